Source: an optimization exercise on an open RTL-to-GDS flow (aim: small area, a short achievable clock period and few clock cycles per item). Production flows keep margins and buffers that such runs may drop. Only simulation tests tie the RTL to the original design; equivalence was not proved. The runs stand in the order in which they began. Some may have run side by side, so a run need not build on the results above it, and the first need not be the original design. Not every run is shown, and edits may drop behaviour that the tests do not exercise.

==> design.v <==
`default_nettype none
package itsp_pkg;
   localparam int unsigned CHAR_W  = 8;
   localparam int unsigned ACC_W   = 7;
   localparam int unsigned POS_W   = 5;
   localparam int unsigned EPOCH_W = 39;
   localparam int unsigned YEAR_W  = 14;
   localparam int unsigned DOY_W   = 9;
   localparam int unsigned HMS_W   = 17;
   localparam int unsigned DAY_W   = 25;
   localparam int unsigned QUEUE_DEPTH = 2;
   localparam int unsigned REC_W       = 1 + 7 * ACC_W;   
   localparam logic [POS_W-1:0] POS_YEAR_LO = 5'd2;
   localparam logic [POS_W-1:0] POS_DASH_A  = 5'd4;
   localparam logic [POS_W-1:0] POS_DASH_B  = 5'd7;
   localparam logic [POS_W-1:0] POS_T       = 5'd10;
   localparam logic [POS_W-1:0] POS_COLON_A = 5'd13;
   localparam logic [POS_W-1:0] POS_COLON_B = 5'd16;
   localparam logic [POS_W-1:0] POS_Z       = 5'd19;
   localparam logic [POS_W-1:0] STAMP_LEN   = 5'd20;
   localparam logic [POS_W-1:0] POS_MAX     = 5'd31;
   localparam logic [CHAR_W-1:0] CH_DASH  = 8'h2D;
   localparam logic [CHAR_W-1:0] CH_COLON = 8'h3A;
   localparam logic [CHAR_W-1:0] CH_T_UC  = 8'h54;
   localparam logic [CHAR_W-1:0] CH_T_LC  = 8'h74;
   localparam logic [CHAR_W-1:0] CH_Z_UC  = 8'h5A;
   localparam logic [CHAR_W-1:0] CH_Z_LC  = 8'h7A;
   localparam logic [CHAR_W-1:0] CH_0     = 8'h30;
   localparam logic [CHAR_W-1:0] CH_9     = 8'h39;
   localparam logic [DAY_W-1:0] DAY_OFFSET = 25'd865565;
   localparam logic signed [17:0] SEC_PER_DAY = 18'sd86400;
   typedef struct packed {
      logic             fmt_ok;
      logic [ACC_W-1:0] year_hi;
      logic [ACC_W-1:0] year_lo;
      logic [ACC_W-1:0] month;
      logic [ACC_W-1:0] day;
      logic [ACC_W-1:0] hour;
      logic [ACC_W-1:0] minute;
      logic [ACC_W-1:0] second;
   } stamp_rec_type;
   typedef enum logic [2:0] {
      BK_IDLE,
      BK_PREP,
      BK_DAYS,
      BK_SECS,
      BK_SEND
   } back_state_type;
   function automatic logic [ACC_W-1:0] push_digit(input logic [ACC_W-1:0] acc,
                                                    input logic [3:0] dig);
      logic [10:0] w;
      w = {4'd0, acc} * 11'd10 + {7'd0, dig};
      push_digit = w[ACC_W-1:0];
   endfunction
   function automatic logic [4:0] month_len(input logic [ACC_W-1:0] month,
                                            input logic leap);
      logic [4:0] n;
      case (month)
         7'd1, 7'd3, 7'd5, 7'd7, 7'd8, 7'd10, 7'd12: n = 5'd31;
         7'd4, 7'd6, 7'd9, 7'd11:                   n = 5'd30;
         7'd2:                                       n = leap ? 5'd29 : 5'd28;
         default:                                    n = 5'd0;
      endcase
      month_len = n;
   endfunction
   function automatic logic [DOY_W-1:0] doy_base(input logic [ACC_W-1:0] month);
      logic [DOY_W-1:0] n;
      case (month)
         7'd3:    n = 9'd0;
         7'd4:    n = 9'd31;
         7'd5:    n = 9'd61;
         7'd6:    n = 9'd92;
         7'd7:    n = 9'd122;
         7'd8:    n = 9'd153;
         7'd9:    n = 9'd184;
         7'd10:   n = 9'd214;
         7'd11:   n = 9'd245;
         7'd12:   n = 9'd275;
         7'd1:    n = 9'd306;
         7'd2:    n = 9'd337;
         default: n = 9'd0;
      endcase
      doy_base = n;
   endfunction
endpackage
`default_nettype wire
`default_nettype none
module itsp_front (
   input  wire logic                         clock,
   input  wire logic                         reset,
   input  wire logic                         char_valid,
   output      logic                         char_ready,
   input  wire logic [itsp_pkg::CHAR_W-1:0]  char_byte,
   input  wire logic                         last_char,
   input  wire logic                         queue_full,
   output      logic                         rec_push,
   output      itsp_pkg::stamp_rec_type      rec
);
   logic [itsp_pkg::POS_W-1:0] pos_ff, pos_in;
   logic                       err_ff, err_in;
   logic [itsp_pkg::ACC_W-1:0] yhi_ff, yhi_in, ylo_ff, ylo_in;
   logic [itsp_pkg::ACC_W-1:0] mon_ff, mon_in, day_ff, day_in;
   logic [itsp_pkg::ACC_W-1:0] hr_ff, hr_in, min_ff, min_in, sec_ff, sec_in;
   logic                       take;
   logic                       is_digit;
   logic [3:0]                 dig;
   logic [itsp_pkg::CHAR_W-1:0] dig_full;
   assign char_ready = !queue_full;
   assign take       = char_valid && char_ready;
   assign is_digit   = (char_byte >= itsp_pkg::CH_0) && (char_byte <= itsp_pkg::CH_9);
   assign dig_full   = char_byte - itsp_pkg::CH_0;
   assign dig        = dig_full[3:0];
   always_comb begin
      err_in = err_ff;
      yhi_in = yhi_ff;
      ylo_in = ylo_ff;
      mon_in = mon_ff;
      day_in = day_ff;
      hr_in  = hr_ff;
      min_in = min_ff;
      sec_in = sec_ff;
      if (pos_ff >= itsp_pkg::STAMP_LEN) begin
         err_in = 1'b1;
      end else if ((pos_ff == itsp_pkg::POS_DASH_A) || (pos_ff == itsp_pkg::POS_DASH_B)) begin
         if (char_byte != itsp_pkg::CH_DASH) err_in = 1'b1;
      end else if ((pos_ff == itsp_pkg::POS_COLON_A) || (pos_ff == itsp_pkg::POS_COLON_B)) begin
         if (char_byte != itsp_pkg::CH_COLON) err_in = 1'b1;
      end else if (pos_ff == itsp_pkg::POS_T) begin
         if ((char_byte != itsp_pkg::CH_T_UC) && (char_byte != itsp_pkg::CH_T_LC)) err_in = 1'b1;
      end else if (pos_ff == itsp_pkg::POS_Z) begin
         if ((char_byte != itsp_pkg::CH_Z_UC) && (char_byte != itsp_pkg::CH_Z_LC)) err_in = 1'b1;
      end else if (!is_digit) begin
         err_in = 1'b1;
      end else if (pos_ff < itsp_pkg::POS_YEAR_LO) begin
         yhi_in = itsp_pkg::push_digit(yhi_ff, dig);
      end else if (pos_ff < itsp_pkg::POS_DASH_A) begin
         ylo_in = itsp_pkg::push_digit(ylo_ff, dig);
      end else if (pos_ff < itsp_pkg::POS_DASH_B) begin
         mon_in = itsp_pkg::push_digit(mon_ff, dig);
      end else if (pos_ff < itsp_pkg::POS_T) begin
         day_in = itsp_pkg::push_digit(day_ff, dig);
      end else if (pos_ff < itsp_pkg::POS_COLON_A) begin
         hr_in = itsp_pkg::push_digit(hr_ff, dig);
      end else if (pos_ff < itsp_pkg::POS_COLON_B) begin
         min_in = itsp_pkg::push_digit(min_ff, dig);
      end else begin
         sec_in = itsp_pkg::push_digit(sec_ff, dig);
      end
   end
   always_comb begin
      rec.fmt_ok  = !err_in && (pos_ff == itsp_pkg::POS_Z);
      rec.year_hi = yhi_in;
      rec.year_lo = ylo_in;
      rec.month   = mon_in;
      rec.day     = day_in;
      rec.hour    = hr_in;
      rec.minute  = min_in;
      rec.second  = sec_in;
   end
   assign rec_push = take && last_char;
   always_comb begin
      pos_in = pos_ff;
      if (pos_ff != itsp_pkg::POS_MAX) pos_in = pos_ff + 5'd1;
   end
   always_ff @(posedge clock) begin
      if (reset || rec_push) begin
         pos_ff <= '0;
         err_ff <= 1'b0;
         yhi_ff <= '0;
         ylo_ff <= '0;
         mon_ff <= '0;
         day_ff <= '0;
         hr_ff  <= '0;
         min_ff <= '0;
         sec_ff <= '0;
      end else if (take) begin
         pos_ff <= pos_in;
         err_ff <= err_in;
         yhi_ff <= yhi_in;
         ylo_ff <= ylo_in;
         mon_ff <= mon_in;
         day_ff <= day_in;
         hr_ff  <= hr_in;
         min_ff <= min_in;
         sec_ff <= sec_in;
      end
   end
endmodule
`default_nettype wire
`default_nettype none
module itsp_queue #(
   parameter int unsigned DEPTH = itsp_pkg::QUEUE_DEPTH
) (
   input  wire logic                    clock,
   input  wire logic                    reset,
   input  wire logic                    push,
   input  wire itsp_pkg::stamp_rec_type push_rec,
   output      logic                    full,
   input  wire logic                    pop,
   output      itsp_pkg::stamp_rec_type pop_rec,
   output      logic                    not_empty
);
   localparam int unsigned PTR_W = (DEPTH > 1) ? $clog2(DEPTH) : 1;
   localparam int unsigned CNT_W = $clog2(DEPTH + 1);
   localparam logic [PTR_W-1:0] PTR_LAST = PTR_W'(DEPTH - 1);
   localparam logic [CNT_W-1:0] CNT_FULL = CNT_W'(DEPTH);
   logic [itsp_pkg::REC_W-1:0] slot_ff [DEPTH];
   logic [PTR_W-1:0] wr_ptr_ff, wr_ptr_in, rd_ptr_ff, rd_ptr_in;
   logic [CNT_W-1:0] count_ff, count_in;
   assign full      = (count_ff == CNT_FULL);
   assign not_empty = (count_ff != '0);
   assign pop_rec   = slot_ff[rd_ptr_ff];
   always_comb begin
      wr_ptr_in = wr_ptr_ff;
      rd_ptr_in = rd_ptr_ff;
      count_in  = count_ff;
      if (push) wr_ptr_in = (wr_ptr_ff == PTR_LAST) ? '0 : wr_ptr_ff + 1'b1;
      if (pop)  rd_ptr_in = (rd_ptr_ff == PTR_LAST) ? '0 : rd_ptr_ff + 1'b1;
      if (push && !pop) count_in = count_ff + 1'b1;
      if (pop && !push) count_in = count_ff - 1'b1;
   end
   always_ff @(posedge clock) begin
      if (reset) begin
         wr_ptr_ff <= '0;
         rd_ptr_ff <= '0;
         count_ff  <= '0;
      end else begin
         wr_ptr_ff <= wr_ptr_in;
         rd_ptr_ff <= rd_ptr_in;
         count_ff  <= count_in;
      end
   end
   always_ff @(posedge clock) begin
      if (push) slot_ff[wr_ptr_ff] <= push_rec;
   end
endmodule
`default_nettype wire
`default_nettype none
module itsp_back (
   input  wire logic                                clock,
   input  wire logic                                reset,
   input  wire logic                                rec_valid,
   input  wire itsp_pkg::stamp_rec_type             rec,
   output      logic                                rec_pop,
   output      logic                                rsp_valid,
   input  wire logic                                rsp_ready,
   output      logic                                rsp_ok,
   output      logic signed [itsp_pkg::EPOCH_W-1:0] rsp_epoch
);
   itsp_pkg::back_state_type state_ff, state_in;
   itsp_pkg::stamp_rec_type  rec_ff;
   logic                     load_rsp;
   logic                        leap_w, early_w, borrow_w, ok_w;
   logic [4:0]                  mdays_w;
   logic [itsp_pkg::ACC_W-1:0]  hp_w, lp_w;
   logic [itsp_pkg::YEAR_W-1:0] yp_w;
   logic [itsp_pkg::DOY_W-1:0]  doy_w;
   logic [itsp_pkg::HMS_W-1:0]  hms_w;
   logic                        ok_ff;
   logic [itsp_pkg::ACC_W-1:0]  hp_ff, lp_ff;
   logic [itsp_pkg::YEAR_W-1:0] yp_ff;
   logic [itsp_pkg::DOY_W-1:0]  doy_ff;
   logic [itsp_pkg::HMS_W-1:0]  hms_ff;
   logic [itsp_pkg::DAY_W-1:0]         day_sum_w;
   logic signed [itsp_pkg::DAY_W-1:0]  day_ff;
   logic signed [42:0]                 prod_w;
   logic [itsp_pkg::EPOCH_W-1:0]       sec_w, sec_ff;
   logic                                rsp_valid_ff;
   logic                                rsp_ok_ff;
   logic signed [itsp_pkg::EPOCH_W-1:0] rsp_epoch_ff;
   always_comb begin
      state_in = state_ff;
      case (state_ff)
         itsp_pkg::BK_IDLE: if (rec_valid) state_in = itsp_pkg::BK_PREP;
         itsp_pkg::BK_PREP: state_in = itsp_pkg::BK_DAYS;
         itsp_pkg::BK_DAYS: state_in = itsp_pkg::BK_SECS;
         itsp_pkg::BK_SECS: state_in = itsp_pkg::BK_SEND;
         itsp_pkg::BK_SEND: if (!rsp_valid_ff || rsp_ready) state_in = itsp_pkg::BK_IDLE;
         default:           state_in = itsp_pkg::BK_IDLE;
      endcase
   end
   always_comb begin
      rec_pop  = 1'b0;
      load_rsp = 1'b0;
      case (state_ff)
         itsp_pkg::BK_IDLE: rec_pop  = rec_valid;
         itsp_pkg::BK_SEND: load_rsp = !rsp_valid_ff || rsp_ready;
         default: begin
            rec_pop  = 1'b0;
            load_rsp = 1'b0;
         end
      endcase
   end
   always_ff @(posedge clock) begin
      if (reset) state_ff <= itsp_pkg::BK_IDLE;
      else       state_ff <= state_in;
   end
   always_comb begin
      leap_w   = (rec_ff.year_lo != '0) ? (rec_ff.year_lo[1:0] == 2'b00)
                                        : (rec_ff.year_hi[1:0] == 2'b00);
      mdays_w  = itsp_pkg::month_len(rec_ff.month, leap_w);
      ok_w     = rec_ff.fmt_ok &&
                 (rec_ff.month != '0) && (rec_ff.month <= 7'd12) &&
                 (rec_ff.day != '0) && (rec_ff.day <= {2'b00, mdays_w}) &&
                 (rec_ff.hour <= 7'd23) && (rec_ff.minute <= 7'd59) &&
                 (rec_ff.second <= 7'd60);
      early_w  = (rec_ff.month <= 7'd2);
      borrow_w = early_w && (rec_ff.year_lo == '0);
      hp_w     = rec_ff.year_hi + 7'd4 - {6'd0, borrow_w};
      if (!early_w)      lp_w = rec_ff.year_lo;
      else if (borrow_w) lp_w = 7'd99;
      else               lp_w = rec_ff.year_lo - 7'd1;
      yp_w     = itsp_pkg::YEAR_W'(hp_w) * 14'd100 + itsp_pkg::YEAR_W'(lp_w);
      doy_w    = itsp_pkg::doy_base(rec_ff.month) + itsp_pkg::DOY_W'(rec_ff.day) - 9'd1;
      hms_w    = itsp_pkg::HMS_W'(rec_ff.hour) * 17'd3600 +
                 itsp_pkg::HMS_W'(rec_ff.minute) * 17'd60 +
                 itsp_pkg::HMS_W'(rec_ff.second);
   end
   assign day_sum_w = itsp_pkg::DAY_W'(yp_ff) * 25'd365 +
                      itsp_pkg::DAY_W'(hp_ff) * 25'd24 +
                      itsp_pkg::DAY_W'(hp_ff >> 2) +
                      itsp_pkg::DAY_W'(lp_ff >> 2) +
                      itsp_pkg::DAY_W'(doy_ff) - itsp_pkg::DAY_OFFSET;
   assign prod_w = day_ff * itsp_pkg::SEC_PER_DAY;
   assign sec_w  = prod_w[itsp_pkg::EPOCH_W-1:0] +
                   {{(itsp_pkg::EPOCH_W - itsp_pkg::HMS_W){1'b0}}, hms_ff};
   always_ff @(posedge clock) begin
      if (rec_pop) rec_ff <= rec;
      if (state_ff == itsp_pkg::BK_PREP) begin
         ok_ff  <= ok_w;
         hp_ff  <= hp_w;
         lp_ff  <= lp_w;
         yp_ff  <= yp_w;
         doy_ff <= doy_w;
         hms_ff <= hms_w;
      end
      if (state_ff == itsp_pkg::BK_DAYS) day_ff <= $signed(day_sum_w);
      if (state_ff == itsp_pkg::BK_SECS) sec_ff <= sec_w;
      if (load_rsp) begin
         rsp_ok_ff    <= ok_ff;
         rsp_epoch_ff <= ok_ff ? $signed(sec_ff) : '0;
      end
   end
   always_ff @(posedge clock) begin
      if (reset)          rsp_valid_ff <= 1'b0;
      else if (load_rsp)  rsp_valid_ff <= 1'b1;
      else if (rsp_ready) rsp_valid_ff <= 1'b0;
   end
   assign rsp_valid = rsp_valid_ff;
   assign rsp_ok    = rsp_ok_ff;
   assign rsp_epoch = rsp_epoch_ff;
endmodule
`default_nettype wire
`default_nettype none
module iso8601_utc_timestamp_parser_unit #(
   parameter int unsigned QUEUE_DEPTH = itsp_pkg::QUEUE_DEPTH
) (
   input  wire logic        clock,
   input  wire logic        reset,
   input  wire logic        req_tvalid,
   output      logic        req_tready,
   input  wire logic [7:0]  req_tdata,    
   input  wire logic        req_tlast,    
   output      logic        rsp_tvalid,
   input  wire logic        rsp_tready,
   output      logic [39:0] rsp_tdata,    
   output      logic        rsp_tuser     
);
   itsp_pkg::stamp_rec_type push_rec, pop_rec;
   logic rec_push, rec_pop, q_full, q_not_empty;
   logic rsp_ok;
   logic signed [itsp_pkg::EPOCH_W-1:0] rsp_epoch;
   itsp_front u_front (
      .clock      (clock),
      .reset      (reset),
      .char_valid (req_tvalid),
      .char_ready (req_tready),
      .char_byte  (req_tdata),
      .last_char  (req_tlast),
      .queue_full (q_full),
      .rec_push   (rec_push),
      .rec        (push_rec)
   );
   itsp_queue #(
      .DEPTH (QUEUE_DEPTH)
   ) u_queue (
      .clock     (clock),
      .reset     (reset),
      .push      (rec_push),
      .push_rec  (push_rec),
      .full      (q_full),
      .pop       (rec_pop),
      .pop_rec   (pop_rec),
      .not_empty (q_not_empty)
   );
   itsp_back u_back (
      .clock     (clock),
      .reset     (reset),
      .rec_valid (q_not_empty),
      .rec       (pop_rec),
      .rec_pop   (rec_pop),
      .rsp_valid (rsp_tvalid),
      .rsp_ready (rsp_tready),
      .rsp_ok    (rsp_ok),
      .rsp_epoch (rsp_epoch)
   );
   assign rsp_tdata = {1'b0, rsp_epoch};
   assign rsp_tuser = rsp_ok;
endmodule
`default_nettype wire
==> run.sh <==
#!/bin/bash
# synth_recipe.tcl (not shown) runs the flow's synth.tcl, then flattens the netlist and writes it again
# the make line also repeats each setting of config.mk as NAME=value (left out here)
make -C /OpenROAD-flow-scripts/flow DESIGN_CONFIG=/design/flow/config.mk WORK_HOME=/design/flow/orfs CLKGATE_MAP_FILE= SYNTH_SCRIPT=/design/flow/synth_recipe.tcl finish
==> config.mk <==
export PLATFORM = sky130hd
export DESIGN_NAME = iso8601_utc_timestamp_parser_unit
export DESIGN_NICKNAME = iso8601_utc_timestamp_parser_unit
export VERILOG_FILES = /design/flow/design.v
export SDC_FILE = /design/flow/constraint.sdc
export NUM_CORES = 4
export LEC_CHECK = 0
export CAP_MARGIN = 20
export CORE_MARGIN = 2
export CORE_UTILIZATION = 40
export SLEW_MARGIN = 20
==> constraint.sdc <==
create_clock -name core_clock -period 7.0 [get_ports {clock}]
set_input_delay 1.4000 -clock core_clock [delete_from_list [all_inputs] [get_ports {clock}]]
set_output_delay 1.4000 -clock core_clock [all_outputs]
set_load 0.01 [all_outputs]
==> impl_summary.log, run 1 <==
[metrics] class of the most critical setup path: register to register
[metrics] wire length of the first global-routing pass: 91100 um
[metrics] area fraction of the dominant cell type after synthesis: 32.06%
[metrics] cell with the biggest individual delay on the critical path: fa_1
[metrics] max-slew violation count: 0
[metrics] dominant cells by area after synthesis: edfxtp_1 (32%), ha_1 (18%), fa_1 (11%)
[metrics] Overall Global Routing Usage: 14.74%
[metrics] register bit count reported by yosys: 370
[metrics] Initial DRC Count: 923
[metrics] worst slew pin tran: 0.8279 ns
[metrics] Final Setup Violations: 0
[metrics] Top-Level Pins: 56
[metrics] number of levels the H-tree was split into: 2
[metrics] CP max stage delay: 0.53 ns
[metrics] Worst Clk Skew: 0.03052 ns
[metrics] number of vias in the routed layout: 18.30k
[metrics] Die Wd: 272.1 um
[metrics] cell area after synthesis: 28750 um2
[metrics] DR vias/cell: 4.923
[metrics] Most used DFF post-synth: edfxtp_1
[metrics] number of nets in the final layout: 3323
[metrics] clock latency reported for the late side of the worst-skew pair: 0.60 ns
[metrics] buffers added on ports: 54
[metrics] data required time of the critical path: 7.33 ns
[metrics] CTS Buf Count: 44
[metrics] warnings from Yosys: 3
[metrics] n_diodes: 0
[metrics] total buffers and inverters traversed by the critical path: 5
[metrics] setup slack after layout: 0.3029 ns
[metrics] area of placed instances: 30470 um2
[metrics] number of buffers added to fix hold violations after cts: 0
[metrics] die outline height: 272.1 um
[metrics] sequential fraction of the synthesis area: 36.45%
[metrics] Core Box Area: 71360 um2
[metrics] Hold/Removal Path Class: register to register
[metrics] post-synthesis to final-layout area growth: 12.07%
[metrics] Maximum Capacitance Violations: 0
[metrics] most area-hungry cell type in the Yosys netlist: edfxtp_1
[metrics] drt wl/cell: 14.31 um
[metrics] critical path launch point type: register
[metrics] Distinct cells, synth: 94
[metrics] Critical Path Sink Type: register
[metrics] Post-synth EDFFs: 307
[metrics] Initial Util: 40.29%
[metrics] Worst path top cell family by delay: adder cells
[metrics] fraction of the core area covered by cells at the end of the flow: 45.15%
[metrics] fin crit period: 6.697 ns
[metrics] run status: timing/DRC/antenna clean
[metrics] Longest Clk Path Bufs: 3
[metrics] CTS tree: built
[metrics] clock transition at the register clock pins on the worst setup and hold paths after CTS: 0.06 ns
[metrics] cell count after synthesis: 2659
[metrics] floorplan row count: 98
[metrics] worst setup timing slack at the placement stage: 0.1416 ns
[metrics] RD Place Congestion: 0.8484
[metrics] pin count of the biggest net entering global routing: 56
[metrics] number of antenna violations at the first check in global routing: 0
[metrics] via count of the first global-routing pass: 19.32k
[metrics] worst endpoint data arrival time: 7.03 ns
[metrics] residual antenna-violating net count after detailed routing: 0
[metrics] hold violation total from the final report: 0
[metrics] number of clock sinks seen by CTS: 370
[metrics] sum of overflow across all layers after global routing: 0
[metrics] Min Hold Slack: 0.4184 ns
[metrics] total half-perimeter wirelength after legalization and detailed placement: 40680 um
[metrics] biggest fanout along the worst timing path: 4
[metrics] length of the first detailed-routing pass in iterations: 5
[metrics] relative slew slack: 44.64%
[metrics] post-route fraction of the period consumed by the critical path: 95.67%
[metrics] full die area: 74040 um2
[metrics] Post-Syn Nets: 3250
[metrics] ys async rst share: 0%
[metrics] fmax: 0.1493 GHz
[metrics] final std cell area, no fill: 32220 um2
[metrics] fraction of final layout cells with drive strength greater than 1: 8.168%
[metrics] final routed wirelength across all metal layers: 53200 um
[metrics] Residual DRC: 0
[metrics] cell at the root of the clock tree: clkbuf_16
[metrics] syn_area_per_cell: 10.81 um2
## cells in the final DEF (no fill, tap or decap), drive strengths merged, types with 59 or more instances in the layout
cell type and instances:
fa 159, nand2 112, edfxtp 307, nor2 150
inv 452, xnor2 148, a21oi 155, ha 419
mux2 78, xor2 59, o21ai 63, dfxtp 63
## flip-flops by register name (all words and copies together) (netlist names), 2 cells and up
register,flops
u_back.day_ff,25
u_back.doy_ff,9
u_back.hms_ff,17
u_back.hp_ff,7
u_back.lp_ff,7
u_back.rec_ff,50
u_back.rsp_epoch_ff,39
u_back.sec_ff,39
u_back.state_ff,3
u_back.yp_ff,12
u_front.day_ff,7
u_front.hr_ff,7
u_front.min_ff,7
u_front.mon_ff,7
u_front.pos_ff,5
u_front.sec_ff,7
u_front.yhi_ff,7
u_front.ylo_ff,7
u_queue.count_ff,2
u_queue.slot_ff,100
## timing repair
item	CTS	global route
gates resized for setup	0	9
setup endpoints to repair	0	4
setup buffers	0	4
endpoints found under the hold margin	0	0
## metrics by stage
step / TNS, ns / std cells
2_1_floorplan: 0 / 2659
3_3_place_gp: 0 / 3630
3_5_place_dp: 0 / 3630
4_1_cts: 0 / 3711
5_1_grt: -0.004663 / 3717
6_report: 0 / 3717
## layer usage
metal  track usage (%)  vias to the layer above  wire length [um]
li1                  -                     9236                 -
met1             17.58                     8712             23510
met2             27.44                      255             26820
met3             1.992                       94              1539
met4             4.381                        0              1329
met5                 0                        -                 0
## path summary, 6_finish.rpt
| kind | from | to | slack, ns | depth (start not counted) |
|---|---|---|---|---|
| setup / recovery | u_back.yp_ff[3] | u_back.day_ff[24] | 0.30 | 26 |
| hold / removal | u_back.hms_ff[4] | u_back.sec_ff[4] | 0.42 | 0 |
| setup reg to reg | u_back.yp_ff[3] | u_back.day_ff[24] | 0.30 | 26 |
| hold reg to reg | u_back.hms_ff[4] | u_back.sec_ff[4] | 0.42 | 0 |
## cell usage after synthesis, types with 47 or more instances
| cell type | instances |
|---|---|
| xnor2_1 | 148 |
| o21ai_0 | 59 |
| nand2_1 | 110 |
| nor3_1 | 47 |
| xor2_1 | 59 |
| ha_1 | 419 |
| inv_1 | 447 |
| a21oi_1 | 154 |
| nor2_1 | 150 |
| mux2_2 | 78 |
| edfxtp_1 | 307 |
| fa_1 | 159 |
| dfxtp_1 | 63 |
## worst reg2reg max path, cell delays in order, from the launching register on
cell      delay [ns]
edfxtp_1        0.43
ha_1            0.35
inv_1           0.08
fa_1            0.53
inv_1           0.05
fa_1            0.52
inv_1           0.05
fa_1            0.52
inv_1           0.04
ha_1            0.36
a21boi_0        0.21
o21a_1          0.15
nor2_1          0.05
xor2_1          0.16
ha_1            0.28
inv_1           0.04
ha_1            0.28
ha_1            0.33
ha_4            0.26
or2_2           0.31
a21oi_2         0.17
a211oi_1        0.09
o21a_1          0.23
a21bo_2         0.23
a221o_1         0.32
a31o_2          0.26
xor2_1          0.13
## layout make-up
type                    instances  area, um2
clock buffers                  49       1130
clock inverters                32      491.7
fillers                      6608      39140
inverters                     448       1682
multi-input cells            1792      16520
flip-flops and latches        370      10480
well taps                     950       1189
repair buffers                 76      725.7
## cell families (layout without fill, tap and decap cells)
logic type                 count (synthesis)  after routing  share of synthesized area, %
AOI/OAI and AO/OA                        395            395                         8.912
xor gates and xnor gates                 207            207                         6.305
adders and majority gates                578            578                         29.30
buffers and inverters                    497            605                         6.540
DFF                                      370            370                         36.45
muxes                                     84             84                         3.264
other                                      1              1                       0.01304
and+or+nand+nor                          527            527                         9.216
Testbench counts, summed over its fixed seeds: cycles 32,048, items 1,600.
Power of run 1 is left out: the tool's default activity adds up to more than one toggle a clock period on the data nets, which glitch-free logic cannot reach.
==> inputs of run 2 (changes only) <==
==> design.v (replaced) <==
`default_nettype none
package itsp_pkg;
   localparam int unsigned K_W = 23;   
   function automatic logic [K_W-1:0] ka(input logic [3:0] a);
      logic [K_W-1:0] n;
      case (a)
         4'd0: n = 23'd7669079;
         4'd1: n = 23'd8034321;
         4'd2: n = 23'd10956;
         4'd3: n = 23'd376198;
         4'd4: n = 23'd741441;
         4'd5: n = 23'd1106683;
         4'd6: n = 23'd1471926;
         4'd7: n = 23'd1837168;
         4'd8: n = 23'd2202411;
         4'd9: n = 23'd2567653;
         4'd10: n = 23'd2932896;
         4'd11: n = 23'd3298138;
         4'd12: n = 23'd3663381;
         4'd13: n = 23'd4028623;
         4'd14: n = 23'd4393866;
         default: n = 23'd4759108;
      endcase
      ka = n;
   endfunction
   function automatic logic [K_W-1:0] kb(input logic [3:0] b, input logic ao);
      logic [K_W-1:0] n;
      case ({ao, b})
         5'd0: n = 23'd0;
         5'd1: n = 23'd36524;
         5'd2: n = 23'd73048;
         5'd3: n = 23'd109572;
         5'd4: n = 23'd146097;
         5'd5: n = 23'd182621;
         5'd6: n = 23'd219145;
         5'd7: n = 23'd255669;
         5'd8: n = 23'd292194;
         5'd9: n = 23'd328718;
         5'd10: n = 23'd365242;
         5'd11: n = 23'd401766;
         5'd12: n = 23'd438291;
         5'd13: n = 23'd474815;
         5'd14: n = 23'd511339;
         5'd15: n = 23'd547863;
         5'd16: n = 23'd0;
         5'd17: n = 23'd36524;
         5'd18: n = 23'd73049;
         5'd19: n = 23'd109573;
         5'd20: n = 23'd146097;
         5'd21: n = 23'd182621;
         5'd22: n = 23'd219146;
         5'd23: n = 23'd255670;
         5'd24: n = 23'd292194;
         5'd25: n = 23'd328718;
         5'd26: n = 23'd365243;
         5'd27: n = 23'd401767;
         5'd28: n = 23'd438291;
         5'd29: n = 23'd474815;
         5'd30: n = 23'd511340;
         default: n = 23'd547864;
      endcase
      kb = n;
   endfunction
   function automatic logic [K_W-1:0] kc(input logic [3:0] c);
      logic [K_W-1:0] n;
      case (c)
         4'd0: n = 23'd0;
         4'd1: n = 23'd3652;
         4'd2: n = 23'd7305;
         4'd3: n = 23'd10957;
         4'd4: n = 23'd14610;
         4'd5: n = 23'd18262;
         4'd6: n = 23'd21915;
         4'd7: n = 23'd25567;
         4'd8: n = 23'd29220;
         4'd9: n = 23'd32872;
         4'd10: n = 23'd36525;
         4'd11: n = 23'd40177;
         4'd12: n = 23'd43830;
         4'd13: n = 23'd47482;
         4'd14: n = 23'd51135;
         default: n = 23'd54787;
      endcase
      kc = n;
   endfunction
   function automatic logic [K_W-1:0] kd(input logic [3:0] d, input logic co);
      logic [K_W-1:0] n;
      case ({co, d})
         5'd0: n = 23'd0;
         5'd1: n = 23'd366;
         5'd2: n = 23'd731;
         5'd3: n = 23'd1096;
         5'd4: n = 23'd1461;
         5'd5: n = 23'd1827;
         5'd6: n = 23'd2192;
         5'd7: n = 23'd2557;
         5'd8: n = 23'd2922;
         5'd9: n = 23'd3288;
         5'd10: n = 23'd3653;
         5'd11: n = 23'd4018;
         5'd12: n = 23'd4383;
         5'd13: n = 23'd4749;
         5'd14: n = 23'd5114;
         5'd15: n = 23'd5479;
         5'd16: n = 23'd1;
         5'd17: n = 23'd366;
         5'd18: n = 23'd731;
         5'd19: n = 23'd1097;
         5'd20: n = 23'd1462;
         5'd21: n = 23'd1827;
         5'd22: n = 23'd2192;
         5'd23: n = 23'd2558;
         5'd24: n = 23'd2923;
         5'd25: n = 23'd3288;
         5'd26: n = 23'd3653;
         5'd27: n = 23'd4019;
         5'd28: n = 23'd4384;
         5'd29: n = 23'd4749;
         5'd30: n = 23'd5114;
         default: n = 23'd5480;
      endcase
      kd = n;
   endfunction
   function automatic logic [K_W-1:0] kmon(input logic m1, input logic [3:0] m0, input logic lp);
      logic [K_W-1:0] n;
      case ({m1, m0, lp})
         6'd4: n = 23'd31;
         6'd5: n = 23'd31;
         6'd6: n = 23'd59;
         6'd7: n = 23'd60;
         6'd8: n = 23'd90;
         6'd9: n = 23'd91;
         6'd10: n = 23'd120;
         6'd11: n = 23'd121;
         6'd12: n = 23'd151;
         6'd13: n = 23'd152;
         6'd14: n = 23'd181;
         6'd15: n = 23'd182;
         6'd16: n = 23'd212;
         6'd17: n = 23'd213;
         6'd18: n = 23'd243;
         6'd19: n = 23'd244;
         6'd20: n = 23'd273;
         6'd21: n = 23'd274;
         6'd22: n = 23'd304;
         6'd23: n = 23'd305;
         6'd24: n = 23'd334;
         6'd25: n = 23'd335;
         6'd32: n = 23'd273;
         6'd33: n = 23'd274;
         6'd34: n = 23'd304;
         6'd35: n = 23'd305;
         6'd36: n = 23'd334;
         6'd37: n = 23'd335;
         default: n = 23'd0;
      endcase
      kmon = n;
   endfunction
endpackage
`default_nettype wire
`default_nettype none
module iso8601_utc_timestamp_parser_unit (
   input  wire logic        clock,
   input  wire logic        reset,
   input  wire logic        req_tvalid,
   output      logic        req_tready,
   input  wire logic [7:0]  req_tdata,    
   input  wire logic        req_tlast,    
   output      logic        rsp_tvalid,
   input  wire logic        rsp_tready,
   output      logic [39:0] rsp_tdata,    
   output      logic        rsp_tuser     
);
   localparam int unsigned W = 39;
   logic       in_v, in_last;
   logic [3:0] in_lo;
   logic [1:0] in_hi;
   logic [4:0] pos;              
   logic [3:0] prv;              
   logic       aodd;             
   logic [1:0] hm4;              
   logic       codd, cz;         
   logic       lp;               
   logic [1:0] mcls;             
   logic       err;              
   logic       rv, rok;          
   logic [W-1:0] acc;
   logic consume, is_final, take;
   logic isdig, isdash, iscolon, isT, isZ, bad, day_ok, ok;
   logic [3:0] dg;
   assign dg      = in_lo;
   assign isdig   = (in_hi == 2'd1) && (in_lo <= 4'd9);
   assign iscolon = (in_hi == 2'd1) && (in_lo == 4'hA);
   assign isdash  = (in_hi == 2'd2) && (in_lo == 4'hD);
   assign isT     = (in_hi == 2'd3) && (in_lo == 4'h4);
   assign isZ     = (in_hi == 2'd3) && (in_lo == 4'hA);
   assign consume    = in_v && (((pos == 5'd0) && !in_last) || !rv);
   assign is_final   = consume && in_last;
   assign req_tready = !in_v || consume;
   assign take       = req_tvalid && req_tready;
   always_ff @(posedge clock) begin
      if (reset)        in_v <= 1'b0;
      else if (take)    in_v <= 1'b1;
      else if (consume) in_v <= 1'b0;
      if (take) begin
         in_lo   <= req_tdata[3:0];
         in_last <= req_tlast;
         if (req_tdata[7:4] == 4'h3)                             in_hi <= 2'd1;
         else if (req_tdata[7:4] == 4'h2)                        in_hi <= 2'd2;
         else if (!req_tdata[7] && req_tdata[6] && req_tdata[4]) in_hi <= 2'd3;
         else                                                    in_hi <= 2'd0;
      end
   end
   always_comb begin
      case (prv[1:0])
         2'd0:    day_ok = (dg != 4'd0);
         2'd1:    day_ok = 1'b1;
         2'd2:    day_ok = (mcls != 2'd2) || (dg <= 4'd8) || lp;
         default: day_ok = (mcls == 2'd0) ? (dg <= 4'd1) : ((mcls == 2'd1) && (dg == 4'd0));
      endcase
   end
   always_comb begin
      case (pos)
         5'd0, 5'd1, 5'd2, 5'd3, 5'd15: bad = !isdig;
         5'd4, 5'd7:   bad = !isdash;
         5'd5:         bad = !isdig || (dg > 4'd1);
         5'd6:         bad = !isdig || (prv[0] ? (dg > 4'd2) : (dg == 4'd0));
         5'd8:         bad = !isdig || (dg > 4'd3);
         5'd9:         bad = !isdig || !day_ok;
         5'd10:        bad = !isT;
         5'd11:        bad = !isdig || (dg > 4'd2);
         5'd12:        bad = !isdig || (prv[1] && (dg > 4'd3));
         5'd13, 5'd16: bad = !iscolon;
         5'd14:        bad = !isdig || (dg > 4'd5);
         5'd17:        bad = !isdig || (dg > 4'd6);
         5'd18:        bad = !isdig || (prv[2] && prv[1] && (dg != 4'd0));
         5'd19:        bad = !isZ || !in_last;
         default:      bad = 1'b1;
      endcase
   end
   assign ok = !err && !bad && (pos == 5'd19);
   logic [W-1:0] a_op, b_op, acc_nx;
   logic         cin;
   logic [itsp_pkg::K_W-1:0] kv;
   always_comb begin
      a_op = acc;
      b_op = '0;
      cin  = 1'b0;
      kv   = '0;
      if (is_final) begin
         if (!ok) a_op = '0;
      end else if (consume) begin
         case (pos)
            5'd1: begin
               a_op = '0;
               kv   = itsp_pkg::ka(prv);
               b_op = {{(W - itsp_pkg::K_W){kv[itsp_pkg::K_W-1]}}, kv};
            end
            5'd2: b_op = W'(itsp_pkg::kb(prv, aodd));
            5'd3: b_op = W'(itsp_pkg::kc(prv));
            5'd4: begin
               b_op = W'(itsp_pkg::kd(prv, codd));
               cin  = cz && (prv == 4'd0) && (hm4 != 2'd0);
            end
            5'd6: b_op = W'(itsp_pkg::kmon(prv[0], dg, lp));
            5'd8, 5'd11, 5'd14, 5'd17: b_op = W'({dg[2:0], 3'b000}) + W'({dg[2:0], 1'b0});
            5'd9, 5'd12, 5'd15, 5'd18: b_op = W'(dg);
            5'd10: begin
               a_op = acc << 4;
               b_op = acc << 3;
            end
            5'd13, 5'd16: begin
               a_op = acc << 6;
               b_op = ~(acc << 2);
               cin  = 1'b1;
            end
            default: ;
         endcase
      end
   end
   assign acc_nx = a_op + b_op + W'(cin);
   always_ff @(posedge clock) begin
      acc <= acc_nx;
      if (consume) begin
         prv <= dg;
         case (pos)
            5'd1: aodd <= prv[0];
            5'd2: hm4  <= {prv[1] ^ aodd, prv[0]};
            5'd3: begin
               codd <= prv[0];
               cz   <= (prv == 4'd0);
            end
            5'd4: lp <= (cz && (prv == 4'd0)) ? (hm4 == 2'd0) : ({prv[1] ^ codd, prv[0]} == 2'd0);
            5'd6: begin
               if (prv[0])                                       mcls <= (dg == 4'd1) ? 2'd1 : 2'd0;
               else if (dg == 4'd2)                              mcls <= 2'd2;
               else if ((dg == 4'd4) || (dg == 4'd6) || (dg == 4'd9)) mcls <= 2'd1;
               else                                              mcls <= 2'd0;
            end
            default: ;
         endcase
      end
      if (is_final) rok <= ok;
   end
   always_ff @(posedge clock) begin
      if (reset) begin
         pos <= '0;
         err <= 1'b0;
         rv  <= 1'b0;
      end else begin
         if (consume) begin
            pos <= in_last ? 5'd0 : pos + 5'd1;
            err <= in_last ? 1'b0 : (err || bad);
         end
         if (is_final)        rv <= 1'b1;
         else if (rsp_tready) rv <= 1'b0;
      end
   end
   assign rsp_tvalid = rv;
   assign rsp_tdata  = {1'b0, acc};
   assign rsp_tuser  = rok;
endmodule
`default_nettype wire
==> run 2 against run 1 <==
Still clean on timing, DRC and antenna. First-iteration DRC count increased by 9.4%. Count of clock-buffer cells in the layout decreased by 39. Cell count decreased by 61%. Die area decreased by 68%. Critical endpoint is now acc[33].
==> impl_summary.log, run 2 <==
[metrics] run status: timing/DRC/antenna clean
[metrics] number of filler cells placed in the layout: 2250
[metrics] length of the first detailed-routing pass in iterations: 5
[metrics] fmax: 0.1701 GHz
[metrics] Final Setup Violations: 0
[metrics] fin crit period: 5.878 ns
[metrics] XOR/XNOR share of the synthesized area: 4.062%
[metrics] Hold/Removal Path Class: register to register
[metrics] critical path launch point type: register
[metrics] cell types with the highest counts after synthesis: nor2_1 (170), a21oi_1 (104), nand2_1 (88)
[metrics] pin count of the biggest net entering global routing: 71
[metrics] wire length of the first global-routing pass: 47340 um
[metrics] warnings from Yosys: 1
[metrics] die outline height: 154.5 um
[metrics] Die Wd: 154.5 um
[metrics] CTS Buf Count: 9
[metrics] fraction of final layout cells with drive strength greater than 1: 7.307%
[metrics] final cell count without fillers: 1462
[metrics] biggest fanout along the worst timing path: 23
[metrics] clock transition at the register clock pins on the worst setup and hold paths after CTS: 0.08 ns
[metrics] Post-CTS Setup Bufs: 0
[metrics] Min Hold Slack: 0.5113 ns
[metrics] cell area after synthesis: 9055 um2
[metrics] Critical Path Sink Type: register
[metrics] buffers added on ports: 54
[metrics] total half-perimeter wirelength after legalization and detailed placement: 21060 um
[metrics] compound-gate portion of the synthesized area: 30.01%
[metrics] cell count after synthesis: 1173
[metrics] share of synthesized cell area in and, or, nand and nor gates: 23.41%
[metrics] placed insts: 1446
[metrics] combinational family with the most area after synthesis: compound AO/OA/AOI/OAI gates
[metrics] number of nets in the final layout: 1258
[metrics] most area-hungry cell type in the Yosys netlist: dfxtp_1
[metrics] number of clock sinks seen by CTS: 106
[metrics] n_diodes: 0
[metrics] full die area: 23860 um2
[metrics] RD Place Congestion: 0.9337
[metrics] CTS tree: built
[metrics] data required time of the critical path: 7.25 ns
[metrics] Core Box Area: 22430 um2
[metrics] post-route fraction of the period consumed by the critical path: 83.97%
[metrics] Worst Clk Skew: 0.01623 ns
[metrics] class of the most critical setup path: register to register
[metrics] leading cell types in the layout, fill and taps excluded: nor2_1 (170), a21oi_1 (104), nand2_1 (88), dfxtp_1 (86), ha_1 (71)
[metrics] relative slew slack: 31.95%
[metrics] RSZ-0062 raised after global routing: false
[metrics] number of levels the H-tree was split into: 3
[metrics] most used standard cell by instance count after synthesis: nor2_1
[metrics] Longest Clk Path Bufs: 2
[metrics] Maximum Capacitance Violations: 0
[metrics] Post-Syn Nets: 1259
[metrics] arithmetic-cell share of the synthesized area counting full adders, half adders and majority gates: 10.36%
[metrics] sum of overflow across all layers after global routing: 0
[metrics] Initial Util: 40.36%
[metrics] drt wl/cell: 20.17 um
[metrics] cell at the root of the clock tree: clkbuf_16
[metrics] floorplan row count: 55
[metrics] Overall Global Routing Usage: 24.54%
[metrics] final routed wirelength across all metal layers: 29490 um
[metrics] Distinct cells, synth: 80
[metrics] fraction of the core area covered by cells at the end of the flow: 44.79%
[metrics] hold violation total from the final report: 0
[metrics] total negative slack: 0 ns
[metrics] area fraction of the dominant cell type after synthesis: 19.01%
[metrics] Post-synth EDFFs: 20
[metrics] syn_area_per_cell: 7.719 um2
[metrics] clock latency reported for the late side of the worst-skew pair: 0.37 ns
[metrics] Residual DRC: 0
[metrics] residual antenna-violating net count after detailed routing: 0
[metrics] DR vias/cell: 6.246
[metrics] max-slew violation count: 0
[metrics] Most used DFF post-synth: dfxtp_1
[metrics] multiplexer share of the synthesized area: 1.271%
[metrics] worst slew pin tran: 0.9950 ns
[metrics] dominant cells by area after synthesis: dfxtp_1 (19%), ha_1 (9.8%), nor2_1 (7.0%)
[metrics] ys async rst share: 0%
[metrics] number of antenna violations at the first check in global routing: 0
[metrics] number of vias in the routed layout: 9132
[metrics] number of resized instances in the post-cts repair step: 0
[metrics] sequential fraction of the synthesis area: 25.65%
[metrics] worst endpoint data arrival time: 6.13 ns
[metrics] Top-Level Pins: 56
[metrics] via count of the first global-routing pass: 8582
[metrics] number of buffers added to fix hold violations after cts: 0
[metrics] leading cell type in the layout, fill and taps excluded: nor2_1
[metrics] register bit count reported by yosys: 106
[metrics] post-synthesis to final-layout area growth: 10.97%
[metrics] Initial DRC Count: 1010
-- run 2: worst paths after layout --
| check | from | endpoint | slack [ns] | cells after the start |
|---|---|---|---|---|
| setup / recovery | in_lo[2] | acc[33] | 1.12 | 19 |
| hold / removal | rv | rv | 0.51 | 2 |
| setup reg to reg | in_lo[2] | acc[33] | 1.12 | 19 |
| hold reg to reg | rv | rv | 0.51 | 2 |
-- run 2: cell families (layout without fill, tap and decap cells) --
group | Yosys count | after routing
compound gates | 395 | 395
xor+xnor | 42 | 42
fa+ha+maj | 74 | 74
buf+inv | 115 | 119
flops | 106 | 106
mux | 10 | 10
other cells | 1 | 1
simple gates | 430 | 430
-- run 2: through the flow --
step	worst slack, ns	area, um2
final	1.122	10050
after global routing	0.5959	10050
after CTS	1.197	10050
after detailed placement	1.201	9762
after global placement	1.253	9762
after floorplan	1.908	9055
-- run 2: metal layers --
metal | track usage, % | share of wire (%) | routed length (um)
met4 | 7.540 | 1.9 | 573
met2 | 39.22 | 45 | 13320
met5 | 0 | 0 | 0
met1 | 34.59 | 46 | 13640
met3 | 3.082 | 6.6 | 1957
-- run 2: layout make-up --
class	instances	area, um2	area share (%)
Inverter	30	112.6	1.121
Tap cell	285	356.6	3.549
Clock buffer	10	239.0	2.378
Timing Repair Buffer	73	683.2	6.799
Clock inverter	6	47.55	0.4732
Multi-Input combinational cell	952	6287	62.57
Sequential cell	106	2322	23.11
-- run 2: worst max-delay path: stages, from the launching register on --
cell and delay [ns]:
edfxtp_1 0.88, inv_1 0.43, nor2_1 0.35, nor4b_1 0.37
nor3_1 0.09, a2111o_1 0.36, a2111oi_4 0.40, nor2_4 0.06
nor2_2 0.18, and2_1 0.15, ha_1 0.22, nor2b_1 0.14
o31a_1 0.26, o31a_1 0.28, a2111o_1 0.49, a31oi_1 0.32
o21ai_1 0.15, a41oi_1 0.32, a21oi_1 0.16, xor2_1 0.16
Testbench counts for the RTL of run 2, summed over its fixed seeds: cycles 32,016, items 1,600.
Power of run 2 is not shown: the default activity estimate is doubtful for this run.
==> inputs of run 3 (changes only) <==
==> design.v (replaced) <==
`default_nettype none
package itsp_pkg;
   localparam int unsigned K_W = 23;   
   function automatic logic [K_W-1:0] ka(input logic [3:0] a);
      ka =
         (a == 4'd0) ? 23'd7669079 :
         (a == 4'd1) ? 23'd8034321 :
         (a == 4'd2) ? 23'd10956 :
         (a == 4'd3) ? 23'd376198 :
         (a == 4'd4) ? 23'd741441 :
         (a == 4'd5) ? 23'd1106683 :
         (a == 4'd6) ? 23'd1471926 :
         (a == 4'd7) ? 23'd1837168 :
         (a == 4'd8) ? 23'd2202411 :
         (a == 4'd9) ? 23'd2567653 :
         (a == 4'd10) ? 23'd2932896 :
         (a == 4'd11) ? 23'd3298138 :
         (a == 4'd12) ? 23'd3663381 :
         (a == 4'd13) ? 23'd4028623 :
         (a == 4'd14) ? 23'd4393866 :
         23'd4759108;
   endfunction
   function automatic logic [K_W-1:0] kb(input logic [3:0] b, input logic ao);
      kb =
         ({ao, b} == 5'd0) ? 23'd0 :
         ({ao, b} == 5'd1) ? 23'd36524 :
         ({ao, b} == 5'd2) ? 23'd73048 :
         ({ao, b} == 5'd3) ? 23'd109572 :
         ({ao, b} == 5'd4) ? 23'd146097 :
         ({ao, b} == 5'd5) ? 23'd182621 :
         ({ao, b} == 5'd6) ? 23'd219145 :
         ({ao, b} == 5'd7) ? 23'd255669 :
         ({ao, b} == 5'd8) ? 23'd292194 :
         ({ao, b} == 5'd9) ? 23'd328718 :
         ({ao, b} == 5'd10) ? 23'd365242 :
         ({ao, b} == 5'd11) ? 23'd401766 :
         ({ao, b} == 5'd12) ? 23'd438291 :
         ({ao, b} == 5'd13) ? 23'd474815 :
         ({ao, b} == 5'd14) ? 23'd511339 :
         ({ao, b} == 5'd15) ? 23'd547863 :
         ({ao, b} == 5'd16) ? 23'd0 :
         ({ao, b} == 5'd17) ? 23'd36524 :
         ({ao, b} == 5'd18) ? 23'd73049 :
         ({ao, b} == 5'd19) ? 23'd109573 :
         ({ao, b} == 5'd20) ? 23'd146097 :
         ({ao, b} == 5'd21) ? 23'd182621 :
         ({ao, b} == 5'd22) ? 23'd219146 :
         ({ao, b} == 5'd23) ? 23'd255670 :
         ({ao, b} == 5'd24) ? 23'd292194 :
         ({ao, b} == 5'd25) ? 23'd328718 :
         ({ao, b} == 5'd26) ? 23'd365243 :
         ({ao, b} == 5'd27) ? 23'd401767 :
         ({ao, b} == 5'd28) ? 23'd438291 :
         ({ao, b} == 5'd29) ? 23'd474815 :
         ({ao, b} == 5'd30) ? 23'd511340 :
         23'd547864;
   endfunction
   function automatic logic [K_W-1:0] kc(input logic [3:0] c);
      kc =
         (c == 4'd0) ? 23'd0 :
         (c == 4'd1) ? 23'd3652 :
         (c == 4'd2) ? 23'd7305 :
         (c == 4'd3) ? 23'd10957 :
         (c == 4'd4) ? 23'd14610 :
         (c == 4'd5) ? 23'd18262 :
         (c == 4'd6) ? 23'd21915 :
         (c == 4'd7) ? 23'd25567 :
         (c == 4'd8) ? 23'd29220 :
         (c == 4'd9) ? 23'd32872 :
         (c == 4'd10) ? 23'd36525 :
         (c == 4'd11) ? 23'd40177 :
         (c == 4'd12) ? 23'd43830 :
         (c == 4'd13) ? 23'd47482 :
         (c == 4'd14) ? 23'd51135 :
         23'd54787;
   endfunction
   function automatic logic [K_W-1:0] kd(input logic [3:0] d, input logic co);
      kd =
         ({co, d} == 5'd0) ? 23'd0 :
         ({co, d} == 5'd1) ? 23'd366 :
         ({co, d} == 5'd2) ? 23'd731 :
         ({co, d} == 5'd3) ? 23'd1096 :
         ({co, d} == 5'd4) ? 23'd1461 :
         ({co, d} == 5'd5) ? 23'd1827 :
         ({co, d} == 5'd6) ? 23'd2192 :
         ({co, d} == 5'd7) ? 23'd2557 :
         ({co, d} == 5'd8) ? 23'd2922 :
         ({co, d} == 5'd9) ? 23'd3288 :
         ({co, d} == 5'd10) ? 23'd3653 :
         ({co, d} == 5'd11) ? 23'd4018 :
         ({co, d} == 5'd12) ? 23'd4383 :
         ({co, d} == 5'd13) ? 23'd4749 :
         ({co, d} == 5'd14) ? 23'd5114 :
         ({co, d} == 5'd15) ? 23'd5479 :
         ({co, d} == 5'd16) ? 23'd1 :
         ({co, d} == 5'd17) ? 23'd366 :
         ({co, d} == 5'd18) ? 23'd731 :
         ({co, d} == 5'd19) ? 23'd1097 :
         ({co, d} == 5'd20) ? 23'd1462 :
         ({co, d} == 5'd21) ? 23'd1827 :
         ({co, d} == 5'd22) ? 23'd2192 :
         ({co, d} == 5'd23) ? 23'd2558 :
         ({co, d} == 5'd24) ? 23'd2923 :
         ({co, d} == 5'd25) ? 23'd3288 :
         ({co, d} == 5'd26) ? 23'd3653 :
         ({co, d} == 5'd27) ? 23'd4019 :
         ({co, d} == 5'd28) ? 23'd4384 :
         ({co, d} == 5'd29) ? 23'd4749 :
         ({co, d} == 5'd30) ? 23'd5114 :
         23'd5480;
   endfunction
   function automatic logic [K_W-1:0] kmon(input logic m1, input logic [3:0] m0, input logic lp);
      kmon =
         ({m1, m0, lp} == 6'd4) ? 23'd31 :
         ({m1, m0, lp} == 6'd5) ? 23'd31 :
         ({m1, m0, lp} == 6'd6) ? 23'd59 :
         ({m1, m0, lp} == 6'd7) ? 23'd60 :
         ({m1, m0, lp} == 6'd8) ? 23'd90 :
         ({m1, m0, lp} == 6'd9) ? 23'd91 :
         ({m1, m0, lp} == 6'd10) ? 23'd120 :
         ({m1, m0, lp} == 6'd11) ? 23'd121 :
         ({m1, m0, lp} == 6'd12) ? 23'd151 :
         ({m1, m0, lp} == 6'd13) ? 23'd152 :
         ({m1, m0, lp} == 6'd14) ? 23'd181 :
         ({m1, m0, lp} == 6'd15) ? 23'd182 :
         ({m1, m0, lp} == 6'd16) ? 23'd212 :
         ({m1, m0, lp} == 6'd17) ? 23'd213 :
         ({m1, m0, lp} == 6'd18) ? 23'd243 :
         ({m1, m0, lp} == 6'd19) ? 23'd244 :
         ({m1, m0, lp} == 6'd20) ? 23'd273 :
         ({m1, m0, lp} == 6'd21) ? 23'd274 :
         ({m1, m0, lp} == 6'd22) ? 23'd304 :
         ({m1, m0, lp} == 6'd23) ? 23'd305 :
         ({m1, m0, lp} == 6'd24) ? 23'd334 :
         ({m1, m0, lp} == 6'd25) ? 23'd335 :
         ({m1, m0, lp} == 6'd32) ? 23'd273 :
         ({m1, m0, lp} == 6'd33) ? 23'd274 :
         ({m1, m0, lp} == 6'd34) ? 23'd304 :
         ({m1, m0, lp} == 6'd35) ? 23'd305 :
         ({m1, m0, lp} == 6'd36) ? 23'd334 :
         ({m1, m0, lp} == 6'd37) ? 23'd335 :
         23'd0;
   endfunction
endpackage
`default_nettype wire
`default_nettype none
module iso8601_utc_timestamp_parser_unit (
   input  wire logic        clock,
   input  wire logic        reset,
   input  wire logic        req_tvalid,
   output      logic        req_tready,
   input  wire logic [7:0]  req_tdata,    
   input  wire logic        req_tlast,    
   output      logic        rsp_tvalid,
   input  wire logic        rsp_tready,
   output      logic [39:0] rsp_tdata,    
   output      logic        rsp_tuser     
);
   localparam int unsigned W = 39;
   logic       in_v, in_last;
   logic [3:0] in_lo;
   logic [1:0] in_hi;
   logic [4:0] pos;              
   logic [3:0] prv;              
   logic       aodd;             
   logic [1:0] hm4;              
   logic       codd, cz;         
   logic       lp;               
   logic [1:0] mcls;             
   logic       err;              
   logic       rv, rok;          
   logic [W-1:0] acc;
   logic consume, is_final, take;
   logic isdig, isdash, iscolon, isT, isZ, bad, day_ok, ok;
   logic [3:0] dg;
   assign dg      = in_lo;
   assign isdig   = (in_hi == 2'd1) && (in_lo <= 4'd9);
   assign iscolon = (in_hi == 2'd1) && (in_lo == 4'hA);
   assign isdash  = (in_hi == 2'd2) && (in_lo == 4'hD);
   assign isT     = (in_hi == 2'd3) && (in_lo == 4'h4);
   assign isZ     = (in_hi == 2'd3) && (in_lo == 4'hA);
   assign consume    = in_v && (((pos == 5'd0) && !in_last) || !rv);
   assign is_final   = consume && in_last;
   assign req_tready = !in_v || consume;
   assign take       = req_tvalid && req_tready;
   always_ff @(posedge clock) begin
      if (reset)        in_v <= 1'b0;
      else if (take)    in_v <= 1'b1;
      else if (consume) in_v <= 1'b0;
      if (take) begin
         in_lo   <= req_tdata[3:0];
         in_last <= req_tlast;
         if (req_tdata[7:4] == 4'h3)                             in_hi <= 2'd1;
         else if (req_tdata[7:4] == 4'h2)                        in_hi <= 2'd2;
         else if (!req_tdata[7] && req_tdata[6] && req_tdata[4]) in_hi <= 2'd3;
         else                                                    in_hi <= 2'd0;
      end
   end
   always_comb begin
      case (prv[1:0])
         2'd0:    day_ok = (dg != 4'd0);
         2'd1:    day_ok = 1'b1;
         2'd2:    day_ok = (mcls != 2'd2) || (dg <= 4'd8) || lp;
         default: day_ok = (mcls == 2'd0) ? (dg <= 4'd1) : ((mcls == 2'd1) && (dg == 4'd0));
      endcase
   end
   always_comb begin
      case (pos)
         5'd0, 5'd1, 5'd2, 5'd3, 5'd15: bad = !isdig;
         5'd4, 5'd7:   bad = !isdash;
         5'd5:         bad = !isdig || (dg > 4'd1);
         5'd6:         bad = !isdig || (prv[0] ? (dg > 4'd2) : (dg == 4'd0));
         5'd8:         bad = !isdig || (dg > 4'd3);
         5'd9:         bad = !isdig || !day_ok;
         5'd10:        bad = !isT;
         5'd11:        bad = !isdig || (dg > 4'd2);
         5'd12:        bad = !isdig || (prv[1] && (dg > 4'd3));
         5'd13, 5'd16: bad = !iscolon;
         5'd14:        bad = !isdig || (dg > 4'd5);
         5'd17:        bad = !isdig || (dg > 4'd6);
         5'd18:        bad = !isdig || (prv[2] && prv[1] && (dg != 4'd0));
         5'd19:        bad = !isZ || !in_last;
         default:      bad = 1'b1;
      endcase
   end
   assign ok = !err && !bad && (pos == 5'd19);
   logic [W-1:0] a_op, b_op, acc_nx;
   logic [itsp_pkg::K_W-1:0] kv;
   logic [6:0]   tens;
   assign tens = (dg[2:0] == 3'd0) ? 7'd0  : (dg[2:0] == 3'd1) ? 7'd10 :
                 (dg[2:0] == 3'd2) ? 7'd20 : (dg[2:0] == 3'd3) ? 7'd30 :
                 (dg[2:0] == 3'd4) ? 7'd40 : (dg[2:0] == 3'd5) ? 7'd50 :
                 (dg[2:0] == 3'd6) ? 7'd60 : 7'd70;
   always_comb begin
      a_op = acc;
      b_op = '0;
      kv   = '0;
      if (is_final) begin
         if (!ok) a_op = '0;
      end else if (consume) begin
         case (pos)
            5'd1: begin
               a_op = '0;
               kv   = itsp_pkg::ka(prv);
               b_op = {{(W - itsp_pkg::K_W){kv[itsp_pkg::K_W-1]}}, kv};
            end
            5'd2: b_op = W'(itsp_pkg::kb(prv, aodd));
            5'd3: b_op = W'(itsp_pkg::kc(prv));
            5'd4: b_op = (prv == 4'd0) ? W'(codd || (cz && (hm4 != 2'd0)))
                                       : W'(itsp_pkg::kd(prv, codd));
            5'd6: b_op = W'(itsp_pkg::kmon(prv[0], dg, lp));
            5'd8, 5'd11, 5'd14, 5'd17: b_op = W'(tens);
            5'd9, 5'd12, 5'd15, 5'd18: b_op = W'(dg);
            5'd10: begin
               a_op = acc << 4;
               b_op = acc << 3;
            end
            5'd13, 5'd16: begin
               a_op = {acc[W-7:0], 6'd1};
               b_op = ~(acc << 2);
            end
            default: ;
         endcase
      end
   end
   assign acc_nx = a_op + b_op;
   always_ff @(posedge clock) begin
      acc <= acc_nx;
      if (consume) begin
         prv <= dg;
         case (pos)
            5'd1: aodd <= prv[0];
            5'd2: hm4  <= {prv[1] ^ aodd, prv[0]};
            5'd3: begin
               codd <= prv[0];
               cz   <= (prv == 4'd0);
            end
            5'd4: lp <= (cz && (prv == 4'd0)) ? (hm4 == 2'd0) : ({prv[1] ^ codd, prv[0]} == 2'd0);
            5'd6: begin
               if (prv[0])                                       mcls <= (dg == 4'd1) ? 2'd1 : 2'd0;
               else if (dg == 4'd2)                              mcls <= 2'd2;
               else if ((dg == 4'd4) || (dg == 4'd6) || (dg == 4'd9)) mcls <= 2'd1;
               else                                              mcls <= 2'd0;
            end
            default: ;
         endcase
      end
      if (is_final) rok <= ok;
   end
   always_ff @(posedge clock) begin
      if (reset) begin
         pos <= '0;
         err <= 1'b0;
         rv  <= 1'b0;
      end else begin
         if (consume) begin
            pos <= in_last ? 5'd0 : pos + 5'd1;
            err <= in_last ? 1'b0 : (err || bad);
         end
         if (is_final)        rv <= 1'b1;
         else if (rsp_tready) rv <= 1'b0;
      end
   end
   assign rsp_tvalid = rv;
   assign rsp_tdata  = {1'b0, acc};
   assign rsp_tuser  = rok;
endmodule
`default_nettype wire
==> run 3 against run 2 <==
Still clean. Worst hold slack improved by 0.020 ns. Cell area is 12% lower. Synthesized area is 12% lower. Worst setup slack got worse by 0.023 ns. Maximum frequency decreased by 0.39%. Routed wire length fell by 8.7%. Critical path depth decreased by 1. Count of clock-buffer cells in the layout is 1 lower. Die area shrank 12%. Highest routed layer unchanged.
==> impl_summary.log, run 3 <==
[metrics] hold violation total from the final report: 0
[metrics] Initial DRC Count: 1007
[metrics] max-slew violation count: 0
[metrics] clock transition at the register clock pins on the worst setup and hold paths after CTS: 0.06 ns
[metrics] CTS tree: built
[metrics] number of levels the H-tree was split into: 3
[metrics] Die Wd: 145.2 um
[metrics] number of buffers added to fix hold violations after cts: 0
[metrics] combinational family with the most area after synthesis: compound AO/OA/AOI/OAI gates
[metrics] cell at the root of the clock tree: clkbuf_16
[metrics] relative slew slack: 38.51%
[metrics] placed insts: 1372
[metrics] floorplan row count: 51
[metrics] flip-flop count of the largest register, all copies and words added: 39
[metrics] final routed wirelength across all metal layers: 26920 um
[metrics] Distinct cells, synth: 82
[metrics] Longest Clk Path Bufs: 2
[metrics] wire length of the first global-routing pass: 43390 um
[metrics] length of the first detailed-routing pass in iterations: 6
[metrics] sequential fraction of the synthesis area: 19.34%
[metrics] number of antenna violations at the first check in global routing: 0
[metrics] data required time of the critical path: 7.29 ns
[metrics] most area-hungry cell type in the Yosys netlist: dfxtp_1
[metrics] Residual DRC: 0
[metrics] drt wl/cell: 19.39 um
[metrics] storage element area: 1541 um2
[metrics] compound-gate portion of the synthesized area: 37.33%
[metrics] number of resized instances in the post-cts repair step: 0
[metrics] endpoint of the worst register-to-register path: acc[33]
[metrics] Initial Util: 40.82%
[metrics] fin crit period: 5.901 ns
[metrics] launch point of the critical path: pos[0]
[metrics] Most used DFF post-synth: dfxtp_1
[metrics] registers with the highest flip-flop counts: acc x39, pos x5
[metrics] most used standard cell by instance count after synthesis: nor2_1
[metrics] Maximum Capacitance Violations: 0
[metrics] leading cell type in the layout, fill and taps excluded: nor2_1
[metrics] Hold/Removal Path Class: register to register
[metrics] RSZ-0062 raised after global routing: false
[metrics] pin count of the biggest net entering global routing: 66
[metrics] dominant cells by area after synthesis: dfxtp_1 (12%), edfxtp_1 (7.5%), a21oi_1 (7.5%)
[metrics] clock latency reported for the late side of the worst-skew pair: 0.36 ns
[metrics] Core Box Area: 19530 um2
[metrics] Critical Path Sink Type: register
[metrics] area fraction of the dominant cell type after synthesis: 11.81%
[metrics] timing endpoint of the critical path: acc[33]
[metrics] buffers added on ports: 54
[metrics] Post-synth EDFFs: 20
[metrics] ys async rst share: 0%
[metrics] final cell count without fillers: 1388
[metrics] total negative slack: 0 ns
[metrics] register bit count reported by yosys: 67
[metrics] Final Setup Violations: 0
[metrics] fmax: 0.1695 GHz
[metrics] Post-Syn Nets: 1188
[metrics] Post-CTS Setup Bufs: 0
[metrics] share of synthesized cell area in and, or, nand and nor gates: 23.34%
[metrics] XOR/XNOR share of the synthesized area: 5.824%
[metrics] number of clock sinks seen by CTS: 67
[metrics] die outline height: 145.2 um
[metrics] leading cell types in the layout, fill and taps excluded: nor2_1 (139), a21oi_1 (119), nand2_1 (101), o21ai_0 (94), clkdlybuf4s50_1 (54)
[metrics] slack of the worst reg-to-reg path: 1.10 ns
[metrics] biggest fanout along the worst timing path: 20
[metrics] footprint of the multi-input gates: 5953 um2
[metrics] via count of the first global-routing pass: 7769
[metrics] n_diodes: 0
[metrics] arithmetic-cell share of the synthesized area counting full adders, half adders and majority gates: 7.002%
[metrics] warnings from Yosys: 1
[metrics] fraction of final layout cells with drive strength greater than 1: 5.254%
[metrics] reg2reg start: pos[0]
[metrics] RD Place Congestion: 0.9301
[metrics] Overall Global Routing Usage: 24.99%
[metrics] worst slew pin tran: 0.9185 ns
[metrics] Worst Clk Skew: 0.01060 ns
[metrics] number of vias in the routed layout: 8766
[metrics] critical path launch point type: register
[metrics] residual antenna-violating net count after detailed routing: 0
[metrics] Min Hold Slack: 0.5308 ns
[metrics] post-route fraction of the period consumed by the critical path: 84.29%
[metrics] total half-perimeter wirelength after legalization and detailed placement: 18910 um
[metrics] number of filler cells placed in the layout: 2025
[metrics] post-synthesis to final-layout area growth: 11.38%
[metrics] worst reg2reg path depth: 18
[metrics] syn_area_per_cell: 7.047 um2
[metrics] most flop-heavy register: acc
[metrics] fraction of the core area covered by cells at the end of the flow: 45.46%
[metrics] CTS Buf Count: 9
[metrics] cell types with the highest counts after synthesis: nor2_1 (139), a21oi_1 (119), nand2_1 (101)
[metrics] cell count after synthesis: 1131
[metrics] multiplexer share of the synthesized area: 0.6907%
[metrics] Top-Level Pins: 56
[metrics] sum of overflow across all layers after global routing: 0
[metrics] number of nets in the final layout: 1175
[metrics] DR vias/cell: 6.316
[metrics] full die area: 21070 um2
[metrics] worst endpoint data arrival time: 6.19 ns
[metrics] class of the most critical setup path: register to register
[metrics] run status: timing/DRC/antenna clean
[metrics] cell area after synthesis: 7970 um2
-- run 3: cell count changes after synthesis, moves of 18 or more --
cell      previous run  this run
a221oi_1            56         9
dfxtp_1             86        47
o21ai_0             62        94
nor2_1             170       139
ha_1                71        43
nor3_2              28         0
a211oi_1            17        35
xnor2_1             22        40
-- run 3: kinds of logic (layout without fill, tap and decap cells) --
| group | Yosys count | after routing |
|---|---|---|
| other | 1 | 1 |
| AND/OR/NAND/NOR | 386 | 386 |
| flip-flops | 67 | 67 |
| AO/OA/AOI/OAI | 455 | 455 |
| buffers and inverters | 120 | 112 |
| adder cells (fa/ha/maj) | 44 | 44 |
| XOR/XNOR | 53 | 53 |
| multiplexers | 5 | 5 |
-- run 3: final cells by class --
class / instances / share of cell area [%]
sequential: 67 / 17.36
timing repair buffer: 76 / 7.949
tap: 265 / 3.735
multi-input combinational: 944 / 67.06
inverter: 20 / 0.8457
clock inverter: 7 / 0.5074
clock buffer: 9 / 2.537
-- run 3: through the flow --
stage | setup WS (ns) | instance area, um2
6_report | 1.099 | 8877
3_5_place_dp | 1.208 | 8607
4_1_cts | 1.175 | 8877
3_3_place_gp | 1.266 | 8607
5_1_grt | 0.6864 | 8877
2_1_floorplan | 2.205 | 7970
-- run 3: worst min-delay path by stage --
stage | slack [ns] | startpoint | depth (start not counted) | to
floorplan | 0.42 | in_lo[3] | 0 | prv[3]
global placement | 0.52 | rv | 2 | rv
detailed placement | 0.52 | rv | 2 | rv
CTS | 0.54 | in_v | 2 | in_v
global route | 0.57 | in_v | 2 | in_v
finish | 0.53 | in_v | 2 | in_v
-- run 3: routing by layer --
layer  vias up  track usage [%]  part of all wire (%)
met5         -                0                     0
met1      4081            37.81                    47
met3        46            4.403                   9.1
met2       423            35.69                    41
met4         0            7.647                   2.2
li1       4216                -                     -
-- run 3: worst max-delay path, stage by stage (launching register included) --
cell       delay, ns
dfxtp_1         0.40
inv_1           0.12
ha_1            0.33
or3_1           0.38
a32o_1          0.38
nand4b_1        0.32
nand4bb_1       0.36
and2_1          0.52
buf_4           0.30
a311oi_1        0.25
ha_1            0.38
a21oi_1         0.14
o21ai_0         0.10
a221oi_2        0.29
nand4_1         0.26
a21oi_1         0.46
o21ai_0         0.33
a41oi_1         0.35
xnor2_1         0.14
Testbench counts for the RTL of run 3, summed over its fixed seeds: cycles 32,016, items 1,600.
Power of run 3 is not shown: the default activity estimate is doubtful for this run.
==> inputs of run 4 (changes only) <==
--- a/config.mk
+++ b/config.mk
@@ -9,3 +9,4 @@
 export CORE_MARGIN = 2
 export CORE_UTILIZATION = 40
+export SETUP_SLACK_MARGIN = 3.5
 export SLEW_MARGIN = 20
==> run 4 against run 3 <==
Routed wire length up 9.8%. Worst setup slack improved by 1.1 ns. Clock skew hardly changed. Synthesized cell count is the same. Core utilization is 7.6 points higher. Maximum frequency increased by 22%. Non-clock buffer count grew 81. Die area did not move. Synthesized area unchanged. Cell area is 17% higher. Register-to-register slack improved by 1.1 ns.
==> impl_summary.log, run 4 <==
[metrics] Longest Clk Path Bufs: 2
[metrics] floorplan row count: 51
[metrics] warnings from Yosys: 1
[metrics] buffers added on ports: 54
[metrics] hold path depth: 2
[metrics] pin count of the biggest net entering global routing: 60
[metrics] total negative slack: 0 ns
[metrics] met1 usage in global routing: 38.64%
[metrics] sum of overflow across all layers after global routing: 0
[metrics] registers with the highest flip-flop counts: acc x39, pos x5
[metrics] cell at the root of the clock tree: clkbuf_16
[metrics] Maximum Capacitance Violations: 0
[metrics] number of antenna violations at the first check in global routing: 0
[metrics] cell area after synthesis: 7970 um2
[metrics] ys async rst share: 0%
[metrics] wire length of the first global-routing pass: 46570 um
[metrics] syn_area_per_cell: 7.047 um2
[metrics] Overall Global Routing Usage: 26.93%
[metrics] number of clock sinks seen by CTS: 67
[metrics] residual antenna-violating net count after detailed routing: 0
[metrics] Distinct cells, synth: 82
[metrics] fmax: 0.2074 GHz
[metrics] GRT busiest layer: met2
[metrics] RD Place Congestion: 0.9544
[metrics] flip-flop count of the largest register, all copies and words added: 39
[metrics] leading cell type in the layout, fill and taps excluded: nor2_1
[metrics] post-route fraction of the period consumed by the critical path: 68.87%
[metrics] global-route track usage on met3: 5.126%
[metrics] number of filler cells placed in the layout: 1871
[metrics] final routed wirelength across all metal layers: 29570 um
[metrics] sequential fraction of the synthesis area: 19.34%
[metrics] length of the first detailed-routing pass in iterations: 6
[metrics] Initial Util: 40.82%
[metrics] fraction of final layout cells with drive strength greater than 1: 20.17%
[metrics] CTS tree: built
[metrics] number of nets in the final layout: 1257
[metrics] biggest fanout along the worst timing path: 5
[metrics] fin crit period: 4.821 ns
[metrics] Worst Clk Skew: 0.01102 ns
[metrics] Hold/Removal Path Class: register to register
[metrics] Most used DFF post-synth: dfxtp_1
[metrics] CTS Buf Count: 9
[metrics] cell types with the highest counts after synthesis: nor2_1 (139), a21oi_1 (119), nand2_1 (101)
[metrics] run status: timing/DRC/antenna clean
[metrics] dominant cells by area after synthesis: dfxtp_1 (12%), edfxtp_1 (7.5%), a21oi_1 (7.5%)
[metrics] clock latency reported for the late side of the worst-skew pair: 0.36 ns
[metrics] number of levels the H-tree was split into: 3
[metrics] full die area: 21070 um2
[metrics] n_diodes: 0
[metrics] Residual DRC: 0
[metrics] data required time of the critical path: 7.25 ns
[metrics] class of the most critical setup path: register to register
[metrics] DR vias/cell: 6.397
[metrics] worst reg2reg path depth: 19
[metrics] total half-perimeter wirelength after legalization and detailed placement: 18940 um
[metrics] Die Wd: 145.2 um
[metrics] leading cell types in the layout, fill and taps excluded: nor2_1 (131), a21oi_1 (108), nand2_1 (98), buf_4 (84), o21ai_0 (79)
[metrics] Critical Path Sink Type: register
[metrics] relative slew slack: 33.85%
[metrics] die outline height: 145.2 um
[metrics] post-synthesis to final-layout area growth: 29.95%
[metrics] critical path launch point type: register
[metrics] via count of the first global-routing pass: 8493
[metrics] most area-hungry cell type in the Yosys netlist: dfxtp_1
[metrics] most flop-heavy register: acc
[metrics] Final Setup Violations: 0
[metrics] worst slew pin tran: 0.9881 ns
[metrics] Post-Syn Nets: 1188
[metrics] Post-synth EDFFs: 20
[metrics] Initial DRC Count: 1240
[metrics] hold violation total from the final report: 0
[metrics] Core Box Area: 19530 um2
[metrics] register bit count reported by yosys: 67
[metrics] max-slew violation count: 0
[metrics] Top-Level Pins: 56
[metrics] grt met2 use: 40.33%
[metrics] clock transition at the register clock pins on the worst setup and hold paths after CTS: 0.06 ns
[metrics] most used standard cell by instance count after synthesis: nor2_1
[metrics] RSZ-0062 raised after global routing: true
[metrics] worst endpoint data arrival time: 5.07 ns
[metrics] area fraction of the dominant cell type after synthesis: 11.81%
[metrics] number of vias in the routed layout: 9403
[metrics] cell count after synthesis: 1131
[metrics] drt wl/cell: 20.12 um
[run 4: cell types whose count changed in the layout (fill, tap and decap cells not counted), sizes merged]
cell / delta
and4: +1
buf: +80
bufbuf: +1
clkbuf: +2
clkinv: -2
[run 4: cell families after synthesis]
kind of cell | count (synthesis) | share of synthesized area (%)
AO/OA/AOI/OAI | 455 | 37.33
AND/OR/NAND/NOR | 386 | 23.34
buffers and inverters | 120 | 6.421
flip-flops | 67 | 19.34
XOR/XNOR | 53 | 5.824
adder cells (fa/ha/maj) | 44 | 7.002
multiplexers | 5 | 0.6907
other | 1 | 0.04705
[run 4: worst max-delay path: stages (launching register included)]
cell	delay, ns
dfxtp_4	0.41
inv_4	0.06
ha_4	0.18
mux2_4	0.27
nand2_2	0.06
nand2_2	0.05
or2_4	0.23
or4_4	0.52
o41ai_4	0.29
bufbuf_16	0.34
buf_6	0.12
a31oi_1	0.09
ha_2	0.44
buf_4	0.13
o2111ai_1	0.25
o21ai_0	0.57
a31oi_1	0.15
o21bai_1	0.25
a31oi_1	0.15
xnor2_1	0.14
[run 4: routing by layer]
| layer | vias to the layer above | wire (um) |
|---|---|---|
| met4 | 0 | 734 |
| met3 | 64 | 2674 |
| li1 | 4381 | - |
| met5 | - | 0 |
| met2 | 487 | 12910 |
| met1 | 4471 | 13250 |
[run 4: final timing paths]
path,start,endpoint,slack (ns)
setup / recovery,pos[1],acc[22],2.18
hold / removal,err,err,0.55
setup reg to reg,pos[1],acc[22],2.18
hold reg to reg,err,err,0.55
[run 4: metrics by stage]
stage	instances	cell area [um2]	hold WS [ns]	util, %	worst slack [ns]
after floorplan	1131	8070	0.4244	-	2.474
after global placement	1374	8702	0.5082	44.57	1.361
after detailed placement	1374	8702	0.5118	44.57	1.318
after CTS	1453	10060	0.5467	51.50	2.196
after global routing	1470	10360	0.5865	53.04	2.024
final	1470	10360	0.5495	53.04	2.179
[run 4: cell type report]
class                      count  area (um2)  share of cell area, %
timing repair buffer         157        1453                  14.03
clock buffer                  11       275.3                  2.658
clock inverter                 5       32.53                 0.3141
multi-input combinational    945        6625                  63.96
tap                          265       331.6                  3.201
inverter                      20       80.08                 0.7731
sequential                    67        1560                  15.06
[run 4: timing repair]
item | in CTS | in global routing
gates cloned | 3 | 0
setup endpoints to repair | 39 | 39
hold buffers | 0 | 0
gates resized for setup | 113 | 35
pin swaps | 79 | 33
setup buffers | 60 | 17
Power of run 4 is not shown: the default activity estimate is doubtful for this run.
==> inputs of run 5 (changes only) <==
--- a/design.v
+++ b/design.v
@@ -145,4 +145,186 @@
 `default_nettype wire
 `default_nettype none
+module itsp_add (
+   input  wire logic [38:0] a,
+   input  wire logic [38:0] b,
+   output      logic [38:0] s
+);
+   logic [38:0] p0, g0;
+   assign p0 = a ^ b;
+   assign g0 = a & b;
+   logic g1_1, p1_1, g1_3, p1_3, g1_5, p1_5, g1_7, p1_7;
+   logic g1_9, p1_9, g1_11, p1_11, g1_13, p1_13, g1_15, p1_15;
+   logic g1_17, p1_17, g1_19, p1_19, g1_21, p1_21, g1_23, p1_23;
+   logic g1_25, p1_25, g1_27, p1_27, g1_29, p1_29, g1_31, p1_31;
+   logic g1_33, p1_33, g1_35, p1_35, g1_37, p1_37, g2_3, p2_3;
+   logic g2_7, p2_7, g2_11, p2_11, g2_15, p2_15, g2_19, p2_19;
+   logic g2_23, p2_23, g2_27, p2_27, g2_31, p2_31, g2_35, p2_35;
+   logic g3_7, p3_7, g3_15, p3_15, g3_23, p3_23, g3_31, p3_31;
+   logic g4_15, p4_15, g4_31, p4_31, g5_31, p5_31, g7_23, p7_23;
+   logic g8_11, p8_11, g8_19, p8_19, g8_27, p8_27, g8_35, p8_35;
+   logic g9_5, p9_5, g9_9, p9_9, g9_13, p9_13, g9_17, p9_17;
+   logic g9_21, p9_21, g9_25, p9_25, g9_29, p9_29, g9_33, p9_33;
+   logic g9_37, p9_37, g10_2, g10_4, g10_6, g10_8, g10_10, g10_12;
+   logic g10_14, g10_16, g10_18, g10_20, g10_22, g10_24, g10_26, g10_28;
+   logic g10_30, g10_32, g10_34, g10_36, g10_38;
+   assign g1_1 = g0[1] | (p0[1] & g0[0]);
+   assign p1_1 = p0[1] & p0[0];
+   assign g1_3 = g0[3] | (p0[3] & g0[2]);
+   assign p1_3 = p0[3] & p0[2];
+   assign g1_5 = g0[5] | (p0[5] & g0[4]);
+   assign p1_5 = p0[5] & p0[4];
+   assign g1_7 = g0[7] | (p0[7] & g0[6]);
+   assign p1_7 = p0[7] & p0[6];
+   assign g1_9 = g0[9] | (p0[9] & g0[8]);
+   assign p1_9 = p0[9] & p0[8];
+   assign g1_11 = g0[11] | (p0[11] & g0[10]);
+   assign p1_11 = p0[11] & p0[10];
+   assign g1_13 = g0[13] | (p0[13] & g0[12]);
+   assign p1_13 = p0[13] & p0[12];
+   assign g1_15 = g0[15] | (p0[15] & g0[14]);
+   assign p1_15 = p0[15] & p0[14];
+   assign g1_17 = g0[17] | (p0[17] & g0[16]);
+   assign p1_17 = p0[17] & p0[16];
+   assign g1_19 = g0[19] | (p0[19] & g0[18]);
+   assign p1_19 = p0[19] & p0[18];
+   assign g1_21 = g0[21] | (p0[21] & g0[20]);
+   assign p1_21 = p0[21] & p0[20];
+   assign g1_23 = g0[23] | (p0[23] & g0[22]);
+   assign p1_23 = p0[23] & p0[22];
+   assign g1_25 = g0[25] | (p0[25] & g0[24]);
+   assign p1_25 = p0[25] & p0[24];
+   assign g1_27 = g0[27] | (p0[27] & g0[26]);
+   assign p1_27 = p0[27] & p0[26];
+   assign g1_29 = g0[29] | (p0[29] & g0[28]);
+   assign p1_29 = p0[29] & p0[28];
+   assign g1_31 = g0[31] | (p0[31] & g0[30]);
+   assign p1_31 = p0[31] & p0[30];
+   assign g1_33 = g0[33] | (p0[33] & g0[32]);
+   assign p1_33 = p0[33] & p0[32];
+   assign g1_35 = g0[35] | (p0[35] & g0[34]);
+   assign p1_35 = p0[35] & p0[34];
+   assign g1_37 = g0[37] | (p0[37] & g0[36]);
+   assign p1_37 = p0[37] & p0[36];
+   assign g2_3 = g1_3 | (p1_3 & g1_1);
+   assign p2_3 = p1_3 & p1_1;
+   assign g2_7 = g1_7 | (p1_7 & g1_5);
+   assign p2_7 = p1_7 & p1_5;
+   assign g2_11 = g1_11 | (p1_11 & g1_9);
+   assign p2_11 = p1_11 & p1_9;
+   assign g2_15 = g1_15 | (p1_15 & g1_13);
+   assign p2_15 = p1_15 & p1_13;
+   assign g2_19 = g1_19 | (p1_19 & g1_17);
+   assign p2_19 = p1_19 & p1_17;
+   assign g2_23 = g1_23 | (p1_23 & g1_21);
+   assign p2_23 = p1_23 & p1_21;
+   assign g2_27 = g1_27 | (p1_27 & g1_25);
+   assign p2_27 = p1_27 & p1_25;
+   assign g2_31 = g1_31 | (p1_31 & g1_29);
+   assign p2_31 = p1_31 & p1_29;
+   assign g2_35 = g1_35 | (p1_35 & g1_33);
+   assign p2_35 = p1_35 & p1_33;
+   assign g3_7 = g2_7 | (p2_7 & g2_3);
+   assign p3_7 = p2_7 & p2_3;
+   assign g3_15 = g2_15 | (p2_15 & g2_11);
+   assign p3_15 = p2_15 & p2_11;
+   assign g3_23 = g2_23 | (p2_23 & g2_19);
+   assign p3_23 = p2_23 & p2_19;
+   assign g3_31 = g2_31 | (p2_31 & g2_27);
+   assign p3_31 = p2_31 & p2_27;
+   assign g4_15 = g3_15 | (p3_15 & g3_7);
+   assign p4_15 = p3_15 & p3_7;
+   assign g4_31 = g3_31 | (p3_31 & g3_23);
+   assign p4_31 = p3_31 & p3_23;
+   assign g5_31 = g4_31 | (p4_31 & g4_15);
+   assign p5_31 = p4_31 & p4_15;
+   assign g7_23 = g3_23 | (p3_23 & g4_15);
+   assign p7_23 = p3_23 & p4_15;
+   assign g8_11 = g2_11 | (p2_11 & g3_7);
+   assign p8_11 = p2_11 & p3_7;
+   assign g8_19 = g2_19 | (p2_19 & g4_15);
+   assign p8_19 = p2_19 & p4_15;
+   assign g8_27 = g2_27 | (p2_27 & g7_23);
+   assign p8_27 = p2_27 & p7_23;
+   assign g8_35 = g2_35 | (p2_35 & g5_31);
+   assign p8_35 = p2_35 & p5_31;
+   assign g9_5 = g1_5 | (p1_5 & g2_3);
+   assign p9_5 = p1_5 & p2_3;
+   assign g9_9 = g1_9 | (p1_9 & g3_7);
+   assign p9_9 = p1_9 & p3_7;
+   assign g9_13 = g1_13 | (p1_13 & g8_11);
+   assign p9_13 = p1_13 & p8_11;
+   assign g9_17 = g1_17 | (p1_17 & g4_15);
+   assign p9_17 = p1_17 & p4_15;
+   assign g9_21 = g1_21 | (p1_21 & g8_19);
+   assign p9_21 = p1_21 & p8_19;
+   assign g9_25 = g1_25 | (p1_25 & g7_23);
+   assign p9_25 = p1_25 & p7_23;
+   assign g9_29 = g1_29 | (p1_29 & g8_27);
+   assign p9_29 = p1_29 & p8_27;
+   assign g9_33 = g1_33 | (p1_33 & g5_31);
+   assign p9_33 = p1_33 & p5_31;
+   assign g9_37 = g1_37 | (p1_37 & g8_35);
+   assign p9_37 = p1_37 & p8_35;
+   assign g10_2 = g0[2] | (p0[2] & g1_1);
+   assign g10_4 = g0[4] | (p0[4] & g2_3);
+   assign g10_6 = g0[6] | (p0[6] & g9_5);
+   assign g10_8 = g0[8] | (p0[8] & g3_7);
+   assign g10_10 = g0[10] | (p0[10] & g9_9);
+   assign g10_12 = g0[12] | (p0[12] & g8_11);
+   assign g10_14 = g0[14] | (p0[14] & g9_13);
+   assign g10_16 = g0[16] | (p0[16] & g4_15);
+   assign g10_18 = g0[18] | (p0[18] & g9_17);
+   assign g10_20 = g0[20] | (p0[20] & g8_19);
+   assign g10_22 = g0[22] | (p0[22] & g9_21);
+   assign g10_24 = g0[24] | (p0[24] & g7_23);
+   assign g10_26 = g0[26] | (p0[26] & g9_25);
+   assign g10_28 = g0[28] | (p0[28] & g8_27);
+   assign g10_30 = g0[30] | (p0[30] & g9_29);
+   assign g10_32 = g0[32] | (p0[32] & g5_31);
+   assign g10_34 = g0[34] | (p0[34] & g9_33);
+   assign g10_36 = g0[36] | (p0[36] & g8_35);
+   assign g10_38 = g0[38] | (p0[38] & g9_37);
+   assign s[0] = p0[0];
+   assign s[1] = p0[1] ^ g0[0];
+   assign s[2] = p0[2] ^ g1_1;
+   assign s[3] = p0[3] ^ g10_2;
+   assign s[4] = p0[4] ^ g2_3;
+   assign s[5] = p0[5] ^ g10_4;
+   assign s[6] = p0[6] ^ g9_5;
+   assign s[7] = p0[7] ^ g10_6;
+   assign s[8] = p0[8] ^ g3_7;
+   assign s[9] = p0[9] ^ g10_8;
+   assign s[10] = p0[10] ^ g9_9;
+   assign s[11] = p0[11] ^ g10_10;
+   assign s[12] = p0[12] ^ g8_11;
+   assign s[13] = p0[13] ^ g10_12;
+   assign s[14] = p0[14] ^ g9_13;
+   assign s[15] = p0[15] ^ g10_14;
+   assign s[16] = p0[16] ^ g4_15;
+   assign s[17] = p0[17] ^ g10_16;
+   assign s[18] = p0[18] ^ g9_17;
+   assign s[19] = p0[19] ^ g10_18;
+   assign s[20] = p0[20] ^ g8_19;
+   assign s[21] = p0[21] ^ g10_20;
+   assign s[22] = p0[22] ^ g9_21;
+   assign s[23] = p0[23] ^ g10_22;
+   assign s[24] = p0[24] ^ g7_23;
+   assign s[25] = p0[25] ^ g10_24;
+   assign s[26] = p0[26] ^ g9_25;
+   assign s[27] = p0[27] ^ g10_26;
+   assign s[28] = p0[28] ^ g8_27;
+   assign s[29] = p0[29] ^ g10_28;
+   assign s[30] = p0[30] ^ g9_29;
+   assign s[31] = p0[31] ^ g10_30;
+   assign s[32] = p0[32] ^ g5_31;
+   assign s[33] = p0[33] ^ g10_32;
+   assign s[34] = p0[34] ^ g9_33;
+   assign s[35] = p0[35] ^ g10_34;
+   assign s[36] = p0[36] ^ g8_35;
+   assign s[37] = p0[37] ^ g10_36;
+   assign s[38] = p0[38] ^ g9_37;
+endmodule
+`default_nettype wire
+`default_nettype none
 module iso8601_utc_timestamp_parser_unit (
    input  wire logic        clock,
@@ -161,4 +343,5 @@
    logic [3:0] in_lo;
    logic [1:0] in_hi;
+   logic       st_ka, st_kb, st_kc, st_kd, st_mon, st_tens, st_unit, st_x24, st_x60;
    logic [4:0] pos;              
    logic [3:0] prv;              
@@ -171,5 +354,6 @@
    logic       rv, rok;          
    logic [W-1:0] acc;
-   logic consume, is_final, take;
+   logic consume, is_final, take, go;   
+   logic [4:0] pos_nx;
    logic isdig, isdash, iscolon, isT, isZ, bad, day_ok, ok;
    logic [3:0] dg;
@@ -181,7 +365,9 @@
    assign isZ     = (in_hi == 2'd3) && (in_lo == 4'hA);
    assign consume    = in_v && (((pos == 5'd0) && !in_last) || !rv);
+   assign go         = in_v && !rv && !in_last;    
    assign is_final   = consume && in_last;
    assign req_tready = !in_v || consume;
    assign take       = req_tvalid && req_tready;
+   assign pos_nx     = !consume ? pos : (in_last ? 5'd0 : pos + 5'd1);
    always_ff @(posedge clock) begin
       if (reset)        in_v <= 1'b0;
@@ -195,4 +381,13 @@
          else if (!req_tdata[7] && req_tdata[6] && req_tdata[4]) in_hi <= 2'd3;
          else                                                    in_hi <= 2'd0;
+         st_ka   <= (pos_nx == 5'd1);
+         st_kb   <= (pos_nx == 5'd2);
+         st_kc   <= (pos_nx == 5'd3);
+         st_kd   <= (pos_nx == 5'd4);
+         st_mon  <= (pos_nx == 5'd6);
+         st_tens <= (pos_nx == 5'd8) || (pos_nx == 5'd11) || (pos_nx == 5'd14) || (pos_nx == 5'd17);
+         st_unit <= (pos_nx == 5'd9) || (pos_nx == 5'd12) || (pos_nx == 5'd15) || (pos_nx == 5'd18);
+         st_x24  <= (pos_nx == 5'd10);
+         st_x60  <= (pos_nx == 5'd13) || (pos_nx == 5'd16);
       end
    end
@@ -224,45 +419,34 @@
       endcase
    end
-   assign ok = !err && !bad && (pos == 5'd19);
+   assign ok = !err && isZ && (pos == 5'd19);
    logic [W-1:0] a_op, b_op, acc_nx;
    logic [itsp_pkg::K_W-1:0] kv;
    logic [6:0]   tens;
+   logic         keep;
    assign tens = (dg[2:0] == 3'd0) ? 7'd0  : (dg[2:0] == 3'd1) ? 7'd10 :
                  (dg[2:0] == 3'd2) ? 7'd20 : (dg[2:0] == 3'd3) ? 7'd30 :
                  (dg[2:0] == 3'd4) ? 7'd40 : (dg[2:0] == 3'd5) ? 7'd50 :
                  (dg[2:0] == 3'd6) ? 7'd60 : 7'd70;
-   always_comb begin
-      a_op = acc;
-      b_op = '0;
-      kv   = '0;
-      if (is_final) begin
-         if (!ok) a_op = '0;
-      end else if (consume) begin
-         case (pos)
-            5'd1: begin
-               a_op = '0;
-               kv   = itsp_pkg::ka(prv);
-               b_op = {{(W - itsp_pkg::K_W){kv[itsp_pkg::K_W-1]}}, kv};
-            end
-            5'd2: b_op = W'(itsp_pkg::kb(prv, aodd));
-            5'd3: b_op = W'(itsp_pkg::kc(prv));
-            5'd4: b_op = (prv == 4'd0) ? W'(codd || (cz && (hm4 != 2'd0)))
-                                       : W'(itsp_pkg::kd(prv, codd));
-            5'd6: b_op = W'(itsp_pkg::kmon(prv[0], dg, lp));
-            5'd8, 5'd11, 5'd14, 5'd17: b_op = W'(tens);
-            5'd9, 5'd12, 5'd15, 5'd18: b_op = W'(dg);
-            5'd10: begin
-               a_op = acc << 4;
-               b_op = acc << 3;
-            end
-            5'd13, 5'd16: begin
-               a_op = {acc[W-7:0], 6'd1};
-               b_op = ~(acc << 2);
-            end
-            default: ;
-         endcase
-      end
-   end
-   assign acc_nx = a_op + b_op;
+   assign kv = ({itsp_pkg::K_W{go && st_ka}} & itsp_pkg::ka(prv)) |
+               ({itsp_pkg::K_W{go && st_kb}} & itsp_pkg::kb(prv, aodd)) |
+               ({itsp_pkg::K_W{go && st_kc}} & itsp_pkg::kc(prv)) |
+               ({itsp_pkg::K_W{go && st_kd}} &
+                ((prv == 4'd0) ? itsp_pkg::K_W'(codd || (cz && (hm4 != 2'd0)))
+                               : itsp_pkg::kd(prv, codd))) |
+               ({itsp_pkg::K_W{go && st_mon}} & itsp_pkg::K_W'(itsp_pkg::kmon(prv[0], dg, lp))) |
+               ({itsp_pkg::K_W{go && st_tens}} & itsp_pkg::K_W'(tens)) |
+               ({itsp_pkg::K_W{go && st_unit}} & itsp_pkg::K_W'(dg));
+   assign keep = !((go && (st_ka || st_x24 || st_x60)) || (is_final && !ok));
+   assign a_op = ({W{keep}} & acc) |
+                 ({W{go && st_x24}} & (acc << 4)) |
+                 ({W{go && st_x60}} & {acc[W-7:0], 6'd1});
+   assign b_op = {{(W - itsp_pkg::K_W){go && st_ka && kv[itsp_pkg::K_W-1]}}, kv} |
+                 ({W{go && st_x24}} & (acc << 3)) |
+                 ({W{go && st_x60}} & ~(acc << 2));
+   itsp_add u_add (
+      .a (a_op),
+      .b (b_op),
+      .s (acc_nx)
+   );
    always_ff @(posedge clock) begin
       acc <= acc_nx;
@@ -278,8 +462,8 @@
             5'd4: lp <= (cz && (prv == 4'd0)) ? (hm4 == 2'd0) : ({prv[1] ^ codd, prv[0]} == 2'd0);
             5'd6: begin
-               if (prv[0])                                       mcls <= (dg == 4'd1) ? 2'd1 : 2'd0;
-               else if (dg == 4'd2)                              mcls <= 2'd2;
+               if (prv[0])                                            mcls <= (dg == 4'd1) ? 2'd1 : 2'd0;
+               else if (dg == 4'd2)                                   mcls <= 2'd2;
                else if ((dg == 4'd4) || (dg == 4'd6) || (dg == 4'd9)) mcls <= 2'd1;
-               else                                              mcls <= 2'd0;
+               else                                                   mcls <= 2'd0;
             end
             default: ;
@@ -294,8 +478,6 @@
          rv  <= 1'b0;
       end else begin
-         if (consume) begin
-            pos <= in_last ? 5'd0 : pos + 5'd1;
-            err <= in_last ? 1'b0 : (err || bad);
-         end
+         pos <= pos_nx;
+         if (consume) err <= in_last ? 1'b0 : (err || bad);
          if (is_final)        rv <= 1'b1;
          else if (rsp_tready) rv <= 1'b0;
==> run 5 against run 4 <==
Cell area down 0.12%. Maximum frequency up 11%. Non-clock buffer count up 36. Routed wire length down 4.5%. Count of clock-buffer cells in the layout up 1. Via count down 9.2%. Cell count down 8.6%. Critical path depth unchanged. Flip-flop and latch count up 9. Critical path type unchanged. Critical endpoint is now acc[36].
==> impl_summary.log, run 5 <==
[metrics] Maximum Capacitance Violations: 0
[metrics] Post-synth EDFFs: 29
[metrics] hold violation total from the final report: 0
[metrics] fraction of final layout cells with drive strength greater than 1: 24.87%
[metrics] number of antenna violations at the first check in global routing: 0
[metrics] Core Box Area: 18090 um2
[metrics] leading cell types in the layout, fill and taps excluded: buf_4 (105), nand2_1 (102), a21oi_1 (75), nor2_1 (73), inv_1 (61)
[metrics] relative slew slack: 35.09%
[metrics] number of filler cells placed in the layout: 1538
[metrics] area fraction of the dominant cell type after synthesis: 12.64%
[metrics] worst endpoint data arrival time: 4.55 ns
[metrics] DR vias/cell: 6.355
[metrics] sum of overflow across all layers after global routing: 0
[metrics] pin count of the biggest net entering global routing: 34
[metrics] CTS Buf Count: 9
[metrics] registers with the highest flip-flop counts: acc x39, pos x5
[metrics] dominant cells by area after synthesis: dfxtp_1 (13%), edfxtp_1 (12%), ha_1 (7.2%)
[metrics] Final Setup Violations: 0
[metrics] cell area after synthesis: 7446 um2
[metrics] hold path depth: 2
[metrics] Worst Clk Skew: 0.01645 ns
[metrics] footprint of the multi-input gates: 5678 um2
[metrics] drt wl/cell: 21.03 um
[metrics] endpoint of the worst register-to-register path: acc[36]
[metrics] class of the most critical setup path: register to register
[metrics] final routed wirelength across all metal layers: 28240 um
[metrics] Post-Syn Nets: 1057
[metrics] flip-flop count of the largest register, all copies and words added: 39
[metrics] number of vias in the routed layout: 8535
[metrics] CP max stage delay: 0.44 ns
[metrics] RSZ-0062 raised after global routing: true
[metrics] buffers added on ports: 54
[metrics] CTS tree: built
[metrics] cell count after synthesis: 982
[metrics] clock latency reported for the late side of the worst-skew pair: 0.36 ns
[metrics] critical path launch point type: register
[metrics] number of levels the H-tree was split into: 3
[metrics] total buffers and inverters traversed by the critical path: 5
[metrics] n_diodes: 0
[metrics] post-synthesis to final-layout area growth: 38.93%
[metrics] register bit count reported by yosys: 76
[metrics] full die area: 19720 um2
[metrics] Die Wd: 140.4 um
[metrics] fin crit period: 4.325 ns
[metrics] via count of the first global-routing pass: 7884
[metrics] Initial DRC Count: 1282
[metrics] die outline height: 140.4 um
[metrics] cell with the biggest individual delay on the critical path: fa_2
[metrics] residual antenna-violating net count after detailed routing: 0
[metrics] number of buffers added to fix hold violations after cts: 0
[metrics] number of nets in the final layout: 1184
[metrics] cell at the root of the clock tree: clkbuf_16
[metrics] startpoint of the lowest-slack hold path: rv
[metrics] most flop-heavy register: acc
[metrics] number of clock sinks seen by CTS: 76
[metrics] ys async rst share: 0%
[metrics] Distinct cells, synth: 78
[metrics] Residual DRC: 0
[metrics] sequential fraction of the synthesis area: 24.33%
[metrics] worst reg2reg path depth: 19
[metrics] Hold/Removal Path Class: register to register
[metrics] Overall Global Routing Usage: 27.89%
[metrics] Initial Util: 41.17%
[metrics] post-route fraction of the period consumed by the critical path: 61.79%
[metrics] slack of the worst reg-to-reg path: 2.67 ns
[metrics] most area-hungry cell type in the Yosys netlist: dfxtp_1
[metrics] Critical Path Sink Type: register
[metrics] floorplan row count: 49
[metrics] syn_area_per_cell: 7.582 um2
[metrics] Longest Clk Path Bufs: 2
[metrics] storage element area: 1817 um2
[metrics] fmax: 0.2312 GHz
[metrics] wire length of the first global-routing pass: 43850 um
[metrics] reg2reg start: prv[0]
[metrics] leading cell type in the layout, fill and taps excluded: buf_4
[metrics] run status: timing/DRC/antenna clean
[metrics] most used standard cell by instance count after synthesis: nand2_1
[metrics] data required time of the critical path: 7.23 ns
[metrics] max-slew violation count: 0
[metrics] Most used DFF post-synth: dfxtp_1
[metrics] hold path endpoint: rv
[metrics] biggest fanout along the worst timing path: 8
[metrics] clock transition at the register clock pins on the worst setup and hold paths after CTS: 0.06 ns
[metrics] Top-Level Pins: 56
[metrics] total negative slack: 0 ns
[metrics] worst slew pin tran: 0.9737 ns
[metrics] total half-perimeter wirelength after legalization and detailed placement: 16870 um
[metrics] RD Place Congestion: 0.9151
[metrics] warnings from Yosys: 1
[metrics] Worst path top cell family by delay: compound AO/OA/AOI/OAI gates
[metrics] cell types with the highest counts after synthesis: nand2_1 (111), a21oi_1 (83), nor2_1 (79)
[metrics] critical path, cell by cell: buf_6 > clkinvlp_4 > buf_4 > maj3_1 > a221oi_2 > a221o_1 > ha_2 > inv_2 > fa_2 > nor2b_4 > o31a_1 > o21ai_4 > buf_6 > a21oi_4 > o21ai_2 > a21oi_2 > o211ai_1 > nand2_1 > fa_2
[metrics] length of the first detailed-routing pass in iterations: 9
-- run 5: final cells by class --
cell class                      instances  area share, %
Multi-Input combinational cell        759          54.89
Timing Repair Buffer                  193          19.09
Sequential cell                        76          17.56
Clock buffer                           12          2.794
Tap cell                              229          2.770
Inverter                               70          2.649
Clock inverter                          4         0.2540
-- run 5: worst max path at each step --
| stage | start | end | slack [ns] | depth (start not counted) |
|---|---|---|---|---|
| 3_3_place_gp | in_last | acc[22] | 1.94 | 18 |
| 6_report | prv[0] | acc[36] | 2.67 | 19 |
| 2_1_floorplan | in_lo[0] | acc[22] | 2.81 | 22 |
| 4_1_cts | in_lo[0] | acc[22] | 2.82 | 21 |
| 5_1_grt | in_lo[0] | acc[37] | 2.51 | 20 |
| 3_5_place_dp | in_last | acc[36] | 1.77 | 17 |
-- run 5: logic make-up (layout without fill, tap and decap cells) --
logic type | Yosys count | after routing | share of synthesized area, %
AO/OA/AOI/OAI | 332 | 332 | 30.25
AND/OR/NAND/NOR | 323 | 324 | 20.65
buffers and inverters | 148 | 279 | 7.629
flip-flops | 76 | 76 | 24.33
adder cells (fa/ha/maj) | 63 | 63 | 12.47
XOR/XNOR | 38 | 38 | 4.470
other | 1 | 1 | 0.05036
multiplexers | 1 | 1 | 0.1512
-- run 5: layer usage --
layer	part of all wire [%]	vias up	routed length (um)	track usage (%)
met2	45	560	12680	44.09
met4	3.1	0	872	8.453
met5	0	-	0	0
li1	-	3892	-	-
met1	42	3996	11870	39.19
met3	10	87	2820	4.513
-- run 5: repair_timing --
action	CTS	global route
pin swaps	50	24
resized for setup	134	41
cloned	11	0
setup buffers	97	19
setup endpoints to repair	40	36
-- run 5: worst min-delay path: cells and delay by family, from the launching register on --
kind,cells,cell delay [ns]
AOI/OAI and AO/OA,1,0.06
DFF,1,0.35
and+or+nand+nor,1,0.08
-- run 5: stage by stage --
stage | hold slack [ns] | worst slack, ns | cells | area (um2) | utilization (%)
floorplan | 0.4397 | 2.813 | 982 | 7586 | -
global placement | 0.5259 | 1.937 | 1200 | 8150 | 45.06
detailed placement | 0.5323 | 1.770 | 1200 | 8150 | 45.06
CTS | 0.5211 | 2.818 | 1324 | 10040 | 55.50
global route | 0.5575 | 2.513 | 1343 | 10340 | 57.20
finish | 0.5257 | 2.675 | 1343 | 10340 | 57.20
Testbench counts for the RTL of run 5, summed over its fixed seeds: cycles 32,016, items 1,600.
Power of run 5 is not shown: the default activity estimate is doubtful for this run.
==> inputs of run 6 (changes only) <==
--- a/config.mk
+++ b/config.mk
@@ -9,4 +9,4 @@
 export CORE_MARGIN = 2
 export CORE_UTILIZATION = 40
-export SETUP_SLACK_MARGIN = 3.5
+export SETUP_SLACK_MARGIN = 4.5
 export SLEW_MARGIN = 20
==> run 6 against run 5 <==
Critical endpoint is now acc[22]. Flip-flop and latch count unchanged. Cell count about the same. Non-clock buffer count down 3. Worst hold slack worse by 0.00096 ns. Global-route usage shrank 0.72 points. Routed wire length decreased by 1.2%. Still clean. Sequential share of layout area up 0.42 points. Critical path depth is 1 higher. Cell area grew 0.94%. Largest cell class unchanged. First-iteration DRC count fell by 8.7%. Core utilization is 0.54 points higher. Maximum frequency is 0.74% lower.
==> impl_summary.log, run 6 <==
[metrics] run status: timing/DRC/antenna clean
[metrics] floorplan row count: 49
[metrics] registers with the highest flip-flop counts: acc x39, pos x5
[metrics] cell at the root of the clock tree: clkbuf_16
[metrics] buffers added on ports: 54
[metrics] stages on the worst setup path: 20
[metrics] Residual DRC: 0
[metrics] post-synthesis to final-layout area growth: 40.25%
[metrics] total negative slack: 0 ns
[metrics] Longest Clk Path Bufs: 2
[metrics] Critical Path Sink Type: register
[metrics] hold violation total from the final report: 0
[metrics] cell area after synthesis: 7446 um2
[metrics] residual antenna-violating net count after detailed routing: 0
[metrics] worst setup timing slack at the placement stage: 1.630 ns
[metrics] clock latency reported for the late side of the worst-skew pair: 0.35 ns
[metrics] RD Place Congestion: 0.9130
[metrics] worst slew pin tran: 0.9940 ns
[metrics] endpoint of the worst register-to-register path: acc[22]
[metrics] Final Setup Violations: 0
[metrics] drt wl/cell: 20.76 um
[metrics] Worst path top cell family by delay: compound AO/OA/AOI/OAI gates
[metrics] Initial DRC Count: 1171
[metrics] max-slew violation count: 0
[metrics] CTS tree: built
[metrics] worst reg2reg path depth: 20
[metrics] pin count of the biggest net entering global routing: 68
[metrics] timing endpoint of the critical path: acc[22]
[metrics] Post-synth EDFFs: 29
[metrics] final routed wirelength across all metal layers: 27900 um
[metrics] topmost layer with routed signal wires: met4
[metrics] post-route fraction of the period consumed by the critical path: 62.25%
[metrics] sum of overflow across all layers after global routing: 0
[metrics] sum of met3 wire segment lengths after detailed routing: 2790 um
[metrics] warnings from Yosys: 1
[metrics] Distinct cells, synth: 78
[metrics] DR vias/cell: 6.287
[metrics] register bit count reported by yosys: 76
[metrics] total half-perimeter wirelength after legalization and detailed placement: 16930 um
[metrics] number of clock sinks seen by CTS: 76
[metrics] data required time of the critical path: 7.23 ns
[metrics] full die area: 19720 um2
[metrics] most used standard cell by instance count after synthesis: nand2_1
[metrics] syn_area_per_cell: 7.582 um2
[metrics] flip-flop count of the largest register, all copies and words added: 39
[metrics] Hold/Removal Path Class: register to register
[metrics] number of filler cells placed in the layout: 1575
[metrics] Overall Global Routing Usage: 27.17%
[metrics] die outline height: 140.4 um
[metrics] area fraction of the dominant cell type after synthesis: 12.64%
[metrics] ys async rst share: 0%
[metrics] cell repeated most along the worst path: o21a_1
[metrics] relative slew slack: 33.73%
[metrics] total buffers and inverters traversed by the critical path: 3
[metrics] cell types with the highest counts after synthesis: nand2_1 (111), a21oi_1 (83), nor2_1 (79)
[metrics] sequential fraction of the synthesis area: 24.33%
[metrics] fmax: 0.2295 GHz
[metrics] CP max stage delay: 0.44 ns
[metrics] via count of the first global-routing pass: 7795
[metrics] clock transition at the register clock pins on the worst setup and hold paths after CTS: 0.06 ns
[metrics] length of the first detailed-routing pass in iterations: 7
[metrics] number of vias in the routed layout: 8450
[metrics] setup slack after layout: 2.642 ns
[metrics] cell with the biggest individual delay on the critical path: fa_2
[metrics] metal1 wirelength: 11600 um
[metrics] wire length of the first global-routing pass: 42550 um
[metrics] Met2 Wirelength: 12630 um
[metrics] cell count after synthesis: 982
[metrics] number of nets in the final layout: 1185
[metrics] critical path, cell by cell: buf_12 > clkinvlp_4 > or3_4 > o21ai_1 > o21ai_1 > o22ai_1 > a221o_1 > ha_4 > inv_2 > fa_2 > nor2b_4 > o31a_1 > o21ai_2 > a211oi_2 > o21a_1 > o21a_1 > o21a_1 > o21ai_2 > a21oi_2 > fa_2
[metrics] fraction of final layout cells with drive strength greater than 1: 31.21%
[metrics] number of antenna violations at the first check in global routing: 0
[metrics] launch point of the critical path: prv[0]
[metrics] Maximum Capacitance Violations: 0
[metrics] slack of the worst reg-to-reg path: 2.64 ns
[metrics] dominant cells by area after synthesis: dfxtp_1 (13%), edfxtp_1 (12%), ha_1 (7.2%)
[metrics] Die Wd: 140.4 um
[metrics] Initial Util: 41.17%
[metrics] fin crit period: 4.358 ns
[metrics] Core Box Area: 18090 um2
[metrics] Post-Syn Nets: 1057
[metrics] RSZ-0062 raised after global routing: true
[metrics] Worst Clk Skew: 0.005372 ns
[metrics] biggest fanout along the worst timing path: 6
[metrics] critical path launch point type: register
[metrics] n_diodes: 0
[metrics] CTS Buf Count: 9
[metrics] number of levels the H-tree was split into: 3
[metrics] reg2reg start: prv[0]
[metrics] worst endpoint data arrival time: 4.59 ns
[metrics] most area-hungry cell type in the Yosys netlist: dfxtp_1
[metrics] class of the most critical setup path: register to register
[metrics] Most used DFF post-synth: dfxtp_1
[metrics] Top-Level Pins: 56
[metrics] most flop-heavy register: acc
[metrics] leading cell type in the layout, fill and taps excluded: buf_4
[metrics] leading cell types in the layout, fill and taps excluded: buf_4 (96), nand2_1 (94), a21oi_1 (72), nor2_1 (70), inv_1 (61)
==> run 6: changes by cell type in the layout (fill, tap and decap cells not counted), sizes merged, moves of 2 or more <==
cell           delta
o21a              +3
buf               +2
clkdlybuf4s50    -34
bufbuf            -5
clkinv            +3
clkinvlp          -2
dlygate4sd2      +34
==> run 6: worst min-delay path by stage <==
stage | from | end | cells after the start
after global placement | err | err | 1
after CTS | err | err | 1
final | err | err | 1
after global routing | err | err | 1
after detailed placement | err | err | 1
after floorplan | in_lo[2] | prv[2] | 0
==> run 6: metrics by stage <==
stage,util [%],area [um2],hold slack (ns),instances
detailed placement,45.20,8174,0.5176,1199
floorplan,-,7617,0.4397,982
finish,57.74,10440,0.5247,1344
global route,57.74,10440,0.5453,1344
CTS,53.68,9708,0.5296,1304
global placement,45.20,8174,0.5205,1199
==> run 6: cell families after synthesis <==
| kind of cell | after synthesis | share of synthesized area (%) |
|---|---|---|
| multiplexers | 1 | 0.1512 |
| flip-flops | 76 | 24.33 |
| other | 1 | 0.05036 |
| AO/OA/AOI/OAI | 332 | 30.25 |
| buffers and inverters | 148 | 7.629 |
| adder cells (fa/ha/maj) | 63 | 12.47 |
| XOR/XNOR | 38 | 4.470 |
| AND/OR/NAND/NOR | 323 | 20.65 |
==> run 6: layout make-up <==
cell class,instances,area [um2],area share [%]
clock inverters,5,51.30,0.4913
inverters,70,279.0,2.672
multi-input cells,763,5929,56.78
flip-flops and latches,76,1878,17.98
well taps,229,286.5,2.744
clock buffers,11,242.7,2.324
repair buffers,190,1775,17.00
==> run 6: timing repair <==
action                                  CTS  global route
pin swaps                                53            48
endpoints found under the setup margin  112            73
gates cloned                              7             1
hold buffers                              0             0
gates resized for setup                 217           100
setup buffers                            82            39
==> run 6: routing by layer <==
| metal | GRT usage, % | vias up |
|---|---|---|
| li1 | - | 3889 |
| met1 | 37.24 | 4004 |
| met2 | 41.15 | 492 |
| met3 | 5.607 | 65 |
| met4 | 12.44 | 0 |
| met5 | 0 | - |
Power of run 6 is not shown: the default activity estimate is doubtful for this run.
==> inputs of run 7 (changes only) <==
--- a/design.v
+++ b/design.v
@@ -14,10 +14,10 @@
          (a == 4'd8) ? 23'd2202411 :
          (a == 4'd9) ? 23'd2567653 :
-         (a == 4'd10) ? 23'd2932896 :
-         (a == 4'd11) ? 23'd3298138 :
-         (a == 4'd12) ? 23'd3663381 :
-         (a == 4'd13) ? 23'd4028623 :
-         (a == 4'd14) ? 23'd4393866 :
-         23'd4759108;
+         (a == 4'd10) ? 23'd2202411 :
+         (a == 4'd11) ? 23'd2567653 :
+         (a == 4'd12) ? 23'd2202411 :
+         (a == 4'd13) ? 23'd2567653 :
+         (a == 4'd14) ? 23'd2202411 :
+         23'd2567653;
    endfunction
    function automatic logic [K_W-1:0] kb(input logic [3:0] b, input logic ao);
@@ -33,10 +33,10 @@
          ({ao, b} == 5'd8) ? 23'd292194 :
          ({ao, b} == 5'd9) ? 23'd328718 :
-         ({ao, b} == 5'd10) ? 23'd365242 :
-         ({ao, b} == 5'd11) ? 23'd401766 :
-         ({ao, b} == 5'd12) ? 23'd438291 :
-         ({ao, b} == 5'd13) ? 23'd474815 :
-         ({ao, b} == 5'd14) ? 23'd511339 :
-         ({ao, b} == 5'd15) ? 23'd547863 :
+         ({ao, b} == 5'd10) ? 23'd292194 :
+         ({ao, b} == 5'd11) ? 23'd328718 :
+         ({ao, b} == 5'd12) ? 23'd292194 :
+         ({ao, b} == 5'd13) ? 23'd328718 :
+         ({ao, b} == 5'd14) ? 23'd292194 :
+         ({ao, b} == 5'd15) ? 23'd328718 :
          ({ao, b} == 5'd16) ? 23'd0 :
          ({ao, b} == 5'd17) ? 23'd36524 :
@@ -49,10 +49,10 @@
          ({ao, b} == 5'd24) ? 23'd292194 :
          ({ao, b} == 5'd25) ? 23'd328718 :
-         ({ao, b} == 5'd26) ? 23'd365243 :
-         ({ao, b} == 5'd27) ? 23'd401767 :
-         ({ao, b} == 5'd28) ? 23'd438291 :
-         ({ao, b} == 5'd29) ? 23'd474815 :
-         ({ao, b} == 5'd30) ? 23'd511340 :
-         23'd547864;
+         ({ao, b} == 5'd26) ? 23'd292194 :
+         ({ao, b} == 5'd27) ? 23'd328718 :
+         ({ao, b} == 5'd28) ? 23'd292194 :
+         ({ao, b} == 5'd29) ? 23'd328718 :
+         ({ao, b} == 5'd30) ? 23'd292194 :
+         23'd328718;
    endfunction
    function automatic logic [K_W-1:0] kc(input logic [3:0] c);
@@ -68,10 +68,10 @@
          (c == 4'd8) ? 23'd29220 :
          (c == 4'd9) ? 23'd32872 :
-         (c == 4'd10) ? 23'd36525 :
-         (c == 4'd11) ? 23'd40177 :
-         (c == 4'd12) ? 23'd43830 :
-         (c == 4'd13) ? 23'd47482 :
-         (c == 4'd14) ? 23'd51135 :
-         23'd54787;
+         (c == 4'd10) ? 23'd29220 :
+         (c == 4'd11) ? 23'd32872 :
+         (c == 4'd12) ? 23'd29220 :
+         (c == 4'd13) ? 23'd32872 :
+         (c == 4'd14) ? 23'd29220 :
+         23'd32872;
    endfunction
    function automatic logic [K_W-1:0] kd(input logic [3:0] d, input logic co);
@@ -87,10 +87,10 @@
          ({co, d} == 5'd8) ? 23'd2922 :
          ({co, d} == 5'd9) ? 23'd3288 :
-         ({co, d} == 5'd10) ? 23'd3653 :
-         ({co, d} == 5'd11) ? 23'd4018 :
-         ({co, d} == 5'd12) ? 23'd4383 :
-         ({co, d} == 5'd13) ? 23'd4749 :
-         ({co, d} == 5'd14) ? 23'd5114 :
-         ({co, d} == 5'd15) ? 23'd5479 :
+         ({co, d} == 5'd10) ? 23'd2922 :
+         ({co, d} == 5'd11) ? 23'd3288 :
+         ({co, d} == 5'd12) ? 23'd2922 :
+         ({co, d} == 5'd13) ? 23'd3288 :
+         ({co, d} == 5'd14) ? 23'd2922 :
+         ({co, d} == 5'd15) ? 23'd3288 :
          ({co, d} == 5'd16) ? 23'd1 :
          ({co, d} == 5'd17) ? 23'd366 :
@@ -103,13 +103,17 @@
          ({co, d} == 5'd24) ? 23'd2923 :
          ({co, d} == 5'd25) ? 23'd3288 :
-         ({co, d} == 5'd26) ? 23'd3653 :
-         ({co, d} == 5'd27) ? 23'd4019 :
-         ({co, d} == 5'd28) ? 23'd4384 :
-         ({co, d} == 5'd29) ? 23'd4749 :
-         ({co, d} == 5'd30) ? 23'd5114 :
-         23'd5480;
+         ({co, d} == 5'd26) ? 23'd2923 :
+         ({co, d} == 5'd27) ? 23'd3288 :
+         ({co, d} == 5'd28) ? 23'd2923 :
+         ({co, d} == 5'd29) ? 23'd3288 :
+         ({co, d} == 5'd30) ? 23'd2923 :
+         23'd3288;
    endfunction
    function automatic logic [K_W-1:0] kmon(input logic m1, input logic [3:0] m0, input logic lp);
       kmon =
+         ({m1, m0, lp} == 6'd0) ? 23'd0 :
+         ({m1, m0, lp} == 6'd1) ? 23'd0 :
+         ({m1, m0, lp} == 6'd2) ? 23'd0 :
+         ({m1, m0, lp} == 6'd3) ? 23'd0 :
          ({m1, m0, lp} == 6'd4) ? 23'd31 :
          ({m1, m0, lp} == 6'd5) ? 23'd31 :
@@ -128,10 +132,16 @@
          ({m1, m0, lp} == 6'd18) ? 23'd243 :
          ({m1, m0, lp} == 6'd19) ? 23'd244 :
-         ({m1, m0, lp} == 6'd20) ? 23'd273 :
-         ({m1, m0, lp} == 6'd21) ? 23'd274 :
-         ({m1, m0, lp} == 6'd22) ? 23'd304 :
-         ({m1, m0, lp} == 6'd23) ? 23'd305 :
-         ({m1, m0, lp} == 6'd24) ? 23'd334 :
-         ({m1, m0, lp} == 6'd25) ? 23'd335 :
+         ({m1, m0, lp} == 6'd20) ? 23'd212 :
+         ({m1, m0, lp} == 6'd21) ? 23'd213 :
+         ({m1, m0, lp} == 6'd22) ? 23'd243 :
+         ({m1, m0, lp} == 6'd23) ? 23'd244 :
+         ({m1, m0, lp} == 6'd24) ? 23'd212 :
+         ({m1, m0, lp} == 6'd25) ? 23'd213 :
+         ({m1, m0, lp} == 6'd26) ? 23'd243 :
+         ({m1, m0, lp} == 6'd27) ? 23'd244 :
+         ({m1, m0, lp} == 6'd28) ? 23'd212 :
+         ({m1, m0, lp} == 6'd29) ? 23'd213 :
+         ({m1, m0, lp} == 6'd30) ? 23'd243 :
+         ({m1, m0, lp} == 6'd31) ? 23'd244 :
          ({m1, m0, lp} == 6'd32) ? 23'd273 :
          ({m1, m0, lp} == 6'd33) ? 23'd274 :
@@ -140,5 +150,30 @@
          ({m1, m0, lp} == 6'd36) ? 23'd334 :
          ({m1, m0, lp} == 6'd37) ? 23'd335 :
-         23'd0;
+         ({m1, m0, lp} == 6'd38) ? 23'd304 :
+         ({m1, m0, lp} == 6'd39) ? 23'd305 :
+         ({m1, m0, lp} == 6'd40) ? 23'd334 :
+         ({m1, m0, lp} == 6'd41) ? 23'd335 :
+         ({m1, m0, lp} == 6'd42) ? 23'd304 :
+         ({m1, m0, lp} == 6'd43) ? 23'd305 :
+         ({m1, m0, lp} == 6'd44) ? 23'd334 :
+         ({m1, m0, lp} == 6'd45) ? 23'd335 :
+         ({m1, m0, lp} == 6'd46) ? 23'd304 :
+         ({m1, m0, lp} == 6'd47) ? 23'd305 :
+         ({m1, m0, lp} == 6'd48) ? 23'd334 :
+         ({m1, m0, lp} == 6'd49) ? 23'd335 :
+         ({m1, m0, lp} == 6'd50) ? 23'd304 :
+         ({m1, m0, lp} == 6'd51) ? 23'd305 :
+         ({m1, m0, lp} == 6'd52) ? 23'd334 :
+         ({m1, m0, lp} == 6'd53) ? 23'd335 :
+         ({m1, m0, lp} == 6'd54) ? 23'd304 :
+         ({m1, m0, lp} == 6'd55) ? 23'd305 :
+         ({m1, m0, lp} == 6'd56) ? 23'd334 :
+         ({m1, m0, lp} == 6'd57) ? 23'd335 :
+         ({m1, m0, lp} == 6'd58) ? 23'd304 :
+         ({m1, m0, lp} == 6'd59) ? 23'd305 :
+         ({m1, m0, lp} == 6'd60) ? 23'd334 :
+         ({m1, m0, lp} == 6'd61) ? 23'd335 :
+         ({m1, m0, lp} == 6'd62) ? 23'd304 :
+         23'd305;
    endfunction
 endpackage
@@ -341,4 +376,5 @@
    localparam int unsigned W = 39;
    logic       in_v, in_last;
+   logic       in_p0;            
    logic [3:0] in_lo;
    logic [1:0] in_hi;
@@ -364,8 +400,8 @@
    assign isT     = (in_hi == 2'd3) && (in_lo == 4'h4);
    assign isZ     = (in_hi == 2'd3) && (in_lo == 4'hA);
-   assign consume    = in_v && (((pos == 5'd0) && !in_last) || !rv);
+   assign consume    = in_v && (in_p0 || !rv);
    assign go         = in_v && !rv && !in_last;    
    assign is_final   = consume && in_last;
-   assign req_tready = !in_v || consume;
+   assign req_tready = !in_v || in_p0 || !rv;
    assign take       = req_tvalid && req_tready;
    assign pos_nx     = !consume ? pos : (in_last ? 5'd0 : pos + 5'd1);
@@ -377,4 +413,5 @@
          in_lo   <= req_tdata[3:0];
          in_last <= req_tlast;
+         in_p0   <= (pos_nx == 5'd0) && !req_tlast;
          if (req_tdata[7:4] == 4'h3)                             in_hi <= 2'd1;
          else if (req_tdata[7:4] == 4'h2)                        in_hi <= 2'd2;
--- a/config.mk
+++ b/config.mk
@@ -9,4 +9,3 @@
 export CORE_MARGIN = 2
 export CORE_UTILIZATION = 40
-export SETUP_SLACK_MARGIN = 4.5
 export SLEW_MARGIN = 20
==> run 7 against run 6 <==
Synthesized cell count down 13%. Worst setup slack worse by 1.3 ns. Worst hold slack worse by 0.0039 ns. Cell count down 18%. Critical endpoint is now acc[31]. Via count down 19%. Largest cell class unchanged. Die area down 7.0%. Synthesized area down 7.2%. Core utilization down 12 points. Routed wire length down 25%.
==> impl_summary.log, run 7 <==
[metrics] run status: timing/DRC/antenna clean
[metrics] Initial DRC Count: 893
[metrics] floorplan row count: 48
[metrics] final routed wirelength across all metal layers: 21020 um
[metrics] Post-Syn Nets: 928
[metrics] length of the first detailed-routing pass in iterations: 9
[metrics] Critical Path Sink Type: register
[metrics] share of synthesized cell area in and, or, nand and nor gates: 19.24%
[metrics] combinational family with the most area after synthesis: compound AO/OA/AOI/OAI gates
[metrics] cell at the root of the clock tree: clkbuf_16
[metrics] most used standard cell by instance count after synthesis: nand2_1
[metrics] Distinct cells, synth: 76
[metrics] grt met2 use: 35.73%
[metrics] RSZ-0062 raised after global routing: false
[metrics] wire length of the first global-routing pass: 34120 um
[metrics] endpoint of the worst register-to-register path: acc[31]
[metrics] relative slew slack: 39.29%
[metrics] cell with the biggest individual delay on the critical path: edfxtp_1
[metrics] residual antenna-violating net count after detailed routing: 0
[metrics] Post-synth EDFFs: 30
[metrics] critical path launch point type: register
[metrics] number of antenna violations at the first check in global routing: 0
[metrics] hold violation total from the final report: 0
[metrics] clock latency reported for the late side of the worst-skew pair: 0.35 ns
[metrics] most flop-heavy register: acc
[metrics] max-slew violation count: 0
[metrics] area fraction of the dominant cell type after synthesis: 13.62%
[metrics] buffers added on ports: 54
[metrics] launch point of the critical path: in_lo[1]
[metrics] pin count of the biggest net entering global routing: 69
[metrics] total buffers and inverters traversed by the critical path: 2
[metrics] class of the most critical setup path: register to register
[metrics] slack of the worst reg-to-reg path: 1.38 ns
[metrics] reg2reg start: in_lo[1]
[metrics] register bit count reported by yosys: 77
[metrics] cell repeated most along the worst path: a21o_1
[metrics] post-route fraction of the period consumed by the critical path: 80.22%
[metrics] cell types with the highest counts after synthesis: nand2_1 (81), inv_1 (60), a21oi_1 (59)
[metrics] CTS tree: built
[metrics] dominant cells by area after synthesis: dfxtp_1 (14%), edfxtp_1 (13%), ha_1 (7.6%)
[metrics] biggest fanout along the worst timing path: 25
[metrics] number of vias in the routed layout: 6827
[metrics] fmax: 0.1781 GHz
[metrics] warnings from Yosys: 1
[metrics] RD Place Congestion: 0.9442
[metrics] ys async rst share: 0%
[metrics] number of resized instances in the post-cts repair step: 0
[metrics] leading cell types in the layout, fill and taps excluded: nand2_1 (81), inv_1 (60), a21oi_1 (59), o21ai_0 (57), nor2_1 (55)
[metrics] Worst path top cell family by delay: compound AO/OA/AOI/OAI gates
[metrics] n_diodes: 0
[metrics] full die area: 18340 um2
[metrics] GRT busiest layer: met2
[metrics] total negative slack: 0 ns
[metrics] Most used DFF post-synth: dfxtp_1
[metrics] multiplexer share of the synthesized area: 0.2898%
[metrics] setup slack after layout: 1.384 ns
[metrics] die outline height: 135.4 um
[metrics] number of buffers added to fix hold violations after cts: 0
[metrics] worst reg2reg path depth: 18
[metrics] fin crit period: 5.616 ns
[metrics] number of filler cells placed in the layout: 1742
[metrics] global-route track usage on met3: 4.302%
[metrics] cell area after synthesis: 6908 um2
[metrics] arithmetic-cell share of the synthesized area counting full adders, half adders and majority gates: 13.26%
[metrics] compound-gate portion of the synthesized area: 29.49%
[metrics] Overall Global Routing Usage: 23.45%
[metrics] flip-flop count of the largest register, all copies and words added: 39
[metrics] cell count after synthesis: 854
[metrics] clock transition at the register clock pins on the worst setup and hold paths after CTS: 0.07 ns
[metrics] via count of the first global-routing pass: 6290
[metrics] number of clock sinks seen by CTS: 77
[metrics] stages on the worst setup path: 18
[metrics] sum of overflow across all layers after global routing: 0
[metrics] syn_area_per_cell: 8.089 um2
[metrics] fraction of the core area covered by cells at the end of the flow: 45.97%
[metrics] leading cell type in the layout, fill and taps excluded: nand2_1
[metrics] Core Box Area: 17120 um2
[metrics] data required time of the critical path: 7.23 ns
[metrics] drt wl/cell: 19.16 um
[metrics] critical path, cell by cell: nor3b_1 > and3_1 > and4b_1 > o21a_1 > buf_4 > a222oi_1 > inv_1 > ha_1 > a211o_1 > a2111oi_4 > a31oi_1 > a21boi_2 > or2_4 > o21ai_2 > a21o_1 > a21o_1 > fa_1 > xor2_1
[metrics] worst setup timing slack at the placement stage: 1.491 ns
[metrics] total half-perimeter wirelength after legalization and detailed placement: 15030 um
[metrics] Final Setup Violations: 0
[metrics] Initial Util: 40.36%
[metrics] Residual DRC: 0
[metrics] Worst Clk Skew: 0.01162 ns
[metrics] Die Wd: 135.4 um
[metrics] number of nets in the final layout: 941
[metrics] DR vias/cell: 6.223
[metrics] worst slew pin tran: 0.9052 ns
[metrics] post-synthesis to final-layout area growth: 13.91%
[metrics] registers with the highest flip-flop counts: acc x39, pos x5
[metrics] met1 usage in global routing: 33.39%
[metrics] worst endpoint data arrival time: 5.85 ns
[metrics] Top-Level Pins: 56
[metrics] timing endpoint of the critical path: acc[31]
[metrics] Hold/Removal Path Class: register to register
[metrics] number of levels the H-tree was split into: 3
[metrics] most area-hungry cell type in the Yosys netlist: dfxtp_1
[metrics] CTS Buf Count: 9
[metrics] Post-CTS Setup Bufs: 0
[metrics] fraction of final layout cells with drive strength greater than 1: 4.702%
[metrics] CP max stage delay: 0.83 ns
[metrics] Maximum Capacitance Violations: 0
[metrics] Longest Clk Path Bufs: 2
[metrics] XOR/XNOR share of the synthesized area: 4.057%
[metrics] sequential fraction of the synthesis area: 26.66%
## run 7: per-stage QoR
stage / area [um2] / cells / hold WS [ns]
2_1_floorplan: 6908 / 854 / 0.4357
3_3_place_gp: 7551 / 1081 / 0.5013
3_5_place_dp: 7551 / 1081 / 0.5056
4_1_cts: 7869 / 1097 / 0.5167
5_1_grt: 7869 / 1097 / 0.5588
6_report: 7869 / 1097 / 0.5208
## run 7: worst min-delay path: stages (launching register included)
cell	delay (ns)
dfxtp_1	0.31
a21oi_1	0.12
nor3_1	0.05
## run 7: how the worst min path moves through the flow
stage                     slack, ns  cells after the start     start     end
final                          0.52                      2       err     err
after global routing           0.56                      2       err     err
after CTS                      0.52                      2       err     err
after detailed placement       0.51                      2       err     err
after global placement         0.50                      2       err     err
after floorplan                0.44                      0  in_lo[3]  prv[3]
## run 7: area by class of cell
| class | count | area, um2 | share of cell area (%) |
|---|---|---|---|
| Clock buffer | 11 | 232.7 | 2.958 |
| Clock inverter | 5 | 85.08 | 1.081 |
| Inverter | 62 | 232.7 | 2.958 |
| Multi-Input combinational cell | 654 | 4587 | 58.29 |
| Sequential cell | 77 | 1842 | 23.41 |
| Tap cell | 225 | 281.5 | 3.578 |
| Timing Repair Buffer | 63 | 608.1 | 7.728 |
## run 7: kinds of logic (layout without fill, tap and decap cells)
group,count (synthesis),count (layout)
AO/OA/AOI/OAI,290,290
AND/OR/NAND/NOR,267,267
flip-flops,77,77
adder cells (fa/ha/maj),62,62
XOR/XNOR,32,32
other,1,1
buffers and inverters,123,141
multiplexers,2,2
## run 7: per-layer routing
layer  wire length, um  vias up  share of wire (%)
met4               589        0                2.8
met1              9324     3233                 44
li1                  -     3225                  -
met3              1714       56                8.2
met5                 0        -                  0
met2              9388      313                 45
Testbench counts for the RTL of run 7, summed over its fixed seeds: cycles 32,016, items 1,600.
Power of run 7 is not shown: the default activity estimate is doubtful for this run.
==> inputs of run 8 (changes only) <==
--- a/design.v
+++ b/design.v
@@ -377,9 +377,11 @@
    logic       in_v, in_last;
    logic       in_p0;            
+   logic       in_zend;          
    logic [3:0] in_lo;
    logic [1:0] in_hi;
-   logic       st_ka, st_kb, st_kc, st_kd, st_mon, st_tens, st_unit, st_x24, st_x60;
+   logic       st_ka, st_k, st_tens, st_unit, st_x24, st_x60;
    logic [4:0] pos;              
-   logic [3:0] prv;              
+   logic [2:0] prv;              
+   logic [itsp_pkg::K_W-1:0] kreg;    
    logic       aodd;             
    logic [1:0] hm4;              
@@ -414,4 +416,5 @@
          in_last <= req_tlast;
          in_p0   <= (pos_nx == 5'd0) && !req_tlast;
+         in_zend <= ((req_tdata & 8'hDF) == 8'h5A) && req_tlast && (pos_nx == 5'd19);
          if (req_tdata[7:4] == 4'h3)                             in_hi <= 2'd1;
          else if (req_tdata[7:4] == 4'h2)                        in_hi <= 2'd2;
@@ -419,8 +422,5 @@
          else                                                    in_hi <= 2'd0;
          st_ka   <= (pos_nx == 5'd1);
-         st_kb   <= (pos_nx == 5'd2);
-         st_kc   <= (pos_nx == 5'd3);
-         st_kd   <= (pos_nx == 5'd4);
-         st_mon  <= (pos_nx == 5'd6);
+         st_k    <= (pos_nx == 5'd2) || (pos_nx == 5'd3) || (pos_nx == 5'd4) || (pos_nx == 5'd7);
          st_tens <= (pos_nx == 5'd8) || (pos_nx == 5'd11) || (pos_nx == 5'd14) || (pos_nx == 5'd17);
          st_unit <= (pos_nx == 5'd9) || (pos_nx == 5'd12) || (pos_nx == 5'd15) || (pos_nx == 5'd18);
@@ -456,5 +456,5 @@
       endcase
    end
-   assign ok = !err && isZ && (pos == 5'd19);
+   assign ok = !err && in_zend;
    logic [W-1:0] a_op, b_op, acc_nx;
    logic [itsp_pkg::K_W-1:0] kv;
@@ -465,11 +465,5 @@
                  (dg[2:0] == 3'd4) ? 7'd40 : (dg[2:0] == 3'd5) ? 7'd50 :
                  (dg[2:0] == 3'd6) ? 7'd60 : 7'd70;
-   assign kv = ({itsp_pkg::K_W{go && st_ka}} & itsp_pkg::ka(prv)) |
-               ({itsp_pkg::K_W{go && st_kb}} & itsp_pkg::kb(prv, aodd)) |
-               ({itsp_pkg::K_W{go && st_kc}} & itsp_pkg::kc(prv)) |
-               ({itsp_pkg::K_W{go && st_kd}} &
-                ((prv == 4'd0) ? itsp_pkg::K_W'(codd || (cz && (hm4 != 2'd0)))
-                               : itsp_pkg::kd(prv, codd))) |
-               ({itsp_pkg::K_W{go && st_mon}} & itsp_pkg::K_W'(itsp_pkg::kmon(prv[0], dg, lp))) |
+   assign kv = ({itsp_pkg::K_W{go && (st_ka || st_k)}} & kreg) |
                ({itsp_pkg::K_W{go && st_tens}} & itsp_pkg::K_W'(tens)) |
                ({itsp_pkg::K_W{go && st_unit}} & itsp_pkg::K_W'(dg));
@@ -478,5 +472,5 @@
                  ({W{go && st_x24}} & (acc << 4)) |
                  ({W{go && st_x60}} & {acc[W-7:0], 6'd1});
-   assign b_op = {{(W - itsp_pkg::K_W){go && st_ka && kv[itsp_pkg::K_W-1]}}, kv} |
+   assign b_op = {{(W - itsp_pkg::K_W){go && st_ka && kreg[itsp_pkg::K_W-1]}}, kv} |
                  ({W{go && st_x24}} & (acc << 3)) |
                  ({W{go && st_x60}} & ~(acc << 2));
@@ -489,14 +483,26 @@
       acc <= acc_nx;
       if (consume) begin
-         prv <= dg;
+         prv <= dg[2:0];
          case (pos)
-            5'd1: aodd <= prv[0];
-            5'd2: hm4  <= {prv[1] ^ aodd, prv[0]};
+            5'd0: begin
+               aodd <= dg[0];
+               kreg <= itsp_pkg::ka(dg);
+            end
+            5'd1: begin
+               hm4  <= {dg[1] ^ aodd, dg[0]};
+               kreg <= itsp_pkg::kb(dg, aodd);
+            end
+            5'd2: begin
+               codd <= dg[0];
+               cz   <= (dg == 4'd0);
+               kreg <= itsp_pkg::kc(dg);
+            end
             5'd3: begin
-               codd <= prv[0];
-               cz   <= (prv == 4'd0);
+               lp   <= (cz && (dg == 4'd0)) ? (hm4 == 2'd0) : ({dg[1] ^ codd, dg[0]} == 2'd0);
+               kreg <= (dg == 4'd0) ? itsp_pkg::K_W'(codd || (cz && (hm4 != 2'd0)))
+                                    : itsp_pkg::kd(dg, codd);
             end
-            5'd4: lp <= (cz && (prv == 4'd0)) ? (hm4 == 2'd0) : ({prv[1] ^ codd, prv[0]} == 2'd0);
             5'd6: begin
+               kreg <= itsp_pkg::K_W'(itsp_pkg::kmon(prv[0], dg, lp));
                if (prv[0])                                            mcls <= (dg == 4'd1) ? 2'd1 : 2'd0;
                else if (dg == 4'd2)                                   mcls <= 2'd2;
--- a/config.mk
+++ b/config.mk
@@ -8,4 +8,5 @@
 export CAP_MARGIN = 20
 export CORE_MARGIN = 2
-export CORE_UTILIZATION = 40
+export CORE_UTILIZATION = 30
+export SETUP_SLACK_MARGIN = 3.0
 export SLEW_MARGIN = 20
==> run 8 against run 7 <==
Flip-flop and latch count increased by 20. Die area increased by 44%. Synthesized area up 9.0%. Critical path depth decreased by 1. Count of clock-buffer cells in the layout grew 2. Maximum frequency increased by 37%. Critical path type unchanged. Largest cell class unchanged.
==> impl_summary.log, run 8 <==
[metrics] run status: timing/DRC/antenna clean
[metrics] post-synthesis to final-layout area growth: 23.14%
[metrics] DR vias/cell: 5.867
[metrics] buffers added on ports: 54
[metrics] Final Setup Violations: 0
[metrics] biggest fanout along the worst timing path: 22
[metrics] wire length of the first global-routing pass: 38920 um
[metrics] dominant cells by area after synthesis: edfxtp_1 (20%), dfxtp_1 (12%), ha_1 (7.0%)
[metrics] Post-Syn Nets: 995
[metrics] Initial DRC Count: 687
[metrics] number of levels the H-tree was split into: 3
[metrics] class of the most critical setup path: register to register
[metrics] CTS tree: built
[metrics] die outline height: 162.4 um
[metrics] Core Box Area: 24460 um2
[metrics] drt wl/cell: 19.03 um
[metrics] critical path, cell by cell: nor3b_4 > buf_4 > buf_12 > buf_12 > nand2_8 > nand2_2 > ha_4 > fa_2 > a21o_1 > nand4_1 > a31oi_2 > o21a_1 > a221o_1 > a221o_1 > a31o_1 > or4_1 > and4_1
[metrics] cell area after synthesis: 7531 um2
[metrics] area fraction of the dominant cell type after synthesis: 19.94%
[metrics] ys async rst share: 0%
[metrics] via count of the first global-routing pass: 7080
[metrics] reg2reg start: in_last
[metrics] hold path endpoint: err
[metrics] Longest Clk Path Bufs: 2
[metrics] most used standard cell by instance count after synthesis: nand2_1
[metrics] Post-synth EDFFs: 50
[metrics] CTS Buf Count: 9
[metrics] setup slack after layout: 2.911 ns
[metrics] data required time of the critical path: 7.26 ns
[metrics] number of vias in the routed layout: 7656
[metrics] cell count after synthesis: 921
[metrics] Hold/Removal Path Class: register to register
[metrics] fin crit period: 4.089 ns
[metrics] max-slew violation count: 0
[metrics] total half-perimeter wirelength after legalization and detailed placement: 16050 um
[metrics] registers with the highest flip-flop counts: acc x39, kreg x23, pos x5
[metrics] Die Wd: 162.4 um
[metrics] Most used DFF post-synth: edfxtp_1
[metrics] pin count of the biggest net entering global routing: 53
[metrics] post-route fraction of the period consumed by the critical path: 58.42%
[metrics] Top-Level Pins: 56
[metrics] Critical Path Sink Type: register
[metrics] slack of the worst reg-to-reg path: 2.91 ns
[metrics] full die area: 26390 um2
[metrics] number of nets in the final layout: 1050
[metrics] Min Hold Slack: 0.5438 ns
[metrics] endpoint of the worst register-to-register path: acc[38]
[metrics] fraction of the core area covered by cells at the end of the flow: 37.91%
[metrics] relative slew slack: 30.22%
[metrics] leading cell types in the layout, fill and taps excluded: nand2_1 (112), nor2_1 (70), nand3_1 (63), o21ai_0 (60), a21oi_1 (60)
[metrics] cell at the root of the clock tree: clkbuf_16
[metrics] cell with the biggest individual delay on the critical path: or4_1
[metrics] sum of overflow across all layers after global routing: 0
[metrics] fraction of final layout cells with drive strength greater than 1: 12.33%
[metrics] critical path launch point type: register
[metrics] Maximum Capacitance Violations: 0
[metrics] worst endpoint data arrival time: 4.35 ns
[metrics] worst reg2reg path depth: 17
[metrics] Worst Clk Skew: 0.01063 ns
[metrics] register bit count reported by yosys: 97
[metrics] number of clock sinks seen by CTS: 97
[metrics] floorplan row count: 57
[metrics] most area-hungry cell type in the Yosys netlist: edfxtp_1
[metrics] cell types with the highest counts after synthesis: nand2_1 (119), nor2_1 (71), o21ai_0 (71)
[metrics] clock latency reported for the late side of the worst-skew pair: 0.36 ns
[metrics] final routed wirelength across all metal layers: 24830 um
[metrics] sequential fraction of the synthesis area: 32.43%
[metrics] total buffers and inverters traversed by the critical path: 3
[metrics] RSZ-0062 raised after global routing: true
[metrics] Distinct cells, synth: 75
[metrics] Overall Global Routing Usage: 18.42%
[metrics] total negative slack: 0 ns
[metrics] syn_area_per_cell: 8.177 um2
[metrics] Worst path top cell family by delay: compound AO/OA/AOI/OAI gates
[metrics] flip-flop count of the largest register, all copies and words added: 39
[metrics] most flop-heavy register: acc
[metrics] RD Place Congestion: 0.9301
[metrics] Residual DRC: 0
[metrics] hold path depth: 2
[metrics] leading cell type in the layout, fill and taps excluded: nand2_1
[metrics] CP max stage delay: 0.48 ns
[metrics] worst setup timing slack at the placement stage: 1.780 ns
[metrics] length of the first detailed-routing pass in iterations: 6
[metrics] warnings from Yosys: 1
[metrics] residual antenna-violating net count after detailed routing: 0
[metrics] clock transition at the register clock pins on the worst setup and hold paths after CTS: 0.07 ns
[metrics] Initial Util: 30.79%
[metrics] fmax: 0.2446 GHz
[metrics] n_diodes: 0
[metrics] hold violation total from the final report: 0
[metrics] number of antenna violations at the first check in global routing: 0
[metrics] worst slew pin tran: 1.042 ns
[metrics] startpoint of the lowest-slack hold path: err
run 8: changes by cell type in the layout (fill, tap and decap cells not counted), sizes merged, moves of 8 or more:
cell	previous run	this run
nor3	16	24
buf	9	46
o21ai	58	71
nor2	56	71
inv	61	23
edfxtp	30	50
nand2	84	121
a22oi	11	30
o22ai	16	6
nand3	19	64
a222oi	36	0
run 8: per-layer routing:
metal / vias up / wire length, um / global-route usage (%) / share of wire, %
met5: - / 0 / 0 / 0
met2: 409 / 11630 / 29.73 / 47
met4: 0 / 586 / 5.712 / 2.4
met1: 3664 / 10440 / 24.94 / 42
li1: 3538 / - / - / -
met3: 45 / 2178 / 3.591 / 8.8
run 8: worst max-delay path by stage:
| stage | cells past startpoint | slack (ns) | end | startpoint |
|---|---|---|---|---|
| detailed placement | 18 | 1.78 | acc[38] | in_p0 |
| floorplan | 18 | 2.95 | acc[38] | in_last |
| CTS | 14 | 2.86 | acc[38] | in_last |
| global route | 16 | 2.77 | acc[38] | in_last |
| global placement | 18 | 1.91 | acc[38] | in_p0 |
| finish | 17 | 2.91 | acc[38] | in_last |
run 8: cell type report:
| cell class | instances | area (um2) |
|---|---|---|
| inverters | 24 | 92.59 |
| clock inverters | 3 | 20.02 |
| multi-input cells | 743 | 5026 |
| well taps | 324 | 405.4 |
| flip-flops and latches | 97 | 2445 |
| fillers | 2485 | 15190 |
| repair buffers | 101 | 1003 |
| clock buffers | 13 | 281.5 |
run 8: cells by family (layout without fill, tap and decap cells):
group,count (synthesis),count (layout),synth area share (%)
adders and majority gates,61,61,12.03
buffers and inverters,90,141,4.569
and+or+nand+nor,353,361,22.01
xor gates and xnor gates,30,30,3.489
AOI/OAI and AO/OA,286,287,25.00
DFF,97,97,32.43
other,1,1,0.04979
muxes,3,3,0.4154
run 8: through the flow:
step,instances,instance area (um2)
global route,1305,9274
floorplan,921,7610
global placement,1245,8343
detailed placement,1245,8343
finish,1305,9274
CTS,1288,9045
run 8: what timing repair did:
item,in CTS,in global routing
hold endpoints to repair,0,0
resized for setup,41,21
pin swaps,18,11
setup buffers,21,13
hold buffers,0,0
cloned,6,4
endpoints found under the setup margin,28,20
run 8: worst min-delay path: stages, from the launching register on:
cell,delay [ns]
dfxtp_1,0.32
a21oi_1,0.13
nor3_1,0.05
Testbench counts for the RTL of run 8, summed over its fixed seeds: cycles 32,016, items 1,600.
Power of run 8 is not shown: the default activity estimate is doubtful for this run.
==> inputs of run 9 (changes only) <==
--- a/design.v
+++ b/design.v
@@ -392,5 +392,5 @@
    logic       rv, rok;          
    logic [W-1:0] acc;
-   logic consume, is_final, take, go;   
+   logic consume, is_final, take, go;
    logic [4:0] pos_nx;
    logic isdig, isdash, iscolon, isT, isZ, bad, day_ok, ok;
@@ -403,5 +403,5 @@
    assign isZ     = (in_hi == 2'd3) && (in_lo == 4'hA);
    assign consume    = in_v && (in_p0 || !rv);
-   assign go         = in_v && !rv && !in_last;    
+   assign go         = in_v && !rv;    
    assign is_final   = consume && in_last;
    assign req_tready = !in_v || in_p0 || !rv;
@@ -421,10 +421,13 @@
          else if (!req_tdata[7] && req_tdata[6] && req_tdata[4]) in_hi <= 2'd3;
          else                                                    in_hi <= 2'd0;
-         st_ka   <= (pos_nx == 5'd1);
-         st_k    <= (pos_nx == 5'd2) || (pos_nx == 5'd3) || (pos_nx == 5'd4) || (pos_nx == 5'd7);
-         st_tens <= (pos_nx == 5'd8) || (pos_nx == 5'd11) || (pos_nx == 5'd14) || (pos_nx == 5'd17);
-         st_unit <= (pos_nx == 5'd9) || (pos_nx == 5'd12) || (pos_nx == 5'd15) || (pos_nx == 5'd18);
-         st_x24  <= (pos_nx == 5'd10);
-         st_x60  <= (pos_nx == 5'd13) || (pos_nx == 5'd16);
+         st_ka   <= !req_tlast && (pos_nx == 5'd1);
+         st_k    <= !req_tlast && ((pos_nx == 5'd2) || (pos_nx == 5'd3) || (pos_nx == 5'd4) ||
+                                   (pos_nx == 5'd7));
+         st_tens <= !req_tlast && ((pos_nx == 5'd8) || (pos_nx == 5'd11) || (pos_nx == 5'd14) ||
+                                   (pos_nx == 5'd17));
+         st_unit <= !req_tlast && ((pos_nx == 5'd9) || (pos_nx == 5'd12) || (pos_nx == 5'd15) ||
+                                   (pos_nx == 5'd18));
+         st_x24  <= !req_tlast && (pos_nx == 5'd10);
+         st_x60  <= !req_tlast && ((pos_nx == 5'd13) || (pos_nx == 5'd16));
       end
    end
--- a/config.mk
+++ b/config.mk
@@ -9,4 +9,5 @@
 export CORE_MARGIN = 2
 export CORE_UTILIZATION = 30
-export SETUP_SLACK_MARGIN = 3.0
+export CTS_BUF_LIST = sky130_fd_sc_hd__clkbuf_8
+export SETUP_SLACK_MARGIN = 3.5
 export SLEW_MARGIN = 20
==> run 9 against run 8 <==
Count of clock-buffer cells in the layout decreased by 4. Still clean on timing, DRC and antenna. Sequential share of layout area is 0.14 points lower. Non-clock buffer count grew 4. Die area up 0.44%. Critical path depth unchanged. Worst hold slack worse by 0.036 ns. Largest cell class unchanged. Routed wire length is 4.9% lower. Cell area rose by 0.62%. Clock skew up 0.011 ns. Cell count shrank 2.0%. Highest routed layer unchanged. Synthesized area increased by 0.45%.
==> impl_summary.log, run 9 <==
[metrics] run status: timing/DRC/antenna clean
[metrics] total half-perimeter wirelength after legalization and detailed placement: 15360 um
[metrics] Maximum Capacitance Violations: 0
[metrics] sum of overflow across all layers after global routing: 0
[metrics] via count of the first global-routing pass: 6930
[metrics] slack of the worst reg-to-reg path: 3.10 ns
[metrics] relative slew slack: 34.87%
[metrics] number of nets in the final layout: 1018
[metrics] number of levels the H-tree was split into: 3
[metrics] fin crit period: 3.904 ns
[metrics] leading cell type in the layout, fill and taps excluded: nand2_1
[metrics] worst endpoint data arrival time: 4.21 ns
[metrics] worst slew pin tran: 0.9724 ns
[metrics] full die area: 26500 um2
[metrics] hold violation total from the final report: 0
[metrics] Residual DRC: 0
[metrics] endpoint of the worst register-to-register path: acc[27]
[metrics] number of antenna violations at the first check in global routing: 1
[metrics] Post-synth EDFFs: 50
[metrics] CTS tree: built
[metrics] most area-hungry cell type in the Yosys netlist: edfxtp_1
[metrics] number of filler cells placed in the layout: 2548
[metrics] max-slew violation count: 0
[metrics] RD Place Congestion: 0.9158
[metrics] post-synthesis to final-layout area growth: 23.35%
[metrics] cell types with the highest counts after synthesis: nand2_1 (83), nor2_1 (71), o21ai_0 (67)
[metrics] area of placed instances: 8406 um2
[metrics] Initial DRC Count: 1108
[metrics] final std cell area, no fill: 9331 um2
[metrics] worst reg2reg path depth: 17
[metrics] most used standard cell by instance count after synthesis: nand2_1
[metrics] clock latency reported for the late side of the worst-skew pair: 0.40 ns
[metrics] Hold/Removal Path Class: register to register
[metrics] die outline height: 162.8 um
[metrics] syn_area_per_cell: 8.443 um2
[metrics] Most used DFF post-synth: edfxtp_1
[metrics] area fraction of the dominant cell type after synthesis: 19.85%
[metrics] Initial Util: 30.30%
[metrics] biggest fanout along the worst timing path: 5
[metrics] cell at the root of the clock tree: clkbuf_8
[metrics] n_diodes: 0
[metrics] wire length of the first global-routing pass: 37220 um
[metrics] Distinct cells, synth: 70
[metrics] buffers added on ports: 54
[metrics] number of clock sinks seen by CTS: 97
[metrics] pin count of the biggest net entering global routing: 56
[metrics] post-route fraction of the period consumed by the critical path: 55.77%
[metrics] flip-flop count of the largest register, all copies and words added: 39
[metrics] setup slack after layout: 3.096 ns
[metrics] leading cell types in the layout, fill and taps excluded: nand2_1 (79), nor2_1 (69), o21ai_0 (58), inv_1 (56), a21oi_1 (55)
[metrics] register bit count reported by yosys: 97
[metrics] Longest Clk Path Bufs: 2
[metrics] dominant cells by area after synthesis: edfxtp_1 (20%), dfxtp_1 (12%), ha_1 (6.9%)
[metrics] total negative slack: 0 ns
[metrics] number of vias in the routed layout: 7447
[metrics] Top-Level Pins: 56
[metrics] sequential fraction of the synthesis area: 32.29%
[metrics] hold path depth: 2
[metrics] critical path launch point type: register
[metrics] fmax: 0.2562 GHz
[metrics] most flop-heavy register: acc
[metrics] ys async rst share: 0%
[metrics] clock transition at the register clock pins on the worst setup and hold paths after CTS: 0.11 ns
[metrics] Die Wd: 162.8 um
[metrics] topmost layer with routed signal wires: met4
[metrics] sum of met3 wire segment lengths after detailed routing: 1924 um
[metrics] data required time of the critical path: 7.31 ns
[metrics] hold path endpoint: err
[metrics] CTS Buf Count: 9
[metrics] registers with the highest flip-flop counts: acc x39, kreg x23, pos x5
[metrics] Worst Clk Skew: 0.02130 ns
[metrics] warnings from Yosys: 1
[metrics] Overall Global Routing Usage: 17.59%
[metrics] cell count after synthesis: 896
[metrics] Met2 Wirelength: 11170 um
[metrics] Post-Syn Nets: 970
[metrics] class of the most critical setup path: register to register
[metrics] reg2reg start: in_p0
[metrics] worst setup timing slack at the placement stage: 2.455 ns
[metrics] final routed wirelength across all metal layers: 23620 um
[metrics] drt wl/cell: 18.47 um
[metrics] DR vias/cell: 5.823
[metrics] Final Setup Violations: 0
[metrics] residual antenna-violating net count after detailed routing: 0
[metrics] fraction of final layout cells with drive strength greater than 1: 14.65%
[metrics] RSZ-0062 raised after global routing: true
[metrics] Critical Path Sink Type: register
[metrics] metal1 wirelength: 9930 um
[metrics] cell area after synthesis: 7565 um2
[metrics] length of the first detailed-routing pass in iterations: 10
[metrics] startpoint of the lowest-slack hold path: err
[metrics] Core Box Area: 24960 um2
[metrics] floorplan row count: 58
==> run 9: how the worst max path moves through the flow <==
stage | from | to | slack [ns] | depth (start not counted)
2_1_floorplan | in_lo[0] | acc[27] | 2.99 | 18
3_3_place_gp | in_v | acc[27] | 2.51 | 15
3_5_place_dp | in_v | acc[27] | 2.45 | 15
4_1_cts | in_p0 | acc[27] | 3.15 | 16
5_1_grt | in_p0 | acc[27] | 2.94 | 18
6_report | in_p0 | acc[27] | 3.10 | 17
==> run 9: metal layers <==
layer | vias to the layer above | GRT usage, %
met5 | - | 0
met4 | 0 | 5.591
met3 | 47 | 4.125
met2 | 371 | 28.22
met1 | 3559 | 23.39
li1 | 3470 | -
==> run 9: logic make-up after synthesis <==
group           count (synthesis)  share of synthesized area (%)
compound gates                316                          28.90
buf+inv                       124                          6.285
xor+xnor                       29                          3.358
flops                          97                          32.29
simple gates                  266                          16.89
mux                             2                         0.2646
fa+ha+maj                      61                          11.97
other cells                     1                        0.04957
==> run 9: critical path, cell delays in order (launching register included) <==
cell       delay (ns)
edfxtp_1         0.35
nand2b_4         0.14
nand3_4          0.08
o22a_4           0.28
buf_12           0.14
buf_16           0.12
and2_4           0.15
fa_2             0.42
a211oi_4         0.26
o21ai_2          0.13
a2111oi_4        0.42
a21oi_2          0.12
a21o_1           0.18
a21o_1           0.15
a21o_1           0.16
a31o_1           0.22
fa_2             0.33
xor2_1           0.14
==> run 9: through the flow <==
stage	hold WS [ns]	utilization (%)	instances
floorplan	0.4244	-	896
global placement	0.4465	33.67	1224
detailed placement	0.4645	33.67	1224
CTS	0.5124	35.98	1260
global route	0.5632	37.38	1279
finish	0.5081	37.38	1279
==> run 9: timing repair <==
action	4_1_cts	5_1_grt
hold buffers	0	0
setup buffers	16	18
endpoints found under the setup margin	28	27
pin swaps	14	30
gates resized for setup	34	46
gates cloned	4	1
==> run 9: area by class of cell <==
type / instances / area, um2 / share of cell area, %
repair buffers: 105 / 1057 / 11.33
inverters: 55 / 206.4 / 2.212
clock buffers: 9 / 123.9 / 1.327
multi-input cells: 676 / 5012 / 53.71
well taps: 330 / 412.9 / 4.425
clock inverters: 7 / 71.32 / 0.7643
flip-flops and latches: 97 / 2447 / 26.23
Testbench counts for the RTL of run 9, summed over its fixed seeds: cycles 32,016, items 1,600.
Power of run 9 is not shown: the default activity estimate is doubtful for this run.
==> inputs of run 10 (changes only) <==
==> flow/run.sh (new file) <==
#!/bin/bash
# The standard layout, with the port buffers made from the smallest buffer cell.
set -euo pipefail
export BUFFER_PORTS_ARGS="-buffer_cell sky130_fd_sc_hd__buf_1"
bash standard.sh > standard.log 2>&1
==> standard.sh (new file) <==
#!/bin/bash
# synth_recipe.tcl (not shown) runs the flow's synth.tcl, then flattens the netlist and writes it again
# the make line also repeats each setting of config.mk as NAME=value (left out here)
make -C /OpenROAD-flow-scripts/flow DESIGN_CONFIG=/design/flow/config.mk WORK_HOME=/design/flow/orfs CLKGATE_MAP_FILE= SYNTH_SCRIPT=/design/flow/synth_recipe.tcl "${@:-finish}"
--- a/config.mk
+++ b/config.mk
@@ -9,5 +9,4 @@
 export CORE_MARGIN = 2
 export CORE_UTILIZATION = 30
-export CTS_BUF_LIST = sky130_fd_sc_hd__clkbuf_8
 export SETUP_SLACK_MARGIN = 3.5
 export SLEW_MARGIN = 20
removed: run.sh
==> run 10 against run 9 <==
Still clean on timing, DRC and antenna. First-iteration DRC count is 12% lower. Synthesized area stayed put. Register-to-register slack barely moved. Synthesized cell count stayed put. Worst setup slack worse by 0.013 ns. Die area did not move. Largest cell class unchanged. Highest routed layer unchanged.
==> impl_summary.log, run 10 <==
[metrics] area fraction of the dominant cell type after synthesis: 19.85%
[metrics] Maximum Capacitance Violations: 0
[metrics] Initial Util: 30.30%
[metrics] clock latency reported for the late side of the worst-skew pair: 0.36 ns
[metrics] hold violation total from the final report: 0
[metrics] Worst path top cell family by delay: compound AO/OA/AOI/OAI gates
[metrics] cell at the root of the clock tree: clkbuf_16
[metrics] cell with the biggest individual delay on the critical path: edfxtp_1
[metrics] cell count after synthesis: 896
[metrics] worst slew pin tran: 0.9624 ns
[metrics] CP max stage delay: 0.34 ns
[metrics] Top-Level Pins: 56
[metrics] full die area: 26500 um2
[metrics] registers with the highest flip-flop counts: acc x39, kreg x23, pos x5
[metrics] final routed wirelength across all metal layers: 23270 um
[metrics] CTS tree: built
[metrics] RSZ-0062 raised after global routing: true
[metrics] worst reg2reg path depth: 17
[metrics] critical path, cell by cell: nand2b_4 > nand3_4 > o22a_4 > bufbuf_16 > a222oi_1 > inv_1 > ha_4 > and4_1 > a21boi_2 > o32ai_4 > a21oi_2 > a21o_1 > a21o_1 > a21o_1 > a31o_1 > fa_2 > xor2_1
[metrics] flip-flop count of the largest register, all copies and words added: 39
[metrics] critical path launch point type: register
[metrics] stages on the worst setup path: 17
[metrics] cell area after synthesis: 7565 um2
[metrics] Distinct cells, synth: 70
[metrics] Post-synth EDFFs: 50
[metrics] Hold/Removal Path Class: register to register
[metrics] total negative slack: 0 ns
[metrics] Overall Global Routing Usage: 17.16%
[metrics] pin count of the biggest net entering global routing: 56
[metrics] Critical Path Sink Type: register
[metrics] via count of the first global-routing pass: 6845
[metrics] Post-Syn Nets: 970
[metrics] max-slew violation count: 0
[metrics] Initial DRC Count: 979
[metrics] run status: timing/DRC/antenna clean
[metrics] post-route fraction of the period consumed by the critical path: 55.96%
[metrics] clock transition at the register clock pins on the worst setup and hold paths after CTS: 0.08 ns
[metrics] leading cell types in the layout, fill and taps excluded: nand2_1 (81), nor2_1 (68), o21ai_0 (60), a21oi_1 (57)
[metrics] warnings from Yosys: 1
[metrics] syn_area_per_cell: 8.443 um2
[metrics] fraction of final layout cells with drive strength greater than 1: 12.45%
[metrics] number of vias in the routed layout: 7325
[metrics] biggest fanout along the worst timing path: 10
[metrics] leading cell type in the layout, fill and taps excluded: nand2_1
[metrics] number of filler cells placed in the layout: 2606
[metrics] number of levels the H-tree was split into: 3
[metrics] die outline height: 162.8 um
[metrics] fmax: 0.2553 GHz
[metrics] most flop-heavy register: acc
[metrics] number of buffers added to fix hold violations after cts: 0
[metrics] number of clock sinks seen by CTS: 97
[metrics] number of nets in the final layout: 1001
[metrics] dominant cells by area after synthesis: edfxtp_1 (20%), dfxtp_1 (12%), ha_1 (6.9%)
[metrics] relative slew slack: 35.54%
[metrics] worst endpoint data arrival time: 4.17 ns
[metrics] number of antenna violations at the first check in global routing: 0
[metrics] sequential fraction of the synthesis area: 32.29%
[metrics] hold path depth: 0
[metrics] total half-perimeter wirelength after legalization and detailed placement: 15360 um
[metrics] data required time of the critical path: 7.25 ns
[metrics] cell repeated most along the worst path: a21o_1
[metrics] Final Setup Violations: 0
[metrics] Longest Clk Path Bufs: 2
[metrics] footprint of the multi-input gates: 4961 um2
[metrics] drt wl/cell: 18.44 um
[metrics] DR vias/cell: 5.804
[metrics] fin crit period: 3.917 ns
[metrics] most used standard cell by instance count after synthesis: nand2_1
[metrics] Worst Clk Skew: 0.01320 ns
[metrics] total buffers and inverters traversed by the critical path: 2
[metrics] register bit count reported by yosys: 97
[metrics] RD Place Congestion: 0.9573
[metrics] Residual DRC: 0
[metrics] class of the most critical setup path: register to register
[metrics] ys async rst share: 0%
[metrics] n_diodes: 0
[metrics] most area-hungry cell type in the Yosys netlist: edfxtp_1
[metrics] length of the first detailed-routing pass in iterations: 8
[metrics] cell types with the highest counts after synthesis: nand2_1 (83), nor2_1 (71), o21ai_0 (67)
[metrics] residual antenna-violating net count after detailed routing: 0
[metrics] CTS Buf Count: 9
[metrics] storage element area: 2447 um2
[metrics] floorplan row count: 58
[metrics] Core Box Area: 24960 um2
[metrics] post-synthesis to final-layout area growth: 17.75%
[metrics] Die Wd: 162.8 um
[metrics] wire length of the first global-routing pass: 36430 um
[metrics] Most used DFF post-synth: edfxtp_1
[metrics] buffers added on ports: 54
[metrics] sum of overflow across all layers after global routing: 0
## run 10: cell counts after synthesis
Identical to the previous run, type by type.
## run 10: routing by layer
metal,global-route usage [%],part of all wire [%],vias to the layer above
li1,-,-,3425
met1,23.46,43,3477
met2,27.06,47,385
met3,3.336,8.2,38
met4,5.953,2.2,0
met5,0,0,-
## run 10: logic make-up (layout without fill, tap and decap cells)
kind of cell / count (synthesis) / after routing / share of synthesized area [%]
fa+ha+maj: 61 / 61 / 11.97
mux: 2 / 2 / 0.2646
flops: 97 / 97 / 32.29
xor+xnor: 29 / 29 / 3.358
other cells: 1 / 1 / 0.04957
simple gates: 266 / 267 / 16.89
compound gates: 316 / 316 / 28.90
buf+inv: 124 / 159 / 6.285
## run 10: through the flow
stage / util [%] / hold slack, ns / setup slack (ns) / std cells / instance area (um2)
floorplan: - / 0.4244 / 2.990 / 896 / 7680
global placement: 32.34 / 0.4343 / 2.534 / 1226 / 8074
detailed placement: 32.34 / 0.4553 / 2.518 / 1226 / 8074
CTS: 34.60 / 0.4669 / 3.087 / 1254 / 8638
global route: 35.68 / 0.5212 / 2.887 / 1262 / 8907
finish: 35.68 / 0.4962 / 3.083 / 1262 / 8907
## run 10: path summary, 6_finish.rpt
path            start       to  slack, ns
max             in_p0  acc[27]       3.08
min          in_lo[0]   prv[0]       0.50
max reg2reg     in_p0  acc[27]       3.08
min reg2reg  in_lo[0]   prv[0]       0.50
## run 10: repair_timing
| item | 4_1_cts | 5_1_grt |
|---|---|---|
| gates cloned | 3 | 1 |
| gates resized for setup | 27 | 45 |
| setup endpoints to repair | 27 | 27 |
| pin swaps | 12 | 14 |
| setup buffers | 9 | 7 |
## run 10: area by class of cell
| class | count | area share (%) |
|---|---|---|
| tap | 330 | 4.635 |
| timing repair buffer | 88 | 6.462 |
| sequential | 97 | 27.48 |
| multi-input combinational | 676 | 55.70 |
| inverter | 55 | 2.318 |
| clock buffer | 11 | 2.739 |
| clock inverter | 5 | 0.6743 |
Power of run 10 is not shown: the default activity estimate is doubtful for this run.
==> inputs of run 11 (changes only) <==
--- a/design.v
+++ b/design.v
@@ -380,5 +380,5 @@
    logic [3:0] in_lo;
    logic [1:0] in_hi;
-   logic       st_ka, st_k, st_tens, st_unit, st_x24, st_x60;
+   logic       st_ka, st_k, st_x24, st_x60;
    logic [4:0] pos;              
    logic [2:0] prv;              
@@ -423,11 +423,9 @@
          st_ka   <= !req_tlast && (pos_nx == 5'd1);
          st_k    <= !req_tlast && ((pos_nx == 5'd2) || (pos_nx == 5'd3) || (pos_nx == 5'd4) ||
-                                   (pos_nx == 5'd7));
-         st_tens <= !req_tlast && ((pos_nx == 5'd8) || (pos_nx == 5'd11) || (pos_nx == 5'd14) ||
-                                   (pos_nx == 5'd17));
-         st_unit <= !req_tlast && ((pos_nx == 5'd9) || (pos_nx == 5'd12) || (pos_nx == 5'd15) ||
-                                   (pos_nx == 5'd18));
-         st_x24  <= !req_tlast && (pos_nx == 5'd10);
-         st_x60  <= !req_tlast && ((pos_nx == 5'd13) || (pos_nx == 5'd16));
+                                   (pos_nx == 5'd7) || (pos_nx == 5'd9) || (pos_nx == 5'd10) ||
+                                   (pos_nx == 5'd12) || (pos_nx == 5'd13) ||
+                                   (pos_nx == 5'd15) || (pos_nx == 5'd16) || (pos_nx == 5'd18));
+         st_x24  <= !req_tlast && (pos_nx == 5'd11);
+         st_x60  <= !req_tlast && ((pos_nx == 5'd14) || (pos_nx == 5'd17));
       end
    end
@@ -468,7 +466,5 @@
                  (dg[2:0] == 3'd4) ? 7'd40 : (dg[2:0] == 3'd5) ? 7'd50 :
                  (dg[2:0] == 3'd6) ? 7'd60 : 7'd70;
-   assign kv = ({itsp_pkg::K_W{go && (st_ka || st_k)}} & kreg) |
-               ({itsp_pkg::K_W{go && st_tens}} & itsp_pkg::K_W'(tens)) |
-               ({itsp_pkg::K_W{go && st_unit}} & itsp_pkg::K_W'(dg));
+   assign kv = {itsp_pkg::K_W{(go && (st_ka || st_k)) || (is_final && ok)}} & kreg;
    assign keep = !((go && (st_ka || st_x24 || st_x60)) || (is_final && !ok));
    assign a_op = ({W{keep}} & acc) |
@@ -506,4 +502,6 @@
                                     : itsp_pkg::kd(dg, codd);
             end
+            5'd8, 5'd11, 5'd14, 5'd17: kreg <= itsp_pkg::K_W'(tens);
+            5'd9, 5'd12, 5'd15, 5'd18: kreg <= itsp_pkg::K_W'(dg);
             5'd6: begin
                kreg <= itsp_pkg::K_W'(itsp_pkg::kmon(prv[0], dg, lp));
--- a/config.mk
+++ b/config.mk
@@ -9,4 +9,5 @@
 export CORE_MARGIN = 2
 export CORE_UTILIZATION = 30
+export CTS_BUF_LIST = sky130_fd_sc_hd__clkbuf_8
 export SETUP_SLACK_MARGIN = 3.5
 export SLEW_MARGIN = 20
==> run 11 against run 10 <==
Flip-flop and latch count is 2 lower. Non-clock buffer count is 21 higher. Critical path depth is 3 lower. Worst setup slack better by 0.0098 ns. Maximum frequency is 0.25% higher. Synthesized cell count is 0.45% higher. Die area is 0.11% higher. Critical path type unchanged. Largest cell class unchanged.
==> impl_summary.log, run 11 <==
[metrics] post-synthesis to final-layout area growth: 18.93%
[metrics] dominant cells by area after synthesis: edfxtp_1 (19%), dfxtp_1 (12%), ha_1 (7.1%)
[metrics] flip-flop count of the largest register, all copies and words added: 39
[metrics] RD Place Congestion: 0.8778
[metrics] Hold/Removal Path Class: register to register
[metrics] ys async rst share: 0%
[metrics] slack of the worst reg-to-reg path: 3.09 ns
[metrics] clock latency reported for the late side of the worst-skew pair: 0.38 ns
[metrics] reg2reg start: in_v
[metrics] floorplan row count: 58
[metrics] data required time of the critical path: 7.27 ns
[metrics] leading cell type in the layout, fill and taps excluded: nor2_1
[metrics] Post-Syn Nets: 975
[metrics] most used standard cell by instance count after synthesis: nor2_1
[metrics] setup slack after layout: 3.093 ns
[metrics] Maximum Capacitance Violations: 0
[metrics] n_diodes: 0
[metrics] Worst Clk Skew: 0.02158 ns
[metrics] number of antenna violations at the first check in global routing: 0
[metrics] full die area: 26530 um2
[metrics] registers with the highest flip-flop counts: acc x39, kreg x23, pos x5
[metrics] cell area after synthesis: 7574 um2
[metrics] most flop-heavy register: acc
[metrics] fraction of final layout cells with drive strength greater than 1: 15.42%
[metrics] Post-synth EDFFs: 48
[metrics] via count of the first global-routing pass: 6762
[metrics] RSZ-0062 raised after global routing: true
[metrics] Initial DRC Count: 1318
[metrics] register bit count reported by yosys: 95
[metrics] run status: timing/DRC/antenna clean
[metrics] pin count of the biggest net entering global routing: 53
[metrics] cell at the root of the clock tree: clkbuf_8
[metrics] startpoint of the lowest-slack hold path: rv
[metrics] Overall Global Routing Usage: 17.50%
[metrics] cell types with the highest counts after synthesis: nor2_1 (92), nand2_1 (89), clkbuf_1 (56)
[metrics] class of the most critical setup path: register to register
[metrics] biggest fanout along the worst timing path: 9
[metrics] clock transition at the register clock pins on the worst setup and hold paths after CTS: 0.11 ns
[metrics] total half-perimeter wirelength after legalization and detailed placement: 16090 um
[metrics] Initial Util: 30.34%
[metrics] Final Setup Violations: 0
[metrics] residual antenna-violating net count after detailed routing: 0
[metrics] die outline height: 162.9 um
[metrics] relative slew slack: 46.81%
[metrics] DR vias/cell: 5.731
[metrics] number of vias in the routed layout: 7393
[metrics] hold path depth: 2
[metrics] CTS tree: built
[metrics] worst setup timing slack at the placement stage: 2.569 ns
[metrics] CTS Buf Count: 9
[metrics] number of levels the H-tree was split into: 3
[metrics] syn_area_per_cell: 8.415 um2
[metrics] Residual DRC: 0
[metrics] hold violation total from the final report: 0
[metrics] max-slew violation count: 0
[metrics] endpoint of the worst register-to-register path: acc[36]
[metrics] length of the first detailed-routing pass in iterations: 7
[metrics] critical path launch point type: register
[metrics] leading cell types in the layout, fill and taps excluded: nor2_1 (90), nand2_1 (84), inv_1 (54), buf_1 (54)
[metrics] number of nets in the final layout: 1030
[metrics] fin crit period: 3.907 ns
[metrics] hold path endpoint: rv
[metrics] number of clock sinks seen by CTS: 95
[metrics] Top-Level Pins: 56
[metrics] total negative slack: 0 ns
[metrics] most area-hungry cell type in the Yosys netlist: edfxtp_1
[metrics] post-route fraction of the period consumed by the critical path: 55.82%
[metrics] Distinct cells, synth: 79
[metrics] fmax: 0.2559 GHz
[metrics] worst slew pin tran: 0.7896 ns
[metrics] worst endpoint data arrival time: 4.17 ns
[metrics] wire length of the first global-routing pass: 37350 um
[metrics] Most used DFF post-synth: edfxtp_1
[metrics] cell count after synthesis: 900
[metrics] Longest Clk Path Bufs: 2
[metrics] area fraction of the dominant cell type after synthesis: 19.03%
[metrics] number of buffers added to fix hold violations after cts: 0
[metrics] sum of overflow across all layers after global routing: 0
[metrics] worst reg2reg path depth: 14
[metrics] drt wl/cell: 18.52 um
[metrics] final routed wirelength across all metal layers: 23890 um
[metrics] Die Wd: 162.9 um
[metrics] Core Box Area: 24960 um2
[metrics] Critical Path Sink Type: register
[metrics] sequential fraction of the synthesis area: 31.46%
[metrics] buffers added on ports: 54
[metrics] warnings from Yosys: 1
==> run 11: cell count changes after synthesis, moves of 7 or more <==
cell      before  now
a221o_1        0   20
nand2b_1      13   21
a22oi_1       24    2
o21ai_0       67   53
nor2_1        71   92
a21oi_1       62   55
o21ai_1        4   11
==> run 11: repair_timing <==
item | in CTS | in global routing
endpoints found under the setup margin | 31 | 32
resized for setup | 34 | 31
pin swaps | 17 | 23
setup buffers | 26 | 16
gates cloned | 1 | 2
==> run 11: cells by family (layout without fill, tap and decap cells) <==
| group | Yosys count | count (layout) | share of synthesized area, % |
|---|---|---|---|
| AO/OA/AOI/OAI | 290 | 290 | 27.62 |
| XOR/XNOR | 27 | 27 | 3.122 |
| adder cells (fa/ha/maj) | 62 | 62 | 12.13 |
| buffers and inverters | 121 | 180 | 6.096 |
| flip-flops | 95 | 95 | 31.46 |
| multiplexers | 3 | 3 | 0.4295 |
| other | 1 | 1 | 0.04951 |
| AND/OR/NAND/NOR | 301 | 302 | 19.10 |
==> run 11: cell type report <==
type	instances	area, um2
fill	2575	15960
multi-input combinational	685	5121
sequential	95	2390
timing repair buffer	109	688.2
tap	330	412.9
inverter	55	206.4
clock buffer	9	123.9
clock inverter	7	65.06
==> run 11: metal layers <==
| layer | vias to the layer above | track usage, % | wire length, um |
|---|---|---|---|
| met1 | 3542 | 24.42 | 10470 |
| met5 | - | 0 | 0 |
| met4 | 0 | 5.310 | 535 |
| li1 | 3470 | - | - |
| met3 | 43 | 2.470 | 1626 |
| met2 | 338 | 28.02 | 11260 |
==> run 11: how the worst max path moves through the flow <==
stage	startpoint	endpoint	slack, ns	depth (start not counted)
final	in_v	acc[36]	3.09	14
after global routing	in_zend	acc[36]	2.94	14
after CTS	in_zend	acc[36]	3.07	14
after detailed placement	in_p0	acc[37]	2.57	18
after global placement	in_v	acc[37]	2.74	14
after floorplan	in_zend	acc[21]	3.28	17
==> run 11: worst max-delay path, cell delays in order (launching register included) <==
cell and delay, ns:
dfxtp_4 0.43, nor2b_4 0.21, o31ai_4 0.10, and2_4 0.18, buf_12 0.15, a222oi_1 0.26, inv_1 0.13, ha_4 0.31
nand4_4 0.11, or4_4 0.52, or4_4 0.52, o21ai_4 0.18, o311ai_4 0.13, nand2_2 0.13, fa_2 0.43
==> run 11: per-stage QoR <==
| step | util (%) | instances | cell area (um2) | hold slack [ns] |
|---|---|---|---|---|
| 2_1_floorplan | - | 900 | 7741 | 0.4244 |
| 3_3_place_gp | 32.64 | 1229 | 8148 | 0.5277 |
| 3_5_place_dp | 32.64 | 1229 | 8148 | 0.5245 |
| 4_1_cts | 34.85 | 1272 | 8701 | 0.5569 |
| 5_1_grt | 36.08 | 1290 | 9007 | 0.5983 |
| 6_report | 36.08 | 1290 | 9007 | 0.5650 |
Testbench counts for the RTL of run 11, summed over its fixed seeds: cycles 32,016, items 1,600.
Power of run 11 is not shown: the default activity estimate is doubtful for this run.
==> inputs of run 12 (changes only) <==
--- a/config.mk
+++ b/config.mk
@@ -12,2 +12,3 @@
 export SETUP_SLACK_MARGIN = 3.5
 export SLEW_MARGIN = 20
+export TNS_END_PERCENT = 5
==> run 12 against run 11 <==
Still clean on timing, DRC and antenna. Flip-flop and latch count unchanged. Synthesized area unchanged. Synthesized cell count is the same. Global-route usage down 0.11 points. First-iteration DRC count is 18% lower. Worst setup slack got worse by 0.017 ns. Non-clock buffer count decreased by 23. Cell count decreased by 1.7%. Count of clock-buffer cells in the layout is the same. Critical endpoint unchanged. Highest routed layer unchanged.
==> impl_summary.log, run 12 <==
[metrics] Overall Global Routing Usage: 17.39%
[metrics] Worst Clk Skew: 0.01594 ns
[metrics] dominant cells by area after synthesis: edfxtp_1 (19%), dfxtp_1 (12%), ha_1 (7.1%)
[metrics] cell at the root of the clock tree: clkbuf_8
[metrics] Core Box Area: 24960 um2
[metrics] worst slew pin tran: 0.9158 ns
[metrics] via count of the first global-routing pass: 6690
[metrics] critical path launch point type: register
[metrics] leading cell type in the layout, fill and taps excluded: nor2_1
[metrics] Initial DRC Count: 1085
[metrics] most flop-heavy register: acc
[metrics] class of the most critical setup path: register to register
[metrics] n_diodes: 0
[metrics] CTS Buf Count: 9
[metrics] cell area after synthesis: 7574 um2
[metrics] worst endpoint data arrival time: 4.19 ns
[metrics] endpoint of the worst register-to-register path: acc[36]
[metrics] register bit count reported by yosys: 95
[metrics] footprint of the multi-input gates: 4980 um2
[metrics] post-route fraction of the period consumed by the critical path: 56.06%
[metrics] launch point of the critical path: in_p0
[metrics] total negative slack: 0 ns
[metrics] die outline height: 162.9 um
[metrics] floorplan row count: 58
[metrics] metal1 wirelength: 10290 um
[metrics] hold violation total from the final report: 0
[metrics] CP max stage delay: 0.51 ns
[metrics] warnings from Yosys: 1
[metrics] Final Setup Violations: 0
[metrics] cell count after synthesis: 900
[metrics] wire length of the first global-routing pass: 36920 um
[metrics] startpoint of the lowest-slack hold path: in_v
[metrics] RD Place Congestion: 0.8583
[metrics] hold path endpoint: in_v
[metrics] Post-Syn Nets: 975
[metrics] total half-perimeter wirelength after legalization and detailed placement: 16130 um
[metrics] buffers added on ports: 54
[metrics] area fraction of the dominant cell type after synthesis: 19.03%
[metrics] number of buffers added to fix hold violations after cts: 0
[metrics] syn_area_per_cell: 8.415 um2
[metrics] number of vias in the routed layout: 7308
[metrics] final routed wirelength across all metal layers: 23480 um
[metrics] flip-flop count of the largest register, all copies and words added: 39
[metrics] pin count of the biggest net entering global routing: 72
[metrics] number of levels the H-tree was split into: 3
[metrics] run status: timing/DRC/antenna clean
[metrics] topmost layer with routed signal wires: met4
[metrics] critical path, cell by cell: nand2b_4 > nand4_1 > and2_4 > buf_4 > clkbuf_16 > a222oi_1 > inv_1 > ha_1 > nand3_1 > or4_1 > or4_4 > o21ai_2 > o311ai_2 > nand2_2 > fa_2
[metrics] slack of the worst reg-to-reg path: 3.08 ns
[metrics] number of filler cells placed in the layout: 2594
[metrics] CTS tree: built
[metrics] Residual DRC: 0
[metrics] data required time of the critical path: 7.27 ns
[metrics] clock transition at the register clock pins on the worst setup and hold paths after CTS: 0.10 ns
[metrics] cell with the biggest individual delay on the critical path: or4_4
[metrics] post-synthesis to final-layout area growth: 14.46%
[metrics] registers with the highest flip-flop counts: acc x39, kreg x23, pos x5
[metrics] clock latency reported for the late side of the worst-skew pair: 0.37 ns
[metrics] Longest Clk Path Bufs: 2
[metrics] sum of overflow across all layers after global routing: 0
[metrics] biggest fanout along the worst timing path: 18
[metrics] RSZ-0062 raised after global routing: true
[metrics] relative slew slack: 38.77%
[metrics] Maximum Capacitance Violations: 0
[metrics] ys async rst share: 0%
[metrics] fraction of final layout cells with drive strength greater than 1: 11.30%
[metrics] cell types with the highest counts after synthesis: nor2_1 (92), nand2_1 (89), clkbuf_1 (56)
[metrics] storage element area: 2389 um2
[metrics] number of nets in the final layout: 1008
[metrics] Initial Util: 30.34%
[metrics] sequential fraction of the synthesis area: 31.46%
[metrics] Post-synth EDFFs: 48
[metrics] full die area: 26530 um2
[metrics] fmax: 0.2548 GHz
[metrics] reg2reg start: in_p0
[metrics] drt wl/cell: 18.51 um
[metrics] Critical Path Sink Type: register
[metrics] DR vias/cell: 5.763
[metrics] Distinct cells, synth: 79
[metrics] most used standard cell by instance count after synthesis: nor2_1
[metrics] residual antenna-violating net count after detailed routing: 0
[metrics] Most used DFF post-synth: edfxtp_1
[metrics] hold path depth: 2
[metrics] Hold/Removal Path Class: register to register
[metrics] Top-Level Pins: 56
[metrics] worst reg2reg path depth: 15
[metrics] most area-hungry cell type in the Yosys netlist: edfxtp_1
[metrics] number of clock sinks seen by CTS: 95
[metrics] max-slew violation count: 0
[metrics] sum of met3 wire segment lengths after detailed routing: 1557 um
[metrics] fin crit period: 3.925 ns
[metrics] leading cell types in the layout, fill and taps excluded: nor2_1 (92), nand2_1 (85), buf_1 (54), a21oi_1 (53)
[metrics] Die Wd: 162.9 um
[metrics] Met2 Wirelength: 10910 um
[metrics] number of antenna violations at the first check in global routing: 0
[metrics] length of the first detailed-routing pass in iterations: 7
-- run 12: cell counts after synthesis --
Identical to the previous run, type by type.
-- run 12: kinds of logic after synthesis --
group           count (synthesis)  share of synthesized area, %
compound gates                290                         27.62
other cells                     1                       0.04951
simple gates                  301                         19.10
flops                          95                         31.46
xor+xnor                       27                         3.122
mux                             3                        0.4295
fa+ha+maj                      62                         12.13
buf+inv                       121                         6.096
-- run 12: area by class of cell --
| class | count | area share [%] |
|---|---|---|
| Inverter | 55 | 2.382 |
| Sequential cell | 95 | 27.55 |
| Tap cell | 330 | 4.763 |
| Clock buffer | 9 | 1.429 |
| Clock inverter | 7 | 0.8372 |
| Timing Repair Buffer | 86 | 5.586 |
| Multi-Input combinational cell | 686 | 57.45 |
-- run 12: how the worst max path moves through the flow --
stage | endpoint | cells after the start
final | acc[36] | 15
after global routing | acc[27] | 16
after CTS | acc[37] | 18
after detailed placement | acc[29] | 16
after global placement | acc[31] | 16
after floorplan | acc[36] | 15
-- run 12: timing repair --
item | in CTS | in global routing
pin swaps | 9 | 15
resized for setup | 27 | 7
setup buffers | 14 | 7
endpoints found under the hold margin | 0 | 0
gates cloned | 2 | 1
setup endpoints to repair | 34 | 37
-- run 12: routing by layer --
| layer | up-vias | global-route usage, % |
|---|---|---|
| li1 | 3432 | - |
| met1 | 3493 | 23.58 |
| met2 | 323 | 28.24 |
| met3 | 60 | 2.903 |
| met4 | 0 | 5.551 |
| met5 | - | 0 |
-- run 12: worst max-delay path, delay by kind of cell, from the launching register on --
kind	cells	cell delay (ns)
compound gates	3	0.56
buf+inv	3	0.44
simple gates	7	1.69
flops	1	0.36
fa+ha+maj	2	0.74
-- run 12: stage by stage --
stage               cells  setup WS (ns)  area [um2]  utilization [%]  hold WS, ns
global route         1268          2.893        8668            34.72       0.5720
detailed placement   1228          2.382        8112            32.49       0.5298
CTS                  1260          3.108        8568            34.32       0.5534
global placement     1228          2.483        8112            32.49       0.5268
floorplan             900          3.265        7704                -       0.4244
finish               1268          3.075        8668            34.72       0.5427
Power of run 12 is not shown: the default activity estimate is doubtful for this run.
==> inputs of run 13 (changes only) <==
--- a/config.mk
+++ b/config.mk
@@ -10,5 +10,5 @@
 export CORE_UTILIZATION = 30
 export CTS_BUF_LIST = sky130_fd_sc_hd__clkbuf_8
-export SETUP_SLACK_MARGIN = 3.5
+export SETUP_SLACK_MARGIN = 4.5
 export SLEW_MARGIN = 20
 export TNS_END_PERCENT = 5
==> run 13 against run 12 <==
Still clean on timing, DRC and antenna. Worst setup slack lost 0.084 ns. Worst hold slack gained 0.037 ns. Flip-flop and latch count is the same. Clock skew grew 0.016 ns. Cell count grew 0.16%. Largest cell class unchanged.
==> impl_summary.log, run 13 <==
[metrics] Initial Util: 30.34%
[metrics] RD Place Congestion: 0.8832
[metrics] Hold/Removal Path Class: register to register
[metrics] final routed wirelength across all metal layers: 23190 um
[metrics] post-synthesis to final-layout area growth: 14.31%
[metrics] critical path launch point type: register
[metrics] post-route fraction of the period consumed by the critical path: 57.26%
[metrics] sum of overflow across all layers after global routing: 0
[metrics] Residual DRC: 0
[metrics] clock transition at the register clock pins on the worst setup and hold paths after CTS: 0.10 ns
[metrics] Most used DFF post-synth: edfxtp_1
[metrics] die outline height: 162.9 um
[metrics] footprint of the multi-input gates: 4964 um2
[metrics] endpoint of the worst register-to-register path: acc[36]
[metrics] slack of the worst reg-to-reg path: 2.99 ns
[metrics] Top-Level Pins: 56
[metrics] worst reg2reg path depth: 14
[metrics] cell count after synthesis: 900
[metrics] data required time of the critical path: 7.27 ns
[metrics] cell types with the highest counts after synthesis: nor2_1 (92), nand2_1 (89), clkbuf_1 (56)
[metrics] max-slew violation count: 0
[metrics] register bit count reported by yosys: 95
[metrics] CTS Buf Count: 9
[metrics] number of antenna violations at the first check in global routing: 0
[metrics] Distinct cells, synth: 79
[metrics] Die Wd: 162.9 um
[metrics] residual antenna-violating net count after detailed routing: 0
[metrics] cell area after synthesis: 7574 um2
[metrics] total negative slack: 0 ns
[metrics] RSZ-0062 raised after global routing: true
[metrics] Initial DRC Count: 1083
[metrics] CTS tree: built
[metrics] n_diodes: 0
[metrics] total half-perimeter wirelength after legalization and detailed placement: 16070 um
[metrics] Longest Clk Path Bufs: 2
[metrics] drt wl/cell: 18.26 um
[metrics] relative slew slack: 37.87%
[metrics] number of clock sinks seen by CTS: 95
[metrics] class of the most critical setup path: register to register
[metrics] Core Box Area: 24960 um2
[metrics] Post-Syn Nets: 975
[metrics] length of the first detailed-routing pass in iterations: 9
[metrics] fmax: 0.2495 GHz
[metrics] launch point of the critical path: in_zend
[metrics] number of buffers added to fix hold violations after cts: 0
[metrics] most flop-heavy register: acc
[metrics] wire length of the first global-routing pass: 36700 um
[metrics] timing endpoint of the critical path: acc[36]
[metrics] biggest fanout along the worst timing path: 16
[metrics] clock latency reported for the late side of the worst-skew pair: 0.39 ns
[metrics] most area-hungry cell type in the Yosys netlist: edfxtp_1
[metrics] DR vias/cell: 5.746
[metrics] Worst Clk Skew: 0.03167 ns
[metrics] hold violation total from the final report: 0
[metrics] run status: timing/DRC/antenna clean
[metrics] cell at the root of the clock tree: clkbuf_8
[metrics] Post-synth EDFFs: 48
[metrics] Critical Path Sink Type: register
[metrics] dominant cells by area after synthesis: edfxtp_1 (19%), dfxtp_1 (12%), ha_1 (7.1%)
[metrics] via count of the first global-routing pass: 6764
[metrics] most used standard cell by instance count after synthesis: nor2_1
[metrics] pin count of the biggest net entering global routing: 53
[metrics] Overall Global Routing Usage: 17.34%
[metrics] registers with the highest flip-flop counts: acc x39, kreg x23, pos x5
[metrics] number of levels the H-tree was split into: 3
[metrics] number of nets in the final layout: 1010
[metrics] floorplan row count: 58
[metrics] full die area: 26530 um2
[metrics] number of vias in the routed layout: 7297
[metrics] worst endpoint data arrival time: 4.28 ns
[metrics] Maximum Capacitance Violations: 0
[metrics] area fraction of the dominant cell type after synthesis: 19.03%
[metrics] ys async rst share: 0%
[metrics] buffers added on ports: 54
[metrics] number of filler cells placed in the layout: 2599
[metrics] flip-flop count of the largest register, all copies and words added: 39
[metrics] leading cell types in the layout, fill and taps excluded: nor2_1 (92), nand2_1 (85), buf_1 (54)
[metrics] storage element area: 2390 um2
[metrics] fraction of final layout cells with drive strength greater than 1: 11.17%
[metrics] reg2reg start: in_zend
[metrics] Final Setup Violations: 0
[metrics] syn_area_per_cell: 8.415 um2
[metrics] worst slew pin tran: 0.9293 ns
[metrics] sequential fraction of the synthesis area: 31.46%
[metrics] warnings from Yosys: 1
[metrics] fin crit period: 4.008 ns
[metrics] leading cell type in the layout, fill and taps excluded: nor2_1
## run 13: cell counts after synthesis
No cell type changed its count.
## run 13: worst min path at each step
stage | from | end | cells after the start
after detailed placement | rv | rv | 2
final | rv | rv | 2
after floorplan | in_lo[1] | prv[1] | 0
after CTS | rv | rv | 2
after global routing | rv | rv | 2
after global placement | in_v | in_v | 2
## run 13: cells by family (layout without fill, tap and decap cells)
logic type / count (synthesis) / after routing / share of synthesized area (%)
simple gates: 301 / 302 / 19.10
compound gates: 290 / 290 / 27.62
buf+inv: 121 / 160 / 6.096
flops: 95 / 95 / 31.46
fa+ha+maj: 62 / 62 / 12.13
xor+xnor: 27 / 27 / 3.122
mux: 3 / 3 / 0.4295
other cells: 1 / 1 / 0.04951
## run 13: layout make-up
type	count	share of cell area [%]
Multi-Input combinational cell	685	57.33
Sequential cell	95	27.61
Timing Repair Buffer	89	5.984
Tap cell	330	4.769
Inverter	55	2.385
Clock buffer	9	1.431
Clock inverter	7	0.4914
## run 13: metal layers
metal	up-vias	wire (um)	part of all wire [%]	GRT usage (%)
li1	3432	-	-	-
met1	3507	10150	44	22.97
met2	321	11120	48	29.16
met3	37	1475	6.4	2.572
met4	0	441	1.9	5.390
met5	-	0	0	0
## run 13: worst max-delay path, stage by stage, from the launching register on
cell and delay (ns):
edfxtp_1 0.48, nand2b_4 0.11, nand4_1 0.13, and2_4 0.20, buf_12 0.15, a222oi_1 0.32
inv_1 0.11, ha_1 0.40, nand4_4 0.11, or4_4 0.53, or4_4 0.51, o21ai_4 0.17
o311ai_4 0.13, nand2_2 0.11, fa_2 0.41
## run 13: repair_timing
item / in CTS / in global routing
resized for setup: 26 / 8
setup endpoints to repair: 96 / 109
gates cloned: 2 / 0
pin swaps: 15 / 5
setup buffers: 18 / 5
## run 13: metrics by stage
stage	hold slack, ns	util, %	std cells	area [um2]	worst slack [ns]
2_1_floorplan	0.4244	-	900	7704	3.265
3_3_place_gp	0.5266	32.52	1229	8119	2.658
3_5_place_dp	0.5354	32.52	1229	8119	2.544
4_1_cts	0.5825	34.39	1265	8584	3.077
5_1_grt	0.6097	34.68	1270	8657	2.882
6_report	0.5802	34.68	1270	8657	2.992
Power of run 13 is not shown: the default activity estimate is doubtful for this run.
==> inputs of run 14 (changes only) <==
--- a/design.v
+++ b/design.v
@@ -188,175 +188,402 @@
    assign p0 = a ^ b;
    assign g0 = a & b;
-   logic g1_1, p1_1, g1_3, p1_3, g1_5, p1_5, g1_7, p1_7;
-   logic g1_9, p1_9, g1_11, p1_11, g1_13, p1_13, g1_15, p1_15;
-   logic g1_17, p1_17, g1_19, p1_19, g1_21, p1_21, g1_23, p1_23;
-   logic g1_25, p1_25, g1_27, p1_27, g1_29, p1_29, g1_31, p1_31;
-   logic g1_33, p1_33, g1_35, p1_35, g1_37, p1_37, g2_3, p2_3;
-   logic g2_7, p2_7, g2_11, p2_11, g2_15, p2_15, g2_19, p2_19;
-   logic g2_23, p2_23, g2_27, p2_27, g2_31, p2_31, g2_35, p2_35;
-   logic g3_7, p3_7, g3_15, p3_15, g3_23, p3_23, g3_31, p3_31;
-   logic g4_15, p4_15, g4_31, p4_31, g5_31, p5_31, g7_23, p7_23;
-   logic g8_11, p8_11, g8_19, p8_19, g8_27, p8_27, g8_35, p8_35;
-   logic g9_5, p9_5, g9_9, p9_9, g9_13, p9_13, g9_17, p9_17;
-   logic g9_21, p9_21, g9_25, p9_25, g9_29, p9_29, g9_33, p9_33;
-   logic g9_37, p9_37, g10_2, g10_4, g10_6, g10_8, g10_10, g10_12;
-   logic g10_14, g10_16, g10_18, g10_20, g10_22, g10_24, g10_26, g10_28;
-   logic g10_30, g10_32, g10_34, g10_36, g10_38;
+   logic g1_1, p1_1, g1_2, p1_2, g1_3, p1_3, g1_4, p1_4;
+   logic g1_5, p1_5, g1_6, p1_6, g1_7, p1_7, g1_8, p1_8;
+   logic g1_9, p1_9, g1_10, p1_10, g1_11, p1_11, g1_12, p1_12;
+   logic g1_13, p1_13, g1_14, p1_14, g1_15, p1_15, g1_16, p1_16;
+   logic g1_17, p1_17, g1_18, p1_18, g1_19, p1_19, g1_20, p1_20;
+   logic g1_21, p1_21, g1_22, p1_22, g1_23, p1_23, g1_24, p1_24;
+   logic g1_25, p1_25, g1_26, p1_26, g1_27, p1_27, g1_28, p1_28;
+   logic g1_29, p1_29, g1_30, p1_30, g1_31, p1_31, g1_32, p1_32;
+   logic g1_33, p1_33, g1_34, p1_34, g1_35, p1_35, g1_36, p1_36;
+   logic g1_37, p1_37, g1_38, p1_38, g2_2, p2_2, g2_3, p2_3;
+   logic g2_4, p2_4, g2_5, p2_5, g2_6, p2_6, g2_7, p2_7;
+   logic g2_8, p2_8, g2_9, p2_9, g2_10, p2_10, g2_11, p2_11;
+   logic g2_12, p2_12, g2_13, p2_13, g2_14, p2_14, g2_15, p2_15;
+   logic g2_16, p2_16, g2_17, p2_17, g2_18, p2_18, g2_19, p2_19;
+   logic g2_20, p2_20, g2_21, p2_21, g2_22, p2_22, g2_23, p2_23;
+   logic g2_24, p2_24, g2_25, p2_25, g2_26, p2_26, g2_27, p2_27;
+   logic g2_28, p2_28, g2_29, p2_29, g2_30, p2_30, g2_31, p2_31;
+   logic g2_32, p2_32, g2_33, p2_33, g2_34, p2_34, g2_35, p2_35;
+   logic g2_36, p2_36, g2_37, p2_37, g2_38, p2_38, g3_4, p3_4;
+   logic g3_5, p3_5, g3_6, p3_6, g3_7, p3_7, g3_8, p3_8;
+   logic g3_9, p3_9, g3_10, p3_10, g3_11, p3_11, g3_12, p3_12;
+   logic g3_13, p3_13, g3_14, p3_14, g3_15, p3_15, g3_16, p3_16;
+   logic g3_17, p3_17, g3_18, p3_18, g3_19, p3_19, g3_20, p3_20;
+   logic g3_21, p3_21, g3_22, p3_22, g3_23, p3_23, g3_24, p3_24;
+   logic g3_25, p3_25, g3_26, p3_26, g3_27, p3_27, g3_28, p3_28;
+   logic g3_29, p3_29, g3_30, p3_30, g3_31, p3_31, g3_32, p3_32;
+   logic g3_33, p3_33, g3_34, p3_34, g3_35, p3_35, g3_36, p3_36;
+   logic g3_37, p3_37, g3_38, p3_38, g4_8, p4_8, g4_9, p4_9;
+   logic g4_10, p4_10, g4_11, p4_11, g4_12, p4_12, g4_13, p4_13;
+   logic g4_14, p4_14, g4_15, p4_15, g4_16, p4_16, g4_17, p4_17;
+   logic g4_18, p4_18, g4_19, p4_19, g4_20, p4_20, g4_21, p4_21;
+   logic g4_22, p4_22, g4_23, p4_23, g4_24, p4_24, g4_25, p4_25;
+   logic g4_26, p4_26, g4_27, p4_27, g4_28, p4_28, g4_29, p4_29;
+   logic g4_30, p4_30, g4_31, p4_31, g4_32, p4_32, g4_33, p4_33;
+   logic g4_34, p4_34, g4_35, p4_35, g4_36, p4_36, g4_37, p4_37;
+   logic g4_38, p4_38, g5_16, g5_17, g5_18, g5_19, g5_20, g5_21;
+   logic g5_22, g5_23, g5_24, g5_25, g5_26, g5_27, g5_28, g5_29;
+   logic g5_30, g5_31, g5_32, p5_32, g5_33, p5_33, g5_34, p5_34;
+   logic g5_35, p5_35, g5_36, p5_36, g5_37, p5_37, g5_38, p5_38;
+   logic g6_32, g6_33, g6_34, g6_35, g6_36, g6_37, g6_38;
    assign g1_1 = g0[1] | (p0[1] & g0[0]);
    assign p1_1 = p0[1] & p0[0];
+   assign g1_2 = g0[2] | (p0[2] & g0[1]);
+   assign p1_2 = p0[2] & p0[1];
    assign g1_3 = g0[3] | (p0[3] & g0[2]);
    assign p1_3 = p0[3] & p0[2];
+   assign g1_4 = g0[4] | (p0[4] & g0[3]);
+   assign p1_4 = p0[4] & p0[3];
    assign g1_5 = g0[5] | (p0[5] & g0[4]);
    assign p1_5 = p0[5] & p0[4];
+   assign g1_6 = g0[6] | (p0[6] & g0[5]);
+   assign p1_6 = p0[6] & p0[5];
    assign g1_7 = g0[7] | (p0[7] & g0[6]);
    assign p1_7 = p0[7] & p0[6];
+   assign g1_8 = g0[8] | (p0[8] & g0[7]);
+   assign p1_8 = p0[8] & p0[7];
    assign g1_9 = g0[9] | (p0[9] & g0[8]);
    assign p1_9 = p0[9] & p0[8];
+   assign g1_10 = g0[10] | (p0[10] & g0[9]);
+   assign p1_10 = p0[10] & p0[9];
    assign g1_11 = g0[11] | (p0[11] & g0[10]);
    assign p1_11 = p0[11] & p0[10];
+   assign g1_12 = g0[12] | (p0[12] & g0[11]);
+   assign p1_12 = p0[12] & p0[11];
    assign g1_13 = g0[13] | (p0[13] & g0[12]);
    assign p1_13 = p0[13] & p0[12];
+   assign g1_14 = g0[14] | (p0[14] & g0[13]);
+   assign p1_14 = p0[14] & p0[13];
    assign g1_15 = g0[15] | (p0[15] & g0[14]);
    assign p1_15 = p0[15] & p0[14];
+   assign g1_16 = g0[16] | (p0[16] & g0[15]);
+   assign p1_16 = p0[16] & p0[15];
    assign g1_17 = g0[17] | (p0[17] & g0[16]);
    assign p1_17 = p0[17] & p0[16];
+   assign g1_18 = g0[18] | (p0[18] & g0[17]);
+   assign p1_18 = p0[18] & p0[17];
    assign g1_19 = g0[19] | (p0[19] & g0[18]);
    assign p1_19 = p0[19] & p0[18];
+   assign g1_20 = g0[20] | (p0[20] & g0[19]);
+   assign p1_20 = p0[20] & p0[19];
    assign g1_21 = g0[21] | (p0[21] & g0[20]);
    assign p1_21 = p0[21] & p0[20];
+   assign g1_22 = g0[22] | (p0[22] & g0[21]);
+   assign p1_22 = p0[22] & p0[21];
    assign g1_23 = g0[23] | (p0[23] & g0[22]);
    assign p1_23 = p0[23] & p0[22];
+   assign g1_24 = g0[24] | (p0[24] & g0[23]);
+   assign p1_24 = p0[24] & p0[23];
    assign g1_25 = g0[25] | (p0[25] & g0[24]);
    assign p1_25 = p0[25] & p0[24];
+   assign g1_26 = g0[26] | (p0[26] & g0[25]);
+   assign p1_26 = p0[26] & p0[25];
    assign g1_27 = g0[27] | (p0[27] & g0[26]);
    assign p1_27 = p0[27] & p0[26];
+   assign g1_28 = g0[28] | (p0[28] & g0[27]);
+   assign p1_28 = p0[28] & p0[27];
    assign g1_29 = g0[29] | (p0[29] & g0[28]);
    assign p1_29 = p0[29] & p0[28];
+   assign g1_30 = g0[30] | (p0[30] & g0[29]);
+   assign p1_30 = p0[30] & p0[29];
    assign g1_31 = g0[31] | (p0[31] & g0[30]);
    assign p1_31 = p0[31] & p0[30];
+   assign g1_32 = g0[32] | (p0[32] & g0[31]);
+   assign p1_32 = p0[32] & p0[31];
    assign g1_33 = g0[33] | (p0[33] & g0[32]);
    assign p1_33 = p0[33] & p0[32];
+   assign g1_34 = g0[34] | (p0[34] & g0[33]);
+   assign p1_34 = p0[34] & p0[33];
    assign g1_35 = g0[35] | (p0[35] & g0[34]);
    assign p1_35 = p0[35] & p0[34];
+   assign g1_36 = g0[36] | (p0[36] & g0[35]);
+   assign p1_36 = p0[36] & p0[35];
    assign g1_37 = g0[37] | (p0[37] & g0[36]);
    assign p1_37 = p0[37] & p0[36];
+   assign g1_38 = g0[38] | (p0[38] & g0[37]);
+   assign p1_38 = p0[38] & p0[37];
+   assign g2_2 = g1_2 | (p1_2 & g0[0]);
+   assign p2_2 = p1_2 & p0[0];
    assign g2_3 = g1_3 | (p1_3 & g1_1);
    assign p2_3 = p1_3 & p1_1;
+   assign g2_4 = g1_4 | (p1_4 & g1_2);
+   assign p2_4 = p1_4 & p1_2;
+   assign g2_5 = g1_5 | (p1_5 & g1_3);
+   assign p2_5 = p1_5 & p1_3;
+   assign g2_6 = g1_6 | (p1_6 & g1_4);
+   assign p2_6 = p1_6 & p1_4;
    assign g2_7 = g1_7 | (p1_7 & g1_5);
    assign p2_7 = p1_7 & p1_5;
+   assign g2_8 = g1_8 | (p1_8 & g1_6);
+   assign p2_8 = p1_8 & p1_6;
+   assign g2_9 = g1_9 | (p1_9 & g1_7);
+   assign p2_9 = p1_9 & p1_7;
+   assign g2_10 = g1_10 | (p1_10 & g1_8);
+   assign p2_10 = p1_10 & p1_8;
    assign g2_11 = g1_11 | (p1_11 & g1_9);
    assign p2_11 = p1_11 & p1_9;
+   assign g2_12 = g1_12 | (p1_12 & g1_10);
+   assign p2_12 = p1_12 & p1_10;
+   assign g2_13 = g1_13 | (p1_13 & g1_11);
+   assign p2_13 = p1_13 & p1_11;
+   assign g2_14 = g1_14 | (p1_14 & g1_12);
+   assign p2_14 = p1_14 & p1_12;
    assign g2_15 = g1_15 | (p1_15 & g1_13);
    assign p2_15 = p1_15 & p1_13;
+   assign g2_16 = g1_16 | (p1_16 & g1_14);
+   assign p2_16 = p1_16 & p1_14;
+   assign g2_17 = g1_17 | (p1_17 & g1_15);
+   assign p2_17 = p1_17 & p1_15;
+   assign g2_18 = g1_18 | (p1_18 & g1_16);
+   assign p2_18 = p1_18 & p1_16;
    assign g2_19 = g1_19 | (p1_19 & g1_17);
    assign p2_19 = p1_19 & p1_17;
+   assign g2_20 = g1_20 | (p1_20 & g1_18);
+   assign p2_20 = p1_20 & p1_18;
+   assign g2_21 = g1_21 | (p1_21 & g1_19);
+   assign p2_21 = p1_21 & p1_19;
+   assign g2_22 = g1_22 | (p1_22 & g1_20);
+   assign p2_22 = p1_22 & p1_20;
    assign g2_23 = g1_23 | (p1_23 & g1_21);
    assign p2_23 = p1_23 & p1_21;
+   assign g2_24 = g1_24 | (p1_24 & g1_22);
+   assign p2_24 = p1_24 & p1_22;
+   assign g2_25 = g1_25 | (p1_25 & g1_23);
+   assign p2_25 = p1_25 & p1_23;
+   assign g2_26 = g1_26 | (p1_26 & g1_24);
+   assign p2_26 = p1_26 & p1_24;
    assign g2_27 = g1_27 | (p1_27 & g1_25);
    assign p2_27 = p1_27 & p1_25;
+   assign g2_28 = g1_28 | (p1_28 & g1_26);
+   assign p2_28 = p1_28 & p1_26;
+   assign g2_29 = g1_29 | (p1_29 & g1_27);
+   assign p2_29 = p1_29 & p1_27;
+   assign g2_30 = g1_30 | (p1_30 & g1_28);
+   assign p2_30 = p1_30 & p1_28;
    assign g2_31 = g1_31 | (p1_31 & g1_29);
    assign p2_31 = p1_31 & p1_29;
+   assign g2_32 = g1_32 | (p1_32 & g1_30);
+   assign p2_32 = p1_32 & p1_30;
+   assign g2_33 = g1_33 | (p1_33 & g1_31);
+   assign p2_33 = p1_33 & p1_31;
+   assign g2_34 = g1_34 | (p1_34 & g1_32);
+   assign p2_34 = p1_34 & p1_32;
    assign g2_35 = g1_35 | (p1_35 & g1_33);
    assign p2_35 = p1_35 & p1_33;
+   assign g2_36 = g1_36 | (p1_36 & g1_34);
+   assign p2_36 = p1_36 & p1_34;
+   assign g2_37 = g1_37 | (p1_37 & g1_35);
+   assign p2_37 = p1_37 & p1_35;
+   assign g2_38 = g1_38 | (p1_38 & g1_36);
+   assign p2_38 = p1_38 & p1_36;
+   assign g3_4 = g2_4 | (p2_4 & g0[0]);
+   assign p3_4 = p2_4 & p0[0];
+   assign g3_5 = g2_5 | (p2_5 & g1_1);
+   assign p3_5 = p2_5 & p1_1;
+   assign g3_6 = g2_6 | (p2_6 & g2_2);
+   assign p3_6 = p2_6 & p2_2;
    assign g3_7 = g2_7 | (p2_7 & g2_3);
    assign p3_7 = p2_7 & p2_3;
+   assign g3_8 = g2_8 | (p2_8 & g2_4);
+   assign p3_8 = p2_8 & p2_4;
+   assign g3_9 = g2_9 | (p2_9 & g2_5);
+   assign p3_9 = p2_9 & p2_5;
+   assign g3_10 = g2_10 | (p2_10 & g2_6);
+   assign p3_10 = p2_10 & p2_6;
+   assign g3_11 = g2_11 | (p2_11 & g2_7);
+   assign p3_11 = p2_11 & p2_7;
+   assign g3_12 = g2_12 | (p2_12 & g2_8);
+   assign p3_12 = p2_12 & p2_8;
+   assign g3_13 = g2_13 | (p2_13 & g2_9);
+   assign p3_13 = p2_13 & p2_9;
+   assign g3_14 = g2_14 | (p2_14 & g2_10);
+   assign p3_14 = p2_14 & p2_10;
    assign g3_15 = g2_15 | (p2_15 & g2_11);
    assign p3_15 = p2_15 & p2_11;
+   assign g3_16 = g2_16 | (p2_16 & g2_12);
+   assign p3_16 = p2_16 & p2_12;
+   assign g3_17 = g2_17 | (p2_17 & g2_13);
+   assign p3_17 = p2_17 & p2_13;
+   assign g3_18 = g2_18 | (p2_18 & g2_14);
+   assign p3_18 = p2_18 & p2_14;
+   assign g3_19 = g2_19 | (p2_19 & g2_15);
+   assign p3_19 = p2_19 & p2_15;
+   assign g3_20 = g2_20 | (p2_20 & g2_16);
+   assign p3_20 = p2_20 & p2_16;
+   assign g3_21 = g2_21 | (p2_21 & g2_17);
+   assign p3_21 = p2_21 & p2_17;
+   assign g3_22 = g2_22 | (p2_22 & g2_18);
+   assign p3_22 = p2_22 & p2_18;
    assign g3_23 = g2_23 | (p2_23 & g2_19);
    assign p3_23 = p2_23 & p2_19;
+   assign g3_24 = g2_24 | (p2_24 & g2_20);
+   assign p3_24 = p2_24 & p2_20;
+   assign g3_25 = g2_25 | (p2_25 & g2_21);
+   assign p3_25 = p2_25 & p2_21;
+   assign g3_26 = g2_26 | (p2_26 & g2_22);
+   assign p3_26 = p2_26 & p2_22;
+   assign g3_27 = g2_27 | (p2_27 & g2_23);
+   assign p3_27 = p2_27 & p2_23;
+   assign g3_28 = g2_28 | (p2_28 & g2_24);
+   assign p3_28 = p2_28 & p2_24;
+   assign g3_29 = g2_29 | (p2_29 & g2_25);
+   assign p3_29 = p2_29 & p2_25;
+   assign g3_30 = g2_30 | (p2_30 & g2_26);
+   assign p3_30 = p2_30 & p2_26;
    assign g3_31 = g2_31 | (p2_31 & g2_27);
    assign p3_31 = p2_31 & p2_27;
+   assign g3_32 = g2_32 | (p2_32 & g2_28);
+   assign p3_32 = p2_32 & p2_28;
+   assign g3_33 = g2_33 | (p2_33 & g2_29);
+   assign p3_33 = p2_33 & p2_29;
+   assign g3_34 = g2_34 | (p2_34 & g2_30);
+   assign p3_34 = p2_34 & p2_30;
+   assign g3_35 = g2_35 | (p2_35 & g2_31);
+   assign p3_35 = p2_35 & p2_31;
+   assign g3_36 = g2_36 | (p2_36 & g2_32);
+   assign p3_36 = p2_36 & p2_32;
+   assign g3_37 = g2_37 | (p2_37 & g2_33);
+   assign p3_37 = p2_37 & p2_33;
+   assign g3_38 = g2_38 | (p2_38 & g2_34);
+   assign p3_38 = p2_38 & p2_34;
+   assign g4_8 = g3_8 | (p3_8 & g0[0]);
+   assign p4_8 = p3_8 & p0[0];
+   assign g4_9 = g3_9 | (p3_9 & g1_1);
+   assign p4_9 = p3_9 & p1_1;
+   assign g4_10 = g3_10 | (p3_10 & g2_2);
+   assign p4_10 = p3_10 & p2_2;
+   assign g4_11 = g3_11 | (p3_11 & g2_3);
+   assign p4_11 = p3_11 & p2_3;
+   assign g4_12 = g3_12 | (p3_12 & g3_4);
+   assign p4_12 = p3_12 & p3_4;
+   assign g4_13 = g3_13 | (p3_13 & g3_5);
+   assign p4_13 = p3_13 & p3_5;
+   assign g4_14 = g3_14 | (p3_14 & g3_6);
+   assign p4_14 = p3_14 & p3_6;
    assign g4_15 = g3_15 | (p3_15 & g3_7);
    assign p4_15 = p3_15 & p3_7;
+   assign g4_16 = g3_16 | (p3_16 & g3_8);
+   assign p4_16 = p3_16 & p3_8;
+   assign g4_17 = g3_17 | (p3_17 & g3_9);
+   assign p4_17 = p3_17 & p3_9;
+   assign g4_18 = g3_18 | (p3_18 & g3_10);
+   assign p4_18 = p3_18 & p3_10;
+   assign g4_19 = g3_19 | (p3_19 & g3_11);
+   assign p4_19 = p3_19 & p3_11;
+   assign g4_20 = g3_20 | (p3_20 & g3_12);
+   assign p4_20 = p3_20 & p3_12;
+   assign g4_21 = g3_21 | (p3_21 & g3_13);
+   assign p4_21 = p3_21 & p3_13;
+   assign g4_22 = g3_22 | (p3_22 & g3_14);
+   assign p4_22 = p3_22 & p3_14;
+   assign g4_23 = g3_23 | (p3_23 & g3_15);
+   assign p4_23 = p3_23 & p3_15;
+   assign g4_24 = g3_24 | (p3_24 & g3_16);
+   assign p4_24 = p3_24 & p3_16;
+   assign g4_25 = g3_25 | (p3_25 & g3_17);
+   assign p4_25 = p3_25 & p3_17;
+   assign g4_26 = g3_26 | (p3_26 & g3_18);
+   assign p4_26 = p3_26 & p3_18;
+   assign g4_27 = g3_27 | (p3_27 & g3_19);
+   assign p4_27 = p3_27 & p3_19;
+   assign g4_28 = g3_28 | (p3_28 & g3_20);
+   assign p4_28 = p3_28 & p3_20;
+   assign g4_29 = g3_29 | (p3_29 & g3_21);
+   assign p4_29 = p3_29 & p3_21;
+   assign g4_30 = g3_30 | (p3_30 & g3_22);
+   assign p4_30 = p3_30 & p3_22;
    assign g4_31 = g3_31 | (p3_31 & g3_23);
    assign p4_31 = p3_31 & p3_23;
+   assign g4_32 = g3_32 | (p3_32 & g3_24);
+   assign p4_32 = p3_32 & p3_24;
+   assign g4_33 = g3_33 | (p3_33 & g3_25);
+   assign p4_33 = p3_33 & p3_25;
+   assign g4_34 = g3_34 | (p3_34 & g3_26);
+   assign p4_34 = p3_34 & p3_26;
+   assign g4_35 = g3_35 | (p3_35 & g3_27);
+   assign p4_35 = p3_35 & p3_27;
+   assign g4_36 = g3_36 | (p3_36 & g3_28);
+   assign p4_36 = p3_36 & p3_28;
+   assign g4_37 = g3_37 | (p3_37 & g3_29);
+   assign p4_37 = p3_37 & p3_29;
+   assign g4_38 = g3_38 | (p3_38 & g3_30);
+   assign p4_38 = p3_38 & p3_30;
+   assign g5_16 = g4_16 | (p4_16 & g0[0]);
+   assign g5_17 = g4_17 | (p4_17 & g1_1);
+   assign g5_18 = g4_18 | (p4_18 & g2_2);
+   assign g5_19 = g4_19 | (p4_19 & g2_3);
+   assign g5_20 = g4_20 | (p4_20 & g3_4);
+   assign g5_21 = g4_21 | (p4_21 & g3_5);
+   assign g5_22 = g4_22 | (p4_22 & g3_6);
+   assign g5_23 = g4_23 | (p4_23 & g3_7);
+   assign g5_24 = g4_24 | (p4_24 & g4_8);
+   assign g5_25 = g4_25 | (p4_25 & g4_9);
+   assign g5_26 = g4_26 | (p4_26 & g4_10);
+   assign g5_27 = g4_27 | (p4_27 & g4_11);
+   assign g5_28 = g4_28 | (p4_28 & g4_12);
+   assign g5_29 = g4_29 | (p4_29 & g4_13);
+   assign g5_30 = g4_30 | (p4_30 & g4_14);
    assign g5_31 = g4_31 | (p4_31 & g4_15);
-   assign p5_31 = p4_31 & p4_15;
-   assign g7_23 = g3_23 | (p3_23 & g4_15);
-   assign p7_23 = p3_23 & p4_15;
-   assign g8_11 = g2_11 | (p2_11 & g3_7);
-   assign p8_11 = p2_11 & p3_7;
-   assign g8_19 = g2_19 | (p2_19 & g4_15);
-   assign p8_19 = p2_19 & p4_15;
-   assign g8_27 = g2_27 | (p2_27 & g7_23);
-   assign p8_27 = p2_27 & p7_23;
-   assign g8_35 = g2_35 | (p2_35 & g5_31);
-   assign p8_35 = p2_35 & p5_31;
-   assign g9_5 = g1_5 | (p1_5 & g2_3);
-   assign p9_5 = p1_5 & p2_3;
-   assign g9_9 = g1_9 | (p1_9 & g3_7);
-   assign p9_9 = p1_9 & p3_7;
-   assign g9_13 = g1_13 | (p1_13 & g8_11);
-   assign p9_13 = p1_13 & p8_11;
-   assign g9_17 = g1_17 | (p1_17 & g4_15);
-   assign p9_17 = p1_17 & p4_15;
-   assign g9_21 = g1_21 | (p1_21 & g8_19);
-   assign p9_21 = p1_21 & p8_19;
-   assign g9_25 = g1_25 | (p1_25 & g7_23);
-   assign p9_25 = p1_25 & p7_23;
-   assign g9_29 = g1_29 | (p1_29 & g8_27);
-   assign p9_29 = p1_29 & p8_27;
-   assign g9_33 = g1_33 | (p1_33 & g5_31);
-   assign p9_33 = p1_33 & p5_31;
-   assign g9_37 = g1_37 | (p1_37 & g8_35);
-   assign p9_37 = p1_37 & p8_35;
-   assign g10_2 = g0[2] | (p0[2] & g1_1);
-   assign g10_4 = g0[4] | (p0[4] & g2_3);
-   assign g10_6 = g0[6] | (p0[6] & g9_5);
-   assign g10_8 = g0[8] | (p0[8] & g3_7);
-   assign g10_10 = g0[10] | (p0[10] & g9_9);
-   assign g10_12 = g0[12] | (p0[12] & g8_11);
-   assign g10_14 = g0[14] | (p0[14] & g9_13);
-   assign g10_16 = g0[16] | (p0[16] & g4_15);
-   assign g10_18 = g0[18] | (p0[18] & g9_17);
-   assign g10_20 = g0[20] | (p0[20] & g8_19);
-   assign g10_22 = g0[22] | (p0[22] & g9_21);
-   assign g10_24 = g0[24] | (p0[24] & g7_23);
-   assign g10_26 = g0[26] | (p0[26] & g9_25);
-   assign g10_28 = g0[28] | (p0[28] & g8_27);
-   assign g10_30 = g0[30] | (p0[30] & g9_29);
-   assign g10_32 = g0[32] | (p0[32] & g5_31);
-   assign g10_34 = g0[34] | (p0[34] & g9_33);
-   assign g10_36 = g0[36] | (p0[36] & g8_35);
-   assign g10_38 = g0[38] | (p0[38] & g9_37);
+   assign g5_32 = g4_32 | (p4_32 & g4_16);
+   assign p5_32 = p4_32 & p4_16;
+   assign g5_33 = g4_33 | (p4_33 & g4_17);
+   assign p5_33 = p4_33 & p4_17;
+   assign g5_34 = g4_34 | (p4_34 & g4_18);
+   assign p5_34 = p4_34 & p4_18;
+   assign g5_35 = g4_35 | (p4_35 & g4_19);
+   assign p5_35 = p4_35 & p4_19;
+   assign g5_36 = g4_36 | (p4_36 & g4_20);
+   assign p5_36 = p4_36 & p4_20;
+   assign g5_37 = g4_37 | (p4_37 & g4_21);
+   assign p5_37 = p4_37 & p4_21;
+   assign g5_38 = g4_38 | (p4_38 & g4_22);
+   assign p5_38 = p4_38 & p4_22;
+   assign g6_32 = g5_32 | (p5_32 & g0[0]);
+   assign g6_33 = g5_33 | (p5_33 & g1_1);
+   assign g6_34 = g5_34 | (p5_34 & g2_2);
+   assign g6_35 = g5_35 | (p5_35 & g2_3);
+   assign g6_36 = g5_36 | (p5_36 & g3_4);
+   assign g6_37 = g5_37 | (p5_37 & g3_5);
+   assign g6_38 = g5_38 | (p5_38 & g3_6);
    assign s[0] = p0[0];
    assign s[1] = p0[1] ^ g0[0];
    assign s[2] = p0[2] ^ g1_1;
-   assign s[3] = p0[3] ^ g10_2;
+   assign s[3] = p0[3] ^ g2_2;
    assign s[4] = p0[4] ^ g2_3;
-   assign s[5] = p0[5] ^ g10_4;
-   assign s[6] = p0[6] ^ g9_5;
-   assign s[7] = p0[7] ^ g10_6;
+   assign s[5] = p0[5] ^ g3_4;
+   assign s[6] = p0[6] ^ g3_5;
+   assign s[7] = p0[7] ^ g3_6;
    assign s[8] = p0[8] ^ g3_7;
-   assign s[9] = p0[9] ^ g10_8;
-   assign s[10] = p0[10] ^ g9_9;
-   assign s[11] = p0[11] ^ g10_10;
-   assign s[12] = p0[12] ^ g8_11;
-   assign s[13] = p0[13] ^ g10_12;
-   assign s[14] = p0[14] ^ g9_13;
-   assign s[15] = p0[15] ^ g10_14;
+   assign s[9] = p0[9] ^ g4_8;
+   assign s[10] = p0[10] ^ g4_9;
+   assign s[11] = p0[11] ^ g4_10;
+   assign s[12] = p0[12] ^ g4_11;
+   assign s[13] = p0[13] ^ g4_12;
+   assign s[14] = p0[14] ^ g4_13;
+   assign s[15] = p0[15] ^ g4_14;
    assign s[16] = p0[16] ^ g4_15;
-   assign s[17] = p0[17] ^ g10_16;
-   assign s[18] = p0[18] ^ g9_17;
-   assign s[19] = p0[19] ^ g10_18;
-   assign s[20] = p0[20] ^ g8_19;
-   assign s[21] = p0[21] ^ g10_20;
-   assign s[22] = p0[22] ^ g9_21;
-   assign s[23] = p0[23] ^ g10_22;
-   assign s[24] = p0[24] ^ g7_23;
-   assign s[25] = p0[25] ^ g10_24;
-   assign s[26] = p0[26] ^ g9_25;
-   assign s[27] = p0[27] ^ g10_26;
-   assign s[28] = p0[28] ^ g8_27;
-   assign s[29] = p0[29] ^ g10_28;
-   assign s[30] = p0[30] ^ g9_29;
-   assign s[31] = p0[31] ^ g10_30;
+   assign s[17] = p0[17] ^ g5_16;
+   assign s[18] = p0[18] ^ g5_17;
+   assign s[19] = p0[19] ^ g5_18;
+   assign s[20] = p0[20] ^ g5_19;
+   assign s[21] = p0[21] ^ g5_20;
+   assign s[22] = p0[22] ^ g5_21;
+   assign s[23] = p0[23] ^ g5_22;
+   assign s[24] = p0[24] ^ g5_23;
+   assign s[25] = p0[25] ^ g5_24;
+   assign s[26] = p0[26] ^ g5_25;
+   assign s[27] = p0[27] ^ g5_26;
+   assign s[28] = p0[28] ^ g5_27;
+   assign s[29] = p0[29] ^ g5_28;
+   assign s[30] = p0[30] ^ g5_29;
+   assign s[31] = p0[31] ^ g5_30;
    assign s[32] = p0[32] ^ g5_31;
-   assign s[33] = p0[33] ^ g10_32;
-   assign s[34] = p0[34] ^ g9_33;
-   assign s[35] = p0[35] ^ g10_34;
-   assign s[36] = p0[36] ^ g8_35;
-   assign s[37] = p0[37] ^ g10_36;
-   assign s[38] = p0[38] ^ g9_37;
+   assign s[33] = p0[33] ^ g6_32;
+   assign s[34] = p0[34] ^ g6_33;
+   assign s[35] = p0[35] ^ g6_34;
+   assign s[36] = p0[36] ^ g6_35;
+   assign s[37] = p0[37] ^ g6_36;
+   assign s[38] = p0[38] ^ g6_37;
 endmodule
 `default_nettype wire
--- a/config.mk
+++ b/config.mk
@@ -10,5 +10,5 @@
 export CORE_UTILIZATION = 30
 export CTS_BUF_LIST = sky130_fd_sc_hd__clkbuf_8
-export SETUP_SLACK_MARGIN = 4.5
+export SETUP_SLACK_MARGIN = 3.5
 export SLEW_MARGIN = 20
 export TNS_END_PERCENT = 5
==> run 14 against run 13 <==
Core utilization up 0.30 points. Register-to-register slack better by 0.33 ns. First-iteration DRC count decreased by 5.5%. Cell area grew 2.0%. Flip-flop and latch count stayed put. Worst hold slack got worse by 0.098 ns. Synthesized area grew 2.4%. Sequential share of layout area is 0.61 points lower. Maximum frequency up 9.0%. Cell count up 5.3%. Non-clock buffer count shrank 5. Critical path type unchanged. Largest cell class unchanged.
==> impl_summary.log, run 14 <==
[metrics] run status: timing/DRC/antenna clean
[metrics] CP max stage delay: 0.45 ns
[metrics] Most used DFF post-synth: edfxtp_1
[metrics] number of vias in the routed layout: 7822
[metrics] length of the first detailed-routing pass in iterations: 6
[metrics] CTS Buf Count: 9
[metrics] max-slew violation count: 0
[metrics] DR vias/cell: 5.850
[metrics] clock latency reported for the late side of the worst-skew pair: 0.40 ns
[metrics] critical path launch point type: register
[metrics] cell repeated most along the worst path: nand2_8
[metrics] ys async rst share: 0%
[metrics] cell with the biggest individual delay on the critical path: or4b_1
[metrics] dominant cells by area after synthesis: edfxtp_1 (19%), dfxtp_1 (12%), ha_1 (6.9%)
[metrics] most used standard cell by instance count after synthesis: nor2_1
[metrics] flip-flop count of the largest register, all copies and words added: 39
[metrics] Die Wd: 164.8 um
[metrics] critical path, cell by cell: nand2b_4 > nand2_8 > inv_8 > nand2_8 > nor2_4 > a21oi_4 > buf_8 > a222oi_1 > inv_1 > ha_4 > nor2_1 > or4b_1 > a211oi_2 > nor2_2 > o31ai_4 > a31oi_4 > a211o_1 > a21oi_2 > xnor2_1
[metrics] die outline height: 164.8 um
[metrics] biggest fanout along the worst timing path: 17
[metrics] sum of overflow across all layers after global routing: 0
[metrics] sequential fraction of the synthesis area: 30.72%
[metrics] most area-hungry cell type in the Yosys netlist: edfxtp_1
[metrics] post-route fraction of the period consumed by the critical path: 52.53%
[metrics] drt wl/cell: 18.36 um
[metrics] cell count after synthesis: 969
[metrics] worst slew pin tran: 0.7414 ns
[metrics] total buffers and inverters traversed by the critical path: 3
[metrics] cell at the root of the clock tree: clkbuf_8
[metrics] wire length of the first global-routing pass: 39340 um
[metrics] Longest Clk Path Bufs: 2
[metrics] Worst path top cell family by delay: compound AO/OA/AOI/OAI gates
[metrics] clock transition at the register clock pins on the worst setup and hold paths after CTS: 0.10 ns
[metrics] Worst Clk Skew: 0.01179 ns
[metrics] Initial DRC Count: 1023
[metrics] residual antenna-violating net count after detailed routing: 0
[metrics] cell area after synthesis: 7755 um2
[metrics] fmax: 0.2719 GHz
[metrics] syn_area_per_cell: 8.003 um2
[metrics] floorplan row count: 58
[metrics] buffers added on ports: 54
[metrics] Critical Path Sink Type: register
[metrics] area fraction of the dominant cell type after synthesis: 18.59%
[metrics] registers with the highest flip-flop counts: acc x39, kreg x23, pos x5
[metrics] Overall Global Routing Usage: 18.24%
[metrics] number of antenna violations at the first check in global routing: 0
[metrics] Residual DRC: 0
[metrics] Post-synth EDFFs: 48
[metrics] class of the most critical setup path: register to register
[metrics] full die area: 27150 um2
[metrics] leading cell type in the layout, fill and taps excluded: nor2_1
[metrics] most flop-heavy register: acc
[metrics] relative slew slack: 50.57%
[metrics] Initial Util: 30.71%
[metrics] Maximum Capacitance Violations: 0
[metrics] Distinct cells, synth: 74
[metrics] total negative slack: 0 ns
[metrics] Min Hold Slack: 0.4823 ns
[metrics] number of levels the H-tree was split into: 3
[metrics] cell types with the highest counts after synthesis: nor2_1 (106), nand2_1 (94), a21oi_1 (74)
[metrics] register bit count reported by yosys: 95
[metrics] pin count of the biggest net entering global routing: 52
[metrics] Hold/Removal Path Class: register to register
[metrics] RSZ-0062 raised after global routing: true
[metrics] number of clock sinks seen by CTS: 95
[metrics] worst endpoint data arrival time: 4.01 ns
[metrics] n_diodes: 0
[metrics] number of buffers added to fix hold violations after cts: 0
[metrics] Top-Level Pins: 56
[metrics] via count of the first global-routing pass: 7232
[metrics] post-synthesis to final-layout area growth: 13.91%
[metrics] number of nets in the final layout: 1059
[metrics] warnings from Yosys: 1
[metrics] Core Box Area: 25250 um2
[metrics] fraction of final layout cells with drive strength greater than 1: 9.732%
[metrics] data required time of the critical path: 7.33 ns
[metrics] final routed wirelength across all metal layers: 24540 um
[metrics] total half-perimeter wirelength after legalization and detailed placement: 16660 um
[metrics] hold violation total from the final report: 0
[metrics] Final Setup Violations: 0
[metrics] fin crit period: 3.677 ns
[metrics] leading cell types in the layout, fill and taps excluded: nor2_1 (104), nand2_1 (90), a21oi_1 (70), inv_1 (56), buf_1 (54)
[metrics] RD Place Congestion: 0.9303
[metrics] Post-Syn Nets: 1026
[metrics] CTS tree: built
run 14: cell count changes in the layout (fill, tap and decap cells not counted), sizes merged, moves of 8 or more:
cell,change
nand3,+16
a21oi,+21
o21ai,-11
nor2,+14
o211ai,+8
xnor2,+20
fa,-18
run 14: area by class of cell:
class	count	area, um2
fillers	2631	16420
multi-input cells	755	5195
flip-flops and latches	95	2385
repair buffers	84	446.7
well taps	330	412.9
inverters	57	224.0
clock buffers	9	123.9
clock inverters	7	46.29
run 14: cells by family after synthesis:
group | count (synthesis) | share of synthesized area (%)
adder cells (fa/ha/maj) | 45 | 7.325
AO/OA/AOI/OAI | 337 | 30.91
XOR/XNOR | 42 | 4.744
flip-flops | 95 | 30.72
multiplexers | 4 | 0.5324
buffers and inverters | 122 | 6.212
other | 1 | 0.04836
AND/OR/NAND/NOR | 323 | 19.51
run 14: stage by stage:
step                      area [um2]  instances  setup slack (ns)  util [%]
after CTS                       8782       1337             3.363     34.78
after global routing            8833       1337             3.146     34.98
after detailed placement        8284       1303             2.486     32.80
after floorplan                 7843        969             3.286         -
final                           8833       1337             3.323     34.98
after global placement          8284       1303             2.636     32.80
run 14: path summary, 6_finish.rpt:
kind              slack (ns)  cells after the start   from       to
setup / recovery        3.32                     19  in_p0  acc[38]
hold / removal          0.48                      2    err      err
setup reg to reg        3.32                     19  in_p0  acc[38]
hold reg to reg         0.48                      2    err      err
run 14: repair_timing:
| item | in CTS | in global routing |
|---|---|---|
| gates cloned | 3 | 0 |
| endpoints found under the setup margin | 28 | 18 |
| pin swaps | 24 | 6 |
| resized for setup | 47 | 10 |
| hold endpoints to repair | 0 | 0 |
| setup buffers | 15 | 0 |
run 14: tightest hold or removal path: stages, from the launching register on:
cell	delay, ns
dfxtp_1	0.33
inv_1	0.06
a211oi_1	0.05
run 14: metal layers:
| metal | global-route usage, % | up-vias | part of all wire [%] |
|---|---|---|---|
| li1 | - | 3716 | - |
| met1 | 25.86 | 3673 | 44 |
| met2 | 28.03 | 392 | 46 |
| met3 | 3.390 | 41 | 8.5 |
| met4 | 5.613 | 0 | 1.8 |
| met5 | 0 | - | 0 |
Testbench counts for the RTL of run 14, summed over its fixed seeds: cycles 32,016, items 1,600.
Power of run 14 is not shown: the default activity estimate is doubtful for this run.
==> inputs of run 15 (changes only) <==
--- a/design.v
+++ b/design.v
@@ -605,7 +605,9 @@
    logic       in_p0;            
    logic       in_zend;          
+   logic       in_lbad;          
    logic [3:0] in_lo;
    logic [1:0] in_hi;
    logic       st_ka, st_k, st_x24, st_x60;
+   logic       st_a;             
    logic [4:0] pos;              
    logic [2:0] prv;              
@@ -631,5 +633,5 @@
    assign consume    = in_v && (in_p0 || !rv);
    assign go         = in_v && !rv;    
-   assign is_final   = consume && in_last;
+   assign is_final   = go && in_last;
    assign req_tready = !in_v || in_p0 || !rv;
    assign take       = req_tvalid && req_tready;
@@ -644,4 +646,5 @@
          in_p0   <= (pos_nx == 5'd0) && !req_tlast;
          in_zend <= ((req_tdata & 8'hDF) == 8'h5A) && req_tlast && (pos_nx == 5'd19);
+         in_lbad <= req_tlast && !(((req_tdata & 8'hDF) == 8'h5A) && (pos_nx == 5'd19));
          if (req_tdata[7:4] == 4'h3)                             in_hi <= 2'd1;
          else if (req_tdata[7:4] == 4'h2)                        in_hi <= 2'd2;
@@ -649,4 +652,6 @@
          else                                                    in_hi <= 2'd0;
          st_ka   <= !req_tlast && (pos_nx == 5'd1);
+         st_a    <= !req_tlast && ((pos_nx == 5'd1) || (pos_nx == 5'd11) || (pos_nx == 5'd14) ||
+                                   (pos_nx == 5'd17));
          st_k    <= !req_tlast && ((pos_nx == 5'd2) || (pos_nx == 5'd3) || (pos_nx == 5'd4) ||
                                    (pos_nx == 5'd7) || (pos_nx == 5'd9) || (pos_nx == 5'd10) ||
@@ -693,6 +698,6 @@
                  (dg[2:0] == 3'd4) ? 7'd40 : (dg[2:0] == 3'd5) ? 7'd50 :
                  (dg[2:0] == 3'd6) ? 7'd60 : 7'd70;
-   assign kv = {itsp_pkg::K_W{(go && (st_ka || st_k)) || (is_final && ok)}} & kreg;
-   assign keep = !((go && (st_ka || st_x24 || st_x60)) || (is_final && !ok));
+   assign kv = {itsp_pkg::K_W{go && (st_ka || st_k || (in_zend && !err))}} & kreg;
+   assign keep = !(go && (st_a || in_lbad || (in_zend && err)));
    assign a_op = ({W{keep}} & acc) |
                  ({W{go && st_x24}} & (acc << 4)) |
==> run 15 against run 14 <==
Core utilization increased by 0.19 points. Register-to-register slack hardly changed. First-iteration DRC count is 24% lower. Synthesized area rose by 1.7%. Die area grew 1.7%. Still clean. Routed wire length decreased by 2.7%. Worst hold slack improved by 0.084 ns. Largest cell class unchanged.
==> impl_summary.log, run 15 <==
[metrics] total half-perimeter wirelength after legalization and detailed placement: 15920 um
[metrics] run status: timing/DRC/antenna clean
[metrics] number of levels the H-tree was split into: 3
[metrics] most area-hungry cell type in the Yosys netlist: edfxtp_1
[metrics] fmax: 0.2712 GHz
[metrics] pin count of the biggest net entering global routing: 56
[metrics] clock latency reported for the late side of the worst-skew pair: 0.39 ns
[metrics] cell at the root of the clock tree: clkbuf_8
[metrics] number of antenna violations at the first check in global routing: 0
[metrics] Worst path top cell family by delay: compound AO/OA/AOI/OAI gates
[metrics] registers with the highest flip-flop counts: acc x39, kreg x23, pos x5
[metrics] total negative slack: 0 ns
[metrics] leading cell type in the layout, fill and taps excluded: nor2_1
[metrics] hold violation total from the final report: 0
[metrics] leading cell types in the layout, fill and taps excluded: nor2_1 (96), nand2_1 (87), a21oi_1 (84), inv_1 (63), buf_1 (54)
[metrics] register bit count reported by yosys: 97
[metrics] fin crit period: 3.687 ns
[metrics] sequential fraction of the synthesis area: 30.95%
[metrics] buffers added on ports: 54
[metrics] max-slew violation count: 0
[metrics] area fraction of the dominant cell type after synthesis: 19.03%
[metrics] Worst Clk Skew: 0.01390 ns
[metrics] Core Box Area: 25910 um2
[metrics] class of the most critical setup path: register to register
[metrics] final std cell area, no fill: 9112 um2
[metrics] Initial DRC Count: 776
[metrics] full die area: 27610 um2
[metrics] Residual DRC: 0
[metrics] Distinct cells, synth: 77
[metrics] floorplan row count: 59
[metrics] number of clock sinks seen by CTS: 97
[metrics] worst slew pin tran: 0.7977 ns
[metrics] data required time of the critical path: 7.32 ns
[metrics] Die Wd: 166.2 um
[metrics] wire length of the first global-routing pass: 37230 um
[metrics] Final Setup Violations: 0
[metrics] dominant cells by area after synthesis: edfxtp_1 (19%), dfxtp_1 (12%), ha_1 (6.8%)
[metrics] cell types with the highest counts after synthesis: nor2_1 (97), a21oi_1 (92), nand2_1 (89)
[metrics] cell count after synthesis: 970
[metrics] Hold/Removal Path Class: register to register
[metrics] syn_area_per_cell: 8.134 um2
[metrics] RD Place Congestion: 0.9131
[metrics] total buffers and inverters traversed by the critical path: 1
[metrics] die outline height: 166.2 um
[metrics] post-synthesis to final-layout area growth: 15.49%
[metrics] warnings from Yosys: 1
[metrics] Top-Level Pins: 56
[metrics] Maximum Capacitance Violations: 0
[metrics] RSZ-0062 raised after global routing: true
[metrics] CP max stage delay: 0.40 ns
[metrics] clock transition at the register clock pins on the worst setup and hold paths after CTS: 0.09 ns
[metrics] final routed wirelength across all metal layers: 23870 um
[metrics] relative slew slack: 46.63%
[metrics] Longest Clk Path Bufs: 2
[metrics] Most used DFF post-synth: edfxtp_1
[metrics] biggest fanout along the worst timing path: 7
[metrics] Min Hold Slack: 0.5662 ns
[metrics] via count of the first global-routing pass: 7019
[metrics] CTS Buf Count: 9
[metrics] n_diodes: 0
[metrics] Overall Global Routing Usage: 16.21%
[metrics] fraction of the core area covered by cells at the end of the flow: 35.17%
[metrics] area of placed instances: 8379 um2
[metrics] number of filler cells placed in the layout: 2656
[metrics] Critical Path Sink Type: register
[metrics] Post-Syn Nets: 1027
[metrics] most used standard cell by instance count after synthesis: nor2_1
[metrics] DR vias/cell: 5.801
[metrics] flip-flop count of the largest register, all copies and words added: 39
[metrics] number of vias in the routed layout: 7796
[metrics] most flop-heavy register: acc
[metrics] cell with the biggest individual delay on the critical path: edfxtp_1
[metrics] CTS tree: built
[metrics] Initial Util: 30.45%
[metrics] critical path, cell by cell: nor2b_4 > o31a_1 > buf_12 > a221o_1 > ha_4 > and3_4 > a221oi_4 > a21boi_2 > o311a_4 > o2bb2ai_4 > a211oi_4 > o311ai_2 > a21oi_2 > xnor2_1
[metrics] critical path launch point type: register
[metrics] fraction of final layout cells with drive strength greater than 1: 11.69%
[metrics] ys async rst share: 0%
[metrics] post-route fraction of the period consumed by the critical path: 52.68%
[metrics] number of nets in the final layout: 1061
[metrics] drt wl/cell: 17.76 um
[metrics] sum of overflow across all layers after global routing: 0
[metrics] residual antenna-violating net count after detailed routing: 0
[metrics] length of the first detailed-routing pass in iterations: 7
[metrics] Post-synth EDFFs: 50
[metrics] worst endpoint data arrival time: 4.00 ns
[metrics] cell area after synthesis: 7890 um2
run 15: changes by cell type after synthesis, moves of 5 or more:
cell / before / now
nand2_1: 94 / 89
and3_1: 8 / 2
inv_1: 56 / 62
nor2_1: 106 / 97
and2_1: 8 / 16
nand3_1: 28 / 14
xor2_1: 14 / 7
a21oi_1: 74 / 92
run 15: metal layers:
| layer | GRT usage (%) | wire length [um] |
|---|---|---|
| met1 | 23.37 | 11000 |
| met2 | 24.72 | 10730 |
| met3 | 2.979 | 1857 |
| met4 | 4.575 | 284 |
| met5 | 0 | 0 |
run 15: area by class of cell:
cell class	count	area, um2	share of cell area (%)
Clock buffer	9	123.9	1.359
Sequential cell	97	2445	26.83
Tap cell	335	419.2	4.600
Timing Repair Buffer	87	516.7	5.671
Multi-Input combinational cell	747	5290	58.05
Clock inverter	7	85.08	0.9337
Inverter	62	232.7	2.554
run 15: through the flow:
stage	std cells	setup WS (ns)
floorplan	970	3.516
finish	1344	3.313
detailed placement	1304	2.821
global route	1344	3.182
global placement	1304	2.909
CTS	1325	3.332
run 15: worst reg2reg max path, stage by stage (launching register included):
cell and delay [ns]:
edfxtp_1 0.40, nor2b_4 0.15, o31a_1 0.36, buf_12 0.17, a221o_1 0.33, ha_4 0.28
and3_4 0.16, a221oi_4 0.34, a21boi_2 0.11, o311a_4 0.35, o2bb2ai_4 0.18, a211oi_4 0.32
o311ai_2 0.17, a21oi_2 0.17, xnor2_1 0.12
run 15: kinds of logic after synthesis:
family / share of synthesized area (%)
AO/OA/AOI/OAI: 32.62
XOR/XNOR: 4.329
AND/OR/NAND/NOR: 18.24
flip-flops: 30.95
other: 0.04753
adder cells (fa/ha/maj): 7.073
multiplexers: 0.5233
buffers and inverters: 6.216
run 15: timing repair:
action,in CTS,in global routing
resized for setup,14,53
gates cloned,1,1
pin swaps,7,32
setup buffers,4,18
hold buffers,0,0
setup endpoints to repair,25,20
run 15: path summary, 6_finish.rpt:
kind	startpoint	to	slack [ns]	cells after the start
worst max-delay path	in_zend	acc[37]	3.31	14
worst min-delay path	rv	rv	0.57	2
worst max register to register	in_zend	acc[37]	3.31	14
worst min register to register	rv	rv	0.57	2
Testbench counts for the RTL of run 15, summed over its fixed seeds: cycles 32,016, items 1,600.
Power of run 15 is not shown: the default activity estimate is doubtful for this run.
==> inputs of run 16 (changes only) <==
--- a/config.mk
+++ b/config.mk
@@ -10,5 +10,5 @@
 export CORE_UTILIZATION = 30
 export CTS_BUF_LIST = sky130_fd_sc_hd__clkbuf_8
-export SETUP_SLACK_MARGIN = 3.5
+export SETUP_SLACK_MARGIN = 3.0
 export SLEW_MARGIN = 20
 export TNS_END_PERCENT = 5
==> run 16 against run 15 <==
Die area unchanged. Non-clock buffer count decreased by 22. Clock skew decreased by 0.0019 ns. Still clean. Synthesized cell count unchanged. Register-to-register slack got worse by 0.08 ns. Synthesized area unchanged. Cell area decreased by 5.6%.
==> impl_summary.log, run 16 <==
[metrics] fraction of final layout cells with drive strength greater than 1: 5.876%
[metrics] Initial DRC Count: 833
[metrics] length of the first detailed-routing pass in iterations: 8
[metrics] fin crit period: 3.767 ns
[metrics] GRT busiest layer: met2
[metrics] post-synthesis to final-layout area growth: 9.071%
[metrics] Post-Syn Nets: 1027
[metrics] total negative slack: 0 ns
[metrics] Critical Path Sink Type: register
[metrics] Longest Clk Path Bufs: 2
[metrics] cell with the biggest individual delay on the critical path: o311a_4
[metrics] residual antenna-violating net count after detailed routing: 0
[metrics] biggest fanout along the worst timing path: 23
[metrics] wire length of the first global-routing pass: 36450 um
[metrics] number of levels the H-tree was split into: 3
[metrics] warnings from Yosys: 1
[metrics] dominant cells by area after synthesis: edfxtp_1 (19%), dfxtp_1 (12%), ha_1 (6.8%)
[metrics] registers with the highest flip-flop counts: acc x39, kreg x23, pos x5
[metrics] most used standard cell by instance count after synthesis: nor2_1
[metrics] via count of the first global-routing pass: 6941
[metrics] RSZ-0062 raised after global routing: false
[metrics] grt met2 use: 24.25%
[metrics] worst slew pin tran: 0.7577 ns
[metrics] most area-hungry cell type in the Yosys netlist: edfxtp_1
[metrics] CP max stage delay: 0.40 ns
[metrics] register bit count reported by yosys: 97
[metrics] cell area after synthesis: 7890 um2
[metrics] floorplan row count: 59
[metrics] Final Setup Violations: 0
[metrics] Top-Level Pins: 56
[metrics] data required time of the critical path: 7.32 ns
[metrics] Most used DFF post-synth: edfxtp_1
[metrics] relative slew slack: 49.30%
[metrics] buffers added on ports: 54
[metrics] met1 usage in global routing: 22.78%
[metrics] syn_area_per_cell: 8.134 um2
[metrics] global-route track usage on met3: 2.693%
[metrics] Initial Util: 30.45%
[metrics] number of vias in the routed layout: 7612
[metrics] leading cell type in the layout, fill and taps excluded: nor2_1
[metrics] cell count after synthesis: 970
[metrics] pin count of the biggest net entering global routing: 56
[metrics] number of buffers added to fix hold violations after cts: 0
[metrics] Core Box Area: 25910 um2
[metrics] Overall Global Routing Usage: 15.81%
[metrics] clock transition at the register clock pins on the worst setup and hold paths after CTS: 0.09 ns
[metrics] full die area: 27610 um2
[metrics] Die Wd: 166.2 um
[metrics] area fraction of the dominant cell type after synthesis: 19.03%
[metrics] most flop-heavy register: acc
[metrics] ys async rst share: 0%
[metrics] run status: timing/DRC/antenna clean
[metrics] drt wl/cell: 17.11 um
[metrics] die outline height: 166.2 um
[metrics] cell at the root of the clock tree: clkbuf_8
[metrics] Worst Clk Skew: 0.01202 ns
[metrics] number of filler cells placed in the layout: 2733
[metrics] n_diodes: 0
[metrics] sequential fraction of the synthesis area: 30.95%
[metrics] fmax: 0.2655 GHz
[metrics] Maximum Capacitance Violations: 0
[metrics] post-route fraction of the period consumed by the critical path: 53.81%
[metrics] cell types with the highest counts after synthesis: nor2_1 (97), a21oi_1 (92), nand2_1 (89)
[metrics] final routed wirelength across all metal layers: 22620 um
[metrics] Post-synth EDFFs: 50
[metrics] clock latency reported for the late side of the worst-skew pair: 0.39 ns
[metrics] flip-flop count of the largest register, all copies and words added: 39
[metrics] worst endpoint data arrival time: 4.09 ns
[metrics] Residual DRC: 0
[metrics] RD Place Congestion: 0.8988
[metrics] max-slew violation count: 0
[metrics] CTS Buf Count: 9
[metrics] number of nets in the final layout: 1039
[metrics] class of the most critical setup path: register to register
[metrics] hold violation total from the final report: 0
[metrics] sum of overflow across all layers after global routing: 0
[metrics] Min Hold Slack: 0.5162 ns
[metrics] number of antenna violations at the first check in global routing: 0
[metrics] critical path, cell by cell: nor2b_1 > o31a_4 > a221o_1 > ha_1 > and3_4 > a221oi_2 > a21boi_2 > o311a_4 > o2bb2ai_4 > a211oi_4 > o311ai_1 > a21oi_1 > xnor2_1
[metrics] CTS tree: built
[metrics] Distinct cells, synth: 77
[metrics] number of clock sinks seen by CTS: 97
[metrics] Hold/Removal Path Class: register to register
[metrics] critical path launch point type: register
[metrics] DR vias/cell: 5.758
[metrics] total half-perimeter wirelength after legalization and detailed placement: 15890 um
[metrics] leading cell types in the layout, fill and taps excluded: nor2_1 (97), nand2_1 (89), a21oi_1 (89), inv_1 (63), buf_1 (54)
==> run 16: critical path: cells and delay by family, from the launching register on <==
kind,cells,cell delay (ns)
adders and majority gates,1,0.37
AOI/OAI and AO/OA,9,2.44
and+or+nand+nor,2,0.37
DFF,1,0.39
xor gates and xnor gates,1,0.13
==> run 16: repair_timing <==
action / CTS / global route
cloned: 1 / 0
gates resized for setup: 6 / 7
endpoints found under the setup margin: 14 / 14
setup buffers: 0 / 2
pin swaps: 1 / 0
==> run 16: cells by family (layout without fill, tap and decap cells) <==
family          Yosys count  count (layout)  synth area share [%]
compound gates          354             354                 32.62
simple gates            304             305                 18.24
flops                    97              97                 30.95
mux                       4               4                0.5233
xor+xnor                 39              39                 4.329
other cells               1               1               0.04753
fa+ha+maj                44              44                 7.073
buf+inv                 127             143                 6.216
==> run 16: cell type report <==
cell class              instances  area [um2]  area share, %
clock buffers                   9       123.9          1.439
clock inverters                 7       85.08         0.9887
inverters                      62       232.7          2.704
multi-input cells             747        5005          58.16
flip-flops and latches         97        2444          28.39
well taps                     335       419.2          4.871
repair buffers                 65       296.5          3.446
==> run 16: through the flow <==
step	cells	worst slack, ns	utilization, %	instance area (um2)
final	1322	3.233	33.21	8606
after global routing	1322	3.001	33.21	8606
after CTS	1320	3.019	33.04	8562
after detailed placement	1303	2.650	32.14	8327
after global placement	1303	2.729	32.14	8327
after floorplan	970	3.153	-	7890
==> run 16: final timing paths <==
check,start,to,slack [ns],depth (start not counted)
worst min-delay path,err,err,0.52,1
worst max register to register,in_zend,acc[37],3.23,13
worst max-delay path,in_zend,acc[37],3.23,13
worst min register to register,err,err,0.52,1
==> run 16: routing by layer <==
| layer | part of all wire (%) | routed length, um | up-vias |
|---|---|---|---|
| met5 | 0 | 0 | - |
| met4 | 1.3 | 289 | 0 |
| met3 | 7.3 | 1653 | 33 |
| met2 | 45 | 10200 | 311 |
| met1 | 46 | 10480 | 3590 |
| li1 | - | - | 3678 |
Power of run 16 is not shown: the default activity estimate is doubtful for this run.
==> inputs of run 17 (changes only) <==
--- a/design.v
+++ b/design.v
@@ -605,9 +605,7 @@
    logic       in_p0;            
    logic       in_zend;          
-   logic       in_lbad;          
    logic [3:0] in_lo;
    logic [1:0] in_hi;
    logic       st_ka, st_k, st_x24, st_x60;
-   logic       st_a;             
    logic [4:0] pos;              
    logic [2:0] prv;              
@@ -633,5 +631,5 @@
    assign consume    = in_v && (in_p0 || !rv);
    assign go         = in_v && !rv;    
-   assign is_final   = go && in_last;
+   assign is_final   = consume && in_last;
    assign req_tready = !in_v || in_p0 || !rv;
    assign take       = req_tvalid && req_tready;
@@ -646,5 +644,4 @@
          in_p0   <= (pos_nx == 5'd0) && !req_tlast;
          in_zend <= ((req_tdata & 8'hDF) == 8'h5A) && req_tlast && (pos_nx == 5'd19);
-         in_lbad <= req_tlast && !(((req_tdata & 8'hDF) == 8'h5A) && (pos_nx == 5'd19));
          if (req_tdata[7:4] == 4'h3)                             in_hi <= 2'd1;
          else if (req_tdata[7:4] == 4'h2)                        in_hi <= 2'd2;
@@ -652,6 +649,4 @@
          else                                                    in_hi <= 2'd0;
          st_ka   <= !req_tlast && (pos_nx == 5'd1);
-         st_a    <= !req_tlast && ((pos_nx == 5'd1) || (pos_nx == 5'd11) || (pos_nx == 5'd14) ||
-                                   (pos_nx == 5'd17));
          st_k    <= !req_tlast && ((pos_nx == 5'd2) || (pos_nx == 5'd3) || (pos_nx == 5'd4) ||
                                    (pos_nx == 5'd7) || (pos_nx == 5'd9) || (pos_nx == 5'd10) ||
@@ -698,6 +693,6 @@
                  (dg[2:0] == 3'd4) ? 7'd40 : (dg[2:0] == 3'd5) ? 7'd50 :
                  (dg[2:0] == 3'd6) ? 7'd60 : 7'd70;
-   assign kv = {itsp_pkg::K_W{go && (st_ka || st_k || (in_zend && !err))}} & kreg;
-   assign keep = !(go && (st_a || in_lbad || (in_zend && err)));
+   assign kv = {itsp_pkg::K_W{(go && (st_ka || st_k)) || (is_final && ok)}} & kreg;
+   assign keep = !((go && (st_ka || st_x24 || st_x60)) || (is_final && !ok));
    assign a_op = ({W{keep}} & acc) |
                  ({W{go && st_x24}} & (acc << 4)) |
==> flow/run.sh (replaced) <==
#!/bin/bash
# The standard layout, with the port buffers made from the smallest buffer cell and timing
# repair that sizes gates and buffers nets but does not clone gates.
set -euo pipefail
export BUFFER_PORTS_ARGS="-buffer_cell sky130_fd_sc_hd__buf_1"
export SKIP_GATE_CLONING=1
bash standard.sh > standard.log 2>&1
--- a/config.mk
+++ b/config.mk
@@ -10,5 +10,5 @@
 export CORE_UTILIZATION = 30
 export CTS_BUF_LIST = sky130_fd_sc_hd__clkbuf_8
-export SETUP_SLACK_MARGIN = 3.0
+export SETUP_SLACK_MARGIN = 3.5
 export SLEW_MARGIN = 20
 export TNS_END_PERCENT = 5
==> run 17 against run 16 <==
Global-route usage rose by 2.3 points. Largest cell class unchanged. Non-clock buffer count grew 18. Routed wire length grew 7.9%. Synthesized cell count fell by 0.10%.
==> impl_summary.log, run 17 <==
[metrics] Worst Clk Skew: 0.01194 ns
[metrics] Most used DFF post-synth: edfxtp_1
[metrics] fraction of final layout cells with drive strength greater than 1: 9.272%
[metrics] dominant cells by area after synthesis: edfxtp_1 (19%), dfxtp_1 (12%), ha_1 (6.9%)
[metrics] compound-gate portion of the synthesized area: 30.91%
[metrics] number of levels the H-tree was split into: 3
[metrics] residual antenna-violating net count after detailed routing: 0
[metrics] most area-hungry cell type in the Yosys netlist: edfxtp_1
[metrics] footprint of the multi-input gates: 5114 um2
[metrics] Residual DRC: 0
[metrics] register bit count reported by yosys: 95
[metrics] sequential fraction of the synthesis area: 30.72%
[metrics] flip-flop count of the largest register, all copies and words added: 39
[metrics] Initial DRC Count: 1163
[metrics] cell at the root of the clock tree: clkbuf_8
[metrics] Top-Level Pins: 56
[metrics] drt wl/cell: 18.32 um
[metrics] max-slew violation count: 0
[metrics] worst slew pin tran: 0.7791 ns
[metrics] most used standard cell by instance count after synthesis: nor2_1
[metrics] clock transition at the register clock pins on the worst setup and hold paths after CTS: 0.10 ns
[metrics] DR vias/cell: 5.906
[metrics] cell count after synthesis: 969
[metrics] cell repeated most along the worst path: nand2_8
[metrics] total negative slack: 0 ns
[metrics] sum of overflow across all layers after global routing: 0
[metrics] most flop-heavy register: acc
[metrics] registers with the highest flip-flop counts: acc x39, kreg x23, pos x5
[metrics] Initial Util: 30.71%
[metrics] cell with the biggest individual delay on the critical path: edfxtp_1
[metrics] pin count of the biggest net entering global routing: 52
[metrics] data required time of the critical path: 7.33 ns
[metrics] RSZ-0062 raised after global routing: true
[metrics] leading cell type in the layout, fill and taps excluded: nor2_1
[metrics] post-synthesis to final-layout area growth: 12.91%
[metrics] CTS tree: built
[metrics] CP max stage delay: 0.40 ns
[metrics] Maximum Capacitance Violations: 0
[metrics] Core Box Area: 25250 um2
[metrics] run status: timing/DRC/antenna clean
[metrics] critical path launch point type: register
[metrics] Post-synth EDFFs: 48
[metrics] post-route fraction of the period consumed by the critical path: 52.26%
[metrics] biggest fanout along the worst timing path: 11
[metrics] combinational family with the most area after synthesis: compound AO/OA/AOI/OAI gates
[metrics] class of the most critical setup path: register to register
[metrics] number of buffers added to fix hold violations after cts: 0
[metrics] fin crit period: 3.658 ns
[metrics] Longest Clk Path Bufs: 2
[metrics] multiplexer share of the synthesized area: 0.5324%
[metrics] worst endpoint data arrival time: 3.99 ns
[metrics] leading cell types in the layout, fill and taps excluded: nor2_1 (104), nand2_1 (90), a21oi_1 (68), inv_1 (56), buf_1 (54)
[metrics] ys async rst share: 0%
[metrics] cell area after synthesis: 7755 um2
[metrics] Post-Syn Nets: 1026
[metrics] number of nets in the final layout: 1055
[metrics] fmax: 0.2734 GHz
[metrics] number of vias in the routed layout: 7873
[metrics] critical path, cell by cell: nand2b_4 > nand2_8 > inv_8 > nand2_8 > inv_4 > nand2_4 > nand2_8 > buf_6 > a221o_1 > ha_1 > a21oi_2 > o22ai_1 > a311oi_1 > nor2_2 > o31ai_4 > a31oi_4 > a211o_1 > a21oi_2 > xnor2_1
[metrics] Distinct cells, synth: 74
[metrics] storage element area: 2385 um2
[metrics] Final Setup Violations: 0
[metrics] XOR/XNOR share of the synthesized area: 4.743%
[metrics] floorplan row count: 58
[metrics] syn_area_per_cell: 8.003 um2
[metrics] wire length of the first global-routing pass: 39130 um
[metrics] Hold/Removal Path Class: register to register
[metrics] die outline height: 164.8 um
[metrics] share of synthesized cell area in and, or, nand and nor gates: 19.51%
[metrics] area fraction of the dominant cell type after synthesis: 18.59%
[metrics] area of placed instances: 8284 um2
[metrics] number of antenna violations at the first check in global routing: 0
[metrics] warnings from Yosys: 1
[metrics] n_diodes: 0
[metrics] hold violation total from the final report: 0
[metrics] RD Place Congestion: 0.9303
[metrics] number of clock sinks seen by CTS: 95
[metrics] number of filler cells placed in the layout: 2639
[metrics] buffers added on ports: 54
[metrics] via count of the first global-routing pass: 7238
[metrics] final std cell area, no fill: 8756 um2
[metrics] Overall Global Routing Usage: 18.14%
[metrics] relative slew slack: 48.06%
[metrics] total half-perimeter wirelength after legalization and detailed placement: 16660 um
[metrics] arithmetic-cell share of the synthesized area counting full adders, half adders and majority gates: 7.325%
[metrics] Critical Path Sink Type: register
[metrics] Die Wd: 164.8 um
[metrics] clock latency reported for the late side of the worst-skew pair: 0.40 ns
[metrics] full die area: 27150 um2
[metrics] cell types with the highest counts after synthesis: nor2_1 (106), nand2_1 (94), a21oi_1 (74)
[metrics] CTS Buf Count: 9
[metrics] length of the first detailed-routing pass in iterations: 13
[metrics] final routed wirelength across all metal layers: 24410 um
run 17: cell types whose count changed in the layout (fill, tap and decap cells not counted), moves of 7 or more:
cell,change
a21oi_1,-21
and2_1,-9
buf_4,+13
inv_1,-7
nand3_1,+14
nor2_1,+7
xor2_1,+7
run 17: worst paths after layout:
check        cells past startpoint  slack (ns)   from      end
max                             19        3.34  in_p0  acc[38]
min                              2        0.47    err      err
max reg2reg                     19        3.34  in_p0  acc[38]
min reg2reg                      2        0.47    err      err
run 17: per-layer routing:
layer | vias to the layer above | wire, um | GRT usage [%]
met1 | 3709 | 10650 | 25.72
met2 | 409 | 11070 | 27.67
met5 | - | 0 | 0
met4 | 0 | 517 | 5.889
li1 | 3706 | - | -
met3 | 49 | 2181 | 3.440
run 17: through the flow:
step	setup slack [ns]	hold WS, ns	utilization, %	instances
after floorplan	3.286	0.4244	-	969
after global routing	3.132	0.4986	34.67	1333
after detailed placement	2.486	0.4629	32.80	1303
final	3.342	0.4686	34.67	1333
after global placement	2.636	0.4435	32.80	1303
after CTS	3.347	0.4732	34.60	1333
run 17: what timing repair did:
| item | in CTS | in global routing |
|---|---|---|
| setup endpoints to repair | 28 | 18 |
| pin swaps | 22 | 4 |
| hold endpoints to repair | 0 | 0 |
| resized for setup | 43 | 6 |
| setup buffers | 14 | 0 |
run 17: cells by family (layout without fill, tap and decap cells):
| logic type | count (synthesis) | count (layout) |
|---|---|---|
| compound gates | 337 | 337 |
| simple gates | 323 | 323 |
| buf+inv | 122 | 156 |
| flops | 95 | 95 |
| fa+ha+maj | 45 | 45 |
| xor+xnor | 42 | 42 |
| mux | 4 | 4 |
| other cells | 1 | 1 |
run 17: worst max-delay path, delay by kind of cell (launching register included):
kind,cells,cell delay (ns)
DFF,1,0.40
xor gates and xnor gates,1,0.13
buffers and inverters,3,0.26
adders and majority gates,1,0.37
AOI/OAI and AO/OA,8,1.77
and+or+nand+nor,6,0.63
run 17: layout make-up:
type | instances | area share [%]
clock buffer | 9 | 1.415
clock inverter | 7 | 0.5287
inverter | 57 | 2.558
multi-input combinational | 752 | 58.40
sequential | 95 | 27.24
tap | 330 | 4.716
timing repair buffer | 83 | 5.144
Testbench counts for the RTL of run 17, summed over its fixed seeds: cycles 32,016, items 1,600.
Power of run 17 is not shown: the default activity estimate is doubtful for this run.
==> inputs of run 18 (changes only) <==
--- a/design.v
+++ b/design.v
@@ -605,7 +605,9 @@
    logic       in_p0;            
    logic       in_zend;          
+   logic       in_lbad;          
    logic [3:0] in_lo;
    logic [1:0] in_hi;
    logic       st_ka, st_k, st_x24, st_x60;
+   logic       st_a;             
    logic [4:0] pos;              
    logic [2:0] prv;              
@@ -631,8 +633,20 @@
    assign consume    = in_v && (in_p0 || !rv);
    assign go         = in_v && !rv;    
-   assign is_final   = consume && in_last;
+   assign is_final   = go && in_last;
    assign req_tready = !in_v || in_p0 || !rv;
    assign take       = req_tvalid && req_tready;
    assign pos_nx     = !consume ? pos : (in_last ? 5'd0 : pos + 5'd1);
+   logic zend_new, lbad_new, ka_new, a_new, k_new, x24_new, x60_new;
+   assign zend_new = ((req_tdata & 8'hDF) == 8'h5A) && req_tlast && (pos_nx == 5'd19);
+   assign lbad_new = req_tlast && !(((req_tdata & 8'hDF) == 8'h5A) && (pos_nx == 5'd19));
+   assign ka_new   = !req_tlast && (pos_nx == 5'd1);
+   assign a_new    = !req_tlast && ((pos_nx == 5'd1) || (pos_nx == 5'd11) || (pos_nx == 5'd14) ||
+                                    (pos_nx == 5'd17));
+   assign k_new    = !req_tlast && ((pos_nx == 5'd2) || (pos_nx == 5'd3) || (pos_nx == 5'd4) ||
+                                    (pos_nx == 5'd7) || (pos_nx == 5'd9) || (pos_nx == 5'd10) ||
+                                    (pos_nx == 5'd12) || (pos_nx == 5'd13) ||
+                                    (pos_nx == 5'd15) || (pos_nx == 5'd16) || (pos_nx == 5'd18));
+   assign x24_new  = !req_tlast && (pos_nx == 5'd11);
+   assign x60_new  = !req_tlast && ((pos_nx == 5'd14) || (pos_nx == 5'd17));
    always_ff @(posedge clock) begin
       if (reset)        in_v <= 1'b0;
@@ -643,16 +657,15 @@
          in_last <= req_tlast;
          in_p0   <= (pos_nx == 5'd0) && !req_tlast;
-         in_zend <= ((req_tdata & 8'hDF) == 8'h5A) && req_tlast && (pos_nx == 5'd19);
+         in_zend <= zend_new;
+         in_lbad <= lbad_new;
          if (req_tdata[7:4] == 4'h3)                             in_hi <= 2'd1;
          else if (req_tdata[7:4] == 4'h2)                        in_hi <= 2'd2;
          else if (!req_tdata[7] && req_tdata[6] && req_tdata[4]) in_hi <= 2'd3;
          else                                                    in_hi <= 2'd0;
-         st_ka   <= !req_tlast && (pos_nx == 5'd1);
-         st_k    <= !req_tlast && ((pos_nx == 5'd2) || (pos_nx == 5'd3) || (pos_nx == 5'd4) ||
-                                   (pos_nx == 5'd7) || (pos_nx == 5'd9) || (pos_nx == 5'd10) ||
-                                   (pos_nx == 5'd12) || (pos_nx == 5'd13) ||
-                                   (pos_nx == 5'd15) || (pos_nx == 5'd16) || (pos_nx == 5'd18));
-         st_x24  <= !req_tlast && (pos_nx == 5'd11);
-         st_x60  <= !req_tlast && ((pos_nx == 5'd14) || (pos_nx == 5'd17));
+         st_ka   <= ka_new;
+         st_a    <= a_new;
+         st_k    <= k_new;
+         st_x24  <= x24_new;
+         st_x60  <= x60_new;
       end
    end
@@ -693,12 +706,26 @@
                  (dg[2:0] == 3'd4) ? 7'd40 : (dg[2:0] == 3'd5) ? 7'd50 :
                  (dg[2:0] == 3'd6) ? 7'd60 : 7'd70;
-   assign kv = {itsp_pkg::K_W{(go && (st_ka || st_k)) || (is_final && ok)}} & kreg;
-   assign keep = !((go && (st_ka || st_x24 || st_x60)) || (is_final && !ok));
-   assign a_op = ({W{keep}} & acc) |
-                 ({W{go && st_x24}} & (acc << 4)) |
-                 ({W{go && st_x60}} & {acc[W-7:0], 6'd1});
-   assign b_op = {{(W - itsp_pkg::K_W){go && st_ka && kreg[itsp_pkg::K_W-1]}}, kv} |
-                 ({W{go && st_x24}} & (acc << 3)) |
-                 ({W{go && st_x60}} & ~(acc << 2));
+   logic in_v_nx, rv_nx, err_nx, go_nx;
+   logic s_keep, s_kv, s_sx, s_x24, s_x60;
+   assign in_v_nx = !reset && (take || (in_v && !consume));
+   assign rv_nx   = !reset && (is_final || (rv && !rsp_tready));
+   assign err_nx  = !reset && (consume ? (!in_last && (err || bad)) : err);
+   assign go_nx   = in_v_nx && !rv_nx;
+   always_ff @(posedge clock) begin
+      s_keep <= !(go_nx && (take ? (a_new || lbad_new || (zend_new && err_nx))
+                                 : (st_a || in_lbad || (in_zend && err_nx))));
+      s_kv   <= go_nx && (take ? (ka_new || k_new || (zend_new && !err_nx))
+                               : (st_ka || st_k || (in_zend && !err_nx)));
+      s_sx   <= go_nx && (take ? ka_new : st_ka);
+      s_x24  <= go_nx && (take ? x24_new : st_x24);
+      s_x60  <= go_nx && (take ? x60_new : st_x60);
+   end
+   assign kv = {itsp_pkg::K_W{s_kv}} & kreg;
+   assign a_op = ({W{s_keep}} & acc) |
+                 ({W{s_x24}} & (acc << 4)) |
+                 ({W{s_x60}} & {acc[W-7:0], 6'd1});
+   assign b_op = {{(W - itsp_pkg::K_W){s_sx && kreg[itsp_pkg::K_W-1]}}, kv} |
+                 ({W{s_x24}} & (acc << 3)) |
+                 ({W{s_x60}} & ~(acc << 2));
    itsp_add u_add (
       .a (a_op),
==> flow/run.sh (replaced) <==
#!/bin/bash
# The standard layout, with the port buffers made from the smallest buffer cell.
set -euo pipefail
export BUFFER_PORTS_ARGS="-buffer_cell sky130_fd_sc_hd__buf_1"
bash standard.sh > standard.log 2>&1
==> run 18 against run 17 <==
Non-clock buffer count fell by 1. First-iteration DRC count fell by 18%. Worst setup slack better by 0.21 ns. Synthesized cell count is 0.83% higher. Sequential share of layout area up 0.77 points. Critical path depth decreased by 5. Cell count up 1.6%. Critical endpoint is now acc[37]. Highest routed layer unchanged.
==> impl_summary.log, run 18 <==
[metrics] run status: timing/DRC/antenna clean
[metrics] topmost layer with routed signal wires: met4
[metrics] number of buffers added to fix hold violations after cts: 0
[metrics] fmax: 0.2898 GHz
[metrics] post-route fraction of the period consumed by the critical path: 49.29%
[metrics] Overall Global Routing Usage: 15.97%
[metrics] Distinct cells, synth: 87
[metrics] RD Place Congestion: 0.8744
[metrics] flip-flop count of the largest register, all copies and words added: 39
[metrics] leading cell types in the layout, fill and taps excluded: nand2_1 (99), a21oi_1 (82), nor2_1 (73), o21ai_0 (72), buf_1 (54)
[metrics] drt wl/cell: 17.23 um
[metrics] final cell count without fillers: 1354
[metrics] pin count of the biggest net entering global routing: 62
[metrics] length of the first detailed-routing pass in iterations: 7
[metrics] floorplan row count: 59
[metrics] registers with the highest flip-flop counts: acc x39, kreg x23, pos x5
[metrics] cell area after synthesis: 7960 um2
[metrics] cell at the root of the clock tree: clkbuf_8
[metrics] Post-Syn Nets: 1034
[metrics] register bit count reported by yosys: 102
[metrics] total half-perimeter wirelength after legalization and detailed placement: 15870 um
[metrics] worst setup timing slack at the placement stage: 2.456 ns
[metrics] data required time of the critical path: 7.34 ns
[metrics] Longest Clk Path Bufs: 2
[metrics] Initial Util: 30.55%
[metrics] most area-hungry cell type in the Yosys netlist: edfxtp_1
[metrics] critical path launch point type: register
[metrics] DR vias/cell: 5.734
[metrics] residual antenna-violating net count after detailed routing: 0
[metrics] Initial DRC Count: 950
[metrics] syn_area_per_cell: 8.148 um2
[metrics] hold violation total from the final report: 0
[metrics] Top-Level Pins: 56
[metrics] class of the most critical setup path: register to register
[metrics] Final Setup Violations: 0
[metrics] relative slew slack: 40.06%
[metrics] worst endpoint data arrival time: 3.80 ns
[metrics] Most used DFF post-synth: dfxtp_1
[metrics] setup slack after layout: 3.550 ns
[metrics] dominant cells by area after synthesis: edfxtp_1 (18%), dfxtp_1 (14%), ha_1 (6.8%)
[metrics] cell count after synthesis: 977
[metrics] number of vias in the routed layout: 7764
[metrics] clock latency reported for the late side of the worst-skew pair: 0.40 ns
[metrics] Critical Path Sink Type: register
[metrics] n_diodes: 0
[metrics] number of antenna violations at the first check in global routing: 0
[metrics] ys async rst share: 0%
[metrics] number of nets in the final layout: 1071
[metrics] fraction of the core area covered by cells at the end of the flow: 34.55%
[metrics] post-synthesis to final-layout area growth: 13.09%
[metrics] Hold/Removal Path Class: register to register
[metrics] wire length of the first global-routing pass: 37020 um
[metrics] cell types with the highest counts after synthesis: nand2_1 (100), a21oi_1 (87), o21ai_0 (78)
[metrics] fraction of final layout cells with drive strength greater than 1: 9.912%
[metrics] warnings from Yosys: 1
[metrics] Worst Clk Skew: 0.01047 ns
[metrics] final routed wirelength across all metal layers: 23320 um
[metrics] total negative slack: 0 ns
[metrics] CTS Buf Count: 9
[metrics] leading cell type in the layout, fill and taps excluded: nand2_1
[metrics] Die Wd: 166.9 um
[metrics] Maximum Capacitance Violations: 0
[metrics] fin crit period: 3.450 ns
[metrics] number of levels the H-tree was split into: 3
[metrics] sum of overflow across all layers after global routing: 0
[metrics] Met2 Wirelength: 10340 um
[metrics] Post-synth EDFFs: 47
[metrics] worst slew pin tran: 0.8979 ns
[metrics] full die area: 27850 um2
[metrics] sum of met3 wire segment lengths after detailed routing: 1597 um
[metrics] Core Box Area: 26060 um2
[metrics] buffers added on ports: 54
[metrics] clock transition at the register clock pins on the worst setup and hold paths after CTS: 0.11 ns
[metrics] area fraction of the dominant cell type after synthesis: 17.73%
[metrics] via count of the first global-routing pass: 6990
[metrics] most used standard cell by instance count after synthesis: nand2_1
[metrics] die outline height: 166.9 um
[metrics] max-slew violation count: 0
[metrics] sequential fraction of the synthesis area: 31.56%
[metrics] most flop-heavy register: acc
[metrics] metal1 wirelength: 10980 um
[metrics] number of clock sinks seen by CTS: 102
[metrics] biggest fanout along the worst timing path: 19
[metrics] CTS tree: built
[metrics] placed insts: 1314
[metrics] RSZ-0062 raised after global routing: true
[metrics] Residual DRC: 0
==> run 18: per-stage QoR <==
stage          hold slack [ns]  cell area [um2]
5_1_grt                 0.4928             9002
6_report                0.4608             9002
2_1_floorplan           0.4100             7960
3_5_place_dp            0.4432             8387
4_1_cts                 0.4685             8746
3_3_place_gp            0.4279             8387
==> run 18: timing repair <==
action / 4_1_cts / 5_1_grt
cloned: 4 / 1
gates resized for setup: 18 / 30
setup endpoints to repair: 25 / 10
setup buffers: 4 / 15
pin swaps: 4 / 20
==> run 18: routing by layer <==
layer  GRT usage (%)  vias to the layer above
met3           2.590                       31
met5               0                        -
met1           23.15                     3646
li1                -                     3757
met4           4.910                        0
met2           24.21                      330
==> run 18: final timing paths <==
kind	start	end	slack (ns)	cells after the start
worst max register to register	s_x60	acc[37]	3.55	14
worst min register to register	st_x60	st_x60	0.46	2
worst max-delay path	s_x60	acc[37]	3.55	14
worst min-delay path	st_x60	st_x60	0.46	2
==> run 18: worst max-delay path, stage by stage, from the launching register on <==
cell       delay, ns
dfxtp_4         0.38
buf_12          0.16
a222oi_1        0.37
inv_1           0.08
ha_1            0.37
a21o_1          0.18
a2bb2oi_1       0.18
o211ai_1        0.11
buf_4           0.17
a31oi_4         0.19
o211ai_1        0.18
a21oi_2         0.31
o311ai_4        0.15
or4b_1          0.48
nand3_1         0.07
==> run 18: kinds of logic (layout without fill, tap and decap cells) <==
kind of cell	Yosys count	in the layout	synth area share, %
fa+ha+maj	44	44	7.010
mux	4	4	0.5344
compound gates	385	385	32.47
simple gates	297	297	18.69
flops	102	102	31.56
xor+xnor	39	39	4.291
other cells	1	1	0.04711
buf+inv	105	147	5.391
==> run 18: layout make-up <==
cell class / instances / area [um2]
Fill cell: 2711 / 17060
Multi-Input combinational cell: 770 / 5164
Sequential cell: 102 / 2521
Timing Repair Buffer: 82 / 484.2
Tap cell: 335 / 419.2
Inverter: 45 / 172.7
Clock buffer: 9 / 123.9
Clock inverter: 7 / 90.09
Timing Repair inverter: 4 / 27.53
Testbench counts for the RTL of run 18, summed over its fixed seeds: cycles 32,016, items 1,600.
Power of run 18 is not shown: the default activity estimate is doubtful for this run.
==> inputs of run 19 (changes only) <==
==> flow/run.sh (replaced) <==
#!/bin/bash
# The standard layout, with the port buffers made from the smallest buffer cell and timing
# repair that sizes gates and buffers nets but does not clone gates.
set -euo pipefail
export BUFFER_PORTS_ARGS="-buffer_cell sky130_fd_sc_hd__buf_1"
export SKIP_GATE_CLONING=1
bash standard.sh > standard.log 2>&1
==> run 19 against run 18 <==
Worst setup slack gained 0.0053 ns. Non-clock buffer count rose by 2. Flip-flop and latch count unchanged. Cell count is 0.15% lower. Synthesized cell count unchanged. Critical endpoint unchanged. Largest cell class unchanged. Highest routed layer unchanged.
==> impl_summary.log, run 19 <==
[metrics] Die Wd: 166.9 um
[metrics] via count of the first global-routing pass: 6964
[metrics] CTS tree: built
[metrics] Final Setup Violations: 0
[metrics] Longest Clk Path Bufs: 2
[metrics] Post-Syn Nets: 1034
[metrics] flip-flop count of the largest register, all copies and words added: 39
[metrics] worst slew pin tran: 0.8876 ns
[metrics] relative slew slack: 40.75%
[metrics] worst reg2reg path depth: 15
[metrics] class of the most critical setup path: register to register
[metrics] CTS Buf Count: 9
[metrics] most used standard cell by instance count after synthesis: nand2_1
[metrics] Critical Path Sink Type: register
[metrics] most flop-heavy register: acc
[metrics] n_diodes: 0
[metrics] CP max stage delay: 0.48 ns
[metrics] Overall Global Routing Usage: 15.90%
[metrics] full die area: 27850 um2
[metrics] buffers added on ports: 54
[metrics] cell repeated most along the worst path: o211ai_1
[metrics] syn_area_per_cell: 8.148 um2
[metrics] drt wl/cell: 17.23 um
[metrics] final routed wirelength across all metal layers: 23290 um
[metrics] Worst path top cell family by delay: compound AO/OA/AOI/OAI gates
[metrics] number of clock sinks seen by CTS: 102
[metrics] Worst Clk Skew: 0.01544 ns
[metrics] sum of overflow across all layers after global routing: 0
[metrics] fraction of final layout cells with drive strength greater than 1: 9.833%
[metrics] cell types with the highest counts after synthesis: nand2_1 (100), a21oi_1 (87), o21ai_0 (78)
[metrics] number of levels the H-tree was split into: 3
[metrics] hold path depth: 2
[metrics] critical path, cell by cell: buf_12 > clkinvlp_4 > buf_4 > nand2_1 > ha_1 > a211o_1 > o211ai_1 > o211ai_1 > buf_4 > a31oi_4 > o211ai_1 > a21oi_2 > o311ai_2 > or4b_1 > nand3_1
[metrics] Most used DFF post-synth: dfxtp_1
[metrics] number of nets in the final layout: 1069
[metrics] cell at the root of the clock tree: clkbuf_8
[metrics] leading cell type in the layout, fill and taps excluded: nand2_1
[metrics] registers with the highest flip-flop counts: acc x39, kreg x23, pos x5
[metrics] number of antenna violations at the first check in global routing: 0
[metrics] residual antenna-violating net count after detailed routing: 0
[metrics] data required time of the critical path: 7.35 ns
[metrics] length of the first detailed-routing pass in iterations: 9
[metrics] number of vias in the routed layout: 7770
[metrics] ys async rst share: 0%
[metrics] clock latency reported for the late side of the worst-skew pair: 0.40 ns
[metrics] Initial DRC Count: 940
[metrics] Distinct cells, synth: 87
[metrics] cell count after synthesis: 977
[metrics] Hold/Removal Path Class: register to register
[metrics] sequential fraction of the synthesis area: 31.56%
[metrics] Initial Util: 30.55%
[metrics] pin count of the biggest net entering global routing: 62
[metrics] number of filler cells placed in the layout: 2705
[metrics] hold violation total from the final report: 0
[metrics] wire length of the first global-routing pass: 36840 um
[metrics] worst endpoint data arrival time: 3.79 ns
[metrics] Residual DRC: 0
[metrics] die outline height: 166.9 um
[metrics] RD Place Congestion: 0.8744
[metrics] clock transition at the register clock pins on the worst setup and hold paths after CTS: 0.11 ns
[metrics] DR vias/cell: 5.747
[metrics] RSZ-0062 raised after global routing: true
[metrics] most area-hungry cell type in the Yosys netlist: edfxtp_1
[metrics] fin crit period: 3.445 ns
[metrics] stages on the worst setup path: 15
[metrics] Maximum Capacitance Violations: 0
[metrics] biggest fanout along the worst timing path: 18
[metrics] area fraction of the dominant cell type after synthesis: 17.73%
[metrics] cell with the biggest individual delay on the critical path: or4b_1
[metrics] total half-perimeter wirelength after legalization and detailed placement: 15870 um
[metrics] Core Box Area: 26060 um2
[metrics] cell area after synthesis: 7960 um2
[metrics] post-route fraction of the period consumed by the critical path: 49.21%
[metrics] register bit count reported by yosys: 102
[metrics] Top-Level Pins: 56
[metrics] warnings from Yosys: 1
[metrics] critical path launch point type: register
[metrics] total buffers and inverters traversed by the critical path: 4
[metrics] fmax: 0.2903 GHz
[metrics] floorplan row count: 59
[metrics] run status: timing/DRC/antenna clean
[metrics] total negative slack: 0 ns
[metrics] max-slew violation count: 0
[metrics] post-synthesis to final-layout area growth: 13.27%
[metrics] Post-synth EDFFs: 47
[metrics] dominant cells by area after synthesis: edfxtp_1 (18%), dfxtp_1 (14%), ha_1 (6.8%)
[metrics] number of buffers added to fix hold violations after cts: 0
[metrics] leading cell types in the layout, fill and taps excluded: nand2_1 (99), a21oi_1 (83), nor2_1 (73), o21ai_0 (70), buf_1 (54)
## run 19: cell type report
| type | count | area (um2) | share of cell area, % |
|---|---|---|---|
| clock buffer | 9 | 123.9 | 1.374 |
| tap | 335 | 419.2 | 4.649 |
| clock inverter | 7 | 90.09 | 0.9992 |
| timing repair buffer | 84 | 496.7 | 5.509 |
| multi-input combinational | 770 | 5194 | 57.60 |
| sequential | 102 | 2520 | 27.95 |
| inverter | 45 | 172.7 | 1.915 |
## run 19: through the flow
stage	std cells	area (um2)	hold slack [ns]	utilization, %	setup WS, ns
2_1_floorplan	977	7960	0.4100	-	3.587
3_3_place_gp	1314	8387	0.4279	32.18	2.515
3_5_place_dp	1314	8387	0.4432	32.18	2.456
4_1_cts	1340	8758	0.4685	33.61	3.497
5_1_grt	1352	9016	0.4930	34.60	3.446
6_report	1352	9016	0.4591	34.60	3.555
## run 19: repair_timing
item                       4_1_cts  5_1_grt
setup endpoints to repair       25       12
pin swaps                        8       20
resized for setup               17       34
cloned                           0        0
setup buffers                   10       12
## run 19: final timing paths
check	slack, ns	from	end
worst max register to register	3.55	s_x60	acc[37]
worst max-delay path	3.55	s_x60	acc[37]
worst min-delay path	0.46	st_x60	st_x60
worst min register to register	0.46	st_x60	st_x60
## run 19: worst register-to-register path: stages, from the launching register on
cell and delay [ns]:
dfxtp_1 0.37, buf_12 0.16, clkinvlp_4 0.15, buf_4 0.18, nand2_1 0.13, ha_1 0.28
a211o_1 0.27, o211ai_1 0.16, o211ai_1 0.15, buf_4 0.18, a31oi_4 0.19, o211ai_1 0.21
a21oi_2 0.26, o311ai_2 0.17, or4b_1 0.48, nand3_1 0.07
## run 19: metal layers
metal	track usage (%)	part of all wire, %	wire (um)
met4	4.723	1.4	332
met1	23.00	47	10910
met2	24.33	45	10440
met3	2.495	6.9	1606
met5	0	0	0
## run 19: cell families after synthesis
group,synth area share [%]
AOI/OAI and AO/OA,32.47
xor gates and xnor gates,4.291
adders and majority gates,7.010
buffers and inverters,5.391
DFF,31.56
muxes,0.5344
other,0.04711
and+or+nand+nor,18.69
Power of run 19 is not shown: the default activity estimate is doubtful for this run.
==> inputs of run 20 (changes only) <==
--- a/design.v
+++ b/design.v
@@ -188,363 +188,183 @@
    assign p0 = a ^ b;
    assign g0 = a & b;
-   logic g1_1, p1_1, g1_2, p1_2, g1_3, p1_3, g1_4, p1_4;
-   logic g1_5, p1_5, g1_6, p1_6, g1_7, p1_7, g1_8, p1_8;
-   logic g1_9, p1_9, g1_10, p1_10, g1_11, p1_11, g1_12, p1_12;
-   logic g1_13, p1_13, g1_14, p1_14, g1_15, p1_15, g1_16, p1_16;
-   logic g1_17, p1_17, g1_18, p1_18, g1_19, p1_19, g1_20, p1_20;
-   logic g1_21, p1_21, g1_22, p1_22, g1_23, p1_23, g1_24, p1_24;
-   logic g1_25, p1_25, g1_26, p1_26, g1_27, p1_27, g1_28, p1_28;
-   logic g1_29, p1_29, g1_30, p1_30, g1_31, p1_31, g1_32, p1_32;
-   logic g1_33, p1_33, g1_34, p1_34, g1_35, p1_35, g1_36, p1_36;
-   logic g1_37, p1_37, g1_38, p1_38, g2_2, p2_2, g2_3, p2_3;
-   logic g2_4, p2_4, g2_5, p2_5, g2_6, p2_6, g2_7, p2_7;
-   logic g2_8, p2_8, g2_9, p2_9, g2_10, p2_10, g2_11, p2_11;
-   logic g2_12, p2_12, g2_13, p2_13, g2_14, p2_14, g2_15, p2_15;
-   logic g2_16, p2_16, g2_17, p2_17, g2_18, p2_18, g2_19, p2_19;
-   logic g2_20, p2_20, g2_21, p2_21, g2_22, p2_22, g2_23, p2_23;
-   logic g2_24, p2_24, g2_25, p2_25, g2_26, p2_26, g2_27, p2_27;
-   logic g2_28, p2_28, g2_29, p2_29, g2_30, p2_30, g2_31, p2_31;
-   logic g2_32, p2_32, g2_33, p2_33, g2_34, p2_34, g2_35, p2_35;
-   logic g2_36, p2_36, g2_37, p2_37, g2_38, p2_38, g3_4, p3_4;
-   logic g3_5, p3_5, g3_6, p3_6, g3_7, p3_7, g3_8, p3_8;
-   logic g3_9, p3_9, g3_10, p3_10, g3_11, p3_11, g3_12, p3_12;
-   logic g3_13, p3_13, g3_14, p3_14, g3_15, p3_15, g3_16, p3_16;
-   logic g3_17, p3_17, g3_18, p3_18, g3_19, p3_19, g3_20, p3_20;
-   logic g3_21, p3_21, g3_22, p3_22, g3_23, p3_23, g3_24, p3_24;
-   logic g3_25, p3_25, g3_26, p3_26, g3_27, p3_27, g3_28, p3_28;
-   logic g3_29, p3_29, g3_30, p3_30, g3_31, p3_31, g3_32, p3_32;
-   logic g3_33, p3_33, g3_34, p3_34, g3_35, p3_35, g3_36, p3_36;
-   logic g3_37, p3_37, g3_38, p3_38, g4_8, p4_8, g4_9, p4_9;
-   logic g4_10, p4_10, g4_11, p4_11, g4_12, p4_12, g4_13, p4_13;
-   logic g4_14, p4_14, g4_15, p4_15, g4_16, p4_16, g4_17, p4_17;
-   logic g4_18, p4_18, g4_19, p4_19, g4_20, p4_20, g4_21, p4_21;
-   logic g4_22, p4_22, g4_23, p4_23, g4_24, p4_24, g4_25, p4_25;
-   logic g4_26, p4_26, g4_27, p4_27, g4_28, p4_28, g4_29, p4_29;
-   logic g4_30, p4_30, g4_31, p4_31, g4_32, p4_32, g4_33, p4_33;
-   logic g4_34, p4_34, g4_35, p4_35, g4_36, p4_36, g4_37, p4_37;
-   logic g4_38, p4_38, g5_16, g5_17, g5_18, g5_19, g5_20, g5_21;
-   logic g5_22, g5_23, g5_24, g5_25, g5_26, g5_27, g5_28, g5_29;
-   logic g5_30, g5_31, g5_32, p5_32, g5_33, p5_33, g5_34, p5_34;
-   logic g5_35, p5_35, g5_36, p5_36, g5_37, p5_37, g5_38, p5_38;
+   logic g1_1, p1_1, g1_3, p1_3, g1_5, p1_5, g1_7, p1_7;
+   logic g1_9, p1_9, g1_11, p1_11, g1_13, p1_13, g1_15, p1_15;
+   logic g1_17, p1_17, g1_19, p1_19, g1_21, p1_21, g1_23, p1_23;
+   logic g1_25, p1_25, g1_27, p1_27, g1_29, p1_29, g1_31, p1_31;
+   logic g1_33, p1_33, g1_35, p1_35, g1_37, p1_37, g2_2, g2_3;
+   logic p2_3, g2_6, p2_6, g2_7, p2_7, g2_10, p2_10, g2_11;
+   logic p2_11, g2_14, p2_14, g2_15, p2_15, g2_18, p2_18, g2_19;
+   logic p2_19, g2_22, p2_22, g2_23, p2_23, g2_26, p2_26, g2_27;
+   logic p2_27, g2_30, p2_30, g2_31, p2_31, g2_34, p2_34, g2_35;
+   logic p2_35, g2_38, p2_38, g3_4, g3_5, g3_6, g3_7, p3_7;
+   logic g3_12, p3_12, g3_13, p3_13, g3_14, p3_14, g3_15, p3_15;
+   logic g3_20, p3_20, g3_21, p3_21, g3_22, p3_22, g3_23, p3_23;
+   logic g3_28, p3_28, g3_29, p3_29, g3_30, p3_30, g3_31, p3_31;
+   logic g3_36, p3_36, g3_37, p3_37, g3_38, p3_38, g4_8, g4_9;
+   logic g4_10, g4_11, g4_12, g4_13, g4_14, g4_15, p4_15, g4_24;
+   logic p4_24, g4_25, p4_25, g4_26, p4_26, g4_27, p4_27, g4_28;
+   logic p4_28, g4_29, p4_29, g4_30, p4_30, g4_31, p4_31, g5_16;
+   logic g5_17, g5_18, g5_19, g5_20, g5_21, g5_22, g5_23, g5_24;
+   logic g5_25, g5_26, g5_27, g5_28, g5_29, g5_30, g5_31, p5_31;
    logic g6_32, g6_33, g6_34, g6_35, g6_36, g6_37, g6_38;
    assign g1_1 = g0[1] | (p0[1] & g0[0]);
    assign p1_1 = p0[1] & p0[0];
-   assign g1_2 = g0[2] | (p0[2] & g0[1]);
-   assign p1_2 = p0[2] & p0[1];
    assign g1_3 = g0[3] | (p0[3] & g0[2]);
    assign p1_3 = p0[3] & p0[2];
-   assign g1_4 = g0[4] | (p0[4] & g0[3]);
-   assign p1_4 = p0[4] & p0[3];
    assign g1_5 = g0[5] | (p0[5] & g0[4]);
    assign p1_5 = p0[5] & p0[4];
-   assign g1_6 = g0[6] | (p0[6] & g0[5]);
-   assign p1_6 = p0[6] & p0[5];
    assign g1_7 = g0[7] | (p0[7] & g0[6]);
    assign p1_7 = p0[7] & p0[6];
-   assign g1_8 = g0[8] | (p0[8] & g0[7]);
-   assign p1_8 = p0[8] & p0[7];
    assign g1_9 = g0[9] | (p0[9] & g0[8]);
    assign p1_9 = p0[9] & p0[8];
-   assign g1_10 = g0[10] | (p0[10] & g0[9]);
-   assign p1_10 = p0[10] & p0[9];
    assign g1_11 = g0[11] | (p0[11] & g0[10]);
    assign p1_11 = p0[11] & p0[10];
-   assign g1_12 = g0[12] | (p0[12] & g0[11]);
-   assign p1_12 = p0[12] & p0[11];
    assign g1_13 = g0[13] | (p0[13] & g0[12]);
    assign p1_13 = p0[13] & p0[12];
-   assign g1_14 = g0[14] | (p0[14] & g0[13]);
-   assign p1_14 = p0[14] & p0[13];
    assign g1_15 = g0[15] | (p0[15] & g0[14]);
    assign p1_15 = p0[15] & p0[14];
-   assign g1_16 = g0[16] | (p0[16] & g0[15]);
-   assign p1_16 = p0[16] & p0[15];
    assign g1_17 = g0[17] | (p0[17] & g0[16]);
    assign p1_17 = p0[17] & p0[16];
-   assign g1_18 = g0[18] | (p0[18] & g0[17]);
-   assign p1_18 = p0[18] & p0[17];
    assign g1_19 = g0[19] | (p0[19] & g0[18]);
    assign p1_19 = p0[19] & p0[18];
-   assign g1_20 = g0[20] | (p0[20] & g0[19]);
-   assign p1_20 = p0[20] & p0[19];
    assign g1_21 = g0[21] | (p0[21] & g0[20]);
    assign p1_21 = p0[21] & p0[20];
-   assign g1_22 = g0[22] | (p0[22] & g0[21]);
-   assign p1_22 = p0[22] & p0[21];
    assign g1_23 = g0[23] | (p0[23] & g0[22]);
    assign p1_23 = p0[23] & p0[22];
-   assign g1_24 = g0[24] | (p0[24] & g0[23]);
-   assign p1_24 = p0[24] & p0[23];
    assign g1_25 = g0[25] | (p0[25] & g0[24]);
    assign p1_25 = p0[25] & p0[24];
-   assign g1_26 = g0[26] | (p0[26] & g0[25]);
-   assign p1_26 = p0[26] & p0[25];
    assign g1_27 = g0[27] | (p0[27] & g0[26]);
    assign p1_27 = p0[27] & p0[26];
-   assign g1_28 = g0[28] | (p0[28] & g0[27]);
-   assign p1_28 = p0[28] & p0[27];
    assign g1_29 = g0[29] | (p0[29] & g0[28]);
    assign p1_29 = p0[29] & p0[28];
-   assign g1_30 = g0[30] | (p0[30] & g0[29]);
-   assign p1_30 = p0[30] & p0[29];
    assign g1_31 = g0[31] | (p0[31] & g0[30]);
    assign p1_31 = p0[31] & p0[30];
-   assign g1_32 = g0[32] | (p0[32] & g0[31]);
-   assign p1_32 = p0[32] & p0[31];
    assign g1_33 = g0[33] | (p0[33] & g0[32]);
    assign p1_33 = p0[33] & p0[32];
-   assign g1_34 = g0[34] | (p0[34] & g0[33]);
-   assign p1_34 = p0[34] & p0[33];
    assign g1_35 = g0[35] | (p0[35] & g0[34]);
    assign p1_35 = p0[35] & p0[34];
-   assign g1_36 = g0[36] | (p0[36] & g0[35]);
-   assign p1_36 = p0[36] & p0[35];
    assign g1_37 = g0[37] | (p0[37] & g0[36]);
    assign p1_37 = p0[37] & p0[36];
-   assign g1_38 = g0[38] | (p0[38] & g0[37]);
-   assign p1_38 = p0[38] & p0[37];
-   assign g2_2 = g1_2 | (p1_2 & g0[0]);
-   assign p2_2 = p1_2 & p0[0];
+   assign g2_2 = g0[2] | (p0[2] & g1_1);
    assign g2_3 = g1_3 | (p1_3 & g1_1);
    assign p2_3 = p1_3 & p1_1;
-   assign g2_4 = g1_4 | (p1_4 & g1_2);
-   assign p2_4 = p1_4 & p1_2;
-   assign g2_5 = g1_5 | (p1_5 & g1_3);
-   assign p2_5 = p1_5 & p1_3;
-   assign g2_6 = g1_6 | (p1_6 & g1_4);
-   assign p2_6 = p1_6 & p1_4;
+   assign g2_6 = g0[6] | (p0[6] & g1_5);
+   assign p2_6 = p0[6] & p1_5;
    assign g2_7 = g1_7 | (p1_7 & g1_5);
    assign p2_7 = p1_7 & p1_5;
-   assign g2_8 = g1_8 | (p1_8 & g1_6);
-   assign p2_8 = p1_8 & p1_6;
-   assign g2_9 = g1_9 | (p1_9 & g1_7);
-   assign p2_9 = p1_9 & p1_7;
-   assign g2_10 = g1_10 | (p1_10 & g1_8);
-   assign p2_10 = p1_10 & p1_8;
+   assign g2_10 = g0[10] | (p0[10] & g1_9);
+   assign p2_10 = p0[10] & p1_9;
    assign g2_11 = g1_11 | (p1_11 & g1_9);
    assign p2_11 = p1_11 & p1_9;
-   assign g2_12 = g1_12 | (p1_12 & g1_10);
-   assign p2_12 = p1_12 & p1_10;
-   assign g2_13 = g1_13 | (p1_13 & g1_11);
-   assign p2_13 = p1_13 & p1_11;
-   assign g2_14 = g1_14 | (p1_14 & g1_12);
-   assign p2_14 = p1_14 & p1_12;
+   assign g2_14 = g0[14] | (p0[14] & g1_13);
+   assign p2_14 = p0[14] & p1_13;
    assign g2_15 = g1_15 | (p1_15 & g1_13);
    assign p2_15 = p1_15 & p1_13;
-   assign g2_16 = g1_16 | (p1_16 & g1_14);
-   assign p2_16 = p1_16 & p1_14;
-   assign g2_17 = g1_17 | (p1_17 & g1_15);
-   assign p2_17 = p1_17 & p1_15;
-   assign g2_18 = g1_18 | (p1_18 & g1_16);
-   assign p2_18 = p1_18 & p1_16;
+   assign g2_18 = g0[18] | (p0[18] & g1_17);
+   assign p2_18 = p0[18] & p1_17;
    assign g2_19 = g1_19 | (p1_19 & g1_17);
    assign p2_19 = p1_19 & p1_17;
-   assign g2_20 = g1_20 | (p1_20 & g1_18);
-   assign p2_20 = p1_20 & p1_18;
-   assign g2_21 = g1_21 | (p1_21 & g1_19);
-   assign p2_21 = p1_21 & p1_19;
-   assign g2_22 = g1_22 | (p1_22 & g1_20);
-   assign p2_22 = p1_22 & p1_20;
+   assign g2_22 = g0[22] | (p0[22] & g1_21);
+   assign p2_22 = p0[22] & p1_21;
    assign g2_23 = g1_23 | (p1_23 & g1_21);
    assign p2_23 = p1_23 & p1_21;
-   assign g2_24 = g1_24 | (p1_24 & g1_22);
-   assign p2_24 = p1_24 & p1_22;
-   assign g2_25 = g1_25 | (p1_25 & g1_23);
-   assign p2_25 = p1_25 & p1_23;
-   assign g2_26 = g1_26 | (p1_26 & g1_24);
-   assign p2_26 = p1_26 & p1_24;
+   assign g2_26 = g0[26] | (p0[26] & g1_25);
+   assign p2_26 = p0[26] & p1_25;
    assign g2_27 = g1_27 | (p1_27 & g1_25);
    assign p2_27 = p1_27 & p1_25;
-   assign g2_28 = g1_28 | (p1_28 & g1_26);
-   assign p2_28 = p1_28 & p1_26;
-   assign g2_29 = g1_29 | (p1_29 & g1_27);
-   assign p2_29 = p1_29 & p1_27;
-   assign g2_30 = g1_30 | (p1_30 & g1_28);
-   assign p2_30 = p1_30 & p1_28;
+   assign g2_30 = g0[30] | (p0[30] & g1_29);
+   assign p2_30 = p0[30] & p1_29;
    assign g2_31 = g1_31 | (p1_31 & g1_29);
    assign p2_31 = p1_31 & p1_29;
-   assign g2_32 = g1_32 | (p1_32 & g1_30);
-   assign p2_32 = p1_32 & p1_30;
-   assign g2_33 = g1_33 | (p1_33 & g1_31);
-   assign p2_33 = p1_33 & p1_31;
-   assign g2_34 = g1_34 | (p1_34 & g1_32);
-   assign p2_34 = p1_34 & p1_32;
+   assign g2_34 = g0[34] | (p0[34] & g1_33);
+   assign p2_34 = p0[34] & p1_33;
    assign g2_35 = g1_35 | (p1_35 & g1_33);
    assign p2_35 = p1_35 & p1_33;
-   assign g2_36 = g1_36 | (p1_36 & g1_34);
-   assign p2_36 = p1_36 & p1_34;
-   assign g2_37 = g1_37 | (p1_37 & g1_35);
-   assign p2_37 = p1_37 & p1_35;
-   assign g2_38 = g1_38 | (p1_38 & g1_36);
-   assign p2_38 = p1_38 & p1_36;
-   assign g3_4 = g2_4 | (p2_4 & g0[0]);
-   assign p3_4 = p2_4 & p0[0];
-   assign g3_5 = g2_5 | (p2_5 & g1_1);
-   assign p3_5 = p2_5 & p1_1;
-   assign g3_6 = g2_6 | (p2_6 & g2_2);
-   assign p3_6 = p2_6 & p2_2;
+   assign g2_38 = g0[38] | (p0[38] & g1_37);
+   assign p2_38 = p0[38] & p1_37;
+   assign g3_4 = g0[4] | (p0[4] & g2_3);
+   assign g3_5 = g1_5 | (p1_5 & g2_3);
+   assign g3_6 = g2_6 | (p2_6 & g2_3);
    assign g3_7 = g2_7 | (p2_7 & g2_3);
    assign p3_7 = p2_7 & p2_3;
-   assign g3_8 = g2_8 | (p2_8 & g2_4);
-   assign p3_8 = p2_8 & p2_4;
-   assign g3_9 = g2_9 | (p2_9 & g2_5);
-   assign p3_9 = p2_9 & p2_5;
-   assign g3_10 = g2_10 | (p2_10 & g2_6);
-   assign p3_10 = p2_10 & p2_6;
-   assign g3_11 = g2_11 | (p2_11 & g2_7);
-   assign p3_11 = p2_11 & p2_7;
-   assign g3_12 = g2_12 | (p2_12 & g2_8);
-   assign p3_12 = p2_12 & p2_8;
-   assign g3_13 = g2_13 | (p2_13 & g2_9);
-   assign p3_13 = p2_13 & p2_9;
-   assign g3_14 = g2_14 | (p2_14 & g2_10);
-   assign p3_14 = p2_14 & p2_10;
+   assign g3_12 = g0[12] | (p0[12] & g2_11);
+   assign p3_12 = p0[12] & p2_11;
+   assign g3_13 = g1_13 | (p1_13 & g2_11);
+   assign p3_13 = p1_13 & p2_11;
+   assign g3_14 = g2_14 | (p2_14 & g2_11);
+   assign p3_14 = p2_14 & p2_11;
    assign g3_15 = g2_15 | (p2_15 & g2_11);
    assign p3_15 = p2_15 & p2_11;
-   assign g3_16 = g2_16 | (p2_16 & g2_12);
-   assign p3_16 = p2_16 & p2_12;
-   assign g3_17 = g2_17 | (p2_17 & g2_13);
-   assign p3_17 = p2_17 & p2_13;
-   assign g3_18 = g2_18 | (p2_18 & g2_14);
-   assign p3_18 = p2_18 & p2_14;
-   assign g3_19 = g2_19 | (p2_19 & g2_15);
-   assign p3_19 = p2_19 & p2_15;
-   assign g3_20 = g2_20 | (p2_20 & g2_16);
-   assign p3_20 = p2_20 & p2_16;
-   assign g3_21 = g2_21 | (p2_21 & g2_17);
-   assign p3_21 = p2_21 & p2_17;
-   assign g3_22 = g2_22 | (p2_22 & g2_18);
-   assign p3_22 = p2_22 & p2_18;
+   assign g3_20 = g0[20] | (p0[20] & g2_19);
+   assign p3_20 = p0[20] & p2_19;
+   assign g3_21 = g1_21 | (p1_21 & g2_19);
+   assign p3_21 = p1_21 & p2_19;
+   assign g3_22 = g2_22 | (p2_22 & g2_19);
+   assign p3_22 = p2_22 & p2_19;
    assign g3_23 = g2_23 | (p2_23 & g2_19);
    assign p3_23 = p2_23 & p2_19;
-   assign g3_24 = g2_24 | (p2_24 & g2_20);
-   assign p3_24 = p2_24 & p2_20;
-   assign g3_25 = g2_25 | (p2_25 & g2_21);
-   assign p3_25 = p2_25 & p2_21;
-   assign g3_26 = g2_26 | (p2_26 & g2_22);
-   assign p3_26 = p2_26 & p2_22;
-   assign g3_27 = g2_27 | (p2_27 & g2_23);
-   assign p3_27 = p2_27 & p2_23;
-   assign g3_28 = g2_28 | (p2_28 & g2_24);
-   assign p3_28 = p2_28 & p2_24;
-   assign g3_29 = g2_29 | (p2_29 & g2_25);
-   assign p3_29 = p2_29 & p2_25;
-   assign g3_30 = g2_30 | (p2_30 & g2_26);
-   assign p3_30 = p2_30 & p2_26;
+   assign g3_28 = g0[28] | (p0[28] & g2_27);
+   assign p3_28 = p0[28] & p2_27;
+   assign g3_29 = g1_29 | (p1_29 & g2_27);
+   assign p3_29 = p1_29 & p2_27;
+   assign g3_30 = g2_30 | (p2_30 & g2_27);
+   assign p3_30 = p2_30 & p2_27;
    assign g3_31 = g2_31 | (p2_31 & g2_27);
    assign p3_31 = p2_31 & p2_27;
-   assign g3_32 = g2_32 | (p2_32 & g2_28);
-   assign p3_32 = p2_32 & p2_28;
-   assign g3_33 = g2_33 | (p2_33 & g2_29);
-   assign p3_33 = p2_33 & p2_29;
-   assign g3_34 = g2_34 | (p2_34 & g2_30);
-   assign p3_34 = p2_34 & p2_30;
-   assign g3_35 = g2_35 | (p2_35 & g2_31);
-   assign p3_35 = p2_35 & p2_31;
-   assign g3_36 = g2_36 | (p2_36 & g2_32);
-   assign p3_36 = p2_36 & p2_32;
-   assign g3_37 = g2_37 | (p2_37 & g2_33);
-   assign p3_37 = p2_37 & p2_33;
-   assign g3_38 = g2_38 | (p2_38 & g2_34);
-   assign p3_38 = p2_38 & p2_34;
-   assign g4_8 = g3_8 | (p3_8 & g0[0]);
-   assign p4_8 = p3_8 & p0[0];
-   assign g4_9 = g3_9 | (p3_9 & g1_1);
-   assign p4_9 = p3_9 & p1_1;
-   assign g4_10 = g3_10 | (p3_10 & g2_2);
-   assign p4_10 = p3_10 & p2_2;
-   assign g4_11 = g3_11 | (p3_11 & g2_3);
-   assign p4_11 = p3_11 & p2_3;
-   assign g4_12 = g3_12 | (p3_12 & g3_4);
-   assign p4_12 = p3_12 & p3_4;
-   assign g4_13 = g3_13 | (p3_13 & g3_5);
-   assign p4_13 = p3_13 & p3_5;
-   assign g4_14 = g3_14 | (p3_14 & g3_6);
-   assign p4_14 = p3_14 & p3_6;
+   assign g3_36 = g0[36] | (p0[36] & g2_35);
+   assign p3_36 = p0[36] & p2_35;
+   assign g3_37 = g1_37 | (p1_37 & g2_35);
+   assign p3_37 = p1_37 & p2_35;
+   assign g3_38 = g2_38 | (p2_38 & g2_35);
+   assign p3_38 = p2_38 & p2_35;
+   assign g4_8 = g0[8] | (p0[8] & g3_7);
+   assign g4_9 = g1_9 | (p1_9 & g3_7);
+   assign g4_10 = g2_10 | (p2_10 & g3_7);
+   assign g4_11 = g2_11 | (p2_11 & g3_7);
+   assign g4_12 = g3_12 | (p3_12 & g3_7);
+   assign g4_13 = g3_13 | (p3_13 & g3_7);
+   assign g4_14 = g3_14 | (p3_14 & g3_7);
    assign g4_15 = g3_15 | (p3_15 & g3_7);
    assign p4_15 = p3_15 & p3_7;
-   assign g4_16 = g3_16 | (p3_16 & g3_8);
-   assign p4_16 = p3_16 & p3_8;
-   assign g4_17 = g3_17 | (p3_17 & g3_9);
-   assign p4_17 = p3_17 & p3_9;
-   assign g4_18 = g3_18 | (p3_18 & g3_10);
-   assign p4_18 = p3_18 & p3_10;
-   assign g4_19 = g3_19 | (p3_19 & g3_11);
-   assign p4_19 = p3_19 & p3_11;
-   assign g4_20 = g3_20 | (p3_20 & g3_12);
-   assign p4_20 = p3_20 & p3_12;
-   assign g4_21 = g3_21 | (p3_21 & g3_13);
-   assign p4_21 = p3_21 & p3_13;
-   assign g4_22 = g3_22 | (p3_22 & g3_14);
-   assign p4_22 = p3_22 & p3_14;
-   assign g4_23 = g3_23 | (p3_23 & g3_15);
-   assign p4_23 = p3_23 & p3_15;
-   assign g4_24 = g3_24 | (p3_24 & g3_16);
-   assign p4_24 = p3_24 & p3_16;
-   assign g4_25 = g3_25 | (p3_25 & g3_17);
-   assign p4_25 = p3_25 & p3_17;
-   assign g4_26 = g3_26 | (p3_26 & g3_18);
-   assign p4_26 = p3_26 & p3_18;
-   assign g4_27 = g3_27 | (p3_27 & g3_19);
-   assign p4_27 = p3_27 & p3_19;
-   assign g4_28 = g3_28 | (p3_28 & g3_20);
-   assign p4_28 = p3_28 & p3_20;
-   assign g4_29 = g3_29 | (p3_29 & g3_21);
-   assign p4_29 = p3_29 & p3_21;
-   assign g4_30 = g3_30 | (p3_30 & g3_22);
-   assign p4_30 = p3_30 & p3_22;
+   assign g4_24 = g0[24] | (p0[24] & g3_23);
+   assign p4_24 = p0[24] & p3_23;
+   assign g4_25 = g1_25 | (p1_25 & g3_23);
+   assign p4_25 = p1_25 & p3_23;
+   assign g4_26 = g2_26 | (p2_26 & g3_23);
+   assign p4_26 = p2_26 & p3_23;
+   assign g4_27 = g2_27 | (p2_27 & g3_23);
+   assign p4_27 = p2_27 & p3_23;
+   assign g4_28 = g3_28 | (p3_28 & g3_23);
+   assign p4_28 = p3_28 & p3_23;
+   assign g4_29 = g3_29 | (p3_29 & g3_23);
+   assign p4_29 = p3_29 & p3_23;
+   assign g4_30 = g3_30 | (p3_30 & g3_23);
+   assign p4_30 = p3_30 & p3_23;
    assign g4_31 = g3_31 | (p3_31 & g3_23);
    assign p4_31 = p3_31 & p3_23;
-   assign g4_32 = g3_32 | (p3_32 & g3_24);
-   assign p4_32 = p3_32 & p3_24;
-   assign g4_33 = g3_33 | (p3_33 & g3_25);
-   assign p4_33 = p3_33 & p3_25;
-   assign g4_34 = g3_34 | (p3_34 & g3_26);
-   assign p4_34 = p3_34 & p3_26;
-   assign g4_35 = g3_35 | (p3_35 & g3_27);
-   assign p4_35 = p3_35 & p3_27;
-   assign g4_36 = g3_36 | (p3_36 & g3_28);
-   assign p4_36 = p3_36 & p3_28;
-   assign g4_37 = g3_37 | (p3_37 & g3_29);
-   assign p4_37 = p3_37 & p3_29;
-   assign g4_38 = g3_38 | (p3_38 & g3_30);
-   assign p4_38 = p3_38 & p3_30;
-   assign g5_16 = g4_16 | (p4_16 & g0[0]);
-   assign g5_17 = g4_17 | (p4_17 & g1_1);
-   assign g5_18 = g4_18 | (p4_18 & g2_2);
-   assign g5_19 = g4_19 | (p4_19 & g2_3);
-   assign g5_20 = g4_20 | (p4_20 & g3_4);
-   assign g5_21 = g4_21 | (p4_21 & g3_5);
-   assign g5_22 = g4_22 | (p4_22 & g3_6);
-   assign g5_23 = g4_23 | (p4_23 & g3_7);
-   assign g5_24 = g4_24 | (p4_24 & g4_8);
-   assign g5_25 = g4_25 | (p4_25 & g4_9);
-   assign g5_26 = g4_26 | (p4_26 & g4_10);
-   assign g5_27 = g4_27 | (p4_27 & g4_11);
-   assign g5_28 = g4_28 | (p4_28 & g4_12);
-   assign g5_29 = g4_29 | (p4_29 & g4_13);
-   assign g5_30 = g4_30 | (p4_30 & g4_14);
+   assign g5_16 = g0[16] | (p0[16] & g4_15);
+   assign g5_17 = g1_17 | (p1_17 & g4_15);
+   assign g5_18 = g2_18 | (p2_18 & g4_15);
+   assign g5_19 = g2_19 | (p2_19 & g4_15);
+   assign g5_20 = g3_20 | (p3_20 & g4_15);
+   assign g5_21 = g3_21 | (p3_21 & g4_15);
+   assign g5_22 = g3_22 | (p3_22 & g4_15);
+   assign g5_23 = g3_23 | (p3_23 & g4_15);
+   assign g5_24 = g4_24 | (p4_24 & g4_15);
+   assign g5_25 = g4_25 | (p4_25 & g4_15);
+   assign g5_26 = g4_26 | (p4_26 & g4_15);
+   assign g5_27 = g4_27 | (p4_27 & g4_15);
+   assign g5_28 = g4_28 | (p4_28 & g4_15);
+   assign g5_29 = g4_29 | (p4_29 & g4_15);
+   assign g5_30 = g4_30 | (p4_30 & g4_15);
    assign g5_31 = g4_31 | (p4_31 & g4_15);
-   assign g5_32 = g4_32 | (p4_32 & g4_16);
-   assign p5_32 = p4_32 & p4_16;
-   assign g5_33 = g4_33 | (p4_33 & g4_17);
-   assign p5_33 = p4_33 & p4_17;
-   assign g5_34 = g4_34 | (p4_34 & g4_18);
-   assign p5_34 = p4_34 & p4_18;
-   assign g5_35 = g4_35 | (p4_35 & g4_19);
-   assign p5_35 = p4_35 & p4_19;
-   assign g5_36 = g4_36 | (p4_36 & g4_20);
-   assign p5_36 = p4_36 & p4_20;
-   assign g5_37 = g4_37 | (p4_37 & g4_21);
-   assign p5_37 = p4_37 & p4_21;
-   assign g5_38 = g4_38 | (p4_38 & g4_22);
-   assign p5_38 = p4_38 & p4_22;
-   assign g6_32 = g5_32 | (p5_32 & g0[0]);
-   assign g6_33 = g5_33 | (p5_33 & g1_1);
-   assign g6_34 = g5_34 | (p5_34 & g2_2);
-   assign g6_35 = g5_35 | (p5_35 & g2_3);
-   assign g6_36 = g5_36 | (p5_36 & g3_4);
-   assign g6_37 = g5_37 | (p5_37 & g3_5);
-   assign g6_38 = g5_38 | (p5_38 & g3_6);
+   assign p5_31 = p4_31 & p4_15;
+   assign g6_32 = g0[32] | (p0[32] & g5_31);
+   assign g6_33 = g1_33 | (p1_33 & g5_31);
+   assign g6_34 = g2_34 | (p2_34 & g5_31);
+   assign g6_35 = g2_35 | (p2_35 & g5_31);
+   assign g6_36 = g3_36 | (p3_36 & g5_31);
+   assign g6_37 = g3_37 | (p3_37 & g5_31);
+   assign g6_38 = g3_38 | (p3_38 & g5_31);
    assign s[0] = p0[0];
    assign s[1] = p0[1] ^ g0[0];
==> run 20 against run 19 <==
Count of clock-buffer cells in the layout unchanged. First-iteration DRC count shrank 21%. Routed wire length decreased by 4.1%. Global-route usage grew 0.56 points. Synthesized area shrank 3.1%. Worst setup slack gained 0.065 ns. Maximum frequency increased by 1.9%. Critical path depth decreased by 1. Flip-flop and latch count stayed put. Core utilization shrank 0.87 points. Critical endpoint is now acc[32]. Highest routed layer unchanged.
==> impl_summary.log, run 20 <==
[metrics] biggest fanout along the worst timing path: 35
[metrics] DR vias/cell: 5.746
[metrics] area fraction of the dominant cell type after synthesis: 18.30%
[metrics] full die area: 27010 um2
[metrics] register bit count reported by yosys: 102
[metrics] final routed wirelength across all metal layers: 22330 um
[metrics] number of vias in the routed layout: 7384
[metrics] most flop-heavy register: acc
[metrics] Initial DRC Count: 742
[metrics] leading cell type in the layout, fill and taps excluded: nand2_1
[metrics] cell repeated most along the worst path: nor2_1
[metrics] RD Place Congestion: 0.9388
[metrics] Post-synth EDFFs: 47
[metrics] worst slew pin tran: 0.8183 ns
[metrics] CTS tree: built
[metrics] warnings from Yosys: 1
[metrics] relative slew slack: 45.37%
[metrics] Die Wd: 164.4 um
[metrics] sum of overflow across all layers after global routing: 0
[metrics] clock latency reported for the late side of the worst-skew pair: 0.39 ns
[metrics] length of the first detailed-routing pass in iterations: 6
[metrics] wire length of the first global-routing pass: 35960 um
[metrics] CTS Buf Count: 9
[metrics] syn_area_per_cell: 8.276 um2
[metrics] RSZ-0062 raised after global routing: true
[metrics] total negative slack: 0 ns
[metrics] drt wl/cell: 17.37 um
[metrics] Distinct cells, synth: 82
[metrics] Worst path top cell family by delay: compound AO/OA/AOI/OAI gates
[metrics] Residual DRC: 0
[metrics] class of the most critical setup path: register to register
[metrics] Critical Path Sink Type: register
[metrics] clock transition at the register clock pins on the worst setup and hold paths after CTS: 0.11 ns
[metrics] total buffers and inverters traversed by the critical path: 4
[metrics] run status: timing/DRC/antenna clean
[metrics] buffers added on ports: 54
[metrics] Initial Util: 30.63%
[metrics] residual antenna-violating net count after detailed routing: 0
[metrics] CP max stage delay: 0.41 ns
[metrics] Core Box Area: 25180 um2
[metrics] cell area after synthesis: 7714 um2
[metrics] number of filler cells placed in the layout: 2629
[metrics] cell types with the highest counts after synthesis: nand2_1 (116), nor2_1 (67), a21oi_1 (62)
[metrics] Overall Global Routing Usage: 16.46%
[metrics] flip-flop count of the largest register, all copies and words added: 39
[metrics] cell at the root of the clock tree: clkbuf_8
[metrics] number of buffers added to fix hold violations after cts: 0
[metrics] data required time of the critical path: 7.34 ns
[metrics] dominant cells by area after synthesis: edfxtp_1 (18%), dfxtp_1 (14%), ha_1 (6.8%)
[metrics] registers with the highest flip-flop counts: acc x39, kreg x23, pos x5
[metrics] most used standard cell by instance count after synthesis: nand2_1
[metrics] critical path, cell by cell: buf_12 > clkinvlp_4 > buf_6 > nor2_1 > a221o_1 > ha_1 > nand4_1 > o22ai_1 > a2111oi_4 > a21oi_2 > o31a_1 > nor2_1 > fa_1 > inv_1
[metrics] fmax: 0.2959 GHz
[metrics] post-synthesis to final-layout area growth: 10.11%
[metrics] Post-Syn Nets: 993
[metrics] via count of the first global-routing pass: 6725
[metrics] worst endpoint data arrival time: 3.72 ns
[metrics] max-slew violation count: 0
[metrics] number of clock sinks seen by CTS: 102
[metrics] pin count of the biggest net entering global routing: 61
[metrics] critical path launch point type: register
[metrics] n_diodes: 0
[metrics] Top-Level Pins: 56
[metrics] ys async rst share: 0%
[metrics] leading cell types in the layout, fill and taps excluded: nand2_1 (116), nor2_1 (66), a21oi_1 (59), o21ai_0 (56), buf_1 (54)
[metrics] Final Setup Violations: 0
[metrics] sequential fraction of the synthesis area: 32.57%
[metrics] number of nets in the final layout: 1011
[metrics] hold violation total from the final report: 0
[metrics] post-route fraction of the period consumed by the critical path: 48.29%
[metrics] Maximum Capacitance Violations: 0
[metrics] cell with the biggest individual delay on the critical path: fa_1
[metrics] total half-perimeter wirelength after legalization and detailed placement: 15690 um
[metrics] number of antenna violations at the first check in global routing: 0
[metrics] die outline height: 164.4 um
[metrics] fin crit period: 3.380 ns
[metrics] floorplan row count: 58
[metrics] cell count after synthesis: 932
[metrics] Longest Clk Path Bufs: 2
[metrics] number of levels the H-tree was split into: 3
[metrics] Hold/Removal Path Class: register to register
[metrics] fraction of final layout cells with drive strength greater than 1: 6.178%
[metrics] Most used DFF post-synth: dfxtp_1
[metrics] Worst Clk Skew: 0.01906 ns
[metrics] most area-hungry cell type in the Yosys netlist: edfxtp_1
run 20: changes by cell type after synthesis, sizes merged, moves of 9 or more:
cell / change
nand2: +15
a21o: -14
xnor2: -9
o21ai: -24
inv: +9
a21oi: -25
run 20: path summary, 6_finish.rpt:
kind | from | cells past startpoint | slack (ns) | to
worst max register to register | s_x60 | 14 | 3.62 | acc[32]
worst min-delay path | st_x24 | 2 | 0.46 | st_x24
worst min register to register | st_x24 | 2 | 0.46 | st_x24
worst max-delay path | s_x60 | 14 | 3.62 | acc[32]
run 20: kinds of logic (layout without fill, tap and decap cells):
logic type | after synthesis | after routing | synth area share [%]
compound gates | 324 | 324 | 29.44
simple gates | 297 | 297 | 18.54
buf+inv | 116 | 139 | 5.904
flops | 102 | 102 | 32.57
fa+ha+maj | 48 | 48 | 8.370
xor+xnor | 38 | 38 | 4.315
mux | 6 | 6 | 0.8110
other cells | 1 | 1 | 0.04862
run 20: final cells by class:
| type | count | area, um2 | area share, % |
|---|---|---|---|
| inverter | 54 | 206.4 | 2.431 |
| multi-input combinational | 714 | 4801 | 56.53 |
| sequential | 102 | 2515 | 29.61 |
| clock inverter | 7 | 98.84 | 1.164 |
| tap | 330 | 412.9 | 4.862 |
| timing repair buffer | 69 | 335.3 | 3.948 |
| clock buffer | 9 | 123.9 | 1.458 |
run 20: tightest hold or removal path, stage by stage (launching register included):
cell	delay, ns
dfxtp_1	0.32
nand2_1	0.05
o41ai_1	0.06
run 20: per-stage QoR:
step                      hold slack, ns  cells  setup WS (ns)  cell area, um2  utilization, %
after floorplan                   0.4100    932          3.553            7715               -
after global placement            0.4402   1264          2.940            8163           32.42
after detailed placement          0.4360   1264          2.842            8163           32.42
after CTS                         0.4630   1283          3.500            8451           33.56
after global routing              0.4840   1285          3.400            8493           33.73
final                             0.4636   1285          3.620            8493           33.73
run 20: layer usage:
| layer | wire length, um | track usage, % | part of all wire [%] |
|---|---|---|---|
| met3 | 1632 | 2.980 | 7.3 |
| met1 | 10340 | 23.65 | 46 |
| met2 | 9955 | 24.93 | 45 |
| met5 | 0 | 0 | 0 |
| met4 | 399 | 5.104 | 1.8 |
run 20: repair_timing:
action                                  in CTS  in global routing
pin swaps                                    1                  1
endpoints found under the setup margin      28                 17
endpoints found under the hold margin        0                  0
cloned                                       0                  0
resized for setup                           10                  8
setup buffers                                3                  2
Testbench counts for the RTL of run 20, summed over its fixed seeds: cycles 32,016, items 1,600.
Power of run 20 is not shown: the default activity estimate is doubtful for this run.
==> inputs of run 21 (changes only) <==
--- a/config.mk
+++ b/config.mk
@@ -10,5 +10,5 @@
 export CORE_UTILIZATION = 30
 export CTS_BUF_LIST = sky130_fd_sc_hd__clkbuf_8
-export SETUP_SLACK_MARGIN = 3.5
+export SETUP_SLACK_MARGIN = 3.0
 export SLEW_MARGIN = 20
 export TNS_END_PERCENT = 5
==> run 21 against run 20 <==
Synthesized cell count did not move. Core utilization fell by 0.20 points. Flip-flop and latch count did not move. Non-clock buffer count fell by 2. First-iteration DRC count rose by 6.7%. Still clean on timing, DRC and antenna. Cell count fell by 0.16%. Routed wire length fell by 1.6%. Synthesized area did not move. Sequential share of layout area rose by 0.16 points.
==> impl_summary.log, run 21 <==
[metrics] run status: timing/DRC/antenna clean
[metrics] leading cell type in the layout, fill and taps excluded: nand2_1
[metrics] sum of overflow across all layers after global routing: 0
[metrics] most used standard cell by instance count after synthesis: nand2_1
[metrics] Hold/Removal Path Class: register to register
[metrics] Die Wd: 164.4 um
[metrics] final routed wirelength across all metal layers: 21970 um
[metrics] critical path, cell by cell: buf_6 > clkinvlp_4 > buf_4 > o21ai_0 > ha_1 > a21oi_1 > nand3_1 > a2111oi_4 > a21oi_1 > o31a_1 > nor2_1 > fa_1 > inv_1
[metrics] biggest fanout along the worst timing path: 35
[metrics] class of the most critical setup path: register to register
[metrics] Distinct cells, synth: 82
[metrics] full die area: 27010 um2
[metrics] post-synthesis to final-layout area growth: 9.457%
[metrics] n_diodes: 0
[metrics] Critical Path Sink Type: register
[metrics] flip-flop count of the largest register, all copies and words added: 39
[metrics] leading cell types in the layout, fill and taps excluded: nand2_1 (116), nor2_1 (66), a21oi_1 (61), o21ai_0 (59)
[metrics] Post-Syn Nets: 993
[metrics] max-slew violation count: 0
[metrics] wire length of the first global-routing pass: 35490 um
[metrics] number of nets in the final layout: 1009
[metrics] register bit count reported by yosys: 102
[metrics] fin crit period: 3.704 ns
[metrics] warnings from Yosys: 1
[metrics] drt wl/cell: 17.13 um
[metrics] cell at the root of the clock tree: clkbuf_8
[metrics] RSZ-0062 raised after global routing: false
[metrics] Residual DRC: 0
[metrics] cell with the biggest individual delay on the critical path: fa_1
[metrics] worst endpoint data arrival time: 4.07 ns
[metrics] setup slack after layout: 3.296 ns
[metrics] length of the first detailed-routing pass in iterations: 6
[metrics] cell types with the highest counts after synthesis: nand2_1 (116), nor2_1 (67), a21oi_1 (62)
[metrics] cell repeated most along the worst path: a21oi_1
[metrics] Top-Level Pins: 56
[metrics] sequential fraction of the synthesis area: 32.57%
[metrics] hold violation total from the final report: 0
[metrics] buffers added on ports: 54
[metrics] number of clock sinks seen by CTS: 102
[metrics] dominant cells by area after synthesis: edfxtp_1 (18%), dfxtp_1 (14%), ha_1 (6.8%)
[metrics] Initial Util: 30.63%
[metrics] RD Place Congestion: 0.9490
[metrics] number of vias in the routed layout: 7358
[metrics] total negative slack: 0 ns
[metrics] Maximum Capacitance Violations: 0
[metrics] cell count after synthesis: 932
[metrics] CTS Buf Count: 9
[metrics] worst slew pin tran: 0.8359 ns
[metrics] Overall Global Routing Usage: 16.31%
[metrics] topmost layer with routed signal wires: met4
[metrics] number of antenna violations at the first check in global routing: 0
[metrics] Longest Clk Path Bufs: 2
[metrics] worst setup timing slack at the placement stage: 2.753 ns
[metrics] cell area after synthesis: 7714 um2
[metrics] most flop-heavy register: acc
[metrics] residual antenna-violating net count after detailed routing: 0
[metrics] critical path launch point type: register
[metrics] floorplan row count: 58
[metrics] relative slew slack: 43.49%
[metrics] via count of the first global-routing pass: 6685
[metrics] Final Setup Violations: 0
[metrics] Met2 Wirelength: 9723 um
[metrics] metal1 wirelength: 10160 um
[metrics] registers with the highest flip-flop counts: acc x39, kreg x23, pos x5
[metrics] post-route fraction of the period consumed by the critical path: 52.92%
[metrics] fmax: 0.2699 GHz
[metrics] Most used DFF post-synth: dfxtp_1
[metrics] total half-perimeter wirelength after legalization and detailed placement: 15410 um
[metrics] sum of met3 wire segment lengths after detailed routing: 1669 um
[metrics] CP max stage delay: 0.43 ns
[metrics] Post-synth EDFFs: 47
[metrics] syn_area_per_cell: 8.276 um2
[metrics] die outline height: 164.4 um
[metrics] data required time of the critical path: 7.37 ns
[metrics] most area-hungry cell type in the Yosys netlist: edfxtp_1
[metrics] pin count of the biggest net entering global routing: 61
[metrics] DR vias/cell: 5.735
[metrics] Worst path top cell family by delay: compound AO/OA/AOI/OAI gates
[metrics] total buffers and inverters traversed by the critical path: 4
[metrics] clock transition at the register clock pins on the worst setup and hold paths after CTS: 0.12 ns
[metrics] Worst Clk Skew: 0.02472 ns
[metrics] ys async rst share: 0%
[metrics] area fraction of the dominant cell type after synthesis: 18.30%
[metrics] clock latency reported for the late side of the worst-skew pair: 0.41 ns
[metrics] number of levels the H-tree was split into: 3
[metrics] Core Box Area: 25180 um2
[metrics] Initial DRC Count: 792
[metrics] CTS tree: built
[metrics] fraction of final layout cells with drive strength greater than 1: 5.352%
run 21: repair_timing:
| action | 4_1_cts | 5_1_grt |
|---|---|---|
| gates resized for setup | 1 | 3 |
| pin swaps | 0 | 0 |
| setup buffers | 3 | 0 |
| hold buffers | 0 | 0 |
| endpoints found under the setup margin | 11 | 8 |
run 21: path summary, 6_finish.rpt:
check / startpoint / endpoint / slack (ns) / cells past startpoint
setup reg to reg: s_x60 / acc[32] / 3.30 / 13
setup / recovery: s_x60 / acc[32] / 3.30 / 13
hold reg to reg: st_x24 / st_x24 / 0.45 / 2
hold / removal: st_x24 / st_x24 / 0.45 / 2
run 21: stage by stage:
| step | hold slack, ns | instances | utilization, % | area (um2) |
|---|---|---|---|---|
| final | 0.4528 | 1283 | 33.53 | 8443 |
| after global routing | 0.5027 | 1283 | 33.53 | 8443 |
| after CTS | 0.4603 | 1283 | 33.45 | 8424 |
| after detailed placement | 0.4331 | 1264 | 32.42 | 8163 |
| after global placement | 0.4391 | 1264 | 32.42 | 8163 |
| after floorplan | 0.4100 | 932 | - | 7714 |
run 21: logic make-up (layout without fill, tap and decap cells):
logic type               after synthesis  count (layout)  share of synthesized area [%]
AO/OA/AOI/OAI                        324             324                          29.44
adder cells (fa/ha/maj)               48              48                          8.370
XOR/XNOR                              38              38                          4.315
AND/OR/NAND/NOR                      297             297                          18.54
multiplexers                           6               6                         0.8110
other                                  1               1                        0.04862
flip-flops                           102             102                          32.57
buffers and inverters                116             137                          5.904
run 21: layout make-up:
type                    instances  area (um2)
clock buffers                   9       123.9
repair buffers                 67       304.0
inverters                      54       206.4
fillers                      2646       16740
multi-input cells             714        4771
well taps                     330       412.9
clock inverters                 7       111.4
flip-flops and latches        102        2514
run 21: worst register-to-register path: cells and delay by family, from the launching register on:
| kind | cells | cell delay, ns |
|---|---|---|
| buf+inv | 4 | 0.77 |
| fa+ha+maj | 2 | 0.72 |
| compound gates | 5 | 1.45 |
| flops | 1 | 0.34 |
| simple gates | 2 | 0.38 |
run 21: layer usage:
metal  vias up  track usage [%]
met2       348            24.80
li1       3531                -
met5         -                0
met3        33            2.525
met4         0            5.104
met1      3446            23.57
Power of run 21 is not shown: the default activity estimate is doubtful for this run.
==> inputs of run 22 (changes only) <==
--- a/config.mk
+++ b/config.mk
@@ -10,5 +10,5 @@
 export CORE_UTILIZATION = 30
 export CTS_BUF_LIST = sky130_fd_sc_hd__clkbuf_8
-export SETUP_SLACK_MARGIN = 3.0
+export SETUP_SLACK_MARGIN = 4.0
 export SLEW_MARGIN = 20
 export TNS_END_PERCENT = 5
==> run 22 against run 21 <==
Synthesized cell count is the same. Still clean. Core utilization grew 2.1 points. Cell area grew 6.1%. Synthesized area is the same. Count of clock-buffer cells in the layout is the same. Flip-flop and latch count is the same. Maximum frequency grew 14%. Routed wire length grew 10%. Non-clock buffer count grew 38. Worst hold slack gained 0.015 ns.
==> impl_summary.log, run 22 <==
[metrics] CTS Buf Count: 9
[metrics] class of the most critical setup path: register to register
[metrics] syn_area_per_cell: 8.276 um2
[metrics] footprint of the multi-input gates: 4979 um2
[metrics] n_diodes: 0
[metrics] cell count after synthesis: 932
[metrics] number of buffers added to fix hold violations after cts: 0
[metrics] hold path endpoint: st_x24
[metrics] full die area: 27010 um2
[metrics] flip-flop count of the largest register, all copies and words added: 39
[metrics] most flop-heavy register: acc
[metrics] Post-synth EDFFs: 47
[metrics] number of vias in the routed layout: 7693
[metrics] worst reg2reg path depth: 8
[metrics] storage element area: 2519 um2
[metrics] fmax: 0.3068 GHz
[metrics] drt wl/cell: 18.29 um
[metrics] max-slew violation count: 0
[metrics] post-synthesis to final-layout area growth: 16.17%
[metrics] Post-Syn Nets: 993
[metrics] final routed wirelength across all metal layers: 24160 um
[metrics] fin crit period: 3.259 ns
[metrics] floorplan row count: 58
[metrics] sequential fraction of the synthesis area: 32.57%
[metrics] worst slew pin tran: 0.8004 ns
[metrics] CTS tree: built
[metrics] number of filler cells placed in the layout: 2596
[metrics] cell types with the highest counts after synthesis: nand2_1 (116), nor2_1 (67), a21oi_1 (62)
[metrics] Residual DRC: 0
[metrics] Initial DRC Count: 819
[metrics] buffers added on ports: 54
[metrics] run status: timing/DRC/antenna clean
[metrics] post-route fraction of the period consumed by the critical path: 46.56%
[metrics] endpoint of the worst register-to-register path: s_keep
[metrics] total half-perimeter wirelength after legalization and detailed placement: 15930 um
[metrics] most area-hungry cell type in the Yosys netlist: edfxtp_1
[metrics] registers with the highest flip-flop counts: acc x39, kreg x23, pos x5
[metrics] biggest fanout along the worst timing path: 16
[metrics] Hold/Removal Path Class: register to register
[metrics] Longest Clk Path Bufs: 2
[metrics] reg2reg start: in_lo[3]
[metrics] pin count of the biggest net entering global routing: 40
[metrics] RSZ-0062 raised after global routing: true
[metrics] leading cell types in the layout, fill and taps excluded: nand2_1 (113), nor2_1 (64), o21ai_0 (55), buf_1 (54), a21oi_1 (53)
[metrics] Overall Global Routing Usage: 17.57%
[metrics] RD Place Congestion: 0.9462
[metrics] sum of overflow across all layers after global routing: 0
[metrics] wire length of the first global-routing pass: 38020 um
[metrics] warnings from Yosys: 1
[metrics] clock latency reported for the late side of the worst-skew pair: 0.39 ns
[metrics] via count of the first global-routing pass: 7091
[metrics] hold path depth: 2
[metrics] Top-Level Pins: 56
[metrics] data required time of the critical path: 7.25 ns
[metrics] residual antenna-violating net count after detailed routing: 0
[metrics] die outline height: 164.4 um
[metrics] Critical Path Sink Type: register
[metrics] critical path launch point type: register
[metrics] number of clock sinks seen by CTS: 102
[metrics] Worst Clk Skew: 0.02347 ns
[metrics] number of antenna violations at the first check in global routing: 0
[metrics] Final Setup Violations: 0
[metrics] number of levels the H-tree was split into: 3
[metrics] total negative slack: 0 ns
[metrics] most used standard cell by instance count after synthesis: nand2_1
[metrics] register bit count reported by yosys: 102
[metrics] cell area after synthesis: 7714 um2
[metrics] relative slew slack: 46.57%
[metrics] area fraction of the dominant cell type after synthesis: 18.30%
[metrics] Maximum Capacitance Violations: 0
[metrics] leading cell type in the layout, fill and taps excluded: nand2_1
[metrics] ys async rst share: 0%
[metrics] Most used DFF post-synth: dfxtp_1
[metrics] Die Wd: 164.4 um
[metrics] hold violation total from the final report: 0
[metrics] cell at the root of the clock tree: clkbuf_8
[metrics] DR vias/cell: 5.824
[metrics] Distinct cells, synth: 82
[metrics] Core Box Area: 25180 um2
[metrics] Initial Util: 30.63%
[metrics] startpoint of the lowest-slack hold path: st_x24
[metrics] fraction of final layout cells with drive strength greater than 1: 12.31%
[metrics] slack of the worst reg-to-reg path: 3.74 ns
[metrics] clock transition at the register clock pins on the worst setup and hold paths after CTS: 0.10 ns
[metrics] number of nets in the final layout: 1047
[metrics] worst endpoint data arrival time: 3.51 ns
[metrics] dominant cells by area after synthesis: edfxtp_1 (18%), dfxtp_1 (14%), ha_1 (6.8%)
[metrics] length of the first detailed-routing pass in iterations: 6
==> run 22: cell families after synthesis <==
family                     share of synthesized area, %
xor gates and xnor gates                          4.315
muxes                                            0.8110
AOI/OAI and AO/OA                                 29.44
other                                           0.04862
buffers and inverters                             5.904
and+or+nand+nor                                   18.54
adders and majority gates                         8.370
DFF                                               32.57
==> run 22: worst max-delay path, cell delays in order, from the launching register on <==
cell and delay (ns):
edfxtp_1 0.70, nor2_1 0.67, nand2_1 0.33, nor4_1 0.29, a211o_1 0.15, o41ai_2 0.07
a211oi_2 0.44, o2bb2ai_1 0.14, a211o_1 0.34
==> run 22: how the worst max path moves through the flow <==
stage	from	end	slack, ns
after floorplan	s_x60	acc[16]	3.88
after global placement	s_x60	acc[16]	3.05
after detailed placement	s_x60	acc[16]	3.00
after CTS	s_x60	acc[32]	3.78
after global routing	in_lo[3]	s_kv	3.63
final	in_lo[3]	s_keep	3.74
==> run 22: layer usage <==
| layer | wire length, um | share of wire (%) | global-route usage [%] |
|---|---|---|---|
| met1 | 10820 | 45 | 24.93 |
| met2 | 11060 | 46 | 27.39 |
| met3 | 1852 | 7.7 | 2.828 |
| met4 | 435 | 1.8 | 5.104 |
| met5 | 0 | 0 | 0 |
==> run 22: through the flow <==
step	cell area [um2]	instances	hold slack, ns	util, %	worst slack, ns
after floorplan	7826	932	0.4100	-	3.882
after global placement	8214	1262	0.4417	32.62	3.050
after detailed placement	8214	1262	0.4393	32.62	2.999
after CTS	8665	1302	0.4680	34.41	3.778
after global routing	8961	1321	0.4963	35.59	3.632
final	8961	1321	0.4680	35.59	3.741
==> run 22: layout make-up <==
| cell class | instances | area share, % |
|---|---|---|
| Sequential cell | 102 | 28.11 |
| Clock inverter | 7 | 0.5445 |
| Timing Repair Buffer | 105 | 7.456 |
| Inverter | 54 | 2.346 |
| Tap cell | 330 | 4.608 |
| Clock buffer | 9 | 1.382 |
| Multi-Input combinational cell | 714 | 55.56 |
==> run 22: what timing repair did <==
item / 4_1_cts / 5_1_grt
pin swaps: 14 / 22
resized for setup: 22 / 31
hold endpoints to repair: 0 / 0
setup buffers: 24 / 18
setup endpoints to repair: 66 / 68
Power of run 22 is not shown: the default activity estimate is doubtful for this run.
==> inputs of run 23 (changes only) <==
--- a/config.mk
+++ b/config.mk
@@ -8,7 +8,7 @@
 export CAP_MARGIN = 20
 export CORE_MARGIN = 2
-export CORE_UTILIZATION = 30
+export CORE_UTILIZATION = 40
 export CTS_BUF_LIST = sky130_fd_sc_hd__clkbuf_8
-export SETUP_SLACK_MARGIN = 4.0
+export SETUP_SLACK_MARGIN = 3.5
 export SLEW_MARGIN = 20
 export TNS_END_PERCENT = 5
==> run 23 against run 22 <==
Via count shrank 4.0%. Critical path depth grew 8. Core utilization grew 9.4 points. Critical path type unchanged. Largest cell class unchanged.
==> impl_summary.log, run 23 <==
[metrics] number of vias in the routed layout: 7389
[metrics] residual antenna-violating net count after detailed routing: 0
[metrics] syn_area_per_cell: 8.276 um2
[metrics] leading cell types in the layout, fill and taps excluded: nand2_1 (116), nor2_1 (66), o21ai_0 (58), a21oi_1 (58), buf_1 (54)
[metrics] critical path launch point type: register
[metrics] startpoint of the lowest-slack hold path: st_x24
[metrics] number of buffers added to fix hold violations after cts: 0
[metrics] drt wl/cell: 17.95 um
[metrics] launch point of the critical path: s_x60
[metrics] CP max stage delay: 0.49 ns
[metrics] final routed wirelength across all metal layers: 21800 um
[metrics] Overall Global Routing Usage: 21.75%
[metrics] most area-hungry cell type in the Yosys netlist: edfxtp_1
[metrics] most flop-heavy register: acc
[metrics] warnings from Yosys: 1
[metrics] RSZ-0062 raised after global routing: true
[metrics] CTS Buf Count: 9
[metrics] class of the most critical setup path: register to register
[metrics] CTS tree: built
[metrics] biggest fanout along the worst timing path: 35
[metrics] ys async rst share: 0%
[metrics] cell at the root of the clock tree: clkbuf_8
[metrics] worst slew pin tran: 0.8293 ns
[metrics] Critical Path Sink Type: register
[metrics] clock transition at the register clock pins on the worst setup and hold paths after CTS: 0.11 ns
[metrics] cell with the biggest individual delay on the critical path: fa_1
[metrics] total negative slack: 0 ns
[metrics] most used standard cell by instance count after synthesis: nand2_1
[metrics] post-route fraction of the period consumed by the critical path: 48.85%
[metrics] number of levels the H-tree was split into: 3
[metrics] Longest Clk Path Bufs: 2
[metrics] cell area after synthesis: 7714 um2
[metrics] reg2reg start: s_x60
[metrics] worst endpoint data arrival time: 3.77 ns
[metrics] floorplan row count: 50
[metrics] die outline height: 142.9 um
[metrics] post-synthesis to final-layout area growth: 9.911%
[metrics] cell types with the highest counts after synthesis: nand2_1 (116), nor2_1 (67), a21oi_1 (62)
[metrics] total half-perimeter wirelength after legalization and detailed placement: 15020 um
[metrics] data required time of the critical path: 7.35 ns
[metrics] cell count after synthesis: 932
[metrics] Maximum Capacitance Violations: 0
[metrics] Initial DRC Count: 877
[metrics] Final Setup Violations: 0
[metrics] Distinct cells, synth: 82
[metrics] Post-synth EDFFs: 47
[metrics] registers with the highest flip-flop counts: acc x39, kreg x23, pos x5
[metrics] relative slew slack: 44.64%
[metrics] length of the first detailed-routing pass in iterations: 9
[metrics] run status: timing/DRC/antenna clean
[metrics] critical path, cell by cell: buf_12 > clkinvlp_4 > buf_4 > nand2_1 > ha_1 > fa_1 > a211oi_2 > nor4_2 > nor2_1 > buf_4 > nand3b_1 > o31ai_1 > nand2_1 > a21oi_2 > fa_1 > inv_1
[metrics] fmax: 0.2925 GHz
[metrics] fin crit period: 3.419 ns
[metrics] DR vias/cell: 6.086
[metrics] fraction of final layout cells with drive strength greater than 1: 6.604%
[metrics] Top-Level Pins: 56
[metrics] number of clock sinks seen by CTS: 102
[metrics] leading cell type in the layout, fill and taps excluded: nand2_1
[metrics] buffers added on ports: 54
[metrics] number of nets in the final layout: 1010
[metrics] full die area: 20410 um2
[metrics] area fraction of the dominant cell type after synthesis: 18.30%
[metrics] max-slew violation count: 0
[metrics] Core Box Area: 18830 um2
[metrics] Initial Util: 40.96%
[metrics] flip-flop count of the largest register, all copies and words added: 39
[metrics] dominant cells by area after synthesis: edfxtp_1 (18%), dfxtp_1 (14%), ha_1 (6.8%)
[metrics] Residual DRC: 0
[metrics] register bit count reported by yosys: 102
[metrics] wire length of the first global-routing pass: 35580 um
[metrics] Post-Syn Nets: 993
[metrics] Die Wd: 142.9 um
[metrics] Hold/Removal Path Class: register to register
[metrics] number of antenna violations at the first check in global routing: 0
[metrics] clock latency reported for the late side of the worst-skew pair: 0.39 ns
[metrics] sequential fraction of the synthesis area: 32.57%
[metrics] sum of overflow across all layers after global routing: 0
[metrics] Worst Clk Skew: 0.01630 ns
[metrics] hold violation total from the final report: 0
[metrics] RD Place Congestion: 0.9056
[metrics] via count of the first global-routing pass: 6728
[metrics] pin count of the biggest net entering global routing: 61
[metrics] n_diodes: 0
[metrics] Most used DFF post-synth: dfxtp_1
run 23: kinds of logic after synthesis:
logic type	synth area share, %
buf+inv	5.904
flops	32.57
compound gates	29.44
mux	0.8110
other cells	0.04862
xor+xnor	4.315
simple gates	18.54
fa+ha+maj	8.370
run 23: area by class of cell:
cell class	count	area [um2]
inverter	54	206.4
fill	1909	10350
sequential	102	2519
tap	260	325.3
multi-input combinational	714	4833
clock inverter	6	116.4
clock buffer	10	137.6
timing repair buffer	68	340.3
run 23: timing repair:
action | in CTS | in global routing
pin swaps | 1 | 5
gates resized for setup | 9 | 14
setup buffers | 5 | 0
endpoints found under the setup margin | 30 | 21
run 23: critical path, delay by kind of cell, from the launching register on:
| family | cells | cell delay (ns) |
|---|---|---|
| AO/OA/AOI/OAI | 3 | 0.69 |
| adder cells (fa/ha/maj) | 3 | 1.09 |
| flip-flops | 1 | 0.34 |
| buffers and inverters | 5 | 0.73 |
| AND/OR/NAND/NOR | 5 | 0.53 |
run 23: worst paths after layout:
check             endpoint  slack (ns)  cells after the start
hold / removal      st_x24        0.47                      2
hold reg to reg     st_x24        0.47                      2
setup reg to reg   acc[16]        3.58                     16
setup / recovery   acc[16]        3.58                     16
run 23: per-stage QoR:
step	cells	area, um2	hold slack [ns]	util (%)	setup slack [ns]
2_1_floorplan	932	7715	0.4100	-	3.553
3_3_place_gp	1193	8068	0.4439	42.84	2.755
3_5_place_dp	1193	8068	0.4378	42.84	2.668
4_1_cts	1214	8414	0.4675	44.68	3.509
5_1_grt	1214	8478	0.5011	45.02	3.410
6_report	1214	8478	0.4687	45.02	3.581
run 23: layer usage:
metal | global-route usage [%] | share of wire (%)
met2 | 33.50 | 45
met3 | 3.555 | 7.5
met4 | 6.618 | 1.9
met5 | 0 | 0
met1 | 31.29 | 46
Power of run 23 is not shown: the default activity estimate is doubtful for this run.
==> inputs of run 24 (changes only) <==
--- a/config.mk
+++ b/config.mk
@@ -8,7 +8,7 @@
 export CAP_MARGIN = 20
 export CORE_MARGIN = 2
-export CORE_UTILIZATION = 40
+export CORE_UTILIZATION = 30
 export CTS_BUF_LIST = sky130_fd_sc_hd__clkbuf_8
-export SETUP_SLACK_MARGIN = 3.5
+export SETUP_SLACK_MARGIN = 3.75
 export SLEW_MARGIN = 20
 export TNS_END_PERCENT = 5
==> run 24 against run 23 <==
Sequential share of layout area shrank 0.87 points. Via count up 0.51%. First-iteration DRC count fell by 19%. Synthesized cell count stayed put. Core utilization is 10 points lower. Routed wire length is 2.7% higher. Synthesized area did not move. Critical endpoint is now s_keep.
==> impl_summary.log, run 24 <==
[metrics] number of clock sinks seen by CTS: 102
[metrics] slack of the worst reg-to-reg path: 3.70 ns
[metrics] Top-Level Pins: 56
[metrics] data required time of the critical path: 7.31 ns
[metrics] leading cell types in the layout, fill and taps excluded: nand2_1 (114), nor2_1 (63), a21oi_1 (58), o21ai_0 (54), buf_1 (54)
[metrics] most area-hungry cell type in the Yosys netlist: edfxtp_1
[metrics] arithmetic-cell share of the synthesized area counting full adders, half adders and majority gates: 8.370%
[metrics] XOR/XNOR share of the synthesized area: 4.315%
[metrics] number of antenna violations at the first check in global routing: 0
[metrics] clock transition at the register clock pins on the worst setup and hold paths after CTS: 0.09 ns
[metrics] fraction of the core area covered by cells at the end of the flow: 34.65%
[metrics] hold path endpoint: st_x24
[metrics] most flop-heavy register: acc
[metrics] Initial Util: 30.63%
[metrics] Critical Path Sink Type: register
[metrics] critical path, cell by cell: buf_4 > inv_1 > nand2_1 > nor3_1 > o21ai_0 > nor4_1 > a211oi_2 > a2111oi_2 > a211o_1
[metrics] flip-flop count of the largest register, all copies and words added: 39
[metrics] full die area: 27010 um2
[metrics] pin count of the biggest net entering global routing: 61
[metrics] wire length of the first global-routing pass: 36160 um
[metrics] dominant cells by area after synthesis: edfxtp_1 (18%), dfxtp_1 (14%), ha_1 (6.8%)
[metrics] residual antenna-violating net count after detailed routing: 0
[metrics] via count of the first global-routing pass: 6895
[metrics] Residual DRC: 0
[metrics] post-route fraction of the period consumed by the critical path: 47.19%
[metrics] Most used DFF post-synth: dfxtp_1
[metrics] number of buffers added to fix hold violations after cts: 0
[metrics] Die Wd: 164.4 um
[metrics] multiplexer share of the synthesized area: 0.8110%
[metrics] clock latency reported for the late side of the worst-skew pair: 0.39 ns
[metrics] endpoint of the worst register-to-register path: s_keep
[metrics] total negative slack: 0 ns
[metrics] combinational family with the most area after synthesis: compound AO/OA/AOI/OAI gates
[metrics] relative slew slack: 46.91%
[metrics] length of the first detailed-routing pass in iterations: 5
[metrics] compound-gate portion of the synthesized area: 29.44%
[metrics] most used standard cell by instance count after synthesis: nand2_1
[metrics] cell types with the highest counts after synthesis: nand2_1 (116), nor2_1 (67), a21oi_1 (62)
[metrics] critical path launch point type: register
[metrics] Core Box Area: 25180 um2
[metrics] n_diodes: 0
[metrics] registers with the highest flip-flop counts: acc x39, kreg x23, pos x5
[metrics] hold violation total from the final report: 0
[metrics] run status: timing/DRC/antenna clean
[metrics] leading cell type in the layout, fill and taps excluded: nand2_1
[metrics] biggest fanout along the worst timing path: 30
[metrics] cell at the root of the clock tree: clkbuf_8
[metrics] Post-Syn Nets: 993
[metrics] Longest Clk Path Bufs: 2
[metrics] drt wl/cell: 17.13 um
[metrics] class of the most critical setup path: register to register
[metrics] warnings from Yosys: 1
[metrics] CTS tree: built
[metrics] worst endpoint data arrival time: 3.61 ns
[metrics] Initial DRC Count: 713
[metrics] fin crit period: 3.304 ns
[metrics] Hold/Removal Path Class: register to register
[metrics] buffers added on ports: 54
[metrics] Maximum Capacitance Violations: 0
[metrics] max-slew violation count: 0
[metrics] die outline height: 164.4 um
[metrics] hold path depth: 2
[metrics] worst reg2reg path depth: 9
[metrics] post-synthesis to final-layout area growth: 13.11%
[metrics] Distinct cells, synth: 82
[metrics] DR vias/cell: 5.687
[metrics] share of synthesized cell area in and, or, nand and nor gates: 18.54%
[metrics] number of vias in the routed layout: 7427
[metrics] fmax: 0.3027 GHz
[metrics] Final Setup Violations: 0
[metrics] CP max stage delay: 0.59 ns
[metrics] RD Place Congestion: 0.8901
[metrics] Worst Clk Skew: 0.01747 ns
[metrics] Overall Global Routing Usage: 16.59%
[metrics] area fraction of the dominant cell type after synthesis: 18.30%
[metrics] final routed wirelength across all metal layers: 22380 um
[metrics] launch point of the critical path: in_lo[3]
[metrics] RSZ-0062 raised after global routing: true
[metrics] cell area after synthesis: 7714 um2
[metrics] sequential fraction of the synthesis area: 32.57%
[metrics] number of levels the H-tree was split into: 3
[metrics] floorplan row count: 58
[metrics] fraction of final layout cells with drive strength greater than 1: 9.529%
[metrics] reg2reg start: in_lo[3]
[metrics] register bit count reported by yosys: 102
[metrics] Worst path top cell family by delay: simple AND/OR/NAND/NOR gates
[metrics] total half-perimeter wirelength after legalization and detailed placement: 15570 um
[metrics] syn_area_per_cell: 8.276 um2
[metrics] startpoint of the lowest-slack hold path: st_x24
[metrics] cell with the biggest individual delay on the critical path: edfxtp_1
[metrics] sum of overflow across all layers after global routing: 0
[metrics] worst slew pin tran: 0.7953 ns
[metrics] cell count after synthesis: 932
[metrics] Post-synth EDFFs: 47
[metrics] total buffers and inverters traversed by the critical path: 2
[metrics] CTS Buf Count: 9
[metrics] ys async rst share: 0%
[metrics] number of nets in the final layout: 1032
==> run 24: cell counts after synthesis <==
Identical to the previous run, type by type.
==> run 24: final cells by class <==
cell class	instances	area, um2
clock buffer	9	123.9
clock inverter	7	50.05
fill	2609	16460
inverter	54	207.7
multi-input combinational	714	4865
sequential	102	2516
tap	330	412.9
timing repair buffer	90	549.3
==> run 24: repair_timing <==
| item | 4_1_cts | 5_1_grt |
|---|---|---|
| endpoints found under the setup margin | 32 | 48 |
| cloned | 0 | 0 |
| pin swaps | 9 | 13 |
| setup buffers | 10 | 16 |
| gates resized for setup | 21 | 20 |
| hold endpoints to repair | 0 | 0 |
==> run 24: worst max path at each step <==
stage,to,cells after the start
after global placement,acc[32],14
after global routing,acc[32],13
final,s_keep,9
after detailed placement,acc[32],14
after floorplan,acc[32],14
after CTS,acc[32],15
==> run 24: per-stage QoR <==
stage          instances  hold slack, ns  worst slack, ns  cell area (um2)
6_report            1306          0.4622            3.696             8725
5_1_grt             1306          0.4964            3.578             8725
4_1_cts             1290          0.4713            3.722             8519
3_5_place_dp        1264          0.4432            2.854             8180
3_3_place_gp        1264          0.4382            2.963             8180
2_1_floorplan        932          0.4100            3.712             7737
==> run 24: tightest hold or removal path: cells and delay by family (launching register included) <==
kind,cells,cell delay (ns)
simple gates,1,0.04
flops,1,0.32
compound gates,1,0.06
==> run 24: per-layer routing <==
layer  GRT usage, %  routed length [um]  vias up
met5              0                   0        -
met2          26.28               10190      338
li1               -                   -     3579
met4          4.904                 316        0
met3          2.778                1679       25
met1          23.09               10190     3485
==> run 24: logic make-up after synthesis <==
| kind of cell | after synthesis |
|---|---|
| flops | 102 |
| fa+ha+maj | 48 |
| xor+xnor | 38 |
| buf+inv | 116 |
| simple gates | 297 |
| other cells | 1 |
| mux | 6 |
| compound gates | 324 |
Power of run 24 is not shown: the default activity estimate is doubtful for this run.

port drivers added, routing unchanged:
In the flow no input, the clock included, has a driving cell. The finished layouts below were timed again as built, in two steps. Step 1: set_driving_cell puts a clkbuf_16 on clock and a buf_2 on each other input, an assumption about the parent block. Step 2, shift: input delay + t, output delay - t, t = (earliest + latest rising clock arrival at the registers) / 2. This alone moves slack from input paths to output paths. Three values: ideal, step 1, step 2; two values: the first two.
| run | t (ns) | setup WS [ns] | latest minus earliest clock arrival (ns) | slew at the worst register clock pin (ns) | pins driven straight from the clock port |
|---|---|---|---|---|---|
| run 1 | 0.639 | 0.303 / 0.303 / 0.303 | 0.033 / 0.033 | 0.06 / 0.06 | 1 |
| run 2 | 0.408 | 1.122 / 1.122 / 1.122 | 0.016 / 0.016 | 0.08 / 0.08 | 1 |
| run 3 | 0.400 | 1.099 / 1.099 / 1.099 | 0.010 / 0.011 | 0.06 / 0.06 | 1 |
| run 4 | 0.402 | 2.179 / 2.179 / 2.179 | 0.011 / 0.011 | 0.07 / 0.07 | 1 |
| run 5 | 0.394 | 2.675 / 2.675 / 2.675 | 0.016 / 0.016 | 0.07 / 0.07 | 1 |
| run 6 | 0.397 | 2.642 / 2.642 / 2.642 | 0.006 / 0.006 | 0.06 / 0.06 | 1 |
| run 7 | 0.381 | 1.384 / 1.384 / 1.384 | 0.012 / 0.011 | 0.07 / 0.07 | 1 |
| run 8 | 0.395 | 2.911 / 2.911 / 2.911 | 0.011 / 0.011 | 0.07 / 0.07 | 1 |
| run 9 | 0.434 | 3.096 / 3.096 / 3.096 | 0.021 / 0.021 | 0.11 / 0.11 | 1 |
| run 10 | 0.398 | 3.083 / 3.083 / 3.083 | 0.013 / 0.013 | 0.08 / 0.08 | 1 |
| run 11 | 0.408 | 3.093 / 3.093 / 3.093 | 0.022 / 0.021 | 0.11 / 0.11 | 1 |
| run 12 | 0.408 | 3.075 / 3.076 / 3.076 | 0.016 / 0.016 | 0.10 / 0.10 | 1 |
| run 13 | 0.411 | 2.992 / 2.992 / 2.992 | 0.032 / 0.032 | 0.11 / 0.11 | 1 |
| run 14 | 0.437 | 3.323 / 3.323 / 3.323 | 0.012 / 0.012 | 0.10 / 0.10 | 1 |
| run 15 | 0.426 | 3.313 / 3.313 / 3.313 | 0.014 / 0.014 | 0.10 / 0.10 | 1 |
| run 16 | 0.424 | 3.233 / 3.233 / 3.233 | 0.012 / 0.012 | 0.10 / 0.10 | 1 |
| run 17 | 0.435 | 3.342 / 3.342 / 3.342 | 0.012 / 0.012 | 0.10 / 0.10 | 1 |
| run 18 | 0.430 | 3.550 / 3.550 / 3.550 | 0.015 / 0.014 | 0.11 / 0.11 | 1 |
| run 19 | 0.427 | 3.555 / 3.555 / 3.555 | 0.017 / 0.017 | 0.11 / 0.11 | 1 |
| run 20 | 0.416 | 3.620 / 3.620 / 3.620 | 0.019 / 0.019 | 0.11 / 0.11 | 1 |
| run 21 | 0.427 | 3.296 / 3.296 / 3.296 | 0.024 / 0.025 | 0.12 / 0.12 | 1 |
| run 22 | 0.410 | 3.741 / 3.741 / 3.741 | 0.024 / 0.024 | 0.11 / 0.11 | 1 |
| run 23 | 0.418 | 3.581 / 3.581 / 3.581 | 0.016 / 0.017 | 0.11 / 0.11 | 1 |
| run 24 | 0.412 | 3.696 / 3.696 / 3.696 | 0.019 / 0.018 | 0.11 / 0.11 | 1 |
After both steps setup and hold are still met in every run listed.
